Background: an optimization exercise with open tools, aiming at small area, a short achievable clock period and few clock cycles. Do not read the settings as production practice. RTL that was checked went through simulation tests only; none was proved equivalent to the original. The runs stand in the order in which they began. Some may have run side by side, so a run need not build on the results above it, and the first need not be the original design. The series may have gaps, and a smaller design here may also do less where the tests do not look. No functional check of the RTL was part of run 9. Power figures rest on the tool's default switching activity, not on a simulated workload.

### design/flow/run.sh
#!/bin/bash
# synth_recipe.tcl (not shown) runs the flow's synth.tcl, then flattens the netlist and writes it again
# the make line also repeats each setting of config.mk as NAME=value (left out here)
make -C /OpenROAD-flow-scripts/flow DESIGN_CONFIG=/design/flow/config.mk WORK_HOME=/design/flow/orfs CLKGATE_MAP_FILE= SYNTH_SCRIPT=/design/flow/synth_recipe.tcl finish
### design/flow/config.mk
export PLATFORM = sky130hd
export DESIGN_NAME = ppu_quire_acc
export DESIGN_NICKNAME = ppu_quire_acc
export VERILOG_FILES = /design/flow/design.v
export SDC_FILE = /design/flow/constraint.sdc
export NUM_CORES = 4
export LEC_CHECK = 0
export CAP_MARGIN = 20
export CORE_MARGIN = 2
export CORE_UTILIZATION = 25
export PLACE_DENSITY = 0.45
export SLEW_MARGIN = 20
### design/flow/constraint.sdc
create_clock -name core_clock -period 12.0 [get_ports {clk_i}]
set_input_delay 2.4000 -clock core_clock [delete_from_list [all_inputs] [get_ports {clk_i}]]
set_output_delay 2.4000 -clock core_clock [all_outputs]
set_load 0.01 [all_outputs]
### design/flow/design.v
package ppu_pkg;
   localparam int N              = 16;
   localparam int ES             = 1;
   localparam int MS             = N - 2;
   localparam int TE_BITS        = $clog2(N) + ES + 2;
   localparam int FRAC_FULL_SIZE = 3 * N - 8;
   localparam int QW             = 16 * N;
   localparam int QF             = QW / 2;
   typedef logic signed [QW-1:0] quire_t;
   typedef struct packed {
      logic                      sign;
      logic signed [TE_BITS-1:0] te;
      logic [MS-1:0]             mant;
   } fir_t;
   typedef struct packed {
      logic                      sign;
      logic signed [TE_BITS-1:0] te;
      logic [FRAC_FULL_SIZE-1:0] frac;
      logic                      frac_truncated;
   } ops_out_meta_t;
   typedef struct packed {
      logic [2*MS-1:0]         prod;
      logic                    sign;
      logic signed [TE_BITS:0] te;
      logic                    last;
      logic                    zero;
      logic                    nar;
   } quire_s1_t;
   typedef enum logic [1:0] {ACC, DRAIN, NORM, OUT} quire_state_e;
endpackage
module quire_normalize #(
   parameter int QW = ppu_pkg::QW,
   parameter int QF = ppu_pkg::QF
) (
   input  logic signed [QW-1:0]   quire,
   input  logic                   sticky,
   output ppu_pkg::ops_out_meta_t meta,
   output logic                   zero
);
   localparam int TE_BITS        = ppu_pkg::TE_BITS;
   localparam int FRAC_FULL_SIZE = ppu_pkg::FRAC_FULL_SIZE;
   localparam int PW = $clog2(QW);
   localparam logic signed [PW+1:0] TE_HI = (PW+2)'(2 ** (TE_BITS - 1) - 1);
   localparam logic signed [PW+1:0] TE_LO = -TE_HI - 1;
   logic [QW-1:0]          mag;
   logic [QW-1:0]          aligned;
   logic [PW-1:0]          lead;
   logic signed [PW+1:0]   te_wide;
   always_comb begin
      mag = quire[QW-1] ? QW'(-quire) : QW'(quire);
      lead = '0;
      for (int i = 0; i < QW; i++) begin
         if (mag[i]) lead = PW'(i);
      end
      aligned = mag << (PW'(QW - 1) - lead);
      te_wide = $signed({2'b00, lead}) - $signed((PW+2)'(QF));
      meta = '0;
      zero = 1'b0;
      if (mag == '0) begin
         zero = !sticky;
         if (sticky) begin
            meta.te             = TE_BITS'(TE_LO);
            meta.frac_truncated = 1'b1;
         end
      end else begin
         meta.sign           = quire[QW-1];
         meta.frac           = aligned[QW-2 -: FRAC_FULL_SIZE];
         meta.frac_truncated = (|aligned[QW-2-FRAC_FULL_SIZE:0]) | sticky;
         if (te_wide > TE_HI) begin
            meta.te             = TE_BITS'(TE_HI);
            meta.frac_truncated = 1'b1;
         end else if (te_wide < TE_LO) begin
            meta.te             = TE_BITS'(TE_LO);
            meta.frac_truncated = 1'b1;
         end else begin
            meta.te = TE_BITS'(te_wide);
         end
      end
   end
endmodule
module ppu_quire_acc #(
   parameter int N  = ppu_pkg::N,
   parameter int ES = ppu_pkg::ES,
   parameter int QW = 16 * N,
   parameter int QF = QW / 2
) (
   input  logic        clk_i,
   input  logic        rst_i,
   input  logic        in_valid_i,
   output logic        in_ready_o,
   input  logic [21:0] in_a_i,
   input  logic [21:0] in_b_i,
   input  logic        in_a_special_i,
   input  logic        in_b_special_i,
   input  logic        in_last_i,
   output logic        out_valid_o,
   input  logic        out_ready_i,
   output logic [48:0] out_meta_o,
   output logic        out_nar_o,
   output logic        out_zero_o
);
   localparam int MS      = ppu_pkg::MS;
   localparam int TE_BITS = ppu_pkg::TE_BITS;
   localparam int SH_W = $clog2(QW) + $clog2(N) + ES + 2;
   ppu_pkg::fir_t          in_a, in_b;
   ppu_pkg::quire_state_e  state_reg;
   ppu_pkg::quire_state_e  state_next;
   ppu_pkg::quire_s1_t     s1;
   logic                   s1_valid;
   logic                   in_fire;
   logic signed [QW-1:0]   quire_reg;
   logic                   sticky_reg, nar_reg;
   logic [SH_W-1:0]        sh, rsh;
   logic [QW-1:0]          mag, addend, sum;
   logic                   drop;
   ppu_pkg::ops_out_meta_t norm_meta;
   ppu_pkg::ops_out_meta_t out_meta_reg;
   logic                   norm_zero, out_nar_reg, out_zero_reg;
   assign in_a    = in_a_i;
   assign in_b    = in_b_i;
   assign in_fire = in_valid_i && (state_reg == ppu_pkg::ACC);
   always_ff @(posedge clk_i or posedge rst_i) begin
      if (rst_i) begin
         s1_valid <= 1'b0;
         s1       <= '0;
      end else begin
         s1_valid <= in_fire;
         if (in_fire) begin
            s1.prod <= (2*MS)'(in_a.mant) * (2*MS)'(in_b.mant);
            s1.sign <= in_a.sign ^ in_b.sign;
            s1.te   <= (TE_BITS+1)'($signed(in_a.te)) + (TE_BITS+1)'($signed(in_b.te));
            s1.last <= in_last_i;
            s1.nar  <= (in_a_special_i & in_a.sign) | (in_b_special_i & in_b.sign);
            s1.zero <= in_a_special_i | in_b_special_i;
         end
      end
   end
   always_comb begin
      sh   = SH_W'($signed(s1.te)) + SH_W'(QF - (2 * MS - 2));
      rsh  = -sh;
      drop = 1'b0;
      if (!sh[SH_W-1]) begin
         mag = QW'(s1.prod) << sh;
      end else begin
         mag  = QW'(s1.prod >> rsh);
         drop = |(s1.prod & ~({(2*MS){1'b1}} << rsh));
      end
      addend = s1.sign ? -mag : mag;
      sum    = quire_reg + addend;
   end
   always_ff @(posedge clk_i or posedge rst_i) begin
      if (rst_i) begin
         quire_reg  <= '0;
         sticky_reg <= 1'b0;
         nar_reg    <= 1'b0;
      end else if (out_valid_o && out_ready_i) begin
         quire_reg  <= '0;
         sticky_reg <= 1'b0;
         nar_reg    <= 1'b0;
      end else if (s1_valid && s1.nar) begin
         nar_reg <= 1'b1;
      end else if (s1_valid && !s1.zero) begin
         quire_reg  <= sum;
         sticky_reg <= sticky_reg | drop;
      end
   end
   always_ff @(posedge clk_i or posedge rst_i) begin
      if (rst_i) state_reg <= ppu_pkg::ACC;
      else       state_reg <= state_next;
   end
   always_comb begin
      state_next  = state_reg;
      in_ready_o  = 1'b0;
      out_valid_o = 1'b0;
      case (state_reg)
         ppu_pkg::ACC: begin
            in_ready_o = 1'b1;
            if (in_valid_i && in_last_i) state_next = ppu_pkg::DRAIN;
         end
         ppu_pkg::DRAIN: if (s1_valid && s1.last) state_next = ppu_pkg::NORM;
         ppu_pkg::NORM:  state_next = ppu_pkg::OUT;
         ppu_pkg::OUT: begin
            out_valid_o = 1'b1;
            if (out_ready_i) state_next = ppu_pkg::ACC;
         end
         default: state_next = ppu_pkg::ACC;
      endcase
   end
   quire_normalize #(.QW(QW), .QF(QF)) u_norm (
      .quire  (quire_reg),
      .sticky (sticky_reg),
      .meta   (norm_meta),
      .zero   (norm_zero)
   );
   always_ff @(posedge clk_i or posedge rst_i) begin
      if (rst_i) begin
         out_meta_reg <= '0;
         out_nar_reg  <= 1'b0;
         out_zero_reg <= 1'b0;
      end else if (state_reg == ppu_pkg::NORM) begin
         out_nar_reg  <= nar_reg;
         out_zero_reg <= !nar_reg && norm_zero;
         out_meta_reg <= nar_reg ? '0 : norm_meta;
      end
   end
   assign out_meta_o = out_meta_reg;
   assign out_nar_o  = out_nar_reg;
   assign out_zero_o = out_zero_reg;
endmodule
==> summary.md, run 1 <==
| Metric | Value |
|---|---|
| Sequential-to-total area share from yosys stat | 10.47% |
| Ys Warns | 2 |
| Area growth syn-to-layout | 13.95% |
| Fill cells | 37270 |
| Yosys top cell area share | 10.47% |
| Worst setup SP type | register |
| DRC | 0 |
| CP max stage cell | or4_4 |
| Synth top cells by count | nand2_1, o21ai_0, nor2_1 |
| XOR/XNOR share of the synthesized area | 8.422% |
| R2R setup slack | 0.69 ns |
| Global-route wire length before repair | 712.3 mm |
| Largest register FFs | 256 |
| DR WL/cell | 30.20 um |
| Req. time, crit path | 12.56 ns |
| Die width | 584.1 um |
| Final Hold Viols | 0 |
| Post-synth ARST share | 100.0% |
| Simple-Gate Fraction of Synth Area | 24.75% |
| Cell Area, Synth | 84120 sq um |
| Cells after Synth | 12160 |
| Routed vias | 101800 |
| # rows | 212 |
| Die Area | 341100 sq um |
| Placed Area | 93810 sq um |
| Die height | 584.1 um |
| Max stage delay on crit path | 0.65 ns |
| Final wirelength | 502.9 mm |
| Final ANT Viol Nets | 0 |
| Synth Register Bits | 352 |
| CTS H-Tree Depth | 2 |
| R2R depth | 49 |
| Fin. max-slew vios | 0 |
| Largest family of logic cells by synthesized area | compound AO/OA/AOI/OAI gates |
| Adder-cell share of the synthesized area | 8.815% |
| Worst rel slew slack | 14.74% |
| Period utilization | 94.21% |
| Critical path type | reg2reg |
| Nets | 12770 |
| CP endpoint kind | register |
| CTS tree | built |
| Max frequency | 88.46 MHz |
| EDFF count, synth | 0 |
| Critical R2R Launch | s1[3] |
| All-Layer GR Usage | 28.21% |
| Initial antenna violation count | 16 |
| Clock skew | 0.06148 ns |
| Ratio of cells with drive above 1 in the final layout | 11.41% |
| Max-Cap Viols | 0 |
| Worst endpoint data arrival time | 11.86 ns |
| DRT Pass-1 Iters | 8 |
| Core area | 334200 sq um |
| Mean Syn Cell Area | 6.919 sq um |
| Clk sinks | 352 |
| Vias per std cell | 6.113 |
| Clock latency (worst-skew pair) | 0.74 ns |
| Cts hold-fix bufs | 0 |
| Minimum clock period | 11.31 ns |
| Worst R2R End | quire_reg[253] |
| Cts bufs inserted | 51 |
| Cell Count Post-Placement | 16540 |
| Largest net degree at the start of global routing | 170 |
| CP startpoint | s1[3] |
| Compound-cell area share of the yosys netlist | 34.41% |
| Worst-path maximum fanout | 14 |
| IO Port Bufs | 103 |
| Vias in the first global route | 94120 |
| GR Overflow Total | 0 |
| Top post-synthesis cells by area | dfrtp_1, o21ai_0, nand2_1, ha_1, a21oi_1 |
| Initial Utilization | 25.17% |
| Layout Cells excl Fill | 16650 |
| Type of the worst min-delay path | reg2reg |
| Outcome | finished clean |
| End point of the critical path | quire_reg[253] |
| Mux cell area share after synthesis | 6.338% |
| Final setup viols | 0 |
| Synth unique cells | 131 |
| DRT iter0 DRCs | 13480 |
| Final HPWL DP | 402.6 mm |
| Gpl congestion | 1.043 |
| Final instance area | 95850 sq um |
| Final worst slack | 0.6949 ns |
| CTS root buf | clkbuf_16 |
| Most common cell in the netlist | nand2_1 |
| Ys flop type | dfrtp_1 |
| Clock Tree Buf Depth | 3 |
| Worst-margin pin slew | 1.274 ns |
| Clock transition at path regs | 0.06 ns |
| Post-synth top area cell | dfrtp_1 |
| Ports | 104 |
| Worst slack, placed | 0.1314 ns |
-- metrics by stage --
stage                     hold WS, ns  TNS [ns]  util (%)
after floorplan                0.4510         0         -
after global placement         0.4838         0     28.06
after detailed placement       0.4863         0     28.07
after CTS                      0.4985         0     28.59
after global routing           0.5315  -0.03055     28.67
final                          0.4978         0     28.68
-- what timing repair did --
action / CTS / global route
setup buffers: 0 / 5
resized for setup: 0 / 45
setup endpoints to repair: 0 / 16
-- logic make-up (layout without fill, tap and decap cells) --
group	Yosys count	count (layout)
AOI/OAI and AO/OA	4346	4346
and+or+nand+nor	4316	4316
buffers and inverters	1377	1475
xor gates and xnor gates	808	808
adders and majority gates	507	507
muxes	452	452
DFF	352	352
other	0	11
-- per-layer routing --
layer / vias to the layer above / part of all wire (%) / track usage (%)
met4: 6 / 7.2 / 17.05
met1: 49690 / 44 / 39.35
li1: 45840 / - / -
met5: - / 0.0093 / 0
met3: 1052 / 7.6 / 3.547
met2: 5229 / 41 / 41.08
-- worst max-delay path, delay by kind of cell (launching register included) --
kind	cells	cell delay, ns
buf+inv	5	0.90
fa+ha+maj	2	0.67
mux	2	0.75
xor+xnor	1	0.15
flops	1	0.47
compound gates	19	3.55
simple gates	20	4.65
-- worst min-delay path by stage --
stage / from / to / cells past startpoint
floorplan: s1[1] / s1[1] / 2
global placement: out_zero_reg / out_zero_reg / 2
detailed placement: out_zero_reg / out_zero_reg / 2
CTS: out_zero_reg / out_zero_reg / 2
global route: s1[2] / s1[2] / 1
finish: out_zero_reg / out_zero_reg / 2
-- layout make-up --
cell class | count | area (sq um) | share of cell area, %
multi-input cells | 10430 | 70120 | 73.15
clock inverters | 22 | 280.3 | 0.2924
repair buffers | 995 | 8205 | 8.560
flip-flops and latches | 352 | 8820 | 9.201
diodes | 11 | 27.53 | 0.02872
well taps | 4387 | 5489 | 5.727
clock buffers | 73 | 1460 | 1.523
inverters | 385 | 1451 | 1.514
-- cells in the final DEF, fill, tap and decap left out, types with 96 or more instances in the layout --
cell             netlist  final
a211oi_1             128    128
a21o_1               271    270
a21oi_1              821    813
a31oi_1              135    135
and2_1               137    135
buf_4                 43    852
clkdlybuf4s50_1        0    103
dfrtp_1              352    349
fa_1                 143    143
ha_1                 363    361
inv_1                382    378
mux2i_1              320    318
nand2_1             1413   1407
nand2b_1             130    129
nand3_1              358    358
nand4_1              206    206
nor2_1               932    918
nor3_1               417    414
nor4_1               144    142
o211ai_1             107    107
o21ai_0             1126   1117
o22ai_1              284    283
o31ai_1              160    157
o32ai_1              208    207
or3_1                 96     96
xnor2_1              420    411
xor2_1               387    383
Testbench counts, summed over its fixed seeds: cycles 7,710.
Power of run 1 is left out: the tool's default activity adds up to more than one toggle a clock period on the data nets, which glitch-free logic cannot reach.
==> run 2, diff against run 1 <==
==> design/flow/design.v (replaced) <==
package ppu_pkg;
   localparam int N              = 16;
   localparam int ES             = 1;
   localparam int MS             = N - 2;
   localparam int TE_BITS        = $clog2(N) + ES + 2;
   localparam int FRAC_FULL_SIZE = 3 * N - 8;
   localparam int QW             = 16 * N;
   localparam int QF             = QW / 2;
endpackage
module quire_normalize (
   input  logic [255:0] quire,
   input  logic         sticky,
   output logic [48:0]  meta,
   output logic         zero
);
   localparam int ZW = 295;             
   logic               s;
   logic [ZW-1:0]      z;
   logic [7:0]         lz;
   logic               lownz;
   logic [40:0]        fsum;
   logic signed [9:0]  te_w;
   logic               qzero;
   logic [ZW-1:0]      c8;
   logic [167:0]       c7;
   logic [103:0]       c6;
   logic [71:0]        c5;
   logic [55:0]        c4;
   logic [47:0]        c3;
   logic [43:0]        c2;
   logic [41:0]        c1;
   logic [40:0]        c0;
   logic [7:0]         drop;
   always_comb begin
      s  = quire[255];
      z  = {quire[254:0] ^ {255{s}}, {40{s}}};
      c8 = z;
      lz[7]   = ~|c8[ZW-1 -: 128];
      c7      = lz[7] ? {c8[ZW-129 -: 167], s} : c8[ZW-1 -: 168];
      drop[7] = lz[7] ? 1'b0 : |(c8[ZW-169:0] ^ {(ZW-168){s}});
      lz[6]   = ~|c7[167 -: 64];
      c6      = lz[6] ? c7[103:0] : c7[167 -: 104];
      drop[6] = lz[6] ? 1'b0 : |(c7[63:0] ^ {64{s}});
      lz[5]   = ~|c6[103 -: 32];
      c5      = lz[5] ? c6[71:0] : c6[103 -: 72];
      drop[5] = lz[5] ? 1'b0 : |(c6[31:0] ^ {32{s}});
      lz[4]   = ~|c5[71 -: 16];
      c4      = lz[4] ? c5[55:0] : c5[71 -: 56];
      drop[4] = lz[4] ? 1'b0 : |(c5[15:0] ^ {16{s}});
      lz[3]   = ~|c4[55 -: 8];
      c3      = lz[3] ? c4[47:0] : c4[55 -: 48];
      drop[3] = lz[3] ? 1'b0 : |(c4[7:0] ^ {8{s}});
      lz[2]   = ~|c3[47 -: 4];
      c2      = lz[2] ? c3[43:0] : c3[47 -: 44];
      drop[2] = lz[2] ? 1'b0 : |(c3[3:0] ^ {4{s}});
      lz[1]   = ~|c2[43 -: 2];
      c1      = lz[1] ? c2[41:0] : c2[43 -: 42];
      drop[1] = lz[1] ? 1'b0 : |(c2[1:0] ^ {2{s}});
      lz[0]   = ~c1[41];
      c0      = lz[0] ? c1[40:0] : c1[41 -: 41];
      drop[0] = lz[0] ? 1'b0 : (c1[0] ^ s);
      lownz = |drop;
      qzero = ~s & ~c0[40];
      fsum  = {1'b0, c0[39:0]} + {40'b0, s & ~lownz};
      te_w  = 10'sd126 - $signed({2'b00, lz}) + $signed({9'b0, fsum[40]});
      meta = '0;
      zero = 1'b0;
      if (qzero) begin
         zero = ~sticky;
         if (sticky) begin
            meta[47:41] = 7'h40;
            meta[0]     = 1'b1;
         end
      end else begin
         meta[48]   = s;
         meta[40:1] = fsum[39:0];
         meta[0]    = lownz | sticky;
         if (te_w > 10'sd63) begin
            meta[47:41] = 7'h3F;
            meta[0]     = 1'b1;
         end else if (te_w < -10'sd64) begin
            meta[47:41] = 7'h40;
            meta[0]     = 1'b1;
         end else begin
            meta[47:41] = te_w[6:0];
         end
      end
   end
endmodule
module ppu_quire_acc (
   input  logic        clk_i,
   input  logic        rst_i,
   input  logic        in_valid_i,
   output logic        in_ready_o,
   input  logic [21:0] in_a_i,
   input  logic [21:0] in_b_i,
   input  logic        in_a_special_i,
   input  logic        in_b_special_i,
   input  logic        in_last_i,
   output logic        out_valid_o,
   input  logic        out_ready_i,
   output logic [48:0] out_meta_o,
   output logic        out_nar_o,
   output logic        out_zero_o
);
   localparam int W  = 32;
   localparam int NC = 8;
   typedef enum logic [1:0] {IDLE, ACC, RES, NRM} st_e;
   logic       fire, last_fire, norm_fire, out_free;
   logic [1:0] pend, pend_nx;
   logic       out_valid_nx;
   st_e        st, st_nx;
   assign fire      = in_valid_i & in_ready_o;
   assign last_fire = fire & in_last_i;
   logic        r0_valid;
   logic [21:0] r0_a, r0_b;
   logic        r0_asp, r0_bsp, r0_last;
   always_ff @(posedge clk_i or posedge rst_i)
      if (rst_i) r0_valid <= 1'b0;
      else       r0_valid <= fire;
   always_ff @(posedge clk_i) begin
      r0_a    <= in_a_i;
      r0_b    <= in_b_i;
      r0_asp  <= in_a_special_i;
      r0_bsp  <= in_b_special_i;
      r0_last <= in_last_i;
   end
   logic              r1_valid;
   logic [27:0]       r1_p;
   logic signed [8:0] r1_k;
   logic              r1_neg, r1_add, r1_nar, r1_last;
   always_ff @(posedge clk_i or posedge rst_i)
      if (rst_i) r1_valid <= 1'b0;
      else       r1_valid <= r0_valid;
   always_ff @(posedge clk_i) begin
      r1_p    <= 28'(r0_a[13:0]) * 28'(r0_b[13:0]);
      r1_k    <= 9'($signed(r0_a[20:14])) + 9'($signed(r0_b[20:14])) + 9'sd102;
      r1_neg  <= r0_a[21] ^ r0_b[21];
      r1_nar  <= (r0_asp & r0_a[21]) | (r0_bsp & r0_b[21]);
      r1_add  <= ~r0_asp & ~r0_bsp;
      r1_last <= r0_last;
   end
   logic              r2_valid;
   logic [63:0]       r2_win;
   logic signed [3:0] r2_c;
   logic              r2_add, r2_cin, r2_drop, r2_nar, r2_last;
   logic signed [28:0] pn;
   logic [63:0]        win;
   logic               dropped;
   always_comb begin
      pn      = r1_neg ? -$signed({1'b0, r1_p}) : $signed({1'b0, r1_p});
      win     = 64'($signed(pn)) << r1_k[4:0];
      dropped = (r1_k[8:5] == 4'hF) && (win[31:0] != '0);
   end
   always_ff @(posedge clk_i or posedge rst_i)
      if (rst_i) r2_valid <= 1'b0;
      else       r2_valid <= r1_valid;
   always_ff @(posedge clk_i) begin
      r2_win  <= win;
      r2_c    <= $signed(r1_k[8:5]);
      r2_add  <= r1_add & ~r1_nar;
      r2_cin  <= r1_neg & dropped & r1_add & ~r1_nar;
      r2_drop <= dropped;
      r2_nar  <= r1_nar;
      r2_last <= r1_last;
   end
   logic [W-1:0]  x  [NC];
   logic [NC-2:0] cr;
   logic          nar_acc, sticky_acc;
   logic          clr, add3, res;
   logic [W-1:0]  a   [NC];
   logic          cin [NC];
   logic [W:0]    sum [NC];
   logic [NC:0]   kk;
   logic [NC-1:0] gg, pp;
   logic [W-1:0]  xin [NC];
   logic [NC-1:0] crin;
   assign out_free  = ~out_valid_o;
   assign norm_fire = (st == NRM) & out_free;
   assign clr       = (st == IDLE) | norm_fire;
   assign res       = (st == RES);
   assign add3      = r2_valid & r2_add;
   always_comb begin
      for (int i = 0; i < NC; i++) begin
         crin[i] = (i == 0) ? 1'b0 : cr[i-1];
         xin[i]  = clr ? '0 : x[i];
      end
      kk[0] = 1'b0;
      for (int i = 0; i < NC; i++) begin
         gg[i]   = (&x[i]) & crin[i];
         pp[i]   = (&x[i][W-1:1]) & (x[i][0] ^ crin[i]);
         kk[i+1] = gg[i] | (pp[i] & kk[i]);
      end
      for (int i = 0; i < NC; i++) begin
         if (res) begin
            a[i]   = {{(W-2){1'b0}}, crin[i] & kk[i], 1'b0};
            cin[i] = crin[i] ^ kk[i];
         end else begin
            if (add3 && r2_c == 4'(i))
               a[i] = r2_win[W-1:0];
            else if (add3 && r2_c == 4'(i - 1))
               a[i] = r2_win[2*W-1:W];
            else if (add3 && r2_c < $signed(4'(i - 1)))
               a[i] = {W{r2_win[63]}};
            else
               a[i] = '0;
            cin[i] = (i == 0) ? (r2_valid & r2_cin) : crin[i];
         end
         sum[i] = {1'b0, xin[i]} + {1'b0, a[i]} + (W+1)'(cin[i]);
      end
   end
   always_ff @(posedge clk_i) begin
      for (int i = 0; i < NC; i++) x[i] <= sum[i][W-1:0];
      for (int i = 0; i < NC - 1; i++) cr[i] <= sum[i][W] & ~res;
      nar_acc    <= (nar_acc & ~clr) | (r2_valid & r2_nar);
      sticky_acc <= (sticky_acc & ~clr) | (r2_valid & r2_add & r2_drop);
   end
   always_comb begin
      st_nx = st;
      case (st)
         IDLE, ACC: if (r2_valid) st_nx = r2_last ? RES : ACC;
         RES:       st_nx = NRM;
         NRM:       if (out_free) st_nx = r2_valid ? (r2_last ? RES : ACC) : IDLE;
         default:   st_nx = IDLE;
      endcase
   end
   always_ff @(posedge clk_i or posedge rst_i)
      if (rst_i) st <= IDLE;
      else       st <= st_nx;
   logic [48:0] norm_meta;
   logic        norm_zero;
   logic [48:0] out_meta_r;
   logic        out_nar_r, out_zero_r;
   quire_normalize u_norm (
      .quire  ({x[7], x[6], x[5], x[4], x[3], x[2], x[1], x[0]}),
      .sticky (sticky_acc),
      .meta   (norm_meta),
      .zero   (norm_zero)
   );
   always_ff @(posedge clk_i) begin
      if (norm_fire) begin
         out_meta_r <= nar_acc ? '0 : norm_meta;
         out_nar_r  <= nar_acc;
         out_zero_r <= ~nar_acc & norm_zero;
      end
   end
   always_comb begin
      pend_nx      = pend + 2'(last_fire) - 2'(norm_fire);
      out_valid_nx = norm_fire | (out_valid_o & ~out_ready_i);
   end
   always_ff @(posedge clk_i or posedge rst_i) begin
      if (rst_i) begin
         pend        <= '0;
         out_valid_o <= 1'b0;
         in_ready_o  <= 1'b1;
      end else begin
         pend        <= pend_nx;
         out_valid_o <= out_valid_nx;
         in_ready_o  <= ~last_fire & (pend_nx < 2'd2) & ~((pend_nx != 2'd0) & out_valid_nx);
      end
   end
   assign out_meta_o = out_meta_r;
   assign out_nar_o  = out_nar_r;
   assign out_zero_o = out_zero_r;
endmodule
--- a/design/flow/config.mk
+++ b/design/flow/config.mk
@@ -8,5 +8,5 @@
 export CAP_MARGIN = 20
 export CORE_MARGIN = 2
-export CORE_UTILIZATION = 25
-export PLACE_DENSITY = 0.45
+export CORE_UTILIZATION = 50
+export PLACE_DENSITY = 0.6
 export SLEW_MARGIN = 20
==> run 2 against run 1 <==
First-iteration DRC count fell by 37%. Flip-flop and latch count rose by 130. Critical path type unchanged. Design area fell by 41%. Routed wire length down 49%. Sequential share of layout area increased by 8.9 points.
==> summary.md, run 2 <==
| Metric | Value |
|---|---|
| Routed vias | 57050 (was 101800) |
| Largest net degree at the start of global routing | 97 (was 170) |
| Commonest non-fill, non-tap cell in the layout | nand2_1 (unchanged) |
| Synth Register Bits | 482 (was 352) |
| Util after Layout | 54.72% (was 28.68%) |
| Type of the worst min-delay path | reg2reg (unchanged) |
| Ys flop type | dfxtp_1 (was dfrtp_1) |
| R2R setup slack | 0.51 ns (was 0.69 ns) |
| RSZ-0062 raised after global routing | no |
| Setup TNS | 0 ns (unchanged) |
| Clock skew | 0.04228 ns (was 0.06148 ns) |
| Initial Utilization | 50.32% (was 25.17%) |
| Max frequency | 87.04 MHz (was 88.46 MHz) |
| Post-CTS setup buffer count | 0 (unchanged) |
| Area growth syn-to-layout | 8.759% (was 13.95%) |
| Gpl congestion | 1.153 (was 1.043) |
| Clock Tree Buf Depth | 3 (unchanged) |
| Final setup viols | 0 (unchanged) |
| Ratio of cells with drive above 1 in the final layout | 6.625% (was 11.41%) |
| Final ANT Viol Nets | 0 (unchanged) |
| CTS root buf | clkbuf_16 (unchanged) |
| Final wirelength | 257.1 mm (was 502.9 mm) |
| IO Port Bufs | 103 (unchanged) |
| Placed Area | 54360 sq um (was 93810 sq um) |
| Die width | 326.3 um (was 584.1 um) |
| Nets | 7412 (was 12770) |
| Critical path type | reg2reg (unchanged) |
| EDFF count, synth | 51 (was 0) |
| Die height | 326.3 um (was 584.1 um) |
| Worst R2R End | out_meta_r[44] (was quire_reg[253]) |
| Synth unique cells | 120 (was 131) |
| Post-synth top area cell | dfxtp_1 (was dfrtp_1) |
| Ports | 104 (unchanged) |
| Top post-synthesis cells by area | dfxtp_1, ha_1, fa_1, nand2_1, o21ai_0 (was dfrtp_1, o21ai_0, nand2_1, ha_1, a21oi_1) |
| Cts hold-fix bufs | 0 (unchanged) |
| Delay-heaviest family, CP | compound AO/OA/AOI/OAI gates (was simple AND/OR/NAND/NOR gates) |
| Final instance area | 56480 sq um (was 95850 sq um) |
| Sequential-to-total area share from yosys stat | 19.65% (was 10.47%) |
| Largest register FFs | 256 (unchanged) |
| Commonest cells after routing, fill and taps aside | nand2_1, nor2_1, o21ai_0 (was nand2_1, o21ai_0, nor2_1) |
| Vias per std cell | 6.876 (was 6.113) |
| Cell Area, Synth | 51930 sq um (was 84120 sq um) |
| CP endpoint kind | register (unchanged) |
| Global-route wire length before repair | 365.0 mm (was 712.3 mm) |
| DR WL/cell | 30.98 um (was 30.20 um) |
| All-Layer GR Usage | 46.58% (was 28.21%) |
| Cells after Synth | 6947 (was 12160) |
| Post-synth ARST share | 1.867% (was 100.0%) |
| Worst rel slew slack | 7.137% (was 14.74%) |
| Synth top cells by count | nand2_1, nor2_1, o21ai_0 (was nand2_1, o21ai_0, nor2_1) |
| Cts bufs inserted | 57 (was 51) |
| Final HPWL DP | 194.4 mm (was 402.6 mm) |
| Worst Hold End | r2_last (was out_zero_reg) |
| Period utilization | 95.75% (was 94.21%) |
| Cell Count Post-Placement | 8158 (was 16540) |
| Outcome | finished clean (unchanged) |
| Layout Cells excl Fill | 8298 (was 16650) |
| DRC | 0 (unchanged) |
| Die Area | 106400 sq um (was 341100 sq um) |
| Max stage delay on crit path | 0.80 ns (was 0.65 ns) |
| Min-Delay Startpoint | r1_last (was out_zero_reg) |
| CP max stage cell | a221oi_1 (was or4_4) |
| CTS H-Tree Depth | 2 (unchanged) |
| GR Overflow Total | 0 (unchanged) |
| Clock transition at path regs | 0.06 ns (about the same) |
| Worst-path maximum fanout | 43 (was 14) |
| DRT iter0 DRCs | 8462 (was 13480) |
| Core area | 103200 sq um (was 334200 sq um) |
| Worst setup SP type | register (unchanged) |
| Clk sinks | 482 (was 352) |
| Final Hold Viols | 0 (unchanged) |
| Clock latency (worst-skew pair) | 0.74 ns (about the same) |
| Worst endpoint data arrival time | 11.93 ns (was 11.86 ns) |
| Worst path bufs/invs | 5 (unchanged) |
| Initial antenna violation count | 30 (was 16) |
| Ys Warns | 7 (was 2) |
| Worst path depth | 38 (was 49) |
| Yosys top cell area share | 16.27% (was 10.47%) |
| Most common cell in the netlist | nand2_1 (unchanged) |
| Worst-margin pin slew | 1.391 ns (was 1.274 ns) |
| Fill cells | 9776 (was 37270) |
| Req. time, crit path | 12.44 ns (was 12.56 ns) |
| Mean Syn Cell Area | 7.475 sq um (was 6.919 sq um) |
| Post-CTS resize count | 0 (unchanged) |
| Worst hold path depth | 0 (was 2) |
| DRT Pass-1 Iters | 7 (was 8) |
| Vias in the first global route | 52000 (was 94120) |
| R2R depth | 38 (was 49) |
| Max-Cap Viols | 0 (unchanged) |
| Fin. max-slew vios | 0 (unchanged) |
| CTS tree | built (unchanged) |
| # rows | 118 (was 212) |
| Critical R2R Launch | x[7][31] (was s1[3]) |
| Minimum clock period | 11.49 ns (was 11.31 ns) |
[run 2: cell count changes in the layout (fill, tap and decap cells not counted), moves of 327 or more]
cell / before / now
dfrtp_1: 349 / 8
a21oi_1: 813 / 448
buf_4: 852 / 192
dfxtp_1: 0 / 412
nor2_1: 918 / 591
o21ai_0: 1117 / 493
nand2_1: 1407 / 792
[run 2: layout make-up]
cell class | instances | area, sq um | share of cell area, %
Antenna cell | 35 | 87.58 | 0.1551
Clock buffer | 75 | 1639 | 2.902
Clock inverter | 30 | 366.6 | 0.6491
Inverter | 336 | 1261 | 2.233
Multi-Input combinational cell | 5658 | 38570 | 68.29
Sequential cell | 482 | 10220 | 18.10
Tap cell | 1380 | 1727 | 3.057
Timing Repair Buffer | 302 | 2608 | 4.617
[run 2: metrics by stage]
stage | hold WS (ns) | setup WS [ns]
6_report | 0.3266 | 0.5105
4_1_cts | 0.3263 | 0.9707
5_1_grt | 0.3467 | 0.1429
2_1_floorplan | 0.3096 | 2.702
3_3_place_gp | 0.3124 | 1.143
3_5_place_dp | 0.3179 | 1.022
[run 2: kinds of logic (layout without fill, tap and decap cells)]
family | after synthesis | after routing | synth area share, %
muxes | 242 | 242 | 4.793
and+or+nand+nor | 2753 | 2753 | 26.03
adders and majority gates | 526 | 526 | 14.95
xor gates and xnor gates | 341 | 341 | 5.752
AOI/OAI and AO/OA | 1796 | 1796 | 22.49
other | 0 | 35 | 0
DFF | 482 | 482 | 19.65
buffers and inverters | 807 | 743 | 6.335
[run 2: how the worst max path moves through the flow]
| stage | start | end |
|---|---|---|
| after floorplan | x[7][31] | out_meta_r[43] |
| after global placement | x[7][31] | out_meta_r[45] |
| after detailed placement | x[7][31] | out_meta_r[44] |
| after CTS | x[7][31] | out_meta_r[44] |
| after global routing | x[7][31] | out_meta_r[44] |
| final | x[7][31] | out_meta_r[44] |
[run 2: worst reg2reg max path, delay by kind of cell (launching register included)]
kind / cells / cell delay, ns
simple gates: 13 / 3.31
fa+ha+maj: 4 / 0.88
xor+xnor: 1 / 0.09
mux: 1 / 0.28
buf+inv: 5 / 1.29
flops: 1 / 0.51
compound gates: 14 / 4.84
[run 2: layer usage]
layer  up-vias  track usage (%)  part of all wire [%]
li1      24770                -                     -
met4        22            28.61                   7.5
met2      3992            65.43                    40
met3      1052            19.44                    14
met1     27220            58.76                    38
met5         -            1.109                 0.093
Testbench counts for the RTL of run 2, summed over its fixed seeds: cycles 7,045.
Power of run 2 is left out for the same reason.
==> run 3, diff against run 2 <==
==> design/flow/design.v (replaced) <==
package ppu_pkg;
   localparam int N              = 16;
   localparam int ES             = 1;
   localparam int MS             = N - 2;
   localparam int TE_BITS        = $clog2(N) + ES + 2;
   localparam int FRAC_FULL_SIZE = 3 * N - 8;
   localparam int QW             = 16 * N;
   localparam int QF             = QW / 2;
endpackage
module pfx_add #(
   parameter int W = 32
) (
   input  logic [W-1:0] a,
   input  logic [W-1:0] b,
   input  logic         cin,
   output logic [W-1:0] s,
   output logic         co
);
   localparam int LV = $clog2(W);
   logic [W-1:0] g [LV+1];
   logic [W-1:0] p [LV+1];
   logic [W-1:0] hp;
   assign hp   = a ^ b;
   assign g[0] = (a & b) | {{(W-1){1'b0}}, hp[0] & cin};
   assign p[0] = hp;
   for (genvar l = 0; l < LV; l++) begin : g_lv
      for (genvar i = 0; i < W; i++) begin : g_bit
         if (((i >> l) & 1) == 1) begin : g_op
            localparam int J = ((i >> l) << l) - 1;
            assign g[l+1][i] = g[l][i] | (p[l][i] & g[l][J]);
            assign p[l+1][i] = p[l][i] & p[l][J];
         end else begin : g_pass
            assign g[l+1][i] = g[l][i];
            assign p[l+1][i] = p[l][i];
         end
      end
   end
   assign s  = hp ^ {g[LV][W-2:0], cin};
   assign co = g[LV][W-1];
endmodule
module quire_mul14 (
   input  logic [13:0] a,
   input  logic [13:0] b,
   output logic [27:0] p
);
   logic t1, t2, t3, t4, t5, t6, t7, t8, t9, t10, t11, t12, t13, t14, t15, t16, t17, t18, t19, t20, t21, t22, t23, t24, t25, t26, t27, t28, t29, t30, t31, t32, t33, t34, t35, t36, t37, t38, t39, t40, t41, t42, t43, t44, t45, t46, t47, t48, t49, t50, t51, t52, t53, t54, t55, t56, t57, t58, t59, t60, t61, t62, t63, t64, t65, t66, t67, t68, t69, t70, t71, t72, t73, t74, t75, t76, t77, t78, t79, t80, t81, t82, t83, t84, t85, t86, t87, t88, t89, t90, t91, t92, t93, t94, t95, t96, t97, t98, t99, t100, t101, t102, t103, t104, t105, t106, t107, t108, t109, t110, t111, t112, t113, t114, t115, t116, t117, t118, t119, t120, t121, t122, t123, t124, t125, t126, t127, t128, t129, t130, t131, t132, t133, t134, t135, t136, t137, t138, t139, t140, t141, t142, t143, t144, t145, t146, t147, t148, t149, t150, t151, t152, t153, t154, t155, t156, t157, t158, t159, t160, t161, t162, t163, t164, t165, t166, t167, t168, t169, t170, t171, t172, t173, t174, t175, t176, t177, t178, t179, t180, t181, t182, t183, t184, t185, t186, t187, t188, t189, t190, t191, t192, t193, t194, t195, t196, t197, t198, t199, t200, t201, t202, t203, t204, t205, t206, t207, t208, t209, t210, t211, t212, t213, t214, t215, t216, t217, t218, t219, t220, t221, t222, t223, t224, t225, t226, t227, t228, t229, t230, t231, t232, t233, t234, t235, t236, t237, t238, t239, t240, t241, t242, t243, t244, t245, t246, t247, t248, t249, t250, t251, t252, t253, t254, t255, t256, t257, t258, t259, t260, t261, t262, t263, t264, t265, t266, t267, t268, t269, t270, t271, t272, t273, t274, t275, t276, t277, t278, t279, t280, t281, t282, t283, t284, t285, t286, t287, t288, t289, t290, t291, t292, t293, t294, t295, t296, t297, t298, t299, t300, t301, t302, t303, t304, t305, t306, t307, t308, t309, t310, t311, t312;
   logic [27:0] ra, rb;
   logic           co_unused;
   assign t1 = (a[0] & b[13]) ^ (a[1] & b[12]);
   assign t2 = (a[0] & b[13]) & (a[1] & b[12]);
   assign t3 = (a[1] & b[13]) ^ (a[2] & b[12]);
   assign t4 = (a[1] & b[13]) & (a[2] & b[12]);
   assign t5 = (a[0] & b[9]) ^ (a[1] & b[8]);
   assign t6 = (a[0] & b[9]) & (a[1] & b[8]);
   assign t7 = (a[0] & b[10]) ^ (a[1] & b[9]) ^ (a[2] & b[8]);
   assign t8 = ((a[0] & b[10]) & (a[1] & b[9])) | ((a[0] & b[10]) & (a[2] & b[8])) | ((a[1] & b[9]) & (a[2] & b[8]));
   assign t9 = (a[3] & b[7]) ^ (a[4] & b[6]);
   assign t10 = (a[3] & b[7]) & (a[4] & b[6]);
   assign t11 = (a[0] & b[11]) ^ (a[1] & b[10]) ^ (a[2] & b[9]);
   assign t12 = ((a[0] & b[11]) & (a[1] & b[10])) | ((a[0] & b[11]) & (a[2] & b[9])) | ((a[1] & b[10]) & (a[2] & b[9]));
   assign t13 = (a[3] & b[8]) ^ (a[4] & b[7]) ^ (a[5] & b[6]);
   assign t14 = ((a[3] & b[8]) & (a[4] & b[7])) | ((a[3] & b[8]) & (a[5] & b[6])) | ((a[4] & b[7]) & (a[5] & b[6]));
   assign t15 = (a[6] & b[5]) ^ (a[7] & b[4]);
   assign t16 = (a[6] & b[5]) & (a[7] & b[4]);
   assign t17 = (a[0] & b[12]) ^ (a[1] & b[11]) ^ (a[2] & b[10]);
   assign t18 = ((a[0] & b[12]) & (a[1] & b[11])) | ((a[0] & b[12]) & (a[2] & b[10])) | ((a[1] & b[11]) & (a[2] & b[10]));
   assign t19 = (a[3] & b[9]) ^ (a[4] & b[8]) ^ (a[5] & b[7]);
   assign t20 = ((a[3] & b[9]) & (a[4] & b[8])) | ((a[3] & b[9]) & (a[5] & b[7])) | ((a[4] & b[8]) & (a[5] & b[7]));
   assign t21 = (a[6] & b[6]) ^ (a[7] & b[5]) ^ (a[8] & b[4]);
   assign t22 = ((a[6] & b[6]) & (a[7] & b[5])) | ((a[6] & b[6]) & (a[8] & b[4])) | ((a[7] & b[5]) & (a[8] & b[4]));
   assign t23 = (a[9] & b[3]) ^ (a[10] & b[2]);
   assign t24 = (a[9] & b[3]) & (a[10] & b[2]);
   assign t25 = (a[2] & b[11]) ^ (a[3] & b[10]) ^ (a[4] & b[9]);
   assign t26 = ((a[2] & b[11]) & (a[3] & b[10])) | ((a[2] & b[11]) & (a[4] & b[9])) | ((a[3] & b[10]) & (a[4] & b[9]));
   assign t27 = (a[5] & b[8]) ^ (a[6] & b[7]) ^ (a[7] & b[6]);
   assign t28 = ((a[5] & b[8]) & (a[6] & b[7])) | ((a[5] & b[8]) & (a[7] & b[6])) | ((a[6] & b[7]) & (a[7] & b[6]));
   assign t29 = (a[8] & b[5]) ^ (a[9] & b[4]) ^ (a[10] & b[3]);
   assign t30 = ((a[8] & b[5]) & (a[9] & b[4])) | ((a[8] & b[5]) & (a[10] & b[3])) | ((a[9] & b[4]) & (a[10] & b[3]));
   assign t31 = (a[11] & b[2]) ^ (a[12] & b[1]) ^ (a[13] & b[0]);
   assign t32 = ((a[11] & b[2]) & (a[12] & b[1])) | ((a[11] & b[2]) & (a[13] & b[0])) | ((a[12] & b[1]) & (a[13] & b[0]));
   assign t33 = (a[3] & b[11]) ^ (a[4] & b[10]) ^ (a[5] & b[9]);
   assign t34 = ((a[3] & b[11]) & (a[4] & b[10])) | ((a[3] & b[11]) & (a[5] & b[9])) | ((a[4] & b[10]) & (a[5] & b[9]));
   assign t35 = (a[6] & b[8]) ^ (a[7] & b[7]) ^ (a[8] & b[6]);
   assign t36 = ((a[6] & b[8]) & (a[7] & b[7])) | ((a[6] & b[8]) & (a[8] & b[6])) | ((a[7] & b[7]) & (a[8] & b[6]));
   assign t37 = (a[9] & b[5]) ^ (a[10] & b[4]) ^ (a[11] & b[3]);
   assign t38 = ((a[9] & b[5]) & (a[10] & b[4])) | ((a[9] & b[5]) & (a[11] & b[3])) | ((a[10] & b[4]) & (a[11] & b[3]));
   assign t39 = (a[12] & b[2]) ^ (a[13] & b[1]) ^ (t2);
   assign t40 = ((a[12] & b[2]) & (a[13] & b[1])) | ((a[12] & b[2]) & (t2)) | ((a[13] & b[1]) & (t2));
   assign t41 = (a[2] & b[13]) ^ (a[3] & b[12]) ^ (a[4] & b[11]);
   assign t42 = ((a[2] & b[13]) & (a[3] & b[12])) | ((a[2] & b[13]) & (a[4] & b[11])) | ((a[3] & b[12]) & (a[4] & b[11]));
   assign t43 = (a[5] & b[10]) ^ (a[6] & b[9]) ^ (a[7] & b[8]);
   assign t44 = ((a[5] & b[10]) & (a[6] & b[9])) | ((a[5] & b[10]) & (a[7] & b[8])) | ((a[6] & b[9]) & (a[7] & b[8]));
   assign t45 = (a[8] & b[7]) ^ (a[9] & b[6]) ^ (a[10] & b[5]);
   assign t46 = ((a[8] & b[7]) & (a[9] & b[6])) | ((a[8] & b[7]) & (a[10] & b[5])) | ((a[9] & b[6]) & (a[10] & b[5]));
   assign t47 = (a[11] & b[4]) ^ (a[12] & b[3]) ^ (a[13] & b[2]);
   assign t48 = ((a[11] & b[4]) & (a[12] & b[3])) | ((a[11] & b[4]) & (a[13] & b[2])) | ((a[12] & b[3]) & (a[13] & b[2]));
   assign t49 = (a[3] & b[13]) ^ (a[4] & b[12]) ^ (a[5] & b[11]);
   assign t50 = ((a[3] & b[13]) & (a[4] & b[12])) | ((a[3] & b[13]) & (a[5] & b[11])) | ((a[4] & b[12]) & (a[5] & b[11]));
   assign t51 = (a[6] & b[10]) ^ (a[7] & b[9]) ^ (a[8] & b[8]);
   assign t52 = ((a[6] & b[10]) & (a[7] & b[9])) | ((a[6] & b[10]) & (a[8] & b[8])) | ((a[7] & b[9]) & (a[8] & b[8]));
   assign t53 = (a[9] & b[7]) ^ (a[10] & b[6]) ^ (a[11] & b[5]);
   assign t54 = ((a[9] & b[7]) & (a[10] & b[6])) | ((a[9] & b[7]) & (a[11] & b[5])) | ((a[10] & b[6]) & (a[11] & b[5]));
   assign t55 = (a[4] & b[13]) ^ (a[5] & b[12]) ^ (a[6] & b[11]);
   assign t56 = ((a[4] & b[13]) & (a[5] & b[12])) | ((a[4] & b[13]) & (a[6] & b[11])) | ((a[5] & b[12]) & (a[6] & b[11]));
   assign t57 = (a[7] & b[10]) ^ (a[8] & b[9]) ^ (a[9] & b[8]);
   assign t58 = ((a[7] & b[10]) & (a[8] & b[9])) | ((a[7] & b[10]) & (a[9] & b[8])) | ((a[8] & b[9]) & (a[9] & b[8]));
   assign t59 = (a[5] & b[13]) ^ (a[6] & b[12]) ^ (a[7] & b[11]);
   assign t60 = ((a[5] & b[13]) & (a[6] & b[12])) | ((a[5] & b[13]) & (a[7] & b[11])) | ((a[6] & b[12]) & (a[7] & b[11]));
   assign t61 = (a[0] & b[6]) ^ (a[1] & b[5]);
   assign t62 = (a[0] & b[6]) & (a[1] & b[5]);
   assign t63 = (a[0] & b[7]) ^ (a[1] & b[6]) ^ (a[2] & b[5]);
   assign t64 = ((a[0] & b[7]) & (a[1] & b[6])) | ((a[0] & b[7]) & (a[2] & b[5])) | ((a[1] & b[6]) & (a[2] & b[5]));
   assign t65 = (a[3] & b[4]) ^ (a[4] & b[3]);
   assign t66 = (a[3] & b[4]) & (a[4] & b[3]);
   assign t67 = (a[0] & b[8]) ^ (a[1] & b[7]) ^ (a[2] & b[6]);
   assign t68 = ((a[0] & b[8]) & (a[1] & b[7])) | ((a[0] & b[8]) & (a[2] & b[6])) | ((a[1] & b[7]) & (a[2] & b[6]));
   assign t69 = (a[3] & b[5]) ^ (a[4] & b[4]) ^ (a[5] & b[3]);
   assign t70 = ((a[3] & b[5]) & (a[4] & b[4])) | ((a[3] & b[5]) & (a[5] & b[3])) | ((a[4] & b[4]) & (a[5] & b[3]));
   assign t71 = (a[6] & b[2]) ^ (a[7] & b[1]);
   assign t72 = (a[6] & b[2]) & (a[7] & b[1]);
   assign t73 = (a[2] & b[7]) ^ (a[3] & b[6]) ^ (a[4] & b[5]);
   assign t74 = ((a[2] & b[7]) & (a[3] & b[6])) | ((a[2] & b[7]) & (a[4] & b[5])) | ((a[3] & b[6]) & (a[4] & b[5]));
   assign t75 = (a[5] & b[4]) ^ (a[6] & b[3]) ^ (a[7] & b[2]);
   assign t76 = ((a[5] & b[4]) & (a[6] & b[3])) | ((a[5] & b[4]) & (a[7] & b[2])) | ((a[6] & b[3]) & (a[7] & b[2]));
   assign t77 = (a[8] & b[1]) ^ (a[9] & b[0]) ^ (t5);
   assign t78 = ((a[8] & b[1]) & (a[9] & b[0])) | ((a[8] & b[1]) & (t5)) | ((a[9] & b[0]) & (t5));
   assign t79 = (a[5] & b[5]) ^ (a[6] & b[4]) ^ (a[7] & b[3]);
   assign t80 = ((a[5] & b[5]) & (a[6] & b[4])) | ((a[5] & b[5]) & (a[7] & b[3])) | ((a[6] & b[4]) & (a[7] & b[3]));
   assign t81 = (a[8] & b[2]) ^ (a[9] & b[1]) ^ (a[10] & b[0]);
   assign t82 = ((a[8] & b[2]) & (a[9] & b[1])) | ((a[8] & b[2]) & (a[10] & b[0])) | ((a[9] & b[1]) & (a[10] & b[0]));
   assign t83 = (t6) ^ (t7) ^ (t9);
   assign t84 = ((t6) & (t7)) | ((t6) & (t9)) | ((t7) & (t9));
   assign t85 = (a[8] & b[3]) ^ (a[9] & b[2]) ^ (a[10] & b[1]);
   assign t86 = ((a[8] & b[3]) & (a[9] & b[2])) | ((a[8] & b[3]) & (a[10] & b[1])) | ((a[9] & b[2]) & (a[10] & b[1]));
   assign t87 = (a[11] & b[0]) ^ (t8) ^ (t10);
   assign t88 = ((a[11] & b[0]) & (t8)) | ((a[11] & b[0]) & (t10)) | ((t8) & (t10));
   assign t89 = (t11) ^ (t13) ^ (t15);
   assign t90 = ((t11) & (t13)) | ((t11) & (t15)) | ((t13) & (t15));
   assign t91 = (a[11] & b[1]) ^ (a[12] & b[0]) ^ (t12);
   assign t92 = ((a[11] & b[1]) & (a[12] & b[0])) | ((a[11] & b[1]) & (t12)) | ((a[12] & b[0]) & (t12));
   assign t93 = (t14) ^ (t16) ^ (t17);
   assign t94 = ((t14) & (t16)) | ((t14) & (t17)) | ((t16) & (t17));
   assign t95 = (t19) ^ (t21) ^ (t23);
   assign t96 = ((t19) & (t21)) | ((t19) & (t23)) | ((t21) & (t23));
   assign t97 = (t1) ^ (t18) ^ (t20);
   assign t98 = ((t1) & (t18)) | ((t1) & (t20)) | ((t18) & (t20));
   assign t99 = (t22) ^ (t24) ^ (t25);
   assign t100 = ((t22) & (t24)) | ((t22) & (t25)) | ((t24) & (t25));
   assign t101 = (t27) ^ (t29) ^ (t31);
   assign t102 = ((t27) & (t29)) | ((t27) & (t31)) | ((t29) & (t31));
   assign t103 = (t3) ^ (t26) ^ (t28);
   assign t104 = ((t3) & (t26)) | ((t3) & (t28)) | ((t26) & (t28));
   assign t105 = (t30) ^ (t32) ^ (t33);
   assign t106 = ((t30) & (t32)) | ((t30) & (t33)) | ((t32) & (t33));
   assign t107 = (t35) ^ (t37) ^ (t39);
   assign t108 = ((t35) & (t37)) | ((t35) & (t39)) | ((t37) & (t39));
   assign t109 = (t4) ^ (t34) ^ (t36);
   assign t110 = ((t4) & (t34)) | ((t4) & (t36)) | ((t34) & (t36));
   assign t111 = (t38) ^ (t40) ^ (t41);
   assign t112 = ((t38) & (t40)) | ((t38) & (t41)) | ((t40) & (t41));
   assign t113 = (t43) ^ (t45) ^ (t47);
   assign t114 = ((t43) & (t45)) | ((t43) & (t47)) | ((t45) & (t47));
   assign t115 = (a[12] & b[4]) ^ (a[13] & b[3]) ^ (t42);
   assign t116 = ((a[12] & b[4]) & (a[13] & b[3])) | ((a[12] & b[4]) & (t42)) | ((a[13] & b[3]) & (t42));
   assign t117 = (t44) ^ (t46) ^ (t48);
   assign t118 = ((t44) & (t46)) | ((t44) & (t48)) | ((t46) & (t48));
   assign t119 = (t49) ^ (t51) ^ (t53);
   assign t120 = ((t49) & (t51)) | ((t49) & (t53)) | ((t51) & (t53));
   assign t121 = (a[10] & b[7]) ^ (a[11] & b[6]) ^ (a[12] & b[5]);
   assign t122 = ((a[10] & b[7]) & (a[11] & b[6])) | ((a[10] & b[7]) & (a[12] & b[5])) | ((a[11] & b[6]) & (a[12] & b[5]));
   assign t123 = (a[13] & b[4]) ^ (t50) ^ (t52);
   assign t124 = ((a[13] & b[4]) & (t50)) | ((a[13] & b[4]) & (t52)) | ((t50) & (t52));
   assign t125 = (t54) ^ (t55) ^ (t57);
   assign t126 = ((t54) & (t55)) | ((t54) & (t57)) | ((t55) & (t57));
   assign t127 = (a[8] & b[10]) ^ (a[9] & b[9]) ^ (a[10] & b[8]);
   assign t128 = ((a[8] & b[10]) & (a[9] & b[9])) | ((a[8] & b[10]) & (a[10] & b[8])) | ((a[9] & b[9]) & (a[10] & b[8]));
   assign t129 = (a[11] & b[7]) ^ (a[12] & b[6]) ^ (a[13] & b[5]);
   assign t130 = ((a[11] & b[7]) & (a[12] & b[6])) | ((a[11] & b[7]) & (a[13] & b[5])) | ((a[12] & b[6]) & (a[13] & b[5]));
   assign t131 = (t56) ^ (t58) ^ (t59);
   assign t132 = ((t56) & (t58)) | ((t56) & (t59)) | ((t58) & (t59));
   assign t133 = (a[6] & b[13]) ^ (a[7] & b[12]) ^ (a[8] & b[11]);
   assign t134 = ((a[6] & b[13]) & (a[7] & b[12])) | ((a[6] & b[13]) & (a[8] & b[11])) | ((a[7] & b[12]) & (a[8] & b[11]));
   assign t135 = (a[9] & b[10]) ^ (a[10] & b[9]) ^ (a[11] & b[8]);
   assign t136 = ((a[9] & b[10]) & (a[10] & b[9])) | ((a[9] & b[10]) & (a[11] & b[8])) | ((a[10] & b[9]) & (a[11] & b[8]));
   assign t137 = (a[12] & b[7]) ^ (a[13] & b[6]) ^ (t60);
   assign t138 = ((a[12] & b[7]) & (a[13] & b[6])) | ((a[12] & b[7]) & (t60)) | ((a[13] & b[6]) & (t60));
   assign t139 = (a[7] & b[13]) ^ (a[8] & b[12]) ^ (a[9] & b[11]);
   assign t140 = ((a[7] & b[13]) & (a[8] & b[12])) | ((a[7] & b[13]) & (a[9] & b[11])) | ((a[8] & b[12]) & (a[9] & b[11]));
   assign t141 = (a[10] & b[10]) ^ (a[11] & b[9]) ^ (a[12] & b[8]);
   assign t142 = ((a[10] & b[10]) & (a[11] & b[9])) | ((a[10] & b[10]) & (a[12] & b[8])) | ((a[11] & b[9]) & (a[12] & b[8]));
   assign t143 = (a[8] & b[13]) ^ (a[9] & b[12]) ^ (a[10] & b[11]);
   assign t144 = ((a[8] & b[13]) & (a[9] & b[12])) | ((a[8] & b[13]) & (a[10] & b[11])) | ((a[9] & b[12]) & (a[10] & b[11]));
   assign t145 = (a[0] & b[4]) ^ (a[1] & b[3]);
   assign t146 = (a[0] & b[4]) & (a[1] & b[3]);
   assign t147 = (a[0] & b[5]) ^ (a[1] & b[4]) ^ (a[2] & b[3]);
   assign t148 = ((a[0] & b[5]) & (a[1] & b[4])) | ((a[0] & b[5]) & (a[2] & b[3])) | ((a[1] & b[4]) & (a[2] & b[3]));
   assign t149 = (a[3] & b[2]) ^ (a[4] & b[1]);
   assign t150 = (a[3] & b[2]) & (a[4] & b[1]);
   assign t151 = (a[2] & b[4]) ^ (a[3] & b[3]) ^ (a[4] & b[2]);
   assign t152 = ((a[2] & b[4]) & (a[3] & b[3])) | ((a[2] & b[4]) & (a[4] & b[2])) | ((a[3] & b[3]) & (a[4] & b[2]));
   assign t153 = (a[5] & b[1]) ^ (a[6] & b[0]) ^ (t61);
   assign t154 = ((a[5] & b[1]) & (a[6] & b[0])) | ((a[5] & b[1]) & (t61)) | ((a[6] & b[0]) & (t61));
   assign t155 = (a[5] & b[2]) ^ (a[6] & b[1]) ^ (a[7] & b[0]);
   assign t156 = ((a[5] & b[2]) & (a[6] & b[1])) | ((a[5] & b[2]) & (a[7] & b[0])) | ((a[6] & b[1]) & (a[7] & b[0]));
   assign t157 = (t62) ^ (t63) ^ (t65);
   assign t158 = ((t62) & (t63)) | ((t62) & (t65)) | ((t63) & (t65));
   assign t159 = (a[8] & b[0]) ^ (t64) ^ (t66);
   assign t160 = ((a[8] & b[0]) & (t64)) | ((a[8] & b[0]) & (t66)) | ((t64) & (t66));
   assign t161 = (t67) ^ (t69) ^ (t71);
   assign t162 = ((t67) & (t69)) | ((t67) & (t71)) | ((t69) & (t71));
   assign t163 = (t68) ^ (t70) ^ (t72);
   assign t164 = ((t68) & (t70)) | ((t68) & (t72)) | ((t70) & (t72));
   assign t165 = (t73) ^ (t75) ^ (t77);
   assign t166 = ((t73) & (t75)) | ((t73) & (t77)) | ((t75) & (t77));
   assign t167 = (t74) ^ (t76) ^ (t78);
   assign t168 = ((t74) & (t76)) | ((t74) & (t78)) | ((t76) & (t78));
   assign t169 = (t79) ^ (t81) ^ (t83);
   assign t170 = ((t79) & (t81)) | ((t79) & (t83)) | ((t81) & (t83));
   assign t171 = (t80) ^ (t82) ^ (t84);
   assign t172 = ((t80) & (t82)) | ((t80) & (t84)) | ((t82) & (t84));
   assign t173 = (t85) ^ (t87) ^ (t89);
   assign t174 = ((t85) & (t87)) | ((t85) & (t89)) | ((t87) & (t89));
   assign t175 = (t86) ^ (t88) ^ (t90);
   assign t176 = ((t86) & (t88)) | ((t86) & (t90)) | ((t88) & (t90));
   assign t177 = (t91) ^ (t93) ^ (t95);
   assign t178 = ((t91) & (t93)) | ((t91) & (t95)) | ((t93) & (t95));
   assign t179 = (t92) ^ (t94) ^ (t96);
   assign t180 = ((t92) & (t94)) | ((t92) & (t96)) | ((t94) & (t96));
   assign t181 = (t97) ^ (t99) ^ (t101);
   assign t182 = ((t97) & (t99)) | ((t97) & (t101)) | ((t99) & (t101));
   assign t183 = (t98) ^ (t100) ^ (t102);
   assign t184 = ((t98) & (t100)) | ((t98) & (t102)) | ((t100) & (t102));
   assign t185 = (t103) ^ (t105) ^ (t107);
   assign t186 = ((t103) & (t105)) | ((t103) & (t107)) | ((t105) & (t107));
   assign t187 = (t104) ^ (t106) ^ (t108);
   assign t188 = ((t104) & (t106)) | ((t104) & (t108)) | ((t106) & (t108));
   assign t189 = (t109) ^ (t111) ^ (t113);
   assign t190 = ((t109) & (t111)) | ((t109) & (t113)) | ((t111) & (t113));
   assign t191 = (t110) ^ (t112) ^ (t114);
   assign t192 = ((t110) & (t112)) | ((t110) & (t114)) | ((t112) & (t114));
   assign t193 = (t115) ^ (t117) ^ (t119);
   assign t194 = ((t115) & (t117)) | ((t115) & (t119)) | ((t117) & (t119));
   assign t195 = (t116) ^ (t118) ^ (t120);
   assign t196 = ((t116) & (t118)) | ((t116) & (t120)) | ((t118) & (t120));
   assign t197 = (t121) ^ (t123) ^ (t125);
   assign t198 = ((t121) & (t123)) | ((t121) & (t125)) | ((t123) & (t125));
   assign t199 = (t122) ^ (t124) ^ (t126);
   assign t200 = ((t122) & (t124)) | ((t122) & (t126)) | ((t124) & (t126));
   assign t201 = (t127) ^ (t129) ^ (t131);
   assign t202 = ((t127) & (t129)) | ((t127) & (t131)) | ((t129) & (t131));
   assign t203 = (t128) ^ (t130) ^ (t132);
   assign t204 = ((t128) & (t130)) | ((t128) & (t132)) | ((t130) & (t132));
   assign t205 = (t133) ^ (t135) ^ (t137);
   assign t206 = ((t133) & (t135)) | ((t133) & (t137)) | ((t135) & (t137));
   assign t207 = (a[13] & b[7]) ^ (t134) ^ (t136);
   assign t208 = ((a[13] & b[7]) & (t134)) | ((a[13] & b[7]) & (t136)) | ((t134) & (t136));
   assign t209 = (t138) ^ (t139) ^ (t141);
   assign t210 = ((t138) & (t139)) | ((t138) & (t141)) | ((t139) & (t141));
   assign t211 = (a[11] & b[10]) ^ (a[12] & b[9]) ^ (a[13] & b[8]);
   assign t212 = ((a[11] & b[10]) & (a[12] & b[9])) | ((a[11] & b[10]) & (a[13] & b[8])) | ((a[12] & b[9]) & (a[13] & b[8]));
   assign t213 = (t140) ^ (t142) ^ (t143);
   assign t214 = ((t140) & (t142)) | ((t140) & (t143)) | ((t142) & (t143));
   assign t215 = (a[9] & b[13]) ^ (a[10] & b[12]) ^ (a[11] & b[11]);
   assign t216 = ((a[9] & b[13]) & (a[10] & b[12])) | ((a[9] & b[13]) & (a[11] & b[11])) | ((a[10] & b[12]) & (a[11] & b[11]));
   assign t217 = (a[12] & b[10]) ^ (a[13] & b[9]) ^ (t144);
   assign t218 = ((a[12] & b[10]) & (a[13] & b[9])) | ((a[12] & b[10]) & (t144)) | ((a[13] & b[9]) & (t144));
   assign t219 = (a[10] & b[13]) ^ (a[11] & b[12]) ^ (a[12] & b[11]);
   assign t220 = ((a[10] & b[13]) & (a[11] & b[12])) | ((a[10] & b[13]) & (a[12] & b[11])) | ((a[11] & b[12]) & (a[12] & b[11]));
   assign t221 = (a[0] & b[3]) ^ (a[1] & b[2]);
   assign t222 = (a[0] & b[3]) & (a[1] & b[2]);
   assign t223 = (a[2] & b[2]) ^ (a[3] & b[1]) ^ (a[4] & b[0]);
   assign t224 = ((a[2] & b[2]) & (a[3] & b[1])) | ((a[2] & b[2]) & (a[4] & b[0])) | ((a[3] & b[1]) & (a[4] & b[0]));
   assign t225 = (a[5] & b[0]) ^ (t146) ^ (t147);
   assign t226 = ((a[5] & b[0]) & (t146)) | ((a[5] & b[0]) & (t147)) | ((t146) & (t147));
   assign t227 = (t148) ^ (t150) ^ (t151);
   assign t228 = ((t148) & (t150)) | ((t148) & (t151)) | ((t150) & (t151));
   assign t229 = (t152) ^ (t154) ^ (t155);
   assign t230 = ((t152) & (t154)) | ((t152) & (t155)) | ((t154) & (t155));
   assign t231 = (t156) ^ (t158) ^ (t159);
   assign t232 = ((t156) & (t158)) | ((t156) & (t159)) | ((t158) & (t159));
   assign t233 = (t160) ^ (t162) ^ (t163);
   assign t234 = ((t160) & (t162)) | ((t160) & (t163)) | ((t162) & (t163));
   assign t235 = (t164) ^ (t166) ^ (t167);
   assign t236 = ((t164) & (t166)) | ((t164) & (t167)) | ((t166) & (t167));
   assign t237 = (t168) ^ (t170) ^ (t171);
   assign t238 = ((t168) & (t170)) | ((t168) & (t171)) | ((t170) & (t171));
   assign t239 = (t172) ^ (t174) ^ (t175);
   assign t240 = ((t172) & (t174)) | ((t172) & (t175)) | ((t174) & (t175));
   assign t241 = (t176) ^ (t178) ^ (t179);
   assign t242 = ((t176) & (t178)) | ((t176) & (t179)) | ((t178) & (t179));
   assign t243 = (t180) ^ (t182) ^ (t183);
   assign t244 = ((t180) & (t182)) | ((t180) & (t183)) | ((t182) & (t183));
   assign t245 = (t184) ^ (t186) ^ (t187);
   assign t246 = ((t184) & (t186)) | ((t184) & (t187)) | ((t186) & (t187));
   assign t247 = (t188) ^ (t190) ^ (t191);
   assign t248 = ((t188) & (t190)) | ((t188) & (t191)) | ((t190) & (t191));
   assign t249 = (t192) ^ (t194) ^ (t195);
   assign t250 = ((t192) & (t194)) | ((t192) & (t195)) | ((t194) & (t195));
   assign t251 = (t196) ^ (t198) ^ (t199);
   assign t252 = ((t196) & (t198)) | ((t196) & (t199)) | ((t198) & (t199));
   assign t253 = (t200) ^ (t202) ^ (t203);
   assign t254 = ((t200) & (t202)) | ((t200) & (t203)) | ((t202) & (t203));
   assign t255 = (t204) ^ (t206) ^ (t207);
   assign t256 = ((t204) & (t206)) | ((t204) & (t207)) | ((t206) & (t207));
   assign t257 = (t208) ^ (t210) ^ (t211);
   assign t258 = ((t208) & (t210)) | ((t208) & (t211)) | ((t210) & (t211));
   assign t259 = (t212) ^ (t214) ^ (t215);
   assign t260 = ((t212) & (t214)) | ((t212) & (t215)) | ((t214) & (t215));
   assign t261 = (a[13] & b[10]) ^ (t216) ^ (t218);
   assign t262 = ((a[13] & b[10]) & (t216)) | ((a[13] & b[10]) & (t218)) | ((t216) & (t218));
   assign t263 = (a[11] & b[13]) ^ (a[12] & b[12]) ^ (a[13] & b[11]);
   assign t264 = ((a[11] & b[13]) & (a[12] & b[12])) | ((a[11] & b[13]) & (a[13] & b[11])) | ((a[12] & b[12]) & (a[13] & b[11]));
   assign t265 = (a[0] & b[2]) ^ (a[1] & b[1]);
   assign t266 = (a[0] & b[2]) & (a[1] & b[1]);
   assign t267 = (a[2] & b[1]) ^ (a[3] & b[0]) ^ (t221);
   assign t268 = ((a[2] & b[1]) & (a[3] & b[0])) | ((a[2] & b[1]) & (t221)) | ((a[3] & b[0]) & (t221));
   assign t269 = (t145) ^ (t222) ^ (t223);
   assign t270 = ((t145) & (t222)) | ((t145) & (t223)) | ((t222) & (t223));
   assign t271 = (t149) ^ (t224) ^ (t225);
   assign t272 = ((t149) & (t224)) | ((t149) & (t225)) | ((t224) & (t225));
   assign t273 = (t153) ^ (t226) ^ (t227);
   assign t274 = ((t153) & (t226)) | ((t153) & (t227)) | ((t226) & (t227));
   assign t275 = (t157) ^ (t228) ^ (t229);
   assign t276 = ((t157) & (t228)) | ((t157) & (t229)) | ((t228) & (t229));
   assign t277 = (t161) ^ (t230) ^ (t231);
   assign t278 = ((t161) & (t230)) | ((t161) & (t231)) | ((t230) & (t231));
   assign t279 = (t165) ^ (t232) ^ (t233);
   assign t280 = ((t165) & (t232)) | ((t165) & (t233)) | ((t232) & (t233));
   assign t281 = (t169) ^ (t234) ^ (t235);
   assign t282 = ((t169) & (t234)) | ((t169) & (t235)) | ((t234) & (t235));
   assign t283 = (t173) ^ (t236) ^ (t237);
   assign t284 = ((t173) & (t236)) | ((t173) & (t237)) | ((t236) & (t237));
   assign t285 = (t177) ^ (t238) ^ (t239);
   assign t286 = ((t177) & (t238)) | ((t177) & (t239)) | ((t238) & (t239));
   assign t287 = (t181) ^ (t240) ^ (t241);
   assign t288 = ((t181) & (t240)) | ((t181) & (t241)) | ((t240) & (t241));
   assign t289 = (t185) ^ (t242) ^ (t243);
   assign t290 = ((t185) & (t242)) | ((t185) & (t243)) | ((t242) & (t243));
   assign t291 = (t189) ^ (t244) ^ (t245);
   assign t292 = ((t189) & (t244)) | ((t189) & (t245)) | ((t244) & (t245));
   assign t293 = (t193) ^ (t246) ^ (t247);
   assign t294 = ((t193) & (t246)) | ((t193) & (t247)) | ((t246) & (t247));
   assign t295 = (t197) ^ (t248) ^ (t249);
   assign t296 = ((t197) & (t248)) | ((t197) & (t249)) | ((t248) & (t249));
   assign t297 = (t201) ^ (t250) ^ (t251);
   assign t298 = ((t201) & (t250)) | ((t201) & (t251)) | ((t250) & (t251));
   assign t299 = (t205) ^ (t252) ^ (t253);
   assign t300 = ((t205) & (t252)) | ((t205) & (t253)) | ((t252) & (t253));
   assign t301 = (t209) ^ (t254) ^ (t255);
   assign t302 = ((t209) & (t254)) | ((t209) & (t255)) | ((t254) & (t255));
   assign t303 = (t213) ^ (t256) ^ (t257);
   assign t304 = ((t213) & (t256)) | ((t213) & (t257)) | ((t256) & (t257));
   assign t305 = (t217) ^ (t258) ^ (t259);
   assign t306 = ((t217) & (t258)) | ((t217) & (t259)) | ((t258) & (t259));
   assign t307 = (t219) ^ (t260) ^ (t261);
   assign t308 = ((t219) & (t260)) | ((t219) & (t261)) | ((t260) & (t261));
   assign t309 = (t220) ^ (t262) ^ (t263);
   assign t310 = ((t220) & (t262)) | ((t220) & (t263)) | ((t262) & (t263));
   assign t311 = (a[12] & b[13]) ^ (a[13] & b[12]) ^ (t264);
   assign t312 = ((a[12] & b[13]) & (a[13] & b[12])) | ((a[12] & b[13]) & (t264)) | ((a[13] & b[12]) & (t264));
   assign ra = {1'b0, a[13] & b[13], t310, t308, t306, t304, t302, t300, t298, t296, t294, t292, t290, t288, t286, t284, t282, t280, t278, t276, t274, t272, t270, t268, t266, a[2] & b[0], a[0] & b[1], a[0] & b[0]};
   assign rb = {1'b0, t312, t311, t309, t307, t305, t303, t301, t299, t297, t295, t293, t291, t289, t287, t285, t283, t281, t279, t277, t275, t273, t271, t269, t267, t265, a[1] & b[0], 1'b0};
   pfx_add #(.W(28)) u_add (.a(ra), .b(rb), .cin(1'b0), .s(p), .co(co_unused));
endmodule
module quire_norm_lead (
   input  logic [255:0] quire,
   output logic [71:0]  win,      
   output logic [7:0]   lz,       
   output logic         stk,      
   output logic         sgn
);
   localparam int ZW = 295;
   logic          s;
   logic [ZW-1:0] z;
   logic [7:0]    grp;
   logic [2:0]    m;
   logic [167:0]  c7;
   logic [103:0]  c6;
   logic [71:0]   c5;
   logic [2:0]    drop;
   logic [31:0]   top;
   logic [4:0]    lzl;
   always_comb begin
      s = quire[255];
      z = {quire[254:0], 40'b0};
      for (int k = 0; k < 8; k++)
         grp[k] = s ? ~&z[ZW-1-32*k -: 32] : |z[ZW-1-32*k -: 32];
      m[2] = ~|grp[3:0];
      m[1] = m[2] ? ~|grp[5:4] : ~|grp[1:0];
      m[0] = m[2] ? (m[1] ? ~grp[6] : ~grp[4]) : (m[1] ? ~grp[2] : ~grp[0]);
      c7      = m[2] ? {z[ZW-129 -: 167], 1'b0} : z[ZW-1 -: 168];
      drop[2] = m[2] ? 1'b0 : |z[ZW-169:0];
      c6      = m[1] ? c7[103:0] : c7[167 -: 104];
      drop[1] = m[1] ? 1'b0 : |c7[63:0];
      c5      = m[0] ? c6[71:0] : c6[103 -: 72];
      drop[0] = m[0] ? 1'b0 : |c6[31:0];
      win = c5 ^ {72{s}};
      top = win[71:40];
      lzl = 5'd31;
      for (int i = 0; i < 32; i++)
         if (top[i]) lzl = 5'(31 - i);
      lz  = {m, lzl};
      stk = |drop;
      sgn = s;
   end
endmodule
module quire_norm_out (
   input  logic [71:0] win,
   input  logic [7:0]  lz,
   input  logic        stk,
   input  logic        sgn,
   input  logic        sticky,
   output logic [48:0] meta,
   output logic        zero
);
   logic [55:0]       c4;
   logic [47:0]       c3;
   logic [43:0]       c2;
   logic [41:0]       c1;
   logic [40:0]       c0;
   logic [4:0]        drop;
   logic              s, lownz, cy, ovf;
   logic [39:0]       frac;
   logic signed [9:0] te_w;
   always_comb begin
      s = sgn;
      c4      = lz[4] ? win[55:0] : win[71 -: 56];
      drop[4] = lz[4] ? 1'b0 : |(win[15:0] ^ {16{s}});
      c3      = lz[3] ? c4[47:0] : c4[55 -: 48];
      drop[3] = lz[3] ? 1'b0 : |(c4[7:0] ^ {8{s}});
      c2      = lz[2] ? c3[43:0] : c3[47 -: 44];
      drop[2] = lz[2] ? 1'b0 : |(c3[3:0] ^ {4{s}});
      c1      = lz[1] ? c2[41:0] : c2[43 -: 42];
      drop[1] = lz[1] ? 1'b0 : |(c2[1:0] ^ {2{s}});
      c0      = lz[0] ? c1[40:0] : c1[41 -: 41];
      drop[0] = lz[0] ? 1'b0 : (c1[0] ^ s);
      lownz = stk | (|drop);
      cy    = s & ~lownz;
      {ovf, frac} = {1'b0, c0[39:0]} + {40'b0, cy};
      te_w  = 10'sd126 - $signed({2'b00, lz}) + $signed({9'b0, ovf});
      meta = '0;
      zero = 1'b0;
      if (~s & ~c0[40]) begin
         zero = ~sticky;
         if (sticky) begin
            meta[47:41] = 7'h40;
            meta[0]     = 1'b1;
         end
      end else begin
         meta[48]   = s;
         meta[40:1] = frac;
         meta[0]    = lownz | sticky;
         if (te_w > 10'sd63) begin
            meta[47:41] = 7'h3F;
            meta[0]     = 1'b1;
         end else if (te_w < -10'sd64) begin
            meta[47:41] = 7'h40;
            meta[0]     = 1'b1;
         end else begin
            meta[47:41] = te_w[6:0];
         end
      end
   end
endmodule
module ppu_quire_acc (
   input  logic        clk_i,
   input  logic        rst_i,
   input  logic        in_valid_i,
   output logic        in_ready_o,
   input  logic [21:0] in_a_i,
   input  logic [21:0] in_b_i,
   input  logic        in_a_special_i,
   input  logic        in_b_special_i,
   input  logic        in_last_i,
   output logic        out_valid_o,
   input  logic        out_ready_i,
   output logic [48:0] out_meta_o,
   output logic        out_nar_o,
   output logic        out_zero_o
);
   localparam int W  = 32;
   localparam int NC = 8;
   typedef enum logic [1:0] {IDLE, ACC, RES, NRM} st_e;
   logic fire, last_fire;
   assign fire      = in_valid_i & in_ready_o;
   assign last_fire = fire & in_last_i;
   logic              r0_valid;
   logic [13:0]       r0_ma, r0_mb;
   logic signed [8:0] r0_k;
   logic              r0_neg, r0_add, r0_nar, r0_last;
   always_ff @(posedge clk_i or posedge rst_i)
      if (rst_i) r0_valid <= 1'b0;
      else       r0_valid <= fire;
   always_ff @(posedge clk_i) begin
      r0_ma   <= in_a_i[13:0];
      r0_mb   <= in_b_i[13:0];
      r0_k    <= 9'($signed(in_a_i[20:14])) + 9'($signed(in_b_i[20:14])) + 9'sd102;
      r0_neg  <= in_a_i[21] ^ in_b_i[21];
      r0_nar  <= (in_a_special_i & in_a_i[21]) | (in_b_special_i & in_b_i[21]);
      r0_add  <= ~in_a_special_i & ~in_b_special_i;
      r0_last <= in_last_i;
   end
   logic              r1_valid;
   logic [27:0]       r1_p, prod;
   logic signed [8:0] r1_k;
   logic              r1_neg, r1_add, r1_nar, r1_last;
   quire_mul14 u_mul (.a(r0_ma), .b(r0_mb), .p(prod));
   always_ff @(posedge clk_i or posedge rst_i)
      if (rst_i) r1_valid <= 1'b0;
      else       r1_valid <= r0_valid;
   always_ff @(posedge clk_i) begin
      r1_p    <= prod;
      r1_k    <= r0_k;
      r1_neg  <= r0_neg;
      r1_nar  <= r0_nar;
      r1_add  <= r0_add;
      r1_last <= r0_last;
   end
   logic              r2_valid;
   logic [58:0]       r2_win;
   logic [3:0]        r2_c;
   logic              r2_neg, r2_add, r2_drop, r2_nar, r2_last;
   logic [58:0]       sh;
   assign sh = 59'(r1_p) << r1_k[4:0];
   always_ff @(posedge clk_i or posedge rst_i)
      if (rst_i) r2_valid <= 1'b0;
      else       r2_valid <= r1_valid;
   always_ff @(posedge clk_i) begin
      r2_win  <= sh ^ {59{r1_neg}};
      r2_c    <= r1_k[8:5];
      r2_neg  <= r1_neg;
      r2_add  <= r1_valid & r1_add;
      r2_drop <= r1_valid & r1_add & (r1_k[8:5] == 4'hF) & (|sh[31:0]);
      r2_nar  <= r1_valid & r1_nar;
      r2_last <= r1_last;
   end
   st_e           st, st_nx;
   logic [W-1:0]  x  [NC];
   logic [NC-2:0] cr;
   logic          nar_acc, sticky_acc;
   logic          clr, res, norm_fire;
   logic          n1_valid;
   logic [W-1:0]  a   [NC];
   logic          cin [NC];
   logic [W-1:0]  sum [NC];
   logic          co  [NC];
   logic [W-1:0]  xin [NC];
   logic [NC-1:0] crin, allone, gg, pp, sel_lo, sel_hi;
   logic [NC:0]   kk;
   logic [63:0]   wfull;
   assign norm_fire = (st == NRM) & ~out_valid_o & ~n1_valid;
   assign clr       = (st == IDLE) | norm_fire;
   assign res       = (st == RES);
   assign wfull     = {{5{r2_neg}}, r2_win};
   always_comb begin
      for (int i = 0; i < NC; i++) begin
         crin[i]   = (i == 0) ? 1'b0 : cr[i-1];
         xin[i]    = clr ? '0 : x[i];
         sel_lo[i] = r2_add & (r2_c == 4'(i));
         sel_hi[i] = r2_add & (r2_c == 4'(i - 1));
         allone[i] = &x[i][W-1:1];
         gg[i]     = allone[i] & x[i][0] & crin[i];
         pp[i]     = allone[i] & (x[i][0] ^ crin[i]);
      end
      kk[0] = 1'b0;
      for (int i = 0; i < NC; i++) kk[i+1] = gg[i] | (pp[i] & kk[i]);
      for (int i = 0; i < NC; i++) begin
         a[i] = ({W{sel_lo[i]}} & wfull[W-1:0]) |
                ({W{sel_hi[i]}} & wfull[2*W-1:W]) |
                {W{r2_add & r2_neg & ~sel_lo[i] & ~sel_hi[i]}};
         a[i][1] = a[i][1] | (res & crin[i] & kk[i]);
         cin[i]  = (i == 0) ? (r2_add & r2_neg) : (crin[i] ^ (res & kk[i]));
      end
   end
   for (genvar i = 0; i < NC; i++) begin : g_chunk
      pfx_add #(.W(W)) u_add (.a(xin[i]), .b(a[i]), .cin(cin[i]), .s(sum[i]), .co(co[i]));
   end
   always_ff @(posedge clk_i) begin
      for (int i = 0; i < NC; i++) x[i] <= sum[i];
      for (int i = 0; i < NC - 1; i++) cr[i] <= co[i] & ~res;
      nar_acc    <= (nar_acc & ~clr) | (r2_valid & r2_nar);
      sticky_acc <= (sticky_acc & ~clr) | (r2_valid & r2_drop);
   end
   always_comb begin
      st_nx = st;
      case (st)
         IDLE, ACC: if (r2_valid) st_nx = r2_last ? RES : ACC;
         RES:       st_nx = NRM;
         NRM:       if (norm_fire) st_nx = r2_valid ? (r2_last ? RES : ACC) : IDLE;
         default:   st_nx = IDLE;
      endcase
   end
   always_ff @(posedge clk_i or posedge rst_i)
      if (rst_i) st <= IDLE;
      else       st <= st_nx;
   logic [71:0] lead_win, n1_win;
   logic [7:0]  lead_lz, n1_lz;
   logic        lead_stk, lead_sgn, n1_stk, n1_sgn, n1_sticky, n1_nar;
   logic [48:0] norm_meta;
   logic        norm_zero;
   logic [48:0] out_meta_r;
   logic        out_nar_r, out_zero_r;
   quire_norm_lead u_lead (
      .quire ({x[7], x[6], x[5], x[4], x[3], x[2], x[1], x[0]}),
      .win   (lead_win),
      .lz    (lead_lz),
      .stk   (lead_stk),
      .sgn   (lead_sgn)
   );
   always_ff @(posedge clk_i or posedge rst_i)
      if (rst_i) n1_valid <= 1'b0;
      else       n1_valid <= norm_fire;
   always_ff @(posedge clk_i) begin
      n1_win    <= lead_win;
      n1_lz     <= lead_lz;
      n1_stk    <= lead_stk;
      n1_sgn    <= lead_sgn;
      n1_sticky <= sticky_acc;
      n1_nar    <= nar_acc;
   end
   quire_norm_out u_out (
      .win    (n1_win),
      .lz     (n1_lz),
      .stk    (n1_stk),
      .sgn    (n1_sgn),
      .sticky (n1_sticky),
      .meta   (norm_meta),
      .zero   (norm_zero)
   );
   always_ff @(posedge clk_i) begin
      if (n1_valid) begin
         out_meta_r <= n1_nar ? '0 : norm_meta;
         out_nar_r  <= n1_nar;
         out_zero_r <= ~n1_nar & norm_zero;
      end
   end
   logic [1:0] pend, pend_nx;
   logic       out_valid_nx, busy_nx;
   always_comb begin
      pend_nx      = pend + 2'(last_fire) - 2'(norm_fire);
      out_valid_nx = n1_valid | (out_valid_o & ~out_ready_i);
      busy_nx      = out_valid_nx | norm_fire;
   end
   always_ff @(posedge clk_i or posedge rst_i) begin
      if (rst_i) begin
         pend        <= '0;
         out_valid_o <= 1'b0;
         in_ready_o  <= 1'b1;
      end else begin
         pend        <= pend_nx;
         out_valid_o <= out_valid_nx;
         in_ready_o  <= ~last_fire & (pend_nx < 2'd2) & ~((pend_nx != 2'd0) & busy_nx);
      end
   end
   assign out_meta_o = out_meta_r;
   assign out_nar_o  = out_nar_r;
   assign out_zero_o = out_zero_r;
endmodule
==> run 3 against run 2 <==
Still clean on timing, DRC and antenna. Worst hold slack lost 0.0023 ns. Via count decreased by 31%. Sequential share of layout area rose by 5.6 points. Global-route usage fell by 11 points. Synthesized area decreased by 13%. Worst setup slack improved by 3.3 ns. Clock-buffer cell count is 21 higher. Design area decreased by 12%. Register-to-register slack better by 3.3 ns. First-iteration DRC count fell by 50%. Die area is 13% lower.
==> summary.md, run 3 <==
| Metric | Value |
|---|---|
| Outcome | finished clean (unchanged) |
| Final instance area | 49720 sq um (was 56480 sq um) |
| Type of the worst min-delay path | reg2reg (unchanged) |
| Power Total | 12520 uW |
| Worst hold path depth | 0 (unchanged) |
| Cts bufs inserted | 68 (was 57) |
| Worst slack, placed | 4.101 ns (was 1.022 ns) |
| R2R setup slack | 3.82 ns (was 0.51 ns) |
| Req. time, crit path | 12.56 ns (was 12.44 ns) |
| Clock transition at path regs | 0.06 ns (about the same) |
| Die width | 304.5 um (was 326.3 um) |
| # rows | 110 (was 118) |
| Max frequency | 122.3 MHz (was 87.04 MHz) |
| Worst setup SP type | register (unchanged) |
| Clock skew | 0.02692 ns (was 0.04228 ns) |
| Synth top cells by count | dfxtp_1, and2_1, nor2_1 (was nand2_1, nor2_1, o21ai_0) |
| Sw power | 6027 uW |
| Worst rel slew slack | 16.01% (was 7.137%) |
| Worst R2R End | x[7][31] (was out_meta_r[44]) |
| R2R depth | 29 (was 38) |
| Largest register FFs | 256 (unchanged) |
| Area of the multi-input gates | 31000 sq um (was 38570 sq um) |
| Post-CTS setup buffer count | 0 (unchanged) |
| Clk sinks | 560 (was 482) |
| GR Overflow Total | 0 (unchanged) |
| Worst endpoint data arrival time | 8.73 ns (was 11.93 ns) |
| DRT iter0 DRCs | 4231 (was 8462) |
| Final HPWL DP | 128.3 mm (was 194.4 mm) |
| Final Hold Viols | 0 (unchanged) |
| Yosys top cell area share | 22.12% (was 16.27%) |
| Mean Syn Cell Area | 8.949 sq um (was 7.475 sq um) |
| Synth unique cells | 96 (was 120) |
| RSZ-0062 raised after global routing | no (unchanged) |
| Cts hold-fix bufs | 0 (unchanged) |
| Critical path type | reg2reg (unchanged) |
| Worst-margin pin slew | 1.248 ns (was 1.391 ns) |
| Max stage delay on crit path | 0.82 ns (was 0.80 ns) |
| Largest net degree at the start of global routing | 120 (was 97) |
| Die Area | 92730 sq um (was 106400 sq um) |
| Commonest cells after routing, fill and taps aside | dfxtp_1, and2_1, nor2_1 (was nand2_1, nor2_1, o21ai_0) |
| Most common cell in the netlist | dfxtp_1 (was nand2_1) |
| Minimum clock period | 8.175 ns (was 11.49 ns) |
| Fill cells | 8200 (was 9776) |
| All-Layer GR Usage | 35.21% (was 46.58%) |
| Final worst slack | 3.825 ns (was 0.5105 ns) |
| Top post-synthesis cells by area | dfxtp_1, fa_1, ha_1, and2_1, a221o_1 (was dfxtp_1, ha_1, fa_1, nand2_1, o21ai_0) |
| Worst-path maximum fanout | 6 (was 43) |
| Top cell by count, worst path | a21oi_1 |
| Max-Cap Viols | 0 (unchanged) |
| Setup TNS | 0 ns (unchanged) |
| Synth Register Bits | 560 (was 482) |
| Combinational share of power | 54.8% |
| Pint | 6495 uW |
| DRT Pass-1 Iters | 7 (unchanged) |
| CTS root buf | clkbuf_16 (unchanged) |
| Fin. max-slew vios | 0 (unchanged) |
| Min-Delay Startpoint | r0_k[0] (was r1_last) |
| Global-route wire length before repair | 247.2 mm (was 365.0 mm) |
| Sequential Power Share | 27.4% |
| Cell Area, Synth | 45150 sq um (was 51930 sq um) |
| Final ANT Viol Nets | 0 (unchanged) |
| Vias in the first global route | 38650 (was 52000) |
| Final setup viols | 0 (unchanged) |
| Post-CTS resize count | 0 (unchanged) |
| CP endpoint kind | register (unchanged) |
| DR WL/cell | 26.50 um (was 30.98 um) |
| CTS H-Tree Depth | 3 (was 2) |
| Critical R2R Launch | x[1][29] (was x[7][31]) |
| Clock Tree Buf Depth | 3 (unchanged) |
| Commonest non-fill, non-tap cell in the layout | dfxtp_1 (was nand2_1) |
| Initial antenna violation count | 2 (was 30) |
| Leak | 0.02198 uW |
| FF/Latch Area | 11780 sq um (was 10220 sq um) |
| Period utilization | 68.13% (was 95.75%) |
| Final wirelength | 165.1 mm (was 257.1 mm) |
| CP max stage cell | o41ai_1 (was a221oi_1) |
| DRC | 0 (unchanged) |
| Ys Warns | 19 (was 7) |
| Clk pwr share | 17.8% |
| Worst Hold End | r1_k[0] (was r2_last) |
| Switching Share | 48.13% |
| VDD IR-drop max | 0.3078 mV |
| Vias per std cell | 6.339 (was 6.876) |
| Placed Area | 47300 sq um (was 54360 sq um) |
| Initial Utilization | 50.32% (about the same) |
| IO Port Bufs | 103 (unchanged) |
| Post-synth ARST share | 1.786% (was 1.867%) |
| Nets | 5549 (was 7412) |
| Ratio of cells with drive above 1 in the final layout | 8.470% (was 6.625%) |
| Post-synth top area cell | dfxtp_1 (unchanged) |
| Core area | 89740 sq um (was 103200 sq um) |
| Power density cells | 251.9 nW/um^2 |
| Die height | 304.5 um (was 326.3 um) |
| Gpl congestion | 1.051 (was 1.153) |
| Clock latency (worst-skew pair) | 0.65 ns (was 0.74 ns) |
| CTS tree | built (unchanged) |
| Routed vias | 39490 (was 57050) |
| Area growth syn-to-layout | 10.11% (was 8.759%) |
| Ports | 104 (unchanged) |
| Cells after Synth | 5046 (was 6947) |
| Sequential-to-total area share from yosys stat | 26.07% (was 19.65%) |
| EDFF count, synth | 51 (unchanged) |
| Ys flop type | dfxtp_1 (unchanged) |
-- run 3: worst max path at each step --
stage | to | cells after the start | from | slack [ns]
after floorplan | out_meta_r[0] | 30 | n1_lz[4] | 5.34
after global placement | x[7][31] | 29 | x[1][29] | 4.15
after detailed placement | x[7][31] | 29 | x[1][29] | 4.10
after CTS | x[7][31] | 29 | x[1][29] | 4.08
after global routing | x[7][31] | 29 | x[1][29] | 3.35
final | x[7][31] | 29 | x[1][29] | 3.82
-- run 3: power by group through the flow --
stage          sequential, uW  combinational, uW  clock (uW)
2_1_floorplan            2940               4670           0
3_3_place_gp             3410               6680           0
3_5_place_dp             3420               6690           0
4_1_cts                  3380               6740        2260
5_1_grt                  3460               7400        2330
6_report                 3440               6860        2230
-- run 3: worst max-delay path, delay by kind of cell (launching register included) --
kind            cells  cell delay [ns]
xor+xnor            2             0.30
flops               1             0.64
simple gates        4             1.60
compound gates     19             4.67
buf+inv             1             0.05
fa+ha+maj           3             0.83
-- run 3: logic make-up after synthesis --
family	count (synthesis)	synth area share, %
and+or+nand+nor	1679	19.07
AOI/OAI and AO/OA	990	16.25
buffers and inverters	649	5.606
DFF	560	26.07
adders and majority gates	497	17.02
xor gates and xnor gates	377	7.312
muxes	294	8.667
-- run 3: layout make-up --
class	instances	area share, %
diodes	1	0.005033
clock buffers	96	4.173
clock inverters	24	0.6241
inverters	327	2.469
multi-input cells	3837	62.34
flip-flops and latches	560	23.70
well taps	1176	2.960
repair buffers	209	3.725
-- run 3: per-layer routing --
layer / share of wire (%) / vias up / global-route usage, %
met2: 45 / 1840 / 56.03
met3: 8.6 / 527 / 8.122
li1: - / 17880 / -
met1: 40 / 19250 / 44.01
met4: 6.6 / 2 / 19.92
met5: 0.0067 / - / 0
-- run 3: per-stage QoR --
stage | hold slack [ns] | cells | util, %
after floorplan | 0.3096 | 5046 | -
after detailed placement | 0.3128 | 6107 | 52.71
after global placement | 0.3098 | 6107 | 52.71
final | 0.3243 | 6230 | 55.40
after CTS | 0.3259 | 6227 | 55.36
after global routing | 0.3333 | 6229 | 55.40
Testbench counts for the RTL of run 3, summed over its fixed seeds: cycles 7,090.
==> run 4, diff against run 3 <==
==> design/flow/design.v (replaced) <==
package ppu_pkg;
   localparam int N              = 16;
   localparam int ES             = 1;
   localparam int MS             = N - 2;
   localparam int TE_BITS        = $clog2(N) + ES + 2;
   localparam int FRAC_FULL_SIZE = 3 * N - 8;
   localparam int QW             = 16 * N;
   localparam int QF             = QW / 2;
endpackage
module pfx_add #(
   parameter int W = 32
) (
   input  logic [W-1:0] a,
   input  logic [W-1:0] b,
   input  logic         cin,
   output logic [W-1:0] s,
   output logic         co
);
   localparam int LV = $clog2(W);
   logic [W-1:0] g [LV+1];
   logic [W-1:0] p [LV+1];
   logic [W-1:0] hp;
   assign hp   = a ^ b;
   assign g[0] = (a & b) | {{(W-1){1'b0}}, hp[0] & cin};
   assign p[0] = hp;
   for (genvar l = 0; l < LV; l++) begin : g_lv
      for (genvar i = 0; i < W; i++) begin : g_bit
         if (((i >> l) & 1) == 1) begin : g_op
            localparam int J = ((i >> l) << l) - 1;
            assign g[l+1][i] = g[l][i] | (p[l][i] & g[l][J]);
            assign p[l+1][i] = p[l][i] & p[l][J];
         end else begin : g_pass
            assign g[l+1][i] = g[l][i];
            assign p[l+1][i] = p[l][i];
         end
      end
   end
   assign s  = hp ^ {g[LV][W-2:0], cin};
   assign co = g[LV][W-1];
endmodule
module quire_add256 (
   input  logic [255:0] a,
   input  logic [255:0] b,
   input  logic         cin,
   output logic [255:0] s
);
   localparam int W  = 32;
   localparam int NC = 8;
   localparam int LV = 5;
   logic [255:0] hp, g0;
   logic [W-1:0] g [NC][LV+1];
   logic [W-1:0] p [NC][LV+1];
   logic [NC:0]  cc;
   assign hp = a ^ b;
   assign g0 = a & b;
   for (genvar c = 0; c < NC; c++) begin : g_ch
      assign g[c][0] = g0[W*c +: W];
      assign p[c][0] = hp[W*c +: W];
      for (genvar l = 0; l < LV; l++) begin : g_lv
         for (genvar i = 0; i < W; i++) begin : g_bit
            if (((i >> l) & 1) == 1) begin : g_op
               localparam int J = ((i >> l) << l) - 1;
               assign g[c][l+1][i] = g[c][l][i] | (p[c][l][i] & g[c][l][J]);
               assign p[c][l+1][i] = p[c][l][i] & p[c][l][J];
            end else begin : g_pass
               assign g[c][l+1][i] = g[c][l][i];
               assign p[c][l+1][i] = p[c][l][i];
            end
         end
      end
   end
   logic [NC-1:0] cg [4];
   logic [NC-1:0] cp [4];
   for (genvar c = 0; c < NC; c++) begin : g_cgp
      if (c == 0) begin : g_c0
         assign cg[0][c] = g[c][LV][W-1] | (p[c][LV][W-1] & cin);
      end else begin : g_cn
         assign cg[0][c] = g[c][LV][W-1];
      end
      assign cp[0][c] = p[c][LV][W-1];
   end
   for (genvar l = 0; l < 3; l++) begin : g_clv
      for (genvar c = 0; c < NC; c++) begin : g_c
         if (((c >> l) & 1) == 1) begin : g_op
            localparam int J = ((c >> l) << l) - 1;
            assign cg[l+1][c] = cg[l][c] | (cp[l][c] & cg[l][J]);
            assign cp[l+1][c] = cp[l][c] & cp[l][J];
         end else begin : g_pass
            assign cg[l+1][c] = cg[l][c];
            assign cp[l+1][c] = cp[l][c];
         end
      end
   end
   assign cc = {cg[3], cin};
   for (genvar c = 0; c < NC; c++) begin : g_sum
      assign s[W*c +: W] = hp[W*c +: W] ^
                           ({g[c][LV][W-2:0], 1'b0} | ({p[c][LV][W-2:0], 1'b1} & {W{cc[c]}}));
   end
endmodule
module quire_mul_tree (
   input  logic [13:0] a,
   input  logic [13:0] b,
   output logic [27:0] ra,
   output logic [27:0] rb
);
   logic [6:0] one, two, neg;
   logic t1, t2, t3, t4, t5, t6, t7, t8, t9, t10, t11, t12, t13, t14, t15, t16, t17, t18, t19, t20, t21, t22, t23, t24, t25, t26, t27, t28, t29, t30, t31, t32, t33, t34, t35, t36, t37, t38, t39, t40, t41, t42, t43, t44, t45, t46, t47, t48, t49, t50, t51, t52, t53, t54, t55, t56, t57, t58, t59, t60, t61, t62, t63, t64, t65, t66, t67, t68, t69, t70, t71, t72, t73, t74, t75, t76, t77, t78, t79, t80, t81, t82, t83, t84, t85, t86, t87, t88, t89, t90, t91, t92, t93, t94, t95, t96, t97, t98, t99, t100, t101, t102, t103, t104, t105, t106, t107, t108, t109, t110, t111, t112, t113, t114, t115, t116, t117, t118, t119, t120, t121, t122, t123, t124, t125, t126, t127, t128, t129, t130, t131, t132, t133, t134, t135, t136, t137, t138, t139, t140, t141, t142, t143, t144, t145, t146, t147, t148, t149, t150, t151, t152, t153, t154, t155, t156, t157, t158, t159, t160, t161, t162, t163, t164, t165, t166, t167, t168, t169, t170, t171, t172, t173, t174, t175, t176, t177, t178, t179, t180, t181, t182, t183, t184, t185, t186, t187, t188, t189, t190, t191, t192, t193, t194, t195, t196, t197, t198, t199, t200, t201, t202, t203, t204, t205, t206;
   assign one[0] = b[0] ^ 1'b0;
   assign two[0] = (b[1] & ~b[0] & ~1'b0) | (~b[1] & b[0] & 1'b0);
   assign neg[0] = b[1];
   assign one[1] = b[2] ^ b[1];
   assign two[1] = (b[3] & ~b[2] & ~b[1]) | (~b[3] & b[2] & b[1]);
   assign neg[1] = b[3];
   assign one[2] = b[4] ^ b[3];
   assign two[2] = (b[5] & ~b[4] & ~b[3]) | (~b[5] & b[4] & b[3]);
   assign neg[2] = b[5];
   assign one[3] = b[6] ^ b[5];
   assign two[3] = (b[7] & ~b[6] & ~b[5]) | (~b[7] & b[6] & b[5]);
   assign neg[3] = b[7];
   assign one[4] = b[8] ^ b[7];
   assign two[4] = (b[9] & ~b[8] & ~b[7]) | (~b[9] & b[8] & b[7]);
   assign neg[4] = b[9];
   assign one[5] = b[10] ^ b[9];
   assign two[5] = (b[11] & ~b[10] & ~b[9]) | (~b[11] & b[10] & b[9]);
   assign neg[5] = b[11];
   assign one[6] = b[12] ^ b[11];
   assign two[6] = (b[13] & ~b[12] & ~b[11]) | (~b[13] & b[12] & b[11]);
   assign neg[6] = b[13];
   assign t1 = (((one[0] & a[10]) | (two[0] & a[9])) ^ neg[0]) ^ (((one[1] & a[8]) | (two[1] & a[7])) ^ neg[1]);
   assign t2 = (((one[0] & a[10]) | (two[0] & a[9])) ^ neg[0]) & (((one[1] & a[8]) | (two[1] & a[7])) ^ neg[1]);
   assign t3 = (((one[0] & a[11]) | (two[0] & a[10])) ^ neg[0]) ^ (((one[1] & a[9]) | (two[1] & a[8])) ^ neg[1]);
   assign t4 = (((one[0] & a[11]) | (two[0] & a[10])) ^ neg[0]) & (((one[1] & a[9]) | (two[1] & a[8])) ^ neg[1]);
   assign t5 = (((one[0] & a[12]) | (two[0] & a[11])) ^ neg[0]) ^ (((one[1] & a[10]) | (two[1] & a[9])) ^ neg[1]) ^ (((one[2] & a[8]) | (two[2] & a[7])) ^ neg[2]);
   assign t6 = ((((one[0] & a[12]) | (two[0] & a[11])) ^ neg[0]) & (((one[1] & a[10]) | (two[1] & a[9])) ^ neg[1])) | ((((one[0] & a[12]) | (two[0] & a[11])) ^ neg[0]) & (((one[2] & a[8]) | (two[2] & a[7])) ^ neg[2])) | ((((one[1] & a[10]) | (two[1] & a[9])) ^ neg[1]) & (((one[2] & a[8]) | (two[2] & a[7])) ^ neg[2]));
   assign t7 = (((one[3] & a[6]) | (two[3] & a[5])) ^ neg[3]) ^ (((one[4] & a[4]) | (two[4] & a[3])) ^ neg[4]);
   assign t8 = (((one[3] & a[6]) | (two[3] & a[5])) ^ neg[3]) & (((one[4] & a[4]) | (two[4] & a[3])) ^ neg[4]);
   assign t9 = (((one[0] & a[13]) | (two[0] & a[12])) ^ neg[0]) ^ (((one[1] & a[11]) | (two[1] & a[10])) ^ neg[1]) ^ (((one[2] & a[9]) | (two[2] & a[8])) ^ neg[2]);
   assign t10 = ((((one[0] & a[13]) | (two[0] & a[12])) ^ neg[0]) & (((one[1] & a[11]) | (two[1] & a[10])) ^ neg[1])) | ((((one[0] & a[13]) | (two[0] & a[12])) ^ neg[0]) & (((one[2] & a[9]) | (two[2] & a[8])) ^ neg[2])) | ((((one[1] & a[11]) | (two[1] & a[10])) ^ neg[1]) & (((one[2] & a[9]) | (two[2] & a[8])) ^ neg[2]));
   assign t11 = (((one[3] & a[7]) | (two[3] & a[6])) ^ neg[3]) ^ (((one[4] & a[5]) | (two[4] & a[4])) ^ neg[4]);
   assign t12 = (((one[3] & a[7]) | (two[3] & a[6])) ^ neg[3]) & (((one[4] & a[5]) | (two[4] & a[4])) ^ neg[4]);
   assign t13 = (((two[0] & a[13])) ^ neg[0]) ^ (((one[1] & a[12]) | (two[1] & a[11])) ^ neg[1]) ^ (((one[2] & a[10]) | (two[2] & a[9])) ^ neg[2]);
   assign t14 = ((((two[0] & a[13])) ^ neg[0]) & (((one[1] & a[12]) | (two[1] & a[11])) ^ neg[1])) | ((((two[0] & a[13])) ^ neg[0]) & (((one[2] & a[10]) | (two[2] & a[9])) ^ neg[2])) | ((((one[1] & a[12]) | (two[1] & a[11])) ^ neg[1]) & (((one[2] & a[10]) | (two[2] & a[9])) ^ neg[2]));
   assign t15 = (((one[3] & a[8]) | (two[3] & a[7])) ^ neg[3]) ^ (((one[4] & a[6]) | (two[4] & a[5])) ^ neg[4]) ^ (((one[5] & a[4]) | (two[5] & a[3])) ^ neg[5]);
   assign t16 = ((((one[3] & a[8]) | (two[3] & a[7])) ^ neg[3]) & (((one[4] & a[6]) | (two[4] & a[5])) ^ neg[4])) | ((((one[3] & a[8]) | (two[3] & a[7])) ^ neg[3]) & (((one[5] & a[4]) | (two[5] & a[3])) ^ neg[5])) | ((((one[4] & a[6]) | (two[4] & a[5])) ^ neg[4]) & (((one[5] & a[4]) | (two[5] & a[3])) ^ neg[5]));
   assign t17 = ~neg[0] ^ (((one[1] & a[13]) | (two[1] & a[12])) ^ neg[1]) ^ (((one[2] & a[11]) | (two[2] & a[10])) ^ neg[2]);
   assign t18 = (~neg[0] & (((one[1] & a[13]) | (two[1] & a[12])) ^ neg[1])) | (~neg[0] & (((one[2] & a[11]) | (two[2] & a[10])) ^ neg[2])) | ((((one[1] & a[13]) | (two[1] & a[12])) ^ neg[1]) & (((one[2] & a[11]) | (two[2] & a[10])) ^ neg[2]));
   assign t19 = (((one[3] & a[9]) | (two[3] & a[8])) ^ neg[3]) ^ (((one[4] & a[7]) | (two[4] & a[6])) ^ neg[4]) ^ (((one[5] & a[5]) | (two[5] & a[4])) ^ neg[5]);
   assign t20 = ((((one[3] & a[9]) | (two[3] & a[8])) ^ neg[3]) & (((one[4] & a[7]) | (two[4] & a[6])) ^ neg[4])) | ((((one[3] & a[9]) | (two[3] & a[8])) ^ neg[3]) & (((one[5] & a[5]) | (two[5] & a[4])) ^ neg[5])) | ((((one[4] & a[7]) | (two[4] & a[6])) ^ neg[4]) & (((one[5] & a[5]) | (two[5] & a[4])) ^ neg[5]));
   assign t21 = (((one[6] & a[3]) | (two[6] & a[2])) ^ neg[6]) ^ (b[13] & a[1]);
   assign t22 = (((one[6] & a[3]) | (two[6] & a[2])) ^ neg[6]) & (b[13] & a[1]);
   assign t23 = (((two[1] & a[13])) ^ neg[1]) ^ (((one[2] & a[12]) | (two[2] & a[11])) ^ neg[2]) ^ (((one[3] & a[10]) | (two[3] & a[9])) ^ neg[3]);
   assign t24 = ((((two[1] & a[13])) ^ neg[1]) & (((one[2] & a[12]) | (two[2] & a[11])) ^ neg[2])) | ((((two[1] & a[13])) ^ neg[1]) & (((one[3] & a[10]) | (two[3] & a[9])) ^ neg[3])) | ((((one[2] & a[12]) | (two[2] & a[11])) ^ neg[2]) & (((one[3] & a[10]) | (two[3] & a[9])) ^ neg[3]));
   assign t25 = (((one[4] & a[8]) | (two[4] & a[7])) ^ neg[4]) ^ (((one[5] & a[6]) | (two[5] & a[5])) ^ neg[5]) ^ (((one[6] & a[4]) | (two[6] & a[3])) ^ neg[6]);
   assign t26 = ((((one[4] & a[8]) | (two[4] & a[7])) ^ neg[4]) & (((one[5] & a[6]) | (two[5] & a[5])) ^ neg[5])) | ((((one[4] & a[8]) | (two[4] & a[7])) ^ neg[4]) & (((one[6] & a[4]) | (two[6] & a[3])) ^ neg[6])) | ((((one[5] & a[6]) | (two[5] & a[5])) ^ neg[5]) & (((one[6] & a[4]) | (two[6] & a[3])) ^ neg[6]));
   assign t27 = (b[13] & a[2]) ^ 1'b1;
   assign t28 = (b[13] & a[2]) & 1'b1;
   assign t29 = ~neg[1] ^ (((one[2] & a[13]) | (two[2] & a[12])) ^ neg[2]) ^ (((one[3] & a[11]) | (two[3] & a[10])) ^ neg[3]);
   assign t30 = (~neg[1] & (((one[2] & a[13]) | (two[2] & a[12])) ^ neg[2])) | (~neg[1] & (((one[3] & a[11]) | (two[3] & a[10])) ^ neg[3])) | ((((one[2] & a[13]) | (two[2] & a[12])) ^ neg[2]) & (((one[3] & a[11]) | (two[3] & a[10])) ^ neg[3]));
   assign t31 = (((one[4] & a[9]) | (two[4] & a[8])) ^ neg[4]) ^ (((one[5] & a[7]) | (two[5] & a[6])) ^ neg[5]) ^ (((one[6] & a[5]) | (two[6] & a[4])) ^ neg[6]);
   assign t32 = ((((one[4] & a[9]) | (two[4] & a[8])) ^ neg[4]) & (((one[5] & a[7]) | (two[5] & a[6])) ^ neg[5])) | ((((one[4] & a[9]) | (two[4] & a[8])) ^ neg[4]) & (((one[6] & a[5]) | (two[6] & a[4])) ^ neg[6])) | ((((one[5] & a[7]) | (two[5] & a[6])) ^ neg[5]) & (((one[6] & a[5]) | (two[6] & a[4])) ^ neg[6]));
   assign t33 = (((two[2] & a[13])) ^ neg[2]) ^ (((one[3] & a[12]) | (two[3] & a[11])) ^ neg[3]) ^ (((one[4] & a[10]) | (two[4] & a[9])) ^ neg[4]);
   assign t34 = ((((two[2] & a[13])) ^ neg[2]) & (((one[3] & a[12]) | (two[3] & a[11])) ^ neg[3])) | ((((two[2] & a[13])) ^ neg[2]) & (((one[4] & a[10]) | (two[4] & a[9])) ^ neg[4])) | ((((one[3] & a[12]) | (two[3] & a[11])) ^ neg[3]) & (((one[4] & a[10]) | (two[4] & a[9])) ^ neg[4]));
   assign t35 = (((one[5] & a[8]) | (two[5] & a[7])) ^ neg[5]) ^ (((one[6] & a[6]) | (two[6] & a[5])) ^ neg[6]);
   assign t36 = (((one[5] & a[8]) | (two[5] & a[7])) ^ neg[5]) & (((one[6] & a[6]) | (two[6] & a[5])) ^ neg[6]);
   assign t37 = ~neg[2] ^ (((one[3] & a[13]) | (two[3] & a[12])) ^ neg[3]) ^ (((one[4] & a[11]) | (two[4] & a[10])) ^ neg[4]);
   assign t38 = (~neg[2] & (((one[3] & a[13]) | (two[3] & a[12])) ^ neg[3])) | (~neg[2] & (((one[4] & a[11]) | (two[4] & a[10])) ^ neg[4])) | ((((one[3] & a[13]) | (two[3] & a[12])) ^ neg[3]) & (((one[4] & a[11]) | (two[4] & a[10])) ^ neg[4]));
   assign t39 = (((two[3] & a[13])) ^ neg[3]) ^ (((one[4] & a[12]) | (two[4] & a[11])) ^ neg[4]);
   assign t40 = (((two[3] & a[13])) ^ neg[3]) & (((one[4] & a[12]) | (two[4] & a[11])) ^ neg[4]);
   assign t41 = (((one[0] & a[6]) | (two[0] & a[5])) ^ neg[0]) ^ (((one[1] & a[4]) | (two[1] & a[3])) ^ neg[1]);
   assign t42 = (((one[0] & a[6]) | (two[0] & a[5])) ^ neg[0]) & (((one[1] & a[4]) | (two[1] & a[3])) ^ neg[1]);
   assign t43 = (((one[0] & a[7]) | (two[0] & a[6])) ^ neg[0]) ^ (((one[1] & a[5]) | (two[1] & a[4])) ^ neg[1]);
   assign t44 = (((one[0] & a[7]) | (two[0] & a[6])) ^ neg[0]) & (((one[1] & a[5]) | (two[1] & a[4])) ^ neg[1]);
   assign t45 = (((one[0] & a[8]) | (two[0] & a[7])) ^ neg[0]) ^ (((one[1] & a[6]) | (two[1] & a[5])) ^ neg[1]) ^ (((one[2] & a[4]) | (two[2] & a[3])) ^ neg[2]);
   assign t46 = ((((one[0] & a[8]) | (two[0] & a[7])) ^ neg[0]) & (((one[1] & a[6]) | (two[1] & a[5])) ^ neg[1])) | ((((one[0] & a[8]) | (two[0] & a[7])) ^ neg[0]) & (((one[2] & a[4]) | (two[2] & a[3])) ^ neg[2])) | ((((one[1] & a[6]) | (two[1] & a[5])) ^ neg[1]) & (((one[2] & a[4]) | (two[2] & a[3])) ^ neg[2]));
   assign t47 = (((one[3] & a[2]) | (two[3] & a[1])) ^ neg[3]) ^ (((one[4] & a[0])) ^ neg[4]);
   assign t48 = (((one[3] & a[2]) | (two[3] & a[1])) ^ neg[3]) & (((one[4] & a[0])) ^ neg[4]);
   assign t49 = (((one[0] & a[9]) | (two[0] & a[8])) ^ neg[0]) ^ (((one[1] & a[7]) | (two[1] & a[6])) ^ neg[1]) ^ (((one[2] & a[5]) | (two[2] & a[4])) ^ neg[2]);
   assign t50 = ((((one[0] & a[9]) | (two[0] & a[8])) ^ neg[0]) & (((one[1] & a[7]) | (two[1] & a[6])) ^ neg[1])) | ((((one[0] & a[9]) | (two[0] & a[8])) ^ neg[0]) & (((one[2] & a[5]) | (two[2] & a[4])) ^ neg[2])) | ((((one[1] & a[7]) | (two[1] & a[6])) ^ neg[1]) & (((one[2] & a[5]) | (two[2] & a[4])) ^ neg[2]));
   assign t51 = (((one[3] & a[3]) | (two[3] & a[2])) ^ neg[3]) ^ (((one[4] & a[1]) | (two[4] & a[0])) ^ neg[4]);
   assign t52 = (((one[3] & a[3]) | (two[3] & a[2])) ^ neg[3]) & (((one[4] & a[1]) | (two[4] & a[0])) ^ neg[4]);
   assign t53 = (((one[2] & a[6]) | (two[2] & a[5])) ^ neg[2]) ^ (((one[3] & a[4]) | (two[3] & a[3])) ^ neg[3]) ^ (((one[4] & a[2]) | (two[4] & a[1])) ^ neg[4]);
   assign t54 = ((((one[2] & a[6]) | (two[2] & a[5])) ^ neg[2]) & (((one[3] & a[4]) | (two[3] & a[3])) ^ neg[3])) | ((((one[2] & a[6]) | (two[2] & a[5])) ^ neg[2]) & (((one[4] & a[2]) | (two[4] & a[1])) ^ neg[4])) | ((((one[3] & a[4]) | (two[3] & a[3])) ^ neg[3]) & (((one[4] & a[2]) | (two[4] & a[1])) ^ neg[4]));
   assign t55 = (((one[5] & a[0])) ^ neg[5]) ^ neg[5] ^ t1;
   assign t56 = ((((one[5] & a[0])) ^ neg[5]) & neg[5]) | ((((one[5] & a[0])) ^ neg[5]) & t1) | (neg[5] & t1);
   assign t57 = (((one[2] & a[7]) | (two[2] & a[6])) ^ neg[2]) ^ (((one[3] & a[5]) | (two[3] & a[4])) ^ neg[3]) ^ (((one[4] & a[3]) | (two[4] & a[2])) ^ neg[4]);
   assign t58 = ((((one[2] & a[7]) | (two[2] & a[6])) ^ neg[2]) & (((one[3] & a[5]) | (two[3] & a[4])) ^ neg[3])) | ((((one[2] & a[7]) | (two[2] & a[6])) ^ neg[2]) & (((one[4] & a[3]) | (two[4] & a[2])) ^ neg[4])) | ((((one[3] & a[5]) | (two[3] & a[4])) ^ neg[3]) & (((one[4] & a[3]) | (two[4] & a[2])) ^ neg[4]));
   assign t59 = (((one[5] & a[1]) | (two[5] & a[0])) ^ neg[5]) ^ t2 ^ t3;
   assign t60 = ((((one[5] & a[1]) | (two[5] & a[0])) ^ neg[5]) & t2) | ((((one[5] & a[1]) | (two[5] & a[0])) ^ neg[5]) & t3) | (t2 & t3);
   assign t61 = (((one[5] & a[2]) | (two[5] & a[1])) ^ neg[5]) ^ (((one[6] & a[0])) ^ neg[6]) ^ neg[6];
   assign t62 = ((((one[5] & a[2]) | (two[5] & a[1])) ^ neg[5]) & (((one[6] & a[0])) ^ neg[6])) | ((((one[5] & a[2]) | (two[5] & a[1])) ^ neg[5]) & neg[6]) | ((((one[6] & a[0])) ^ neg[6]) & neg[6]);
   assign t63 = t4 ^ t5 ^ t7;
   assign t64 = (t4 & t5) | (t4 & t7) | (t5 & t7);
   assign t65 = (((one[5] & a[3]) | (two[5] & a[2])) ^ neg[5]) ^ (((one[6] & a[1]) | (two[6] & a[0])) ^ neg[6]) ^ t6;
   assign t66 = ((((one[5] & a[3]) | (two[5] & a[2])) ^ neg[5]) & (((one[6] & a[1]) | (two[6] & a[0])) ^ neg[6])) | ((((one[5] & a[3]) | (two[5] & a[2])) ^ neg[5]) & t6) | ((((one[6] & a[1]) | (two[6] & a[0])) ^ neg[6]) & t6);
   assign t67 = t8 ^ t9 ^ t11;
   assign t68 = (t8 & t9) | (t8 & t11) | (t9 & t11);
   assign t69 = (((one[6] & a[2]) | (two[6] & a[1])) ^ neg[6]) ^ (b[13] & a[0]) ^ t10;
   assign t70 = ((((one[6] & a[2]) | (two[6] & a[1])) ^ neg[6]) & (b[13] & a[0])) | ((((one[6] & a[2]) | (two[6] & a[1])) ^ neg[6]) & t10) | ((b[13] & a[0]) & t10);
   assign t71 = t12 ^ t13 ^ t15;
   assign t72 = (t12 & t13) | (t12 & t15) | (t13 & t15);
   assign t73 = 1'b1 ^ t14 ^ t16;
   assign t74 = (1'b1 & t14) | (1'b1 & t16) | (t14 & t16);
   assign t75 = t17 ^ t19 ^ t21;
   assign t76 = (t17 & t19) | (t17 & t21) | (t19 & t21);
   assign t77 = t18 ^ t20 ^ t22;
   assign t78 = (t18 & t20) | (t18 & t22) | (t20 & t22);
   assign t79 = t23 ^ t25 ^ t27;
   assign t80 = (t23 & t25) | (t23 & t27) | (t25 & t27);
   assign t81 = (b[13] & a[3]) ^ t24 ^ t26;
   assign t82 = ((b[13] & a[3]) & t24) | ((b[13] & a[3]) & t26) | (t24 & t26);
   assign t83 = t28 ^ t29 ^ t31;
   assign t84 = (t28 & t29) | (t28 & t31) | (t29 & t31);
   assign t85 = (b[13] & a[4]) ^ 1'b1 ^ t30;
   assign t86 = ((b[13] & a[4]) & 1'b1) | ((b[13] & a[4]) & t30) | (1'b1 & t30);
   assign t87 = t32 ^ t33 ^ t35;
   assign t88 = (t32 & t33) | (t32 & t35) | (t33 & t35);
   assign t89 = (((one[5] & a[9]) | (two[5] & a[8])) ^ neg[5]) ^ (((one[6] & a[7]) | (two[6] & a[6])) ^ neg[6]) ^ (b[13] & a[5]);
   assign t90 = ((((one[5] & a[9]) | (two[5] & a[8])) ^ neg[5]) & (((one[6] & a[7]) | (two[6] & a[6])) ^ neg[6])) | ((((one[5] & a[9]) | (two[5] & a[8])) ^ neg[5]) & (b[13] & a[5])) | ((((one[6] & a[7]) | (two[6] & a[6])) ^ neg[6]) & (b[13] & a[5]));
   assign t91 = t34 ^ t36 ^ t37;
   assign t92 = (t34 & t36) | (t34 & t37) | (t36 & t37);
   assign t93 = (((one[5] & a[10]) | (two[5] & a[9])) ^ neg[5]) ^ (((one[6] & a[8]) | (two[6] & a[7])) ^ neg[6]) ^ (b[13] & a[6]);
   assign t94 = ((((one[5] & a[10]) | (two[5] & a[9])) ^ neg[5]) & (((one[6] & a[8]) | (two[6] & a[7])) ^ neg[6])) | ((((one[5] & a[10]) | (two[5] & a[9])) ^ neg[5]) & (b[13] & a[6])) | ((((one[6] & a[8]) | (two[6] & a[7])) ^ neg[6]) & (b[13] & a[6]));
   assign t95 = 1'b1 ^ t38 ^ t39;
   assign t96 = (1'b1 & t38) | (1'b1 & t39) | (t38 & t39);
   assign t97 = ~neg[3] ^ (((one[4] & a[13]) | (two[4] & a[12])) ^ neg[4]) ^ (((one[5] & a[11]) | (two[5] & a[10])) ^ neg[5]);
   assign t98 = (~neg[3] & (((one[4] & a[13]) | (two[4] & a[12])) ^ neg[4])) | (~neg[3] & (((one[5] & a[11]) | (two[5] & a[10])) ^ neg[5])) | ((((one[4] & a[13]) | (two[4] & a[12])) ^ neg[4]) & (((one[5] & a[11]) | (two[5] & a[10])) ^ neg[5]));
   assign t99 = (((one[6] & a[9]) | (two[6] & a[8])) ^ neg[6]) ^ (b[13] & a[7]) ^ t40;
   assign t100 = ((((one[6] & a[9]) | (two[6] & a[8])) ^ neg[6]) & (b[13] & a[7])) | ((((one[6] & a[9]) | (two[6] & a[8])) ^ neg[6]) & t40) | ((b[13] & a[7]) & t40);
   assign t101 = (((two[4] & a[13])) ^ neg[4]) ^ (((one[5] & a[12]) | (two[5] & a[11])) ^ neg[5]) ^ (((one[6] & a[10]) | (two[6] & a[9])) ^ neg[6]);
   assign t102 = ((((two[4] & a[13])) ^ neg[4]) & (((one[5] & a[12]) | (two[5] & a[11])) ^ neg[5])) | ((((two[4] & a[13])) ^ neg[4]) & (((one[6] & a[10]) | (two[6] & a[9])) ^ neg[6])) | ((((one[5] & a[12]) | (two[5] & a[11])) ^ neg[5]) & (((one[6] & a[10]) | (two[6] & a[9])) ^ neg[6]));
   assign t103 = (b[13] & a[8]) ^ 1'b1;
   assign t104 = (b[13] & a[8]) & 1'b1;
   assign t105 = ~neg[4] ^ (((one[5] & a[13]) | (two[5] & a[12])) ^ neg[5]) ^ (((one[6] & a[11]) | (two[6] & a[10])) ^ neg[6]);
   assign t106 = (~neg[4] & (((one[5] & a[13]) | (two[5] & a[12])) ^ neg[5])) | (~neg[4] & (((one[6] & a[11]) | (two[6] & a[10])) ^ neg[6])) | ((((one[5] & a[13]) | (two[5] & a[12])) ^ neg[5]) & (((one[6] & a[11]) | (two[6] & a[10])) ^ neg[6]));
   assign t107 = (((two[5] & a[13])) ^ neg[5]) ^ (((one[6] & a[12]) | (two[6] & a[11])) ^ neg[6]);
   assign t108 = (((two[5] & a[13])) ^ neg[5]) & (((one[6] & a[12]) | (two[6] & a[11])) ^ neg[6]);
   assign t109 = (((one[0] & a[4]) | (two[0] & a[3])) ^ neg[0]) ^ (((one[1] & a[2]) | (two[1] & a[1])) ^ neg[1]);
   assign t110 = (((one[0] & a[4]) | (two[0] & a[3])) ^ neg[0]) & (((one[1] & a[2]) | (two[1] & a[1])) ^ neg[1]);
   assign t111 = (((one[0] & a[5]) | (two[0] & a[4])) ^ neg[0]) ^ (((one[1] & a[3]) | (two[1] & a[2])) ^ neg[1]);
   assign t112 = (((one[0] & a[5]) | (two[0] & a[4])) ^ neg[0]) & (((one[1] & a[3]) | (two[1] & a[2])) ^ neg[1]);
   assign t113 = (((one[2] & a[2]) | (two[2] & a[1])) ^ neg[2]) ^ (((one[3] & a[0])) ^ neg[3]) ^ neg[3];
   assign t114 = ((((one[2] & a[2]) | (two[2] & a[1])) ^ neg[2]) & (((one[3] & a[0])) ^ neg[3])) | ((((one[2] & a[2]) | (two[2] & a[1])) ^ neg[2]) & neg[3]) | ((((one[3] & a[0])) ^ neg[3]) & neg[3]);
   assign t115 = (((one[2] & a[3]) | (two[2] & a[2])) ^ neg[2]) ^ (((one[3] & a[1]) | (two[3] & a[0])) ^ neg[3]) ^ t42;
   assign t116 = ((((one[2] & a[3]) | (two[2] & a[2])) ^ neg[2]) & (((one[3] & a[1]) | (two[3] & a[0])) ^ neg[3])) | ((((one[2] & a[3]) | (two[2] & a[2])) ^ neg[2]) & t42) | ((((one[3] & a[1]) | (two[3] & a[0])) ^ neg[3]) & t42);
   assign t117 = neg[4] ^ t44 ^ t45;
   assign t118 = (neg[4] & t44) | (neg[4] & t45) | (t44 & t45);
   assign t119 = t46 ^ t48 ^ t49;
   assign t120 = (t46 & t48) | (t46 & t49) | (t48 & t49);
   assign t121 = t50 ^ t52 ^ t53;
   assign t122 = (t50 & t52) | (t50 & t53) | (t52 & t53);
   assign t123 = t54 ^ t56 ^ t57;
   assign t124 = (t54 & t56) | (t54 & t57) | (t56 & t57);
   assign t125 = t58 ^ t60 ^ t61;
   assign t126 = (t58 & t60) | (t58 & t61) | (t60 & t61);
   assign t127 = t62 ^ t64 ^ t65;
   assign t128 = (t62 & t64) | (t62 & t65) | (t64 & t65);
   assign t129 = t66 ^ t68 ^ t69;
   assign t130 = (t66 & t68) | (t66 & t69) | (t68 & t69);
   assign t131 = t70 ^ t72 ^ t73;
   assign t132 = (t70 & t72) | (t70 & t73) | (t72 & t73);
   assign t133 = t74 ^ t76 ^ t77;
   assign t134 = (t74 & t76) | (t74 & t77) | (t76 & t77);
   assign t135 = t78 ^ t80 ^ t81;
   assign t136 = (t78 & t80) | (t78 & t81) | (t80 & t81);
   assign t137 = t82 ^ t84 ^ t85;
   assign t138 = (t82 & t84) | (t82 & t85) | (t84 & t85);
   assign t139 = t86 ^ t88 ^ t89;
   assign t140 = (t86 & t88) | (t86 & t89) | (t88 & t89);
   assign t141 = t90 ^ t92 ^ t93;
   assign t142 = (t90 & t92) | (t90 & t93) | (t92 & t93);
   assign t143 = t94 ^ t96 ^ t97;
   assign t144 = (t94 & t96) | (t94 & t97) | (t96 & t97);
   assign t145 = t98 ^ t100 ^ t101;
   assign t146 = (t98 & t100) | (t98 & t101) | (t100 & t101);
   assign t147 = (b[13] & a[9]) ^ t102 ^ t104;
   assign t148 = ((b[13] & a[9]) & t102) | ((b[13] & a[9]) & t104) | (t102 & t104);
   assign t149 = (b[13] & a[10]) ^ 1'b1 ^ t106;
   assign t150 = ((b[13] & a[10]) & 1'b1) | ((b[13] & a[10]) & t106) | (1'b1 & t106);
   assign t151 = ~neg[5] ^ (((one[6] & a[13]) | (two[6] & a[12])) ^ neg[6]) ^ (b[13] & a[11]);
   assign t152 = (~neg[5] & (((one[6] & a[13]) | (two[6] & a[12])) ^ neg[6])) | (~neg[5] & (b[13] & a[11])) | ((((one[6] & a[13]) | (two[6] & a[12])) ^ neg[6]) & (b[13] & a[11]));
   assign t153 = (((two[6] & a[13])) ^ neg[6]) ^ (b[13] & a[12]);
   assign t154 = (((two[6] & a[13])) ^ neg[6]) & (b[13] & a[12]);
   assign t155 = (((one[0] & a[2]) | (two[0] & a[1])) ^ neg[0]) ^ (((one[1] & a[0])) ^ neg[1]);
   assign t156 = (((one[0] & a[2]) | (two[0] & a[1])) ^ neg[0]) & (((one[1] & a[0])) ^ neg[1]);
   assign t157 = (((one[0] & a[3]) | (two[0] & a[2])) ^ neg[0]) ^ (((one[1] & a[1]) | (two[1] & a[0])) ^ neg[1]);
   assign t158 = (((one[0] & a[3]) | (two[0] & a[2])) ^ neg[0]) & (((one[1] & a[1]) | (two[1] & a[0])) ^ neg[1]);
   assign t159 = (((one[2] & a[0])) ^ neg[2]) ^ neg[2] ^ t109;
   assign t160 = ((((one[2] & a[0])) ^ neg[2]) & neg[2]) | ((((one[2] & a[0])) ^ neg[2]) & t109) | (neg[2] & t109);
   assign t161 = (((one[2] & a[1]) | (two[2] & a[0])) ^ neg[2]) ^ t110 ^ t111;
   assign t162 = ((((one[2] & a[1]) | (two[2] & a[0])) ^ neg[2]) & t110) | ((((one[2] & a[1]) | (two[2] & a[0])) ^ neg[2]) & t111) | (t110 & t111);
   assign t163 = t41 ^ t112 ^ t113;
   assign t164 = (t41 & t112) | (t41 & t113) | (t112 & t113);
   assign t165 = t43 ^ t114 ^ t115;
   assign t166 = (t43 & t114) | (t43 & t115) | (t114 & t115);
   assign t167 = t47 ^ t116 ^ t117;
   assign t168 = (t47 & t116) | (t47 & t117) | (t116 & t117);
   assign t169 = t51 ^ t118 ^ t119;
   assign t170 = (t51 & t118) | (t51 & t119) | (t118 & t119);
   assign t171 = t55 ^ t120 ^ t121;
   assign t172 = (t55 & t120) | (t55 & t121) | (t120 & t121);
   assign t173 = t59 ^ t122 ^ t123;
   assign t174 = (t59 & t122) | (t59 & t123) | (t122 & t123);
   assign t175 = t63 ^ t124 ^ t125;
   assign t176 = (t63 & t124) | (t63 & t125) | (t124 & t125);
   assign t177 = t67 ^ t126 ^ t127;
   assign t178 = (t67 & t126) | (t67 & t127) | (t126 & t127);
   assign t179 = t71 ^ t128 ^ t129;
   assign t180 = (t71 & t128) | (t71 & t129) | (t128 & t129);
   assign t181 = t75 ^ t130 ^ t131;
   assign t182 = (t75 & t130) | (t75 & t131) | (t130 & t131);
   assign t183 = t79 ^ t132 ^ t133;
   assign t184 = (t79 & t132) | (t79 & t133) | (t132 & t133);
   assign t185 = t83 ^ t134 ^ t135;
   assign t186 = (t83 & t134) | (t83 & t135) | (t134 & t135);
   assign t187 = t87 ^ t136 ^ t137;
   assign t188 = (t87 & t136) | (t87 & t137) | (t136 & t137);
   assign t189 = t91 ^ t138 ^ t139;
   assign t190 = (t91 & t138) | (t91 & t139) | (t138 & t139);
   assign t191 = t95 ^ t140 ^ t141;
   assign t192 = (t95 & t140) | (t95 & t141) | (t140 & t141);
   assign t193 = t99 ^ t142 ^ t143;
   assign t194 = (t99 & t142) | (t99 & t143) | (t142 & t143);
   assign t195 = t103 ^ t144 ^ t145;
   assign t196 = (t103 & t144) | (t103 & t145) | (t144 & t145);
   assign t197 = t105 ^ t146 ^ t147;
   assign t198 = (t105 & t146) | (t105 & t147) | (t146 & t147);
   assign t199 = t107 ^ t148 ^ t149;
   assign t200 = (t107 & t148) | (t107 & t149) | (t148 & t149);
   assign t201 = t108 ^ t150 ^ t151;
   assign t202 = (t108 & t150) | (t108 & t151) | (t150 & t151);
   assign t203 = 1'b1 ^ t152 ^ t153;
   assign t204 = (1'b1 & t152) | (1'b1 & t153) | (t152 & t153);
   assign t205 = ~neg[6] ^ (b[13] & a[13]) ^ t154;
   assign t206 = (~neg[6] & (b[13] & a[13])) | (~neg[6] & t154) | ((b[13] & a[13]) & t154);
   assign ra = {t204, t202, t200, t198, t196, t194, t192, t190, t188, t186, t184, t182, t180, t178, t176, t174, t172, t170, t168, t166, t164, t162, t160, t158, t156, neg[1], (((one[0] & a[1]) | (two[0] & a[0])) ^ neg[0]), (((one[0] & a[0])) ^ neg[0])};
   assign rb = {t205, t203, t201, t199, t197, t195, t193, t191, t189, t187, t185, t183, t181, t179, t177, t175, t173, t171, t169, t167, t165, t163, t161, t159, t157, t155, 1'b0, neg[0]};
endmodule
module quire_norm_coarse (
   input  logic [255:0] quire,
   output logic [71:0]  win,      
   output logic [2:0]   m,        
   output logic         stk,      
   output logic         sgn
);
   localparam int ZW = 295;
   logic          s;
   logic [ZW-1:0] z;
   logic [7:0]    grp;
   logic [167:0]  c7;
   logic [103:0]  c6;
   logic [2:0]    drop;
   always_comb begin
      s = quire[255];
      z = {quire[254:0], 40'b0};
      for (int k = 0; k < 8; k++)
         grp[k] = s ? ~&z[ZW-1-32*k -: 32] : |z[ZW-1-32*k -: 32];
      m[2] = ~|grp[3:0];
      m[1] = m[2] ? ~|grp[5:4] : ~|grp[1:0];
      m[0] = m[2] ? (m[1] ? ~grp[6] : ~grp[4]) : (m[1] ? ~grp[2] : ~grp[0]);
      c7      = m[2] ? {z[ZW-129 -: 167], 1'b0} : z[ZW-1 -: 168];
      drop[2] = m[2] ? 1'b0 : |z[ZW-169:0];
      c6      = m[1] ? c7[103:0] : c7[167 -: 104];
      drop[1] = m[1] ? 1'b0 : |c7[63:0];
      win     = m[0] ? c6[71:0] : c6[103 -: 72];
      drop[0] = m[0] ? 1'b0 : |c6[31:0];
      stk = |drop;
      sgn = s;
   end
endmodule
module quire_norm_fine (
   input  logic [71:0] win,
   input  logic        sgn,
   output logic [40:0] lead,     
   output logic [4:0]  lzl,
   output logic        nz        
);
   logic [71:0] y5;
   logic [55:0] c4;
   logic [47:0] c3;
   logic [43:0] c2;
   logic [41:0] c1;
   logic [31:0] top;
   logic [4:0]  drop;
   logic        s;
   always_comb begin
      s   = sgn;
      y5  = win ^ {72{s}};
      top = y5[71:40];
      lzl = 5'd31;
      for (int i = 0; i < 32; i++)
         if (top[i]) lzl = 5'(31 - i);
      c4      = lzl[4] ? y5[55:0] : y5[71 -: 56];
      drop[4] = lzl[4] ? 1'b0 : |win[15:0];
      c3      = lzl[3] ? c4[47:0] : c4[55 -: 48];
      drop[3] = lzl[3] ? 1'b0 : |(c4[7:0] ^ {8{s}});
      c2      = lzl[2] ? c3[43:0] : c3[47 -: 44];
      drop[2] = lzl[2] ? 1'b0 : |(c3[3:0] ^ {4{s}});
      c1      = lzl[1] ? c2[41:0] : c2[43 -: 42];
      drop[1] = lzl[1] ? 1'b0 : |(c2[1:0] ^ {2{s}});
      lead    = lzl[0] ? c1[40:0] : c1[41 -: 41];
      drop[0] = lzl[0] ? 1'b0 : (c1[0] ^ s);
      nz      = |drop;
   end
endmodule
module quire_norm_out (
   input  logic [40:0] lead,
   input  logic [7:0]  lz,
   input  logic        lownz,
   input  logic        sgn,
   input  logic        sticky,
   output logic [48:0] meta,
   output logic        zero
);
   logic              s, cy, ovf, allone, hi0, hi1, lo0, lo1;
   logic [39:0]       frac;
   logic [39:0]       run [7];
   logic [6:0]        t0, t1, te;
   assign run[0] = {lead[38:0], 1'b1};
   for (genvar l = 0; l < 6; l++) begin : g_lv
      for (genvar i = 0; i < 40; i++) begin : g_bit
         if (((i >> l) & 1) == 1) begin : g_op
            assign run[l+1][i] = run[l][i] & run[l][((i >> l) << l) - 1];
         end else begin : g_pass
            assign run[l+1][i] = run[l][i];
         end
      end
   end
   always_comb begin
      s      = sgn;
      cy     = s & ~lownz;
      allone = run[6][39] & lead[39];
      ovf    = cy & allone;
      frac   = lead[39:0] ^ ({40{cy}} & run[6]);
      t0  = 7'(8'd126 - lz);
      t1  = 7'(8'd127 - lz);
      hi0 = lz < 8'd63;            
      hi1 = lz < 8'd64;            
      lo0 = lz > 8'd190;           
      lo1 = lz > 8'd191;           
      te  = ovf ? t1 : t0;
      meta = '0;
      zero = 1'b0;
      if (~s & ~lead[40]) begin
         zero = ~sticky;
         if (sticky) begin
            meta[47:41] = 7'h40;
            meta[0]     = 1'b1;
         end
      end else begin
         meta[48]   = s;
         meta[40:1] = frac;
         meta[0]    = lownz | sticky;
         if (ovf ? hi1 : hi0) begin
            meta[47:41] = 7'h3F;
            meta[0]     = 1'b1;
         end else if (ovf ? lo1 : lo0) begin
            meta[47:41] = 7'h40;
            meta[0]     = 1'b1;
         end else begin
            meta[47:41] = te;
         end
      end
   end
endmodule
module ppu_quire_acc (
   input  logic        clk_i,
   input  logic        rst_i,
   input  logic        in_valid_i,
   output logic        in_ready_o,
   input  logic [21:0] in_a_i,
   input  logic [21:0] in_b_i,
   input  logic        in_a_special_i,
   input  logic        in_b_special_i,
   input  logic        in_last_i,
   output logic        out_valid_o,
   input  logic        out_ready_i,
   output logic [48:0] out_meta_o,
   output logic        out_nar_o,
   output logic        out_zero_o
);
   localparam int W  = 32;
   localparam int NC = 8;
   logic fire, last_fire;
   assign fire      = in_valid_i & in_ready_o;
   assign last_fire = fire & in_last_i;
   logic        r0_valid;
   logic [13:0] r0_ma, r0_mb;
   logic [6:0]  r0_ta, r0_tb;
   logic        r0_neg, r0_add, r0_nar, r0_last;
   always_ff @(posedge clk_i or posedge rst_i)
      if (rst_i) r0_valid <= 1'b0;
      else       r0_valid <= fire;
   always_ff @(posedge clk_i) begin
      r0_ma   <= in_a_i[13:0];
      r0_mb   <= in_b_i[13:0];
      r0_ta   <= in_a_i[20:14];
      r0_tb   <= in_b_i[20:14];
      r0_neg  <= in_a_i[21] ^ in_b_i[21];
      r0_nar  <= (in_a_special_i & in_a_i[21]) | (in_b_special_i & in_b_i[21]);
      r0_add  <= ~in_a_special_i & ~in_b_special_i;
      r0_last <= in_last_i;
   end
   logic              m1_valid;
   logic [27:0]       m1_ra, m1_rb, tree_ra, tree_rb;
   logic signed [8:0] m1_k;
   logic              m1_neg, m1_add, m1_nar, m1_last;
   quire_mul_tree u_tree (.a(r0_ma), .b(r0_mb), .ra(tree_ra), .rb(tree_rb));
   always_ff @(posedge clk_i or posedge rst_i)
      if (rst_i) m1_valid <= 1'b0;
      else       m1_valid <= r0_valid;
   always_ff @(posedge clk_i) begin
      m1_ra   <= tree_ra;
      m1_rb   <= tree_rb;
      m1_k    <= 9'($signed(r0_ta)) + 9'($signed(r0_tb)) + 9'sd102;
      m1_neg  <= r0_neg;
      m1_nar  <= r0_valid & r0_nar;
      m1_add  <= r0_valid & r0_add;
      m1_last <= r0_last;
   end
   logic              m2_valid;
   logic [27:0]       m2_p, prod;
   logic              prod_co;
   logic signed [8:0] m2_k;
   logic              m2_neg, m2_add, m2_nar, m2_last;
   pfx_add #(.W(28)) u_padd (.a(m1_ra), .b(m1_rb), .cin(1'b0), .s(prod), .co(prod_co));
   always_ff @(posedge clk_i or posedge rst_i)
      if (rst_i) m2_valid <= 1'b0;
      else       m2_valid <= m1_valid;
   always_ff @(posedge clk_i) begin
      m2_p    <= prod;
      m2_k    <= m1_k;
      m2_neg  <= m1_neg;
      m2_nar  <= m1_nar;
      m2_add  <= m1_add;
      m2_last <= m1_last;
   end
   logic              r2_valid;
   logic [58:0]       r2_win;
   logic [NC-1:0]     r2_lo, r2_hi, r2_fill;
   logic              r2_neg, r2_cin, r2_drop, r2_nar, r2_last;
   logic [58:0]       sh;
   logic [3:0]        cidx;
   assign sh   = 59'(m2_p) << m2_k[4:0];
   assign cidx = m2_k[8:5];
   always_ff @(posedge clk_i or posedge rst_i)
      if (rst_i) r2_valid <= 1'b0;
      else       r2_valid <= m2_valid;
   always_ff @(posedge clk_i) begin
      r2_win <= sh ^ {59{m2_neg}};
      r2_neg <= m2_neg;
      for (int i = 0; i < NC; i++) begin
         r2_lo[i]   <= m2_add & (cidx == 4'(i));
         r2_hi[i]   <= m2_add & (cidx == 4'(i - 1));
         r2_fill[i] <= m2_add & m2_neg & (cidx != 4'(i)) & (cidx != 4'(i - 1));
      end
      r2_cin  <= m2_add & m2_neg;
      r2_drop <= m2_add & (cidx == 4'hF) & (|sh[31:0]);
      r2_nar  <= m2_nar;
      r2_last <= m2_last;
   end
   logic [255:0]  x, xin, a, sum;
   logic [63:0]   wfull;
   logic          fresh, last_in, nar_acc, sticky_acc;
   assign wfull = {{5{r2_neg}}, r2_win};
   always_comb begin
      for (int i = 0; i < NC; i++)
         a[W*i +: W] = ({W{r2_lo[i]}} & wfull[W-1:0]) |
                       ({W{r2_hi[i]}} & wfull[2*W-1:W]) |
                       {W{r2_fill[i]}};
      xin = fresh ? '0 : x;
   end
   quire_add256 u_acc (.a(xin), .b(a), .cin(r2_cin), .s(sum));
   always_ff @(posedge clk_i or posedge rst_i) begin
      if (rst_i) begin
         fresh   <= 1'b1;
         last_in <= 1'b0;
      end else begin
         if (r2_valid) fresh <= r2_last;
         last_in <= r2_valid & r2_last;
      end
   end
   always_ff @(posedge clk_i) begin
      x          <= sum;
      nar_acc    <= (nar_acc & ~fresh) | (r2_valid & r2_nar);
      sticky_acc <= (sticky_acc & ~fresh) | (r2_valid & r2_drop);
   end
   logic [71:0] crs_win, n1_win;
   logic [2:0]  crs_m, n1_m;
   logic        crs_stk, crs_s, n1_stk, n1_s, n1_sticky, n1_nar, n1_valid;
   logic [40:0] fine_lead, n2_lead;
   logic [4:0]  fine_lzl;
   logic        fine_nz;
   logic [7:0]  n2_lz;
   logic        n2_lownz, n2_s, n2_sticky, n2_nar, n2_valid;
   logic [48:0] norm_meta;
   logic        norm_zero;
   logic [48:0] out_meta_r;
   logic        out_nar_r, out_zero_r;
   logic        n2_to_out;
   quire_norm_coarse u_coarse (
      .quire (x),
      .win   (crs_win),
      .m     (crs_m),
      .stk   (crs_stk),
      .sgn   (crs_s)
   );
   always_ff @(posedge clk_i) begin
      n1_win    <= crs_win;
      n1_m      <= crs_m;
      n1_stk    <= crs_stk;
      n1_s      <= crs_s;
      n1_sticky <= sticky_acc;
      n1_nar    <= nar_acc;
   end
   quire_norm_fine u_fine (
      .win  (n1_win),
      .sgn  (n1_s),
      .lead (fine_lead),
      .lzl  (fine_lzl),
      .nz   (fine_nz)
   );
   assign n2_to_out = n2_valid & ~out_valid_o;
   always_ff @(posedge clk_i) begin
      if (n1_valid) begin
         n2_lead   <= fine_lead;
         n2_lz     <= {n1_m, fine_lzl};
         n2_lownz  <= n1_stk | fine_nz;
         n2_s      <= n1_s;
         n2_sticky <= n1_sticky;
         n2_nar    <= n1_nar;
      end
   end
   quire_norm_out u_out (
      .lead   (n2_lead),
      .lz     (n2_lz),
      .lownz  (n2_lownz),
      .sgn    (n2_s),
      .sticky (n2_sticky),
      .meta   (norm_meta),
      .zero   (norm_zero)
   );
   always_ff @(posedge clk_i) begin
      if (n2_to_out) begin
         out_meta_r <= n2_nar ? '0 : norm_meta;
         out_nar_r  <= n2_nar;
         out_zero_r <= ~n2_nar & norm_zero;
      end
   end
   logic [2:0] committed, committed_nx, base;
   logic       n1_valid_nx, n2_valid_nx, out_valid_nx;
   always_comb begin
      n1_valid_nx  = last_in;
      n2_valid_nx  = n1_valid | (n2_valid & ~n2_to_out);
      out_valid_nx = n2_to_out | (out_valid_o & ~out_ready_i);
      committed_nx = committed + 3'(last_fire) - 3'(n1_valid);
      base         = committed - 3'(n1_valid) + 3'(n2_valid_nx);
   end
   always_ff @(posedge clk_i or posedge rst_i) begin
      if (rst_i) begin
         committed   <= '0;
         n1_valid    <= 1'b0;
         n2_valid    <= 1'b0;
         out_valid_o <= 1'b0;
         in_ready_o  <= 1'b1;
      end else begin
         committed   <= committed_nx;
         n1_valid    <= n1_valid_nx;
         n2_valid    <= n2_valid_nx;
         out_valid_o <= out_valid_nx;
         in_ready_o  <= ((base == 3'd0) & ~(last_fire & out_valid_nx)) |
                        ((base == 3'd1) & ~last_fire & ~out_valid_nx);
      end
   end
   assign out_meta_o = out_meta_r;
   assign out_nar_o  = out_nar_r;
   assign out_zero_o = out_zero_r;
endmodule
--- a/design/flow/config.mk
+++ b/design/flow/config.mk
@@ -8,5 +8,5 @@
 export CAP_MARGIN = 20
 export CORE_MARGIN = 2
-export CORE_UTILIZATION = 50
-export PLACE_DENSITY = 0.6
+export CORE_UTILIZATION = 60
+export PLACE_DENSITY = 0.65
 export SLEW_MARGIN = 20
==> run 4 against run 3 <==
Non-clock buffer count is 5 higher. Register-to-register slack better by 1.5 ns. Flip-flop and latch count is 130 higher. Clock skew is 0.013 ns higher. Utilization is 11 points higher. Combinational power is 38% lower. Global-route usage is 7.1 points higher. Worst hold slack hardly changed. Largest cell class unchanged.
==> summary.md, run 4 <==
| Metric | Value |
|---|---|
| Gpl congestion | 1.093 (was 1.051) |
| Ys Warns | 13 (was 19) |
| Met2 wire length | 79.48 mm (was 73.54 mm) |
| Vias in the first global route | 43650 (was 38650) |
| Worst-path maximum fanout | 77 (was 6) |
| Outcome | finished clean (unchanged) |
| Max-Cap Viols | 0 (unchanged) |
| Die height | 295.5 um (was 304.5 um) |
| Worst rel slew slack | 22.79% (was 16.01%) |
| Fill cells | 7126 (was 8200) |
| Ports | 104 (unchanged) |
| Top post-synthesis cells by area | dfxtp_1, ha_1, edfxtp_1, mux2i_1, a221o_1 (was dfxtp_1, fa_1, ha_1, and2_1, a221o_1) |
| Mux cell area share after synthesis | 8.794% (was 8.667%) |
| Commonest cells after routing, fill and taps aside | dfxtp_1, nand2_1, a21oi_1 (was dfxtp_1, and2_1, nor2_1) |
| Post-CTS resize count | 0 (unchanged) |
| DRT Pass-1 Iters | 8 (was 7) |
| CTS H-Tree Depth | 3 (unchanged) |
| Yosys top cell area share | 22.50% (was 22.12%) |
| DRT iter0 DRCs | 5542 (was 4231) |
| Critical path type | reg2reg (unchanged) |
| Fin. max-slew vios | 0 (unchanged) |
| Routed vias | 47380 (was 39490) |
| DRC | 0 (unchanged) |
| Vias per std cell | 6.758 (was 6.339) |
| Synth unique cells | 102 (was 96) |
| Largest family of logic cells by synthesized area | compound AO/OA/AOI/OAI gates (was simple AND/OR/NAND/NOR gates) |
| # rows | 106 (was 110) |
| Worst setup SP type | register (unchanged) |
| Sequential-to-total area share from yosys stat | 29.26% (was 26.07%) |
| Commonest non-fill, non-tap cell in the layout | dfxtp_1 (unchanged) |
| Met3 WL | 20.76 mm (was 14.14 mm) |
| Nets | 6263 (was 5549) |
| Cts bufs inserted | 79 (was 68) |
| Setup TNS | 0 ns (unchanged) |
| Area of the multi-input gates | 33510 sq um (was 31000 sq um) |
| Clock Tree Buf Depth | 3 (unchanged) |
| Largest net degree at the start of global routing | 84 (was 120) |
| Synth top cells by count | dfxtp_1, nand2_1, a21oi_1 (was dfxtp_1, and2_1, nor2_1) |
| Global-route wire length before repair | 275.8 mm (was 247.2 mm) |
| Worst-margin pin slew | 1.158 ns (was 1.248 ns) |
| Final ANT Viol Nets | 0 (unchanged) |
| Adder-cell share of the synthesized area | 11.83% (was 17.02%) |
| Top routing layer in use | met5 (unchanged) |
| Simple-Gate Fraction of Synth Area | 16.98% (was 19.07%) |
| Cell Area, Synth | 50990 sq um (was 45150 sq um) |
| Power density cells | 188.6 nW/um^2 (was 251.9 nW/um^2) |
| Max stage delay on crit path | 1.09 ns (was 0.82 ns) |
| CTS tree | built (unchanged) |
| XOR/XNOR share of the synthesized area | 6.922% (was 7.312%) |
| CP endpoint kind | register (unchanged) |
| Final wirelength | 189.3 mm (was 165.1 mm) |
| Final Hold Viols | 0 (unchanged) |
| Area growth syn-to-layout | 8.922% (was 10.11%) |
| Die Area | 87340 sq um (was 92730 sq um) |
| Req. time, crit path | 12.61 ns (was 12.56 ns) |
| Cts hold-fix bufs | 0 (unchanged) |
| Post-synth ARST share | 1.884% (was 1.786%) |
| Clock latency (worst-skew pair) | 0.70 ns (was 0.65 ns) |
| Worst endpoint data arrival time | 7.28 ns (was 8.73 ns) |
| All-Layer GR Usage | 42.34% (was 35.21%) |
| Cell Count Post-Placement | 6851 (was 6107) |
| Die width | 295.5 um (was 304.5 um) |
| IO Port Bufs | 103 (unchanged) |
| Leak | 0.02334 uW (was 0.02198 uW) |
| Layout Cells excl Fill | 7012 (was 6230) |
| FF/Latch Area | 14950 sq um (was 11780 sq um) |
| Clk sinks | 690 (was 560) |
| EDFF count, synth | 104 (was 51) |
| Ratio of cells with drive above 1 in the final layout | 7.540% (was 8.470%) |
| Initial Utilization | 60.74% (was 50.32%) |
| CP Cell Sequence | buf_4 -> nor2b_1 -> ha_1 -> or3_1 -> or3_1 -> o211ai_2 -> o31ai_1 -> a21oi_2 -> o32ai_2 -> a21oi_2 -> inv_1 -> a31oi_1 -> inv_2 -> a21oi_1 -> o211ai_1 -> a21oi_1 -> xnor2_1 |
| Largest register FFs | 256 (unchanged) |
| CP max stage cell | dfstp_4 (was o41ai_1) |
| Period utilization | 55.59% (was 68.13%) |
| Worst path bufs/invs | 3 (was 1) |
| Compound-cell area share of the yosys netlist | 21.02% (was 16.25%) |
| VDD IR-drop max | 0.2260 mV (was 0.3078 mV) |
| Initial antenna violation count | 11 (was 2) |
| Synth Register Bits | 690 (was 560) |
| RSZ-0062 raised after global routing | no (unchanged) |
| Type of the worst min-delay path | reg2reg (unchanged) |
| Clock transition at path regs | 0.06 ns (about the same) |
| GR Overflow Total | 0 (unchanged) |
| Util after Layout | 66.16% (was 55.40%) |
| Clock skew | 0.04030 ns (was 0.02692 ns) |
| Minimum clock period | 6.671 ns (was 8.175 ns) |
| Delay-heaviest family, CP | compound AO/OA/AOI/OAI gates (unchanged) |
| Met1 wire length | 72.05 mm (was 66.45 mm) |
| Post-CTS setup buffer count | 0 (unchanged) |
| DR WL/cell | 26.99 um (was 26.50 um) |
| Post-synth top area cell | dfxtp_1 (unchanged) |
| Mean Syn Cell Area | 8.573 sq um (was 8.949 sq um) |
| Ys flop type | dfxtp_1 (unchanged) |
| Core area | 83950 sq um (was 89740 sq um) |
| CTS root buf | clkbuf_16 (unchanged) |
| Final HPWL DP | 136.2 mm (was 128.3 mm) |
| Max frequency | 149.9 MHz (was 122.3 MHz) |
| Final setup viols | 0 (unchanged) |
| Most common cell in the netlist | dfxtp_1 (unchanged) |
| Cells after Synth | 5948 (was 5046) |
run 4: report_power, final:
group,internal (uW),switching [uW]
registers,2860,743
logic,1530,2710
clock network,1530,1090
total,5930,4550
run 4: logic make-up after synthesis:
family,after synthesis
compound gates,1585
xor+xnor,403
fa+ha+maj,433
buf+inv,678
flops,690
mux,409
other cells,1
simple gates,1749
run 4: metrics by stage:
step | instance area, sq um | setup slack [ns] | total power (uW) | hold WS [ns]
2_1_floorplan | 50990 | 7.462 | 5878 | 0.3096
3_3_place_gp | 52610 | 5.701 | 7585 | 0.3097
3_5_place_dp | 52610 | 5.633 | 7635 | 0.3121
4_1_cts | 55470 | 5.586 | 10260 | 0.3252
5_1_grt | 55510 | 5.164 | 10820 | 0.3317
6_report | 55540 | 5.329 | 10470 | 0.3245
run 4: final cells by class:
| class | instances | share of cell area (%) |
|---|---|---|
| diodes | 16 | 0.07209 |
| clock buffers | 114 | 4.350 |
| clock inverters | 29 | 0.8042 |
| inverters | 235 | 1.588 |
| multi-input cells | 4580 | 60.34 |
| flip-flops and latches | 690 | 26.92 |
| well taps | 1134 | 2.555 |
| repair buffers | 214 | 3.377 |
run 4: path summary, 6_finish.rpt:
check                               to  slack (ns)  cells past startpoint    start
max                             x[171]        5.33                     17    fresh
min                            m2_k[0]        0.32                      0  m1_k[0]
max reg2reg                     x[171]        5.33                     17    fresh
min reg2reg                    m2_k[0]        0.32                      0  m1_k[0]
max in group asynchronous     n1_valid        9.56                      2    rst_i
min in group asynchronous  out_valid_o        2.05                      2    rst_i
run 4: per-layer routing:
| layer | GRT usage [%] | vias up |
|---|---|---|
| met3 | 12.08 | 724 |
| met4 | 33.65 | 6 |
| met1 | 52.08 | 22440 |
| met5 | 0 | - |
| met2 | 62.07 | 2807 |
| li1 | - | 21410 |
run 4: worst register-to-register path, stage by stage (launching register included):
cell and delay (ns):
dfstp_4 1.09, buf_4 0.92, nor2b_1 0.19, ha_1 0.28, or3_1 0.36, or3_1 0.34
o211ai_2 0.23, o31ai_1 0.14, a21oi_2 0.42, o32ai_2 0.18, a21oi_2 0.69, inv_1 0.28
a31oi_1 0.38, inv_2 0.14, a21oi_1 0.44, o211ai_1 0.19, a21oi_1 0.21, xnor2_1 0.13
Testbench counts for the RTL of run 4, summed over its fixed seeds: cycles 6,867.
==> run 5, diff against run 4 <==
--- a/design/flow/config.mk
+++ b/design/flow/config.mk
@@ -6,7 +6,7 @@
 export NUM_CORES = 4
 export LEC_CHECK = 0
-export CAP_MARGIN = 20
+export CAP_MARGIN = 50
 export CORE_MARGIN = 2
 export CORE_UTILIZATION = 60
 export PLACE_DENSITY = 0.65
-export SLEW_MARGIN = 20
+export SLEW_MARGIN = 80
==> run 5 against run 4 <==
Still clean on timing, DRC and antenna. First-iteration DRC count is 0.85% lower. Synthesized cell count stayed put. Largest power group unchanged. Critical path depth grew 9. Critical path type unchanged. Final cell count up 2.7%.
==> summary.md, run 5 <==
| Metric | Value |
|---|---|
| Power Total | 11140 uW (was 10470 uW) |
| Clock skew | 0.05268 ns (was 0.04030 ns) |
| # rows | 106 (unchanged) |
| DRT iter0 DRCs | 5495 (was 5542) |
| Period utilization | 57.82% (was 55.59%) |
| Post-synth ARST share | 1.884% (unchanged) |
| Die height | 295.5 um (unchanged) |
| Yosys top cell area share | 22.50% (unchanged) |
| Nets | 6452 (was 6263) |
| Vias in the first global route | 45790 (was 43650) |
| Fin. max-slew vios | 0 (unchanged) |
| Setup TNS | 0 ns (unchanged) |
| DRT Pass-1 Iters | 9 (was 8) |
| Synth Register Bits | 690 (unchanged) |
| Mean Syn Cell Area | 8.573 sq um (unchanged) |
| Synth top cells by count | dfxtp_1, nand2_1, a21oi_1 (unchanged) |
| VDD IR-drop max | 0.2389 mV (was 0.2260 mV) |
| CP endpoint kind | register (unchanged) |
| Max frequency | 144.1 MHz (was 149.9 MHz) |
| Req. time, crit path | 12.60 ns (was 12.61 ns) |
| CTS H-Tree Depth | 3 (unchanged) |
| Commonest non-fill, non-tap cell in the layout | nand2_1 (was dfxtp_1) |
| Cells after Synth | 5948 (unchanged) |
| Final HPWL DP | 143.8 mm (was 136.2 mm) |
| Type of the worst min-delay path | reg2reg (unchanged) |
| Cts bufs inserted | 78 (was 79) |
| Power density cells | 180.6 nW/um^2 (was 188.6 nW/um^2) |
| Ys Warns | 13 (unchanged) |
| Final setup viols | 0 (unchanged) |
| Worst endpoint data arrival time | 7.54 ns (was 7.28 ns) |
| Worst-path maximum fanout | 25 (was 77) |
| Worst setup SP type | register (unchanged) |
| Area of the multi-input gates | 36610 sq um (was 33510 sq um) |
| Final Hold Viols | 0 (unchanged) |
| Ratio of cells with drive above 1 in the final layout | 18.50% (was 7.540%) |
| Most common cell in the netlist | dfxtp_1 (unchanged) |
| Area growth syn-to-layout | 20.95% (was 8.922%) |
| Routed vias | 48920 (was 47380) |
| Die Area | 87340 sq um (unchanged) |
| GR Overflow Total | 0 (unchanged) |
| Max-Cap Viols | 0 (unchanged) |
| EDFF count, synth | 104 (unchanged) |
| Ys flop type | dfxtp_1 (unchanged) |
| DR WL/cell | 27.21 um (was 26.99 um) |
| FF/Latch Area | 15150 sq um (was 14950 sq um) |
| Vias per std cell | 6.797 (was 6.758) |
| CTS tree | built (unchanged) |
| Fill cells | 6250 (was 7126) |
| Met1 usage | 52.58% (was 52.08%) |
| Initial Utilization | 60.74% (unchanged) |
| Outcome | finished clean (unchanged) |
| DRC | 0 (unchanged) |
| Largest register FFs | 256 (unchanged) |
| Gpl congestion | 1.093 (unchanged) |
| Clock latency (worst-skew pair) | 0.71 ns (was 0.70 ns) |
| Largest net degree at the start of global routing | 51 (was 84) |
| Synth unique cells | 102 (unchanged) |
| Final ANT Viol Nets | 0 (unchanged) |
| Sequential-to-total area share from yosys stat | 29.26% (unchanged) |
| Global-route wire length before repair | 286.5 mm (was 275.8 mm) |
| Cell Area, Synth | 50990 sq um (unchanged) |
| Final wirelength | 195.9 mm (was 189.3 mm) |
| All-Layer GR Usage | 43.77% (was 42.34%) |
| Post-synth top area cell | dfxtp_1 (unchanged) |
| IO Port Bufs | 103 (unchanged) |
| Clk sinks | 690 (unchanged) |
| Post-CTS setup buffer count | 0 (unchanged) |
| Core area | 83950 sq um (unchanged) |
| Minimum clock period | 6.939 ns (was 6.671 ns) |
| Critical path type | reg2reg (unchanged) |
| Met2 usage | 64.97% (was 62.07%) |
| Top post-synthesis cells by area | dfxtp_1, ha_1, edfxtp_1, mux2i_1, a221o_1 (unchanged) |
| Ports | 104 (unchanged) |
| Post-CTS resize count | 0 (unchanged) |
| RSZ-0062 raised after global routing | no (unchanged) |
| Grt peak-use layer | met2 (unchanged) |
| Leak | 0.02527 uW (was 0.02334 uW) |
| Cts hold-fix bufs | 0 (unchanged) |
| Die width | 295.5 um (unchanged) |
| Clock transition at path regs | 0.06 ns (about the same) |
| Commonest cells after routing, fill and taps aside | nand2_1, dfxtp_1, nor2_1 (was dfxtp_1, nand2_1, a21oi_1) |
| Initial antenna violation count | 11 (unchanged) |
| GR Layer Usage met3 | 13.58% (was 12.08%) |
| CTS root buf | clkbuf_16 (unchanged) |
| Clock Tree Buf Depth | 3 (unchanged) |
## run 5: changes by cell type in the layout (fill, tap and decap cells not counted), moves of 41 or more
cell     change
a21oi_1     -60
a21oi_2     +46
buf_4       -87
buf_6       +73
buf_8       +50
dfxtp_1    -105
dfxtp_2     +76
mux2i_1     -80
mux2i_2     +47
nor4_1      -41
o21ai_0    -115
o21ai_1     +52
## run 5: path summary, 6_finish.rpt
check | start | endpoint | slack [ns] | depth (start not counted)
hold reg to reg | m1_last | m2_last | 0.30 | 0
setup / recovery | fresh | x[179] | 5.06 | 26
hold / removal | m1_last | m2_last | 0.30 | 0
min in group asynchronous | rst_i | last_in | 1.95 | 2
max in group asynchronous | rst_i | in_ready_o | 9.79 | 2
setup reg to reg | fresh | x[179] | 5.06 | 26
## run 5: area by class of cell
type | instances | area share (%)
clock inverters | 35 | 0.7790
well taps | 1134 | 2.301
flip-flops and latches | 690 | 24.57
inverters | 235 | 1.487
repair buffers | 404 | 7.877
multi-input cells | 4580 | 59.37
diodes | 15 | 0.06086
clock buffers | 105 | 3.560
## run 5: cell families (layout without fill, tap and decap cells)
logic type,count (synthesis),in the layout,synth area share (%)
adders and majority gates,433,433,11.83
and+or+nand+nor,1749,1749,16.98
DFF,690,690,29.26
other,1,16,0.007354
muxes,409,409,8.794
buffers and inverters,678,779,5.182
xor gates and xnor gates,403,403,6.922
AOI/OAI and AO/OA,1585,1585,21.02
## run 5: per-layer routing
metal	vias up	wire [um]
met5	-	53
met4	8	18000
met3	820	23230
met2	2932	83180
met1	23330	71390
li1	21840	-
## run 5: worst max-delay path, stage by stage, from the launching register on
cell and delay, ns:
dfstp_4 0.74, buf_6 0.20, buf_8 0.17, buf_8 0.18
buf_6 0.27, nor2b_1 0.08, ha_1 0.36, a21oi_1 0.17
o21ai_1 0.14, a2111oi_4 0.37, clkdlybuf4s50_1 0.54, clkdlybuf4s50_1 0.51
clkdlybuf4s50_1 0.49, o2bb2ai_1 0.07, a221oi_2 0.25, o41ai_2 0.11
clkdlybuf4s25_1 0.29, a21oi_4 0.17, buf_4 0.21, buf_2 0.20
inv_1 0.14, a31oi_2 0.25, inv_2 0.13, a21o_1 0.20
a21oi_2 0.22, nor3_1 0.08, a311o_1 0.27
## run 5: stage by stage
stage               hold slack (ns)  util (%)  instance area [sq um]  setup WS (ns)  std cells
floorplan                    0.3096         -                  50990          7.462       5948
global placement             0.3097     62.67                  52610          5.701       6851
detailed placement           0.3143     68.66                  57640          5.156       7026
CTS                          0.3081     71.85                  60320          5.077       7166
global route                 0.3223     73.42                  61640          4.819       7183
finish                       0.3011     73.46                  61680          5.061       7198
## run 5: report_power, final
group | switching, uW | total (uW) | leakage (uW) | internal, uW
logic | 3050 | 5020 | 0.0181 | 1960
clock network | 1090 | 2510 | 0.00130 | 1420
registers | 719 | 3610 | 0.00586 | 2890
total | 4860 | 11100 | 0.0253 | 6270
==> run 6, diff against run 5 <==
--- a/design/flow/design.v
+++ b/design/flow/design.v
@@ -39,71 +39,44 @@
    assign co = g[LV][W-1];
 endmodule
-module quire_add256 (
-   input  logic [255:0] a,
-   input  logic [255:0] b,
+module pfx_add_late #(
+   parameter int W = 32
+) (
+   input  logic [W-1:0] a,
+   input  logic [W-1:0] b,
    input  logic         cin,
-   output logic [255:0] s
+   output logic [W-1:0] s,
+   output logic         gout,     
+   output logic         pout      
 );
-   localparam int W  = 32;
-   localparam int NC = 8;
-   localparam int LV = 5;
-   logic [255:0] hp, g0;
-   logic [W-1:0] g [NC][LV+1];
-   logic [W-1:0] p [NC][LV+1];
-   logic [NC:0]  cc;
-   assign hp = a ^ b;
-   assign g0 = a & b;
-   for (genvar c = 0; c < NC; c++) begin : g_ch
-      assign g[c][0] = g0[W*c +: W];
-      assign p[c][0] = hp[W*c +: W];
-      for (genvar l = 0; l < LV; l++) begin : g_lv
-         for (genvar i = 0; i < W; i++) begin : g_bit
-            if (((i >> l) & 1) == 1) begin : g_op
-               localparam int J = ((i >> l) << l) - 1;
-               assign g[c][l+1][i] = g[c][l][i] | (p[c][l][i] & g[c][l][J]);
-               assign p[c][l+1][i] = p[c][l][i] & p[c][l][J];
-            end else begin : g_pass
-               assign g[c][l+1][i] = g[c][l][i];
-               assign p[c][l+1][i] = p[c][l][i];
-            end
-         end
-      end
-   end
-   logic [NC-1:0] cg [4];
-   logic [NC-1:0] cp [4];
-   for (genvar c = 0; c < NC; c++) begin : g_cgp
-      if (c == 0) begin : g_c0
-         assign cg[0][c] = g[c][LV][W-1] | (p[c][LV][W-1] & cin);
-      end else begin : g_cn
-         assign cg[0][c] = g[c][LV][W-1];
-      end
-      assign cp[0][c] = p[c][LV][W-1];
-   end
-   for (genvar l = 0; l < 3; l++) begin : g_clv
-      for (genvar c = 0; c < NC; c++) begin : g_c
-         if (((c >> l) & 1) == 1) begin : g_op
-            localparam int J = ((c >> l) << l) - 1;
-            assign cg[l+1][c] = cg[l][c] | (cp[l][c] & cg[l][J]);
-            assign cp[l+1][c] = cp[l][c] & cp[l][J];
+   localparam int LV = $clog2(W);
+   logic [W-1:0] g [LV+1];
+   logic [W-1:0] p [LV+1];
+   logic [W-1:0] hp;
+   assign hp   = a ^ b;
+   assign g[0] = a & b;
+   assign p[0] = hp;
+   for (genvar l = 0; l < LV; l++) begin : g_lv
+      for (genvar i = 0; i < W; i++) begin : g_bit
+         if (((i >> l) & 1) == 1) begin : g_op
+            localparam int J = ((i >> l) << l) - 1;
+            assign g[l+1][i] = g[l][i] | (p[l][i] & g[l][J]);
+            assign p[l+1][i] = p[l][i] & p[l][J];
          end else begin : g_pass
-            assign cg[l+1][c] = cg[l][c];
-            assign cp[l+1][c] = cp[l][c];
+            assign g[l+1][i] = g[l][i];
+            assign p[l+1][i] = p[l][i];
          end
       end
    end
-   assign cc = {cg[3], cin};
-   for (genvar c = 0; c < NC; c++) begin : g_sum
-      assign s[W*c +: W] = hp[W*c +: W] ^
-                           ({g[c][LV][W-2:0], 1'b0} | ({p[c][LV][W-2:0], 1'b1} & {W{cc[c]}}));
-   end
+   assign s    = hp ^ ({g[LV][W-2:0], 1'b0} | ({p[LV][W-2:0], 1'b1} & {W{cin}}));
+   assign gout = g[LV][W-1];
+   assign pout = p[LV][W-1];
 endmodule
-module quire_mul_tree (
-   input  logic [13:0] a,
+module quire_booth_enc (
    input  logic [13:0] b,
-   output logic [27:0] ra,
-   output logic [27:0] rb
+   output logic [6:0] one,
+   output logic [6:0] two,
+   output logic [6:0] neg,
+   output logic        btop
 );
-   logic [6:0] one, two, neg;
-   logic t1, t2, t3, t4, t5, t6, t7, t8, t9, t10, t11, t12, t13, t14, t15, t16, t17, t18, t19, t20, t21, t22, t23, t24, t25, t26, t27, t28, t29, t30, t31, t32, t33, t34, t35, t36, t37, t38, t39, t40, t41, t42, t43, t44, t45, t46, t47, t48, t49, t50, t51, t52, t53, t54, t55, t56, t57, t58, t59, t60, t61, t62, t63, t64, t65, t66, t67, t68, t69, t70, t71, t72, t73, t74, t75, t76, t77, t78, t79, t80, t81, t82, t83, t84, t85, t86, t87, t88, t89, t90, t91, t92, t93, t94, t95, t96, t97, t98, t99, t100, t101, t102, t103, t104, t105, t106, t107, t108, t109, t110, t111, t112, t113, t114, t115, t116, t117, t118, t119, t120, t121, t122, t123, t124, t125, t126, t127, t128, t129, t130, t131, t132, t133, t134, t135, t136, t137, t138, t139, t140, t141, t142, t143, t144, t145, t146, t147, t148, t149, t150, t151, t152, t153, t154, t155, t156, t157, t158, t159, t160, t161, t162, t163, t164, t165, t166, t167, t168, t169, t170, t171, t172, t173, t174, t175, t176, t177, t178, t179, t180, t181, t182, t183, t184, t185, t186, t187, t188, t189, t190, t191, t192, t193, t194, t195, t196, t197, t198, t199, t200, t201, t202, t203, t204, t205, t206;
    assign one[0] = b[0] ^ 1'b0;
    assign two[0] = (b[1] & ~b[0] & ~1'b0) | (~b[1] & b[0] & 1'b0);
@@ -127,4 +100,16 @@
    assign two[6] = (b[13] & ~b[12] & ~b[11]) | (~b[13] & b[12] & b[11]);
    assign neg[6] = b[13];
+   assign btop = b[13];
+endmodule
+module quire_mul_tree (
+   input  logic [13:0] a,
+   input  logic [6:0]  one,
+   input  logic [6:0]  two,
+   input  logic [6:0]  neg,
+   input  logic        btop,
+   output logic [27:0] ra,
+   output logic [27:0] rb
+);
+   logic t1, t2, t3, t4, t5, t6, t7, t8, t9, t10, t11, t12, t13, t14, t15, t16, t17, t18, t19, t20, t21, t22, t23, t24, t25, t26, t27, t28, t29, t30, t31, t32, t33, t34, t35, t36, t37, t38, t39, t40, t41, t42, t43, t44, t45, t46, t47, t48, t49, t50, t51, t52, t53, t54, t55, t56, t57, t58, t59, t60, t61, t62, t63, t64, t65, t66, t67, t68, t69, t70, t71, t72, t73, t74, t75, t76, t77, t78, t79, t80, t81, t82, t83, t84, t85, t86, t87, t88, t89, t90, t91, t92, t93, t94, t95, t96, t97, t98, t99, t100, t101, t102, t103, t104, t105, t106, t107, t108, t109, t110, t111, t112, t113, t114, t115, t116, t117, t118, t119, t120, t121, t122, t123, t124, t125, t126, t127, t128, t129, t130, t131, t132, t133, t134, t135, t136, t137, t138, t139, t140, t141, t142, t143, t144, t145, t146, t147, t148, t149, t150, t151, t152, t153, t154, t155, t156, t157, t158, t159, t160, t161, t162, t163, t164, t165, t166, t167, t168, t169, t170, t171, t172, t173, t174, t175, t176, t177, t178, t179, t180, t181, t182, t183, t184, t185, t186, t187, t188, t189, t190, t191, t192, t193, t194, t195, t196, t197, t198, t199, t200, t201, t202, t203, t204, t205, t206;
    assign t1 = (((one[0] & a[10]) | (two[0] & a[9])) ^ neg[0]) ^ (((one[1] & a[8]) | (two[1] & a[7])) ^ neg[1]);
    assign t2 = (((one[0] & a[10]) | (two[0] & a[9])) ^ neg[0]) & (((one[1] & a[8]) | (two[1] & a[7])) ^ neg[1]);
@@ -147,12 +132,12 @@
    assign t19 = (((one[3] & a[9]) | (two[3] & a[8])) ^ neg[3]) ^ (((one[4] & a[7]) | (two[4] & a[6])) ^ neg[4]) ^ (((one[5] & a[5]) | (two[5] & a[4])) ^ neg[5]);
    assign t20 = ((((one[3] & a[9]) | (two[3] & a[8])) ^ neg[3]) & (((one[4] & a[7]) | (two[4] & a[6])) ^ neg[4])) | ((((one[3] & a[9]) | (two[3] & a[8])) ^ neg[3]) & (((one[5] & a[5]) | (two[5] & a[4])) ^ neg[5])) | ((((one[4] & a[7]) | (two[4] & a[6])) ^ neg[4]) & (((one[5] & a[5]) | (two[5] & a[4])) ^ neg[5]));
-   assign t21 = (((one[6] & a[3]) | (two[6] & a[2])) ^ neg[6]) ^ (b[13] & a[1]);
-   assign t22 = (((one[6] & a[3]) | (two[6] & a[2])) ^ neg[6]) & (b[13] & a[1]);
+   assign t21 = (((one[6] & a[3]) | (two[6] & a[2])) ^ neg[6]) ^ (btop & a[1]);
+   assign t22 = (((one[6] & a[3]) | (two[6] & a[2])) ^ neg[6]) & (btop & a[1]);
    assign t23 = (((two[1] & a[13])) ^ neg[1]) ^ (((one[2] & a[12]) | (two[2] & a[11])) ^ neg[2]) ^ (((one[3] & a[10]) | (two[3] & a[9])) ^ neg[3]);
    assign t24 = ((((two[1] & a[13])) ^ neg[1]) & (((one[2] & a[12]) | (two[2] & a[11])) ^ neg[2])) | ((((two[1] & a[13])) ^ neg[1]) & (((one[3] & a[10]) | (two[3] & a[9])) ^ neg[3])) | ((((one[2] & a[12]) | (two[2] & a[11])) ^ neg[2]) & (((one[3] & a[10]) | (two[3] & a[9])) ^ neg[3]));
    assign t25 = (((one[4] & a[8]) | (two[4] & a[7])) ^ neg[4]) ^ (((one[5] & a[6]) | (two[5] & a[5])) ^ neg[5]) ^ (((one[6] & a[4]) | (two[6] & a[3])) ^ neg[6]);
    assign t26 = ((((one[4] & a[8]) | (two[4] & a[7])) ^ neg[4]) & (((one[5] & a[6]) | (two[5] & a[5])) ^ neg[5])) | ((((one[4] & a[8]) | (two[4] & a[7])) ^ neg[4]) & (((one[6] & a[4]) | (two[6] & a[3])) ^ neg[6])) | ((((one[5] & a[6]) | (two[5] & a[5])) ^ neg[5]) & (((one[6] & a[4]) | (two[6] & a[3])) ^ neg[6]));
-   assign t27 = (b[13] & a[2]) ^ 1'b1;
-   assign t28 = (b[13] & a[2]) & 1'b1;
+   assign t27 = (btop & a[2]) ^ 1'b1;
+   assign t28 = (btop & a[2]) & 1'b1;
    assign t29 = ~neg[1] ^ (((one[2] & a[13]) | (two[2] & a[12])) ^ neg[2]) ^ (((one[3] & a[11]) | (two[3] & a[10])) ^ neg[3]);
    assign t30 = (~neg[1] & (((one[2] & a[13]) | (two[2] & a[12])) ^ neg[2])) | (~neg[1] & (((one[3] & a[11]) | (two[3] & a[10])) ^ neg[3])) | ((((one[2] & a[13]) | (two[2] & a[12])) ^ neg[2]) & (((one[3] & a[11]) | (two[3] & a[10])) ^ neg[3]));
@@ -195,6 +180,6 @@
    assign t67 = t8 ^ t9 ^ t11;
    assign t68 = (t8 & t9) | (t8 & t11) | (t9 & t11);
-   assign t69 = (((one[6] & a[2]) | (two[6] & a[1])) ^ neg[6]) ^ (b[13] & a[0]) ^ t10;
-   assign t70 = ((((one[6] & a[2]) | (two[6] & a[1])) ^ neg[6]) & (b[13] & a[0])) | ((((one[6] & a[2]) | (two[6] & a[1])) ^ neg[6]) & t10) | ((b[13] & a[0]) & t10);
+   assign t69 = (((one[6] & a[2]) | (two[6] & a[1])) ^ neg[6]) ^ (btop & a[0]) ^ t10;
+   assign t70 = ((((one[6] & a[2]) | (two[6] & a[1])) ^ neg[6]) & (btop & a[0])) | ((((one[6] & a[2]) | (two[6] & a[1])) ^ neg[6]) & t10) | ((btop & a[0]) & t10);
    assign t71 = t12 ^ t13 ^ t15;
    assign t72 = (t12 & t13) | (t12 & t15) | (t13 & t15);
@@ -207,28 +192,28 @@
    assign t79 = t23 ^ t25 ^ t27;
    assign t80 = (t23 & t25) | (t23 & t27) | (t25 & t27);
-   assign t81 = (b[13] & a[3]) ^ t24 ^ t26;
-   assign t82 = ((b[13] & a[3]) & t24) | ((b[13] & a[3]) & t26) | (t24 & t26);
+   assign t81 = (btop & a[3]) ^ t24 ^ t26;
+   assign t82 = ((btop & a[3]) & t24) | ((btop & a[3]) & t26) | (t24 & t26);
    assign t83 = t28 ^ t29 ^ t31;
    assign t84 = (t28 & t29) | (t28 & t31) | (t29 & t31);
-   assign t85 = (b[13] & a[4]) ^ 1'b1 ^ t30;
-   assign t86 = ((b[13] & a[4]) & 1'b1) | ((b[13] & a[4]) & t30) | (1'b1 & t30);
+   assign t85 = (btop & a[4]) ^ 1'b1 ^ t30;
+   assign t86 = ((btop & a[4]) & 1'b1) | ((btop & a[4]) & t30) | (1'b1 & t30);
    assign t87 = t32 ^ t33 ^ t35;
    assign t88 = (t32 & t33) | (t32 & t35) | (t33 & t35);
-   assign t89 = (((one[5] & a[9]) | (two[5] & a[8])) ^ neg[5]) ^ (((one[6] & a[7]) | (two[6] & a[6])) ^ neg[6]) ^ (b[13] & a[5]);
-   assign t90 = ((((one[5] & a[9]) | (two[5] & a[8])) ^ neg[5]) & (((one[6] & a[7]) | (two[6] & a[6])) ^ neg[6])) | ((((one[5] & a[9]) | (two[5] & a[8])) ^ neg[5]) & (b[13] & a[5])) | ((((one[6] & a[7]) | (two[6] & a[6])) ^ neg[6]) & (b[13] & a[5]));
+   assign t89 = (((one[5] & a[9]) | (two[5] & a[8])) ^ neg[5]) ^ (((one[6] & a[7]) | (two[6] & a[6])) ^ neg[6]) ^ (btop & a[5]);
+   assign t90 = ((((one[5] & a[9]) | (two[5] & a[8])) ^ neg[5]) & (((one[6] & a[7]) | (two[6] & a[6])) ^ neg[6])) | ((((one[5] & a[9]) | (two[5] & a[8])) ^ neg[5]) & (btop & a[5])) | ((((one[6] & a[7]) | (two[6] & a[6])) ^ neg[6]) & (btop & a[5]));
    assign t91 = t34 ^ t36 ^ t37;
    assign t92 = (t34 & t36) | (t34 & t37) | (t36 & t37);
-   assign t93 = (((one[5] & a[10]) | (two[5] & a[9])) ^ neg[5]) ^ (((one[6] & a[8]) | (two[6] & a[7])) ^ neg[6]) ^ (b[13] & a[6]);
-   assign t94 = ((((one[5] & a[10]) | (two[5] & a[9])) ^ neg[5]) & (((one[6] & a[8]) | (two[6] & a[7])) ^ neg[6])) | ((((one[5] & a[10]) | (two[5] & a[9])) ^ neg[5]) & (b[13] & a[6])) | ((((one[6] & a[8]) | (two[6] & a[7])) ^ neg[6]) & (b[13] & a[6]));
+   assign t93 = (((one[5] & a[10]) | (two[5] & a[9])) ^ neg[5]) ^ (((one[6] & a[8]) | (two[6] & a[7])) ^ neg[6]) ^ (btop & a[6]);
+   assign t94 = ((((one[5] & a[10]) | (two[5] & a[9])) ^ neg[5]) & (((one[6] & a[8]) | (two[6] & a[7])) ^ neg[6])) | ((((one[5] & a[10]) | (two[5] & a[9])) ^ neg[5]) & (btop & a[6])) | ((((one[6] & a[8]) | (two[6] & a[7])) ^ neg[6]) & (btop & a[6]));
    assign t95 = 1'b1 ^ t38 ^ t39;
    assign t96 = (1'b1 & t38) | (1'b1 & t39) | (t38 & t39);
    assign t97 = ~neg[3] ^ (((one[4] & a[13]) | (two[4] & a[12])) ^ neg[4]) ^ (((one[5] & a[11]) | (two[5] & a[10])) ^ neg[5]);
    assign t98 = (~neg[3] & (((one[4] & a[13]) | (two[4] & a[12])) ^ neg[4])) | (~neg[3] & (((one[5] & a[11]) | (two[5] & a[10])) ^ neg[5])) | ((((one[4] & a[13]) | (two[4] & a[12])) ^ neg[4]) & (((one[5] & a[11]) | (two[5] & a[10])) ^ neg[5]));
-   assign t99 = (((one[6] & a[9]) | (two[6] & a[8])) ^ neg[6]) ^ (b[13] & a[7]) ^ t40;
-   assign t100 = ((((one[6] & a[9]) | (two[6] & a[8])) ^ neg[6]) & (b[13] & a[7])) | ((((one[6] & a[9]) | (two[6] & a[8])) ^ neg[6]) & t40) | ((b[13] & a[7]) & t40);
+   assign t99 = (((one[6] & a[9]) | (two[6] & a[8])) ^ neg[6]) ^ (btop & a[7]) ^ t40;
+   assign t100 = ((((one[6] & a[9]) | (two[6] & a[8])) ^ neg[6]) & (btop & a[7])) | ((((one[6] & a[9]) | (two[6] & a[8])) ^ neg[6]) & t40) | ((btop & a[7]) & t40);
    assign t101 = (((two[4] & a[13])) ^ neg[4]) ^ (((one[5] & a[12]) | (two[5] & a[11])) ^ neg[5]) ^ (((one[6] & a[10]) | (two[6] & a[9])) ^ neg[6]);
    assign t102 = ((((two[4] & a[13])) ^ neg[4]) & (((one[5] & a[12]) | (two[5] & a[11])) ^ neg[5])) | ((((two[4] & a[13])) ^ neg[4]) & (((one[6] & a[10]) | (two[6] & a[9])) ^ neg[6])) | ((((one[5] & a[12]) | (two[5] & a[11])) ^ neg[5]) & (((one[6] & a[10]) | (two[6] & a[9])) ^ neg[6]));
-   assign t103 = (b[13] & a[8]) ^ 1'b1;
-   assign t104 = (b[13] & a[8]) & 1'b1;
+   assign t103 = (btop & a[8]) ^ 1'b1;
+   assign t104 = (btop & a[8]) & 1'b1;
    assign t105 = ~neg[4] ^ (((one[5] & a[13]) | (two[5] & a[12])) ^ neg[5]) ^ (((one[6] & a[11]) | (two[6] & a[10])) ^ neg[6]);
    assign t106 = (~neg[4] & (((one[5] & a[13]) | (two[5] & a[12])) ^ neg[5])) | (~neg[4] & (((one[6] & a[11]) | (two[6] & a[10])) ^ neg[6])) | ((((one[5] & a[13]) | (two[5] & a[12])) ^ neg[5]) & (((one[6] & a[11]) | (two[6] & a[10])) ^ neg[6]));
@@ -273,12 +258,12 @@
    assign t145 = t98 ^ t100 ^ t101;
    assign t146 = (t98 & t100) | (t98 & t101) | (t100 & t101);
-   assign t147 = (b[13] & a[9]) ^ t102 ^ t104;
-   assign t148 = ((b[13] & a[9]) & t102) | ((b[13] & a[9]) & t104) | (t102 & t104);
-   assign t149 = (b[13] & a[10]) ^ 1'b1 ^ t106;
-   assign t150 = ((b[13] & a[10]) & 1'b1) | ((b[13] & a[10]) & t106) | (1'b1 & t106);
-   assign t151 = ~neg[5] ^ (((one[6] & a[13]) | (two[6] & a[12])) ^ neg[6]) ^ (b[13] & a[11]);
-   assign t152 = (~neg[5] & (((one[6] & a[13]) | (two[6] & a[12])) ^ neg[6])) | (~neg[5] & (b[13] & a[11])) | ((((one[6] & a[13]) | (two[6] & a[12])) ^ neg[6]) & (b[13] & a[11]));
-   assign t153 = (((two[6] & a[13])) ^ neg[6]) ^ (b[13] & a[12]);
-   assign t154 = (((two[6] & a[13])) ^ neg[6]) & (b[13] & a[12]);
+   assign t147 = (btop & a[9]) ^ t102 ^ t104;
+   assign t148 = ((btop & a[9]) & t102) | ((btop & a[9]) & t104) | (t102 & t104);
+   assign t149 = (btop & a[10]) ^ 1'b1 ^ t106;
+   assign t150 = ((btop & a[10]) & 1'b1) | ((btop & a[10]) & t106) | (1'b1 & t106);
+   assign t151 = ~neg[5] ^ (((one[6] & a[13]) | (two[6] & a[12])) ^ neg[6]) ^ (btop & a[11]);
+   assign t152 = (~neg[5] & (((one[6] & a[13]) | (two[6] & a[12])) ^ neg[6])) | (~neg[5] & (btop & a[11])) | ((((one[6] & a[13]) | (two[6] & a[12])) ^ neg[6]) & (btop & a[11]));
+   assign t153 = (((two[6] & a[13])) ^ neg[6]) ^ (btop & a[12]);
+   assign t154 = (((two[6] & a[13])) ^ neg[6]) & (btop & a[12]);
    assign t155 = (((one[0] & a[2]) | (two[0] & a[1])) ^ neg[0]) ^ (((one[1] & a[0])) ^ neg[1]);
    assign t156 = (((one[0] & a[2]) | (two[0] & a[1])) ^ neg[0]) & (((one[1] & a[0])) ^ neg[1]);
@@ -331,6 +316,6 @@
    assign t203 = 1'b1 ^ t152 ^ t153;
    assign t204 = (1'b1 & t152) | (1'b1 & t153) | (t152 & t153);
-   assign t205 = ~neg[6] ^ (b[13] & a[13]) ^ t154;
-   assign t206 = (~neg[6] & (b[13] & a[13])) | (~neg[6] & t154) | ((b[13] & a[13]) & t154);
+   assign t205 = ~neg[6] ^ (btop & a[13]) ^ t154;
+   assign t206 = (~neg[6] & (btop & a[13])) | (~neg[6] & t154) | ((btop & a[13]) & t154);
    assign ra = {t204, t202, t200, t198, t196, t194, t192, t190, t188, t186, t184, t182, t180, t178, t176, t174, t172, t170, t168, t166, t164, t162, t160, t158, t156, neg[1], (((one[0] & a[1]) | (two[0] & a[0])) ^ neg[0]), (((one[0] & a[0])) ^ neg[0])};
    assign rb = {t205, t203, t201, t199, t197, t195, t193, t191, t189, t187, t185, t183, t181, t179, t177, t175, t173, t171, t169, t167, t165, t163, t161, t159, t157, t155, 1'b0, neg[0]};
@@ -485,7 +470,10 @@
    assign last_fire = fire & in_last_i;
    logic        r0_valid;
-   logic [13:0] r0_ma, r0_mb;
+   logic [13:0] r0_ma;
+   logic [6:0]  r0_one, r0_two, r0_bneg, enc_one, enc_two, enc_neg;
+   logic        r0_btop, enc_btop;
    logic [6:0]  r0_ta, r0_tb;
    logic        r0_neg, r0_add, r0_nar, r0_last;
+   quire_booth_enc u_enc (.b(in_b_i[13:0]), .one(enc_one), .two(enc_two), .neg(enc_neg), .btop(enc_btop));
    always_ff @(posedge clk_i or posedge rst_i)
       if (rst_i) r0_valid <= 1'b0;
@@ -493,5 +481,8 @@
    always_ff @(posedge clk_i) begin
       r0_ma   <= in_a_i[13:0];
-      r0_mb   <= in_b_i[13:0];
+      r0_one  <= enc_one;
+      r0_two  <= enc_two;
+      r0_bneg <= enc_neg;
+      r0_btop <= enc_btop;
       r0_ta   <= in_a_i[20:14];
       r0_tb   <= in_b_i[20:14];
@@ -505,5 +496,13 @@
    logic signed [8:0] m1_k;
    logic              m1_neg, m1_add, m1_nar, m1_last;
-   quire_mul_tree u_tree (.a(r0_ma), .b(r0_mb), .ra(tree_ra), .rb(tree_rb));
+   quire_mul_tree u_tree (
+      .a    (r0_ma),
+      .one  (r0_one),
+      .two  (r0_two),
+      .neg  (r0_bneg),
+      .btop (r0_btop),
+      .ra   (tree_ra),
+      .rb   (tree_rb)
+   );
    always_ff @(posedge clk_i or posedge rst_i)
       if (rst_i) m1_valid <= 1'b0;
@@ -559,27 +558,93 @@
       r2_last <= m2_last;
    end
-   logic [255:0]  x, xin, a, sum;
+   logic [W-1:0]  x   [NC];
+   logic [W-1:0]  xin [NC];
+   logic [W-1:0]  a   [NC];
+   logic [W-1:0]  sum [NC];
+   logic          cg  [NC];
+   logic          cp  [NC];
+   logic          cin [NC];
+   logic [NC-2:0] cr;
+   logic [NC-1:0] crin, gg, pp;
+   logic [NC:0]   kk;
    logic [63:0]   wfull;
-   logic          fresh, last_in, nar_acc, sticky_acc;
+   logic          fresh, cap, res, nar_acc, sticky_acc;
+   logic [3:0]    clr;      
+   logic          fr_a, fr_b, nfr_a, nfr_b;
    assign wfull = {{5{r2_neg}}, r2_win};
    always_comb begin
-      for (int i = 0; i < NC; i++)
-         a[W*i +: W] = ({W{r2_lo[i]}} & wfull[W-1:0]) |
-                       ({W{r2_hi[i]}} & wfull[2*W-1:W]) |
-                       {W{r2_fill[i]}};
-      xin = fresh ? '0 : x;
+      for (int i = 0; i < NC; i++) begin
+         crin[i] = (i == 0) ? 1'b0 : cr[i-1];
+         xin[i]  = clr[i/2] ? '0 : x[i];
+         a[i]    = ({W{r2_lo[i]}} & wfull[W-1:0]) |
+                   ({W{r2_hi[i]}} & wfull[2*W-1:W]) |
+                   {W{r2_fill[i]}} |
+                   {{(W-1){1'b0}}, res & crin[i]};
+         if (i == 0) cin[i] = r2_cin;
+         else        cin[i] = res ? kk[i] : crin[i];
+         gg[i] = (&x[i]) & crin[i];
+         pp[i] = (&x[i][W-1:1]) & (x[i][0] ^ crin[i]);
+      end
+   end
+   logic [NC-1:0] lg [4];
+   logic [NC-1:0] lp [4];
+   assign lg[0] = gg;
+   assign lp[0] = pp;
+   for (genvar l = 0; l < 3; l++) begin : g_klv
+      for (genvar c = 0; c < NC; c++) begin : g_kc
+         if (((c >> l) & 1) == 1) begin : g_op
+            localparam int J = ((c >> l) << l) - 1;
+            assign lg[l+1][c] = lg[l][c] | (lp[l][c] & lg[l][J]);
+            assign lp[l+1][c] = lp[l][c] & lp[l][J];
+         end else begin : g_pass
+            assign lg[l+1][c] = lg[l][c];
+            assign lp[l+1][c] = lp[l][c];
+         end
+      end
+   end
+   assign kk = {lg[3], 1'b0};
+   for (genvar i = 0; i < NC; i++) begin : g_chunk
+      pfx_add_late #(.W(W)) u_add (
+         .a    (xin[i]),
+         .b    (a[i]),
+         .cin  (cin[i]),
+         .s    (sum[i]),
+         .gout (cg[i]),
+         .pout (cp[i])
+      );
+   end
+   always_ff @(posedge clk_i or posedge rst_i) begin
+      if (rst_i) begin
+         fr_a  <= 1'b1;
+         fr_b  <= 1'b1;
+         nfr_a <= 1'b0;
+         nfr_b <= 1'b0;
+      end else begin
+         if (r2_valid) fr_a <= 1'b0;
+         else if (res) fr_a <= 1'b1;
+         if (res)           fr_b <= 1'b1;
+         else if (r2_valid) fr_b <= 1'b0;
+         if (r2_valid) nfr_a <= 1'b1;
+         else if (res) nfr_a <= 1'b0;
+         if (res)           nfr_b <= 1'b0;
+         else if (r2_valid) nfr_b <= 1'b1;
+      end
    end
-   quire_add256 u_acc (.a(xin), .b(a), .cin(r2_cin), .s(sum));
+   assign clr   = {~nfr_b, ~nfr_a, fr_b, fr_a};
+   assign fresh = fr_a;
    always_ff @(posedge clk_i or posedge rst_i) begin
       if (rst_i) begin
-         fresh   <= 1'b1;
-         last_in <= 1'b0;
+         cap     <= 1'b0;
+         res     <= 1'b0;
+         cr      <= '0;
       end else begin
-         if (r2_valid) fresh <= r2_last;
-         last_in <= r2_valid & r2_last;
+         cap     <= res;
+         res     <= r2_valid & r2_last;
+         for (int i = 0; i < NC - 1; i++)
+            cr[i] <= ~res & (cg[i] | (cp[i] & (i == 0 ? r2_cin : crin[i])));
       end
    end
    always_ff @(posedge clk_i) begin
-      x          <= sum;
+      for (int i = 0; i < NC; i++) x[i] <= sum[i];
       nar_acc    <= (nar_acc & ~fresh) | (r2_valid & r2_nar);
       sticky_acc <= (sticky_acc & ~fresh) | (r2_valid & r2_drop);
@@ -599,5 +664,5 @@
    logic        n2_to_out;
    quire_norm_coarse u_coarse (
-      .quire (x),
+      .quire ({x[7], x[6], x[5], x[4], x[3], x[2], x[1], x[0]}),
       .win   (crs_win),
       .m     (crs_m),
@@ -650,5 +715,5 @@
    logic       n1_valid_nx, n2_valid_nx, out_valid_nx;
    always_comb begin
-      n1_valid_nx  = last_in;
+      n1_valid_nx  = cap;
       n2_valid_nx  = n1_valid | (n2_valid & ~n2_to_out);
       out_valid_nx = n2_to_out | (out_valid_o & ~out_ready_i);
@@ -668,6 +733,6 @@
          n2_valid    <= n2_valid_nx;
          out_valid_o <= out_valid_nx;
-         in_ready_o  <= ((base == 3'd0) & ~(last_fire & out_valid_nx)) |
-                        ((base == 3'd1) & ~last_fire & ~out_valid_nx);
+         in_ready_o  <= ~last_fire &
+                        ((base == 3'd0) | ((base == 3'd1) & ~out_valid_nx));
       end
    end
--- a/design/flow/config.mk
+++ b/design/flow/config.mk
@@ -6,7 +6,8 @@
 export NUM_CORES = 4
 export LEC_CHECK = 0
-export CAP_MARGIN = 50
+export CAP_MARGIN = 20
 export CORE_MARGIN = 2
 export CORE_UTILIZATION = 60
 export PLACE_DENSITY = 0.65
-export SLEW_MARGIN = 80
+export SLEW_MARGIN = 20
+export SYNTH_HIERARCHICAL = 1
==> run 6 against run 5 <==
Final cell count is 2.8% lower. Register-to-register slack improved by 1.2 ns. Non-clock buffer count fell by 209. Synthesized area is 5.7% higher. Flip-flop and latch count is 20 higher. Die area up 5.7%. Design area fell by 6.1%. Fmax is 22% higher. Critical path type unchanged.
==> summary.md, run 6 <==
| Metric | Value |
|---|---|
| Outcome | finished clean (unchanged) |
| Clock transition at path regs | 0.06 ns (about the same) |
| Final Hold Viols | 0 (unchanged) |
| Final setup viols | 0 (unchanged) |
| Setup TNS | 0 ns (unchanged) |
| Clock skew | 0.04975 ns (was 0.05268 ns) |
| Final wirelength | 207.7 mm (was 195.9 mm) |
| Top cell by count, worst path | buf_4 (was clkdlybuf4s50_1) |
| Area growth syn-to-layout | 7.431% (was 20.95%) |
| Die width | 303.8 um (was 295.5 um) |
| Worst-margin pin slew | 1.348 ns |
| Final instance area | 57920 sq um (was 61680 sq um) |
| Clk pwr share | 23.7% (was 22.5%) |
| Mean Syn Cell Area | 9.115 sq um (was 8.573 sq um) |
| Minimum clock period | 5.691 ns (was 6.939 ns) |
| Vias in the first global route | 45470 (was 45790) |
| Power density cells | 201.8 nW/um^2 (was 180.6 nW/um^2) |
| Max-Cap Viols | 0 (unchanged) |
| Largest register FFs | 256 (unchanged) |
| Combinational share of power | 42.7% (was 45.0%) |
| CP max stage cell | buf_4 (was dfstp_4) |
| Largest net degree at the start of global routing | 79 (was 51) |
| IO Port Bufs | 103 (unchanged) |
| Routed vias | 48110 (was 48920) |
| CP endpoint kind | register (unchanged) |
| Pint | 6461 uW (was 6272 uW) |
| Max stage delay on crit path | 0.82 ns (was 0.74 ns) |
| Core area | 88780 sq um (was 83950 sq um) |
| Fill cells | 7269 (was 6250) |
| # rows | 109 (was 106) |
| Switching Share | 44.71% (was 43.68%) |
| Initial antenna violation count | 11 (unchanged) |
| Post-CTS setup buffer count | 0 (unchanged) |
| DRC | 0 (unchanged) |
| DRT iter0 DRCs | 5950 (was 5495) |
| Commonest non-fill, non-tap cell in the layout | dfxtp_1 (was nand2_1) |
| Cells after Synth | 5915 (was 5948) |
| Period utilization | 47.42% (was 57.82%) |
| Cts hold-fix bufs | 0 (unchanged) |
| Leak | 0.02414 uW (was 0.02527 uW) |
| Type of the worst min-delay path | reg2reg (unchanged) |
| Nets | 6226 (was 6452) |
| VDD IR-drop max | 0.2320 mV (was 0.2389 mV) |
| Sequential Power Share | 33.6% (was 32.4%) |
| Req. time, crit path | 12.56 ns (was 12.60 ns) |
| GR Overflow Total | 0 (unchanged) |
| Ys Warns | 32 (was 13) |
| Gpl congestion | 1.072 (was 1.093) |
| Placed Area | 54960 sq um (was 57640 sq um) |
| Clock Tree Buf Depth | 3 (unchanged) |
| Cts bufs inserted | 82 (was 78) |
| Final HPWL DP | 154.0 mm (was 143.8 mm) |
| Die height | 303.8 um (was 295.5 um) |
| Post-CTS resize count | 0 (unchanged) |
| Clk sinks | 710 (was 690) |
| Worst-path maximum fanout | 56 (was 25) |
| RSZ-0062 raised after global routing | no (unchanged) |
| Final ANT Viol Nets | 0 (unchanged) |
| Vias per std cell | 6.879 (was 6.797) |
| Worst rel slew slack | 10.04% |
| Fin. max-slew vios | 0 (unchanged) |
| Ratio of cells with drive above 1 in the final layout | 8.599% (was 18.50%) |
| Worst setup SP type | register (unchanged) |
| Worst endpoint data arrival time | 6.25 ns (was 7.54 ns) |
| Critical path type | reg2reg (unchanged) |
| Util after Layout | 65.24% (was 73.46%) |
| Clock latency (worst-skew pair) | 0.71 ns (about the same) |
| All-Layer GR Usage | 43.66% (was 43.77%) |
| Initial Utilization | 60.73% (was 60.74%) |
| CTS root buf | clkbuf_16 (unchanged) |
| CP Cell Sequence | nand4_1 -> or4_1 -> nor3_1 -> o22ai_1 -> and2_1 -> buf_4 -> nor2_4 -> buf_4 -> buf_4 -> mux2i_1 -> mux2i_1 -> mux2_2 |
| CTS H-Tree Depth | 3 (unchanged) |
| Die Area | 92270 sq um (was 87340 sq um) |
| DRT Pass-1 Iters | 9 (unchanged) |
| Commonest cells after routing, fill and taps aside | dfxtp_1, nand2_1, mux2i_1 (was nand2_1, dfxtp_1, nor2_1) |
| Global-route wire length before repair | 301.5 mm (was 286.5 mm) |
| Max frequency | 175.7 MHz (was 144.1 MHz) |
| Sw power | 5225 uW (was 4864 uW) |
| Cell Area, Synth | 53920 sq um (was 50990 sq um) |
| Ports | 104 (unchanged) |
| CTS tree | built (unchanged) |
| DR WL/cell | 29.69 um (was 27.21 um) |
run 6: final timing paths:
path	start	endpoint	slack, ns	cells past startpoint
setup / recovery	x[2][23]	n1_win[53]	6.31	12
hold / removal	m1_k[8]	m2_k[8]	0.33	0
setup reg to reg	x[2][23]	n1_win[53]	6.31	12
hold reg to reg	m1_k[8]	m2_k[8]	0.33	0
max in group asynchronous	rst_i	n1_valid	9.51	3
min in group asynchronous	rst_i	out_valid_o	2.12	3
run 6: critical path, delay by kind of cell (launching register included):
family	cells	cell delay, ns
buffers and inverters	3	1.86
AND/OR/NAND/NOR	5	1.62
multiplexers	3	0.98
flip-flops	1	0.64
AO/OA/AOI/OAI	1	0.38
run 6: power by group through the flow:
stage	Sequential (uW)	Clock (uW)	Combinational, uW
2_1_floorplan	3340	0	3590
3_3_place_gp	3880	0	4710
3_5_place_dp	3890	0	4780
4_1_cts	3840	2780	4830
5_1_grt	3920	2880	5280
6_report	3930	2770	4990
run 6: stage by stage:
stage / worst slack, ns / instances / power, uW / hold WS (ns)
after floorplan: 8.581 / 5915 / 6934 / 0.3096
after global placement: 6.616 / 6842 / 8588 / 0.3105
after detailed placement: 6.681 / 6842 / 8664 / 0.3139
after CTS: 6.623 / 6991 / 11460 / 0.3296
after global routing: 6.241 / 6993 / 12080 / 0.3328
final: 6.309 / 6994 / 11690 / 0.3253
run 6: final cells by class:
cell class | instances | area, sq um | area share (%)
antenna | 3 | 7.507 | 0.01296
clock buffer | 102 | 2227 | 3.845
clock inverter | 47 | 729.5 | 1.259
inverter | 263 | 989.7 | 1.709
multi-input combinational | 4509 | 35390 | 61.10
sequential | 710 | 15400 | 26.59
tap | 1165 | 1458 | 2.517
timing repair buffer | 195 | 1722 | 2.972
run 6: layer usage:
layer | vias up | global-route usage, % | wire length (um)
li1 | 21330 | - | -
met1 | 23300 | 52.66 | 77470
met2 | 2758 | 67.56 | 90320
met3 | 718 | 11.53 | 21960
met4 | 10 | 31.32 | 17830
met5 | - | 0.6718 | 72
Testbench counts for the RTL of run 6, summed over its fixed seeds: cycles 7,194.
==> run 7, diff against run 6 <==
--- a/design/flow/design.v
+++ b/design/flow/design.v
@@ -321,60 +321,118 @@
    assign rb = {t205, t203, t201, t199, t197, t195, t193, t191, t189, t187, t185, t183, t181, t179, t177, t175, t173, t171, t169, t167, t165, t163, t161, t159, t157, t155, 1'b0, neg[0]};
 endmodule
+module quire_resolve (
+   input  logic [255:0] x,
+   input  logic [6:0]   cr,       
+   output logic [7:0]   kk,       
+   output logic [7:0]   nz,       
+   output logic         sgn
+);
+   logic [7:0] crin, z0, e0, e1, e2, gg, pp, rz, ro;
+   logic [7:0] rz0, rz1, ro0, ro1;
+   logic [7:0] lg [4];
+   logic [7:0] lp [4];
+   logic       a7, t1, t2, c0, c1;
+   always_comb begin
+      for (int i = 0; i < 8; i++) begin
+         crin[i] = (i == 0) ? 1'b0 : cr[i-1];
+         z0[i] = ~|x[32*i +: 32];
+         e0[i] = (&x[32*i+2 +: 30]) &  x[32*i+1] &  x[32*i];
+         e1[i] = (&x[32*i+2 +: 30]) &  x[32*i+1] & ~x[32*i];
+         e2[i] = (&x[32*i+2 +: 30]) & ~x[32*i+1] &  x[32*i];
+         gg[i] = e0[i] & crin[i];
+         pp[i] = (e0[i] & ~crin[i]) | (e1[i] & crin[i]);
+         rz0[i] = crin[i] ? e0[i] : z0[i];
+         rz1[i] = crin[i] ? e1[i] : e0[i];
+         ro0[i] = crin[i] ? e1[i] : e0[i];
+         ro1[i] = crin[i] ? e2[i] : e1[i];
+      end
+      a7 = &x[226 +: 29];
+      t1 = a7 & x[225] & x[224];      
+      t2 = a7 & x[225] & ~x[224];     
+      c0 = crin[7] & t1;
+      c1 = t1 | (crin[7] & t2);
+   end
+   assign lg[0] = gg;
+   assign lp[0] = pp;
+   for (genvar l = 0; l < 3; l++) begin : g_lv
+      for (genvar c = 0; c < 8; c++) begin : g_c
+         if (((c >> l) & 1) == 1) begin : g_op
+            localparam int J = ((c >> l) << l) - 1;
+            assign lg[l+1][c] = lg[l][c] | (lp[l][c] & lg[l][J]);
+            assign lp[l+1][c] = lp[l][c] & lp[l][J];
+         end else begin : g_pass
+            assign lg[l+1][c] = lg[l][c];
+            assign lp[l+1][c] = lp[l][c];
+         end
+      end
+   end
+   always_comb begin
+      kk  = {lg[3][6:0], 1'b0};
+      rz  = (kk & rz1) | (~kk & rz0);
+      ro  = (kk & ro1) | (~kk & ro0);
+      sgn = x[255] ^ (kk[7] ? c1 : c0);
+      nz  = sgn ? ~ro : ~rz;
+   end
+endmodule
 module quire_norm_coarse (
    input  logic [255:0] quire,
+   input  logic [7:0]   nz,
+   input  logic         sgn,
    output logic [71:0]  win,      
+   output logic [4:0]   lzl,
    output logic [2:0]   m,        
-   output logic         stk,      
-   output logic         sgn
+   output logic         none,     
+   output logic         stk
 );
-   localparam int ZW = 295;
-   logic          s;
-   logic [ZW-1:0] z;
-   logic [7:0]    grp;
-   logic [167:0]  c7;
-   logic [103:0]  c6;
-   logic [2:0]    drop;
+   logic [295:0] zz;
+   logic [71:0]  c5;
+   logic [7:0]   o32, o24, below, under, above, jsel;
+   logic [31:0]  top;
    always_comb begin
-      s = quire[255];
-      z = {quire[254:0], 40'b0};
-      for (int k = 0; k < 8; k++)
-         grp[k] = s ? ~&z[ZW-1-32*k -: 32] : |z[ZW-1-32*k -: 32];
-      m[2] = ~|grp[3:0];
-      m[1] = m[2] ? ~|grp[5:4] : ~|grp[1:0];
-      m[0] = m[2] ? (m[1] ? ~grp[6] : ~grp[4]) : (m[1] ? ~grp[2] : ~grp[0]);
-      c7      = m[2] ? {z[ZW-129 -: 167], 1'b0} : z[ZW-1 -: 168];
-      drop[2] = m[2] ? 1'b0 : |z[ZW-169:0];
-      c6      = m[1] ? c7[103:0] : c7[167 -: 104];
-      drop[1] = m[1] ? 1'b0 : |c7[63:0];
-      win     = m[0] ? c6[71:0] : c6[103 -: 72];
-      drop[0] = m[0] ? 1'b0 : |c6[31:0];
-      stk = |drop;
-      sgn = s;
+      above[7] = 1'b0;
+      for (int i = 6; i >= 0; i--) above[i] = above[i+1] | nz[i+1];
+      none = ~|nz;
+      for (int i = 0; i < 8; i++) jsel[i] = nz[i] & ~above[i];
+      jsel[0] = jsel[0] | none;
+      m = 3'd0;
+      for (int j = 0; j < 8; j++) if (jsel[j]) m = 3'(7 - j);
+      zz = {quire, 40'b0};
+      c5 = '0;
+      for (int j = 0; j < 8; j++)
+         c5 = c5 | ({72{jsel[j]}} & zz[32*j + 71 -: 72]);
+      win = c5 ^ {72{sgn}};
+      top = win[71:40];
+      lzl = 5'd31;
+      for (int i = 0; i < 32; i++)
+         if (top[i]) lzl = 5'(31 - i);
+      for (int i = 0; i < 8; i++) begin
+         o32[i] = |quire[32*i +: 32];
+         o24[i] = |quire[32*i +: 24];
+      end
+      under[0] = 1'b0;
+      for (int j = 1; j < 8; j++) under[j] = under[j-1] | o32[j-1];
+      below[0] = 1'b0;
+      below[1] = 1'b0;
+      for (int j = 2; j < 8; j++) below[j] = o24[j-2] | under[j-2];
+      stk = |(jsel & below);
    end
 endmodule
 module quire_norm_fine (
    input  logic [71:0] win,
+   input  logic [4:0]  lzl,
    input  logic        sgn,
    output logic [40:0] lead,     
-   output logic [4:0]  lzl,
    output logic        nz        
 );
-   logic [71:0] y5;
    logic [55:0] c4;
    logic [47:0] c3;
    logic [43:0] c2;
    logic [41:0] c1;
-   logic [31:0] top;
    logic [4:0]  drop;
    logic        s;
    always_comb begin
-      s   = sgn;
-      y5  = win ^ {72{s}};
-      top = y5[71:40];
-      lzl = 5'd31;
-      for (int i = 0; i < 32; i++)
-         if (top[i]) lzl = 5'(31 - i);
-      c4      = lzl[4] ? y5[55:0] : y5[71 -: 56];
-      drop[4] = lzl[4] ? 1'b0 : |win[15:0];
+      s       = sgn;
+      c4      = lzl[4] ? win[55:0] : win[71 -: 56];
+      drop[4] = lzl[4] ? 1'b0 : |(win[15:0] ^ {16{s}});
       c3      = lzl[3] ? c4[47:0] : c4[55 -: 48];
       drop[3] = lzl[3] ? 1'b0 : |(c4[7:0] ^ {8{s}});
@@ -393,9 +451,10 @@
    input  logic        lownz,
    input  logic        sgn,
+   input  logic        none,
    input  logic        sticky,
    output logic [48:0] meta,
    output logic        zero
 );
-   logic              s, cy, ovf, allone, hi0, hi1, lo0, lo1;
+   logic              s, cy, ovf, hi0, hi1, lo0, lo1;
    logic [39:0]       frac;
    logic [39:0]       run [7];
@@ -412,19 +471,18 @@
    end
    always_comb begin
-      s      = sgn;
-      cy     = s & ~lownz;
-      allone = run[6][39] & lead[39];
-      ovf    = cy & allone;
-      frac   = lead[39:0] ^ ({40{cy}} & run[6]);
-      t0  = 7'(8'd126 - lz);
-      t1  = 7'(8'd127 - lz);
-      hi0 = lz < 8'd63;            
-      hi1 = lz < 8'd64;            
-      lo0 = lz > 8'd190;           
-      lo1 = lz > 8'd191;           
+      s    = sgn;
+      cy   = s & ~lownz;
+      ovf  = cy & run[6][39] & lead[39];
+      frac = lead[39:0] ^ ({40{cy}} & run[6]);
+      t0  = 7'(8'd127 - lz);
+      t1  = 7'(8'd128 - lz);
+      hi0 = lz < 8'd64;
+      hi1 = lz < 8'd65;
+      lo0 = lz > 8'd191;
+      lo1 = lz > 8'd192;
       te  = ovf ? t1 : t0;
       meta = '0;
       zero = 1'b0;
-      if (~s & ~lead[40]) begin
+      if (none & ~s) begin
          zero = ~sticky;
          if (sticky) begin
@@ -432,4 +490,8 @@
             meta[0]     = 1'b1;
          end
+      end else if (none) begin
+         meta[48]    = 1'b1;
+         meta[47:41] = 7'h40;
+         meta[0]     = 1'b1;
       end else begin
          meta[48]   = s;
@@ -566,5 +628,5 @@
    logic          cin [NC];
    logic [NC-2:0] cr;
-   logic [NC-1:0] crin, gg, pp;
+   logic [NC-1:0] crin;
    logic [NC:0]   kk;
    logic [63:0]   wfull;
@@ -583,25 +645,21 @@
          if (i == 0) cin[i] = r2_cin;
          else        cin[i] = res ? kk[i] : crin[i];
-         gg[i] = (&x[i]) & crin[i];
-         pp[i] = (&x[i][W-1:1]) & (x[i][0] ^ crin[i]);
       end
    end
-   logic [NC-1:0] lg [4];
-   logic [NC-1:0] lp [4];
-   assign lg[0] = gg;
-   assign lp[0] = pp;
-   for (genvar l = 0; l < 3; l++) begin : g_klv
-      for (genvar c = 0; c < NC; c++) begin : g_kc
-         if (((c >> l) & 1) == 1) begin : g_op
-            localparam int J = ((c >> l) << l) - 1;
-            assign lg[l+1][c] = lg[l][c] | (lp[l][c] & lg[l][J]);
-            assign lp[l+1][c] = lp[l][c] & lp[l][J];
-         end else begin : g_pass
-            assign lg[l+1][c] = lg[l][c];
-            assign lp[l+1][c] = lp[l][c];
-         end
-      end
+   logic [255:0] q;
+   logic [NC-1:0] rnz, nz_r;
+   logic          rsgn, sgn_r;
+   assign q = {x[7], x[6], x[5], x[4], x[3], x[2], x[1], x[0]};
+   quire_resolve u_res (
+      .x    (q),
+      .cr   (cr),
+      .kk   (kk[NC-1:0]),
+      .nz   (rnz),
+      .sgn  (rsgn)
+   );
+   always_ff @(posedge clk_i) begin
+      nz_r  <= rnz;
+      sgn_r <= rsgn;
    end
-   assign kk = {lg[3], 1'b0};
    for (genvar i = 0; i < NC; i++) begin : g_chunk
       pfx_add_late #(.W(W)) u_add (
@@ -651,11 +709,12 @@
    end
    logic [71:0] crs_win, n1_win;
+   logic [4:0]  crs_lzl, n1_lzl;
+   logic        crs_stk, crs_none;
    logic [2:0]  crs_m, n1_m;
-   logic        crs_stk, crs_s, n1_stk, n1_s, n1_sticky, n1_nar, n1_valid;
+   logic        n1_stk, n1_s, n1_none, n1_sticky, n1_nar, n1_valid;
    logic [40:0] fine_lead, n2_lead;
-   logic [4:0]  fine_lzl;
    logic        fine_nz;
    logic [7:0]  n2_lz;
-   logic        n2_lownz, n2_s, n2_sticky, n2_nar, n2_valid;
+   logic        n2_lownz, n2_s, n2_none, n2_sticky, n2_nar, n2_valid;
    logic [48:0] norm_meta;
    logic        norm_zero;
@@ -664,15 +723,20 @@
    logic        n2_to_out;
    quire_norm_coarse u_coarse (
-      .quire ({x[7], x[6], x[5], x[4], x[3], x[2], x[1], x[0]}),
+      .quire (q),
+      .nz    (nz_r),
+      .sgn   (sgn_r),
       .win   (crs_win),
+      .lzl   (crs_lzl),
       .m     (crs_m),
-      .stk   (crs_stk),
-      .sgn   (crs_s)
+      .none  (crs_none),
+      .stk   (crs_stk)
    );
    always_ff @(posedge clk_i) begin
       n1_win    <= crs_win;
+      n1_lzl    <= crs_lzl;
       n1_m      <= crs_m;
       n1_stk    <= crs_stk;
-      n1_s      <= crs_s;
+      n1_s      <= sgn_r;
+      n1_none   <= crs_none;
       n1_sticky <= sticky_acc;
       n1_nar    <= nar_acc;
@@ -680,7 +744,7 @@
    quire_norm_fine u_fine (
       .win  (n1_win),
+      .lzl  (n1_lzl),
       .sgn  (n1_s),
       .lead (fine_lead),
-      .lzl  (fine_lzl),
       .nz   (fine_nz)
    );
@@ -689,7 +753,8 @@
       if (n1_valid) begin
          n2_lead   <= fine_lead;
-         n2_lz     <= {n1_m, fine_lzl};
+         n2_lz     <= {n1_m, n1_lzl};
          n2_lownz  <= n1_stk | fine_nz;
          n2_s      <= n1_s;
+         n2_none   <= n1_none;
          n2_sticky <= n1_sticky;
          n2_nar    <= n1_nar;
@@ -701,4 +766,5 @@
       .lownz  (n2_lownz),
       .sgn    (n2_s),
+      .none   (n2_none),
       .sticky (n2_sticky),
       .meta   (norm_meta),
==> run 7 against run 6 <==
Non-clock buffer count down 28. Clock skew down 0.024 ns. Critical path depth up 3. Combinational power down 3%. Synthesized area up 0.59%. Routed wire length up 0.70%. Sequential share of layout area up 0.43 points. Critical endpoint is now x[7][27]. Utilization down 0.50 points. Sequential power up 14%. Clock-buffer cell count up 5.
==> summary.md, run 7 <==
| Metric | Value |
|---|---|
| Gpl congestion | 1.078 (was 1.072) |
| Clk sinks | 724 (was 710) |
| RSZ-0062 raised after global routing | no (unchanged) |
| VDD IR-drop max | 0.3097 mV (was 0.2320 mV) |
| Max-Cap Viols | 0 (unchanged) |
| Area growth syn-to-layout | 7.124% (was 7.431%) |
| Setup TNS | 0 ns (unchanged) |
| Die height | 304.6 um (was 303.8 um) |
| Ratio of cells with drive above 1 in the final layout | 8.807% (was 8.599%) |
| Ys Warns | 31 (was 32) |
| Hold WS | 0.3241 ns (was 0.3253 ns) |
| Cts hold-fix bufs | 0 (unchanged) |
| Sw power | 5355 uW (was 5225 uW) |
| Area of the multi-input gates | 35430 sq um (was 35390 sq um) |
| CTS H-Tree Depth | 3 (unchanged) |
| Die width | 304.6 um (was 303.8 um) |
| Critical path type | reg2reg (unchanged) |
| Commonest non-fill, non-tap cell in the layout | dfxtp_1 (unchanged) |
| CP max stage cell | dfxtp_1 (was buf_4) |
| CTS tree | built (unchanged) |
| FF/Latch Area | 15700 sq um (was 15400 sq um) |
| Clock Tree Buf Depth | 3 (unchanged) |
| Sequential Power Share | 37.0% (was 33.6%) |
| Die Area | 92810 sq um (was 92270 sq um) |
| Pint | 6772 uW (was 6461 uW) |
| Worst endpoint data arrival time | 5.21 ns (was 6.25 ns) |
| Final wirelength | 209.1 mm (was 207.7 mm) |
| All-Layer GR Usage | 43.77% (was 43.66%) |
| R2R depth | 15 (was 12) |
| Worst-margin pin slew | 1.351 ns (was 1.348 ns) |
| Largest net degree at the start of global routing | 90 (was 79) |
| Req. time, crit path | 12.57 ns (was 12.56 ns) |
| Power density cells | 208.7 nW/um^2 (was 201.8 nW/um^2) |
| Final ANT Viol Nets | 0 (unchanged) |
| Mean Syn Cell Area | 9.083 sq um (was 9.115 sq um) |
| Type of the worst min-delay path | reg2reg (unchanged) |
| Core area | 89740 sq um (was 88780 sq um) |
| Cts bufs inserted | 83 (was 82) |
| Post-CTS setup buffer count | 0 (unchanged) |
| Minimum clock period | 4.634 ns (was 5.691 ns) |
| R2R setup slack | 7.37 ns (was 6.31 ns) |
| Util after Layout | 64.74% (was 65.24%) |
| Largest register FFs | 256 (unchanged) |
| DR WL/cell | 29.81 um (was 29.69 um) |
| Worst-path maximum fanout | 8 (was 56) |
| Fill cells | 7378 (was 7269) |
| Final setup viols | 0 (unchanged) |
| Worst hold path depth | 0 (unchanged) |
| CP endpoint kind | register (unchanged) |
| Cell Area, Synth | 54230 sq um (was 53920 sq um) |
| Cells after Synth | 5971 (was 5915) |
| Ports | 104 (unchanged) |
| Combinational share of power | 40.0% (was 42.7%) |
| Routed vias | 49290 (was 48110) |
| Max frequency | 215.8 MHz (was 175.7 MHz) |
| Vias in the first global route | 45830 (was 45470) |
| Leak | 0.02457 uW (was 0.02414 uW) |
| # rows | 110 (was 109) |
| Fin. max-slew vios | 0 (unchanged) |
| CP startpoint | x[2][24] (was x[2][23]) |
| DRT Pass-1 Iters | 8 (was 9) |
| Clock transition at path regs | 0.06 ns (about the same) |
| Final Hold Viols | 0 (unchanged) |
| Delay-heaviest family, CP | compound AO/OA/AOI/OAI gates (was buffers and inverters) |
| Clock latency (worst-skew pair) | 0.68 ns (was 0.71 ns) |
| Worst path depth | 15 (was 12) |
| Vias per std cell | 7.027 (was 6.879) |
| DRT iter0 DRCs | 7385 (was 5950) |
| Post-CTS resize count | 0 (unchanged) |
| Worst R2R End | x[7][27] (was n1_win[53]) |
| GR Overflow Total | 0 (unchanged) |
| Nets | 6233 (was 6226) |
| Critical R2R Launch | x[2][24] (was x[2][23]) |
| Global-route wire length before repair | 304.2 mm (was 301.5 mm) |
| Initial Utilization | 60.44% (was 60.73%) |
| Commonest cells after routing, fill and taps aside | dfxtp_1, nand2_1, xnor2_1 (was dfxtp_1, nand2_1, mux2i_1) |
| DRC | 0 (unchanged) |
| Worst rel slew slack | 9.787% (was 10.04%) |
| Max stage delay on crit path | 0.68 ns (was 0.82 ns) |
| Worst path bufs/invs | 1 (was 3) |
| IO Port Bufs | 103 (unchanged) |
| CP Cell Sequence | nand4_2 -> nor4_4 -> nand3_2 -> a2111oi_2 -> a211oi_2 -> o32ai_1 -> nand2_1 -> a211oi_2 -> mux2_2 -> inv_1 -> o221ai_4 -> a21boi_4 -> a21oi_4 -> nor4b_1 -> a2111oi_2 (was nand4_1 -> or4_1 -> nor3_1 -> o22ai_1 -> and2_1 -> buf_4 -> nor2_4 -> buf_4 -> buf_4 -> mux2i_1 -> mux2i_1 -> mux2_2) |
| CTS root buf | clkbuf_16 (unchanged) |
| Worst setup SP type | register (unchanged) |
| Final HPWL DP | 158.7 mm (was 154.0 mm) |
| Clock skew | 0.02575 ns (was 0.04975 ns) |
| Period utilization | 38.62% (was 47.42%) |
| End point of the critical path | x[7][27] (was n1_win[53]) |
| Outcome | finished clean (unchanged) |
| Switching Share | 44.16% (was 44.71%) |
| Initial antenna violation count | 11 (unchanged) |
| Clk pwr share | 23.0% (was 23.7%) |
run 7: worst min-delay path by stage:
| stage | startpoint | end |
|---|---|---|
| 2_1_floorplan | r0_last | m1_last |
| 3_3_place_gp | m1_k[0] | m2_k[0] |
| 3_5_place_dp | m1_neg | m2_neg |
| 4_1_cts | m1_k[0] | m2_k[0] |
| 5_1_grt | m1_k[0] | m2_k[0] |
| 6_report | m1_k[0] | m2_k[0] |
run 7: routing by layer:
layer	vias to the layer above	part of all wire [%]	GRT usage [%]
li1	21710	-	-
met1	23820	38	56.42
met2	3010	41	63.80
met3	746	13	13.11
met4	8	7.6	28.07
met5	-	0.027	0
run 7: cell type report:
class / count / area share, %
tap: 1176 / 2.533
antenna: 3 / 0.01292
clock inverter: 48 / 0.9821
sequential: 724 / 27.02
timing repair buffer: 167 / 2.602
multi-input combinational: 4526 / 60.99
inverter: 264 / 1.710
clock buffer: 107 / 4.157
run 7: worst reg2reg max path, stage by stage, from the launching register on:
cell and delay [ns]:
dfxtp_1 0.68, nand4_2 0.23, nor4_4 0.46, nand3_2 0.26, a2111oi_2 0.43, a211oi_2 0.19
o32ai_1 0.43, nand2_1 0.13, a211oi_2 0.31, mux2_2 0.22, inv_1 0.08, o221ai_4 0.34
a21boi_4 0.15, a21oi_4 0.22, nor4b_1 0.09, a2111oi_2 0.32
run 7: power by group through the flow:
stage / combinational (uW) / clock [uW] / sequential [uW]
3_3_place_gp: 4650 / 0 / 4360
3_5_place_dp: 4720 / 0 / 4380
5_1_grt: 5220 / 2900 / 4430
2_1_floorplan: 3940 / 0 / 3480
4_1_cts: 4760 / 2800 / 4330
6_report: 4840 / 2790 / 4490
run 7: metrics by stage:
step           cell area [sq um]  std cells  total power [uW]  setup WS (ns)
3_3_place_gp               55090       6856              9009          7.614
6_report                   58100       7015             12130          7.366
2_1_floorplan              54230       5971              7416          8.463
5_1_grt                    58090       7012             12550          7.202
3_5_place_dp               55100       6857              9093          7.509
4_1_cts                    58080       7012             11890          7.489
Testbench counts for the RTL of run 7, summed over its fixed seeds: cycles 7,194.
==> run 8, diff against run 7 <==
--- a/design/flow/design.v
+++ b/design/flow/design.v
@@ -47,5 +47,7 @@
    output logic [W-1:0] s,
    output logic         gout,     
-   output logic         pout      
+   output logic         pout,     
+   output logic         ones,     
+   output logic         onesm1    
 );
    localparam int LV = $clog2(W);
@@ -71,4 +73,8 @@
    assign gout = g[LV][W-1];
    assign pout = p[LV][W-1];
+   logic [W-1:0] t;
+   assign t      = hp ^ {g[0][W-2:0], cin};
+   assign ones   = &t;
+   assign onesm1 = (&t[W-1:2]) & (hp[1] ^ (a[0] | b[0])) & ~t[0];
 endmodule
 module quire_booth_enc (
@@ -323,10 +329,13 @@
 module quire_resolve (
    input  logic [255:0] x,
+   input  logic [7:0]   xones,    
+   input  logic [7:0]   xonesm1,  
    input  logic [6:0]   cr,       
    output logic [7:0]   kk,       
-   output logic [7:0]   nz,       
+   output logic [7:0]   jsel,     
+   output logic         none,     
    output logic         sgn
 );
-   logic [7:0] crin, z0, e0, e1, e2, gg, pp, rz, ro;
+   logic [7:0] crin, z0, e0, e1, e2, gg, pp, rz, ro, nz, above;
    logic [7:0] rz0, rz1, ro0, ro1;
    logic [7:0] lg [4];
@@ -337,6 +346,6 @@
          crin[i] = (i == 0) ? 1'b0 : cr[i-1];
          z0[i] = ~|x[32*i +: 32];
-         e0[i] = (&x[32*i+2 +: 30]) &  x[32*i+1] &  x[32*i];
-         e1[i] = (&x[32*i+2 +: 30]) &  x[32*i+1] & ~x[32*i];
+         e0[i] = xones[i];
+         e1[i] = xonesm1[i];
          e2[i] = (&x[32*i+2 +: 30]) & ~x[32*i+1] &  x[32*i];
          gg[i] = e0[i] & crin[i];
@@ -373,26 +382,25 @@
       sgn = x[255] ^ (kk[7] ? c1 : c0);
       nz  = sgn ? ~ro : ~rz;
+      above[7] = 1'b0;
+      for (int i = 6; i >= 0; i--) above[i] = above[i+1] | nz[i+1];
+      none = ~|nz;
+      for (int i = 0; i < 8; i++) jsel[i] = nz[i] & ~above[i];
+      jsel[0] = jsel[0] | none;
    end
 endmodule
 module quire_norm_coarse (
    input  logic [255:0] quire,
-   input  logic [7:0]   nz,
+   input  logic [7:0]   jsel,
    input  logic         sgn,
    output logic [71:0]  win,      
    output logic [4:0]   lzl,
    output logic [2:0]   m,        
-   output logic         none,     
    output logic         stk
 );
    logic [295:0] zz;
    logic [71:0]  c5;
-   logic [7:0]   o32, o24, below, under, above, jsel;
+   logic [7:0]   o32, o24, below, under;
    logic [31:0]  top;
    always_comb begin
-      above[7] = 1'b0;
-      for (int i = 6; i >= 0; i--) above[i] = above[i+1] | nz[i+1];
-      none = ~|nz;
-      for (int i = 0; i < 8; i++) jsel[i] = nz[i] & ~above[i];
-      jsel[0] = jsel[0] | none;
       m = 3'd0;
       for (int j = 0; j < 8; j++) if (jsel[j]) m = 3'(7 - j);
@@ -648,17 +656,21 @@
    end
    logic [255:0] q;
-   logic [NC-1:0] rnz, nz_r;
-   logic          rsgn, sgn_r;
+   logic [NC-1:0] rjsel, jsel_r, xones, xonesm1, ones_nx, onesm1_nx;
+   logic          rsgn, sgn_r, rnone, none_r;
    assign q = {x[7], x[6], x[5], x[4], x[3], x[2], x[1], x[0]};
    quire_resolve u_res (
-      .x    (q),
-      .cr   (cr),
-      .kk   (kk[NC-1:0]),
-      .nz   (rnz),
-      .sgn  (rsgn)
+      .x       (q),
+      .xones   (xones),
+      .xonesm1 (xonesm1),
+      .cr      (cr),
+      .kk      (kk[NC-1:0]),
+      .jsel    (rjsel),
+      .none    (rnone),
+      .sgn     (rsgn)
    );
    always_ff @(posedge clk_i) begin
-      nz_r  <= rnz;
-      sgn_r <= rsgn;
+      jsel_r <= rjsel;
+      none_r <= rnone;
+      sgn_r  <= rsgn;
    end
    for (genvar i = 0; i < NC; i++) begin : g_chunk
@@ -668,6 +680,8 @@
          .cin  (cin[i]),
          .s    (sum[i]),
-         .gout (cg[i]),
-         .pout (cp[i])
+         .gout   (cg[i]),
+         .pout   (cp[i]),
+         .ones   (ones_nx[i]),
+         .onesm1 (onesm1_nx[i])
       );
    end
@@ -705,4 +719,6 @@
    always_ff @(posedge clk_i) begin
       for (int i = 0; i < NC; i++) x[i] <= sum[i];
+      xones   <= ones_nx;
+      xonesm1 <= onesm1_nx;
       nar_acc    <= (nar_acc & ~fresh) | (r2_valid & r2_nar);
       sticky_acc <= (sticky_acc & ~fresh) | (r2_valid & r2_drop);
@@ -710,5 +726,5 @@
    logic [71:0] crs_win, n1_win;
    logic [4:0]  crs_lzl, n1_lzl;
-   logic        crs_stk, crs_none;
+   logic        crs_stk;
    logic [2:0]  crs_m, n1_m;
    logic        n1_stk, n1_s, n1_none, n1_sticky, n1_nar, n1_valid;
@@ -724,10 +740,9 @@
    quire_norm_coarse u_coarse (
       .quire (q),
-      .nz    (nz_r),
+      .jsel  (jsel_r),
       .sgn   (sgn_r),
       .win   (crs_win),
       .lzl   (crs_lzl),
       .m     (crs_m),
-      .none  (crs_none),
       .stk   (crs_stk)
    );
@@ -738,5 +753,5 @@
       n1_stk    <= crs_stk;
       n1_s      <= sgn_r;
-      n1_none   <= crs_none;
+      n1_none   <= none_r;
       n1_sticky <= sticky_acc;
       n1_nar    <= nar_acc;
==> run 8 against run 7 <==
Still clean. Clock skew up 0.022 ns. Sequential share of layout area down 1.4 points. Critical path depth down 3. Utilization down 0.097 points. Worst setup slack better by 0.45 ns. Critical path type unchanged. Largest cell class unchanged.
==> summary.md, run 8 <==
| Metric | Value |
|---|---|
| GR Overflow Total | 0 (unchanged) |
| Final Hold Viols | 0 (unchanged) |
| Clk sinks | 740 (was 724) |
| Type of the worst min-delay path | reg2reg (unchanged) |
| Req. time, crit path | 12.61 ns (was 12.57 ns) |
| Vias per std cell | 6.880 (was 7.027) |
| Worst-margin pin slew | 1.445 ns (was 1.351 ns) |
| Max stage delay on crit path | 1.22 ns (was 0.68 ns) |
| Hold WS | 0.3246 ns (was 0.3241 ns) |
| Cts bufs inserted | 85 (was 83) |
| Min-Delay Startpoint | m1_k[7] (was m1_k[0]) |
| CTS root buf | clkbuf_16 (unchanged) |
| All-Layer GR Usage | 45.25% (was 43.77%) |
| Mean Syn Cell Area | 9.117 sq um (was 9.083 sq um) |
| Ratio of cells with drive above 1 in the final layout | 8.370% (was 8.807%) |
| Cell Count Post-Placement | 7405 (was 6857) |
| R2R depth | 12 (was 15) |
| DR WL/cell | 30.20 um (was 29.81 um) |
| # rows | 114 (was 110) |
| Outcome | finished clean (unchanged) |
| Power density cells | 191.6 nW/um^2 (was 208.7 nW/um^2) |
| Die Area | 100100 sq um (was 92810 sq um) |
| Clock transition at path regs | 0.06 ns (about the same) |
| Worst path depth | 12 (was 15) |
| Ys Warns | 31 (unchanged) |
| CP endpoint kind | register (unchanged) |
| Vias in the first global route | 49400 (was 45830) |
| Worst rel slew slack | 3.560% (was 9.787%) |
| Die height | 316.4 um (was 304.6 um) |
| Nets | 6819 (was 6233) |
| Post-CTS setup buffer count | 0 (unchanged) |
| CTS tree | built (unchanged) |
| Clock Tree Buf Depth | 3 (unchanged) |
| Initial antenna violation count | 23 (was 11) |
| Delay-heaviest family, CP | compound AO/OA/AOI/OAI gates (unchanged) |
| Worst setup SP type | register (unchanged) |
| Post-CTS resize count | 0 (unchanged) |
| Worst hold path depth | 0 (unchanged) |
| Gpl congestion | 1.117 (was 1.078) |
| Core area | 96710 sq um (was 89740 sq um) |
| Max frequency | 238.8 MHz (was 215.8 MHz) |
| VDD IR-drop max | 0.2800 mV (was 0.3097 mV) |
| Final ANT Viol Nets | 0 (unchanged) |
| Global-route wire length before repair | 331.4 mm (was 304.2 mm) |
| Critical path type | reg2reg (unchanged) |
| Largest net degree at the start of global routing | 77 (was 90) |
| Clock latency (worst-skew pair) | 0.72 ns (was 0.68 ns) |
| RSZ-0062 raised after global routing | no (unchanged) |
| DRT iter0 DRCs | 7216 (was 7385) |
| Commonest cells after routing, fill and taps aside | inv_1, dfxtp_1, nand2_1 (was dfxtp_1, nand2_1, xnor2_1) |
| Minimum clock period | 4.187 ns (was 4.634 ns) |
| CP startpoint | r2_win[12] (was x[2][24]) |
| Cts hold-fix bufs | 0 (unchanged) |
| DRC | 0 (unchanged) |
| Worst path bufs/invs | 1 (unchanged) |
| CTS H-Tree Depth | 3 (unchanged) |
| Final HPWL DP | 168.2 mm (was 158.7 mm) |
| Largest register FFs | 256 (unchanged) |
| Top cell by count, worst path | o21ai_0 |
| Setup TNS | 0 ns (unchanged) |
| Fin. max-slew vios | 0 (unchanged) |
| Period utilization | 34.89% (was 38.62%) |
| Cells after Synth | 6422 (was 5971) |
| Area growth syn-to-layout | 6.770% (was 7.124%) |
| Routed vias | 52320 (was 49290) |
| IO Port Bufs | 103 (unchanged) |
| Worst endpoint data arrival time | 4.80 ns (was 5.21 ns) |
| CP max stage cell | dfxtp_1 (unchanged) |
| CP Cell Sequence | a221o_1 -> ha_1 -> inv_1 -> fa_1 -> a21boi_1 -> a311oi_2 -> a211oi_4 -> o21ai_0 -> a31oi_1 -> o21ai_0 -> a21oi_1 -> nor2_1 (was nand4_2 -> nor4_4 -> nand3_2 -> a2111oi_2 -> a211oi_2 -> o32ai_1 -> nand2_1 -> a211oi_2 -> mux2_2 -> inv_1 -> o221ai_4 -> a21boi_4 -> a21oi_4 -> nor4b_1 -> a2111oi_2) |
| Critical R2R Launch | r2_win[12] (was x[2][24]) |
| Ports | 104 (unchanged) |
| Max-Cap Viols | 0 (unchanged) |
| Cell Area, Synth | 58550 sq um (was 54230 sq um) |
| Commonest non-fill, non-tap cell in the layout | inv_1 (was dfxtp_1) |
| Final wirelength | 229.7 mm (was 209.1 mm) |
| Layout Cells excl Fill | 7604 (was 7015) |
| Clock skew | 0.04733 ns (was 0.02575 ns) |
| Die width | 316.4 um (was 304.6 um) |
| Final setup viols | 0 (unchanged) |
| Initial Utilization | 60.54% (was 60.44%) |
| DRT Pass-1 Iters | 12 (was 8) |
| Worst-path maximum fanout | 8 (unchanged) |
| Leak | 0.02438 uW (was 0.02457 uW) |
run 8: cell types whose count changed in the layout (fill, tap and decap cells not counted), moves of 48 or more:
cell / before / now
xor2_1: 140 / 239
a31oi_1: 31 / 79
a21oi_1: 309 / 161
fa_1: 91 / 219
inv_1: 259 / 639
nor2_1: 298 / 244
o21ai_0: 187 / 107
a22oi_1: 168 / 313
nand2_1: 526 / 440
run 8: layout make-up:
type | count | area [sq um]
Antenna cell | 44 | 110.1
Clock buffer | 106 | 2360
Clock inverter | 49 | 661.9
Fill cell | 7996 | 34190
Inverter | 645 | 2421
Multi-Input combinational cell | 4572 | 37800
Sequential cell | 740 | 16020
Tap cell | 1276 | 1597
Timing Repair Buffer | 172 | 1549
run 8: path summary, 6_finish.rpt:
path                           end  slack (ns)
max                          cr[2]        7.81
min                        m2_k[7]        0.32
max reg2reg                  cr[2]        7.81
min reg2reg                m2_k[7]        0.32
max in group asynchronous     fr_b        9.48
min in group asynchronous      cap        2.10
run 8: stage by stage:
step	power, uW	util, %	area [sq um]	setup WS [ns]
5_1_grt	12270	64.53	62400	7.619
3_3_place_gp	8754	61.39	59360	8.041
2_1_floorplan	6865	-	58550	8.626
4_1_cts	11650	64.52	62400	7.791
3_5_place_dp	8830	61.40	59380	8.056
6_report	11980	64.64	62520	7.813
run 8: power by group:
group	switching, uW	internal, uW	total, uW
clock	1190	1620	2810
sequential	1520	3100	4620
combinational	2810	1740	4550
total	5520	6460	12000
run 8: worst register-to-register path, cell delays in order (launching register included):
cell and delay [ns]:
dfxtp_1 1.22, a221o_1 0.39, ha_1 0.18, inv_1 0.06
fa_1 0.42, a21boi_1 0.16, a311oi_2 0.33, a211oi_4 0.13
o21ai_0 0.19, a31oi_1 0.11, o21ai_0 0.51, a21oi_1 0.25
nor2_1 0.14
run 8: layer usage:
metal,track usage (%),part of all wire (%)
met1,53.88,36
met3,16.12,12
met4,35.12,9.1
met5,0,0.053
met2,66.56,42
Testbench counts for the RTL of run 8, summed over its fixed seeds: cycles 7,194.
==> run 9, diff against run 8 <==
--- a/design/flow/design.v
+++ b/design/flow/design.v
@@ -431,4 +431,5 @@
    input  logic        sgn,
    output logic [40:0] lead,     
+   output logic        allone,   
    output logic        nz        
 );
@@ -452,4 +453,5 @@
       drop[0] = lzl[0] ? 1'b0 : (c1[0] ^ s);
       nz      = |drop;
+      allone  = &lead[39:0];
    end
 endmodule
@@ -457,4 +459,5 @@
    input  logic [40:0] lead,
    input  logic [7:0]  lz,
+   input  logic        allone,
    input  logic        lownz,
    input  logic        sgn,
@@ -481,5 +484,5 @@
       s    = sgn;
       cy   = s & ~lownz;
-      ovf  = cy & run[6][39] & lead[39];
+      ovf  = cy & allone;
       frac = lead[39:0] ^ ({40{cy}} & run[6]);
       t0  = 7'(8'd127 - lz);
@@ -730,5 +733,5 @@
    logic        n1_stk, n1_s, n1_none, n1_sticky, n1_nar, n1_valid;
    logic [40:0] fine_lead, n2_lead;
-   logic        fine_nz;
+   logic        fine_nz, fine_allone, n2_allone;
    logic [7:0]  n2_lz;
    logic        n2_lownz, n2_s, n2_none, n2_sticky, n2_nar, n2_valid;
@@ -761,6 +764,7 @@
       .lzl  (n1_lzl),
       .sgn  (n1_s),
-      .lead (fine_lead),
-      .nz   (fine_nz)
+      .lead   (fine_lead),
+      .allone (fine_allone),
+      .nz     (fine_nz)
    );
    assign n2_to_out = n2_valid & ~out_valid_o;
@@ -768,4 +772,5 @@
       if (n1_valid) begin
          n2_lead   <= fine_lead;
+         n2_allone <= fine_allone;
          n2_lz     <= {n1_m, n1_lzl};
          n2_lownz  <= n1_stk | fine_nz;
@@ -779,4 +784,5 @@
       .lead   (n2_lead),
       .lz     (n2_lz),
+      .allone (n2_allone),
       .lownz  (n2_lownz),
       .sgn    (n2_s),
==> design/flow/flow/run.sh (new file) <==
#!/bin/bash
# The standard layout, with sky130_fd_sc_hd__buf_4 as the buffer that
# buffer_ports puts on every input and output port (ORFS otherwise picks a
# delay cell, clkdlybuf4s50_1, for them). Everything else is the standard flow's
# standard.sh: the standard synthesis and the ORFS flow with config.mk.
set -euo pipefail
export BUFFER_PORTS_ARGS="-buffer_cell sky130_fd_sc_hd__buf_4"
bash standard.sh > standard.log 2>&1
==> design/flow/standard.sh (new file) <==
#!/bin/bash
# synth_recipe.tcl (not shown) runs the flow's synth.tcl, then flattens the netlist and writes it again
# the make line also repeats each setting of config.mk as NAME=value (left out here)
make -C /OpenROAD-flow-scripts/flow DESIGN_CONFIG=/design/flow/config.mk WORK_HOME=/design/flow/orfs CLKGATE_MAP_FILE= SYNTH_SCRIPT=/design/flow/synth_recipe.tcl "${@:-finish}"
removed: design/flow/run.sh
==> run 9 against run 8 <==
Die area up 2.4%. Clock-buffer cell count up 14. Worst setup slack better by 0.11 ns. Final cell count up 1.2%.
==> summary.md, run 9 <==
| Metric | Value |
|---|---|
| Cts bufs inserted | 86 (was 85) |
| Switching Share | 46.24% (was 46.06%) |
| Power Total | 12340 uW (was 11980 uW) |
| Req. time, crit path | 12.62 ns (was 12.61 ns) |
| Largest net degree at the start of global routing | 87 (was 77) |
| Clock skew | 0.04482 ns (was 0.04733 ns) |
| Worst rel slew slack | 4.178% (was 3.560%) |
| Die height | 320.1 um (was 316.4 um) |
| # rows | 115 (was 114) |
| Mean Syn Cell Area | 9.182 sq um (was 9.117 sq um) |
| Max stage delay on crit path | 0.59 ns (was 1.22 ns) |
| All-Layer GR Usage | 46.27% (was 45.25%) |
| Minimum clock period | 4.073 ns (was 4.187 ns) |
| Setup TNS | 0 ns (unchanged) |
| Die Area | 102500 sq um (was 100100 sq um) |
| Worst setup SP type | register (unchanged) |
| CTS H-Tree Depth | 3 (unchanged) |
| Final wirelength | 241.9 mm (was 229.7 mm) |
| Gpl congestion | 1.113 (was 1.117) |
| Die width | 320.1 um (was 316.4 um) |
| Outcome | finished clean (unchanged) |
| Final Hold Viols | 0 (unchanged) |
| Worst Hold End | m2_k[1] (was m2_k[7]) |
| CTS tree | built (unchanged) |
| Worst hold path depth | 0 (unchanged) |
| VDD IR-drop max | 0.2370 mV (was 0.2800 mV) |
| GR Overflow Total | 0 (unchanged) |
| Period utilization | 33.94% (was 34.89%) |
| Clock Tree Buf Depth | 3 (unchanged) |
| Worst-path maximum fanout | 60 (was 8) |
| Ratio of cells with drive above 1 in the final layout | 10.57% (was 8.370%) |
| Nets | 6917 (was 6819) |
| Final setup viols | 0 (unchanged) |
| CP endpoint kind | register (unchanged) |
| Ys Warns | 31 (unchanged) |
| DRC | 0 (unchanged) |
| R2R depth | 13 (was 12) |
| Commonest cells after routing, fill and taps aside | inv_1, dfxtp_1, nand2_1 (unchanged) |
| Clk sinks | 741 (was 740) |
| IO Port Bufs | 103 (unchanged) |
| DR WL/cell | 31.42 um (was 30.20 um) |
| Core area | 98710 sq um (was 96710 sq um) |
| Leak | 0.02462 uW (was 0.02438 uW) |
| Cell Area, Synth | 59960 sq um (was 58550 sq um) |
| CP startpoint | r2_hi[1] (was r2_win[12]) |
| Ports | 104 (unchanged) |
| Top cell by count, worst path | o21ai_0 (unchanged) |
| Final HPWL DP | 177.7 mm (was 168.2 mm) |
| Max frequency | 245.5 MHz (was 238.8 MHz) |
| Min-Delay Startpoint | m1_k[1] (was m1_k[7]) |
| Critical path type | reg2reg (unchanged) |
| Clock transition at path regs | 0.06 ns (about the same) |
| RSZ-0062 raised after global routing | no (unchanged) |
| Cts hold-fix bufs | 0 (unchanged) |
| Type of the worst min-delay path | reg2reg (unchanged) |
| Vias per std cell | 7.064 (was 6.880) |
| Worst-margin pin slew | 1.435 ns (was 1.445 ns) |
| Combinational share of power | 39.8% (was 37.9%) |
| Clock latency (worst-skew pair) | 0.74 ns (was 0.72 ns) |
| R2R setup slack | 7.93 ns (was 7.81 ns) |
| DRT iter0 DRCs | 8435 (was 7216) |
| Routed vias | 54380 (was 52320) |
| CTS root buf | clkbuf_16 (unchanged) |
| DRT Pass-1 Iters | 11 (was 12) |
| Largest register FFs | 256 (unchanged) |
| Critical R2R Launch | r2_hi[1] (was r2_win[12]) |
| Final ANT Viol Nets | 0 (unchanged) |
| Post-CTS resize count | 0 (unchanged) |
| Post-CTS setup buffer count | 0 (unchanged) |
| Sequential Power Share | 36.7% (was 38.6%) |
| Initial antenna violation count | 26 (was 23) |
| Pint | 6633 uW (was 6461 uW) |
| Area growth syn-to-layout | 6.027% (was 6.770%) |
| Commonest non-fill, non-tap cell in the layout | inv_1 (unchanged) |
| Power density cells | 194.1 nW/um^2 (was 191.6 nW/um^2) |
| Initial Utilization | 60.74% (was 60.54%) |
| CP Cell Sequence | buf_4 -> a221o_1 -> ha_1 -> inv_1 -> fa_1 -> and3_1 -> a211oi_2 -> a211oi_4 -> o21ai_0 -> a31oi_1 -> o21ai_0 -> a21oi_1 -> nor2_1 (was a221o_1 -> ha_1 -> inv_1 -> fa_1 -> a21boi_1 -> a311oi_2 -> a211oi_4 -> o21ai_0 -> a31oi_1 -> o21ai_0 -> a21oi_1 -> nor2_1) |
| Max-Cap Viols | 0 (unchanged) |
| Global-route wire length before repair | 348.9 mm (was 331.4 mm) |
| CP max stage cell | buf_4 (was dfxtp_1) |
| Worst R2R End | cr[1] (was cr[2]) |
| Fin. max-slew vios | 0 (unchanged) |
| Worst endpoint data arrival time | 4.70 ns (was 4.80 ns) |
| Clk pwr share | 23.5% (about the same) |
| Layout Cells excl Fill | 7699 (was 7604) |
| Vias in the first global route | 51820 (was 49400) |
| Sw power | 5706 uW (was 5517 uW) |
| Cells after Synth | 6530 (was 6422) |
| Cell Count Post-Placement | 7512 (was 7405) |
| Util after Layout | 64.40% (was 64.64%) |
## run 9: cell types whose count changed in the layout (fill, tap and decap cells not counted), sizes merged, moves of 20 or more
cell           delta
buf             +105
clkdlybuf4s50   -103
nand2            -37
mux2             +28
mux2i            -24
mux4             +24
nor2             +21
diode            -20
## run 9: power groups by stage
stage               clock [uW]  sequential, uW  combinational [uW]
floorplan                    0            3490                3550
global placement             0            4380                4610
detailed placement           0            4390                4670
CTS                       2910            4340                4720
global route              3020            4440                5190
finish                    2900            4530                4910
## run 9: area by class of cell
cell class | count | area, sq um
diodes | 24 | 60.06
clock buffers | 120 | 2476
clock inverters | 41 | 646.9
fillers | 8261 | 35140
inverters | 651 | 2444
multi-input cells | 4661 | 38960
flip-flops and latches | 741 | 16060
well taps | 1287 | 1610
repair buffers | 174 | 1310
## run 9: worst max-delay path by stage
stage / end / slack [ns] / cells after the start
2_1_floorplan: committed[2] / 8.63 / 5
3_3_place_gp: cr[1] / 7.91 / 12
3_5_place_dp: cr[0] / 8.11 / 12
4_1_cts: cr[0] / 8.06 / 12
5_1_grt: cr[0] / 7.88 / 12
6_report: cr[1] / 7.93 / 13
## run 9: metrics by stage
step	worst slack (ns)	instance area (sq um)	hold WS (ns)
after floorplan	8.626	59960	0.3096
after global placement	7.909	60360	0.3099
after detailed placement	8.111	60370	0.3120
after CTS	8.061	63490	0.3261
after global routing	7.884	63510	0.3300
final	7.927	63570	0.3260
## run 9: metal layers
| metal | vias up | track usage, % | share of wire, % |
|---|---|---|---|
| met1 | 26470 | 55.33 | 36 |
| met4 | 26 | 32.62 | 8.6 |
| met5 | - | 0.7565 | 0.080 |
| li1 | 23070 | - | - |
| met2 | 3797 | 67.83 | 42 |
| met3 | 1020 | 18.32 | 14 |
## run 9: worst max-delay path, delay by kind of cell (launching register included)
kind                     cells  cell delay (ns)
AND/OR/NAND/NOR              2             0.35
buffers and inverters        2             0.65
AO/OA/AOI/OAI                7             1.94
adder cells (fa/ha/maj)      2             0.68
flip-flops                   1             0.31
==> run 10, diff against run 9 <==
--- a/design/flow/design.v
+++ b/design/flow/design.v
@@ -115,7 +115,8 @@
    input  logic        btop,
    output logic [27:0] ra,
-   output logic [27:0] rb
+   output logic [27:0] rb,
+   output logic [27:0] rc
 );
-   logic t1, t2, t3, t4, t5, t6, t7, t8, t9, t10, t11, t12, t13, t14, t15, t16, t17, t18, t19, t20, t21, t22, t23, t24, t25, t26, t27, t28, t29, t30, t31, t32, t33, t34, t35, t36, t37, t38, t39, t40, t41, t42, t43, t44, t45, t46, t47, t48, t49, t50, t51, t52, t53, t54, t55, t56, t57, t58, t59, t60, t61, t62, t63, t64, t65, t66, t67, t68, t69, t70, t71, t72, t73, t74, t75, t76, t77, t78, t79, t80, t81, t82, t83, t84, t85, t86, t87, t88, t89, t90, t91, t92, t93, t94, t95, t96, t97, t98, t99, t100, t101, t102, t103, t104, t105, t106, t107, t108, t109, t110, t111, t112, t113, t114, t115, t116, t117, t118, t119, t120, t121, t122, t123, t124, t125, t126, t127, t128, t129, t130, t131, t132, t133, t134, t135, t136, t137, t138, t139, t140, t141, t142, t143, t144, t145, t146, t147, t148, t149, t150, t151, t152, t153, t154, t155, t156, t157, t158, t159, t160, t161, t162, t163, t164, t165, t166, t167, t168, t169, t170, t171, t172, t173, t174, t175, t176, t177, t178, t179, t180, t181, t182, t183, t184, t185, t186, t187, t188, t189, t190, t191, t192, t193, t194, t195, t196, t197, t198, t199, t200, t201, t202, t203, t204, t205, t206;
+   logic t1, t2, t3, t4, t5, t6, t7, t8, t9, t10, t11, t12, t13, t14, t15, t16, t17, t18, t19, t20, t21, t22, t23, t24, t25, t26, t27, t28, t29, t30, t31, t32, t33, t34, t35, t36, t37, t38, t39, t40, t41, t42, t43, t44, t45, t46, t47, t48, t49, t50, t51, t52, t53, t54, t55, t56, t57, t58, t59, t60, t61, t62, t63, t64, t65, t66, t67, t68, t69, t70, t71, t72, t73, t74, t75, t76, t77, t78, t79, t80, t81, t82, t83, t84, t85, t86, t87, t88, t89, t90, t91, t92, t93, t94, t95, t96, t97, t98, t99, t100, t101, t102, t103, t104, t105, t106, t107, t108, t109, t110, t111, t112, t113, t114, t115, t116, t117, t118, t119, t120, t121, t122, t123, t124, t125, t126, t127, t128, t129, t130, t131, t132, t133, t134, t135, t136, t137, t138, t139, t140, t141, t142, t143, t144, t145, t146, t147, t148, t149, t150, t151, t152, t153, t154;
    assign t1 = (((one[0] & a[10]) | (two[0] & a[9])) ^ neg[0]) ^ (((one[1] & a[8]) | (two[1] & a[7])) ^ neg[1]);
    assign t2 = (((one[0] & a[10]) | (two[0] & a[9])) ^ neg[0]) & (((one[1] & a[8]) | (two[1] & a[7])) ^ neg[1]);
@@ -272,58 +273,7 @@
    assign t153 = (((two[6] & a[13])) ^ neg[6]) ^ (btop & a[12]);
    assign t154 = (((two[6] & a[13])) ^ neg[6]) & (btop & a[12]);
-   assign t155 = (((one[0] & a[2]) | (two[0] & a[1])) ^ neg[0]) ^ (((one[1] & a[0])) ^ neg[1]);
-   assign t156 = (((one[0] & a[2]) | (two[0] & a[1])) ^ neg[0]) & (((one[1] & a[0])) ^ neg[1]);
-   assign t157 = (((one[0] & a[3]) | (two[0] & a[2])) ^ neg[0]) ^ (((one[1] & a[1]) | (two[1] & a[0])) ^ neg[1]);
-   assign t158 = (((one[0] & a[3]) | (two[0] & a[2])) ^ neg[0]) & (((one[1] & a[1]) | (two[1] & a[0])) ^ neg[1]);
-   assign t159 = (((one[2] & a[0])) ^ neg[2]) ^ neg[2] ^ t109;
-   assign t160 = ((((one[2] & a[0])) ^ neg[2]) & neg[2]) | ((((one[2] & a[0])) ^ neg[2]) & t109) | (neg[2] & t109);
-   assign t161 = (((one[2] & a[1]) | (two[2] & a[0])) ^ neg[2]) ^ t110 ^ t111;
-   assign t162 = ((((one[2] & a[1]) | (two[2] & a[0])) ^ neg[2]) & t110) | ((((one[2] & a[1]) | (two[2] & a[0])) ^ neg[2]) & t111) | (t110 & t111);
-   assign t163 = t41 ^ t112 ^ t113;
-   assign t164 = (t41 & t112) | (t41 & t113) | (t112 & t113);
-   assign t165 = t43 ^ t114 ^ t115;
-   assign t166 = (t43 & t114) | (t43 & t115) | (t114 & t115);
-   assign t167 = t47 ^ t116 ^ t117;
-   assign t168 = (t47 & t116) | (t47 & t117) | (t116 & t117);
-   assign t169 = t51 ^ t118 ^ t119;
-   assign t170 = (t51 & t118) | (t51 & t119) | (t118 & t119);
-   assign t171 = t55 ^ t120 ^ t121;
-   assign t172 = (t55 & t120) | (t55 & t121) | (t120 & t121);
-   assign t173 = t59 ^ t122 ^ t123;
-   assign t174 = (t59 & t122) | (t59 & t123) | (t122 & t123);
-   assign t175 = t63 ^ t124 ^ t125;
-   assign t176 = (t63 & t124) | (t63 & t125) | (t124 & t125);
-   assign t177 = t67 ^ t126 ^ t127;
-   assign t178 = (t67 & t126) | (t67 & t127) | (t126 & t127);
-   assign t179 = t71 ^ t128 ^ t129;
-   assign t180 = (t71 & t128) | (t71 & t129) | (t128 & t129);
-   assign t181 = t75 ^ t130 ^ t131;
-   assign t182 = (t75 & t130) | (t75 & t131) | (t130 & t131);
-   assign t183 = t79 ^ t132 ^ t133;
-   assign t184 = (t79 & t132) | (t79 & t133) | (t132 & t133);
-   assign t185 = t83 ^ t134 ^ t135;
-   assign t186 = (t83 & t134) | (t83 & t135) | (t134 & t135);
-   assign t187 = t87 ^ t136 ^ t137;
-   assign t188 = (t87 & t136) | (t87 & t137) | (t136 & t137);
-   assign t189 = t91 ^ t138 ^ t139;
-   assign t190 = (t91 & t138) | (t91 & t139) | (t138 & t139);
-   assign t191 = t95 ^ t140 ^ t141;
-   assign t192 = (t95 & t140) | (t95 & t141) | (t140 & t141);
-   assign t193 = t99 ^ t142 ^ t143;
-   assign t194 = (t99 & t142) | (t99 & t143) | (t142 & t143);
-   assign t195 = t103 ^ t144 ^ t145;
-   assign t196 = (t103 & t144) | (t103 & t145) | (t144 & t145);
-   assign t197 = t105 ^ t146 ^ t147;
-   assign t198 = (t105 & t146) | (t105 & t147) | (t146 & t147);
-   assign t199 = t107 ^ t148 ^ t149;
-   assign t200 = (t107 & t148) | (t107 & t149) | (t148 & t149);
-   assign t201 = t108 ^ t150 ^ t151;
-   assign t202 = (t108 & t150) | (t108 & t151) | (t150 & t151);
-   assign t203 = 1'b1 ^ t152 ^ t153;
-   assign t204 = (1'b1 & t152) | (1'b1 & t153) | (t152 & t153);
-   assign t205 = ~neg[6] ^ (btop & a[13]) ^ t154;
-   assign t206 = (~neg[6] & (btop & a[13])) | (~neg[6] & t154) | ((btop & a[13]) & t154);
-   assign ra = {t204, t202, t200, t198, t196, t194, t192, t190, t188, t186, t184, t182, t180, t178, t176, t174, t172, t170, t168, t166, t164, t162, t160, t158, t156, neg[1], (((one[0] & a[1]) | (two[0] & a[0])) ^ neg[0]), (((one[0] & a[0])) ^ neg[0])};
-   assign rb = {t205, t203, t201, t199, t197, t195, t193, t191, t189, t187, t185, t183, t181, t179, t177, t175, t173, t171, t169, t167, t165, t163, t161, t159, t157, t155, 1'b0, neg[0]};
+   assign ra = {~neg[6], 1'b1, t108, t107, t105, t103, t99, t95, t91, t87, t83, t79, t75, t71, t67, t63, t59, t55, t51, t47, t43, t41, (((one[2] & a[1]) | (two[2] & a[0])) ^ neg[2]), (((one[2] & a[0])) ^ neg[2]), (((one[0] & a[3]) | (two[0] & a[2])) ^ neg[0]), (((one[0] & a[2]) | (two[0] & a[1])) ^ neg[0]), (((one[0] & a[1]) | (two[0] & a[0])) ^ neg[0]), (((one[0] & a[0])) ^ neg[0])};
+   assign rb = {(btop & a[13]), t152, t150, t148, t146, t144, t142, t140, t138, t136, t134, t132, t130, t128, t126, t124, t122, t120, t118, t116, t114, t112, t110, neg[2], (((one[1] & a[1]) | (two[1] & a[0])) ^ neg[1]), (((one[1] & a[0])) ^ neg[1]), 1'b0, neg[0]};
+   assign rc = {t154, t153, t151, t149, t147, t145, t143, t141, t139, t137, t135, t133, t131, t129, t127, t125, t123, t121, t119, t117, t115, t113, t111, t109, 1'b0, neg[1], 1'b0, 1'b0};
 endmodule
 module quire_resolve (
@@ -566,5 +516,5 @@
    end
    logic              m1_valid;
-   logic [27:0]       m1_ra, m1_rb, tree_ra, tree_rb;
+   logic [27:0]       m1_ra, m1_rb, m1_rc, tree_ra, tree_rb, tree_rc;
    logic signed [8:0] m1_k;
    logic              m1_neg, m1_add, m1_nar, m1_last;
@@ -576,5 +526,6 @@
       .btop (r0_btop),
       .ra   (tree_ra),
-      .rb   (tree_rb)
+      .rb   (tree_rb),
+      .rc   (tree_rc)
    );
    always_ff @(posedge clk_i or posedge rst_i)
@@ -584,4 +535,5 @@
       m1_ra   <= tree_ra;
       m1_rb   <= tree_rb;
+      m1_rc   <= tree_rc;
       m1_k    <= 9'($signed(r0_ta)) + 9'($signed(r0_tb)) + 9'sd102;
       m1_neg  <= r0_neg;
@@ -595,5 +547,8 @@
    logic signed [8:0] m2_k;
    logic              m2_neg, m2_add, m2_nar, m2_last;
-   pfx_add #(.W(28)) u_padd (.a(m1_ra), .b(m1_rb), .cin(1'b0), .s(prod), .co(prod_co));
+   logic [27:0] ps, pc;
+   assign ps = m1_ra ^ m1_rb ^ m1_rc;
+   assign pc = {(m1_ra[26:0] & m1_rb[26:0]) | (m1_ra[26:0] & m1_rc[26:0]) | (m1_rb[26:0] & m1_rc[26:0]), 1'b0};
+   pfx_add #(.W(28)) u_padd (.a(ps), .b(pc), .cin(1'b0), .s(prod), .co(prod_co));
    always_ff @(posedge clk_i or posedge rst_i)
       if (rst_i) m2_valid <= 1'b0;
@@ -648,5 +603,5 @@
    always_comb begin
       for (int i = 0; i < NC; i++) begin
-         crin[i] = (i == 0) ? 1'b0 : cr[i-1];
+         crin[i] = (i == 0) ? 1'b0 : (cr[i-1] & ~clr[(i-1)/2]);
          xin[i]  = clr[i/2] ? '0 : x[i];
          a[i]    = ({W{r2_lo[i]}} & wfull[W-1:0]) |
@@ -717,5 +672,5 @@
          res     <= r2_valid & r2_last;
          for (int i = 0; i < NC - 1; i++)
-            cr[i] <= ~res & (cg[i] | (cp[i] & (i == 0 ? r2_cin : crin[i])));
+            cr[i] <= cg[i] | (cp[i] & (i == 0 ? r2_cin : crin[i]));
       end
    end
==> run 10 against run 9 <==
Flip-flop and latch count grew 28. Clock power is essentially flat. Die area grew 1.1%. Non-clock buffer count grew 3. First-iteration DRC count shrank 9.3%. Sequential share of layout area grew 0.63 points. Final cell count grew 0.29%. Worst hold slack lost 0.0025 ns. Critical path depth shrank 2. Routed wire length shrank 0.62%. Clock skew grew 0.0032 ns. Sequential power grew 6.0%. Critical endpoint is now x[6][15]. Highest routed layer unchanged.
==> summary.md, run 10 <==
| Metric | Value |
|---|---|
| Min-Delay Startpoint | m2_nar (was m1_k[1]) |
| CP endpoint kind | register (unchanged) |
| DRT Pass-1 Iters | 10 (was 11) |
| Global-route wire length before repair | 346.2 mm (was 348.9 mm) |
| Worst-path maximum fanout | 36 (was 60) |
| Power density cells | 202.6 nW/um^2 (was 194.1 nW/um^2) |
| FF/Latch Area | 16620 sq um (was 16060 sq um) |
| Minimum clock period | 4.114 ns (was 4.073 ns) |
| Area of the multi-input gates | 39080 sq um (was 38960 sq um) |
| Vias per std cell | 7.056 (was 7.064) |
| R2R setup slack | 7.89 ns (was 7.93 ns) |
| Type of the worst min-delay path | reg2reg (unchanged) |
| CP Cell Sequence | buf_4 -> nand2_1 -> o21ai_0 -> ha_1 -> inv_1 -> fa_1 -> nand2_1 -> a21oi_1 -> o21ai_0 -> a221oi_1 -> xnor2_1 (was buf_4 -> a221o_1 -> ha_1 -> inv_1 -> fa_1 -> and3_1 -> a211oi_2 -> a211oi_4 -> o21ai_0 -> a31oi_1 -> o21ai_0 -> a21oi_1 -> nor2_1) |
| Nets | 6932 (was 6917) |
| Ratio of cells with drive above 1 in the final layout | 10.72% (was 10.57%) |
| Leak | 0.02479 uW (was 0.02462 uW) |
| Final HPWL DP | 176.8 mm (was 177.7 mm) |
| Final wirelength | 240.4 mm (was 241.9 mm) |
| Top routing layer in use | met5 (unchanged) |
| CTS root buf | clkbuf_16 (unchanged) |
| Cells after Synth | 6550 (was 6530) |
| CP max stage cell | dfrtp_1 (was buf_4) |
| Cts hold-fix bufs | 0 (unchanged) |
| Max frequency | 243.1 MHz (was 245.5 MHz) |
| Gpl congestion | 1.097 (was 1.113) |
| Clock latency (worst-skew pair) | 0.72 ns (was 0.74 ns) |
| Clk sinks | 769 (was 741) |
| Core area | 100100 sq um (was 98710 sq um) |
| Met1 wire length | 86.10 mm (was 86.37 mm) |
| Largest register FFs | 256 (unchanged) |
| Post-CTS resize count | 0 (unchanged) |
| DRC | 0 (unchanged) |
| Largest net degree at the start of global routing | 77 (was 87) |
| GR Overflow Total | 0 (unchanged) |
| Critical path type | reg2reg (unchanged) |
| Setup TNS | 0 ns (unchanged) |
| Worst Hold End | r2_nar (was m2_k[1]) |
| Cts bufs inserted | 88 (was 86) |
| CTS tree | built (unchanged) |
| Worst-margin pin slew | 1.449 ns (was 1.435 ns) |
| Clock skew | 0.04802 ns (was 0.04482 ns) |
| Ys Warns | 31 (unchanged) |
| Post-CTS setup buffer count | 0 (unchanged) |
| Critical R2R Launch | nfr_a (was r2_hi[1]) |
| Met3 WL | 31.39 mm (was 33.23 mm) |
| CP startpoint | nfr_a (was r2_hi[1]) |
| VDD IR-drop max | 0.1874 mV (was 0.2370 mV) |
| Fill cells | 8369 (was 8261) |
| DRT iter0 DRCs | 7654 (was 8435) |
| Area growth syn-to-layout | 5.836% (was 6.027%) |
| Mean Syn Cell Area | 9.259 sq um (was 9.182 sq um) |
| RSZ-0062 raised after global routing | no (unchanged) |
| IO Port Bufs | 103 (unchanged) |
| Commonest cells after routing, fill and taps aside | inv_1, dfxtp_1, nand2_1 (unchanged) |
| Die height | 321.9 um (was 320.1 um) |
| Worst R2R End | x[6][15] (was cr[1]) |
| Initial antenna violation count | 25 (was 26) |
| Cell Area, Synth | 60650 sq um (was 59960 sq um) |
| Worst setup SP type | register (unchanged) |
| R2R depth | 11 (was 13) |
| Clock transition at path regs | 0.06 ns (about the same) |
| Die Area | 103600 sq um (was 102500 sq um) |
| CTS H-Tree Depth | 3 (unchanged) |
| Vias in the first global route | 51510 (was 51820) |
| All-Layer GR Usage | 45.54% (was 46.27%) |
| Worst rel slew slack | 3.288% (was 4.178%) |
| Period utilization | 34.28% (was 33.94%) |
| Final Hold Viols | 0 (unchanged) |
| Die width | 321.9 um (was 320.1 um) |
| Clock Tree Buf Depth | 3 (unchanged) |
| Max stage delay on crit path | 0.98 ns (was 0.59 ns) |
| Final ANT Viol Nets | 0 (unchanged) |
| Met2 wire length | 100.5 mm (was 101.4 mm) |
| Power Total | 13010 uW (was 12340 uW) |
| Commonest non-fill, non-tap cell in the layout | inv_1 (unchanged) |
| Initial Utilization | 60.56% (was 60.74%) |
| Worst hold path depth | 0 (unchanged) |
| # rows | 116 (was 115) |
| Routed vias | 54480 (was 54380) |
| DR WL/cell | 31.14 um (was 31.42 um) |
| Ports | 104 (unchanged) |
| Fin. max-slew vios | 0 (unchanged) |
| Worst endpoint data arrival time | 4.67 ns (was 4.70 ns) |
| Final setup viols | 0 (unchanged) |
| Max-Cap Viols | 0 (unchanged) |
| Req. time, crit path | 12.56 ns (was 12.62 ns) |
| Outcome | finished clean (unchanged) |
run 10: how the worst max path moves through the flow:
stage,to,slack [ns],cells after the start
2_1_floorplan,committed[2],8.63,5
3_3_place_gp,x[5][30],8.18,12
3_5_place_dp,x[5][25],8.06,12
4_1_cts,x[5][30],8.06,12
5_1_grt,x[6][15],7.71,11
6_report,x[6][15],7.89,11
run 10: worst max-delay path: cells and delay by family, from the launching register on:
kind,cells,cell delay (ns)
AO/OA/AOI/OAI,4,1.36
XOR/XNOR,1,0.18
adder cells (fa/ha/maj),2,0.63
buffers and inverters,2,0.56
flip-flops,1,0.98
AND/OR/NAND/NOR,2,0.27
run 10: final cells by class:
| class | instances | area share, % |
|---|---|---|
| Clock buffer | 118 | 3.975 |
| Multi-Input combinational cell | 4668 | 60.88 |
| Antenna cell | 25 | 0.09746 |
| Inverter | 623 | 3.643 |
| Tap cell | 1298 | 2.530 |
| Sequential cell | 769 | 25.89 |
| Timing Repair Buffer | 177 | 2.107 |
| Clock inverter | 43 | 0.8713 |
run 10: routing by layer:
layer | vias up | track usage (%)
met5 | - | 0
met2 | 3843 | 66.36
met4 | 18 | 35.95
met1 | 26390 | 54.27
li1 | 23130 | -
met3 | 1104 | 16.47
run 10: power breakdown:
group	leakage [uW]	switching (uW)	internal [uW]	total (uW)
Combinational	0.0167	3310	1980	5290
Sequential	0.00652	1570	3230	4800
Clock	0.00154	1210	1700	2910
Total	0.0248	6090	6920	13000
run 10: through the flow:
step                      hold WS (ns)  utilization, %  worst slack, ns  area, sq um  instances
after floorplan                 0.3096               -            8.626        60660       6554
after global routing            0.3288           64.03            7.712        64130       7696
after CTS                       0.3220           63.97            8.056        64070       7693
after detailed placement        0.3121           60.87            8.058        60960       7532
final                           0.3235           64.09            7.886        64190       7721
after global placement          0.3106           60.87            8.176        60960       7532
Testbench counts for the RTL of run 10, summed over its fixed seeds: cycles 7,194.
==> run 11, diff against run 10 <==
--- a/design/flow/design.v
+++ b/design/flow/design.v
@@ -284,5 +284,5 @@
    output logic [7:0]   kk,       
    output logic [7:0]   jsel,     
-   output logic         none,     
+   output logic         nz0,      
    output logic         sgn
 );
@@ -332,9 +332,8 @@
       sgn = x[255] ^ (kk[7] ? c1 : c0);
       nz  = sgn ? ~ro : ~rz;
-      above[7] = 1'b0;
-      for (int i = 6; i >= 0; i--) above[i] = above[i+1] | nz[i+1];
-      none = ~|nz;
-      for (int i = 0; i < 8; i++) jsel[i] = nz[i] & ~above[i];
-      jsel[0] = jsel[0] | none;
+      for (int i = 0; i < 8; i++) above[i] = (i == 7) ? 1'b0 : |(nz >> (i + 1));
+      for (int i = 1; i < 8; i++) jsel[i] = nz[i] & ~above[i];
+      jsel[0] = ~above[0];
+      nz0     = nz[0];
    end
 endmodule
@@ -380,6 +379,5 @@
    input  logic [4:0]  lzl,
    input  logic        sgn,
-   output logic [40:0] lead,     
-   output logic        allone,   
+   output logic [41:0] lead2,    
    output logic        nz        
 );
@@ -388,5 +386,5 @@
    logic [43:0] c2;
    logic [41:0] c1;
-   logic [4:0]  drop;
+   logic [4:1]  drop;
    logic        s;
    always_comb begin
@@ -400,15 +398,12 @@
       c1      = lzl[1] ? c2[41:0] : c2[43 -: 42];
       drop[1] = lzl[1] ? 1'b0 : |(c2[1:0] ^ {2{s}});
-      lead    = lzl[0] ? c1[40:0] : c1[41 -: 41];
-      drop[0] = lzl[0] ? 1'b0 : (c1[0] ^ s);
+      lead2   = c1;
       nz      = |drop;
-      allone  = &lead[39:0];
    end
 endmodule
 module quire_norm_out (
-   input  logic [40:0] lead,
+   input  logic [41:0] lead2,
    input  logic [7:0]  lz,
-   input  logic        allone,
-   input  logic        lownz,
+   input  logic        nz2,      
    input  logic        sgn,
    input  logic        none,
@@ -417,5 +412,6 @@
    output logic        zero
 );
-   logic              s, cy, ovf, hi0, hi1, lo0, lo1;
+   logic              s, cy, ovf, hi0, hi1, lo0, lo1, lownz, allone;
+   logic [40:0]       lead;
    logic [39:0]       frac;
    logic [39:0]       run [7];
@@ -431,7 +427,10 @@
       end
    end
+   assign lead = lz[0] ? lead2[40:0] : lead2[41:1];
    always_comb begin
-      s    = sgn;
-      cy   = s & ~lownz;
+      s      = sgn;
+      lownz  = nz2 | (~lz[0] & (lead2[0] ^ s));
+      allone = &lead[39:0];
+      cy     = s & ~lownz;
       ovf  = cy & allone;
       frac = lead[39:0] ^ ({40{cy}} & run[6]);
@@ -492,4 +491,6 @@
    assign fire      = in_valid_i & in_ready_o;
    assign last_fire = fire & in_last_i;
+   logic        first_in;     
+   logic        r0_first, r0_nfirst;
    logic        r0_valid;
    logic [13:0] r0_ma;
@@ -499,7 +500,13 @@
    logic        r0_neg, r0_add, r0_nar, r0_last;
    quire_booth_enc u_enc (.b(in_b_i[13:0]), .one(enc_one), .two(enc_two), .neg(enc_neg), .btop(enc_btop));
-   always_ff @(posedge clk_i or posedge rst_i)
-      if (rst_i) r0_valid <= 1'b0;
-      else       r0_valid <= fire;
+   always_ff @(posedge clk_i or posedge rst_i) begin
+      if (rst_i) begin
+         r0_valid <= 1'b0;
+         first_in <= 1'b1;
+      end else begin
+         r0_valid <= fire;
+         if (fire) first_in <= in_last_i;
+      end
+   end
    always_ff @(posedge clk_i) begin
       r0_ma   <= in_a_i[13:0];
@@ -514,9 +521,11 @@
       r0_add  <= ~in_a_special_i & ~in_b_special_i;
       r0_last <= in_last_i;
+      r0_first  <= first_in;
+      r0_nfirst <= ~first_in;
    end
    logic              m1_valid;
    logic [27:0]       m1_ra, m1_rb, m1_rc, tree_ra, tree_rb, tree_rc;
    logic signed [8:0] m1_k;
-   logic              m1_neg, m1_add, m1_nar, m1_last;
+   logic              m1_neg, m1_add, m1_nar, m1_last, m1_first, m1_nfirst;
    quire_mul_tree u_tree (
       .a    (r0_ma),
@@ -541,4 +550,6 @@
       m1_add  <= r0_valid & r0_add;
       m1_last <= r0_last;
+      m1_first  <= r0_first;
+      m1_nfirst <= r0_nfirst;
    end
    logic              m2_valid;
@@ -546,5 +557,5 @@
    logic              prod_co;
    logic signed [8:0] m2_k;
-   logic              m2_neg, m2_add, m2_nar, m2_last;
+   logic              m2_neg, m2_add, m2_nar, m2_last, m2_first, m2_nfirst;
    logic [27:0] ps, pc;
    assign ps = m1_ra ^ m1_rb ^ m1_rc;
@@ -561,4 +572,6 @@
       m2_add  <= m1_add;
       m2_last <= m1_last;
+      m2_first  <= m1_first;
+      m2_nfirst <= m1_nfirst;
    end
    logic              r2_valid;
@@ -566,4 +579,5 @@
    logic [NC-1:0]     r2_lo, r2_hi, r2_fill;
    logic              r2_neg, r2_cin, r2_drop, r2_nar, r2_last;
+   logic              r2_vf_a, r2_vf_b, r2_vf_c, r2_vf_d;
    logic [58:0]       sh;
    logic [3:0]        cidx;
@@ -585,4 +599,8 @@
       r2_nar  <= m2_nar;
       r2_last <= m2_last;
+      r2_vf_a <= m2_valid & m2_first;
+      r2_vf_b <= ~(m2_valid & m2_first);
+      r2_vf_c <= m2_valid & ~m2_nfirst;
+      r2_vf_d <= ~m2_valid | m2_nfirst;
    end
    logic [W-1:0]  x   [NC];
@@ -597,16 +615,16 @@
    logic [NC:0]   kk;
    logic [63:0]   wfull;
-   logic          fresh, cap, res, nar_acc, sticky_acc;
-   logic [3:0]    clr;      
+   logic          fresh, cap, res, nres, nar_acc, sticky_acc;
+   logic [7:0]    clr;      
    logic          fr_a, fr_b, nfr_a, nfr_b;
    assign wfull = {{5{r2_neg}}, r2_win};
    always_comb begin
       for (int i = 0; i < NC; i++) begin
-         crin[i] = (i == 0) ? 1'b0 : (cr[i-1] & ~clr[(i-1)/2]);
-         xin[i]  = clr[i/2] ? '0 : x[i];
+         crin[i] = (i == 0) ? 1'b0 : (cr[i-1] & ~clr[i]);
+         xin[i]  = clr[i] ? '0 : x[i];
          a[i]    = ({W{r2_lo[i]}} & wfull[W-1:0]) |
                    ({W{r2_hi[i]}} & wfull[2*W-1:W]) |
                    {W{r2_fill[i]}} |
-                   {{(W-1){1'b0}}, res & crin[i]};
+                   {{(W-1){1'b0}}, ~nres & (i == 0 ? 1'b0 : cr[i-1])};
          if (i == 0) cin[i] = r2_cin;
          else        cin[i] = res ? kk[i] : crin[i];
@@ -615,5 +633,5 @@
    logic [255:0] q;
    logic [NC-1:0] rjsel, jsel_r, xones, xonesm1, ones_nx, onesm1_nx;
-   logic          rsgn, sgn_r, rnone, none_r;
+   logic          rsgn, sgn_r, rnz0, nz0_r, none_r;
    assign q = {x[7], x[6], x[5], x[4], x[3], x[2], x[1], x[0]};
    quire_resolve u_res (
@@ -624,12 +642,13 @@
       .kk      (kk[NC-1:0]),
       .jsel    (rjsel),
-      .none    (rnone),
+      .nz0     (rnz0),
       .sgn     (rsgn)
    );
    always_ff @(posedge clk_i) begin
       jsel_r <= rjsel;
-      none_r <= rnone;
+      nz0_r  <= rnz0;
       sgn_r  <= rsgn;
    end
+   assign none_r = jsel_r[0] & ~nz0_r;
    for (genvar i = 0; i < NC; i++) begin : g_chunk
       pfx_add_late #(.W(W)) u_add (
@@ -661,5 +680,5 @@
       end
    end
-   assign clr   = {~nfr_b, ~nfr_a, fr_b, fr_a};
+   assign clr   = {~r2_vf_d, r2_vf_c, ~r2_vf_b, r2_vf_a, ~nfr_b, ~nfr_a, fr_b, fr_a};
    assign fresh = fr_a;
    always_ff @(posedge clk_i or posedge rst_i) begin
@@ -667,8 +686,10 @@
          cap     <= 1'b0;
          res     <= 1'b0;
+         nres    <= 1'b1;
          cr      <= '0;
       end else begin
          cap     <= res;
          res     <= r2_valid & r2_last;
+         nres    <= ~(r2_valid & r2_last);
          for (int i = 0; i < NC - 1; i++)
             cr[i] <= cg[i] | (cp[i] & (i == 0 ? r2_cin : crin[i]));
@@ -687,6 +708,6 @@
    logic [2:0]  crs_m, n1_m;
    logic        n1_stk, n1_s, n1_none, n1_sticky, n1_nar, n1_valid;
-   logic [40:0] fine_lead, n2_lead;
-   logic        fine_nz, fine_allone, n2_allone;
+   logic [41:0] fine_lead2, n2_lead2;
+   logic        fine_nz;
    logic [7:0]  n2_lz;
    logic        n2_lownz, n2_s, n2_none, n2_sticky, n2_nar, n2_valid;
@@ -719,13 +740,11 @@
       .lzl  (n1_lzl),
       .sgn  (n1_s),
-      .lead   (fine_lead),
-      .allone (fine_allone),
-      .nz     (fine_nz)
+      .lead2 (fine_lead2),
+      .nz    (fine_nz)
    );
    assign n2_to_out = n2_valid & ~out_valid_o;
    always_ff @(posedge clk_i) begin
       if (n1_valid) begin
-         n2_lead   <= fine_lead;
-         n2_allone <= fine_allone;
+         n2_lead2  <= fine_lead2;
          n2_lz     <= {n1_m, n1_lzl};
          n2_lownz  <= n1_stk | fine_nz;
@@ -737,8 +756,7 @@
    end
    quire_norm_out u_out (
-      .lead   (n2_lead),
+      .lead2  (n2_lead2),
       .lz     (n2_lz),
-      .allone (n2_allone),
-      .lownz  (n2_lownz),
+      .nz2    (n2_lownz),
       .sgn    (n2_s),
       .none   (n2_none),
@@ -755,4 +773,5 @@
    end
    logic [2:0] committed, committed_nx, base;
+   logic       nrdy;
    logic       n1_valid_nx, n2_valid_nx, out_valid_nx;
    always_comb begin
@@ -769,5 +788,5 @@
          n2_valid    <= 1'b0;
          out_valid_o <= 1'b0;
-         in_ready_o  <= 1'b1;
+         nrdy        <= 1'b0;
       end else begin
          committed   <= committed_nx;
@@ -775,8 +794,9 @@
          n2_valid    <= n2_valid_nx;
          out_valid_o <= out_valid_nx;
-         in_ready_o  <= ~last_fire &
-                        ((base == 3'd0) | ((base == 3'd1) & ~out_valid_nx));
+         nrdy        <= ~(~last_fire &
+                          ((base == 3'd0) | ((base == 3'd1) & ~out_valid_nx)));
       end
    end
+   assign in_ready_o = ~nrdy;
    assign out_meta_o = out_meta_r;
    assign out_nar_o  = out_nar_r;
==> run 11 against run 10 <==
Still clean. Worst hold slack better by 0.0020 ns. Via count decreased by 2.3%. First-iteration DRC count shrank 3.1%. Register-to-register slack gained 0.20 ns. Synthesized area shrank 0.99%. Routed wire length shrank 2.7%. Largest cell class unchanged. Highest routed layer unchanged.
==> summary.md, run 11 <==
| Metric | Value |
|---|---|
| CP Cell Sequence | a22oi_1 -> nand4_1 -> a31oi_2 -> nand2_1 -> nand2_1 -> o21ai_0 -> nand3_1 -> nand2_1 -> a21oi_1 -> o21ai_0 -> a221oi_1 -> xnor2_1 (was buf_4 -> nand2_1 -> o21ai_0 -> ha_1 -> inv_1 -> fa_1 -> nand2_1 -> a21oi_1 -> o21ai_0 -> a221oi_1 -> xnor2_1) |
| VDD IR-drop max | 0.1721 mV (was 0.1874 mV) |
| RSZ-0062 raised after global routing | no (unchanged) |
| Worst path bufs/invs | 0 (was 2) |
| Core area | 99710 sq um (was 100100 sq um) |
| DRT Pass-1 Iters | 14 (was 10) |
| Clock latency (worst-skew pair) | 0.75 ns (was 0.72 ns) |
| CTS H-Tree Depth | 3 (unchanged) |
| Final setup viols | 0 (unchanged) |
| Die width | 320.4 um (was 321.9 um) |
| Delay-heaviest family, CP | compound AO/OA/AOI/OAI gates (unchanged) |
| Largest net degree at the start of global routing | 77 (unchanged) |
| Final instance area | 63950 sq um (was 64190 sq um) |
| Vias in the first global route | 51160 (was 51510) |
| Minimum clock period | 3.916 ns (was 4.114 ns) |
| Final HPWL DP | 170.5 mm (was 176.8 mm) |
| Placed Area | 60510 sq um (was 60960 sq um) |
| Leak | 0.02514 uW (was 0.02479 uW) |
| Initial Utilization | 60.22% (was 60.56%) |
| Largest register FFs | 256 (unchanged) |
| CTS tree | built (unchanged) |
| Ports | 104 (unchanged) |
| Power density cells | 222.1 nW/um^2 (was 202.6 nW/um^2) |
| DRT iter0 DRCs | 7420 (was 7654) |
| CP startpoint | cr[2] (was nfr_a) |
| Hold WS | 0.3255 ns (was 0.3235 ns) |
| Final wirelength | 234.0 mm (was 240.4 mm) |
| Cts bufs inserted | 92 (was 88) |
| Final ANT Viol Nets | 0 (unchanged) |
| All-Layer GR Usage | 44.76% (was 45.54%) |
| Ratio of cells with drive above 1 in the final layout | 10.04% (was 10.72%) |
| Max frequency | 255.3 MHz (was 243.1 MHz) |
| Fin. max-slew vios | 0 (unchanged) |
| Global-route wire length before repair | 338.9 mm (was 346.2 mm) |
| Post-CTS resize count | 0 (unchanged) |
| Clock skew | 0.05974 ns (was 0.04802 ns) |
| R2R setup slack | 8.08 ns (was 7.89 ns) |
| Top cell by count, worst path | nand2_1 |
| End point of the critical path | x[7][15] (was x[6][15]) |
| DRC | 0 (unchanged) |
| CTS root buf | clkbuf_16 (unchanged) |
| Worst R2R End | x[7][15] (was x[6][15]) |
| Cell Area, Synth | 60050 sq um (was 60650 sq um) |
| Critical R2R Launch | cr[2] (was nfr_a) |
| Outcome | finished clean (unchanged) |
| R2R depth | 12 (was 11) |
| Vias per std cell | 6.889 (was 7.056) |
| Clk sinks | 781 (was 769) |
| Max stage delay on crit path | 0.63 ns (was 0.98 ns) |
| CP max stage cell | dfrtp_1 (unchanged) |
| DR WL/cell | 30.29 um (was 31.14 um) |
| Commonest cells after routing, fill and taps aside | inv_1, dfxtp_1, xnor2_1 (was inv_1, dfxtp_1, nand2_1) |
| Worst-path maximum fanout | 13 (was 36) |
| Type of the worst min-delay path | reg2reg (unchanged) |
| Period utilization | 32.64% (was 34.28%) |
| Gpl congestion | 1.114 (was 1.097) |
| Clock transition at path regs | 0.06 ns (about the same) |
| Die height | 320.4 um (was 321.9 um) |
| Worst path depth | 12 (was 11) |
| Worst endpoint data arrival time | 4.55 ns (was 4.67 ns) |
| IO Port Bufs | 103 (unchanged) |
| Cells after Synth | 6549 (was 6550) |
| Setup TNS | 0 ns (unchanged) |
| Routed vias | 53230 (was 54480) |
| Ys Warns | 31 (unchanged) |
| Commonest non-fill, non-tap cell in the layout | inv_1 (unchanged) |
| Initial antenna violation count | 22 (was 25) |
| Area growth syn-to-layout | 6.490% (was 5.836%) |
| Worst-margin pin slew | 1.358 ns (was 1.449 ns) |
| Cts hold-fix bufs | 0 (unchanged) |
| Max-Cap Viols | 0 (unchanged) |
| Post-CTS setup buffer count | 0 (unchanged) |
| Die Area | 102600 sq um (was 103600 sq um) |
| CP endpoint kind | register (unchanged) |
| Worst rel slew slack | 9.336% (was 3.288%) |
| Req. time, crit path | 12.63 ns (was 12.56 ns) |
| Clock Tree Buf Depth | 3 (unchanged) |
| Worst setup SP type | register (unchanged) |
| GR Overflow Total | 0 (unchanged) |
| # rows | 116 (unchanged) |
| Mean Syn Cell Area | 9.169 sq um (was 9.259 sq um) |
| Final Hold Viols | 0 (unchanged) |
| Nets | 6944 (was 6932) |
| Critical path type | reg2reg (unchanged) |
run 11: power breakdown:
group	total, uW	internal [uW]	switching, uW	leakage (uW)
logic	5810	2260	3550	0.0168
clock network	3120	1850	1260	0.00163
registers	5270	3430	1840	0.00668
total	14200	7540	6660	0.0251
run 11: cell type report:
type                            count  area, sq um
Multi-Input combinational cell   4656        38350
Fill cell                        8358        35760
Sequential cell                   781        16860
Clock buffer                      131         2671
Inverter                          634         2380
Tap cell                         1298         1624
Timing Repair Buffer              174         1314
Clock inverter                     39        710.7
Antenna cell                       14        35.03
run 11: worst min path at each step:
stage	endpoint	from	depth (start not counted)
2_1_floorplan	m1_first	r0_first	0
3_3_place_gp	m2_nfirst	m1_nfirst	0
3_5_place_dp	m2_first	m1_first	0
4_1_cts	m2_first	m1_first	0
5_1_grt	m2_k[2]	m1_k[2]	0
6_report	m2_first	m1_first	0
run 11: worst reg2reg max path: cells and delay by family, from the launching register on:
kind,cells,cell delay [ns]
AO/OA/AOI/OAI,6,2.16
XOR/XNOR,1,0.17
flip-flops,1,0.63
AND/OR/NAND/NOR,5,0.87
run 11: metrics by stage:
| stage | worst slack, ns | utilization, % | std cells | power [uW] |
|---|---|---|---|---|
| after floorplan | 8.450 | - | 6553 | 8185 |
| after global placement | 8.267 | 60.68 | 7542 | 10530 |
| final | 8.084 | 64.13 | 7727 | 14200 |
| after global routing | 7.919 | 64.11 | 7716 | 14630 |
| after CTS | 8.216 | 64.08 | 7712 | 13760 |
| after detailed placement | 8.246 | 60.68 | 7542 | 10630 |
run 11: layer usage:
layer | up-vias | global-route usage (%) | wire length, um
met4 | 22 | 35.44 | 22850
li1 | 22970 | - | -
met2 | 3435 | 66.34 | 98140
met5 | - | 1.324 | 226
met1 | 25710 | 51.91 | 82120
met3 | 1096 | 16.82 | 30680
Testbench counts for the RTL of run 11, summed over its fixed seeds: cycles 7,194.
==> run 12, diff against run 11 <==
==> design/flow/flow/run.sh (replaced) <==
#!/bin/bash
# The standard layout, with two changes to how ORFS builds it:
# - sky130_fd_sc_hd__buf_4 as the buffer that buffer_ports puts on every
#   input and output port (ORFS otherwise picks a delay cell,
#   clkdlybuf4s50_1, for them);
# - clock tree synthesis without dummy loads.
# Everything else is standard.sh: the standard synthesis and the ORFS
# flow with config.mk.
set -euo pipefail
export BUFFER_PORTS_ARGS="-buffer_cell sky130_fd_sc_hd__buf_4"
export CTS_ARGS="-sink_clustering_enable -repair_clock_nets -dont_use_dummy_load"
bash standard.sh > standard.log 2>&1
--- a/design/flow/config.mk
+++ b/design/flow/config.mk
@@ -8,6 +8,6 @@
 export CAP_MARGIN = 20
 export CORE_MARGIN = 2
-export CORE_UTILIZATION = 60
-export PLACE_DENSITY = 0.65
+export CORE_UTILIZATION = 70
+export PLACE_DENSITY = 0.75
 export SLEW_MARGIN = 20
 export SYNTH_HIERARCHICAL = 1
==> run 12 against run 11 <==
Design area is 2.0% lower. Largest cell class unchanged. Clock power decreased by 26%. The layout now fails its checks (antenna violations). Synthesized cell count unchanged. Critical path type unchanged. Highest routed layer unchanged. Critical path depth grew 1.
==> summary.md, run 12 <==
| Metric | Value |
|---|---|
| Post-CTS resize count | 0 (unchanged) |
| Max-Cap Viols | 0 (unchanged) |
| CTS H-Tree Depth | 3 (unchanged) |
| Violated checks | antenna violations |
| Power Total | 13600 uW (was 14200 uW) |
| Post-CTS setup buffer count | 0 (unchanged) |
| Initial Utilization | 70.53% (was 60.22%) |
| Initial antenna violation count | 28 (was 22) |
| Worst-margin pin slew | 1.415 ns (was 1.358 ns) |
| Worst endpoint data arrival time | 4.44 ns (was 4.55 ns) |
| DRT iter0 DRCs | 8523 (was 7420) |
| Area growth syn-to-layout | 4.340% (was 6.490%) |
| All-Layer GR Usage | 51.89% (was 44.76%) |
| Routed vias | 55300 (was 53230) |
| Clock transition at path regs | 0.07 ns (was 0.06 ns) |
| # rows | 107 (was 116) |
| Final setup viols | 0 (unchanged) |
| IO Port Bufs | 103 (unchanged) |
| DR WL/cell | 30.82 um (was 30.29 um) |
| Final ANT Viol Nets | 2 (was 0) |
| Largest net degree at the start of global routing | 77 (unchanged) |
| Clk sinks | 781 (unchanged) |
| Cells after Synth | 6549 (unchanged) |
| Leak | 0.02455 uW (was 0.02514 uW) |
| Worst rel slew slack | 5.548% (was 9.336%) |
| Vias per std cell | 7.337 (was 6.889) |
| CP max stage cell | dfrtp_1 (unchanged) |
| Clock Tree Buf Depth | 3 (unchanged) |
| Commonest cells after routing, fill and taps aside | inv_1, dfxtp_1, xnor2_1 (unchanged) |
| Clock skew | 0.07676 ns (was 0.05974 ns) |
| Minimum clock period | 3.847 ns (was 3.916 ns) |
| Mean Syn Cell Area | 9.169 sq um (unchanged) |
| Largest register FFs | 256 (unchanged) |
| VDD IR-drop max | 0.1965 mV (was 0.1721 mV) |
| FF/Latch Area | 16880 sq um (was 16860 sq um) |
| Clock latency (worst-skew pair) | 0.71 ns (was 0.75 ns) |
| Core area | 85150 sq um (was 99710 sq um) |
| Outcome | failed layout checks (was finished clean) |
| Worst setup SP type | register (unchanged) |
| Nets | 6930 (was 6944) |
| DRT Pass-1 Iters | 11 (was 14) |
| Setup TNS | 0 ns (unchanged) |
| Max stage delay on crit path | 0.76 ns (was 0.63 ns) |
| Ratio of cells with drive above 1 in the final layout | 9.236% (was 10.04%) |
| Hold WS | 0.3136 ns (was 0.3255 ns) |
| Period utilization | 32.06% (was 32.64%) |
| Cell Area, Synth | 60050 sq um (unchanged) |
| Area of the multi-input gates | 38360 sq um (was 38350 sq um) |
| RSZ-0062 raised after global routing | no (unchanged) |
| CP endpoint kind | register (unchanged) |
| Commonest non-fill, non-tap cell in the layout | inv_1 (unchanged) |
| Fin. max-slew vios | 0 (unchanged) |
| Cell Count Post-Placement | 7377 (was 7542) |
| Layout Cells excl Fill | 7537 (was 7727) |
| CTS root buf | clkbuf_16 (unchanged) |
| CP Cell Sequence | nand3_1 -> and3_2 -> inv_1 -> a21o_1 -> a22o_1 -> nand2_1 -> o21ai_0 -> nand3_1 -> nand2_1 -> a21oi_1 -> o21ai_0 -> a221oi_1 -> xnor2_1 (was a22oi_1 -> nand4_1 -> a31oi_2 -> nand2_1 -> nand2_1 -> o21ai_0 -> nand3_1 -> nand2_1 -> a21oi_1 -> o21ai_0 -> a221oi_1 -> xnor2_1) |
| Die width | 296.9 um (was 320.4 um) |
| Global-route wire length before repair | 341.7 mm (was 338.9 mm) |
| Ports | 104 (unchanged) |
| Final Hold Viols | 0 (unchanged) |
| Fill cells | 5986 (was 8358) |
| Die height | 296.9 um (was 320.4 um) |
| Die Area | 88140 sq um (was 102600 sq um) |
| CTS tree | built (unchanged) |
| GR Overflow Total | 0 (unchanged) |
| Max frequency | 259.9 MHz (was 255.3 MHz) |
| Gpl congestion | 1.153 (was 1.114) |
| Worst-path maximum fanout | 8 (was 13) |
| Vias in the first global route | 52980 (was 51160) |
| Type of the worst min-delay path | reg2reg (unchanged) |
| Cts bufs inserted | 87 (was 92) |
| DRC | 0 (unchanged) |
| Req. time, crit path | 12.59 ns (was 12.63 ns) |
| Critical path type | reg2reg (unchanged) |
| Cts hold-fix bufs | 0 (unchanged) |
| Util after Layout | 73.59% (was 64.13%) |
| Final HPWL DP | 168.2 mm (was 170.5 mm) |
| Ys Warns | 31 (unchanged) |
| Final wirelength | 232.3 mm (was 234.0 mm) |
| Power density cells | 217.1 nW/um^2 (was 222.1 nW/um^2) |
[run 12: where the power goes]
part	total (uW)	switching, uW	leakage, uW	internal [uW]
clock	2310	1050	0.00107	1260
combinational	5850	3580	0.0168	2260
sequential	5450	2010	0.00668	3440
total	13600	6640	0.0245	6960
[run 12: critical path, delay by kind of cell, from the launching register on]
| family | cells | cell delay (ns) |
|---|---|---|
| AO/OA/AOI/OAI | 6 | 1.50 |
| buffers and inverters | 1 | 0.14 |
| XOR/XNOR | 1 | 0.19 |
| flip-flops | 1 | 0.76 |
| AND/OR/NAND/NOR | 5 | 1.14 |
[run 12: layer usage]
layer,GRT usage (%),part of all wire [%],vias up
met2,74.30,41,4514
met4,44.90,11,14
met5,2.381,0.15,-
met3,22.98,14,1534
li1,-,-,22920
met1,58.62,33,26310
[run 12: cell type report]
class	instances	area share [%]
Antenna cell	70	0.2796
Clock buffer	87	3.475
Inverter	634	3.798
Multi-Input combinational cell	4656	61.22
Sequential cell	781	26.94
Tap cell	1144	2.284
Timing Repair Buffer	165	2.001
[run 12: stage by stage]
| stage | area, sq um | worst slack [ns] |
|---|---|---|
| 6_report | 62660 | 8.153 |
| 5_1_grt | 62520 | 8.002 |
| 4_1_cts | 62410 | 8.253 |
| 3_5_place_dp | 60240 | 8.197 |
| 3_3_place_gp | 60240 | 8.266 |
| 2_1_floorplan | 60070 | 8.450 |
[run 12: final timing paths]
check	startpoint	slack (ns)	to	depth (start not counted)
max in group asynchronous	rst_i	9.65	cr[1]	3
worst min-delay path	m1_last	0.31	m2_last	0
worst max-delay path	cr[0]	8.15	x[4][11]	13
worst min register to register	m1_last	0.31	m2_last	0
worst max register to register	cr[0]	8.15	x[4][11]	13
min in group asynchronous	rst_i	1.83	n2_valid	3
==> run 13, diff against run 12 <==
--- a/design/flow/design.v
+++ b/design/flow/design.v
@@ -489,5 +489,5 @@
    localparam int NC = 8;
    logic fire, last_fire;
-   assign fire      = in_valid_i & in_ready_o;
+   assign fire      = in_valid_i & rdy;
    assign last_fire = fire & in_last_i;
    logic        first_in;     
@@ -743,5 +743,5 @@
       .nz    (fine_nz)
    );
-   assign n2_to_out = n2_valid & ~out_valid_o;
+   assign n2_to_out = n2_valid & nov;
    always_ff @(posedge clk_i) begin
       if (n1_valid) begin
@@ -773,10 +773,10 @@
    end
    logic [2:0] committed, committed_nx, base;
-   logic       nrdy;
+   logic       nrdy, rdy, nov;
    logic       n1_valid_nx, n2_valid_nx, out_valid_nx;
    always_comb begin
       n1_valid_nx  = cap;
       n2_valid_nx  = n1_valid | (n2_valid & ~n2_to_out);
-      out_valid_nx = n2_to_out | (out_valid_o & ~out_ready_i);
+      out_valid_nx = n2_to_out | (~nov & ~out_ready_i);
       committed_nx = committed + 3'(last_fire) - 3'(n1_valid);
       base         = committed - 3'(n1_valid) + 3'(n2_valid_nx);
@@ -788,5 +788,7 @@
          n2_valid    <= 1'b0;
          out_valid_o <= 1'b0;
+         nov         <= 1'b1;
          nrdy        <= 1'b0;
+         rdy         <= 1'b1;
       end else begin
          committed   <= committed_nx;
@@ -794,6 +796,9 @@
          n2_valid    <= n2_valid_nx;
          out_valid_o <= out_valid_nx;
+         nov         <= ~out_valid_nx;
          nrdy        <= ~(~last_fire &
                           ((base == 3'd0) | ((base == 3'd1) & ~out_valid_nx)));
+         rdy         <= ~last_fire &
+                        ((base == 3'd0) | ((base == 3'd1) & ~out_valid_nx));
       end
    end
--- a/design/flow/config.mk
+++ b/design/flow/config.mk
@@ -8,6 +8,6 @@
 export CAP_MARGIN = 20
 export CORE_MARGIN = 2
-export CORE_UTILIZATION = 70
-export PLACE_DENSITY = 0.75
+export CORE_UTILIZATION = 62
+export PLACE_DENSITY = 0.68
 export SLEW_MARGIN = 20
 export SYNTH_HIERARCHICAL = 1
==> run 13 against run 12 <==
Synthesized area increased by 0.11%. Worst setup slack got worse by 0.14 ns. Critical path type unchanged. Non-clock buffer count increased by 19. Global-route usage decreased by 5.8 points. Flip-flop and latch count increased by 2. The run now finishes clean.
==> summary.md, run 13 <==
| Metric | Value |
|---|---|
| All-Layer GR Usage | 46.10% (was 51.89%) |
| VDD IR-drop max | 0.2053 mV (was 0.1965 mV) |
| Clk pwr share | 17.2% (was 17.0%) |
| Setup TNS | 0 ns (unchanged) |
| Die height | 315.4 um (was 296.9 um) |
| Minimum clock period | 3.983 ns (was 3.847 ns) |
| Period utilization | 33.19% (was 32.06%) |
| Die width | 315.4 um (was 296.9 um) |
| DRC | 0 (unchanged) |
| Commonest non-fill, non-tap cell in the layout | inv_1 (unchanged) |
| Initial Utilization | 62.35% (was 70.53%) |
| Area growth syn-to-layout | 4.756% (was 4.340%) |
| GR Overflow Total | 0 (unchanged) |
| Largest register FFs | 256 (unchanged) |
| DRT iter0 DRCs | 7583 (was 8523) |
| Switching Share | 48.33% (was 48.81%) |
| Gpl congestion | 1.087 (was 1.153) |
| Mean Syn Cell Area | 9.174 sq um (was 9.169 sq um) |
| Vias in the first global route | 50980 (was 52980) |
| CP endpoint kind | register (unchanged) |
| FF/Latch Area | 16910 sq um (was 16880 sq um) |
| Ratio of cells with drive above 1 in the final layout | 9.342% (was 9.236%) |
| Routed vias | 54100 (was 55300) |
| Type of the worst min-delay path | reg2reg (unchanged) |
| Clock latency (worst-skew pair) | 0.70 ns (was 0.71 ns) |
| Initial antenna violation count | 29 (was 28) |
| Final ANT Viol Nets | 0 (was 2) |
| Cell Area, Synth | 60120 sq um (was 60050 sq um) |
| Req. time, crit path | 12.60 ns (was 12.59 ns) |
| Clk sinks | 783 (was 781) |
| Cells after Synth | 6553 (was 6549) |
| Outcome | finished clean (was failed layout checks) |
| Core area | 96420 sq um (was 85150 sq um) |
| Final Hold Viols | 0 (unchanged) |
| Cts hold-fix bufs | 0 (unchanged) |
| Fin. max-slew vios | 0 (unchanged) |
| Area of the multi-input gates | 38350 sq um (was 38360 sq um) |
| Commonest cells after routing, fill and taps aside | inv_1, dfxtp_1, xnor2_1 (unchanged) |
| Final instance area | 62980 sq um (was 62660 sq um) |
| Nets | 6955 (was 6930) |
| Post-CTS resize count | 0 (unchanged) |
| Pint | 7078 uW (was 6963 uW) |
| Max frequency | 251.1 MHz (was 259.9 MHz) |
| Worst-margin pin slew | 1.405 ns (was 1.415 ns) |
| Ports | 104 (unchanged) |
| Placed Area | 60630 sq um (was 60240 sq um) |
| # rows | 114 (was 107) |
| Vias per std cell | 7.053 (was 7.337) |
| Final HPWL DP | 172.0 mm (was 168.2 mm) |
| Worst setup SP type | register (unchanged) |
| IO Port Bufs | 103 (unchanged) |
| Combinational share of power | 44.2% (was 43.0%) |
| CTS tree | built (unchanged) |
| Critical path type | reg2reg (unchanged) |
| Leak | 0.02470 uW (was 0.02455 uW) |
| Ys Warns | 31 (unchanged) |
| Max-Cap Viols | 0 (unchanged) |
| CTS root buf | clkbuf_16 (unchanged) |
| Final setup viols | 0 (unchanged) |
| Worst rel slew slack | 6.186% (was 5.548%) |
| Global-route wire length before repair | 337.5 mm (was 341.7 mm) |
| Clock Tree Buf Depth | 3 (unchanged) |
| Final wirelength | 233.5 mm (was 232.3 mm) |
| Worst endpoint data arrival time | 4.59 ns (was 4.44 ns) |
| Clock skew | 0.05667 ns (was 0.07676 ns) |
| Power density cells | 217.5 nW/um^2 (was 217.1 nW/um^2) |
| Post-CTS setup buffer count | 0 (unchanged) |
| Worst-path maximum fanout | 13 (was 8) |
| Sequential Power Share | 38.5% (was 40.0%) |
| Die Area | 99470 sq um (was 88140 sq um) |
| RSZ-0062 raised after global routing | no (unchanged) |
| DR WL/cell | 30.44 um (was 30.82 um) |
| DRT Pass-1 Iters | 7 (was 11) |
| Largest net degree at the start of global routing | 77 (unchanged) |
| Clock transition at path regs | 0.06 ns (was 0.07 ns) |
| Cts bufs inserted | 89 (was 87) |
| CTS H-Tree Depth | 3 (unchanged) |
| Fill cells | 7914 (was 5986) |
| Sw power | 6619 uW (was 6639 uW) |
==> run 13: metrics by stage <==
step           hold WS (ns)  power (uW)  std cells  worst slack [ns]  utilization, %
3_3_place_gp         0.3101       10720       7535             8.362           62.88
5_1_grt              0.3265       14020       7625             7.853           65.19
3_5_place_dp         0.3121       10860       7535             8.287           62.88
2_1_floorplan        0.3096        8318       6557             8.600               -
6_report             0.3252       13700       7671             8.017           65.31
4_1_cts              0.3255       13210       7624             8.271           65.19
==> run 13: worst max-delay path: stages (launching register included) <==
cell	delay, ns
dfrtp_1	0.65
a22oi_1	0.34
nand4_1	0.38
a32oi_1	0.50
inv_1	0.13
nand2_1	0.08
o21ai_0	0.25
nand3_1	0.18
nand2_1	0.16
a21oi_1	0.38
o21ai_0	0.33
a221oi_1	0.37
xnor2_1	0.16
==> run 13: final timing paths <==
kind	startpoint	to	slack, ns	cells after the start
worst max-delay path	cr[2]	x[6][11]	8.02	12
worst min-delay path	m1_k[8]	m2_k[8]	0.33	0
worst max register to register	cr[2]	x[6][11]	8.02	12
worst min register to register	m1_k[8]	m2_k[8]	0.33	0
max in group asynchronous	rst_i	cr[2]	9.46	2
min in group asynchronous	rst_i	out_valid_o	1.89	2
==> run 13: cell type report <==
class,count,share of cell area (%)
antenna,47,0.1868
clock buffer,89,3.536
multi-input combinational,4655,60.90
inverter,637,3.799
timing repair buffer,184,2.193
tap,1276,2.535
sequential,783,26.85
==> run 13: power by group through the flow <==
stage,clock network [uW],logic [uW],registers [uW]
detailed placement,0,5770,5090
global route,2450,6410,5160
floorplan,0,4360,3960
CTS,2360,5810,5040
global placement,0,5640,5080
finish,2360,6060,5280
==> run 13: routing by layer <==
layer	vias to the layer above	global-route usage (%)	wire length (um)
li1	22930	-	-
met1	26220	54.08	82360
met2	3735	68.02	98720
met3	1180	17.91	30500
met4	36	35.16	21530
met5	-	0	389
Testbench counts for the RTL of run 13, summed over its fixed seeds: cycles 7,194.
==> run 14, diff against run 13 <==
--- a/design/flow/design.v
+++ b/design/flow/design.v
@@ -78,4 +78,51 @@
    assign onesm1 = (&t[W-1:2]) & (hp[1] ^ (a[0] | b[0])) & ~t[0];
 endmodule
+module quire_adders (
+   input  logic [255:0] xin,      
+   input  logic [255:0] a,
+   input  logic         cin0,     
+   input  logic [7:0]   crin,     
+   input  logic         res,      
+   input  logic [255:0] x,        
+   input  logic [7:0]   xones,
+   input  logic [7:0]   xonesm1,
+   input  logic [6:0]   cr,
+   output logic [255:0] s,
+   output logic [7:0]   gout,
+   output logic [7:0]   pout,
+   output logic [7:0]   ones,
+   output logic [7:0]   onesm1,
+   output logic [7:0]   jsel,
+   output logic         nz0,
+   output logic         sgn
+);
+   logic [7:0] kk, cin;
+   quire_resolve u_res (
+      .x       (x),
+      .xones   (xones),
+      .xonesm1 (xonesm1),
+      .cr      (cr),
+      .kk      (kk),
+      .jsel    (jsel),
+      .nz0     (nz0),
+      .sgn     (sgn)
+   );
+   always_comb begin
+      for (int i = 0; i < 8; i++)
+         cin[i] = (i == 0) ? cin0 : (res ? kk[i] : crin[i]);
+   end
+   for (genvar i = 0; i < 8; i++) begin : g_chunk
+      pfx_add_late #(.W(32)) u_add (
+         .a      (xin[32*i +: 32]),
+         .b      (a[32*i +: 32]),
+         .cin    (cin[i]),
+         .s      (s[32*i +: 32]),
+         .gout   (gout[i]),
+         .pout   (pout[i]),
+         .ones   (ones[i]),
+         .onesm1 (onesm1[i])
+      );
+   end
+endmodule
 module quire_booth_enc (
    input  logic [13:0] b,
@@ -627,6 +674,4 @@
                    {W{r2_fill[i]}} |
                    {{(W-1){1'b0}}, ~nres & (i == 0 ? 1'b0 : cr[i-1])};
-         if (i == 0) cin[i] = r2_cin;
-         else        cin[i] = res ? kk[i] : crin[i];
       end
    end
@@ -635,32 +680,40 @@
    logic          rsgn, sgn_r, rnz0, nz0_r, none_r;
    assign q = {x[7], x[6], x[5], x[4], x[3], x[2], x[1], x[0]};
-   quire_resolve u_res (
+   always_ff @(posedge clk_i) begin
+      jsel_r <= rjsel;
+      nz0_r  <= rnz0;
+      sgn_r  <= rsgn;
+   end
+   assign none_r = jsel_r[0] & ~nz0_r;
+   logic [255:0] xin_f, a_f, sum_f;
+   logic [NC-1:0] cin_f, cg_f, cp_f;
+   always_comb begin
+      for (int i = 0; i < NC; i++) begin
+         xin_f[W*i +: W] = xin[i];
+         a_f[W*i +: W]   = a[i];
+         sum[i]          = sum_f[W*i +: W];
+         cg[i]           = cg_f[i];
+         cp[i]           = cp_f[i];
+      end
+   end
+   quire_adders u_adders (
+      .xin     (xin_f),
+      .a       (a_f),
+      .cin0    (r2_cin),
+      .crin    (crin),
+      .res     (res),
       .x       (q),
       .xones   (xones),
       .xonesm1 (xonesm1),
       .cr      (cr),
-      .kk      (kk[NC-1:0]),
+      .s       (sum_f),
+      .gout    (cg_f),
+      .pout    (cp_f),
+      .ones    (ones_nx),
+      .onesm1  (onesm1_nx),
       .jsel    (rjsel),
       .nz0     (rnz0),
       .sgn     (rsgn)
    );
-   always_ff @(posedge clk_i) begin
-      jsel_r <= rjsel;
-      nz0_r  <= rnz0;
-      sgn_r  <= rsgn;
-   end
-   assign none_r = jsel_r[0] & ~nz0_r;
-   for (genvar i = 0; i < NC; i++) begin : g_chunk
-      pfx_add_late #(.W(W)) u_add (
-         .a    (xin[i]),
-         .b    (a[i]),
-         .cin  (cin[i]),
-         .s    (sum[i]),
-         .gout   (cg[i]),
-         .pout   (cp[i]),
-         .ones   (ones_nx[i]),
-         .onesm1 (onesm1_nx[i])
-      );
-   end
    always_ff @(posedge clk_i or posedge rst_i) begin
       if (rst_i) begin
--- a/design/flow/config.mk
+++ b/design/flow/config.mk
@@ -12,2 +12,3 @@
 export SLEW_MARGIN = 20
 export SYNTH_HIERARCHICAL = 1
+export SYNTH_MINIMUM_KEEP_SIZE = 2500
==> run 14 against run 13 <==
Via count fell by 8.9%. Register-to-register slack lost 0.18 ns. Synthesized cell count is 11% lower. Routed wire length fell by 5.8%. Fmax is 4.4% lower. Non-clock buffer count fell by 3. Largest power group unchanged.
==> summary.md, run 14 <==
| Metric | Value |
|---|---|
| Outcome | finished clean (unchanged) |
| Cell Count Post-Placement | 6784 (was 7535) |
| RSZ-0062 raised after global routing | no (unchanged) |
| Largest register FFs | 256 (unchanged) |
| Max stage delay on crit path | 1.11 ns (was 0.65 ns) |
| GR Overflow Total | 0 (unchanged) |
| Die height | 302.3 um (was 315.4 um) |
| Post-CTS resize count | 0 (unchanged) |
| Fill cells | 6980 (was 7914) |
| Leak | 0.02474 uW (was 0.02470 uW) |
| # rows | 109 (was 114) |
| Cells after Synth | 5838 (was 6553) |
| Req. time, crit path | 12.55 ns (was 12.60 ns) |
| Clock latency (worst-skew pair) | 0.69 ns (was 0.70 ns) |
| Initial antenna violation count | 19 (was 29) |
| Pint | 7113 uW (was 7078 uW) |
| DRT iter0 DRCs | 8417 (was 7583) |
| Nets | 6309 (was 6955) |
| Combinational share of power | 41.9% (was 44.2%) |
| Vias in the first global route | 47010 (was 50980) |
| Ys Warns | 27 (was 31) |
| Cts hold-fix bufs | 0 (unchanged) |
| Minimum clock period | 4.168 ns (was 3.983 ns) |
| Type of the worst min-delay path | reg2reg (unchanged) |
| Delay-heaviest family, CP | simple AND/OR/NAND/NOR gates (was compound AO/OA/AOI/OAI gates) |
| Clk pwr share | 17.1% (was 17.2%) |
| Worst-margin pin slew | 1.404 ns (was 1.405 ns) |
| DRC | 0 (unchanged) |
| Max frequency | 239.9 MHz (was 251.1 MHz) |
| Final wirelength | 220.0 mm (was 233.5 mm) |
| All-Layer GR Usage | 47.31% (was 46.10%) |
| CTS root buf | clkbuf_16 (unchanged) |
| Worst endpoint data arrival time | 4.72 ns (was 4.59 ns) |
| Ports | 104 (unchanged) |
| Worst path bufs/invs | 1 (unchanged) |
| Final ANT Viol Nets | 0 (unchanged) |
| Hold WS | 0.3177 ns (was 0.3252 ns) |
| Area growth syn-to-layout | 6.236% (was 4.756%) |
| Mean Syn Cell Area | 9.449 sq um (was 9.174 sq um) |
| Die width | 302.3 um (was 315.4 um) |
| FF/Latch Area | 16800 sq um (was 16910 sq um) |
| Power Total | 13530 uW (was 13700 uW) |
| Global-route wire length before repair | 315.3 mm (was 337.5 mm) |
| Critical path type | reg2reg (unchanged) |
| Cell Area, Synth | 55160 sq um (was 60120 sq um) |
| DR WL/cell | 31.95 um (was 30.44 um) |
| CP endpoint kind | register (unchanged) |
| Die Area | 91370 sq um (was 99470 sq um) |
| Area of the multi-input gates | 35390 sq um (was 38350 sq um) |
| Final HPWL DP | 165.0 mm (was 172.0 mm) |
| Post-CTS setup buffer count | 0 (unchanged) |
| Vias per std cell | 7.161 (was 7.053) |
| Worst-path maximum fanout | 28 (was 13) |
| Worst rel slew slack | 6.245% (was 6.186%) |
| Clock skew | 0.05157 ns (was 0.05667 ns) |
| Clock Tree Buf Depth | 3 (unchanged) |
| Core area | 88240 sq um (was 96420 sq um) |
| Period utilization | 34.73% (was 33.19%) |
| CTS tree | built (unchanged) |
| DRT Pass-1 Iters | 10 (was 7) |
| Clock transition at path regs | 0.06 ns (about the same) |
| Gpl congestion | 1.125 (was 1.087) |
| Power density cells | 230.9 nW/um^2 (was 217.5 nW/um^2) |
| IO Port Bufs | 103 (unchanged) |
| Max-Cap Viols | 0 (unchanged) |
| Final setup viols | 0 (unchanged) |
| CP max stage cell | dfxtp_1 (was dfrtp_1) |
| Sw power | 6418 uW (was 6619 uW) |
| Initial Utilization | 62.51% (was 62.35%) |
| CTS H-Tree Depth | 3 (unchanged) |
| Clk sinks | 777 (was 783) |
| Switching Share | 47.43% (was 48.33%) |
| VDD IR-drop max | 0.3229 mV (was 0.2053 mV) |
| Final Hold Viols | 0 (unchanged) |
| Ratio of cells with drive above 1 in the final layout | 8.130% (was 9.342%) |
| Util after Layout | 66.41% (was 65.31%) |
| Largest net degree at the start of global routing | 76 (was 77) |
| Setup TNS | 0 ns (unchanged) |
| Worst setup SP type | register (unchanged) |
| CP Cell Sequence | a221o_1 -> ha_1 -> inv_1 -> fa_1 -> nor4b_1 -> nand4_1 -> or4_1 -> nor4_1 -> nor3b_1 (was a22oi_1 -> nand4_1 -> a32oi_1 -> inv_1 -> nand2_1 -> o21ai_0 -> nand3_1 -> nand2_1 -> a21oi_1 -> o21ai_0 -> a221oi_1 -> xnor2_1) |
| Commonest non-fill, non-tap cell in the layout | dfxtp_1 (was inv_1) |
| Layout Cells excl Fill | 6886 (was 7671) |
| Routed vias | 49310 (was 54100) |
| Fin. max-slew vios | 0 (unchanged) |
| Cts bufs inserted | 87 (was 89) |
| Commonest cells after routing, fill and taps aside | dfxtp_1, nand2_1, xnor2_1 (was inv_1, dfxtp_1, xnor2_1) |
| Sequential Power Share | 41.0% (was 38.5%) |
run 14: layout make-up:
cell class | count | share of cell area, %
antenna | 14 | 0.05978
inverter | 364 | 2.332
tap | 1165 | 2.487
multi-input combinational | 4298 | 60.39
timing repair buffer | 181 | 2.340
sequential | 777 | 28.67
clock buffer | 87 | 3.715
run 14: power by group through the flow:
stage / sequential [uW] / clock (uW) / combinational [uW]
finish: 5550 / 2310 / 5670
global route: 5400 / 2400 / 6120
CTS: 5270 / 2310 / 5500
detailed placement: 5320 / 0 / 5460
floorplan: 4000 / 0 / 4210
global placement: 5310 / 0 / 5330
run 14: final timing paths:
| path | endpoint | slack (ns) | from | depth (start not counted) |
|---|---|---|---|---|
| min in group asynchronous | m2_valid | 1.86 | rst_i | 3 |
| setup reg to reg | xones[2] | 7.83 | r2_fill[2] | 9 |
| max in group asynchronous | cr[0] | 9.68 | rst_i | 3 |
| hold / removal | m2_k[5] | 0.32 | m1_k[5] | 0 |
| hold reg to reg | m2_k[5] | 0.32 | m1_k[5] | 0 |
| setup / recovery | xones[2] | 7.83 | r2_fill[2] | 9 |
run 14: metrics by stage:
| step | setup slack, ns | instance area, sq um |
|---|---|---|
| after floorplan | 8.525 | 55160 |
| after global placement | 7.845 | 56340 |
| after detailed placement | 7.931 | 56340 |
| after CTS | 7.921 | 58520 |
| after global routing | 7.738 | 58570 |
| final | 7.832 | 58600 |
run 14: per-layer routing:
| layer | up-vias | global-route usage [%] | share of wire [%] |
|---|---|---|---|
| li1 | 20890 | - | - |
| met1 | 23820 | 58.28 | 36 |
| met2 | 3585 | 67.97 | 41 |
| met3 | 1003 | 18.54 | 14 |
| met4 | 16 | 32.17 | 8.6 |
| met5 | - | 2.122 | 0.16 |
Testbench counts for the RTL of run 14, summed over its fixed seeds: cycles 7,194.

re-timing with driven ports:
No port has a modelled driver above. Below, the same layouts with a new extraction and two added sets of constraints.
Step 1 assumes that a clkbuf_16 drives the clock port and a buf_2 every other input.
Step 2, shift: input delay + t, output delay - t, t = (earliest + latest rising clock arrival at the registers) / 2. This alone moves slack from input paths to output paths.
Three values: no drivers, after step 1, after step 2; two values: the first two.
| run | t (ns) | slack for setup (ns) | pins driven straight from the clock port |
|---|---|---|---|
| run 1 | 0.811 | 0.695 / 0.695 / 0.695 | 1 |
| run 2 | 0.792 | 0.511 / 0.511 / 0.511 | 1 |
| run 3 | 0.702 | 3.825 / 3.825 / 3.825 | 1 |
| run 4 | 0.754 | 5.329 / 5.329 / 5.329 | 1 |
| run 5 | 0.760 | 5.061 / 5.061 / 5.061 | 1 |
| run 6 | 0.767 | 6.309 / 6.309 / 6.309 | 1 |
| run 7 | 0.743 | 7.366 / 7.366 / 7.366 | 1 |
| run 8 | 0.773 | 7.813 / 7.741 / 7.813 | 1 |
| run 9 | 0.794 | 7.927 / 7.927 / 7.927 | 1 |
| run 10 | 0.770 | 7.886 / 7.886 / 7.886 | 1 |
| run 11 | 0.794 | 8.084 / 8.084 / 8.084 | 1 |
| run 12 | 0.754 | 8.153 / 8.153 / 8.153 | 1 |
| run 13 | 0.754 | 8.017 / 8.017 / 8.017 | 1 |
| run 14 | 0.739 | 7.832 / 7.832 / 7.832 | 1 |
